Background: an optimization exercise with open tools, aiming at small area, a short achievable clock period and few clock cycles per item. Do not read the settings as production practice. At most, simulation tests tie the RTL to the original design; equivalence was not proved. Order is by start time. A run may have started before the one above it ended, and the first run may already hold edits. Some runs may be left out. An edit can pass the tests and still lose a function that they never use. Function not checked in runs 2 to 8, 10, 13 to 18, 22 and 23: the RTL went through the layout flow alone. Power figures rest on the tool's default switching activity, not on a simulated workload.

[flow/design.v]
module math_core_alu #(
    parameter int DW = 32,
    parameter int CW = 32
) (
    input  logic          clk,
    input  logic          rst,
    input  logic [0:1]    mode,
    input  logic          in_valid,
    output logic          in_ready,
    input  logic [0:DW-1] ain,
    input  logic [0:DW-1] bin,
    output logic          out_valid,
    input  logic          out_ready,
    output logic [0:DW-1] result,
    output logic          ovf,
    output logic [0:CW-1] statistic,
    input  logic          stat_ld,
    input  logic [0:CW-1] stat_din,
    input  logic          flush,
    output logic          busy
);
    function automatic logic [DW:0] alu_op(input logic [1:0] op,
                                           input logic [DW-1:0] a,
                                           input logic [DW-1:0] b);
        logic [DW:0]     ext;
        logic [2*DW-1:0] prod;
        ext    = '0;
        prod   = '0;
        alu_op = '0;
        case (op)
            2'b00: alu_op = {1'b0, a} + {1'b0, b};
            2'b01: begin
                ext    = {1'b0, a} - {1'b0, b};
                alu_op = {ext[DW], ext[DW-1:0]};
            end
            2'b10: begin
                prod   = {{DW{1'b0}}, a} * {{DW{1'b0}}, b};
                alu_op = {|prod[2*DW-1:DW], prod[DW-1:0]};
            end
            default: alu_op = {1'b0, (a > b) ? a : b};
        endcase
    endfunction
    function automatic logic [CW-1:0] sat_inc(input logic [CW-1:0] v);
        sat_inc = (&v) ? v : v + {{(CW-1){1'b0}}, 1'b1};
    endfunction
    logic [0:DW-1] r_a_p1;
    logic [0:DW-1] r_b_p1;
    logic [1:0]    r_mode_p1;
    logic          r_vld_p1;
    logic [0:DW-1] r_res_p2;
    logic          r_ovf_p2;
    logic          r_vld_p2;
    logic [0:CW-1] r_stat;
    logic          w_take_p2;
    logic          w_acc;
    logic          w_adv;
    logic          w_hs;
    logic [DW:0]   w_alu_p1;
    assign w_take_p2 = !r_vld_p2 || out_ready;
    assign in_ready  = !flush && (!r_vld_p1 || w_take_p2);
    assign w_acc     = in_valid && in_ready;
    assign w_adv     = r_vld_p1 && w_take_p2 && !flush;
    assign w_hs      = r_vld_p2 && out_ready && !flush;
    assign w_alu_p1  = alu_op(r_mode_p1, r_a_p1, r_b_p1);
    assign out_valid = r_vld_p2;
    assign result    = r_res_p2;
    assign ovf       = r_ovf_p2;
    assign statistic = r_stat;
    assign busy      = r_vld_p1 || r_vld_p2;
    always_ff @(posedge clk or negedge rst) begin
        if (!rst) begin
            r_vld_p1 <= 1'b0;
            r_vld_p2 <= 1'b0;
            r_stat   <= '0;
        end else begin
            if (flush)      r_vld_p1 <= 1'b0;
            else if (w_acc) r_vld_p1 <= 1'b1;
            else if (w_adv) r_vld_p1 <= 1'b0;
            if (flush)      r_vld_p2 <= 1'b0;
            else if (w_adv) r_vld_p2 <= 1'b1;
            else if (w_hs)  r_vld_p2 <= 1'b0;
            if (stat_ld)    r_stat <= stat_din;
            else if (w_hs)  r_stat <= sat_inc(r_stat);
        end
    end
    always_ff @(posedge clk) begin
        if (w_acc) begin
            r_a_p1    <= ain;
            r_b_p1    <= bin;
            r_mode_p1 <= mode;
        end
    end
    always_ff @(posedge clk or negedge rst) begin
        if (!rst) begin
            r_res_p2 <= '0;
            r_ovf_p2 <= 1'b0;
        end else if (w_adv) begin
            r_res_p2 <= w_alu_p1[DW-1:0];
            r_ovf_p2 <= w_alu_p1[DW];
        end
    end
endmodule
[flow/config.mk]
export PLATFORM = sky130hd
export DESIGN_NAME = math_core_alu
export DESIGN_NICKNAME = math_core_alu
export VERILOG_FILES = /design/flow/design.v
export SDC_FILE = /design/flow/constraint.sdc
export NUM_CORES = 4
export LEC_CHECK = 0
export CAP_MARGIN = 20
export CORE_MARGIN = 2
export CORE_UTILIZATION = 40
export SLEW_MARGIN = 20
[flow/run.sh]
#!/bin/bash
# synth_recipe.tcl (not shown) runs the flow's synth.tcl, then flattens the netlist and writes it again
# the make line also repeats each setting of config.mk as NAME=value (left out here)
make -C /OpenROAD-flow-scripts/flow DESIGN_CONFIG=/design/flow/config.mk WORK_HOME=/design/flow/orfs CLKGATE_MAP_FILE= SYNTH_SCRIPT=/design/flow/synth_recipe.tcl finish
[flow/constraint.sdc]
create_clock -name core_clock -period 10.0 [get_ports {clk}]
set_input_delay 2.0000 -clock core_clock [delete_from_list [all_inputs] [get_ports {clk}]]
set_output_delay 2.0000 -clock core_clock [all_outputs]
set_load 0.01 [all_outputs]
==> results of run 1 <==
stage by stage:
stage	cell area (um^2)	hold WS [ns]
floorplan	42600	0.515
global placement	45700	0.472
detailed placement	45800	0.479
CTS	46400	0.494
global route	46400	0.519
finish	46400	0.490
registers in the layout, summed over array words and instances, names as in the netlist:
| signal | count |
|---|---|
| r_a_p1 | 32 |
| r_stat | 32 |
| r_ovf_p2 | 1 |
| r_mode_p1 | 2 |
| r_vld_p2 | 1 |
| r_vld_p1 | 1 |
| r_res_p2 | 32 |
| r_b_p1 | 32 |
synth_stat cells, drive strengths merged (7+ instances only):
cell	number	share of area (%)
fa	898	42
inv	795	7.0
and2	579	8.5
nand2	569	5.0
ha	328	9.6
clkbuf	266	2.5
nor2	174	1.5
o21ai	148	1.7
a21oi	146	1.7
dfrtp	67	3.9
edfxtp	66	4.6
xnor2	61	1.3
nand3	42	0.49
mux2i	41	0.96
a21o	39	0.69
xor2	38	0.78
nand4	37	0.56
nor3	32	0.38
a211oi	23	0.44
and3	22	0.32
a31oi	20	0.29
o221ai	19	0.39
nor2b	18	0.26
nor4	17	0.26
o211ai	17	0.30
buf	16	0.26
o21a	16	0.28
o21bai	16	0.28
nand2b	14	0.21
o22ai	13	0.19
a221oi	12	0.25
or3	12	0.18
o31ai	9	0.16
a22oi	8	0.14
o311ai	8	0.16
o2111ai	7	0.14
or2	7	0.10
cell type report:
cell class | instances | area share [%]
sequential | 133 | 7.88
tap | 1391 | 3.75
timing repair buffer | 285 | 5.62
antenna | 1 | 0.00539
clock buffer | 17 | 0.917
clock inverter | 15 | 0.377
inverter | 796 | 6.44
multi-input combinational | 3475 | 75.0
kinds of logic (layout without fill, tap and decap cells):
logic type,Yosys count,in the layout
compound gates,562,562
xor+xnor,100,100
fa+ha+maj,1226,1226
buf+inv,1078,1113
flops,133,133
mux,42,42
other cells,0,1
simple gates,1545,1545
final timing paths:
path,startpoint,end,slack [ns],depth (start not counted)
min in group asynchronous,rst,r_stat[19],1.64,1
max in group asynchronous,rst,r_res_p2[17],7.72,1
max,r_b_p1[23],r_ovf_p2,0.67,25
min,r_res_p2[11],r_res_p2[11],0.49,1
min reg2reg,r_res_p2[11],r_res_p2[11],0.49,1
max reg2reg,r_b_p1[23],r_ovf_p2,0.67,25
per-layer routing:
metal / vias up / wire length, um / share of wire, % / track usage, %
met5: - / 28 / 0.020 / 0
met4: 4 / 4960 / 3.6 / 8.62
met3: 219 / 12600 / 9.1 / 6.23
met2: 1339 / 62000 / 45 / 41.0
met1: 17200 / 58300 / 42 / 36.1
li1: 14600 / - / - / -
==> results_dict.tcl, run 1 <==
set metrics [dict create \
    outcome "timing/DRC/antenna clean" \
    die_y_um 330 \
    track_usage_pct 26.3 \
    core_area_um2 106000 \
    pre_cts_slack_ns 0.804 \
    synth-seq-area-share_pct 8.58 \
    postSynthRegisterBits 133 \
    post-cts-setup-buffer-count 0 \
    largest_net_degree_at_the_start_of_global_routing 68 \
    finalClockSkew_ns 0.0312 \
    slowest_stage_cell_cp "sky130_fd_sc_hd__edfxtp_1" \
    detailedRoute.firstIterationViolations 2547 \
    postSynthAreaPerCell_um2 9.10 \
    cpLargestDelayFamily "adder cells" \
    mostFrequentLayoutCells "898 x sky130_fd_sc_hd__fa_1, 795 x sky130_fd_sc_hd__inv_1, 578 x sky130_fd_sc_hd__and2_1, 569 x sky130_fd_sc_hd__nand2_1, 328 x sky130_fd_sc_hd__ha_1" \
    detail_route.drc_violations 0 \
    clkSlewWorstSetupHoldPaths_ns 0.08 \
    cts-root-to-sink-buffers 2 \
    timing_hold_violations_final 0 \
    cts_tree "built" \
    arrival_ns 9.71 \
    route.antenna.remaining_nets 0 \
    first_pass_grt_wire_length_mm 216 \
    post_synth_num_cell_types 89 \
    floorplan.die.width_um 330 \
    synth_ff_type "sky130_fd_sc_hd__dfrtp_1" \
    number_of_antenna_violations_at_the_first_check_in_global_routing 3 \
    post_synth_xor_area_fraction_pct 2.09 \
    cts_hold_buf 0 \
    final_cells 6113 \
    timing.critical_path.required_ns 10.39 \
    post_syn_area_um2 42600 \
    final_nets 6038 \
    syn_inst 4686 \
    postLayoutCoreUtil_pct 44.0 \
    cts-buffers-inserted 17 \
    globalRoute.totalOverflow 0 \
    max-slew-margin-rel_pct 24.8 \
    async_reset_ff_share_pct 50.4 \
    finalCritPeriodShare_pct 93.3 \
    setup_viol 0 \
    placed_cells_incl_taps 6077 \
    numClockSinks 133 \
    num_vias 33400 \
    setup_total_negative_slack_ns 0 \
    layout-area-overhead-vs-synth_pct 8.87 \
    vias_per_cell 5.46 \
    cp_common_cell "sky130_fd_sc_hd__fa_1" \
    post_route_cells_drive_above_1_share_pct 3.86 \
    final_max_slew_viol_count 0 \
    achievable_frequency_mhz 107 \
    worst_setup_path_end_kind "flop" \
    synthAdderAreaFrac_pct 51.8 \
    synth_comb_area_leader "adder cells" \
    initial_core_util_pct 40.4 \
    synth_compound_gate_area_share_pct 8.54 \
    totalWireLength_mm 138 \
    design.die.area_um2 109000 \
    yosysWarningCount 1 \
    fillers 10300 \
    port_buffers 171 \
    cts_root_buf "sky130_fd_sc_hd__clkbuf_16" \
    postLayoutSetupSlackWorst_ns 0.673 \
    critical_path_maximum_fanout 22 \
    cts-htree-levels 4 \
    commonest_non_fill_non_tap_cell_in_the_layout "sky130_fd_sc_hd__fa_1" \
    routability_congestion_estimate_from_global_placement 0.964 \
    area.sequential_um2 3660 \
    cp_num_buf_inv 4 \
    syn_nets 6016 \
    route.detailed.wl_per_inst_um 22.6 \
    vias_in_the_first_global_route 35700 \
    post_cts_resize_count 0 \
    synth-simple-area-share_pct 18.2 \
    grt_setup_unrepaired "no" \
    core.rowCount 119 \
    drtPass1Iterations 6 \
    synth_edf_count 66 \
    drv_cap 0 \
    worst_slew_pin_slew_ns 1.13 \
    synth.mux.area_fraction_pct 0.989 \
    worst_skew_pair.late_latency_ns 0.51 \
    hold_path.class "reg -> reg" \
    multiInputGateArea_um2 34800 \
    place.detailed.hpwl_mm 114 \
    cp_slowest_stage_delay_ns 1.01 \
    ioPinCount 172 \
    layout_min_cycle_time_ns 9.33 \
    critical_path_startpoint_category "flop" \
    critical_path_class "reg -> reg" \
]
Testbench counts, summed over its fixed seeds: cycles 16,016, items 16,000.
Power of run 1 is left out: the tool's default activity adds up to more than one toggle a clock period on the data nets, which glitch-free logic cannot reach.
==> inputs of run 2 (changes only) <==
==> flow/design.v (replaced) <==
module math_core_alu #(
    parameter int DW = 32,
    parameter int CW = 32
) (
    input  logic          clk,
    input  logic          rst,
    input  logic [0:1]    mode,
    input  logic          in_valid,
    output logic          in_ready,
    input  logic [0:DW-1] ain,
    input  logic [0:DW-1] bin,
    output logic          out_valid,
    input  logic          out_ready,
    output logic [0:DW-1] result,
    output logic          ovf,
    output logic [0:CW-1] statistic,
    input  logic          stat_ld,
    input  logic [0:CW-1] stat_din,
    input  logic          flush,
    output logic          busy
);
    logic [31:0]   a1;
    logic [31:0]   b1;
    logic [1:0]    m1;
    logic          v1;
    logic [31:0]   s2;
    logic [31:0]   c2;
    logic          cin2;
    logic          k1_2;
    logic          k2_2;
    logic          max2;
    logic          mulp2;
    logic [2-1:0] l32_2;
    logic          v2;
    logic [CW-1:0] r_stat;
    logic          take2;
    logic          en1;
    logic          hs;
    assign take2    = !v2 || out_ready;
    assign en1      = !v1 || take2;
    assign in_ready = !flush && en1;
    assign hs       = v2 && out_ready && !flush;
    logic [34:0] bx;
    logic [16:0] bone, btwo, bneg;
    assign bx = {2'b00, b1, 1'b0};
    always_comb begin
        for (int i = 0; i < 17; i++) begin
            bone[i] = bx[2*i+1] ^ bx[2*i];
            btwo[i] = (bx[2*i+2] & ~bx[2*i+1] & ~bx[2*i]) | (~bx[2*i+2] & bx[2*i+1] & bx[2*i]);
            bneg[i] = bx[2*i+2];
        end
    end
    logic [31:0] mul_s, mul_c;
    logic        mul_p32;            
    logic [2-1:0] mul_l32;        
    wire pp0_0, pp0_1, pp0_2, pp0_3, pp0_4, pp0_5, pp0_6, pp0_7, pp0_8, pp0_9, pp0_10, pp0_11, pp0_12, pp0_13, pp0_14, pp0_15, pp0_16, pp0_17, pp0_18, pp0_19, pp0_20, pp0_21, pp0_22, pp0_23, pp0_24, pp0_25, pp0_26, pp0_27, pp0_28, pp0_29, pp0_30, pp0_31, pp0_32, pp1_0, pp1_1, pp1_2, pp1_3, pp1_4, pp1_5, pp1_6, pp1_7, pp1_8, pp1_9, pp1_10, pp1_11, pp1_12, pp1_13, pp1_14, pp1_15, pp1_16, pp1_17, pp1_18, pp1_19, pp1_20, pp1_21, pp1_22, pp1_23, pp1_24, pp1_25, pp1_26, pp1_27, pp1_28, pp1_29, pp1_30, pp2_0, pp2_1, pp2_2, pp2_3, pp2_4, pp2_5, pp2_6, pp2_7, pp2_8, pp2_9, pp2_10, pp2_11, pp2_12, pp2_13, pp2_14, pp2_15, pp2_16, pp2_17, pp2_18, pp2_19, pp2_20, pp2_21, pp2_22, pp2_23, pp2_24, pp2_25, pp2_26, pp2_27, pp2_28, pp3_0, pp3_1, pp3_2, pp3_3, pp3_4, pp3_5, pp3_6, pp3_7, pp3_8, pp3_9, pp3_10, pp3_11, pp3_12, pp3_13, pp3_14, pp3_15, pp3_16, pp3_17, pp3_18, pp3_19, pp3_20, pp3_21, pp3_22, pp3_23, pp3_24, pp3_25, pp3_26, pp4_0, pp4_1, pp4_2, pp4_3, pp4_4, pp4_5, pp4_6, pp4_7, pp4_8, pp4_9, pp4_10, pp4_11, pp4_12, pp4_13, pp4_14, pp4_15, pp4_16, pp4_17, pp4_18, pp4_19, pp4_20, pp4_21, pp4_22, pp4_23, pp4_24, pp5_0, pp5_1, pp5_2, pp5_3, pp5_4, pp5_5, pp5_6, pp5_7, pp5_8, pp5_9, pp5_10, pp5_11, pp5_12, pp5_13, pp5_14, pp5_15, pp5_16, pp5_17, pp5_18, pp5_19, pp5_20, pp5_21, pp5_22, pp6_0, pp6_1, pp6_2, pp6_3, pp6_4, pp6_5, pp6_6, pp6_7, pp6_8, pp6_9, pp6_10, pp6_11, pp6_12, pp6_13, pp6_14, pp6_15, pp6_16, pp6_17, pp6_18, pp6_19, pp6_20, pp7_0, pp7_1, pp7_2, pp7_3, pp7_4, pp7_5, pp7_6, pp7_7, pp7_8, pp7_9, pp7_10, pp7_11, pp7_12, pp7_13, pp7_14, pp7_15, pp7_16, pp7_17, pp7_18, pp8_0, pp8_1, pp8_2, pp8_3, pp8_4, pp8_5, pp8_6, pp8_7, pp8_8, pp8_9, pp8_10, pp8_11, pp8_12, pp8_13, pp8_14, pp8_15, pp8_16, pp9_0, pp9_1, pp9_2, pp9_3, pp9_4, pp9_5, pp9_6, pp9_7, pp9_8, pp9_9, pp9_10, pp9_11, pp9_12, pp9_13, pp9_14, pp10_0, pp10_1, pp10_2, pp10_3, pp10_4, pp10_5, pp10_6, pp10_7, pp10_8, pp10_9, pp10_10, pp10_11, pp10_12, pp11_0, pp11_1, pp11_2, pp11_3, pp11_4, pp11_5, pp11_6, pp11_7, pp11_8, pp11_9, pp11_10, pp12_0, pp12_1, pp12_2, pp12_3, pp12_4, pp12_5, pp12_6, pp12_7, pp12_8, pp13_0, pp13_1, pp13_2, pp13_3, pp13_4, pp13_5, pp13_6, pp14_0, pp14_1, pp14_2, pp14_3, pp14_4, pp15_0, pp15_1, pp15_2, pp16_0;
    assign pp0_0 = bneg[0] ^ ((bone[0] & a1[0]) | (btwo[0] & 1'b0));
    assign pp0_1 = bneg[0] ^ ((bone[0] & a1[1]) | (btwo[0] & a1[0]));
    assign pp0_2 = bneg[0] ^ ((bone[0] & a1[2]) | (btwo[0] & a1[1]));
    assign pp0_3 = bneg[0] ^ ((bone[0] & a1[3]) | (btwo[0] & a1[2]));
    assign pp0_4 = bneg[0] ^ ((bone[0] & a1[4]) | (btwo[0] & a1[3]));
    assign pp0_5 = bneg[0] ^ ((bone[0] & a1[5]) | (btwo[0] & a1[4]));
    assign pp0_6 = bneg[0] ^ ((bone[0] & a1[6]) | (btwo[0] & a1[5]));
    assign pp0_7 = bneg[0] ^ ((bone[0] & a1[7]) | (btwo[0] & a1[6]));
    assign pp0_8 = bneg[0] ^ ((bone[0] & a1[8]) | (btwo[0] & a1[7]));
    assign pp0_9 = bneg[0] ^ ((bone[0] & a1[9]) | (btwo[0] & a1[8]));
    assign pp0_10 = bneg[0] ^ ((bone[0] & a1[10]) | (btwo[0] & a1[9]));
    assign pp0_11 = bneg[0] ^ ((bone[0] & a1[11]) | (btwo[0] & a1[10]));
    assign pp0_12 = bneg[0] ^ ((bone[0] & a1[12]) | (btwo[0] & a1[11]));
    assign pp0_13 = bneg[0] ^ ((bone[0] & a1[13]) | (btwo[0] & a1[12]));
    assign pp0_14 = bneg[0] ^ ((bone[0] & a1[14]) | (btwo[0] & a1[13]));
    assign pp0_15 = bneg[0] ^ ((bone[0] & a1[15]) | (btwo[0] & a1[14]));
    assign pp0_16 = bneg[0] ^ ((bone[0] & a1[16]) | (btwo[0] & a1[15]));
    assign pp0_17 = bneg[0] ^ ((bone[0] & a1[17]) | (btwo[0] & a1[16]));
    assign pp0_18 = bneg[0] ^ ((bone[0] & a1[18]) | (btwo[0] & a1[17]));
    assign pp0_19 = bneg[0] ^ ((bone[0] & a1[19]) | (btwo[0] & a1[18]));
    assign pp0_20 = bneg[0] ^ ((bone[0] & a1[20]) | (btwo[0] & a1[19]));
    assign pp0_21 = bneg[0] ^ ((bone[0] & a1[21]) | (btwo[0] & a1[20]));
    assign pp0_22 = bneg[0] ^ ((bone[0] & a1[22]) | (btwo[0] & a1[21]));
    assign pp0_23 = bneg[0] ^ ((bone[0] & a1[23]) | (btwo[0] & a1[22]));
    assign pp0_24 = bneg[0] ^ ((bone[0] & a1[24]) | (btwo[0] & a1[23]));
    assign pp0_25 = bneg[0] ^ ((bone[0] & a1[25]) | (btwo[0] & a1[24]));
    assign pp0_26 = bneg[0] ^ ((bone[0] & a1[26]) | (btwo[0] & a1[25]));
    assign pp0_27 = bneg[0] ^ ((bone[0] & a1[27]) | (btwo[0] & a1[26]));
    assign pp0_28 = bneg[0] ^ ((bone[0] & a1[28]) | (btwo[0] & a1[27]));
    assign pp0_29 = bneg[0] ^ ((bone[0] & a1[29]) | (btwo[0] & a1[28]));
    assign pp0_30 = bneg[0] ^ ((bone[0] & a1[30]) | (btwo[0] & a1[29]));
    assign pp0_31 = bneg[0] ^ ((bone[0] & a1[31]) | (btwo[0] & a1[30]));
    assign pp0_32 = bneg[0] ^ ((bone[0] & 1'b0) | (btwo[0] & a1[31]));
    assign pp1_0 = bneg[1] ^ ((bone[1] & a1[0]) | (btwo[1] & 1'b0));
    assign pp1_1 = bneg[1] ^ ((bone[1] & a1[1]) | (btwo[1] & a1[0]));
    assign pp1_2 = bneg[1] ^ ((bone[1] & a1[2]) | (btwo[1] & a1[1]));
    assign pp1_3 = bneg[1] ^ ((bone[1] & a1[3]) | (btwo[1] & a1[2]));
    assign pp1_4 = bneg[1] ^ ((bone[1] & a1[4]) | (btwo[1] & a1[3]));
    assign pp1_5 = bneg[1] ^ ((bone[1] & a1[5]) | (btwo[1] & a1[4]));
    assign pp1_6 = bneg[1] ^ ((bone[1] & a1[6]) | (btwo[1] & a1[5]));
    assign pp1_7 = bneg[1] ^ ((bone[1] & a1[7]) | (btwo[1] & a1[6]));
    assign pp1_8 = bneg[1] ^ ((bone[1] & a1[8]) | (btwo[1] & a1[7]));
    assign pp1_9 = bneg[1] ^ ((bone[1] & a1[9]) | (btwo[1] & a1[8]));
    assign pp1_10 = bneg[1] ^ ((bone[1] & a1[10]) | (btwo[1] & a1[9]));
    assign pp1_11 = bneg[1] ^ ((bone[1] & a1[11]) | (btwo[1] & a1[10]));
    assign pp1_12 = bneg[1] ^ ((bone[1] & a1[12]) | (btwo[1] & a1[11]));
    assign pp1_13 = bneg[1] ^ ((bone[1] & a1[13]) | (btwo[1] & a1[12]));
    assign pp1_14 = bneg[1] ^ ((bone[1] & a1[14]) | (btwo[1] & a1[13]));
    assign pp1_15 = bneg[1] ^ ((bone[1] & a1[15]) | (btwo[1] & a1[14]));
    assign pp1_16 = bneg[1] ^ ((bone[1] & a1[16]) | (btwo[1] & a1[15]));
    assign pp1_17 = bneg[1] ^ ((bone[1] & a1[17]) | (btwo[1] & a1[16]));
    assign pp1_18 = bneg[1] ^ ((bone[1] & a1[18]) | (btwo[1] & a1[17]));
    assign pp1_19 = bneg[1] ^ ((bone[1] & a1[19]) | (btwo[1] & a1[18]));
    assign pp1_20 = bneg[1] ^ ((bone[1] & a1[20]) | (btwo[1] & a1[19]));
    assign pp1_21 = bneg[1] ^ ((bone[1] & a1[21]) | (btwo[1] & a1[20]));
    assign pp1_22 = bneg[1] ^ ((bone[1] & a1[22]) | (btwo[1] & a1[21]));
    assign pp1_23 = bneg[1] ^ ((bone[1] & a1[23]) | (btwo[1] & a1[22]));
    assign pp1_24 = bneg[1] ^ ((bone[1] & a1[24]) | (btwo[1] & a1[23]));
    assign pp1_25 = bneg[1] ^ ((bone[1] & a1[25]) | (btwo[1] & a1[24]));
    assign pp1_26 = bneg[1] ^ ((bone[1] & a1[26]) | (btwo[1] & a1[25]));
    assign pp1_27 = bneg[1] ^ ((bone[1] & a1[27]) | (btwo[1] & a1[26]));
    assign pp1_28 = bneg[1] ^ ((bone[1] & a1[28]) | (btwo[1] & a1[27]));
    assign pp1_29 = bneg[1] ^ ((bone[1] & a1[29]) | (btwo[1] & a1[28]));
    assign pp1_30 = bneg[1] ^ ((bone[1] & a1[30]) | (btwo[1] & a1[29]));
    assign pp2_0 = bneg[2] ^ ((bone[2] & a1[0]) | (btwo[2] & 1'b0));
    assign pp2_1 = bneg[2] ^ ((bone[2] & a1[1]) | (btwo[2] & a1[0]));
    assign pp2_2 = bneg[2] ^ ((bone[2] & a1[2]) | (btwo[2] & a1[1]));
    assign pp2_3 = bneg[2] ^ ((bone[2] & a1[3]) | (btwo[2] & a1[2]));
    assign pp2_4 = bneg[2] ^ ((bone[2] & a1[4]) | (btwo[2] & a1[3]));
    assign pp2_5 = bneg[2] ^ ((bone[2] & a1[5]) | (btwo[2] & a1[4]));
    assign pp2_6 = bneg[2] ^ ((bone[2] & a1[6]) | (btwo[2] & a1[5]));
    assign pp2_7 = bneg[2] ^ ((bone[2] & a1[7]) | (btwo[2] & a1[6]));
    assign pp2_8 = bneg[2] ^ ((bone[2] & a1[8]) | (btwo[2] & a1[7]));
    assign pp2_9 = bneg[2] ^ ((bone[2] & a1[9]) | (btwo[2] & a1[8]));
    assign pp2_10 = bneg[2] ^ ((bone[2] & a1[10]) | (btwo[2] & a1[9]));
    assign pp2_11 = bneg[2] ^ ((bone[2] & a1[11]) | (btwo[2] & a1[10]));
    assign pp2_12 = bneg[2] ^ ((bone[2] & a1[12]) | (btwo[2] & a1[11]));
    assign pp2_13 = bneg[2] ^ ((bone[2] & a1[13]) | (btwo[2] & a1[12]));
    assign pp2_14 = bneg[2] ^ ((bone[2] & a1[14]) | (btwo[2] & a1[13]));
    assign pp2_15 = bneg[2] ^ ((bone[2] & a1[15]) | (btwo[2] & a1[14]));
    assign pp2_16 = bneg[2] ^ ((bone[2] & a1[16]) | (btwo[2] & a1[15]));
    assign pp2_17 = bneg[2] ^ ((bone[2] & a1[17]) | (btwo[2] & a1[16]));
    assign pp2_18 = bneg[2] ^ ((bone[2] & a1[18]) | (btwo[2] & a1[17]));
    assign pp2_19 = bneg[2] ^ ((bone[2] & a1[19]) | (btwo[2] & a1[18]));
    assign pp2_20 = bneg[2] ^ ((bone[2] & a1[20]) | (btwo[2] & a1[19]));
    assign pp2_21 = bneg[2] ^ ((bone[2] & a1[21]) | (btwo[2] & a1[20]));
    assign pp2_22 = bneg[2] ^ ((bone[2] & a1[22]) | (btwo[2] & a1[21]));
    assign pp2_23 = bneg[2] ^ ((bone[2] & a1[23]) | (btwo[2] & a1[22]));
    assign pp2_24 = bneg[2] ^ ((bone[2] & a1[24]) | (btwo[2] & a1[23]));
    assign pp2_25 = bneg[2] ^ ((bone[2] & a1[25]) | (btwo[2] & a1[24]));
    assign pp2_26 = bneg[2] ^ ((bone[2] & a1[26]) | (btwo[2] & a1[25]));
    assign pp2_27 = bneg[2] ^ ((bone[2] & a1[27]) | (btwo[2] & a1[26]));
    assign pp2_28 = bneg[2] ^ ((bone[2] & a1[28]) | (btwo[2] & a1[27]));
    assign pp3_0 = bneg[3] ^ ((bone[3] & a1[0]) | (btwo[3] & 1'b0));
    assign pp3_1 = bneg[3] ^ ((bone[3] & a1[1]) | (btwo[3] & a1[0]));
    assign pp3_2 = bneg[3] ^ ((bone[3] & a1[2]) | (btwo[3] & a1[1]));
    assign pp3_3 = bneg[3] ^ ((bone[3] & a1[3]) | (btwo[3] & a1[2]));
    assign pp3_4 = bneg[3] ^ ((bone[3] & a1[4]) | (btwo[3] & a1[3]));
    assign pp3_5 = bneg[3] ^ ((bone[3] & a1[5]) | (btwo[3] & a1[4]));
    assign pp3_6 = bneg[3] ^ ((bone[3] & a1[6]) | (btwo[3] & a1[5]));
    assign pp3_7 = bneg[3] ^ ((bone[3] & a1[7]) | (btwo[3] & a1[6]));
    assign pp3_8 = bneg[3] ^ ((bone[3] & a1[8]) | (btwo[3] & a1[7]));
    assign pp3_9 = bneg[3] ^ ((bone[3] & a1[9]) | (btwo[3] & a1[8]));
    assign pp3_10 = bneg[3] ^ ((bone[3] & a1[10]) | (btwo[3] & a1[9]));
    assign pp3_11 = bneg[3] ^ ((bone[3] & a1[11]) | (btwo[3] & a1[10]));
    assign pp3_12 = bneg[3] ^ ((bone[3] & a1[12]) | (btwo[3] & a1[11]));
    assign pp3_13 = bneg[3] ^ ((bone[3] & a1[13]) | (btwo[3] & a1[12]));
    assign pp3_14 = bneg[3] ^ ((bone[3] & a1[14]) | (btwo[3] & a1[13]));
    assign pp3_15 = bneg[3] ^ ((bone[3] & a1[15]) | (btwo[3] & a1[14]));
    assign pp3_16 = bneg[3] ^ ((bone[3] & a1[16]) | (btwo[3] & a1[15]));
    assign pp3_17 = bneg[3] ^ ((bone[3] & a1[17]) | (btwo[3] & a1[16]));
    assign pp3_18 = bneg[3] ^ ((bone[3] & a1[18]) | (btwo[3] & a1[17]));
    assign pp3_19 = bneg[3] ^ ((bone[3] & a1[19]) | (btwo[3] & a1[18]));
    assign pp3_20 = bneg[3] ^ ((bone[3] & a1[20]) | (btwo[3] & a1[19]));
    assign pp3_21 = bneg[3] ^ ((bone[3] & a1[21]) | (btwo[3] & a1[20]));
    assign pp3_22 = bneg[3] ^ ((bone[3] & a1[22]) | (btwo[3] & a1[21]));
    assign pp3_23 = bneg[3] ^ ((bone[3] & a1[23]) | (btwo[3] & a1[22]));
    assign pp3_24 = bneg[3] ^ ((bone[3] & a1[24]) | (btwo[3] & a1[23]));
    assign pp3_25 = bneg[3] ^ ((bone[3] & a1[25]) | (btwo[3] & a1[24]));
    assign pp3_26 = bneg[3] ^ ((bone[3] & a1[26]) | (btwo[3] & a1[25]));
    assign pp4_0 = bneg[4] ^ ((bone[4] & a1[0]) | (btwo[4] & 1'b0));
    assign pp4_1 = bneg[4] ^ ((bone[4] & a1[1]) | (btwo[4] & a1[0]));
    assign pp4_2 = bneg[4] ^ ((bone[4] & a1[2]) | (btwo[4] & a1[1]));
    assign pp4_3 = bneg[4] ^ ((bone[4] & a1[3]) | (btwo[4] & a1[2]));
    assign pp4_4 = bneg[4] ^ ((bone[4] & a1[4]) | (btwo[4] & a1[3]));
    assign pp4_5 = bneg[4] ^ ((bone[4] & a1[5]) | (btwo[4] & a1[4]));
    assign pp4_6 = bneg[4] ^ ((bone[4] & a1[6]) | (btwo[4] & a1[5]));
    assign pp4_7 = bneg[4] ^ ((bone[4] & a1[7]) | (btwo[4] & a1[6]));
    assign pp4_8 = bneg[4] ^ ((bone[4] & a1[8]) | (btwo[4] & a1[7]));
    assign pp4_9 = bneg[4] ^ ((bone[4] & a1[9]) | (btwo[4] & a1[8]));
    assign pp4_10 = bneg[4] ^ ((bone[4] & a1[10]) | (btwo[4] & a1[9]));
    assign pp4_11 = bneg[4] ^ ((bone[4] & a1[11]) | (btwo[4] & a1[10]));
    assign pp4_12 = bneg[4] ^ ((bone[4] & a1[12]) | (btwo[4] & a1[11]));
    assign pp4_13 = bneg[4] ^ ((bone[4] & a1[13]) | (btwo[4] & a1[12]));
    assign pp4_14 = bneg[4] ^ ((bone[4] & a1[14]) | (btwo[4] & a1[13]));
    assign pp4_15 = bneg[4] ^ ((bone[4] & a1[15]) | (btwo[4] & a1[14]));
    assign pp4_16 = bneg[4] ^ ((bone[4] & a1[16]) | (btwo[4] & a1[15]));
    assign pp4_17 = bneg[4] ^ ((bone[4] & a1[17]) | (btwo[4] & a1[16]));
    assign pp4_18 = bneg[4] ^ ((bone[4] & a1[18]) | (btwo[4] & a1[17]));
    assign pp4_19 = bneg[4] ^ ((bone[4] & a1[19]) | (btwo[4] & a1[18]));
    assign pp4_20 = bneg[4] ^ ((bone[4] & a1[20]) | (btwo[4] & a1[19]));
    assign pp4_21 = bneg[4] ^ ((bone[4] & a1[21]) | (btwo[4] & a1[20]));
    assign pp4_22 = bneg[4] ^ ((bone[4] & a1[22]) | (btwo[4] & a1[21]));
    assign pp4_23 = bneg[4] ^ ((bone[4] & a1[23]) | (btwo[4] & a1[22]));
    assign pp4_24 = bneg[4] ^ ((bone[4] & a1[24]) | (btwo[4] & a1[23]));
    assign pp5_0 = bneg[5] ^ ((bone[5] & a1[0]) | (btwo[5] & 1'b0));
    assign pp5_1 = bneg[5] ^ ((bone[5] & a1[1]) | (btwo[5] & a1[0]));
    assign pp5_2 = bneg[5] ^ ((bone[5] & a1[2]) | (btwo[5] & a1[1]));
    assign pp5_3 = bneg[5] ^ ((bone[5] & a1[3]) | (btwo[5] & a1[2]));
    assign pp5_4 = bneg[5] ^ ((bone[5] & a1[4]) | (btwo[5] & a1[3]));
    assign pp5_5 = bneg[5] ^ ((bone[5] & a1[5]) | (btwo[5] & a1[4]));
    assign pp5_6 = bneg[5] ^ ((bone[5] & a1[6]) | (btwo[5] & a1[5]));
    assign pp5_7 = bneg[5] ^ ((bone[5] & a1[7]) | (btwo[5] & a1[6]));
    assign pp5_8 = bneg[5] ^ ((bone[5] & a1[8]) | (btwo[5] & a1[7]));
    assign pp5_9 = bneg[5] ^ ((bone[5] & a1[9]) | (btwo[5] & a1[8]));
    assign pp5_10 = bneg[5] ^ ((bone[5] & a1[10]) | (btwo[5] & a1[9]));
    assign pp5_11 = bneg[5] ^ ((bone[5] & a1[11]) | (btwo[5] & a1[10]));
    assign pp5_12 = bneg[5] ^ ((bone[5] & a1[12]) | (btwo[5] & a1[11]));
    assign pp5_13 = bneg[5] ^ ((bone[5] & a1[13]) | (btwo[5] & a1[12]));
    assign pp5_14 = bneg[5] ^ ((bone[5] & a1[14]) | (btwo[5] & a1[13]));
    assign pp5_15 = bneg[5] ^ ((bone[5] & a1[15]) | (btwo[5] & a1[14]));
    assign pp5_16 = bneg[5] ^ ((bone[5] & a1[16]) | (btwo[5] & a1[15]));
    assign pp5_17 = bneg[5] ^ ((bone[5] & a1[17]) | (btwo[5] & a1[16]));
    assign pp5_18 = bneg[5] ^ ((bone[5] & a1[18]) | (btwo[5] & a1[17]));
    assign pp5_19 = bneg[5] ^ ((bone[5] & a1[19]) | (btwo[5] & a1[18]));
    assign pp5_20 = bneg[5] ^ ((bone[5] & a1[20]) | (btwo[5] & a1[19]));
    assign pp5_21 = bneg[5] ^ ((bone[5] & a1[21]) | (btwo[5] & a1[20]));
    assign pp5_22 = bneg[5] ^ ((bone[5] & a1[22]) | (btwo[5] & a1[21]));
    assign pp6_0 = bneg[6] ^ ((bone[6] & a1[0]) | (btwo[6] & 1'b0));
    assign pp6_1 = bneg[6] ^ ((bone[6] & a1[1]) | (btwo[6] & a1[0]));
    assign pp6_2 = bneg[6] ^ ((bone[6] & a1[2]) | (btwo[6] & a1[1]));
    assign pp6_3 = bneg[6] ^ ((bone[6] & a1[3]) | (btwo[6] & a1[2]));
    assign pp6_4 = bneg[6] ^ ((bone[6] & a1[4]) | (btwo[6] & a1[3]));
    assign pp6_5 = bneg[6] ^ ((bone[6] & a1[5]) | (btwo[6] & a1[4]));
    assign pp6_6 = bneg[6] ^ ((bone[6] & a1[6]) | (btwo[6] & a1[5]));
    assign pp6_7 = bneg[6] ^ ((bone[6] & a1[7]) | (btwo[6] & a1[6]));
    assign pp6_8 = bneg[6] ^ ((bone[6] & a1[8]) | (btwo[6] & a1[7]));
    assign pp6_9 = bneg[6] ^ ((bone[6] & a1[9]) | (btwo[6] & a1[8]));
    assign pp6_10 = bneg[6] ^ ((bone[6] & a1[10]) | (btwo[6] & a1[9]));
    assign pp6_11 = bneg[6] ^ ((bone[6] & a1[11]) | (btwo[6] & a1[10]));
    assign pp6_12 = bneg[6] ^ ((bone[6] & a1[12]) | (btwo[6] & a1[11]));
    assign pp6_13 = bneg[6] ^ ((bone[6] & a1[13]) | (btwo[6] & a1[12]));
    assign pp6_14 = bneg[6] ^ ((bone[6] & a1[14]) | (btwo[6] & a1[13]));
    assign pp6_15 = bneg[6] ^ ((bone[6] & a1[15]) | (btwo[6] & a1[14]));
    assign pp6_16 = bneg[6] ^ ((bone[6] & a1[16]) | (btwo[6] & a1[15]));
    assign pp6_17 = bneg[6] ^ ((bone[6] & a1[17]) | (btwo[6] & a1[16]));
    assign pp6_18 = bneg[6] ^ ((bone[6] & a1[18]) | (btwo[6] & a1[17]));
    assign pp6_19 = bneg[6] ^ ((bone[6] & a1[19]) | (btwo[6] & a1[18]));
    assign pp6_20 = bneg[6] ^ ((bone[6] & a1[20]) | (btwo[6] & a1[19]));
    assign pp7_0 = bneg[7] ^ ((bone[7] & a1[0]) | (btwo[7] & 1'b0));
    assign pp7_1 = bneg[7] ^ ((bone[7] & a1[1]) | (btwo[7] & a1[0]));
    assign pp7_2 = bneg[7] ^ ((bone[7] & a1[2]) | (btwo[7] & a1[1]));
    assign pp7_3 = bneg[7] ^ ((bone[7] & a1[3]) | (btwo[7] & a1[2]));
    assign pp7_4 = bneg[7] ^ ((bone[7] & a1[4]) | (btwo[7] & a1[3]));
    assign pp7_5 = bneg[7] ^ ((bone[7] & a1[5]) | (btwo[7] & a1[4]));
    assign pp7_6 = bneg[7] ^ ((bone[7] & a1[6]) | (btwo[7] & a1[5]));
    assign pp7_7 = bneg[7] ^ ((bone[7] & a1[7]) | (btwo[7] & a1[6]));
    assign pp7_8 = bneg[7] ^ ((bone[7] & a1[8]) | (btwo[7] & a1[7]));
    assign pp7_9 = bneg[7] ^ ((bone[7] & a1[9]) | (btwo[7] & a1[8]));
    assign pp7_10 = bneg[7] ^ ((bone[7] & a1[10]) | (btwo[7] & a1[9]));
    assign pp7_11 = bneg[7] ^ ((bone[7] & a1[11]) | (btwo[7] & a1[10]));
    assign pp7_12 = bneg[7] ^ ((bone[7] & a1[12]) | (btwo[7] & a1[11]));
    assign pp7_13 = bneg[7] ^ ((bone[7] & a1[13]) | (btwo[7] & a1[12]));
    assign pp7_14 = bneg[7] ^ ((bone[7] & a1[14]) | (btwo[7] & a1[13]));
    assign pp7_15 = bneg[7] ^ ((bone[7] & a1[15]) | (btwo[7] & a1[14]));
    assign pp7_16 = bneg[7] ^ ((bone[7] & a1[16]) | (btwo[7] & a1[15]));
    assign pp7_17 = bneg[7] ^ ((bone[7] & a1[17]) | (btwo[7] & a1[16]));
    assign pp7_18 = bneg[7] ^ ((bone[7] & a1[18]) | (btwo[7] & a1[17]));
    assign pp8_0 = bneg[8] ^ ((bone[8] & a1[0]) | (btwo[8] & 1'b0));
    assign pp8_1 = bneg[8] ^ ((bone[8] & a1[1]) | (btwo[8] & a1[0]));
    assign pp8_2 = bneg[8] ^ ((bone[8] & a1[2]) | (btwo[8] & a1[1]));
    assign pp8_3 = bneg[8] ^ ((bone[8] & a1[3]) | (btwo[8] & a1[2]));
    assign pp8_4 = bneg[8] ^ ((bone[8] & a1[4]) | (btwo[8] & a1[3]));
    assign pp8_5 = bneg[8] ^ ((bone[8] & a1[5]) | (btwo[8] & a1[4]));
    assign pp8_6 = bneg[8] ^ ((bone[8] & a1[6]) | (btwo[8] & a1[5]));
    assign pp8_7 = bneg[8] ^ ((bone[8] & a1[7]) | (btwo[8] & a1[6]));
    assign pp8_8 = bneg[8] ^ ((bone[8] & a1[8]) | (btwo[8] & a1[7]));
    assign pp8_9 = bneg[8] ^ ((bone[8] & a1[9]) | (btwo[8] & a1[8]));
    assign pp8_10 = bneg[8] ^ ((bone[8] & a1[10]) | (btwo[8] & a1[9]));
    assign pp8_11 = bneg[8] ^ ((bone[8] & a1[11]) | (btwo[8] & a1[10]));
    assign pp8_12 = bneg[8] ^ ((bone[8] & a1[12]) | (btwo[8] & a1[11]));
    assign pp8_13 = bneg[8] ^ ((bone[8] & a1[13]) | (btwo[8] & a1[12]));
    assign pp8_14 = bneg[8] ^ ((bone[8] & a1[14]) | (btwo[8] & a1[13]));
    assign pp8_15 = bneg[8] ^ ((bone[8] & a1[15]) | (btwo[8] & a1[14]));
    assign pp8_16 = bneg[8] ^ ((bone[8] & a1[16]) | (btwo[8] & a1[15]));
    assign pp9_0 = bneg[9] ^ ((bone[9] & a1[0]) | (btwo[9] & 1'b0));
    assign pp9_1 = bneg[9] ^ ((bone[9] & a1[1]) | (btwo[9] & a1[0]));
    assign pp9_2 = bneg[9] ^ ((bone[9] & a1[2]) | (btwo[9] & a1[1]));
    assign pp9_3 = bneg[9] ^ ((bone[9] & a1[3]) | (btwo[9] & a1[2]));
    assign pp9_4 = bneg[9] ^ ((bone[9] & a1[4]) | (btwo[9] & a1[3]));
    assign pp9_5 = bneg[9] ^ ((bone[9] & a1[5]) | (btwo[9] & a1[4]));
    assign pp9_6 = bneg[9] ^ ((bone[9] & a1[6]) | (btwo[9] & a1[5]));
    assign pp9_7 = bneg[9] ^ ((bone[9] & a1[7]) | (btwo[9] & a1[6]));
    assign pp9_8 = bneg[9] ^ ((bone[9] & a1[8]) | (btwo[9] & a1[7]));
    assign pp9_9 = bneg[9] ^ ((bone[9] & a1[9]) | (btwo[9] & a1[8]));
    assign pp9_10 = bneg[9] ^ ((bone[9] & a1[10]) | (btwo[9] & a1[9]));
    assign pp9_11 = bneg[9] ^ ((bone[9] & a1[11]) | (btwo[9] & a1[10]));
    assign pp9_12 = bneg[9] ^ ((bone[9] & a1[12]) | (btwo[9] & a1[11]));
    assign pp9_13 = bneg[9] ^ ((bone[9] & a1[13]) | (btwo[9] & a1[12]));
    assign pp9_14 = bneg[9] ^ ((bone[9] & a1[14]) | (btwo[9] & a1[13]));
    assign pp10_0 = bneg[10] ^ ((bone[10] & a1[0]) | (btwo[10] & 1'b0));
    assign pp10_1 = bneg[10] ^ ((bone[10] & a1[1]) | (btwo[10] & a1[0]));
    assign pp10_2 = bneg[10] ^ ((bone[10] & a1[2]) | (btwo[10] & a1[1]));
    assign pp10_3 = bneg[10] ^ ((bone[10] & a1[3]) | (btwo[10] & a1[2]));
    assign pp10_4 = bneg[10] ^ ((bone[10] & a1[4]) | (btwo[10] & a1[3]));
    assign pp10_5 = bneg[10] ^ ((bone[10] & a1[5]) | (btwo[10] & a1[4]));
    assign pp10_6 = bneg[10] ^ ((bone[10] & a1[6]) | (btwo[10] & a1[5]));
    assign pp10_7 = bneg[10] ^ ((bone[10] & a1[7]) | (btwo[10] & a1[6]));
    assign pp10_8 = bneg[10] ^ ((bone[10] & a1[8]) | (btwo[10] & a1[7]));
    assign pp10_9 = bneg[10] ^ ((bone[10] & a1[9]) | (btwo[10] & a1[8]));
    assign pp10_10 = bneg[10] ^ ((bone[10] & a1[10]) | (btwo[10] & a1[9]));
    assign pp10_11 = bneg[10] ^ ((bone[10] & a1[11]) | (btwo[10] & a1[10]));
    assign pp10_12 = bneg[10] ^ ((bone[10] & a1[12]) | (btwo[10] & a1[11]));
    assign pp11_0 = bneg[11] ^ ((bone[11] & a1[0]) | (btwo[11] & 1'b0));
    assign pp11_1 = bneg[11] ^ ((bone[11] & a1[1]) | (btwo[11] & a1[0]));
    assign pp11_2 = bneg[11] ^ ((bone[11] & a1[2]) | (btwo[11] & a1[1]));
    assign pp11_3 = bneg[11] ^ ((bone[11] & a1[3]) | (btwo[11] & a1[2]));
    assign pp11_4 = bneg[11] ^ ((bone[11] & a1[4]) | (btwo[11] & a1[3]));
    assign pp11_5 = bneg[11] ^ ((bone[11] & a1[5]) | (btwo[11] & a1[4]));
    assign pp11_6 = bneg[11] ^ ((bone[11] & a1[6]) | (btwo[11] & a1[5]));
    assign pp11_7 = bneg[11] ^ ((bone[11] & a1[7]) | (btwo[11] & a1[6]));
    assign pp11_8 = bneg[11] ^ ((bone[11] & a1[8]) | (btwo[11] & a1[7]));
    assign pp11_9 = bneg[11] ^ ((bone[11] & a1[9]) | (btwo[11] & a1[8]));
    assign pp11_10 = bneg[11] ^ ((bone[11] & a1[10]) | (btwo[11] & a1[9]));
    assign pp12_0 = bneg[12] ^ ((bone[12] & a1[0]) | (btwo[12] & 1'b0));
    assign pp12_1 = bneg[12] ^ ((bone[12] & a1[1]) | (btwo[12] & a1[0]));
    assign pp12_2 = bneg[12] ^ ((bone[12] & a1[2]) | (btwo[12] & a1[1]));
    assign pp12_3 = bneg[12] ^ ((bone[12] & a1[3]) | (btwo[12] & a1[2]));
    assign pp12_4 = bneg[12] ^ ((bone[12] & a1[4]) | (btwo[12] & a1[3]));
    assign pp12_5 = bneg[12] ^ ((bone[12] & a1[5]) | (btwo[12] & a1[4]));
    assign pp12_6 = bneg[12] ^ ((bone[12] & a1[6]) | (btwo[12] & a1[5]));
    assign pp12_7 = bneg[12] ^ ((bone[12] & a1[7]) | (btwo[12] & a1[6]));
    assign pp12_8 = bneg[12] ^ ((bone[12] & a1[8]) | (btwo[12] & a1[7]));
    assign pp13_0 = bneg[13] ^ ((bone[13] & a1[0]) | (btwo[13] & 1'b0));
    assign pp13_1 = bneg[13] ^ ((bone[13] & a1[1]) | (btwo[13] & a1[0]));
    assign pp13_2 = bneg[13] ^ ((bone[13] & a1[2]) | (btwo[13] & a1[1]));
    assign pp13_3 = bneg[13] ^ ((bone[13] & a1[3]) | (btwo[13] & a1[2]));
    assign pp13_4 = bneg[13] ^ ((bone[13] & a1[4]) | (btwo[13] & a1[3]));
    assign pp13_5 = bneg[13] ^ ((bone[13] & a1[5]) | (btwo[13] & a1[4]));
    assign pp13_6 = bneg[13] ^ ((bone[13] & a1[6]) | (btwo[13] & a1[5]));
    assign pp14_0 = bneg[14] ^ ((bone[14] & a1[0]) | (btwo[14] & 1'b0));
    assign pp14_1 = bneg[14] ^ ((bone[14] & a1[1]) | (btwo[14] & a1[0]));
    assign pp14_2 = bneg[14] ^ ((bone[14] & a1[2]) | (btwo[14] & a1[1]));
    assign pp14_3 = bneg[14] ^ ((bone[14] & a1[3]) | (btwo[14] & a1[2]));
    assign pp14_4 = bneg[14] ^ ((bone[14] & a1[4]) | (btwo[14] & a1[3]));
    assign pp15_0 = bneg[15] ^ ((bone[15] & a1[0]) | (btwo[15] & 1'b0));
    assign pp15_1 = bneg[15] ^ ((bone[15] & a1[1]) | (btwo[15] & a1[0]));
    assign pp15_2 = bneg[15] ^ ((bone[15] & a1[2]) | (btwo[15] & a1[1]));
    assign pp16_0 = bneg[16] ^ ((bone[16] & a1[0]) | (btwo[16] & 1'b0));
    wire ts1, tc2, ts3, tc4, ts5, tc6, ts7, tc8, ts9, tc10, ts11, tc12, ts13, tc14, ts15, tc16;
    wire ts17, tc18, ts19, tc20, ts21, tc22, ts23, tc24, ts25, tc26, ts27, tc28, ts29, tc30, ts31, tc32;
    wire ts33, tc34, ts35, tc36, ts37, tc38, ts39, tc40, ts41, tc42, ts43, tc44, ts45, tc46, ts47, tc48;
    wire ts49, tc50, ts51, tc52, ts53, tc54, ts55, tc56, ts57, tc58, ts59, tc60, ts61, tc62, ts63, tc64;
    wire ts65, tc66, ts67, tc68, ts69, tc70, ts71, tc72, ts73, tc74, ts75, tc76, ts77, tc78, ts79, tc80;
    wire ts81, tc82, ts83, tc84, ts85, tc86, ts87, tc88, ts89, tc90, ts91, tc92, ts93, tc94, ts95, tc96;
    wire ts97, tc98, ts99, tc100, ts101, tc102, ts103, tc104, ts105, tc106, ts107, tc108, ts109, tc110, ts111, tc112;
    wire ts113, tc114, ts115, tc116, ts117, tc118, ts119, tc120, ts121, tc122, ts123, tc124, ts125, tc126, ts127, tc128;
    wire ts129, tc130, ts131, tc132, ts133, tc134, ts135, tc136, ts137, tc138, ts139, tc140, ts141, tc142, ts143, tc144;
    wire ts145, tc146, ts147, tc148, ts149, tc150, ts151, tc152, ts153, tc154, ts155, tc156, ts157, tc158, ts159, tc160;
    wire ts161, tc162, ts163, tc164, ts165, tc166, ts167, tc168, ts169, tc170, ts171, tc172, ts173, tc174, ts175, tc176;
    wire ts177, tc178, ts179, tc180, ts181, tc182, ts183, tc184, ts185, tc186, ts187, tc188, ts189, tc190, ts191, tc192;
    wire ts193, tc194, ts195, tc196, ts197, tc198, ts199, tc200, ts201, tc202, ts203, tc204, ts205, tc206, ts207, tc208;
    wire ts209, tc210, ts211, tc212, ts213, tc214, ts215, tc216, ts217, tc218, ts219, tc220, ts221, tc222, ts223, tc224;
    wire ts225, tc226, ts227, tc228, ts229, tc230, ts231, tc232, ts233, tc234, ts235, tc236, ts237, tc238, ts239, tc240;
    wire ts241, tc242, ts243, tc244, ts245, tc246, ts247, tc248, ts249, tc250, ts251, tc252, ts253, tc254, ts255, tc256;
    wire ts257, tc258, ts259, tc260, ts261, tc262, ts263, tc264, ts265, tc266, ts267, tc268, ts269, tc270, ts271, tc272;
    wire ts273, tc274, ts275, tc276, ts277, tc278, ts279, tc280, ts281, tc282, ts283, tc284, ts285, tc286, ts287, tc288;
    wire ts289, tc290, ts291, tc292, ts293, tc294, ts295, tc296, ts297, tc298, ts299, tc300, ts301, tc302, ts303, tc304;
    wire ts305, tc306, ts307, tc308, ts309, tc310, ts311, tc312, ts313, tc314, ts315, tc316, ts317, tc318, ts319, tc320;
    wire ts321, tc322, ts323, tc324, ts325, tc326, ts327, tc328, ts329, tc330, ts331, tc332, ts333, tc334, ts335, tc336;
    wire ts337, tc338, ts339, tc340, ts341, tc342, ts343, tc344, ts345, tc346, ts347, tc348, ts349, tc350, ts351, tc352;
    wire ts353, tc354, ts355, tc356, ts357, tc358, ts359, tc360, ts361, tc362, ts363, tc364, ts365, tc366, ts367, tc368;
    wire ts369, tc370, ts371, tc372, ts373, tc374, ts375, tc376, ts377, tc378, ts379, tc380, ts381, tc382, ts383, tc384;
    wire ts385, tc386, ts387, tc388, ts389, tc390, ts391, tc392, ts393, tc394, ts395, tc396, ts397, tc398, ts399, tc400;
    wire ts401, tc402, ts403, tc404, ts405, tc406, ts407, tc408, ts409, tc410, ts411, tc412, ts413, tc414, ts415, tc416;
    wire ts417, tc418, ts419, tc420, ts421, tc422, ts423, tc424, ts425, tc426, ts427, tc428, ts429, tc430, ts431, tc432;
    wire ts433, tc434, ts435, tc436, ts437, tc438, ts439, tc440, ts441, tc442, ts443, tc444, ts445, tc446, ts447, tc448;
    wire ts449, tc450, ts451, tc452, ts453, tc454, ts455, tc456, ts457, tc458, ts459, tc460, ts461, tc462, ts463, tc464;
    wire ts465, tc466, ts467, tc468, ts469, tc470, ts471, tc472, ts473, tc474, ts475, tc476, ts477, tc478, ts479, tc480;
    assign ts1 = pp0_24 ^ pp1_22;
    assign tc2 = pp0_24 & pp1_22;
    assign ts3 = pp0_25 ^ pp1_23;
    assign tc4 = pp0_25 & pp1_23;
    assign ts5 = pp0_26 ^ pp1_24 ^ pp2_22;
    assign tc6 = (pp0_26 & pp1_24) | (pp0_26 & pp2_22) | (pp1_24 & pp2_22);
    assign ts7 = pp3_20 ^ pp4_18;
    assign tc8 = pp3_20 & pp4_18;
    assign ts9 = pp0_27 ^ pp1_25 ^ pp2_23;
    assign tc10 = (pp0_27 & pp1_25) | (pp0_27 & pp2_23) | (pp1_25 & pp2_23);
    assign ts11 = pp3_21 ^ pp4_19;
    assign tc12 = pp3_21 & pp4_19;
    assign ts13 = pp0_28 ^ pp1_26 ^ pp2_24;
    assign tc14 = (pp0_28 & pp1_26) | (pp0_28 & pp2_24) | (pp1_26 & pp2_24);
    assign ts15 = pp3_22 ^ pp4_20 ^ pp5_18;
    assign tc16 = (pp3_22 & pp4_20) | (pp3_22 & pp5_18) | (pp4_20 & pp5_18);
    assign ts17 = pp6_16 ^ pp7_14;
    assign tc18 = pp6_16 & pp7_14;
    assign ts19 = pp0_29 ^ pp1_27 ^ pp2_25;
    assign tc20 = (pp0_29 & pp1_27) | (pp0_29 & pp2_25) | (pp1_27 & pp2_25);
    assign ts21 = pp3_23 ^ pp4_21 ^ pp5_19;
    assign tc22 = (pp3_23 & pp4_21) | (pp3_23 & pp5_19) | (pp4_21 & pp5_19);
    assign ts23 = pp6_17 ^ pp7_15;
    assign tc24 = pp6_17 & pp7_15;
    assign ts25 = pp0_30 ^ pp1_28 ^ pp2_26;
    assign tc26 = (pp0_30 & pp1_28) | (pp0_30 & pp2_26) | (pp1_28 & pp2_26);
    assign ts27 = pp3_24 ^ pp4_22 ^ pp5_20;
    assign tc28 = (pp3_24 & pp4_22) | (pp3_24 & pp5_20) | (pp4_22 & pp5_20);
    assign ts29 = pp6_18 ^ pp7_16 ^ pp8_14;
    assign tc30 = (pp6_18 & pp7_16) | (pp6_18 & pp8_14) | (pp7_16 & pp8_14);
    assign ts31 = pp9_12 ^ pp10_10;
    assign tc32 = pp9_12 & pp10_10;
    assign ts33 = pp0_31 ^ pp1_29 ^ pp2_27;
    assign tc34 = (pp0_31 & pp1_29) | (pp0_31 & pp2_27) | (pp1_29 & pp2_27);
    assign ts35 = pp3_25 ^ pp4_23 ^ pp5_21;
    assign tc36 = (pp3_25 & pp4_23) | (pp3_25 & pp5_21) | (pp4_23 & pp5_21);
    assign ts37 = pp6_19 ^ pp7_17 ^ pp8_15;
    assign tc38 = (pp6_19 & pp7_17) | (pp6_19 & pp8_15) | (pp7_17 & pp8_15);
    assign ts39 = pp9_13 ^ pp10_11;
    assign tc40 = pp9_13 & pp10_11;
    assign ts41 = pp0_16 ^ pp1_14;
    assign tc42 = pp0_16 & pp1_14;
    assign ts43 = pp0_17 ^ pp1_15;
    assign tc44 = pp0_17 & pp1_15;
    assign ts45 = pp0_18 ^ pp1_16 ^ pp2_14;
    assign tc46 = (pp0_18 & pp1_16) | (pp0_18 & pp2_14) | (pp1_16 & pp2_14);
    assign ts47 = pp3_12 ^ pp4_10;
    assign tc48 = pp3_12 & pp4_10;
    assign ts49 = pp0_19 ^ pp1_17 ^ pp2_15;
    assign tc50 = (pp0_19 & pp1_17) | (pp0_19 & pp2_15) | (pp1_17 & pp2_15);
    assign ts51 = pp3_13 ^ pp4_11;
    assign tc52 = pp3_13 & pp4_11;
    assign ts53 = pp0_20 ^ pp1_18 ^ pp2_16;
    assign tc54 = (pp0_20 & pp1_18) | (pp0_20 & pp2_16) | (pp1_18 & pp2_16);
    assign ts55 = pp3_14 ^ pp4_12 ^ pp5_10;
    assign tc56 = (pp3_14 & pp4_12) | (pp3_14 & pp5_10) | (pp4_12 & pp5_10);
    assign ts57 = pp6_8 ^ pp7_6;
    assign tc58 = pp6_8 & pp7_6;
    assign ts59 = pp0_21 ^ pp1_19 ^ pp2_17;
    assign tc60 = (pp0_21 & pp1_19) | (pp0_21 & pp2_17) | (pp1_19 & pp2_17);
    assign ts61 = pp3_15 ^ pp4_13 ^ pp5_11;
    assign tc62 = (pp3_15 & pp4_13) | (pp3_15 & pp5_11) | (pp4_13 & pp5_11);
    assign ts63 = pp6_9 ^ pp7_7;
    assign tc64 = pp6_9 & pp7_7;
    assign ts65 = pp0_22 ^ pp1_20 ^ pp2_18;
    assign tc66 = (pp0_22 & pp1_20) | (pp0_22 & pp2_18) | (pp1_20 & pp2_18);
    assign ts67 = pp3_16 ^ pp4_14 ^ pp5_12;
    assign tc68 = (pp3_16 & pp4_14) | (pp3_16 & pp5_12) | (pp4_14 & pp5_12);
    assign ts69 = pp6_10 ^ pp7_8 ^ pp8_6;
    assign tc70 = (pp6_10 & pp7_8) | (pp6_10 & pp8_6) | (pp7_8 & pp8_6);
    assign ts71 = pp9_4 ^ pp10_2;
    assign tc72 = pp9_4 & pp10_2;
    assign ts73 = pp0_23 ^ pp1_21 ^ pp2_19;
    assign tc74 = (pp0_23 & pp1_21) | (pp0_23 & pp2_19) | (pp1_21 & pp2_19);
    assign ts75 = pp3_17 ^ pp4_15 ^ pp5_13;
    assign tc76 = (pp3_17 & pp4_15) | (pp3_17 & pp5_13) | (pp4_15 & pp5_13);
    assign ts77 = pp6_11 ^ pp7_9 ^ pp8_7;
    assign tc78 = (pp6_11 & pp7_9) | (pp6_11 & pp8_7) | (pp7_9 & pp8_7);
    assign ts79 = pp9_5 ^ pp10_3;
    assign tc80 = pp9_5 & pp10_3;
    assign ts81 = ts1 ^ pp2_20 ^ pp3_18;
    assign tc82 = (ts1 & pp2_20) | (ts1 & pp3_18) | (pp2_20 & pp3_18);
    assign ts83 = pp4_16 ^ pp5_14 ^ pp6_12;
    assign tc84 = (pp4_16 & pp5_14) | (pp4_16 & pp6_12) | (pp5_14 & pp6_12);
    assign ts85 = pp7_10 ^ pp8_8 ^ pp9_6;
    assign tc86 = (pp7_10 & pp8_8) | (pp7_10 & pp9_6) | (pp8_8 & pp9_6);
    assign ts87 = pp10_4 ^ pp11_2 ^ pp12_0;
    assign tc88 = (pp10_4 & pp11_2) | (pp10_4 & pp12_0) | (pp11_2 & pp12_0);
    assign ts89 = tc2 ^ ts3 ^ pp2_21;
    assign tc90 = (tc2 & ts3) | (tc2 & pp2_21) | (ts3 & pp2_21);
    assign ts91 = pp3_19 ^ pp4_17 ^ pp5_15;
    assign tc92 = (pp3_19 & pp4_17) | (pp3_19 & pp5_15) | (pp4_17 & pp5_15);
    assign ts93 = pp6_13 ^ pp7_11 ^ pp8_9;
    assign tc94 = (pp6_13 & pp7_11) | (pp6_13 & pp8_9) | (pp7_11 & pp8_9);
    assign ts95 = pp9_7 ^ pp10_5 ^ pp11_3;
    assign tc96 = (pp9_7 & pp10_5) | (pp9_7 & pp11_3) | (pp10_5 & pp11_3);
    assign ts97 = tc4 ^ ts5 ^ ts7;
    assign tc98 = (tc4 & ts5) | (tc4 & ts7) | (ts5 & ts7);
    assign ts99 = pp5_16 ^ pp6_14 ^ pp7_12;
    assign tc100 = (pp5_16 & pp6_14) | (pp5_16 & pp7_12) | (pp6_14 & pp7_12);
    assign ts101 = pp8_10 ^ pp9_8 ^ pp10_6;
    assign tc102 = (pp8_10 & pp9_8) | (pp8_10 & pp10_6) | (pp9_8 & pp10_6);
    assign ts103 = pp11_4 ^ pp12_2 ^ pp13_0;
    assign tc104 = (pp11_4 & pp12_2) | (pp11_4 & pp13_0) | (pp12_2 & pp13_0);
    assign ts105 = tc6 ^ tc8 ^ ts9;
    assign tc106 = (tc6 & tc8) | (tc6 & ts9) | (tc8 & ts9);
    assign ts107 = ts11 ^ pp5_17 ^ pp6_15;
    assign tc108 = (ts11 & pp5_17) | (ts11 & pp6_15) | (pp5_17 & pp6_15);
    assign ts109 = pp7_13 ^ pp8_11 ^ pp9_9;
    assign tc110 = (pp7_13 & pp8_11) | (pp7_13 & pp9_9) | (pp8_11 & pp9_9);
    assign ts111 = pp10_7 ^ pp11_5 ^ pp12_3;
    assign tc112 = (pp10_7 & pp11_5) | (pp10_7 & pp12_3) | (pp11_5 & pp12_3);
    assign ts113 = tc10 ^ tc12 ^ ts13;
    assign tc114 = (tc10 & tc12) | (tc10 & ts13) | (tc12 & ts13);
    assign ts115 = ts15 ^ ts17 ^ pp8_12;
    assign tc116 = (ts15 & ts17) | (ts15 & pp8_12) | (ts17 & pp8_12);
    assign ts117 = pp9_10 ^ pp10_8 ^ pp11_6;
    assign tc118 = (pp9_10 & pp10_8) | (pp9_10 & pp11_6) | (pp10_8 & pp11_6);
    assign ts119 = pp12_4 ^ pp13_2 ^ pp14_0;
    assign tc120 = (pp12_4 & pp13_2) | (pp12_4 & pp14_0) | (pp13_2 & pp14_0);
    assign ts121 = tc14 ^ tc16 ^ tc18;
    assign tc122 = (tc14 & tc16) | (tc14 & tc18) | (tc16 & tc18);
    assign ts123 = ts19 ^ ts21 ^ ts23;
    assign tc124 = (ts19 & ts21) | (ts19 & ts23) | (ts21 & ts23);
    assign ts125 = pp8_13 ^ pp9_11 ^ pp10_9;
    assign tc126 = (pp8_13 & pp9_11) | (pp8_13 & pp10_9) | (pp9_11 & pp10_9);
    assign ts127 = pp11_7 ^ pp12_5 ^ pp13_3;
    assign tc128 = (pp11_7 & pp12_5) | (pp11_7 & pp13_3) | (pp12_5 & pp13_3);
    assign ts129 = tc20 ^ tc22 ^ tc24;
    assign tc130 = (tc20 & tc22) | (tc20 & tc24) | (tc22 & tc24);
    assign ts131 = ts25 ^ ts27 ^ ts29;
    assign tc132 = (ts25 & ts27) | (ts25 & ts29) | (ts27 & ts29);
    assign ts133 = ts31 ^ pp11_8 ^ pp12_6;
    assign tc134 = (ts31 & pp11_8) | (ts31 & pp12_6) | (pp11_8 & pp12_6);
    assign ts135 = pp13_4 ^ pp14_2 ^ pp15_0;
    assign tc136 = (pp13_4 & pp14_2) | (pp13_4 & pp15_0) | (pp14_2 & pp15_0);
    assign ts137 = tc26 ^ tc28 ^ tc30;
    assign tc138 = (tc26 & tc28) | (tc26 & tc30) | (tc28 & tc30);
    assign ts139 = tc32 ^ ts33 ^ ts35;
    assign tc140 = (tc32 & ts33) | (tc32 & ts35) | (ts33 & ts35);
    assign ts141 = ts37 ^ ts39 ^ pp11_9;
    assign tc142 = (ts37 & ts39) | (ts37 & pp11_9) | (ts39 & pp11_9);
    assign ts143 = pp12_7 ^ pp13_5 ^ pp14_3;
    assign tc144 = (pp12_7 & pp13_5) | (pp12_7 & pp14_3) | (pp13_5 & pp14_3);
    assign ts145 = pp0_10 ^ pp1_8;
    assign tc146 = pp0_10 & pp1_8;
    assign ts147 = pp0_11 ^ pp1_9;
    assign tc148 = pp0_11 & pp1_9;
    assign ts149 = pp0_12 ^ pp1_10 ^ pp2_8;
    assign tc150 = (pp0_12 & pp1_10) | (pp0_12 & pp2_8) | (pp1_10 & pp2_8);
    assign ts151 = pp3_6 ^ pp4_4;
    assign tc152 = pp3_6 & pp4_4;
    assign ts153 = pp0_13 ^ pp1_11 ^ pp2_9;
    assign tc154 = (pp0_13 & pp1_11) | (pp0_13 & pp2_9) | (pp1_11 & pp2_9);
    assign ts155 = pp3_7 ^ pp4_5;
    assign tc156 = pp3_7 & pp4_5;
    assign ts157 = pp0_14 ^ pp1_12 ^ pp2_10;
    assign tc158 = (pp0_14 & pp1_12) | (pp0_14 & pp2_10) | (pp1_12 & pp2_10);
    assign ts159 = pp3_8 ^ pp4_6 ^ pp5_4;
    assign tc160 = (pp3_8 & pp4_6) | (pp3_8 & pp5_4) | (pp4_6 & pp5_4);
    assign ts161 = pp6_2 ^ pp7_0;
    assign tc162 = pp6_2 & pp7_0;
    assign ts163 = pp0_15 ^ pp1_13 ^ pp2_11;
    assign tc164 = (pp0_15 & pp1_13) | (pp0_15 & pp2_11) | (pp1_13 & pp2_11);
    assign ts165 = pp3_9 ^ pp4_7 ^ pp5_5;
    assign tc166 = (pp3_9 & pp4_7) | (pp3_9 & pp5_5) | (pp4_7 & pp5_5);
    assign ts167 = pp6_3 ^ pp7_1;
    assign tc168 = pp6_3 & pp7_1;
    assign ts169 = ts41 ^ pp2_12 ^ pp3_10;
    assign tc170 = (ts41 & pp2_12) | (ts41 & pp3_10) | (pp2_12 & pp3_10);
    assign ts171 = pp4_8 ^ pp5_6 ^ pp6_4;
    assign tc172 = (pp4_8 & pp5_6) | (pp4_8 & pp6_4) | (pp5_6 & pp6_4);
    assign ts173 = pp7_2 ^ pp8_0 ^ bneg[8];
    assign tc174 = (pp7_2 & pp8_0) | (pp7_2 & bneg[8]) | (pp8_0 & bneg[8]);
    assign ts175 = tc42 ^ ts43 ^ pp2_13;
    assign tc176 = (tc42 & ts43) | (tc42 & pp2_13) | (ts43 & pp2_13);
    assign ts177 = pp3_11 ^ pp4_9 ^ pp5_7;
    assign tc178 = (pp3_11 & pp4_9) | (pp3_11 & pp5_7) | (pp4_9 & pp5_7);
    assign ts179 = pp6_5 ^ pp7_3 ^ pp8_1;
    assign tc180 = (pp6_5 & pp7_3) | (pp6_5 & pp8_1) | (pp7_3 & pp8_1);
    assign ts181 = tc44 ^ ts45 ^ ts47;
    assign tc182 = (tc44 & ts45) | (tc44 & ts47) | (ts45 & ts47);
    assign ts183 = pp5_8 ^ pp6_6 ^ pp7_4;
    assign tc184 = (pp5_8 & pp6_6) | (pp5_8 & pp7_4) | (pp6_6 & pp7_4);
    assign ts185 = pp8_2 ^ pp9_0 ^ bneg[9];
    assign tc186 = (pp8_2 & pp9_0) | (pp8_2 & bneg[9]) | (pp9_0 & bneg[9]);
    assign ts187 = tc46 ^ tc48 ^ ts49;
    assign tc188 = (tc46 & tc48) | (tc46 & ts49) | (tc48 & ts49);
    assign ts189 = ts51 ^ pp5_9 ^ pp6_7;
    assign tc190 = (ts51 & pp5_9) | (ts51 & pp6_7) | (pp5_9 & pp6_7);
    assign ts191 = pp7_5 ^ pp8_3 ^ pp9_1;
    assign tc192 = (pp7_5 & pp8_3) | (pp7_5 & pp9_1) | (pp8_3 & pp9_1);
    assign ts193 = tc50 ^ tc52 ^ ts53;
    assign tc194 = (tc50 & tc52) | (tc50 & ts53) | (tc52 & ts53);
    assign ts195 = ts55 ^ ts57 ^ pp8_4;
    assign tc196 = (ts55 & ts57) | (ts55 & pp8_4) | (ts57 & pp8_4);
    assign ts197 = pp9_2 ^ pp10_0 ^ bneg[10];
    assign tc198 = (pp9_2 & pp10_0) | (pp9_2 & bneg[10]) | (pp10_0 & bneg[10]);
    assign ts199 = tc54 ^ tc56 ^ tc58;
    assign tc200 = (tc54 & tc56) | (tc54 & tc58) | (tc56 & tc58);
    assign ts201 = ts59 ^ ts61 ^ ts63;
    assign tc202 = (ts59 & ts61) | (ts59 & ts63) | (ts61 & ts63);
    assign ts203 = pp8_5 ^ pp9_3 ^ pp10_1;
    assign tc204 = (pp8_5 & pp9_3) | (pp8_5 & pp10_1) | (pp9_3 & pp10_1);
    assign ts205 = tc60 ^ tc62 ^ tc64;
    assign tc206 = (tc60 & tc62) | (tc60 & tc64) | (tc62 & tc64);
    assign ts207 = ts65 ^ ts67 ^ ts69;
    assign tc208 = (ts65 & ts67) | (ts65 & ts69) | (ts67 & ts69);
    assign ts209 = ts71 ^ pp11_0 ^ bneg[11];
    assign tc210 = (ts71 & pp11_0) | (ts71 & bneg[11]) | (pp11_0 & bneg[11]);
    assign ts211 = tc66 ^ tc68 ^ tc70;
    assign tc212 = (tc66 & tc68) | (tc66 & tc70) | (tc68 & tc70);
    assign ts213 = tc72 ^ ts73 ^ ts75;
    assign tc214 = (tc72 & ts73) | (tc72 & ts75) | (ts73 & ts75);
    assign ts215 = ts77 ^ ts79 ^ pp11_1;
    assign tc216 = (ts77 & ts79) | (ts77 & pp11_1) | (ts79 & pp11_1);
    assign ts217 = tc74 ^ tc76 ^ tc78;
    assign tc218 = (tc74 & tc76) | (tc74 & tc78) | (tc76 & tc78);
    assign ts219 = tc80 ^ ts81 ^ ts83;
    assign tc220 = (tc80 & ts81) | (tc80 & ts83) | (ts81 & ts83);
    assign ts221 = ts85 ^ ts87 ^ bneg[12];
    assign tc222 = (ts85 & ts87) | (ts85 & bneg[12]) | (ts87 & bneg[12]);
    assign ts223 = tc82 ^ tc84 ^ tc86;
    assign tc224 = (tc82 & tc84) | (tc82 & tc86) | (tc84 & tc86);
    assign ts225 = tc88 ^ ts89 ^ ts91;
    assign tc226 = (tc88 & ts89) | (tc88 & ts91) | (ts89 & ts91);
    assign ts227 = ts93 ^ ts95 ^ pp12_1;
    assign tc228 = (ts93 & ts95) | (ts93 & pp12_1) | (ts95 & pp12_1);
    assign ts229 = tc90 ^ tc92 ^ tc94;
    assign tc230 = (tc90 & tc92) | (tc90 & tc94) | (tc92 & tc94);
    assign ts231 = tc96 ^ ts97 ^ ts99;
    assign tc232 = (tc96 & ts97) | (tc96 & ts99) | (ts97 & ts99);
    assign ts233 = ts101 ^ ts103 ^ bneg[13];
    assign tc234 = (ts101 & ts103) | (ts101 & bneg[13]) | (ts103 & bneg[13]);
    assign ts235 = tc98 ^ tc100 ^ tc102;
    assign tc236 = (tc98 & tc100) | (tc98 & tc102) | (tc100 & tc102);
    assign ts237 = tc104 ^ ts105 ^ ts107;
    assign tc238 = (tc104 & ts105) | (tc104 & ts107) | (ts105 & ts107);
    assign ts239 = ts109 ^ ts111 ^ pp13_1;
    assign tc240 = (ts109 & ts111) | (ts109 & pp13_1) | (ts111 & pp13_1);
    assign ts241 = tc106 ^ tc108 ^ tc110;
    assign tc242 = (tc106 & tc108) | (tc106 & tc110) | (tc108 & tc110);
    assign ts243 = tc112 ^ ts113 ^ ts115;
    assign tc244 = (tc112 & ts113) | (tc112 & ts115) | (ts113 & ts115);
    assign ts245 = ts117 ^ ts119 ^ bneg[14];
    assign tc246 = (ts117 & ts119) | (ts117 & bneg[14]) | (ts119 & bneg[14]);
    assign ts247 = tc114 ^ tc116 ^ tc118;
    assign tc248 = (tc114 & tc116) | (tc114 & tc118) | (tc116 & tc118);
    assign ts249 = tc120 ^ ts121 ^ ts123;
    assign tc250 = (tc120 & ts121) | (tc120 & ts123) | (ts121 & ts123);
    assign ts251 = ts125 ^ ts127 ^ pp14_1;
    assign tc252 = (ts125 & ts127) | (ts125 & pp14_1) | (ts127 & pp14_1);
    assign ts253 = tc122 ^ tc124 ^ tc126;
    assign tc254 = (tc122 & tc124) | (tc122 & tc126) | (tc124 & tc126);
    assign ts255 = tc128 ^ ts129 ^ ts131;
    assign tc256 = (tc128 & ts129) | (tc128 & ts131) | (ts129 & ts131);
    assign ts257 = ts133 ^ ts135 ^ bneg[15];
    assign tc258 = (ts133 & ts135) | (ts133 & bneg[15]) | (ts135 & bneg[15]);
    assign ts259 = tc130 ^ tc132 ^ tc134;
    assign tc260 = (tc130 & tc132) | (tc130 & tc134) | (tc132 & tc134);
    assign ts261 = tc136 ^ ts137 ^ ts139;
    assign tc262 = (tc136 & ts137) | (tc136 & ts139) | (ts137 & ts139);
    assign ts263 = ts141 ^ ts143 ^ pp15_1;
    assign tc264 = (ts141 & ts143) | (ts141 & pp15_1) | (ts143 & pp15_1);
    assign ts265 = pp0_6 ^ pp1_4;
    assign tc266 = pp0_6 & pp1_4;
    assign ts267 = pp0_7 ^ pp1_5;
    assign tc268 = pp0_7 & pp1_5;
    assign ts269 = pp0_8 ^ pp1_6 ^ pp2_4;
    assign tc270 = (pp0_8 & pp1_6) | (pp0_8 & pp2_4) | (pp1_6 & pp2_4);
    assign ts271 = pp3_2 ^ pp4_0;
    assign tc272 = pp3_2 & pp4_0;
    assign ts273 = pp0_9 ^ pp1_7 ^ pp2_5;
    assign tc274 = (pp0_9 & pp1_7) | (pp0_9 & pp2_5) | (pp1_7 & pp2_5);
    assign ts275 = pp3_3 ^ pp4_1;
    assign tc276 = pp3_3 & pp4_1;
    assign ts277 = ts145 ^ pp2_6 ^ pp3_4;
    assign tc278 = (ts145 & pp2_6) | (ts145 & pp3_4) | (pp2_6 & pp3_4);
    assign ts279 = pp4_2 ^ pp5_0 ^ bneg[5];
    assign tc280 = (pp4_2 & pp5_0) | (pp4_2 & bneg[5]) | (pp5_0 & bneg[5]);
    assign ts281 = tc146 ^ ts147 ^ pp2_7;
    assign tc282 = (tc146 & ts147) | (tc146 & pp2_7) | (ts147 & pp2_7);
    assign ts283 = pp3_5 ^ pp4_3 ^ pp5_1;
    assign tc284 = (pp3_5 & pp4_3) | (pp3_5 & pp5_1) | (pp4_3 & pp5_1);
    assign ts285 = tc148 ^ ts149 ^ ts151;
    assign tc286 = (tc148 & ts149) | (tc148 & ts151) | (ts149 & ts151);
    assign ts287 = pp5_2 ^ pp6_0 ^ bneg[6];
    assign tc288 = (pp5_2 & pp6_0) | (pp5_2 & bneg[6]) | (pp6_0 & bneg[6]);
    assign ts289 = tc150 ^ tc152 ^ ts153;
    assign tc290 = (tc150 & tc152) | (tc150 & ts153) | (tc152 & ts153);
    assign ts291 = ts155 ^ pp5_3 ^ pp6_1;
    assign tc292 = (ts155 & pp5_3) | (ts155 & pp6_1) | (pp5_3 & pp6_1);
    assign ts293 = tc154 ^ tc156 ^ ts157;
    assign tc294 = (tc154 & tc156) | (tc154 & ts157) | (tc156 & ts157);
    assign ts295 = ts159 ^ ts161 ^ bneg[7];
    assign tc296 = (ts159 & ts161) | (ts159 & bneg[7]) | (ts161 & bneg[7]);
    assign ts297 = tc158 ^ tc160 ^ tc162;
    assign tc298 = (tc158 & tc160) | (tc158 & tc162) | (tc160 & tc162);
    assign ts299 = ts163 ^ ts165 ^ ts167;
    assign tc300 = (ts163 & ts165) | (ts163 & ts167) | (ts165 & ts167);
    assign ts301 = tc164 ^ tc166 ^ tc168;
    assign tc302 = (tc164 & tc166) | (tc164 & tc168) | (tc166 & tc168);
    assign ts303 = ts169 ^ ts171 ^ ts173;
    assign tc304 = (ts169 & ts171) | (ts169 & ts173) | (ts171 & ts173);
    assign ts305 = tc170 ^ tc172 ^ tc174;
    assign tc306 = (tc170 & tc172) | (tc170 & tc174) | (tc172 & tc174);
    assign ts307 = ts175 ^ ts177 ^ ts179;
    assign tc308 = (ts175 & ts177) | (ts175 & ts179) | (ts177 & ts179);
    assign ts309 = tc176 ^ tc178 ^ tc180;
    assign tc310 = (tc176 & tc178) | (tc176 & tc180) | (tc178 & tc180);
    assign ts311 = ts181 ^ ts183 ^ ts185;
    assign tc312 = (ts181 & ts183) | (ts181 & ts185) | (ts183 & ts185);
    assign ts313 = tc182 ^ tc184 ^ tc186;
    assign tc314 = (tc182 & tc184) | (tc182 & tc186) | (tc184 & tc186);
    assign ts315 = ts187 ^ ts189 ^ ts191;
    assign tc316 = (ts187 & ts189) | (ts187 & ts191) | (ts189 & ts191);
    assign ts317 = tc188 ^ tc190 ^ tc192;
    assign tc318 = (tc188 & tc190) | (tc188 & tc192) | (tc190 & tc192);
    assign ts319 = ts193 ^ ts195 ^ ts197;
    assign tc320 = (ts193 & ts195) | (ts193 & ts197) | (ts195 & ts197);
    assign ts321 = tc194 ^ tc196 ^ tc198;
    assign tc322 = (tc194 & tc196) | (tc194 & tc198) | (tc196 & tc198);
    assign ts323 = ts199 ^ ts201 ^ ts203;
    assign tc324 = (ts199 & ts201) | (ts199 & ts203) | (ts201 & ts203);
    assign ts325 = tc200 ^ tc202 ^ tc204;
    assign tc326 = (tc200 & tc202) | (tc200 & tc204) | (tc202 & tc204);
    assign ts327 = ts205 ^ ts207 ^ ts209;
    assign tc328 = (ts205 & ts207) | (ts205 & ts209) | (ts207 & ts209);
    assign ts329 = tc206 ^ tc208 ^ tc210;
    assign tc330 = (tc206 & tc208) | (tc206 & tc210) | (tc208 & tc210);
    assign ts331 = ts211 ^ ts213 ^ ts215;
    assign tc332 = (ts211 & ts213) | (ts211 & ts215) | (ts213 & ts215);
    assign ts333 = tc212 ^ tc214 ^ tc216;
    assign tc334 = (tc212 & tc214) | (tc212 & tc216) | (tc214 & tc216);
    assign ts335 = ts217 ^ ts219 ^ ts221;
    assign tc336 = (ts217 & ts219) | (ts217 & ts221) | (ts219 & ts221);
    assign ts337 = tc218 ^ tc220 ^ tc222;
    assign tc338 = (tc218 & tc220) | (tc218 & tc222) | (tc220 & tc222);
    assign ts339 = ts223 ^ ts225 ^ ts227;
    assign tc340 = (ts223 & ts225) | (ts223 & ts227) | (ts225 & ts227);
    assign ts341 = tc224 ^ tc226 ^ tc228;
    assign tc342 = (tc224 & tc226) | (tc224 & tc228) | (tc226 & tc228);
    assign ts343 = ts229 ^ ts231 ^ ts233;
    assign tc344 = (ts229 & ts231) | (ts229 & ts233) | (ts231 & ts233);
    assign ts345 = tc230 ^ tc232 ^ tc234;
    assign tc346 = (tc230 & tc232) | (tc230 & tc234) | (tc232 & tc234);
    assign ts347 = ts235 ^ ts237 ^ ts239;
    assign tc348 = (ts235 & ts237) | (ts235 & ts239) | (ts237 & ts239);
    assign ts349 = tc236 ^ tc238 ^ tc240;
    assign tc350 = (tc236 & tc238) | (tc236 & tc240) | (tc238 & tc240);
    assign ts351 = ts241 ^ ts243 ^ ts245;
    assign tc352 = (ts241 & ts243) | (ts241 & ts245) | (ts243 & ts245);
    assign ts353 = tc242 ^ tc244 ^ tc246;
    assign tc354 = (tc242 & tc244) | (tc242 & tc246) | (tc244 & tc246);
    assign ts355 = ts247 ^ ts249 ^ ts251;
    assign tc356 = (ts247 & ts249) | (ts247 & ts251) | (ts249 & ts251);
    assign ts357 = tc248 ^ tc250 ^ tc252;
    assign tc358 = (tc248 & tc250) | (tc248 & tc252) | (tc250 & tc252);
    assign ts359 = ts253 ^ ts255 ^ ts257;
    assign tc360 = (ts253 & ts255) | (ts253 & ts257) | (ts255 & ts257);
    assign ts361 = tc254 ^ tc256 ^ tc258;
    assign tc362 = (tc254 & tc256) | (tc254 & tc258) | (tc256 & tc258);
    assign ts363 = ts259 ^ ts261 ^ ts263;
    assign tc364 = (ts259 & ts261) | (ts259 & ts263) | (ts261 & ts263);
    assign ts365 = pp0_4 ^ pp1_2;
    assign tc366 = pp0_4 & pp1_2;
    assign ts367 = pp0_5 ^ pp1_3;
    assign tc368 = pp0_5 & pp1_3;
    assign ts369 = ts265 ^ pp2_2 ^ pp3_0;
    assign tc370 = (ts265 & pp2_2) | (ts265 & pp3_0) | (pp2_2 & pp3_0);
    assign ts371 = tc266 ^ ts267 ^ pp2_3;
    assign tc372 = (tc266 & ts267) | (tc266 & pp2_3) | (ts267 & pp2_3);
    assign ts373 = tc268 ^ ts269 ^ ts271;
    assign tc374 = (tc268 & ts269) | (tc268 & ts271) | (ts269 & ts271);
    assign ts375 = tc270 ^ tc272 ^ ts273;
    assign tc376 = (tc270 & tc272) | (tc270 & ts273) | (tc272 & ts273);
    assign ts377 = tc274 ^ tc276 ^ ts277;
    assign tc378 = (tc274 & tc276) | (tc274 & ts277) | (tc276 & ts277);
    assign ts379 = tc278 ^ tc280 ^ ts281;
    assign tc380 = (tc278 & tc280) | (tc278 & ts281) | (tc280 & ts281);
    assign ts381 = tc282 ^ tc284 ^ ts285;
    assign tc382 = (tc282 & tc284) | (tc282 & ts285) | (tc284 & ts285);
    assign ts383 = tc286 ^ tc288 ^ ts289;
    assign tc384 = (tc286 & tc288) | (tc286 & ts289) | (tc288 & ts289);
    assign ts385 = tc290 ^ tc292 ^ ts293;
    assign tc386 = (tc290 & tc292) | (tc290 & ts293) | (tc292 & ts293);
    assign ts387 = tc294 ^ tc296 ^ ts297;
    assign tc388 = (tc294 & tc296) | (tc294 & ts297) | (tc296 & ts297);
    assign ts389 = tc298 ^ tc300 ^ ts301;
    assign tc390 = (tc298 & tc300) | (tc298 & ts301) | (tc300 & ts301);
    assign ts391 = tc302 ^ tc304 ^ ts305;
    assign tc392 = (tc302 & tc304) | (tc302 & ts305) | (tc304 & ts305);
    assign ts393 = tc306 ^ tc308 ^ ts309;
    assign tc394 = (tc306 & tc308) | (tc306 & ts309) | (tc308 & ts309);
    assign ts395 = tc310 ^ tc312 ^ ts313;
    assign tc396 = (tc310 & tc312) | (tc310 & ts313) | (tc312 & ts313);
    assign ts397 = tc314 ^ tc316 ^ ts317;
    assign tc398 = (tc314 & tc316) | (tc314 & ts317) | (tc316 & ts317);
    assign ts399 = tc318 ^ tc320 ^ ts321;
    assign tc400 = (tc318 & tc320) | (tc318 & ts321) | (tc320 & ts321);
    assign ts401 = tc322 ^ tc324 ^ ts325;
    assign tc402 = (tc322 & tc324) | (tc322 & ts325) | (tc324 & ts325);
    assign ts403 = tc326 ^ tc328 ^ ts329;
    assign tc404 = (tc326 & tc328) | (tc326 & ts329) | (tc328 & ts329);
    assign ts405 = tc330 ^ tc332 ^ ts333;
    assign tc406 = (tc330 & tc332) | (tc330 & ts333) | (tc332 & ts333);
    assign ts407 = tc334 ^ tc336 ^ ts337;
    assign tc408 = (tc334 & tc336) | (tc334 & ts337) | (tc336 & ts337);
    assign ts409 = tc338 ^ tc340 ^ ts341;
    assign tc410 = (tc338 & tc340) | (tc338 & ts341) | (tc340 & ts341);
    assign ts411 = tc342 ^ tc344 ^ ts345;
    assign tc412 = (tc342 & tc344) | (tc342 & ts345) | (tc344 & ts345);
    assign ts413 = tc346 ^ tc348 ^ ts349;
    assign tc414 = (tc346 & tc348) | (tc346 & ts349) | (tc348 & ts349);
    assign ts415 = tc350 ^ tc352 ^ ts353;
    assign tc416 = (tc350 & tc352) | (tc350 & ts353) | (tc352 & ts353);
    assign ts417 = tc354 ^ tc356 ^ ts357;
    assign tc418 = (tc354 & tc356) | (tc354 & ts357) | (tc356 & ts357);
    assign ts419 = tc358 ^ tc360 ^ ts361;
    assign tc420 = (tc358 & tc360) | (tc358 & ts361) | (tc360 & ts361);
    assign ts421 = pp0_2 ^ pp1_0;
    assign tc422 = pp0_2 & pp1_0;
    assign ts423 = pp0_3 ^ pp1_1;
    assign tc424 = pp0_3 & pp1_1;
    assign ts425 = ts365 ^ pp2_0 ^ bneg[2];
    assign tc426 = (ts365 & pp2_0) | (ts365 & bneg[2]) | (pp2_0 & bneg[2]);
    assign ts427 = tc366 ^ ts367 ^ pp2_1;
    assign tc428 = (tc366 & ts367) | (tc366 & pp2_1) | (ts367 & pp2_1);
    assign ts429 = tc368 ^ ts369 ^ bneg[3];
    assign tc430 = (tc368 & ts369) | (tc368 & bneg[3]) | (ts369 & bneg[3]);
    assign ts431 = tc370 ^ ts371 ^ pp3_1;
    assign tc432 = (tc370 & ts371) | (tc370 & pp3_1) | (ts371 & pp3_1);
    assign ts433 = tc372 ^ ts373 ^ bneg[4];
    assign tc434 = (tc372 & ts373) | (tc372 & bneg[4]) | (ts373 & bneg[4]);
    assign ts435 = tc374 ^ ts375 ^ ts275;
    assign tc436 = (tc374 & ts375) | (tc374 & ts275) | (ts375 & ts275);
    assign ts437 = tc376 ^ ts377 ^ ts279;
    assign tc438 = (tc376 & ts377) | (tc376 & ts279) | (ts377 & ts279);
    assign ts439 = tc378 ^ ts379 ^ ts283;
    assign tc440 = (tc378 & ts379) | (tc378 & ts283) | (ts379 & ts283);
    assign ts441 = tc380 ^ ts381 ^ ts287;
    assign tc442 = (tc380 & ts381) | (tc380 & ts287) | (ts381 & ts287);
    assign ts443 = tc382 ^ ts383 ^ ts291;
    assign tc444 = (tc382 & ts383) | (tc382 & ts291) | (ts383 & ts291);
    assign ts445 = tc384 ^ ts385 ^ ts295;
    assign tc446 = (tc384 & ts385) | (tc384 & ts295) | (ts385 & ts295);
    assign ts447 = tc386 ^ ts387 ^ ts299;
    assign tc448 = (tc386 & ts387) | (tc386 & ts299) | (ts387 & ts299);
    assign ts449 = tc388 ^ ts389 ^ ts303;
    assign tc450 = (tc388 & ts389) | (tc388 & ts303) | (ts389 & ts303);
    assign ts451 = tc390 ^ ts391 ^ ts307;
    assign tc452 = (tc390 & ts391) | (tc390 & ts307) | (ts391 & ts307);
    assign ts453 = tc392 ^ ts393 ^ ts311;
    assign tc454 = (tc392 & ts393) | (tc392 & ts311) | (ts393 & ts311);
    assign ts455 = tc394 ^ ts395 ^ ts315;
    assign tc456 = (tc394 & ts395) | (tc394 & ts315) | (ts395 & ts315);
    assign ts457 = tc396 ^ ts397 ^ ts319;
    assign tc458 = (tc396 & ts397) | (tc396 & ts319) | (ts397 & ts319);
    assign ts459 = tc398 ^ ts399 ^ ts323;
    assign tc460 = (tc398 & ts399) | (tc398 & ts323) | (ts399 & ts323);
    assign ts461 = tc400 ^ ts401 ^ ts327;
    assign tc462 = (tc400 & ts401) | (tc400 & ts327) | (ts401 & ts327);
    assign ts463 = tc402 ^ ts403 ^ ts331;
    assign tc464 = (tc402 & ts403) | (tc402 & ts331) | (ts403 & ts331);
    assign ts465 = tc404 ^ ts405 ^ ts335;
    assign tc466 = (tc404 & ts405) | (tc404 & ts335) | (ts405 & ts335);
    assign ts467 = tc406 ^ ts407 ^ ts339;
    assign tc468 = (tc406 & ts407) | (tc406 & ts339) | (ts407 & ts339);
    assign ts469 = tc408 ^ ts409 ^ ts343;
    assign tc470 = (tc408 & ts409) | (tc408 & ts343) | (ts409 & ts343);
    assign ts471 = tc410 ^ ts411 ^ ts347;
    assign tc472 = (tc410 & ts411) | (tc410 & ts347) | (ts411 & ts347);
    assign ts473 = tc412 ^ ts413 ^ ts351;
    assign tc474 = (tc412 & ts413) | (tc412 & ts351) | (ts413 & ts351);
    assign ts475 = tc414 ^ ts415 ^ ts355;
    assign tc476 = (tc414 & ts415) | (tc414 & ts355) | (ts415 & ts355);
    assign ts477 = tc416 ^ ts417 ^ ts359;
    assign tc478 = (tc416 & ts417) | (tc416 & ts359) | (ts417 & ts359);
    assign ts479 = tc418 ^ ts419 ^ ts363;
    assign tc480 = (tc418 & ts419) | (tc418 & ts363) | (ts419 & ts363);
    assign mul_s = {tc478, tc476, tc474, tc472, tc470, tc468, tc466, tc464, tc462, tc460, tc458, tc456, tc454, tc452, tc450, tc448, tc446, tc444, tc442, tc440, tc438, tc436, tc434, tc432, tc430, tc428, tc426, tc424, tc422, ts421, pp0_1, pp0_0};
    assign mul_c = {ts479, ts477, ts475, ts473, ts471, ts469, ts467, ts465, ts463, ts461, ts459, ts457, ts455, ts453, ts451, ts449, ts447, ts445, ts443, ts441, ts439, ts437, ts435, ts433, ts431, ts429, ts427, ts425, ts423, bneg[1], 1'b0, bneg[0]};
    assign mul_p32 = pp0_32 ^ pp1_30 ^ pp2_28 ^ pp3_26 ^ pp4_24 ^ pp5_22 ^ pp6_20 ^ pp7_18 ^ pp8_16 ^ pp9_14 ^ pp10_12 ^ pp11_10 ^ pp12_8 ^ pp13_6 ^ pp14_4 ^ pp15_2 ^ pp16_0 ^ bneg[16] ^ tc34 ^ tc36 ^ tc38 ^ tc40 ^ tc138 ^ tc140 ^ tc142 ^ tc144 ^ tc260 ^ tc262 ^ tc264 ^ tc362 ^ tc364;
    assign mul_l32 = {tc420, tc480};
    logic [31:0] bsuf;
    logic        g32;
    always_comb begin
        bsuf[31] = b1[31];
        for (int k = 30; k >= 0; k--) bsuf[k] = bsuf[k+1] | b1[k];
        g32 = 1'b0;
        for (int i = 1; i < 32; i++) g32 = g32 | (a1[i] & bsuf[32-i]);
    end
    logic        is_mul, is_add, is_max;
    logic [31:0] s_n, c_n;
    logic        cin_n, k1_n, k2_n;
    assign is_add = (m1 == 2'd0);
    assign is_mul = (m1 == 2'd2);
    assign is_max = (m1 == 2'd3);
    assign s_n    = is_mul ? mul_s : a1;
    assign c_n    = is_mul ? mul_c : (is_add ? b1 : ~b1);
    assign cin_n  = !is_mul && !is_add;
    assign k1_n   = (m1 == 2'd1) || (is_mul && (g32 || mul_p32));
    assign k2_n   = !is_max && !(is_mul && g32);
    logic [33:0] sumx;
    logic [31:0] sum;
    logic        cout;
    assign sumx      = {1'b0, s2, cin2} + {1'b0, c2, cin2};
    assign sum       = sumx[32:1];
    assign cout      = sumx[33];
    assign result    = max2 ? (cout ? s2 : ~c2) : sum;
    assign ovf       = k1_2 ^ (k2_2 & cout) ^ (mulp2 & (^l32_2));
    assign out_valid = v2;
    assign statistic = r_stat;
    assign busy      = v1 || v2;
    always_ff @(posedge clk or negedge rst) begin
        if (!rst) begin
            v1     <= 1'b0;
            v2     <= 1'b0;
            r_stat <= '0;
        end else begin
            if (flush)     v1 <= 1'b0;
            else if (en1)  v1 <= in_valid;
            if (flush)      v2 <= 1'b0;
            else if (take2) v2 <= v1;
            if (stat_ld)    r_stat <= stat_din;
            else if (hs && !(&r_stat)) r_stat <= r_stat + 1'b1;
        end
    end
    always_ff @(posedge clk) begin
        if (en1) begin
            a1 <= ain;
            b1 <= bin;
            m1 <= mode;
        end
    end
    always_ff @(posedge clk) begin
        if (take2) begin
            s2   <= s_n;
            c2   <= c_n;
            cin2 <= cin_n;
            k1_2 <= k1_n;
            k2_2 <= k2_n;
            max2 <= is_max;
            mulp2 <= is_mul && !g32;
            l32_2 <= mul_l32;
        end
    end
endmodule
--- a/flow/config.mk
+++ b/flow/config.mk
@@ -8,4 +8,5 @@
 export CAP_MARGIN = 20
 export CORE_MARGIN = 2
 export CORE_UTILIZATION = 40
+export SETUP_SLACK_MARGIN = 5
 export SLEW_MARGIN = 20
==> run 2 against run 1 <==
Hold slack better by 0.12 ns. Still clean. Non-clock buffer count is 185 higher. Synthesized cell count is 30% lower. Critical path depth shrank 12. Sequential share of layout area up 7.7 points. Final cell count is 31% lower.
==> results_dict.tcl, run 2 <==
set metrics [dict create \
    outcome "timing/DRC/antenna clean" \
    place.detailed.hpwl_mm 71.9 \
    synth-seq-area-share_pct 19.5 \
    first_pass_grt_wire_length_mm 164 \
    drtPass1Iterations 9 \
    vias_per_cell 6.51 \
    top_cells_by_area_in_the_synthesized_netlist "sky130_fd_sc_hd__edfxtp_1 16%, sky130_fd_sc_hd__fa_1 16%, sky130_fd_sc_hd__a21oi_1 6.6%" \
    cts_tree "built" \
    cts-root-to-sink-buffers 2 \
    track_usage_pct 33.1 \
    yosysWarningCount 1 \
    finalClockSkew_ns 0.0356 \
    worst_slew_pin_slew_ns 0.980 \
    critical_path_startpoint_category "flop" \
    synth_edf_count 137 \
    floorplan.die.width_um 256 \
    yosysMostFrequentCell "sky130_fd_sc_hd__a21oi_1" \
    max-slew-margin-rel_pct 34.6 \
    slowest_stage_cell_cp "sky130_fd_sc_hd__edfxtp_1" \
    detailedRoute.firstIterationViolations 4541 \
    synth_top_cell_area_share_pct 16.2 \
    vias_in_the_first_global_route 24900 \
    ioPinCount 172 \
    grt_setup_unrepaired "yes" \
    critical_path_maximum_fanout 6 \
    largest_net_degree_at_the_start_of_global_routing 93 \
    route.detailed.wl_per_inst_um 27.2 \
    port_buffers 171 \
    arrival_ns 3.65 \
    min_path_cells 2 \
    design.die.area_um2 65500 \
    timing.critical_path.required_ns 8.00 \
    numClockSinks 171 \
    cts-htree-levels 4 \
    syn_nets 3637 \
    routability_congestion_estimate_from_global_placement 0.979 \
    worst_skew_pair.late_latency_ns 0.53 \
    worst_setup_path_end_kind "output pin" \
    cellPowerDensity_nw_per_um2 237 \
    final_nets 3752 \
    post_route_cells_drive_above_1_share_pct 18.9 \
    synth_largest_area_cell "sky130_fd_sc_hd__edfxtp_1" \
    achievable_frequency_mhz 177 \
    layout-area-overhead-vs-synth_pct 25.8 \
    timing_hold_violations_final 0 \
    irDropWorstVdd_mv 0.204 \
    totalWireLength_mm 116 \
    number_of_antenna_violations_at_the_first_check_in_global_routing 5 \
    core.rowCount 92 \
    final_cell_area_um2 31900 \
    clkSlewWorstSetupHoldPaths_ns 0.11 \
    dpl_cell_area_um2 27400 \
    cts_hold_buf 0 \
    synth_ff_type "sky130_fd_sc_hd__edfxtp_1" \
    detail_route.drc_violations 0 \
    hold_path.class "reg -> reg" \
    die_y_um 256 \
    async_reset_ff_share_pct 19.9 \
    num_vias 27600 \
    cts-buffers-inserted 17 \
    cp_slowest_stage_delay_ns 0.52 \
    mostFrequentLayoutCells "321 x sky130_fd_sc_hd__a21oi_1, 311 x sky130_fd_sc_hd__nand2_1, 234 x sky130_fd_sc_hd__nor2_1, 219 x sky130_fd_sc_hd__o21ai_0, 210 x sky130_fd_sc_hd__inv_1" \
    leakagePower_nw 12.6 \
    setup_viol 0 \
    critical_path_class "reg -> out" \
    postSynthRegisterBits 171 \
    crit_chain "ha_4, and2_2, and4_1, o21ai_4, a21boi_4, o311ai_4, a31o_4, buf_12, buf_8, buf_16, and2_4, o31ai_1, buf_2" \
    route.antenna.remaining_nets 0 \
    worstRegToRegCells 17 \
    syn_inst 3266 \
    postSynthAreaPerCell_um2 7.78 \
    initial_core_util_pct 40.3 \
    commonest_non_fill_non_tap_cell_in_the_layout "sky130_fd_sc_hd__a21oi_1" \
    setup_total_negative_slack_ns 0 \
    final_max_slew_viol_count 0 \
    core_area_um2 63000 \
    globalRoute.totalOverflow 0 \
    finalCritPeriodShare_pct 56.5 \
    postLayoutCoreUtil_pct 50.7 \
    layout_min_cycle_time_ns 5.65 \
    post_synth_num_cell_types 72 \
    most_frequent_cells_after_synthesis "333 x sky130_fd_sc_hd__a21oi_1, 327 x sky130_fd_sc_hd__nand2_1, 287 x sky130_fd_sc_hd__clkbuf_1" \
    drv_cap 0 \
    post_syn_area_um2 25400 \
    cts_root_buf "sky130_fd_sc_hd__clkbuf_16" \
]
[run 2: cells by family (layout without fill, tap and decap cells)]
family          after synthesis  in the layout  synth area share (%)
simple gates                788            789                  13.8
xor+xnor                    158            158                  5.50
fa+ha+maj                   308            308                  20.8
other cells                   0              2                     0
flops                       171            171                  19.5
buf+inv                     625            752                  9.38
mux                          46             46                  1.87
compound gates             1170           1170                  29.1
[run 2: metrics by stage]
stage          worst slack [ns]  std cells  power [mW]  hold WS (ns)
2_1_floorplan              5.00       3266        4.36         0.524
3_3_place_gp               4.14       3983        5.75         0.597
3_5_place_dp               4.07       3983        5.83         0.595
4_1_cts                    4.43       4160        7.06         0.617
5_1_grt                    4.21       4240        8.13         0.636
6_report                   4.35       4242        7.56         0.613
[run 2: final cells by class]
type	count	area, um^2
Timing Repair inverter	2	12.5
Tap cell	846	1060
Timing Repair Buffer	470	5090
Clock buffer	17	425
Antenna cell	2	5.00
Inverter	248	991
Clock inverter	15	196
Multi-Input combinational cell	2471	19200
Fill cell	5906	31000
Sequential cell	171	4960
[run 2: critical path, delay by kind of cell (launching register included)]
kind / cells / cell delay [ns]
AOI/OAI and AO/OA: 5 / 0.97
adders and majority gates: 1 / 0.35
buffers and inverters: 4 / 0.58
DFF: 1 / 0.52
and+or+nand+nor: 3 / 0.69
[run 2: final timing paths]
kind                            start    endpoint  slack [ns]
setup / recovery               c2[14]  result[20]        4.35
hold / removal             r_stat[31]  r_stat[31]        0.61
setup reg to reg                b1[1]      c2[31]        4.96
hold reg to reg            r_stat[31]  r_stat[31]        0.61
max in group asynchronous         rst          v1        7.76
min in group asynchronous         rst   r_stat[5]        1.89
[run 2: repair_timing]
| item | in CTS | in global routing |
|---|---|---|
| gates resized for setup | 337 | 229 |
| setup buffers | 114 | 68 |
| endpoints found under the setup margin | 70 | 58 |
| pin swaps | 47 | 132 |
| cloned | 31 | 11 |
[run 2: layer usage]
metal | global-route usage (%) | wire (um) | vias to the layer above
met1 | 44.3 | 44000 | 13200
met2 | 47.7 | 47400 | 2089
met5 | 0 | 47 | -
li1 | - | - | 11800
met4 | 16.5 | 7500 | 6
met3 | 11.0 | 16500 | 501
[run 2: report_power, final]
part | switching [mW] | internal, mW | total (mW)
logic | 3.11 | 2.63 | 5.73
registers | 0.134 | 0.957 | 1.09
clock network | 0.392 | 0.346 | 0.737
==> inputs of run 3 (changes only) <==
--- a/flow/config.mk
+++ b/flow/config.mk
@@ -5,6 +5,7 @@
 export SDC_FILE = /design/flow/constraint.sdc
 export NUM_CORES = 4
 export LEC_CHECK = 0
+export ABC_AREA = 1
 export CAP_MARGIN = 20
 export CORE_MARGIN = 2
 export CORE_UTILIZATION = 40
==> run 3 against run 2 <==
Largest cell class unchanged. Fmax increased by 10%. Non-clock buffer count is 130 lower. Via count down 28%. Power increased by 1.8%. Sequential power increased by 4%. Cell area fell by 16%. Area after synthesis shrank 16%. Critical path depth is the same. Count of clock-buffer cells in the layout increased by 3. First-iteration DRC count fell by 54%.
==> results_dict.tcl, run 3 <==
set metrics [dict create \
    most_frequent_cells_after_synthesis "488 x sky130_fd_sc_hd__nand2_1, 334 x sky130_fd_sc_hd__inv_1, 303 x sky130_fd_sc_hd__xor2_1" \
    worst_setup_path_end_kind "output pin" \
    sw_frac_of_total_pct 49.3 \
    top_cells_by_area_in_the_synthesized_netlist "sky130_fd_sc_hd__edfxtp_1 19%, sky130_fd_sc_hd__fa_1 19%, sky130_fd_sc_hd__xor2_1 12%" \
    synth_top_cell_area_share_pct 19.4 \
    post_route_cells_drive_above_1_share_pct 19.5 \
    post_syn_area_um2 21200 \
    mostFrequentLayoutCells "446 x sky130_fd_sc_hd__nand2_1, 306 x sky130_fd_sc_hd__inv_1, 295 x sky130_fd_sc_hd__xor2_1, 240 x sky130_fd_sc_hd__o22ai_1, 185 x sky130_fd_sc_hd__fa_1" \
    setup_viol 0 \
    leakagePower_nw 11.6 \
    core_area_um2 52600 \
    finalClockSkew_ns 0.0148 \
    initial_core_util_pct 40.4 \
    yosysMostFrequentCell "sky130_fd_sc_hd__nand2_1" \
    outcome "timing/DRC/antenna clean" \
    detailedRoute.firstIterationViolations 2104 \
    critical_path_startpoint_category "flop" \
    worst_skew_pair.late_latency_ns 0.49 \
    cts_hold_buf 0 \
    cp_slowest_stage_delay_ns 0.52 \
    syn_inst 2561 \
    routability_congestion_estimate_from_global_placement 0.981 \
    total_power_mw 7.70 \
    grt_most_used_layer "met2" \
    globalRoute.totalOverflow 0 \
    cts_tree "built" \
    route.antenna.remaining_nets 0 \
    vias_per_cell 5.76 \
    port_buffers 171 \
    ioPinCount 172 \
    layout_min_cycle_time_ns 5.12 \
    detail_route.drc_violations 0 \
    design.die.area_um2 55000 \
    cts_root_buf "sky130_fd_sc_hd__clkbuf_16" \
    clkSlewWorstSetupHoldPaths_ns 0.08 \
    synth-seq-area-share_pct 23.4 \
    timing.critical_path.required_ns 8.00 \
    place.detailed.hpwl_mm 56.0 \
    irDropWorstVdd_mv 0.210 \
    track_usage_pct 29.0 \
    critical_path_maximum_fanout 13 \
    timing_hold_violations_final 0 \
    worst_setup_path_startpoint "c2[31]" \
    power.sequential.fraction_pct 14.7 \
    numClockSinks 171 \
    launch_point_of_the_worst_reg_to_reg_path "b1[2]" \
    setup_total_negative_slack_ns 0 \
    hold_path.startpoint "r_stat[0]" \
    slowest_stage_cell_cp "sky130_fd_sc_hd__edfxtp_1" \
    gr-usage-met2_pct 44.4 \
    cellPowerDensity_nw_per_um2 287 \
    groute.layer.met3.usage_pct 6.77 \
    finalCritPeriodShare_pct 51.2 \
    cts-htree-levels 4 \
    drv_cap 0 \
    die_y_um 234 \
    synth_largest_area_cell "sky130_fd_sc_hd__edfxtp_1" \
    postSynthAreaPerCell_um2 8.29 \
    max-slew-margin-rel_pct 20.2 \
    number_of_antenna_violations_at_the_first_check_in_global_routing 1 \
    crit_chain "ha_4, inv_4, nor3_4, nand2_2, nor3_4, nand3_2, nand3_4, buf_12, clkinvlp_4, buf_12, o211ai_1, o21ai_1, buf_2" \
    async_reset_ff_share_pct 19.9 \
    critical_path_class "reg -> out" \
    antennaDiodeCount 0 \
    hold_path.class "reg -> reg" \
    synth_ff_type "sky130_fd_sc_hd__edfxtp_1" \
    vias_in_the_first_global_route 19900 \
    achievable_frequency_mhz 195 \
    synth_edf_count 137 \
    commonest_non_fill_non_tap_cell_in_the_layout "sky130_fd_sc_hd__nand2_1" \
    power_frac_comb_pct 76.3 \
    final_cell_area_um2 26900 \
    arrival_ns 3.12 \
    core.rowCount 84 \
    num_vias 20000 \
    first_pass_grt_wire_length_mm 119 \
    power_report.internal_total_mw 3.91 \
    layout-area-overhead-vs-synth_pct 26.5 \
    dpl_cell_area_um2 23500 \
    floorplan.die.width_um 234 \
    final_nets 3142 \
    worst_slew_pin_slew_ns 1.20 \
    grt_setup_unrepaired "yes" \
    totalWireLength_mm 80.5 \
    post_synth_num_cell_types 61 \
    cts-buffers-inserted 17 \
    final_max_slew_viol_count 0 \
    yosysWarningCount 1 \
    power.net_switching_mw 3.79 \
    largest_net_degree_at_the_start_of_global_routing 73 \
    postSynthRegisterBits 171 \
    drtPass1Iterations 8 \
    route.detailed.wl_per_inst_um 23.2 \
    clockPowerShare_pct 9.0 \
    use_met1_pct 38.0 \
    syn_nets 2932 \
    cts-root-to-sink-buffers 2 \
]
[run 3: cell types whose count changed in the layout (fill, tap and decap cells not counted), sizes merged, moves of 55 or more]
cell / delta
a21oi: -273
nor2: -163
o21ai: -125
xnor2: -55
inv: +122
a22oi: -149
xor2: +222
buf: -119
o22ai: +123
a211oi: -85
nand2: +165
[run 3: power by group through the flow]
stage          Combinational, mW  Clock, mW  Sequential, mW
2_1_floorplan               3.49          0            1.06
3_3_place_gp                4.90          0            1.11
3_5_place_dp                5.02          0            1.11
4_1_cts                     5.40      0.710            1.09
5_1_grt                     6.60      0.736            1.15
6_report                    5.87      0.695            1.13
[run 3: worst max-delay path, delay by kind of cell, from the launching register on]
family	cells	cell delay (ns)
adder cells (fa/ha/maj)	1	0.34
flip-flops	1	0.52
buffers and inverters	5	0.58
AND/OR/NAND/NOR	5	0.81
AO/OA/AOI/OAI	2	0.38
[run 3: cells by family (layout without fill, tap and decap cells)]
group,after synthesis,after routing,share of synthesized area [%]
fa+ha+maj,267,267,22.9
simple gates,723,723,14.9
compound gates,544,544,15.6
flops,171,171,23.4
xor+xnor,324,324,13.4
buf+inv,532,755,9.77
[run 3: cell type report]
class	count	area [um^2]
Multi-Input combinational cell	1858	15300
Clock inverter	12	126
Timing Repair Buffer	340	3420
Timing Repair inverter	6	50.0
Sequential cell	171	4960
Clock buffer	20	468
Fill cell	4927	25700
Inverter	377	1630
Tap cell	688	861
[run 3: worst paths after layout]
kind	slack, ns	depth (start not counted)	endpoint
hold / removal	0.58	1	r_stat[0]
setup reg to reg	4.98	18	c2[27]
max in group asynchronous	7.71	2	v2
setup / recovery	4.88	13	result[1]
min in group asynchronous	1.94	2	r_stat[26]
hold reg to reg	0.58	1	r_stat[0]
[run 3: routing by layer]
layer,vias up,wire length [um]
li1,8917,-
met3,250,7930
met4,2,4400
met5,-,18
met1,9730,32200
met2,1104,35900
[run 3: per-stage QoR]
step / hold WS, ns / worst slack, ns / utilization, % / cells
finish: 0.576 / 4.88 / 51.1 / 3472
global route: 0.591 / 4.75 / 51.1 / 3472
CTS: 0.579 / 4.84 / 48.7 / 3424
detailed placement: 0.563 / 3.94 / 44.7 / 3303
global placement: 0.548 / 3.97 / 44.7 / 3303
floorplan: 0.553 / 5.00 / - / 2561
[run 3: what timing repair did]
| action | 4_1_cts | 5_1_grt |
|---|---|---|
| pin swaps | 64 | 92 |
| gates cloned | 14 | 5 |
| setup buffers | 75 | 43 |
| endpoints found under the setup margin | 63 | 59 |
| hold endpoints to repair | 0 | 0 |
| gates resized for setup | 349 | 206 |
==> inputs of run 4 (changes only) <==
==> flow/flow/run.sh (new file) <==
#!/bin/bash
# The standard layout, with plain buf_1 port buffers and a tighter setup target
# for timing repair; the log of the whole make run goes to standard.log.
bash standard.sh BUFFER_PORTS_ARGS="-buffer_cell sky130_fd_sc_hd__buf_1" SETUP_SLACK_MARGIN=5.6 finish > standard.log 2>&1
==> flow/standard.sh (new file) <==
#!/bin/bash
# synth_recipe.tcl (not shown) runs the flow's synth.tcl, then flattens the netlist and writes it again
# the make line also repeats each setting of config.mk as NAME=value (left out here)
make -C /OpenROAD-flow-scripts/flow DESIGN_CONFIG=/design/flow/config.mk WORK_HOME=/design/flow/orfs CLKGATE_MAP_FILE= SYNTH_SCRIPT=/design/flow/synth_recipe.tcl "${@:-finish}"
--- a/flow/config.mk
+++ b/flow/config.mk
@@ -9,5 +9,4 @@
 export CAP_MARGIN = 20
 export CORE_MARGIN = 2
 export CORE_UTILIZATION = 40
-export SETUP_SLACK_MARGIN = 5
 export SLEW_MARGIN = 20
removed: flow/run.sh
==> run 4 against run 3 <==
Non-clock buffer count rose by 30. Critical endpoint is now result[4]. Combinational power rose by 3%. Cell area fell by 0.54%. Fmax barely moved. Global-route usage rose by 0.44 points. Utilization fell by 0.27 points. Sequential power barely moved.
==> results_dict.tcl, run 4 <==
set metrics [dict create \
    synth_edf_count 137 \
    post_route_cells_drive_above_1_share_pct 25.6 \
    post_synth_xor_area_fraction_pct 13.4 \
    design.die.area_um2 55000 \
    core_area_um2 52600 \
    core.rowCount 84 \
    synth_top_cell_area_share_pct 19.4 \
    track_usage_pct 29.4 \
    finalClockSkew_ns 0.0227 \
    async_reset_ff_share_pct 19.9 \
    achievable_frequency_mhz 195 \
    vias_per_cell 5.79 \
    clkSlewWorstSetupHoldPaths_ns 0.08 \
    most_frequent_cells_after_synthesis "488 x sky130_fd_sc_hd__nand2_1, 334 x sky130_fd_sc_hd__inv_1, 303 x sky130_fd_sc_hd__xor2_1" \
    cts_hold_buf 0 \
    setup_total_negative_slack_ns 0 \
    globalRoute.totalOverflow 0 \
    grt_most_used_layer "met2" \
    port_buffers 171 \
    yosysWarningCount 1 \
    cts-htree-levels 4 \
    outcome "timing/DRC/antenna clean" \
    syn_nets 2932 \
    route.detailed.wl_per_inst_um 23.2 \
    synth_comb_area_leader "adder cells" \
    totalWireLength_mm 81.2 \
    synth.mux.area_fraction_pct 0 \
    irDropWorstVdd_mv 0.189 \
    antennaDiodeCount 0 \
    postSynthAreaPerCell_um2 8.29 \
    critical_path_startpoint_category "flop" \
    layout-area-overhead-vs-synth_pct 25.8 \
    first_pass_grt_wire_length_mm 121 \
    critical_path_class "reg -> out" \
    number_of_antenna_violations_at_the_first_check_in_global_routing 0 \
    commonest_non_fill_non_tap_cell_in_the_layout "sky130_fd_sc_hd__nand2_1" \
    grt_setup_unrepaired "yes" \
    timing_hold_violations_final 0 \
    setup_viol 0 \
    synth-seq-area-share_pct 23.4 \
    num_vias 20300 \
    cts_root_buf "sky130_fd_sc_hd__clkbuf_16" \
    initial_core_util_pct 40.4 \
    hold_ws_ns 0.557 \
    synthAdderAreaFrac_pct 22.9 \
    max-slew-margin-rel_pct 12.5 \
    route.antenna.remaining_nets 0 \
    floorplan.die.width_um 234 \
    cts-root-to-sink-buffers 2 \
    final_cells 3507 \
    cellPowerDensity_nw_per_um2 294 \
    yosysMostFrequentCell "sky130_fd_sc_hd__nand2_1" \
    worst_setup_path_end_kind "output pin" \
    pre_cts_slack_ns 4.08 \
    synth_compound_gate_area_share_pct 15.6 \
    groute.layer.met3.usage_pct 8.22 \
    post_synth_num_cell_types 61 \
    final_max_slew_viol_count 0 \
    numClockSinks 171 \
    vias_in_the_first_global_route 20300 \
    postSynthRegisterBits 171 \
    hold_path.class "reg -> reg" \
    worst_skew_pair.late_latency_ns 0.49 \
    critical_path_maximum_fanout 17 \
    arrival_ns 3.13 \
    die_y_um 234 \
    synth-simple-area-share_pct 14.9 \
    finalCritPeriodShare_pct 51.3 \
    ioPinCount 172 \
    use_met1_pct 37.0 \
    top_cells_by_area_in_the_synthesized_netlist "sky130_fd_sc_hd__edfxtp_1 19%, sky130_fd_sc_hd__fa_1 19%, sky130_fd_sc_hd__xor2_1 12%" \
    final_nets 3177 \
    detail_route.drc_violations 0 \
    postLayoutSetupSlackWorst_ns 4.87 \
    drv_cap 0 \
    place.detailed.hpwl_mm 54.7 \
    cts-buffers-inserted 17 \
    leakagePower_nw 11.4 \
    routability_congestion_estimate_from_global_placement 0.928 \
    cts_tree "built" \
    detailedRoute.firstIterationViolations 1809 \
    syn_inst 2561 \
    worst_slew_pin_slew_ns 1.31 \
    post_syn_area_um2 21200 \
    synth_ff_type "sky130_fd_sc_hd__edfxtp_1" \
    synth_largest_area_cell "sky130_fd_sc_hd__edfxtp_1" \
    placed_cells_incl_taps 3297 \
    gr-usage-met2_pct 45.8 \
    drtPass1Iterations 7 \
    mostFrequentLayoutCells "438 x sky130_fd_sc_hd__nand2_1, 289 x sky130_fd_sc_hd__xor2_1, 248 x sky130_fd_sc_hd__inv_1, 218 x sky130_fd_sc_hd__o22ai_1, 141 x sky130_fd_sc_hd__buf_4" \
    timing.critical_path.required_ns 8.00 \
    layout_min_cycle_time_ns 5.13 \
    largest_net_degree_at_the_start_of_global_routing 89 \
]
[run 4: cell type report]
class	count	area (um^2)
Inverter	377	1640
Clock buffer	18	429
Fill cell	4881	25800
Timing Repair Buffer	370	2780
Clock inverter	14	153
Timing Repair inverter	9	70.1
Tap cell	688	861
Multi-Input combinational cell	1860	15800
Sequential cell	171	4960
[run 4: kinds of logic (layout without fill, tap and decap cells)]
logic type	Yosys count	after routing
xor+xnor	324	324
simple gates	723	725
compound gates	544	544
fa+ha+maj	267	267
flops	171	171
buf+inv	532	788
[run 4: what timing repair did]
action | in CTS | in global routing
setup buffers | 110 | 45
setup endpoints to repair | 80 | 78
gates resized for setup | 363 | 238
pin swaps | 136 | 122
gates cloned | 17 | 6
[run 4: final timing paths]
kind	from	end	slack [ns]	depth (start not counted)
worst max-delay path	s2[29]	result[4]	4.87	14
worst min-delay path	m1[0]	cin2	0.56	0
worst max register to register	a1[12]	c2[31]	5.01	15
worst min register to register	m1[0]	cin2	0.56	0
max in group asynchronous	rst	r_stat[12]	7.77	1
min in group asynchronous	rst	r_stat[23]	1.63	1
[run 4: where the power goes]
part | switching [mW] | internal (mW) | leakage, nW
clock | 0.341 | 0.353 | 0.290
sequential | 0.165 | 0.978 | 1.87
combinational | 3.41 | 2.60 | 9.22
[run 4: routing by layer]
metal	share of wire, %	vias to the layer above
met5	0	-
met4	5.7	0
met3	10	267
met2	45	1119
met1	39	9932
li1	-	8991
[run 4: metrics by stage]
stage,utilization [%],cell area [um^2],total power [mW]
global placement,42.8,22500,5.88
CTS,48.3,25400,7.41
detailed placement,42.8,22500,6.01
global route,50.9,26700,8.65
finish,50.9,26700,7.85
floorplan,-,21500,4.63
[run 4: worst max-delay path, stage by stage (launching register included)]
cell and delay, ns:
sky130_fd_sc_hd__edfxtp_1 0.52, sky130_fd_sc_hd__ha_4 0.35, sky130_fd_sc_hd__nand2_4 0.06, sky130_fd_sc_hd__nor3_4 0.23, sky130_fd_sc_hd__nand2_2 0.09, sky130_fd_sc_hd__nor3_4 0.22, sky130_fd_sc_hd__nand3_2 0.13, sky130_fd_sc_hd__nand3_4 0.11
sky130_fd_sc_hd__buf_12 0.13, sky130_fd_sc_hd__clkinvlp_4 0.09, sky130_fd_sc_hd__buf_12 0.16, sky130_fd_sc_hd__o21ai_1 0.12, sky130_fd_sc_hd__a21oi_1 0.06, sky130_fd_sc_hd__a31o_2 0.23, sky130_fd_sc_hd__buf_2 0.14
## Run 5: large edit since run 4, in outline
flow/design.v: 923 -> 671 lines; modules unchanged: 0
  math_core_alu: edited, 923 -> 671 lines, shown in part
==> module math_core_alu, changes in run 5, first 59 of 1453 lines <==
@@ -19,330 +19,263 @@
     input  logic          flush,
     output logic          busy
 );
-    logic [31:0]   a1;
-    logic [31:0]   b1;
-    logic [1:0]    m1;
-    logic          v1;
-    logic [31:0]   s2;
-    logic [31:0]   c2;
-    logic          cin2;
-    logic          k1_2;
-    logic          k2_2;
-    logic          max2;
-    logic          mulp2;
+    logic [31:0]     a1;
+    logic [31:0]     b1;
+    logic [32:1]     a3_1;
+    logic [1:0]      m1;
+    logic            v1;
+    logic [31:0]     s2;
+    logic [31:0]     c2;
+    logic            cin2;
+    logic            k1_2;
+    logic            k2_2;
+    logic            mulp2;
     logic [2-1:0] l32_2;
-    logic          v2;
-    logic [CW-1:0] r_stat;
-    logic          take2;
-    logic          en1;
-    logic          hs;
+    logic            v2;
+    logic [CW-1:0]   r_stat;
+    logic            take2;
+    logic            en1;
+    logic            hs;
     assign take2    = !v2 || out_ready;
     assign en1      = !v1 || take2;
     assign in_ready = !flush && en1;
     assign hs       = v2 && out_ready && !flush;
+    logic [31:0] ain_v;
+    logic [32:0] a3_in;
+    assign ain_v = ain;
+    assign a3_in = {1'b0, ain_v} + {ain_v, 1'b0};
+    logic [32:0] a3;
+    assign a3 = {a3_1, a1[0]};
     logic [34:0] bx;
-    logic [16:0] bone, btwo, bneg;
+    logic [10:0] bs1, bs2, bs3, bs4, bneg;
     assign bx = {2'b00, b1, 1'b0};
     always_comb begin
-        for (int i = 0; i < 17; i++) begin
-            bone[i] = bx[2*i+1] ^ bx[2*i];
-            btwo[i] = (bx[2*i+2] & ~bx[2*i+1] & ~bx[2*i]) | (~bx[2*i+2] & bx[2*i+1] & bx[2*i]);
-            bneg[i] = bx[2*i+2];
+        for (int i = 0; i < 11; i++) begin
+            logic t1, t0, tm;
+            t1 = bx[3*i+2] ^ bx[3*i+3];
removed: flow/flow/run.sh
removed: flow/standard.sh
==> flow/run.sh (new file) <==
#!/bin/bash
# synth_recipe.tcl (not shown) runs the flow's synth.tcl, then flattens the netlist and writes it again
# the make line also repeats each setting of config.mk as NAME=value (left out here)
make -C /OpenROAD-flow-scripts/flow DESIGN_CONFIG=/design/flow/config.mk WORK_HOME=/design/flow/orfs CLKGATE_MAP_FILE= SYNTH_SCRIPT=/design/flow/synth_recipe.tcl finish
--- a/flow/config.mk
+++ b/flow/config.mk
@@ -9,4 +9,5 @@
 export CAP_MARGIN = 20
 export CORE_MARGIN = 2
 export CORE_UTILIZATION = 40
+export SETUP_SLACK_MARGIN = 5
 export SLEW_MARGIN = 20
==> run 5 against run 4 <==
Still clean on timing, DRC and antenna. Fmax about the same. Area after synthesis increased by 7.4%. Sequential power increased by 16%. Routed wire length increased by 8.2%. Critical path type unchanged. Global-route usage decreased by 0.57 points. Setup slack improved by 0.0036 ns. Largest cell class unchanged. Largest power group unchanged. Register-to-register slack improved by 0.08 ns.
==> results_dict.tcl, run 5 <==
set metrics [dict create \
    outcome "timing/DRC/antenna clean" \
    cpLargestDelayFamily "simple AND/OR/NAND/NOR gates" \
    timing.critical_path.required_ns 8.00 \
    initial_core_util_pct 40.4 \
    post_synth_num_cell_types 64 \
    globalRoute.totalOverflow 0 \
    vias_in_the_first_global_route 21200 \
    synth-seq-area-share_pct 25.9 \
    syn_inst 2854 \
    cts-buffers-inserted 23 \
    final_cell_area_um2 27600 \
    commonest_non_fill_non_tap_cell_in_the_layout "sky130_fd_sc_hd__nand2_1" \
    clkSlewWorstSetupHoldPaths_ns 0.06 \
    layout_min_cycle_time_ns 5.12 \
    critical_path_startpoint_category "flop" \
    most_frequent_cells_after_synthesis "646 x sky130_fd_sc_hd__nand2_1, 325 x sky130_fd_sc_hd__inv_1, 251 x sky130_fd_sc_hd__xor2_1" \
    cts-root-to-sink-buffers 3 \
    finalClockSkew_ns 0.0177 \
    drtPass1Iterations 6 \
    cts_root_buf "sky130_fd_sc_hd__clkbuf_16" \
    arrival_ns 3.12 \
    yosysMostFrequentCell "sky130_fd_sc_hd__nand2_1" \
    detailedRoute.firstIterationViolations 2197 \
    floorplan.die.width_um 243 \
    ioPinCount 172 \
    synth_ff_type "sky130_fd_sc_hd__edfxtp_1" \
    post_syn_area_um2 22800 \
    synth_edf_count 168 \
    cp_num_buf_inv 2 \
    setup_viol 0 \
    numClockSinks 202 \
    synth_top_cell_area_share_pct 22.1 \
    routability_congestion_estimate_from_global_placement 0.958 \
    synth_largest_area_cell "sky130_fd_sc_hd__edfxtp_1" \
    final_max_slew_viol_count 0 \
    route.antenna.remaining_nets 0 \
    totalWireLength_mm 87.8 \
    grt_setup_unrepaired "yes" \
    die_y_um 243 \
    postLayoutSetupSlackWorst_ns 4.88 \
    max-slew-margin-rel_pct 29.3 \
    hold_path.class "reg -> reg" \
    num_vias 21800 \
    worst_skew_pair.late_latency_ns 0.57 \
    slowest_stage_cell_cp "sky130_fd_sc_hd__edfxtp_1" \
    worst_setup_path_end_kind "output pin" \
    port_buffers 171 \
    top_cells_by_area_in_the_synthesized_netlist "sky130_fd_sc_hd__edfxtp_1 22%, sky130_fd_sc_hd__fa_1 11%, sky130_fd_sc_hd__nand2_1 11%" \
    timing_hold_violations_final 0 \
    final_nets 3365 \
    number_of_antenna_violations_at_the_first_check_in_global_routing 3 \
    worst-path-stages 17 \
    min_path_cells 2 \
    place.detailed.hpwl_mm 65.6 \
    setup_total_negative_slack_ns 0 \
    async_reset_ff_share_pct 16.8 \
    yosysWarningCount 1 \
    critical_path_class "reg -> out" \
    core_area_um2 56400 \
    worstRegToRegCells 12 \
    crit_chain "ha_4, nand2_2, nor2_2, nand2_2, nand3_4, nand2_2, o211ai_1, buf_4, nand3_4, nand2_4, nand3_2, nand2_2, nand3_2, nand2_4, nand2_4, xnor2_2, buf_2" \
    irDropWorstVdd_mv 0.176 \
    postSynthRegisterBits 202 \
    track_usage_pct 28.8 \
    dpl_cell_area_um2 25200 \
    pre_cts_slack_ns 4.06 \
    cts-htree-levels 1 \
    worst_slew_pin_slew_ns 1.06 \
    critical_path_maximum_fanout 5 \
    cp_common_cell "sky130_fd_sc_hd__nand2_2" \
    post_route_cells_drive_above_1_share_pct 13.3 \
    mostFrequentLayoutCells "623 x sky130_fd_sc_hd__nand2_1, 316 x sky130_fd_sc_hd__inv_1, 247 x sky130_fd_sc_hd__xor2_1, 168 x sky130_fd_sc_hd__edfxtp_1, 146 x sky130_fd_sc_hd__clkdlybuf4s50_1" \
    achievable_frequency_mhz 195 \
    cts_hold_buf 0 \
    total_power_mw 6.86 \
    core.rowCount 87 \
    detail_route.drc_violations 0 \
    design.die.area_um2 58900 \
    syn_nets 3204 \
    layout-area-overhead-vs-synth_pct 21.1 \
    leakagePower_nw 11.9 \
    first_pass_grt_wire_length_mm 131 \
    finalCritPeriodShare_pct 51.2 \
    cp_slowest_stage_delay_ns 0.43 \
    route.detailed.wl_per_inst_um 23.2 \
    cts_tree "built" \
    cellPowerDensity_nw_per_um2 248 \
    largest_net_degree_at_the_start_of_global_routing 72 \
    postSynthAreaPerCell_um2 7.99 \
    drv_cap 0 \
    vias_per_cell 5.76 \
]
[run 5: cell type report]
cell class | instances | area [um^2]
Antenna cell | 1 | 2.50
Clock buffer | 29 | 608
Clock inverter | 13 | 158
Fill cell | 5497 | 28800
Inverter | 350 | 1360
Multi-Input combinational cell | 2136 | 15800
Sequential cell | 202 | 5900
Tap cell | 756 | 946
Timing Repair Buffer | 299 | 2810
Timing Repair inverter | 3 | 18.8
[run 5: repair_timing]
action                                  4_1_cts  5_1_grt
cloned                                        7        2
pin swaps                                    34       54
setup buffers                                33       42
gates resized for setup                     184      105
endpoints found under the setup margin       54       38
[run 5: path summary, 6_finish.rpt]
check	startpoint	endpoint	slack [ns]
max	s2[5]	ovf	4.88
min	r_stat[25]	r_stat[25]	0.57
max reg2reg	a1[17]	c2[31]	5.09
min reg2reg	r_stat[25]	r_stat[25]	0.57
max in group asynchronous	rst	r_stat[7]	7.79
min in group asynchronous	rst	r_stat[17]	1.86
[run 5: per-layer routing]
layer	part of all wire [%]	track usage, %
met5	0.014	0
met4	4.7	12.0
met3	8.7	4.80
met2	46	46.1
met1	41	38.7
[run 5: logic make-up after synthesis]
logic type	Yosys count	synth area share, %
fa+ha+maj	246	17.5
buf+inv	520	8.82
mux	2	0.0988
xor+xnor	293	11.4
simple gates	952	17.9
flops	202	25.9
compound gates	639	18.4
[run 5: worst min-delay path, cell delays in order, from the launching register on]
cell and delay, ns:
sky130_fd_sc_hd__dfrtp_1 0.40, sky130_fd_sc_hd__nand2_1 0.07, sky130_fd_sc_hd__nand3_1 0.06
[run 5: through the flow]
step	utilization, %	instances	hold WS (ns)
2_1_floorplan	-	2854	0.524
3_3_place_gp	44.7	3661	0.543
3_5_place_dp	44.7	3661	0.554
4_1_cts	47.5	3743	0.572
5_1_grt	49.0	3789	0.602
6_report	49.0	3789	0.568
[run 5: report_power, final]
group	internal, mW	leakage, nW	switching, mW
Combinational	1.98	9.34	2.69
Clock	0.511	0.373	0.364
Sequential	1.14	2.20	0.178
Total	3.63	11.9	3.23
--- run 6: outline of the changes from run 5 ---
flow/design.v: 671 -> 925 lines; modules unchanged: 0
  math_core_alu: edited, 671 -> 925 lines, shown in part
==> module math_core_alu, changes in run 6, first 60 of 1448 lines <==
@@ -19,263 +19,331 @@
     input  logic          flush,
     output logic          busy
 );
-    logic [31:0]     a1;
-    logic [31:0]     b1;
-    logic [32:1]     a3_1;
-    logic [1:0]      m1;
-    logic            v1;
-    logic [31:0]     s2;
-    logic [31:0]     c2;
-    logic            cin2;
-    logic            k1_2;
-    logic            k2_2;
-    logic            mulp2;
+    logic [31:0]   a1;
+    logic [31:0]   b1;
+    logic [1:0]    m1;
+    logic          v1;
+    localparam int K = 12;
+    logic [31:K]   s2;
+    logic [31:K]   c2;
+    logic [K-1:0]  lo2;
+    logic          ck2;
+    logic          k1_2;
+    logic          k2_2;
+    logic          mulp2;
     logic [2-1:0] l32_2;
-    logic            v2;
-    logic [CW-1:0]   r_stat;
-    logic            take2;
-    logic            en1;
-    logic            hs;
+    logic          v2;
+    logic [CW-1:0] r_stat;
+    logic          take2;
+    logic          en1;
+    logic          hs;
     assign take2    = !v2 || out_ready;
     assign en1      = !v1 || take2;
     assign in_ready = !flush && en1;
     assign hs       = v2 && out_ready && !flush;
-    logic [31:0] ain_v;
-    logic [32:0] a3_in;
-    assign ain_v = ain;
-    assign a3_in = {1'b0, ain_v} + {ain_v, 1'b0};
-    logic [32:0] a3;
-    assign a3 = {a3_1, a1[0]};
     logic [34:0] bx;
-    logic [10:0] bs1, bs2, bs3, bs4, bneg;
+    logic [16:0] bone, btwo, bneg;
     assign bx = {2'b00, b1, 1'b0};
     always_comb begin
-        for (int i = 0; i < 11; i++) begin
-            logic t1, t0, tm;
-            t1 = bx[3*i+2] ^ bx[3*i+3];
-            t0 = bx[3*i+1] ^ bx[3*i+3];
-            tm = bx[3*i]   ^ bx[3*i+3];
-            bs1[i]  = !t1 & (t0 ^ tm);
-            bs2[i]  = (t1 & !t0 & !tm) | (!t1 & t0 & tm);
removed: flow/run.sh
==> flow/flow/run.sh (new file) <==
#!/bin/bash
# The standard layout, with plain buf_1 port buffers and a tighter setup target
# for timing repair; the log of the whole make run goes to standard.log.
bash standard.sh BUFFER_PORTS_ARGS="-buffer_cell sky130_fd_sc_hd__buf_1" SETUP_SLACK_MARGIN=5.6 finish > standard.log 2>&1
==> flow/standard.sh (new file) <==
#!/bin/bash
# synth_recipe.tcl (not shown) runs the flow's synth.tcl, then flattens the netlist and writes it again
# the make line also repeats each setting of config.mk as NAME=value (left out here)
make -C /OpenROAD-flow-scripts/flow DESIGN_CONFIG=/design/flow/config.mk WORK_HOME=/design/flow/orfs CLKGATE_MAP_FILE= SYNTH_SCRIPT=/design/flow/synth_recipe.tcl "${@:-finish}"
--- a/flow/config.mk
+++ b/flow/config.mk
@@ -9,5 +9,4 @@
 export CAP_MARGIN = 20
 export CORE_MARGIN = 2
 export CORE_UTILIZATION = 40
-export SETUP_SLACK_MARGIN = 5
 export SLEW_MARGIN = 20
==> run 6 against run 5 <==
Still clean. Area after synthesis is 8.7% lower. Die area is 8.6% lower. Count of clock-buffer cells in the layout fell by 12. Non-clock buffer count grew 116. Global-route usage rose by 2.9 points. Flip-flop and latch count is 44 lower. Clock skew increased by 0.00079 ns. Routed wire length down 3.6%. Critical endpoint is now result[0].
==> results_dict.tcl, run 6 <==
set metrics [dict create \
    outcome "timing/DRC/antenna clean" \
    finalCritPeriodShare_pct 50.3 \
    globalRoute.totalOverflow 0 \
    worst_slew_pin_slew_ns 0.941 \
    post_synth_num_cell_types 55 \
    grt_setup_unrepaired "yes" \
    timing.critical_path.required_ns 8.00 \
    final_nets 3162 \
    final_cells 3451 \
    irDropWorstVdd_mv 0.188 \
    total_power_mw 7.01 \
    postSynthRegisterBits 158 \
    met2_length_mm 38.0 \
    initial_core_util_pct 40.5 \
    post_syn_area_um2 20800 \
    synth-seq-area-share_pct 22.0 \
    route.detailed.wl_per_inst_um 24.5 \
    num_vias 20400 \
    route.met3.wl_mm 9.37 \
    layout-area-overhead-vs-synth_pct 28.4 \
    cts-htree-levels 4 \
    max-slew-margin-rel_pct 37.2 \
    vias_in_the_first_global_route 20700 \
    commonest_non_fill_non_tap_cell_in_the_layout "sky130_fd_sc_hd__nand2_1" \
    worst_setup_path_startpoint "s2[12]" \
    drt-met1-wl_mm 32.0 \
    cts-root-to-sink-buffers 2 \
    power.sequential.fraction_pct 14.9 \
    core_area_um2 51400 \
    top_regs "a1 (32), b1 (32), r_stat (32)" \
    floorplan.die.width_um 232 \
    first_pass_grt_wire_length_mm 126 \
    postLayoutCoreUtil_pct 52.0 \
    route.antenna.remaining_nets 0 \
    die_y_um 232 \
    totalWireLength_mm 84.6 \
    post_route_cells_drive_above_1_share_pct 24.9 \
    worst_setup_path_end_kind "output pin" \
    port_buffers 171 \
    design.die.area_um2 53900 \
    r2r_slack_ns 5.09 \
    yosysMostFrequentCell "sky130_fd_sc_hd__nand2_1" \
    cellPowerDensity_nw_per_um2 262 \
    placed_cells_incl_taps 3205 \
    cts_root_buf "sky130_fd_sc_hd__clkbuf_16" \
    power_report.internal_total_mw 3.60 \
    critical_path_class "reg -> out" \
    top_signal_layer_used "met4" \
    synth_top_cell_area_share_pct 19.7 \
    top_cells_by_area_in_the_synthesized_netlist "sky130_fd_sc_hd__fa_1 20%, sky130_fd_sc_hd__edfxtp_1 18%, sky130_fd_sc_hd__xor2_1 13%" \
    drtPass1Iterations 6 \
    cts-buffers-inserted 17 \
    timing_hold_violations_final 0 \
    clockPowerShare_pct 9.4 \
    track_usage_pct 31.8 \
    syn_inst 2462 \
    most_frequent_cells_after_synthesis "408 x sky130_fd_sc_hd__nand2_1, 347 x sky130_fd_sc_hd__inv_1, 314 x sky130_fd_sc_hd__xor2_1" \
    numClockSinks 158 \
    ioPinCount 172 \
    detailedRoute.firstIterationViolations 2326 \
    yosysWarningCount 1 \
    synth_ff_type "sky130_fd_sc_hd__edfxtp_1" \
    postSynthAreaPerCell_um2 8.45 \
    clkSlewWorstSetupHoldPaths_ns 0.07 \
    mostFrequentLayoutCells "363 x sky130_fd_sc_hd__nand2_1, 302 x sky130_fd_sc_hd__xor2_1, 270 x sky130_fd_sc_hd__inv_1, 217 x sky130_fd_sc_hd__o22ai_1, 171 x sky130_fd_sc_hd__buf_4" \
    critical_path_maximum_fanout 2 \
    hold_path.class "reg -> reg" \
    launch_point_of_the_worst_reg_to_reg_path "b1[9]" \
    synth_largest_area_cell "sky130_fd_sc_hd__fa_1" \
    setup_viol 0 \
    largest_net_degree_at_the_start_of_global_routing 71 \
    place.detailed.hpwl_mm 54.8 \
    power_frac_comb_pct 75.7 \
    power.net_switching_mw 3.41 \
    slowest_stage_cell_cp "sky130_fd_sc_hd__edfxtp_1" \
    finalClockSkew_ns 0.0185 \
    fillers 4712 \
    critical_path_startpoint_category "flop" \
    final_max_slew_viol_count 0 \
    number_of_antenna_violations_at_the_first_check_in_global_routing 2 \
    worstRegToRegCells 21 \
    layout_min_cycle_time_ns 5.03 \
    routability_congestion_estimate_from_global_placement 0.950 \
    achievable_frequency_mhz 199 \
    cp_slowest_stage_delay_ns 0.48 \
    worstReg2RegEnd "c2[27]" \
    arrival_ns 3.03 \
    synth_edf_count 124 \
    async_reset_ff_share_pct 21.5 \
    crit_end "result[0]" \
    worst_skew_pair.late_latency_ns 0.50 \
    core.rowCount 83 \
    cts_tree "built" \
    drv_cap 0 \
    vias_per_cell 5.90 \
    setup_total_negative_slack_ns 0 \
    sw_frac_of_total_pct 48.6 \
    leakagePower_nw 11.7 \
    syn_nets 2867 \
    detail_route.drc_violations 0 \
    crit_chain "inv_2, fa_2, nor2_2, nand2_1, nor3_2, nor2_2, o21ai_2, a21oi_4, o21ai_2, a21boi_2, o21ai_2, nand2_1, nand2_1, xor2_1, buf_2" \
]
==> run 6: logic make-up (layout without fill, tap and decap cells) <==
| family | after synthesis | after routing | synth area share (%) |
|---|---|---|---|
| simple gates | 615 | 622 | 12.9 |
| buf+inv | 526 | 827 | 9.77 |
| compound gates | 514 | 514 | 15.2 |
| xor+xnor | 348 | 348 | 14.6 |
| fa+ha+maj | 301 | 301 | 25.5 |
| flops | 158 | 158 | 22.0 |
| other cells | 0 | 1 | 0 |
==> run 6: metrics by stage <==
| stage | cell area, um^2 | worst slack (ns) | hold slack (ns) |
|---|---|---|---|
| 3_3_place_gp | 22200 | 3.75 | 0.549 |
| 3_5_place_dp | 22200 | 3.81 | 0.560 |
| 2_1_floorplan | 21200 | 5.15 | 0.553 |
| 4_1_cts | 25900 | 4.91 | 0.581 |
| 5_1_grt | 26700 | 4.76 | 0.628 |
| 6_report | 26700 | 4.97 | 0.584 |
==> run 6: area by class of cell <==
cell class / instances / area (um^2) / area share [%]
Antenna cell: 1 / 2.50 / 0.00937
Inverter: 376 / 1590 / 5.94
Multi-Input combinational cell: 1785 / 15900 / 59.5
Clock buffer: 17 / 425 / 1.59
Timing Repair Buffer: 415 / 3210 / 12.0
Clock inverter: 15 / 145 / 0.543
Tap cell: 680 / 851 / 3.18
Timing Repair inverter: 4 / 28.8 / 0.108
Sequential cell: 158 / 4570 / 17.1
==> run 6: timing repair <==
action | in CTS | in global routing
endpoints found under the setup margin | 72 | 63
cloned | 20 | 0
resized for setup | 395 | 131
setup buffers | 155 | 38
pin swaps | 138 | 92
hold buffers | 0 | 0
==> run 6: layer usage <==
layer	track usage (%)	up-vias
met5	0	-
met4	17.6	0
met3	8.78	351
met2	49.5	1371
met1	39.7	9876
li1	-	8776
==> run 6: worst min path at each step <==
stage	startpoint	endpoint	slack, ns	cells past startpoint
after floorplan	v1	v2	0.55	2
after global placement	r_stat[0]	r_stat[0]	0.55	1
after detailed placement	r_stat[25]	r_stat[25]	0.56	2
after CTS	r_stat[25]	r_stat[25]	0.58	2
after global routing	r_stat[0]	r_stat[0]	0.63	1
final	r_stat[0]	r_stat[0]	0.58	1
==> run 6: power by group through the flow <==
stage               clock network [mW]  logic, mW  registers [mW]
floorplan                            0       3.27            1.01
global placement                     0       4.36            1.05
detailed placement                   0       4.46            1.05
CTS                              0.676       5.02            1.04
global route                     0.698       6.05            1.06
finish                           0.656       5.31            1.04
==> run 6: critical path: cells and delay by family, from the launching register on <==
kind | cells | cell delay (ns)
AND/OR/NAND/NOR | 6 | 0.55
buffers and inverters | 2 | 0.22
XOR/XNOR | 1 | 0.13
AO/OA/AOI/OAI | 5 | 0.75
flip-flops | 1 | 0.48
adder cells (fa/ha/maj) | 1 | 0.41
==> inputs of run 7 (changes only) <==
--- a/flow/design.v
+++ b/flow/design.v
@@ -23,7 +23,7 @@
     logic [31:0]   b1;
     logic [1:0]    m1;
     logic          v1;
-    localparam int K = 12;
+    localparam int K = 16;
     logic [31:K]   s2;
     logic [31:K]   c2;
     logic [K-1:0]  lo2;
==> run 7 against run 6 <==
Still clean. Cell area is 0.37% higher. Fmax is 0.75% higher. Count of clock-buffer cells in the layout is 6 higher. Power is 1.5% higher. Critical path depth is 6 higher. Flip-flop and latch count is 4 lower. Setup slack better by 0.038 ns. Final cell count is 1.9% higher. Critical endpoint is now c2[27]. Largest power group unchanged.
==> results_dict.tcl, run 7 <==
set metrics [dict create \
    globalRoute.totalOverflow 0 \
    clkSlewWorstSetupHoldPaths_ns 0.07 \
    track_usage_pct 31.5 \
    detailedRoute.firstIterationViolations 2082 \
    detail_route.drc_violations 0 \
    cts_tree "built" \
    postSynthAreaPerCell_um2 8.36 \
    leakagePower_nw 11.8 \
    syn_nets 2895 \
    worst_setup_path_end_kind "flop" \
    cp_slowest_stage_delay_ns 0.57 \
    place.detailed.hpwl_mm 53.3 \
    timing.critical_path.required_ns 10.31 \
    yosysWarningCount 1 \
    routability_congestion_estimate_from_global_placement 0.944 \
    irDropWorstVdd_mv 0.134 \
    drtPass1Iterations 5 \
    finalClockSkew_ns 0.0197 \
    route.met3.wl_mm 9.27 \
    syn_inst 2490 \
    port_buffers 171 \
    vias_in_the_first_global_route 20900 \
    top_signal_layer_used "met4" \
    route.antenna.remaining_nets 0 \
    final_max_slew_viol_count 0 \
    grt_setup_unrepaired "yes" \
    cellPowerDensity_nw_per_um2 265 \
    async_reset_ff_share_pct 22.1 \
    totalWireLength_mm 85.6 \
    achievable_frequency_mhz 200 \
    cts-root-to-sink-buffers 2 \
    ioPinCount 172 \
    cts-htree-levels 4 \
    synth_largest_area_cell "sky130_fd_sc_hd__fa_1" \
    post_synth_num_cell_types 58 \
    setup_total_negative_slack_ns 0 \
    synth_edf_count 120 \
    final_nets 3225 \
    critical_path_maximum_fanout 6 \
    worst_slew_pin_slew_ns 0.953 \
    cts-buffers-inserted 17 \
    total_power_mw 7.11 \
    slowest_stage_cell_cp "sky130_fd_sc_hd__fa_2" \
    vias_per_cell 5.86 \
    post_route_cells_drive_above_1_share_pct 25.6 \
    numClockSinks 154 \
    cts_root_buf "sky130_fd_sc_hd__clkbuf_16" \
    hold_path.class "reg -> reg" \
    top_cells_by_area_in_the_synthesized_netlist "sky130_fd_sc_hd__fa_1 20%, sky130_fd_sc_hd__edfxtp_1 17%, sky130_fd_sc_hd__xor2_1 13%" \
    fillers 4749 \
    outcome "timing/DRC/antenna clean" \
    initial_core_util_pct 40.5 \
    design.die.area_um2 53900 \
    die_y_um 232 \
    largest_net_degree_at_the_start_of_global_routing 61 \
    cts_hold_buf 0 \
    synth-seq-area-share_pct 21.4 \
    met2_length_mm 37.4 \
    setup_viol 0 \
    core_area_um2 51400 \
    worst_skew_pair.late_latency_ns 0.51 \
    drv_cap 0 \
    postSynthRegisterBits 154 \
    critical_path_startpoint_category "flop" \
    post_syn_area_um2 20800 \
    drt-met1-wl_mm 33.0 \
    finalCritPeriodShare_pct 49.9 \
    critical_path_class "reg -> reg" \
    max-slew-margin-rel_pct 36.3 \
    layout_min_cycle_time_ns 4.99 \
    floorplan.die.width_um 232 \
    num_vias 20600 \
    arrival_ns 5.30 \
    crit_chain "buf_6, nand2_4, inv_2, nor2_4, inv_4, buf_12, buf_6, o22ai_4, xor2_2, fa_2, inv_2, fa_2, inv_2, fa_2, inv_2, fa_1, fa_2, inv_2, fa_2, nand2_1, o211ai_1" \
    mostFrequentLayoutCells "373 x sky130_fd_sc_hd__nand2_1, 305 x sky130_fd_sc_hd__xor2_1, 274 x sky130_fd_sc_hd__inv_1, 213 x sky130_fd_sc_hd__o22ai_1, 206 x sky130_fd_sc_hd__buf_4" \
    number_of_antenna_violations_at_the_first_check_in_global_routing 3 \
    timing_hold_violations_final 0 \
    synth_top_cell_area_share_pct 19.7 \
    layout-area-overhead-vs-synth_pct 28.9 \
    route.detailed.wl_per_inst_um 24.3 \
    commonest_non_fill_non_tap_cell_in_the_layout "sky130_fd_sc_hd__nand2_1" \
    synth_ff_type "sky130_fd_sc_hd__edfxtp_1" \
    first_pass_grt_wire_length_mm 126 \
    core.rowCount 83 \
    yosysMostFrequentCell "sky130_fd_sc_hd__nand2_1" \
    top_regs "a1 (32), b1 (32), r_stat (32)" \
    most_frequent_cells_after_synthesis "414 x sky130_fd_sc_hd__nand2_1, 347 x sky130_fd_sc_hd__inv_1, 320 x sky130_fd_sc_hd__xor2_1" \
]
==> run 7: stage by stage <==
step / instances / hold WS [ns] / area, um^2 / setup WS (ns) / utilization [%]
floorplan: 2490 / 0.524 / 21300 / 5.15 / -
global placement: 3225 / 0.529 / 22200 / 3.92 / 43.2
detailed placement: 3225 / 0.539 / 22200 / 4.04 / 43.2
CTS: 3457 / 0.555 / 25800 / 5.07 / 50.2
global route: 3514 / 0.578 / 26800 / 4.80 / 52.2
finish: 3516 / 0.557 / 26800 / 5.01 / 52.2
==> run 7: kinds of logic after synthesis <==
logic type	after synthesis	share of synthesized area (%)
fa+ha+maj	301	25.5
mux	1	0.0481
flops	154	21.4
compound gates	517	15.3
simple gates	647	13.3
xor+xnor	345	14.5
buf+inv	525	9.84
==> run 7: power breakdown <==
part | total, mW | internal [mW] | leakage (nW) | switching (mW)
combinational | 5.41 | 2.38 | 9.86 | 3.02
clock | 0.683 | 0.374 | 0.300 | 0.309
sequential | 1.02 | 0.911 | 1.68 | 0.109
==> run 7: critical path: cells and delay by family, from the launching register on <==
kind	cells	cell delay (ns)
AOI/OAI and AO/OA	2	0.27
xor gates and xnor gates	1	0.10
adders and majority gates	6	2.93
buffers and inverters	9	0.74
DFF	1	0.50
and+or+nand+nor	3	0.24
==> run 7: repair_timing <==
item / in CTS / in global routing
cloned: 18 / 1
pin swaps: 108 / 106
setup endpoints to repair: 63 / 58
setup buffers: 182 / 55
gates resized for setup: 323 / 153
==> run 7: layout make-up <==
cell class / instances / area [um^2] / share of cell area [%]
Multi-Input combinational cell: 1815 / 15800 / 58.9
Sequential cell: 154 / 4450 / 16.6
Timing Repair Buffer: 450 / 3450 / 12.9
Inverter: 375 / 1590 / 5.93
Tap cell: 680 / 851 / 3.17
Clock buffer: 23 / 526 / 1.96
Clock inverter: 9 / 71.3 / 0.266
Timing Repair inverter: 7 / 56.3 / 0.210
Antenna cell: 3 / 7.51 / 0.0280
==> run 7: worst paths after layout <==
kind	slack, ns	endpoint	startpoint	depth (start not counted)
min reg2reg	0.56	r_stat[0]	r_stat[0]	1
min	0.56	r_stat[0]	r_stat[0]	1
min in group asynchronous	1.62	r_stat[16]	rst	1
max in group asynchronous	7.81	v2	rst	1
max	5.01	c2[27]	b1[2]	21
max reg2reg	5.01	c2[27]	b1[2]	21
==> run 7: routing by layer <==
layer / GRT usage (%) / vias to the layer above
met2: 47.4 / 1303
met3: 8.94 / 412
li1: - / 8896
met5: 0 / -
met4: 20.1 / 0
met1: 39.6 / 9976
==> inputs of run 8 (changes only) <==
--- a/flow/design.v
+++ b/flow/design.v
@@ -21,9 +21,12 @@
 );
     logic [31:0]   a1;
     logic [31:0]   b1;
+    logic [16:0]   bone_1;
+    logic [15:0]   btwo_1;
+    logic [15:0]   bneg_1;
     logic [1:0]    m1;
     logic          v1;
-    localparam int K = 16;
+    localparam int K = 24;
     logic [31:K]   s2;
     logic [31:K]   c2;
     logic [K-1:0]  lo2;
@@ -41,14 +44,28 @@
     assign en1      = !v1 || take2;
     assign in_ready = !flush && en1;
     assign hs       = v2 && out_ready && !flush;
+    logic [31:0] bin_v;
     logic [34:0] bx;
-    logic [16:0] bone, btwo, bneg;
-    assign bx = {2'b00, b1, 1'b0};
+    logic [16:0] bone_in, btwo_in;
+    assign bin_v = bin;
+    assign bx    = {2'b00, bin_v, 1'b0};
     always_comb begin
         for (int i = 0; i < 17; i++) begin
-            bone[i] = bx[2*i+1] ^ bx[2*i];
-            btwo[i] = (bx[2*i+2] & ~bx[2*i+1] & ~bx[2*i]) | (~bx[2*i+2] & bx[2*i+1] & bx[2*i]);
-            bneg[i] = bx[2*i+2];
+            bone_in[i] = bx[2*i+1] ^ bx[2*i];
+            btwo_in[i] = (bx[2*i+2] & ~bx[2*i+1] & ~bx[2*i]) | (~bx[2*i+2] & bx[2*i+1] & bx[2*i]);
+        end
+    end
+    logic [16:0] bone, btwo, bneg;
+    assign bone[16] = bone_1[16];
+    assign btwo[16] = 1'b0;
+    assign bneg[16] = 1'b0;
+    assign bone[15:0] = bone_1[15:0];
+    assign btwo[15:0] = btwo_1;
+    assign bneg[15:0] = bneg_1;
+    always_comb begin
+        for (int i = 0; i < 16; i++) begin
+            b1[2*i+1] = bneg_1[i];
+            b1[2*i]   = bone_1[i] ^ ((i == 0) ? 1'b0 : bneg_1[i-1]);
         end
     end
     logic [31:0] mul_s, mul_c;
@@ -906,7 +923,10 @@
     always_ff @(posedge clk) begin
         if (en1) begin
             a1 <= ain;
-            b1 <= bin;
+            bone_1 <= bone_in;
+            btwo_1 <= btwo_in[15:0];
+            bneg_1 <= {bin_v[31], bin_v[29], bin_v[27], bin_v[25], bin_v[23], bin_v[21], bin_v[19], bin_v[17],
+                       bin_v[15], bin_v[13], bin_v[11], bin_v[9], bin_v[7], bin_v[5], bin_v[3], bin_v[1]};
             m1 <= mode;
         end
     end
==> run 8 against run 7 <==
Sequential share of layout area rose by 0.38 points. Clock skew fell by 0.00073 ns. Fmax fell by 9.6%. Via count rose by 4.3%. Synthesized cell count rose by 2.6%. Power rose by 13%. Hold slack improved by 0.024 ns. Die area rose by 2.1%. Critical path depth fell by 2. Count of clock-buffer cells in the layout fell by 2. Register-to-register slack got worse by 0.53 ns.
==> results_dict.tcl, run 8 <==
set metrics [dict create \
    track_usage_pct 33.3 \
    hold_ws_ns 0.581 \
    synth_edf_count 128 \
    async_reset_ff_share_pct 21.0 \
    cp_common_cell "sky130_fd_sc_hd__fa_1" \
    dpl_cell_area_um2 22700 \
    postSynthAreaPerCell_um2 8.32 \
    most_frequent_cells_after_synthesis "393 x sky130_fd_sc_hd__inv_1, 343 x sky130_fd_sc_hd__nand2_1, 321 x sky130_fd_sc_hd__xor2_1" \
    cts-buffers-inserted 17 \
    cts_hold_buf 0 \
    critical_path_maximum_fanout 3 \
    synth_comb_area_leader "adder cells" \
    max-slew-margin-rel_pct 36.3 \
    slowest_stage_cell_cp "sky130_fd_sc_hd__edfxtp_1" \
    critical_path_class "reg -> reg" \
    route.detailed.wl_per_inst_um 26.0 \
    core.rowCount 84 \
    routability_congestion_estimate_from_global_placement 1.04 \
    route.antenna.remaining_nets 0 \
    outcome "timing/DRC/antenna clean" \
    cellPowerDensity_nw_per_um2 290 \
    arrival_ns 5.75 \
    place.detailed.hpwl_mm 60.5 \
    cts_root_buf "sky130_fd_sc_hd__clkbuf_16" \
    synth-simple-area-share_pct 13.0 \
    timing_hold_violations_final 0 \
    top_regs "a1 (32), r_stat (32), lo2 (24)" \
    fillers 4846 \
    clkSlewWorstSetupHoldPaths_ns 0.08 \
    cts_tree "built" \
    achievable_frequency_mhz 181 \
    critical_path_startpoint_category "flop" \
    synth-seq-area-share_pct 22.1 \
    finalCritPeriodShare_pct 55.2 \
    initial_core_util_pct 40.4 \
    floorplan.die.width_um 234 \
    detailedRoute.firstIterationViolations 2811 \
    cts-root-to-sink-buffers 2 \
    commonest_non_fill_non_tap_cell_in_the_layout "sky130_fd_sc_hd__inv_1" \
    synth_ff_type "sky130_fd_sc_hd__edfxtp_1" \
    cp_slowest_stage_delay_ns 0.56 \
    grt_setup_unrepaired "yes" \
    cts-htree-levels 4 \
    first_pass_grt_wire_length_mm 133 \
    irDropWorstVdd_mv 0.165 \
    synth_largest_area_cell "sky130_fd_sc_hd__fa_1" \
    ioPinCount 172 \
    globalRoute.totalOverflow 0 \
    top_cells_by_area_in_the_synthesized_netlist "sky130_fd_sc_hd__fa_1 19%, sky130_fd_sc_hd__edfxtp_1 18%, sky130_fd_sc_hd__xor2_1 13%" \
    final_cells 3596 \
    syn_nets 2959 \
    worst_slew_pin_slew_ns 0.953 \
    finalClockSkew_ns 0.0190 \
    post_synth_num_cell_types 54 \
    multiInputGateArea_um2 16000 \
    synth.mux.area_fraction_pct 1.01 \
    largest_net_degree_at_the_start_of_global_routing 61 \
    leakagePower_nw 12.3 \
    synthAdderAreaFrac_pct 25.0 \
    numClockSinks 162 \
    port_buffers 171 \
    timing.critical_path.required_ns 10.23 \
    num_vias 21500 \
    drtPass1Iterations 9 \
    vias_in_the_first_global_route 21100 \
    hold_path.class "reg -> reg" \
    final_cell_area_um2 27600 \
    synth_compound_gate_area_share_pct 14.4 \
    die_y_um 234 \
    total_power_mw 8.01 \
    syn_inst 2554 \
    worst_skew_pair.late_latency_ns 0.48 \
    post_syn_area_um2 21200 \
    crit_chain "clkinvlp_4, buf_6, o22ai_2, xor2_1, fa_1, inv_1, fa_1, fa_1, inv_1, fa_2, inv_2, fa_2, a221oi_2, ha_1, nand2_4, nor2_4, a2111oi_4, o21a_1, o41ai_2" \
    design.die.area_um2 55000 \
    number_of_antenna_violations_at_the_first_check_in_global_routing 4 \
    mostFrequentLayoutCells "320 x sky130_fd_sc_hd__inv_1, 310 x sky130_fd_sc_hd__nand2_1, 300 x sky130_fd_sc_hd__xor2_1, 231 x sky130_fd_sc_hd__o22ai_1, 172 x sky130_fd_sc_hd__buf_4" \
    worst_setup_path_end_kind "flop" \
    placed_cells_incl_taps 3318 \
    postSynthRegisterBits 162 \
    totalWireLength_mm 93.4 \
    setup_viol 0 \
    synth_top_cell_area_share_pct 19.3 \
    layout-area-overhead-vs-synth_pct 30.1 \
    vias_per_cell 5.97 \
    area.sequential_um2 4690 \
    yosysMostFrequentCell "sky130_fd_sc_hd__inv_1" \
    final_max_slew_viol_count 0 \
    post_synth_xor_area_fraction_pct 14.3 \
    core_area_um2 52600 \
    yosysWarningCount 1 \
    post_route_cells_drive_above_1_share_pct 25.7 \
    layout_min_cycle_time_ns 5.52 \
    detail_route.drc_violations 0 \
    setup_total_negative_slack_ns 0 \
    final_nets 3299 \
    drv_cap 0 \
]
## run 8: path summary, 6_finish.rpt
check / start / to / slack [ns] / depth (start not counted)
hold reg to reg: r_stat[31] / r_stat[31] / 0.58 / 2
setup reg to reg: a1[19] / ck2 / 4.48 / 19
max in group asynchronous: rst / r_stat[18] / 7.78 / 1
hold / removal: r_stat[31] / r_stat[31] / 0.58 / 2
setup / recovery: a1[19] / ck2 / 4.48 / 19
min in group asynchronous: rst / r_stat[4] / 1.65 / 1
## run 8: cell families after synthesis
group,Yosys count
DFF,162
buffers and inverters,571
AOI/OAI and AO/OA,504
muxes,19
adders and majority gates,301
xor gates and xnor gates,347
and+or+nand+nor,650
## run 8: layer usage
layer  part of all wire (%)  vias up  track usage, %
met5                  0.025        -               0
met4                    6.6        4            18.1
met3                     13      416            11.2
met2                     43     1572            50.0
met1                     37    10400            42.4
li1                       -     9094               -
## run 8: power by group
part	switching [mW]	internal [mW]	leakage [nW]	total [mW]
Combinational	3.56	2.72	10.2	6.28
Sequential	0.102	0.962	1.75	1.06
Clock	0.293	0.376	0.275	0.669
## run 8: repair_timing
action | CTS | global route
gates resized for setup | 372 | 217
setup buffers | 171 | 64
pin swaps | 105 | 144
setup endpoints to repair | 49 | 45
cloned | 7 | 3
## run 8: cell type report
class                   instances  area share, %
flip-flops and latches        162           17.0
multi-input cells            1822           58.0
repair inverters                1         0.0272
clock buffers                  21           1.63
repair buffers                464           13.4
diodes                          1        0.00906
clock inverters                11          0.462
inverters                     426           6.37
well taps                     688           3.12
## run 8: critical path: cells and delay by family, from the launching register on
family	cells	cell delay (ns)
adder cells (fa/ha/maj)	6	2.50
AO/OA/AOI/OAI	5	1.14
buffers and inverters	5	0.71
flip-flops	1	0.56
XOR/XNOR	1	0.21
AND/OR/NAND/NOR	2	0.15
## run 8: stage by stage
| step | setup WS (ns) | utilization, % |
|---|---|---|
| global placement | 3.37 | 43.2 |
| floorplan | 4.94 | - |
| detailed placement | 3.19 | 43.2 |
| finish | 4.48 | 52.6 |
| CTS | 4.58 | 49.8 |
| global route | 4.34 | 52.6 |
==> inputs of run 9 (changes only) <==
--- a/flow/design.v
+++ b/flow/design.v
@@ -26,7 +26,7 @@
     logic [15:0]   bneg_1;
     logic [1:0]    m1;
     logic          v1;
-    localparam int K = 24;
+    localparam int K = 20;
     logic [31:K]   s2;
     logic [31:K]   c2;
     logic [K-1:0]  lo2;
==> run 9 against run 8 <==
Still clean. Power shrank 7.5%. Die area is essentially flat. Flip-flop and latch count increased by 4. Hold slack about the same.
==> results_dict.tcl, run 9 <==
set metrics [dict create \
    outcome "timing/DRC/antenna clean" \
    design.die.area_um2 55000 \
    worst_setup_path_end_kind "flop" \
    number_of_antenna_violations_at_the_first_check_in_global_routing 1 \
    synthAdderAreaFrac_pct 25.0 \
    postSynthAreaPerCell_um2 8.39 \
    synth_top_cell_area_share_pct 19.3 \
    clkSlewWorstSetupHoldPaths_ns 0.07 \
    final_nets 3251 \
    syn_inst 2533 \
    core_area_um2 52600 \
    arrival_ns 5.24 \
    synth_compound_gate_area_share_pct 14.2 \
    route.antenna.remaining_nets 0 \
    worst_skew_pair.late_latency_ns 0.51 \
    timing_hold_violations_final 0 \
    drtPass1Iterations 6 \
    worstRegToRegCells 23 \
    post_route_cells_drive_above_1_share_pct 23.5 \
    cts_root_buf "sky130_fd_sc_hd__clkbuf_16" \
    vias_per_cell 5.81 \
    hold_path.startpoint "r_stat[30]" \
    synth.mux.area_fraction_pct 1.01 \
    crit_end "lo2[19]" \
    synth-simple-area-share_pct 12.7 \
    cts-root-to-sink-buffers 2 \
    layout-area-overhead-vs-synth_pct 25.8 \
    globalRoute.totalOverflow 0 \
    syn_nets 2938 \
    numClockSinks 166 \
    pre_cts_slack_ns 3.66 \
    detail_route.drc_violations 0 \
    achievable_frequency_mhz 200 \
    worstReg2RegEnd "lo2[19]" \
    cts_tree "built" \
    yosysMostFrequentCell "sky130_fd_sc_hd__inv_1" \
    synth_edf_count 132 \
    cellPowerDensity_nw_per_um2 277 \
    totalWireLength_mm 84.7 \
    place.detailed.hpwl_mm 54.8 \
    r2r_slack_ns 4.99 \
    top_regs "a1 (32), r_stat (32), lo2 (20)" \
    setup_viol 0 \
    detailedRoute.firstIterationViolations 2330 \
    die_y_um 235 \
    hold_path.class "reg -> reg" \
    cts_hold_buf 0 \
    finalCritPeriodShare_pct 50.1 \
    cts-htree-levels 4 \
    port_buffers 171 \
    first_pass_grt_wire_length_mm 124 \
    async_reset_ff_share_pct 20.5 \
    post_synth_xor_area_fraction_pct 14.3 \
    cts-buffers-inserted 17 \
    routability_congestion_estimate_from_global_placement 0.946 \
    synth_comb_area_leader "adder cells" \
    num_vias 20600 \
    launch_point_of_the_worst_reg_to_reg_path "a1[10]" \
    synth_largest_area_cell "sky130_fd_sc_hd__fa_1" \
    postSynthRegisterBits 166 \
    ioPinCount 172 \
    yosysWarningCount 1 \
    grt_setup_unrepaired "yes" \
    top_cells_by_area_in_the_synthesized_netlist "sky130_fd_sc_hd__fa_1 19%, sky130_fd_sc_hd__edfxtp_1 19%, sky130_fd_sc_hd__xor2_1 13%" \
    critical_path_maximum_fanout 4 \
    final_max_slew_viol_count 0 \
    vias_in_the_first_global_route 20400 \
    core.rowCount 84 \
    post_synth_num_cell_types 47 \
    critical_path_class "reg -> reg" \
    route.detailed.wl_per_inst_um 23.9 \
    post_syn_area_um2 21300 \
    largest_net_degree_at_the_start_of_global_routing 52 \
    layout_min_cycle_time_ns 5.01 \
    commonest_non_fill_non_tap_cell_in_the_layout "sky130_fd_sc_hd__nand2_1" \
    synth_ff_type "sky130_fd_sc_hd__edfxtp_1" \
    leakagePower_nw 11.8 \
    max-slew-margin-rel_pct 37.3 \
    critical_path_startpoint_category "flop" \
    track_usage_pct 30.6 \
    setup_total_negative_slack_ns 0 \
    worst_slew_pin_slew_ns 0.940 \
    synth-seq-area-share_pct 22.6 \
    drv_cap 0 \
    initial_core_util_pct 40.5 \
    floorplan.die.width_um 235 \
    postLayoutSetupSlackWorst_ns 4.99 \
    timing.critical_path.required_ns 10.23 \
    worst_setup_path_startpoint "a1[10]" \
    finalClockSkew_ns 0.0409 \
    most_frequent_cells_after_synthesis "384 x sky130_fd_sc_hd__inv_1, 367 x sky130_fd_sc_hd__nand2_1, 322 x sky130_fd_sc_hd__xor2_1" \
    mostFrequentLayoutCells "339 x sky130_fd_sc_hd__nand2_1, 306 x sky130_fd_sc_hd__inv_1, 304 x sky130_fd_sc_hd__xor2_1, 238 x sky130_fd_sc_hd__o22ai_1, 178 x sky130_fd_sc_hd__buf_4" \
    irDropWorstVdd_mv 0.270 \
]
[run 9: worst min-delay path by stage]
stage / end / slack (ns) / cells past startpoint
2_1_floorplan: v2 / 0.55 / 2
3_3_place_gp: r_stat[30] / 0.55 / 2
3_5_place_dp: r_stat[30] / 0.56 / 2
4_1_cts: r_stat[30] / 0.58 / 2
5_1_grt: r_stat[30] / 0.59 / 2
6_report: r_stat[30] / 0.58 / 2
[run 9: timing repair]
action	CTS	global route
resized for setup	279	196
endpoints found under the setup margin	56	105
gates cloned	19	0
pin swaps	100	112
setup buffers	198	26
hold endpoints to repair	0	0
[run 9: cells by family (layout without fill, tap and decap cells)]
| logic type | Yosys count | in the layout |
|---|---|---|
| fa+ha+maj | 301 | 301 |
| flops | 166 | 166 |
| simple gates | 631 | 632 |
| mux | 19 | 19 |
| compound gates | 505 | 505 |
| xor+xnor | 346 | 346 |
| buf+inv | 565 | 890 |
| other cells | 0 | 1 |
[run 9: final cells by class]
| type | instances | area [um^2] |
|---|---|---|
| fillers | 4941 | 25800 |
| multi-input cells | 1803 | 15400 |
| flip-flops and latches | 166 | 4810 |
| repair buffers | 425 | 3120 |
| inverters | 418 | 1860 |
| well taps | 688 | 861 |
| clock buffers | 17 | 425 |
| clock inverters | 15 | 156 |
| repair inverters | 15 | 108 |
| diodes | 1 | 2.50 |
[run 9: stage by stage]
step / std cells / power (mW) / cell area (um^2) / hold WS (ns) / utilization, %
floorplan: 2533 / 4.25 / 21600 / 0.553 / -
global placement: 3271 / 5.42 / 22500 / 0.550 / 42.8
detailed placement: 3272 / 5.51 / 22500 / 0.559 / 42.8
CTS: 3521 / 6.88 / 25900 / 0.579 / 49.2
global route: 3548 / 8.15 / 26800 / 0.588 / 50.9
finish: 3548 / 7.41 / 26800 / 0.581 / 50.9
[run 9: critical path, cell delays in order, from the launching register on]
cell and delay [ns]:
sky130_fd_sc_hd__edfxtp_1 0.51, sky130_fd_sc_hd__clkinvlp_4 0.21, sky130_fd_sc_hd__o22ai_2 0.22, sky130_fd_sc_hd__xor2_1 0.23
sky130_fd_sc_hd__ha_1 0.29, sky130_fd_sc_hd__inv_2 0.07, sky130_fd_sc_hd__fa_1 0.42, sky130_fd_sc_hd__fa_1 0.51
sky130_fd_sc_hd__inv_1 0.06, sky130_fd_sc_hd__fa_1 0.50, sky130_fd_sc_hd__o22ai_2 0.08, sky130_fd_sc_hd__a31oi_1 0.18
sky130_fd_sc_hd__ha_1 0.32, sky130_fd_sc_hd__nand2_2 0.13, sky130_fd_sc_hd__nor2_2 0.04, sky130_fd_sc_hd__nand2_1 0.06
sky130_fd_sc_hd__o211ai_1 0.09, sky130_fd_sc_hd__a21oi_2 0.21, sky130_fd_sc_hd__inv_2 0.07, sky130_fd_sc_hd__a31oi_4 0.15
sky130_fd_sc_hd__o21ai_2 0.09, sky130_fd_sc_hd__nand3_1 0.08, sky130_fd_sc_hd__nand2_1 0.06, sky130_fd_sc_hd__xor2_1 0.15
[run 9: metal layers]
| layer | GRT usage, % | wire (um) | vias to the layer above |
|---|---|---|---|
| li1 | - | - | 8977 |
| met1 | 39.1 | 32400 | 9864 |
| met2 | 45.8 | 36900 | 1423 |
| met3 | 10.4 | 10600 | 341 |
| met4 | 15.8 | 4750 | 2 |
| met5 | 0 | 42 | - |
[run 9: power by group]
part | switching [mW] | internal, mW
clock | 0.350 | 0.332
sequential | 0.100 | 0.977
combinational | 3.12 | 2.52
Testbench counts for the RTL of run 9, summed over its fixed seeds: cycles 16,016, items 16,000.
==> run 10: too many edits to list; what changed since run 9 <==
flow/design.v: 945 -> 676 lines; modules unchanged: 0
  math_core_alu: edited, 945 -> 676 lines, shown in part
==> module math_core_alu, changes in run 10, first 53 of 1390 lines <==
@@ -21,9 +21,7 @@
 );
     logic [31:0]   a1;
     logic [31:0]   b1;
-    logic [16:0]   bone_1;
-    logic [15:0]   btwo_1;
-    logic [15:0]   bneg_1;
+    logic [32:1]   a3_1;
     logic [1:0]    m1;
     logic          v1;
     localparam int K = 20;
@@ -44,323 +42,242 @@
     assign en1      = !v1 || take2;
     assign in_ready = !flush && en1;
     assign hs       = v2 && out_ready && !flush;
-    logic [31:0] bin_v;
+    logic [31:0] ain_v;
+    logic [32:0] a3_in;
+    assign ain_v = ain;
+    assign a3_in = {1'b0, ain_v} + {ain_v, 1'b0};
+    logic [32:0] a3;
+    assign a3 = {a3_1, a1[0]};
     logic [34:0] bx;
-    logic [16:0] bone_in, btwo_in;
-    assign bin_v = bin;
-    assign bx    = {2'b00, bin_v, 1'b0};
+    logic [10:0] bs1, bs2, bs3, bs4, bneg;
+    assign bx = {2'b00, b1, 1'b0};
     always_comb begin
-        for (int i = 0; i < 17; i++) begin
-            bone_in[i] = bx[2*i+1] ^ bx[2*i];
-            btwo_in[i] = (bx[2*i+2] & ~bx[2*i+1] & ~bx[2*i]) | (~bx[2*i+2] & bx[2*i+1] & bx[2*i]);
-        end
-    end
-    logic [16:0] bone, btwo, bneg;
-    assign bone[16] = bone_1[16];
-    assign btwo[16] = 1'b0;
-    assign bneg[16] = 1'b0;
-    assign bone[15:0] = bone_1[15:0];
-    assign btwo[15:0] = btwo_1;
-    assign bneg[15:0] = bneg_1;
-    always_comb begin
-        for (int i = 0; i < 16; i++) begin
-            b1[2*i+1] = bneg_1[i];
-            b1[2*i]   = bone_1[i] ^ ((i == 0) ? 1'b0 : bneg_1[i-1]);
+        for (int i = 0; i < 11; i++) begin
+            logic t1, t0, tm;
+            t1 = bx[3*i+2] ^ bx[3*i+3];
+            t0 = bx[3*i+1] ^ bx[3*i+3];
+            tm = bx[3*i]   ^ bx[3*i+3];
+            bs1[i]  = !t1 & (t0 ^ tm);
+            bs2[i]  = (t1 & !t0 & !tm) | (!t1 & t0 & tm);
+            bs3[i]  = t1 & (t0 ^ tm);
==> run 10 against run 9 <==
Register-to-register slack lost 0.17 ns. Count of clock-buffer cells in the layout is the same. Largest power group unchanged. Highest routed layer is now met4. Non-clock buffer count decreased by 31. Combinational power shrank 16%. Final cell count rose by 6.5%.
==> results_dict.tcl, run 10 <==
set metrics [dict create \
    setup_viol 0 \
    irDropWorstVdd_mv 0.167 \
    floorplan.die.width_um 238 \
    detailedRoute.firstIterationViolations 2942 \
    syn_nets 3152 \
    track_usage_pct 34.8 \
    achievable_frequency_mhz 193 \
    synth_edf_count 148 \
    globalRoute.totalOverflow 0 \
    commonest_non_fill_non_tap_cell_in_the_layout "sky130_fd_sc_hd__nand2_1" \
    ioPinCount 172 \
    critical_path_class "reg -> reg" \
    num_vias 23200 \
    total_power_mw 6.70 \
    postLayoutCoreUtil_pct 50.7 \
    synth_largest_area_cell "sky130_fd_sc_hd__edfxtp_1" \
    cp_slowest_stage_delay_ns 0.58 \
    route.detailed.wl_per_inst_um 26.5 \
    sw_frac_of_total_pct 49.3 \
    most_frequent_cells_after_synthesis "598 x sky130_fd_sc_hd__nand2_1, 357 x sky130_fd_sc_hd__inv_1, 237 x sky130_fd_sc_hd__xor2_1" \
    grt_setup_unrepaired "yes" \
    cellPowerDensity_nw_per_um2 245 \
    post_synth_num_cell_types 58 \
    cts-htree-levels 4 \
    port_buffers 171 \
    worst_slew_pin_slew_ns 0.968 \
    timing_hold_violations_final 0 \
    die_y_um 238 \
    route.antenna.remaining_nets 0 \
    finalClockSkew_ns 0.0144 \
    max-slew-margin-rel_pct 35.4 \
    core.rowCount 85 \
    post_route_cells_drive_above_1_share_pct 20.6 \
    cts_tree "built" \
    top_cells_by_area_in_the_synthesized_netlist "sky130_fd_sc_hd__edfxtp_1 20%, sky130_fd_sc_hd__fa_1 11%, sky130_fd_sc_hd__nand2_1 10%" \
    synth-seq-area-share_pct 24.2 \
    synth_top_cell_area_share_pct 20.3 \
    postSynthRegisterBits 182 \
    worst_setup_path_end_kind "flop" \
    post_syn_area_um2 21900 \
    layout-area-overhead-vs-synth_pct 25.1 \
    cp_common_cell "sky130_fd_sc_hd__buf_6" \
    arrival_ns 5.41 \
    number_of_antenna_violations_at_the_first_check_in_global_routing 1 \
    postLayoutSetupSlackWorst_ns 4.82 \
    timing.critical_path.required_ns 10.23 \
    totalWireLength_mm 100 \
    final_max_slew_viol_count 0 \
    power.sequential.fraction_pct 18.6 \
    yosysWarningCount 1 \
    hold_path.class "reg -> reg" \
    clkSlewWorstSetupHoldPaths_ns 0.08 \
    vias_per_cell 6.15 \
    cts-root-to-sink-buffers 2 \
    place.detailed.hpwl_mm 70.2 \
    first_pass_grt_wire_length_mm 144 \
    drtPass1Iterations 8 \
    setup_total_negative_slack_ns 0 \
    numClockSinks 182 \
    async_reset_ff_share_pct 18.7 \
    design.die.area_um2 56600 \
    worst_skew_pair.late_latency_ns 0.52 \
    power_frac_comb_pct 70.8 \
    critical_path_startpoint_category "flop" \
    cts_hold_buf 0 \
    synth_ff_type "sky130_fd_sc_hd__edfxtp_1" \
    cts_root_buf "sky130_fd_sc_hd__clkbuf_16" \
    slowest_stage_cell_cp "sky130_fd_sc_hd__fa_1" \
    detail_route.drc_violations 0 \
    cts-buffers-inserted 17 \
    outcome "timing/DRC/antenna clean" \
    clockPowerShare_pct 10.6 \
    syn_inst 2801 \
    power.net_switching_mw 3.30 \
    finalCritPeriodShare_pct 51.8 \
    largest_net_degree_at_the_start_of_global_routing 67 \
    routability_congestion_estimate_from_global_placement 1.01 \
    initial_core_util_pct 40.5 \
    yosysMostFrequentCell "sky130_fd_sc_hd__nand2_1" \
    postSynthAreaPerCell_um2 7.82 \
    critical_path_maximum_fanout 8 \
    final_nets 3419 \
    mostFrequentLayoutCells "553 x sky130_fd_sc_hd__nand2_1, 301 x sky130_fd_sc_hd__inv_1, 228 x sky130_fd_sc_hd__xor2_1, 170 x sky130_fd_sc_hd__buf_4, 160 x sky130_fd_sc_hd__buf_1" \
    core_area_um2 54000 \
    pre_cts_slack_ns 3.54 \
    drv_cap 0 \
    power_report.internal_total_mw 3.40 \
    layout_min_cycle_time_ns 5.18 \
    leakagePower_nw 11.8 \
    vias_in_the_first_global_route 22500 \
]
-- run 10: worst paths after layout --
check                       endpoint  startpoint  slack (ns)  depth (start not counted)
setup / recovery              c2[30]       b1[5]        4.82                         27
hold / removal             r_stat[1]   r_stat[1]        0.56                          2
setup reg to reg              c2[30]       b1[5]        4.82                         27
hold reg to reg            r_stat[1]   r_stat[1]        0.56                          2
max in group asynchronous         v2         rst        7.82                          1
min in group asynchronous  r_stat[9]         rst        1.59                          1
-- run 10: stage by stage --
| step | instances | area, um^2 | hold WS [ns] |
|---|---|---|---|
| final | 3778 | 27400 | 0.556 |
| after global routing | 3777 | 27400 | 0.582 |
| after CTS | 3723 | 26400 | 0.553 |
| after detailed placement | 3549 | 23400 | 0.534 |
| after global placement | 3549 | 23400 | 0.524 |
| after floorplan | 2801 | 22400 | 0.553 |
-- run 10: final cells by class --
| cell class | count | area [um^2] |
|---|---|---|
| fill | 5151 | 26600 |
| multi-input combinational | 2088 | 16100 |
| sequential | 182 | 5300 |
| timing repair buffer | 394 | 2830 |
| inverter | 382 | 1640 |
| tap | 696 | 871 |
| clock buffer | 17 | 425 |
| clock inverter | 15 | 181 |
| timing repair inverter | 3 | 31.3 |
| antenna | 1 | 2.50 |
-- run 10: power groups by stage --
stage	logic (mW)	registers, mW	clock network, mW
2_1_floorplan	2.78	1.18	0
3_3_place_gp	3.92	1.26	0
3_5_place_dp	3.94	1.27	0
4_1_cts	4.42	1.23	0.728
5_1_grt	5.27	1.25	0.755
6_report	4.75	1.25	0.710
-- run 10: kinds of logic after synthesis --
kind of cell / Yosys count / synth area share, %
fa+ha+maj: 247 / 18.4
flops: 182 / 24.2
buf+inv: 537 / 9.46
simple gates: 871 / 16.9
xor+xnor: 280 / 11.2
compound gates: 684 / 19.9
-- run 10: per-layer routing --
metal	part of all wire [%]	GRT usage [%]
met1	37	43.1
met2	43	52.0
met3	11	9.81
met4	8.7	25.1
met5	0	0
-- run 10: timing repair --
action                                 in CTS  in global routing
setup buffers                             127                 53
setup endpoints to repair                  65                 58
resized for setup                         268                152
pin swaps                                 105                124
endpoints found under the hold margin       0                  0
cloned                                     15                  1
-- run 10: critical path: cells and delay by family, from the launching register on --
family,cells,cell delay (ns)
simple gates,5,0.53
flops,1,0.43
xor+xnor,1,0.20
fa+ha+maj,5,2.26
compound gates,3,0.32
buf+inv,13,1.17
==> inputs of run 11 (changes only) <==
==> flow/design.v: back to that of run 9 <==
--- a/flow/config.mk
+++ b/flow/config.mk
@@ -5,7 +5,7 @@
 export SDC_FILE = /design/flow/constraint.sdc
 export NUM_CORES = 4
 export LEC_CHECK = 0
-export ABC_AREA = 1
+export ABC_AREA = 0
 export CAP_MARGIN = 20
 export CORE_MARGIN = 2
 export CORE_UTILIZATION = 40
==> run 11 against run 10 <==
Via count is 16% lower. Largest cell class unchanged. Still clean. Count of clock-buffer cells in the layout increased by 1. Utilization is 1.7 points higher. Die area decreased by 2.9%.
==> results_dict.tcl, run 11 <==
set metrics [dict create \
    max-slew-margin-rel_pct 33.8 \
    outcome "timing/DRC/antenna clean" \
    cts-buffers-inserted 17 \
    die_y_um 234 \
    most_frequent_cells_after_synthesis "272 x sky130_fd_sc_hd__a22oi_1, 242 x sky130_fd_sc_hd__inv_1, 231 x sky130_fd_sc_hd__xnor2_1" \
    top_cells_by_area_in_the_synthesized_netlist "sky130_fd_sc_hd__fa_1 19%, sky130_fd_sc_hd__edfxtp_1 19%, sky130_fd_sc_hd__a22oi_1 9.6%" \
    cts-htree-levels 4 \
    numClockSinks 166 \
    syn_nets 2679 \
    floorplan.die.width_um 234 \
    yosysWarningCount 1 \
    synth_edf_count 132 \
    leakagePower_nw 11.2 \
    route.antenna.remaining_nets 0 \
    cts-root-to-sink-buffers 2 \
    setup_total_negative_slack_ns 0 \
    arrival_ns 3.00 \
    timing.critical_path.required_ns 8.00 \
    cts_hold_buf 0 \
    design.die.area_um2 55000 \
    layout-area-overhead-vs-synth_pct 29.6 \
    vias_in_the_first_global_route 19900 \
    irDropWorstVdd_mv 0.551 \
    cts_root_buf "sky130_fd_sc_hd__clkbuf_16" \
    pre_cts_slack_ns 4.20 \
    track_usage_pct 30.8 \
    dpl_cell_area_um2 22500 \
    place.detailed.hpwl_mm 49.9 \
    final_cell_area_um2 27500 \
    timing_hold_violations_final 0 \
    finalCritPeriodShare_pct 50.0 \
    postSynthRegisterBits 166 \
    mostFrequentLayoutCells "219 x sky130_fd_sc_hd__a22oi_1, 215 x sky130_fd_sc_hd__xnor2_1, 193 x sky130_fd_sc_hd__inv_1, 185 x sky130_fd_sc_hd__buf_4, 184 x sky130_fd_sc_hd__xor2_1" \
    cellPowerDensity_nw_per_um2 307 \
    post_synth_num_cell_types 65 \
    async_reset_ff_share_pct 20.5 \
    crit_chain "ha_1, a21o_1, a21oi_2, nor2b_2, o41a_1, a41o_1, o41ai_4, o22ai_2, xnor2_2, buf_4" \
    cp_slowest_stage_delay_ns 0.41 \
    hold_path.class "reg -> reg" \
    critical_path_startpoint_category "flop" \
    initial_core_util_pct 40.4 \
    synth_largest_area_cell "sky130_fd_sc_hd__fa_1" \
    final_max_slew_viol_count 0 \
    layout_min_cycle_time_ns 5.00 \
    postSynthAreaPerCell_um2 9.34 \
    grt_setup_unrepaired "yes" \
    core_area_um2 52600 \
    totalWireLength_mm 84.5 \
    globalRoute.totalOverflow 0 \
    synth_ff_type "sky130_fd_sc_hd__edfxtp_1" \
    slowest_stage_cell_cp "sky130_fd_sc_hd__edfxtp_1" \
    largest_net_degree_at_the_start_of_global_routing 83 \
    post_route_cells_drive_above_1_share_pct 26.1 \
    cts_tree "built" \
    cpLargestDelayFamily "compound AO/OA/AOI/OAI gates" \
    clkSlewWorstSetupHoldPaths_ns 0.08 \
    cp_num_buf_inv 1 \
    yosysMostFrequentCell "sky130_fd_sc_hd__a22oi_1" \
    syn_inst 2274 \
    postLayoutSetupSlackWorst_ns 5.00 \
    number_of_antenna_violations_at_the_first_check_in_global_routing 5 \
    achievable_frequency_mhz 200 \
    drv_cap 0 \
    detailedRoute.firstIterationViolations 2255 \
    detail_route.drc_violations 0 \
    synth_top_cell_area_share_pct 19.3 \
    setup_viol 0 \
    fillers 4666 \
    port_buffers 171 \
    first_pass_grt_wire_length_mm 125 \
    worst_setup_path_end_kind "output pin" \
    vias_per_cell 6.01 \
    critical_path_maximum_fanout 2 \
    final_nets 2955 \
    num_vias 19500 \
    drtPass1Iterations 6 \
    worst_slew_pin_slew_ns 0.992 \
    ioPinCount 172 \
    routability_congestion_estimate_from_global_placement 0.964 \
    critical_path_class "reg -> out" \
    route.detailed.wl_per_inst_um 26.0 \
    worst_skew_pair.late_latency_ns 0.50 \
    top_regs "a1 (32), r_stat (32), lo2 (20)" \
    synth-seq-area-share_pct 22.7 \
    core.rowCount 84 \
    commonest_non_fill_non_tap_cell_in_the_layout "sky130_fd_sc_hd__a22oi_1" \
    post_syn_area_um2 21200 \
    finalClockSkew_ns 0.0170 \
]
[run 11: cell count changes after synthesis, moves of 38 or more]
cell and change:
sky130_fd_sc_hd__nand2_1 -461, sky130_fd_sc_hd__a22oi_1 +264, sky130_fd_sc_hd__xnor2_1 +188, sky130_fd_sc_hd__a21oi_1 -133
sky130_fd_sc_hd__o22ai_1 -126, sky130_fd_sc_hd__inv_1 -115, sky130_fd_sc_hd__a221oi_1 -96, sky130_fd_sc_hd__fa_1 +81
sky130_fd_sc_hd__o21ai_0 -72, sky130_fd_sc_hd__clkbuf_1 +55, sky130_fd_sc_hd__nor2_1 -49, sky130_fd_sc_hd__o2111ai_1 -41
sky130_fd_sc_hd__o21ai_1 +38
[run 11: worst paths after layout]
path                              endpoint  slack [ns]       start  cells after the start
worst min-delay path            r_stat[27]        0.60  r_stat[27]                      2
max in group asynchronous       r_stat[21]        7.82         rst                      1
min in group asynchronous        r_stat[7]        1.62         rst                      1
worst max-delay path                   ovf        5.00      s2[20]                     10
worst max register to register        k1_2        5.12   btwo_1[0]                     19
worst min register to register  r_stat[27]        0.60  r_stat[27]                      2
[run 11: area by class of cell]
class | count | area, um^2 | area share, %
repair buffers | 463 | 4020 | 14.6
clock inverters | 14 | 160 | 0.582
diodes | 1 | 2.50 | 0.00909
inverters | 243 | 935 | 3.40
multi-input cells | 1659 | 16300 | 59.2
clock buffers | 18 | 450 | 1.64
well taps | 688 | 861 | 3.13
flip-flops and latches | 166 | 4810 | 17.5
[run 11: report_power, final]
group	switching [mW]	total (mW)	internal, mW
clock	0.342	0.712	0.369
sequential	0.0833	1.06	0.975
combinational	3.68	6.69	3.01
[run 11: worst min-delay path: stages (launching register included)]
cell and delay [ns]:
sky130_fd_sc_hd__dfrtp_1 0.39, sky130_fd_sc_hd__xnor2_1 0.13, sky130_fd_sc_hd__o21ai_1 0.05
[run 11: repair_timing]
| action | CTS | global route |
|---|---|---|
| setup buffers | 172 | 34 |
| pin swaps | 153 | 185 |
| hold endpoints to repair | 0 | 0 |
| endpoints found under the setup margin | 53 | 49 |
| gates cloned | 23 | 2 |
| resized for setup | 370 | 167 |
[run 11: kinds of logic (layout without fill, tap and decap cells)]
family,count (synthesis),in the layout,synth area share (%)
xor gates and xnor gates,437,437,18.0
buffers and inverters,451,738,8.06
DFF,166,166,22.7
other,0,1,0
muxes,8,8,0.383
AOI/OAI and AO/OA,511,513,16.4
and+or+nand+nor,400,400,9.49
adders and majority gates,301,301,25.0
[run 11: metrics by stage]
stage               power, mW  instances  hold WS (ns)  utilization, %
floorplan                4.46       2274         0.542               -
global route             9.14       3251         0.629            52.4
detailed placement       6.25       2988         0.583            42.8
CTS                      7.83       3215         0.602            50.6
global placement         6.19       2988         0.578            42.8
finish                   8.46       3252         0.597            52.4
[run 11: layer usage]
metal  part of all wire [%]  track usage, %  vias to the layer above
met4                    7.0            18.3                        4
met3                     13            10.0                      357
met5                  0.032               0                        -
met1                     37            39.1                     9537
met2                     43            45.9                     1351
li1                       -               -                     8283
Testbench counts for the RTL of run 11, summed over its fixed seeds: cycles 16,016, items 16,000.
==> inputs of run 12 (changes only) <==
--- a/flow/config.mk
+++ b/flow/config.mk
@@ -5,8 +5,8 @@
 export SDC_FILE = /design/flow/constraint.sdc
 export NUM_CORES = 4
 export LEC_CHECK = 0
-export ABC_AREA = 0
+export ABC_AREA = 1
 export CAP_MARGIN = 20
 export CORE_MARGIN = 2
-export CORE_UTILIZATION = 40
+export CORE_UTILIZATION = 60
 export SLEW_MARGIN = 20
==> run 12 against run 11 <==
Area after synthesis about the same. Count of clock-buffer cells in the layout unchanged. Sequential share of layout area up 0.53 points. Critical path depth up 13. Die area down 33%. Clock power up 2%. Via count up 7.8%. Register-to-register slack worse by 0.19 ns. Largest power group unchanged. Utilization up 25 points. Final cell count up 2.2%. Synthesized cell count up 11%. Still clean. Flip-flop and latch count unchanged.
==> results_dict.tcl, run 12 <==
set metrics [dict create \
    outcome "timing/DRC/antenna clean" \
    detail_route.drc_violations 0 \
    cellPowerDensity_nw_per_um2 286 \
    routability_congestion_estimate_from_global_placement 0.980 \
    synth-seq-area-share_pct 22.6 \
    syn_inst 2533 \
    first_pass_grt_wire_length_mm 121 \
    fillers 2455 \
    vias_per_cell 6.33 \
    area.sequential_um2 4810 \
    total_power_mw 7.64 \
    number_of_antenna_violations_at_the_first_check_in_global_routing 4 \
    initial_core_util_pct 61.2 \
    layout_min_cycle_time_ns 5.07 \
    multiInputGateArea_um2 15600 \
    vias_in_the_first_global_route 20500 \
    finalCritPeriodShare_pct 50.7 \
    critical_path_maximum_fanout 5 \
    synth_largest_area_cell "sky130_fd_sc_hd__fa_1" \
    whs_endpoint "r_stat[30]" \
    timing.critical_path.required_ns 10.22 \
    min_path_cells 2 \
    finalClockSkew_ns 0.0193 \
    yosysWarningCount 1 \
    launch_point_of_the_worst_reg_to_reg_path "a1[10]" \
    leakagePower_nw 11.9 \
    synth_edf_count 132 \
    max-slew-margin-rel_pct 33.1 \
    worst_setup_path_end_kind "flop" \
    numClockSinks 166 \
    die_y_um 192 \
    r2r_slack_ns 4.93 \
    postSynthAreaPerCell_um2 8.39 \
    cts-root-to-sink-buffers 2 \
    arrival_ns 5.30 \
    worstRegToRegCells 23 \
    port_buffers 171 \
    globalRoute.totalOverflow 0 \
    totalWireLength_mm 84.1 \
    critical_path_startpoint_category "flop" \
    route.detailed.wl_per_inst_um 25.3 \
    num_vias 21100 \
    synth_ff_type "sky130_fd_sc_hd__edfxtp_1" \
    route.antenna.remaining_nets 0 \
    yosysMostFrequentCell "sky130_fd_sc_hd__inv_1" \
    synth_top_cell_area_share_pct 19.3 \
    clkSlewWorstSetupHoldPaths_ns 0.07 \
    setup_viol 0 \
    worst_setup_path_startpoint "a1[10]" \
    layout-area-overhead-vs-synth_pct 25.7 \
    largest_net_degree_at_the_start_of_global_routing 59 \
    drv_cap 0 \
    post_syn_area_um2 21300 \
    ioPinCount 172 \
    mostFrequentLayoutCells "328 x sky130_fd_sc_hd__nand2_1, 300 x sky130_fd_sc_hd__inv_1, 299 x sky130_fd_sc_hd__xor2_1, 222 x sky130_fd_sc_hd__o22ai_1, 197 x sky130_fd_sc_hd__buf_4" \
    cts_hold_buf 0 \
    critical_path_class "reg -> reg" \
    hold_path.startpoint "r_stat[30]" \
    place.detailed.hpwl_mm 53.6 \
    cts-htree-levels 4 \
    design.die.area_um2 37000 \
    detailedRoute.firstIterationViolations 2947 \
    core_area_um2 34700 \
    floorplan.die.width_um 192 \
    worstReg2RegEnd "lo2[19]" \
    final_nets 3259 \
    achievable_frequency_mhz 197 \
    top_regs "a1 (32), r_stat (32), lo2 (20)" \
    irDropWorstVdd_mv 0.484 \
    core.rowCount 68 \
    postSynthRegisterBits 166 \
    worst_slew_pin_slew_ns 1.00 \
    final_max_slew_viol_count 0 \
    cts_root_buf "sky130_fd_sc_hd__clkbuf_16" \
    commonest_non_fill_non_tap_cell_in_the_layout "sky130_fd_sc_hd__nand2_1" \
    track_usage_pct 44.8 \
    async_reset_ff_share_pct 20.5 \
    post_synth_num_cell_types 47 \
    cts_tree "built" \
    grt_setup_unrepaired "yes" \
    cts-buffers-inserted 17 \
    post_route_cells_drive_above_1_share_pct 25.2 \
    most_frequent_cells_after_synthesis "384 x sky130_fd_sc_hd__inv_1, 367 x sky130_fd_sc_hd__nand2_1, 322 x sky130_fd_sc_hd__xor2_1" \
    hold_path.class "reg -> reg" \
    worst_skew_pair.late_latency_ns 0.48 \
    setup_total_negative_slack_ns 0 \
    timing_hold_violations_final 0 \
    drtPass1Iterations 9 \
    top_cells_by_area_in_the_synthesized_netlist "sky130_fd_sc_hd__fa_1 19%, sky130_fd_sc_hd__edfxtp_1 19%, sky130_fd_sc_hd__xor2_1 13%" \
    syn_nets 2938 \
]
## run 12: cell type report
type / instances / area share (%)
tap: 455 / 2.13
timing repair buffer: 437 / 11.7
timing repair inverter: 11 / 0.304
multi-input combinational: 1803 / 58.5
inverter: 418 / 6.97
clock buffer: 18 / 1.61
sequential: 166 / 18.0
clock inverter: 14 / 0.717
antenna: 1 / 0.00937
## run 12: kinds of logic (layout without fill, tap and decap cells)
kind of cell	count (synthesis)	in the layout	share of synthesized area, %
AO/OA/AOI/OAI	505	505	14.2
XOR/XNOR	346	346	14.3
adder cells (fa/ha/maj)	301	301	25.0
buffers and inverters	565	898	10.2
flip-flops	166	166	22.6
multiplexers	19	19	1.01
other	0	1	0
AND/OR/NAND/NOR	631	632	12.7
## run 12: metal layers
layer  wire (um)  share of wire, %  up-vias  track usage [%]
met3       12100                14      499             17.2
met2       36000                43     1743             65.7
met4        6580               7.8        2             29.7
li1            -                 -     8975                -
met5          16             0.019        -            0.824
met1       29500                35     9831             54.7
## run 12: worst max path at each step
stage	endpoint	slack [ns]	cells past startpoint
after detailed placement	ck2	4.22	25
after global placement	lo2[19]	4.34	17
final	lo2[19]	4.93	23
after CTS	lo2[19]	5.10	19
after global routing	lo2[19]	4.78	23
after floorplan	in_ready	5.01	4
## run 12: stage by stage
step,utilization (%),hold WS (ns),area [um^2],worst slack [ns],std cells
final,77.0,0.577,26700,4.93,3323
after global routing,77.0,0.625,26700,4.78,3322
after CTS,72.9,0.578,25300,5.10,3253
after detailed placement,64.0,0.561,22200,4.22,3040
after global placement,64.0,0.553,22200,4.34,3040
after floorplan,-,0.553,21600,5.01,2533
## run 12: timing repair
item | 4_1_cts | 5_1_grt
cloned | 14 | 1
gates resized for setup | 294 | 219
setup endpoints to repair | 56 | 50
setup buffers | 167 | 67
pin swaps | 100 | 139
## run 12: worst max-delay path, stage by stage (launching register included)
cell	delay, ns
sky130_fd_sc_hd__edfxtp_1	0.51
sky130_fd_sc_hd__clkinvlp_4	0.29
sky130_fd_sc_hd__o22ai_2	0.23
sky130_fd_sc_hd__xor2_1	0.09
sky130_fd_sc_hd__ha_1	0.29
sky130_fd_sc_hd__inv_1	0.05
sky130_fd_sc_hd__fa_1	0.52
sky130_fd_sc_hd__fa_1	0.50
sky130_fd_sc_hd__inv_1	0.05
sky130_fd_sc_hd__fa_1	0.49
sky130_fd_sc_hd__o22ai_2	0.07
sky130_fd_sc_hd__a31oi_1	0.20
sky130_fd_sc_hd__ha_1	0.32
sky130_fd_sc_hd__nand2_2	0.11
sky130_fd_sc_hd__nor2_1	0.04
sky130_fd_sc_hd__nand2_1	0.08
sky130_fd_sc_hd__o211ai_1	0.11
sky130_fd_sc_hd__a21oi_2	0.20
sky130_fd_sc_hd__inv_1	0.10
sky130_fd_sc_hd__a31oi_4	0.19
sky130_fd_sc_hd__o21ai_2	0.09
sky130_fd_sc_hd__nand3_1	0.09
sky130_fd_sc_hd__nand2_1	0.08
sky130_fd_sc_hd__xor2_1	0.14
## run 12: power breakdown
part	switching [mW]	leakage [nW]	internal [mW]	total, mW
clock	0.328	0.294	0.400	0.728
sequential	0.0941	1.81	0.977	1.07
combinational	3.35	9.77	2.49	5.84
==> run 13: too many edits to list; what changed since run 12 <==
flow/design.v: 945 -> 702 lines; modules unchanged: 0
  math_core_alu: edited, 945 -> 702 lines, shown in part
==> module math_core_alu, changes in run 13, first 54 of 1414 lines <==
@@ -21,12 +21,12 @@
 );
     logic [31:0]   a1;
     logic [31:0]   b1;
-    logic [16:0]   bone_1;
-    logic [15:0]   btwo_1;
-    logic [15:0]   bneg_1;
+    logic [32:1]   a3_1;
+    logic [10:0]   bs1_1, bs2_1, bs3_1, bs4_1;
+    logic [9:0]    bneg_1;
     logic [1:0]    m1;
     logic          v1;
-    localparam int K = 20;
+    localparam int K = 24;
     logic [31:K]   s2;
     logic [31:K]   c2;
     logic [K-1:0]  lo2;
@@ -44,323 +44,261 @@
     assign en1      = !v1 || take2;
     assign in_ready = !flush && en1;
     assign hs       = v2 && out_ready && !flush;
+    logic [31:0] ain_v;
+    logic [32:0] a3_in;
+    assign ain_v = ain;
+    assign a3_in = {1'b0, ain_v} + {ain_v, 1'b0};
+    logic [32:0] a3;
+    assign a3 = {a3_1, a1[0]};
     logic [31:0] bin_v;
     logic [34:0] bx;
-    logic [16:0] bone_in, btwo_in;
+    logic [10:0] bs1_in, bs2_in, bs3_in, bs4_in;
     assign bin_v = bin;
     assign bx    = {2'b00, bin_v, 1'b0};
     always_comb begin
-        for (int i = 0; i < 17; i++) begin
-            bone_in[i] = bx[2*i+1] ^ bx[2*i];
-            btwo_in[i] = (bx[2*i+2] & ~bx[2*i+1] & ~bx[2*i]) | (~bx[2*i+2] & bx[2*i+1] & bx[2*i]);
+        for (int i = 0; i < 11; i++) begin
+            logic t1, t0, tm;
+            t1 = bx[3*i+2] ^ bx[3*i+3];
+            t0 = bx[3*i+1] ^ bx[3*i+3];
+            tm = bx[3*i]   ^ bx[3*i+3];
+            bs1_in[i] = !t1 & (t0 ^ tm);
+            bs2_in[i] = (t1 & !t0 & !tm) | (!t1 & t0 & tm);
+            bs3_in[i] = t1 & (t0 ^ tm);
+            bs4_in[i] = t1 & t0 & tm;
         end
     end
-    logic [16:0] bone, btwo, bneg;
-    assign bone[16] = bone_1[16];
-    assign btwo[16] = 1'b0;
-    assign bneg[16] = 1'b0;
-    assign bone[15:0] = bone_1[15:0];
-    assign btwo[15:0] = btwo_1;
--- a/flow/config.mk
+++ b/flow/config.mk
@@ -8,5 +8,5 @@
 export ABC_AREA = 1
 export CAP_MARGIN = 20
 export CORE_MARGIN = 2
-export CORE_UTILIZATION = 60
+export CORE_UTILIZATION = 40
 export SLEW_MARGIN = 20
==> run 13 against run 12 <==
Still clean. Clock skew is 0.0043 ns lower. Routed wire length is 17% higher. Hold slack better by 0.018 ns. Area after synthesis is 4.3% higher. Die area is 55% higher. Fmax is 7.2% lower.
==> results_dict.tcl, run 13 <==
set metrics [dict create \
    achievable_frequency_mhz 183 \
    final_cell_area_um2 28200 \
    worstRegToRegCells 32 \
    cellPowerDensity_nw_per_um2 293 \
    detail_route.drc_violations 0 \
    syn_nets 2927 \
    post_route_cells_drive_above_1_share_pct 24.0 \
    route.antenna.remaining_nets 0 \
    track_usage_pct 34.2 \
    globalRoute.totalOverflow 0 \
    ioPinCount 172 \
    postSynthRegisterBits 200 \
    synth_ff_type "sky130_fd_sc_hd__edfxtp_1" \
    worst_setup_path_end_kind "flop" \
    layout_min_cycle_time_ns 5.47 \
    synth-seq-area-share_pct 26.3 \
    synth_top_cell_area_share_pct 22.5 \
    outcome "timing/DRC/antenna clean" \
    die_y_um 239 \
    cts-buffers-inserted 17 \
    leakagePower_nw 11.7 \
    hold_path.class "reg -> reg" \
    post_syn_area_um2 22200 \
    initial_core_util_pct 40.3 \
    core_area_um2 55000 \
    first_pass_grt_wire_length_mm 143 \
    cp_common_cell "sky130_fd_sc_hd__nand2_2" \
    route.detailed.wl_per_inst_um 27.0 \
    syn_inst 2576 \
    detailedRoute.firstIterationViolations 3049 \
    floorplan.die.width_um 239 \
    totalWireLength_mm 98.6 \
    timing_hold_violations_final 0 \
    async_reset_ff_share_pct 17.0 \
    cts-root-to-sink-buffers 2 \
    synth_edf_count 166 \
    cts_tree "built" \
    cp_slowest_stage_delay_ns 0.49 \
    critical_path_class "reg -> reg" \
    post_synth_num_cell_types 63 \
    postLayoutCoreUtil_pct 51.3 \
    clkSlewWorstSetupHoldPaths_ns 0.08 \
    mostFrequentLayoutCells "260 x sky130_fd_sc_hd__nand2_1, 255 x sky130_fd_sc_hd__inv_1, 251 x sky130_fd_sc_hd__xor2_1, 224 x sky130_fd_sc_hd__buf_4, 181 x sky130_fd_sc_hd__o22ai_1" \
    commonest_non_fill_non_tap_cell_in_the_layout "sky130_fd_sc_hd__nand2_1" \
    hold_ws_ns 0.595 \
    critical_path_startpoint_category "flop" \
    most_frequent_cells_after_synthesis "302 x sky130_fd_sc_hd__nand2_1, 299 x sky130_fd_sc_hd__inv_1, 267 x sky130_fd_sc_hd__xor2_1" \
    finalCritPeriodShare_pct 54.7 \
    layout-area-overhead-vs-synth_pct 27.1 \
    setup_viol 0 \
    cts_root_buf "sky130_fd_sc_hd__clkbuf_16" \
    core.rowCount 86 \
    cts-htree-levels 4 \
    vias_per_cell 6.14 \
    top_regs "a1 (32), a3_1 (32), r_stat (32)" \
    top_cells_by_area_in_the_synthesized_netlist "sky130_fd_sc_hd__edfxtp_1 22%, sky130_fd_sc_hd__fa_1 11%, sky130_fd_sc_hd__xor2_1 11%" \
    setup_total_negative_slack_ns 0 \
    finalClockSkew_ns 0.0149 \
    yosysWarningCount 1 \
    final_nets 3245 \
    num_vias 22500 \
    placed_cells_incl_taps 3374 \
    yosysMostFrequentCell "sky130_fd_sc_hd__nand2_1" \
    slowest_stage_cell_cp "sky130_fd_sc_hd__edfxtp_1" \
    final_max_slew_viol_count 0 \
    dpl_cell_area_um2 23600 \
    final_cells 3655 \
    grt_setup_unrepaired "yes" \
    port_buffers 171 \
    critical_path_maximum_fanout 4 \
    max-slew-margin-rel_pct 36.4 \
    worst_slew_pin_slew_ns 0.947 \
    drv_cap 0 \
    postSynthAreaPerCell_um2 8.61 \
    largest_net_degree_at_the_start_of_global_routing 74 \
    min_path_cells 2 \
    antennaDiodeCount 0 \
    cts_hold_buf 0 \
    number_of_antenna_violations_at_the_first_check_in_global_routing 3 \
    arrival_ns 5.74 \
    design.die.area_um2 57300 \
    numClockSinks 200 \
    synth_largest_area_cell "sky130_fd_sc_hd__edfxtp_1" \
    irDropWorstVdd_mv 0.229 \
    vias_in_the_first_global_route 21900 \
    drtPass1Iterations 7 \
    routability_congestion_estimate_from_global_placement 0.991 \
    worst_skew_pair.late_latency_ns 0.52 \
    place.detailed.hpwl_mm 68.1 \
    timing.critical_path.required_ns 10.26 \
]
-- run 13: changes by cell type in the layout (fill, tap and decap cells not counted), sizes merged, moves of 18 or more --
cell      change
nand2        -57
a21oi        +62
a221oi      +175
ha           +27
o22ai        -86
xnor2        +41
xor2         -53
buf          +39
edfxtp       +34
inv          -70
mux2         -18
clkinvlp     -19
fa           -81
nand3        -25
-- run 13: path summary, 6_finish.rpt --
| check | startpoint | to | slack [ns] |
|---|---|---|---|
| max | bneg_1[9] | lo2[23] | 4.53 |
| min | r_stat[31] | r_stat[31] | 0.59 |
| max reg2reg | bneg_1[9] | lo2[23] | 4.53 |
| min reg2reg | r_stat[31] | r_stat[31] | 0.59 |
| max in group asynchronous | rst | v2 | 7.81 |
| min in group asynchronous | rst | r_stat[9] | 1.61 |
-- run 13: area by class of cell --
class | instances | area [um^2]
inverters | 326 | 1380
repair buffers | 482 | 3650
repair inverters | 3 | 25.0
well taps | 748 | 936
clock inverters | 14 | 154
multi-input cells | 1864 | 15800
fillers | 5129 | 26800
flip-flops and latches | 200 | 5840
clock buffers | 18 | 429
-- run 13: worst max-delay path: cells and delay by family (launching register included) --
kind / cells / cell delay, ns
adders and majority gates: 2 / 0.72
DFF: 1 / 0.49
buffers and inverters: 8 / 0.86
and+or+nand+nor: 10 / 1.37
xor gates and xnor gates: 2 / 0.26
AOI/OAI and AO/OA: 10 / 1.50
-- run 13: kinds of logic (layout without fill, tap and decap cells) --
family | after synthesis | after routing | synth area share (%)
adder cells (fa/ha/maj) | 247 | 247 | 18.1
XOR/XNOR | 334 | 334 | 13.3
multiplexers | 3 | 3 | 0.141
AO/OA/AOI/OAI | 711 | 711 | 21.5
AND/OR/NAND/NOR | 567 | 569 | 11.5
buffers and inverters | 514 | 843 | 9.21
flip-flops | 200 | 200 | 26.3
-- run 13: metal layers --
layer	vias to the layer above	global-route usage, %	part of all wire, %
li1	9738	-	-
met1	10800	45.3	40
met2	1540	49.6	42
met3	357	11.1	13
met4	6	17.9	6.0
met5	-	0.173	0.039
-- run 13: repair_timing --
action                                  4_1_cts  5_1_grt
pin swaps                                   104      130
endpoints found under the setup margin       57       50
cloned                                       11        0
setup buffers                               189       49
resized for setup                           293      167
-- run 13: stage by stage --
stage | setup WS (ns) | power [mW]
final | 4.53 | 8.27
after global routing | 4.25 | 8.81
after CTS | 4.65 | 7.74
after detailed placement | 3.43 | 6.52
after global placement | 3.59 | 6.49
after floorplan | 4.68 | 4.54
-- run 13: power breakdown --
group	leakage [nW]	switching, mW	internal [mW]	total (mW)
registers	2.20	0.185	1.18	1.37
logic	9.17	3.63	2.57	6.20
clock network	0.289	0.366	0.334	0.701
==> inputs of run 14 (changes only) <==
--- a/flow/design.v
+++ b/flow/design.v
@@ -26,7 +26,7 @@
     logic [9:0]    bneg_1;
     logic [1:0]    m1;
     logic          v1;
-    localparam int K = 24;
+    localparam int K = 20;
     logic [31:K]   s2;
     logic [31:K]   c2;
     logic [K-1:0]  lo2;
==> run 14 against run 13 <==
Still clean on timing, DRC and antenna. Cell area shrank 1.8%. First-iteration DRC count is 14% lower. Register-to-register slack is essentially flat. Sequential share of layout area increased by 0.81 points. Count of clock-buffer cells in the layout increased by 14. Combinational power decreased by 2%. Clock power rose by about 40%. Critical endpoint is now lo2[19]. Hold slack got worse by 0.030 ns. Power is 2.1% higher.
==> results_dict.tcl, run 14 <==
set metrics [dict create \
    outcome "timing/DRC/antenna clean" \
    globalRoute.totalOverflow 0 \
    detailedRoute.firstIterationViolations 2613 \
    setup_viol 0 \
    post_synth_num_cell_types 56 \
    critical_path_class "reg -> reg" \
    yosysMostFrequentCell "sky130_fd_sc_hd__nand2_1" \
    min_path_cells 2 \
    layout-area-overhead-vs-synth_pct 24.9 \
    fillers 5251 \
    initial_core_util_pct 40.3 \
    leakagePower_nw 11.6 \
    timing_hold_violations_final 0 \
    numClockSinks 204 \
    floorplan.die.width_um 239 \
    cts_tree "built" \
    power_frac_comb_pct 71.9 \
    die_y_um 239 \
    finalClockSkew_ns 0.0357 \
    synth_edf_count 170 \
    yosysWarningCount 1 \
    drtPass1Iterations 7 \
    power_report.internal_total_mw 4.27 \
    timing.critical_path.required_ns 10.31 \
    ioPinCount 172 \
    drv_cap 0 \
    critical_path_maximum_fanout 6 \
    worstReg2RegEnd "lo2[19]" \
    postSynthAreaPerCell_um2 8.51 \
    critical_path_startpoint_category "flop" \
    postSynthRegisterBits 204 \
    cts-htree-levels 1 \
    design.die.area_um2 57300 \
    detail_route.drc_violations 0 \
    worstRegToRegCells 33 \
    first_pass_grt_wire_length_mm 136 \
    hold_path.class "reg -> reg" \
    whs_endpoint "r_stat[26]" \
    r2r_slack_ns 4.54 \
    largest_net_degree_at_the_start_of_global_routing 72 \
    postLayoutCoreUtil_pct 50.4 \
    arrival_ns 5.78 \
    mostFrequentLayoutCells "311 x sky130_fd_sc_hd__nand2_1, 291 x sky130_fd_sc_hd__inv_1, 254 x sky130_fd_sc_hd__xor2_1, 223 x sky130_fd_sc_hd__buf_4, 184 x sky130_fd_sc_hd__o22ai_1" \
    final_max_slew_viol_count 0 \
    most_frequent_cells_after_synthesis "338 x sky130_fd_sc_hd__nand2_1, 320 x sky130_fd_sc_hd__inv_1, 271 x sky130_fd_sc_hd__xor2_1" \
    syn_nets 2956 \
    power.sequential.fraction_pct 16.5 \
    worst_skew_pair.late_latency_ns 0.60 \
    max-slew-margin-rel_pct 38.6 \
    power.net_switching_mw 4.17 \
    cts_hold_buf 0 \
    postLayoutSetupSlackWorst_ns 4.54 \
    port_buffers 171 \
    finalCritPeriodShare_pct 54.6 \
    hold_path.startpoint "r_stat[26]" \
    final_nets 3239 \
    sw_frac_of_total_pct 49.4 \
    post_route_cells_drive_above_1_share_pct 20.6 \
    irDropWorstVdd_mv 0.385 \
    worst_slew_pin_slew_ns 0.921 \
    synth_ff_type "sky130_fd_sc_hd__edfxtp_1" \
    cellPowerDensity_nw_per_um2 305 \
    cts-root-to-sink-buffers 3 \
    top_regs "a1 (32), a3_1 (32), r_stat (32)" \
    cp_slowest_stage_delay_ns 0.50 \
    clockPowerShare_pct 11.6 \
    cts-buffers-inserted 25 \
    commonest_non_fill_non_tap_cell_in_the_layout "sky130_fd_sc_hd__nand2_1" \
    route.detailed.wl_per_inst_um 26.1 \
    track_usage_pct 32.1 \
    vias_per_cell 6.07 \
    route.antenna.remaining_nets 0 \
    async_reset_ff_share_pct 16.7 \
    core.rowCount 86 \
    syn_inst 2605 \
    cts_root_buf "sky130_fd_sc_hd__clkbuf_16" \
    vias_in_the_first_global_route 21200 \
    place.detailed.hpwl_mm 66.7 \
    post_syn_area_um2 22200 \
    core_area_um2 55000 \
    clkSlewWorstSetupHoldPaths_ns 0.06 \
    worst_setup_path_startpoint "bneg_1[5]" \
    synth_top_cell_area_share_pct 23.0 \
    routability_congestion_estimate_from_global_placement 1.01 \
    num_vias 22200 \
    setup_total_negative_slack_ns 0 \
    cp_common_cell "sky130_fd_sc_hd__nand3_1" \
    grt_setup_unrepaired "yes" \
    number_of_antenna_violations_at_the_first_check_in_global_routing 5 \
    slowest_stage_cell_cp "sky130_fd_sc_hd__edfxtp_1" \
    top_cells_by_area_in_the_synthesized_netlist "sky130_fd_sc_hd__edfxtp_1 23%, sky130_fd_sc_hd__fa_1 11%, sky130_fd_sc_hd__xor2_1 11%" \
    pre_cts_slack_ns 3.10 \
    totalWireLength_mm 95.6 \
    synth-seq-area-share_pct 26.9 \
    launch_point_of_the_worst_reg_to_reg_path "bneg_1[5]" \
    layout_min_cycle_time_ns 5.46 \
    worst_setup_path_end_kind "flop" \
    achievable_frequency_mhz 183 \
    synth_largest_area_cell "sky130_fd_sc_hd__edfxtp_1" \
]
run 14: cell types whose count changed after synthesis, moves of 6 or more:
cell | before | now
sky130_fd_sc_hd__o211ai_1 | 25 | 35
sky130_fd_sc_hd__nand2_1 | 302 | 338
sky130_fd_sc_hd__or2_2 | 1 | 11
sky130_fd_sc_hd__nor3_1 | 31 | 15
sky130_fd_sc_hd__o21a_1 | 13 | 2
sky130_fd_sc_hd__nor2_1 | 121 | 115
sky130_fd_sc_hd__buf_6 | 12 | 1
sky130_fd_sc_hd__inv_1 | 299 | 320
sky130_fd_sc_hd__a21oi_1 | 136 | 114
sky130_fd_sc_hd__buf_2 | 1 | 12
sky130_fd_sc_hd__and2_1 | 9 | 1
sky130_fd_sc_hd__clkbuf_1 | 134 | 140
sky130_fd_sc_hd__xnor2_1 | 65 | 75
sky130_fd_sc_hd__nand3_1 | 46 | 67
run 14: per-stage QoR:
stage | cell area, um^2 | total power [mW] | instances | hold slack, ns
2_1_floorplan | 22400 | 4.48 | 2605 | 0.553
3_3_place_gp | 23700 | 6.58 | 3402 | 0.531
3_5_place_dp | 23700 | 6.62 | 3402 | 0.559
4_1_cts | 26100 | 7.93 | 3554 | 0.570
5_1_grt | 27700 | 8.94 | 3659 | 0.588
6_report | 27700 | 8.44 | 3659 | 0.565
run 14: worst max-delay path, delay by kind of cell (launching register included):
family	cells	cell delay (ns)
buf+inv	4	0.52
xor+xnor	3	0.57
fa+ha+maj	2	0.69
simple gates	11	1.06
compound gates	13	1.87
flops	1	0.50
run 14: per-layer routing:
metal	routed length (um)	GRT usage [%]	share of wire [%]	vias up
met2	39700	46.9	42	1466
li1	-	-	-	9715
met3	10400	7.77	11	425
met1	37700	42.4	39	10600
met5	8	0	0.0084	-
met4	7700	20.8	8.1	2
run 14: cells by family (layout without fill, tap and decap cells):
| logic type | count (synthesis) | after routing | synth area share (%) |
|---|---|---|---|
| AO/OA/AOI/OAI | 685 | 685 | 20.8 |
| AND/OR/NAND/NOR | 590 | 592 | 11.3 |
| buffers and inverters | 531 | 831 | 9.13 |
| XOR/XNOR | 346 | 346 | 13.7 |
| adder cells (fa/ha/maj) | 247 | 247 | 18.1 |
| flip-flops | 204 | 204 | 26.9 |
| multiplexers | 2 | 2 | 0.0959 |
| other | 0 | 4 | 0 |
run 14: worst max-delay path by stage:
stage / end / slack (ns) / cells past startpoint
2_1_floorplan: in_ready / 4.68 / 4
3_3_place_gp: ck2 / 3.16 / 37
3_5_place_dp: ck2 / 3.10 / 37
4_1_cts: ck2 / 4.57 / 34
5_1_grt: lo2[19] / 4.20 / 34
6_report: lo2[19] / 4.54 / 33
run 14: area by class of cell:
class	count	area [um^2]	area share (%)
diodes	4	10.0	0.0361
clock buffers	32	682	2.46
clock inverters	14	189	0.682
inverters	343	1420	5.11
multi-input cells	1872	15400	55.6
flip-flops and latches	204	5960	21.5
well taps	748	936	3.38
repair buffers	440	3090	11.2
repair inverters	2	12.5	0.0452
run 14: timing repair:
item                       CTS  global route
gates resized for setup    149           169
setup buffers              101            97
setup endpoints to repair   64            70
pin swaps                   71           112
cloned                       5             4
run 14: power groups by stage:
stage | Combinational (mW) | Sequential, mW | Clock (mW)
after floorplan | 3.16 | 1.32 | 0
after global placement | 5.17 | 1.41 | 0
after detailed placement | 5.20 | 1.41 | 0
after CTS | 5.55 | 1.39 | 0.994
after global routing | 6.51 | 1.40 | 1.03
final | 6.06 | 1.40 | 0.978
==> inputs of run 15 (changes only) <==
--- a/flow/design.v
+++ b/flow/design.v
@@ -24,9 +24,10 @@
     logic [32:1]   a3_1;
     logic [10:0]   bs1_1, bs2_1, bs3_1, bs4_1;
     logic [9:0]    bneg_1;
+    logic          bgt_1;            
     logic [1:0]    m1;
     logic          v1;
-    localparam int K = 20;
+    localparam int K = 24;
     logic [31:K]   s2;
     logic [31:K]   c2;
     logic [K-1:0]  lo2;
@@ -645,7 +646,7 @@
     assign is_sub = (m1 == 2'd1);
     assign is_mul = (m1 == 2'd2);
     assign is_max = (m1 == 2'd3);
-    assign b_gt   = b1 > a1;
+    assign b_gt   = bgt_1;
     assign s_n    = is_mul ? mul_s : ((is_max && b_gt) ? b1 : a1);
     assign c_n    = is_mul ? mul_c : (is_add ? b1 : (is_sub ? ~b1 : 32'd0));
     assign lo_n   = {1'b0, s_n[K-1:0], is_sub} + {1'b0, c_n[K-1:0], is_sub};
@@ -677,6 +678,7 @@
     always_ff @(posedge clk) begin
         if (en1) begin
             a1 <= ain;
+            bgt_1  <= bin_v > ain_v;
             bs1_1  <= bs1_in;
             bs2_1  <= bs2_in;
             bs3_1  <= bs3_in;
==> run 15 against run 14 <==
Largest power group unchanged. Area after synthesis rose by 0.21%. Flip-flop and latch count fell by 3. Combinational power fell by 3.3%. Clock skew rose by 0.00056 ns. Power fell by 2.5%. Synthesized cell count fell by 0.19%. Critical path type unchanged.
==> results_dict.tcl, run 15 <==
set metrics [dict create \
    cp_common_cell "sky130_fd_sc_hd__nand2_1" \
    syn_nets 2951 \
    synth-simple-area-share_pct 11.5 \
    postSynthRegisterBits 201 \
    critical_path_startpoint_category "flop" \
    cp_num_buf_inv 5 \
    final_nets 3188 \
    first_pass_grt_wire_length_mm 140 \
    route.detailed.wl_per_inst_um 26.6 \
    core.rowCount 86 \
    totalWireLength_mm 95.8 \
    syn_inst 2600 \
    vias_per_cell 6.25 \
    die_y_um 240 \
    area.sequential_um2 5870 \
    worst_slew_pin_slew_ns 1.02 \
    slowest_stage_cell_cp "sky130_fd_sc_hd__fa_1" \
    irDropWorstVdd_mv 0.248 \
    mostFrequentLayoutCells "293 x sky130_fd_sc_hd__inv_1, 281 x sky130_fd_sc_hd__nand2_1, 261 x sky130_fd_sc_hd__xor2_1, 181 x sky130_fd_sc_hd__o22ai_1, 171 x sky130_fd_sc_hd__buf_4" \
    post_syn_area_um2 22200 \
    cp_slowest_stage_delay_ns 0.64 \
    port_buffers 171 \
    fillers 5270 \
    placed_cells_incl_taps 3378 \
    detail_route.drc_violations 0 \
    cts-root-to-sink-buffers 3 \
    synth-seq-area-share_pct 26.4 \
    synth_compound_gate_area_share_pct 21.1 \
    cts-buffers-inserted 26 \
    drtPass1Iterations 6 \
    post_synth_xor_area_fraction_pct 13.5 \
    post_route_cells_drive_above_1_share_pct 19.3 \
    layout_min_cycle_time_ns 4.85 \
    synth_top_cell_area_share_pct 22.6 \
    crit_chain "inv_4, buf_12, buf_4, o22ai_2, a221oi_4, xor2_2, fa_1, fa_2, fa_1, inv_2, fa_2, o22ai_2, a21oi_2, ha_4, nand2_1, inv_1, nand2_1, nand2_2, nand3_1, nand2_1, xor2_1" \
    worstReg2RegEnd "lo2[21]" \
    synth.mux.area_fraction_pct 0.0901 \
    cellPowerDensity_nw_per_um2 301 \
    yosysMostFrequentCell "sky130_fd_sc_hd__inv_1" \
    hold_path.startpoint "r_stat[30]" \
    design.die.area_um2 57400 \
    final_cells 3606 \
    largest_net_degree_at_the_start_of_global_routing 85 \
    vias_in_the_first_global_route 21800 \
    cpLargestDelayFamily "adder cells" \
    route.antenna.remaining_nets 0 \
    leakagePower_nw 11.3 \
    initial_core_util_pct 40.4 \
    r2r_slack_ns 5.15 \
    worst_setup_path_end_kind "flop" \
    synth_ff_type "sky130_fd_sc_hd__edfxtp_1" \
    track_usage_pct 32.7 \
    cts-htree-levels 1 \
    setup_viol 0 \
    routability_congestion_estimate_from_global_placement 1.06 \
    worst_setup_path_startpoint "bs1_1[0]" \
    timing.critical_path.required_ns 10.34 \
    yosysWarningCount 1 \
    whs_endpoint "r_stat[30]" \
    postSynthAreaPerCell_um2 8.55 \
    drv_cap 0 \
    synthAdderAreaFrac_pct 18.1 \
    critical_path_maximum_fanout 6 \
    numClockSinks 201 \
    floorplan.die.width_um 240 \
    number_of_antenna_violations_at_the_first_check_in_global_routing 4 \
    hold_ws_ns 0.559 \
    num_vias 22500 \
    globalRoute.totalOverflow 0 \
    launch_point_of_the_worst_reg_to_reg_path "bs1_1[0]" \
    final_max_slew_viol_count 0 \
    core_area_um2 55000 \
    detailedRoute.firstIterationViolations 2757 \
    cts_root_buf "sky130_fd_sc_hd__clkbuf_16" \
    place.detailed.hpwl_mm 65.8 \
    layout-area-overhead-vs-synth_pct 22.9 \
    async_reset_ff_share_pct 16.9 \
    cts_tree "built" \
    synth_comb_area_leader "compound AO/OA/AOI/OAI gates" \
    min_path_cells 2 \
    synth_largest_area_cell "sky130_fd_sc_hd__edfxtp_1" \
    worstRegToRegCells 21 \
    worst_skew_pair.late_latency_ns 0.60 \
    finalCritPeriodShare_pct 48.5 \
    achievable_frequency_mhz 206 \
    grt_setup_unrepaired "yes" \
    top_regs "a1 (32), a3_1 (32), r_stat (32)" \
    top_cells_by_area_in_the_synthesized_netlist "sky130_fd_sc_hd__edfxtp_1 23%, sky130_fd_sc_hd__fa_1 11%, sky130_fd_sc_hd__xor2_1 11%" \
    finalClockSkew_ns 0.0363 \
    setup_total_negative_slack_ns 0 \
    commonest_non_fill_non_tap_cell_in_the_layout "sky130_fd_sc_hd__inv_1" \
    outcome "timing/DRC/antenna clean" \
    timing_hold_violations_final 0 \
    most_frequent_cells_after_synthesis "334 x sky130_fd_sc_hd__inv_1, 297 x sky130_fd_sc_hd__nand2_1, 273 x sky130_fd_sc_hd__xor2_1" \
    critical_path_class "reg -> reg" \
    post_synth_num_cell_types 58 \
    max-slew-margin-rel_pct 32.0 \
    clkSlewWorstSetupHoldPaths_ns 0.06 \
    multiInputGateArea_um2 15400 \
    ioPinCount 172 \
    hold_path.class "reg -> reg" \
    synth_edf_count 167 \
    arrival_ns 5.19 \
]
## run 15: cell count changes in the layout (fill, tap and decap cells not counted), sizes merged, moves of 11 or more
cell   change
a31oi     -12
buf       -59
inv       +14
nand2     -40
nor3      +13
o21ai     -21
or2       -11
## run 15: worst min-delay path, cell delays in order (launching register included)
cell and delay (ns):
sky130_fd_sc_hd__dfrtp_1 0.40, sky130_fd_sc_hd__nand2_1 0.07, sky130_fd_sc_hd__nand3_1 0.06
## run 15: worst max path at each step
stage,end,slack [ns],cells past startpoint
floorplan,in_ready,4.67,4
global placement,lo2[21],4.39,27
detailed placement,lo2[21],4.40,28
CTS,lo2[22],5.29,20
global route,lo2[21],5.00,21
finish,lo2[21],5.15,21
## run 15: repair_timing
item	in CTS	in global routing
endpoints found under the setup margin	47	56
resized for setup	199	111
gates cloned	12	2
setup buffers	129	35
pin swaps	80	85
hold buffers	0	0
## run 15: cell families after synthesis
kind of cell    after synthesis
simple gates                580
buf+inv                     542
fa+ha+maj                   247
mux                           2
flops                       201
compound gates              686
xor+xnor                    342
## run 15: per-layer routing
| layer | vias up | track usage [%] | wire, um | part of all wire, % |
|---|---|---|---|---|
| met5 | - | 0 | 117 | 0.12 |
| met4 | 6 | 15.3 | 6180 | 6.4 |
| met3 | 448 | 9.62 | 12100 | 13 |
| met2 | 1641 | 48.0 | 39300 | 41 |
| met1 | 10800 | 44.2 | 38100 | 40 |
| li1 | 9655 | - | - | - |
## run 15: cell type report
class / instances / share of cell area (%)
clock inverters: 19 / 0.871
repair inverters: 10 / 0.261
inverters: 361 / 5.80
flip-flops and latches: 201 / 21.5
repair buffers: 378 / 9.46
multi-input cells: 1859 / 56.3
clock buffers: 28 / 2.41
diodes: 2 / 0.0183
well taps: 748 / 3.43
## run 15: where the power goes
part,internal [mW],switching (mW)
clock,0.584,0.415
combinational,2.43,3.43
sequential,1.19,0.181
## run 15: metrics by stage
stage,cell area [um^2],setup slack [ns],utilization [%],power [mW]
2_1_floorplan,22700,4.67,-,4.49
5_1_grt,27300,5.00,49.6,8.75
3_5_place_dp,23600,4.40,42.9,6.31
3_3_place_gp,23600,4.39,42.9,6.27
4_1_cts,26500,5.29,48.2,7.78
6_report,27300,5.15,49.6,8.23
==> inputs of run 16 (changes only) <==
--- a/flow/design.v
+++ b/flow/design.v
@@ -27,7 +27,7 @@
     logic          bgt_1;            
     logic [1:0]    m1;
     logic          v1;
-    localparam int K = 24;
+    localparam int K = 20;
     logic [31:K]   s2;
     logic [31:K]   c2;
     logic [K-1:0]  lo2;
==> run 16 against run 15 <==
Still clean on timing, DRC and antenna. Sequential share of layout area increased by 0.16 points. Clock skew decreased by 0.0054 ns. Clock power decreased by 3.1%. Critical path depth decreased by 6. Die area increased by 0.37%. Final cell count increased by 0.61%. Utilization increased by 0.55 points. Sequential power about the same. Flip-flop and latch count increased by 4. Count of clock-buffer cells in the layout increased by 2. Routed wire length increased by 0.35%. Highest routed layer unchanged.
==> results_dict.tcl, run 16 <==
set metrics [dict create \
    detailedRoute.firstIterationViolations 3025 \
    async_reset_ff_share_pct 16.6 \
    grt_setup_unrepaired "yes" \
    core.rowCount 86 \
    cts_root_buf "sky130_fd_sc_hd__clkbuf_16" \
    cts-htree-levels 1 \
    final_max_slew_viol_count 0 \
    fillers 5298 \
    drtPass1Iterations 7 \
    num_vias 22400 \
    setup_total_negative_slack_ns 0 \
    route.antenna.remaining_nets 0 \
    placed_cells_incl_taps 3384 \
    finalClockSkew_ns 0.0309 \
    outcome "timing/DRC/antenna clean" \
    yosysMostFrequentCell "sky130_fd_sc_hd__inv_1" \
    top_cells_by_area_in_the_synthesized_netlist "sky130_fd_sc_hd__edfxtp_1 23%, sky130_fd_sc_hd__fa_1 11%, sky130_fd_sc_hd__xor2_1 11%" \
    detail_route.drc_violations 0 \
    ioPinCount 172 \
    yosysWarningCount 1 \
    route.detailed.wl_per_inst_um 26.5 \
    globalRoute.totalOverflow 0 \
    post_synth_num_cell_types 54 \
    worst_skew_pair.late_latency_ns 0.58 \
    finalCritPeriodShare_pct 48.7 \
    achievable_frequency_mhz 205 \
    irDropWorstVdd_mv 0.218 \
    hold_path.class "reg -> reg" \
    design.die.area_um2 57700 \
    slowest_stage_cell_cp "sky130_fd_sc_hd__edfxtp_1" \
    largest_net_degree_at_the_start_of_global_routing 63 \
    timing_hold_violations_final 0 \
    cts_hold_buf 0 \
    postLayoutCoreUtil_pct 50.2 \
    commonest_non_fill_non_tap_cell_in_the_layout "sky130_fd_sc_hd__inv_1" \
    postSynthRegisterBits 205 \
    floorplan.die.width_um 240 \
    routability_congestion_estimate_from_global_placement 1.00 \
    cp_slowest_stage_delay_ns 0.46 \
    setup_viol 0 \
    antennaDiodeCount 0 \
    postLayoutSetupSlackWorst_ns 5.13 \
    place.detailed.hpwl_mm 64.8 \
    synth_top_cell_area_share_pct 23.0 \
    port_buffers 171 \
    layout_min_cycle_time_ns 4.87 \
    synth_ff_type "sky130_fd_sc_hd__edfxtp_1" \
    cts_tree "built" \
    cts-buffers-inserted 26 \
    worst_setup_path_end_kind "output pin" \
    synth_largest_area_cell "sky130_fd_sc_hd__edfxtp_1" \
    synth-seq-area-share_pct 26.8 \
    critical_path_maximum_fanout 2 \
    final_nets 3213 \
    post_syn_area_um2 22300 \
    crit_chain "inv_2, fa_2, nand3b_1, and2_4, nor2_4, o21ai_2, nand2_2, a21o_1, a21oi_2, o21ai_2, a21oi_2, nor2_1, nor2_1, xor2_1, buf_2" \
    drv_cap 0 \
    postSynthAreaPerCell_um2 8.58 \
    critical_path_startpoint_category "flop" \
    max-slew-margin-rel_pct 22.6 \
    number_of_antenna_violations_at_the_first_check_in_global_routing 2 \
    first_pass_grt_wire_length_mm 138 \
    clkSlewWorstSetupHoldPaths_ns 0.06 \
    die_y_um 240 \
    vias_in_the_first_global_route 21600 \
    mostFrequentLayoutCells "309 x sky130_fd_sc_hd__inv_1, 274 x sky130_fd_sc_hd__nand2_1, 270 x sky130_fd_sc_hd__xor2_1, 188 x sky130_fd_sc_hd__buf_4, 179 x sky130_fd_sc_hd__o22ai_1" \
    core_area_um2 55100 \
    cellPowerDensity_nw_per_um2 290 \
    syn_nets 2950 \
    initial_core_util_pct 40.5 \
    pre_cts_slack_ns 4.30 \
    leakagePower_nw 11.6 \
    track_usage_pct 32.2 \
    totalWireLength_mm 96.2 \
    vias_per_cell 6.18 \
    arrival_ns 2.87 \
    numClockSinks 205 \
    cts-root-to-sink-buffers 3 \
    final_cells 3628 \
    area.sequential_um2 5990 \
    multiInputGateArea_um2 15200 \
    worst_slew_pin_slew_ns 1.16 \
    layout-area-overhead-vs-synth_pct 24.0 \
    critical_path_class "reg -> out" \
    most_frequent_cells_after_synthesis "353 x sky130_fd_sc_hd__inv_1, 297 x sky130_fd_sc_hd__nand2_1, 273 x sky130_fd_sc_hd__xor2_1" \
    timing.critical_path.required_ns 8.00 \
    synth_edf_count 171 \
    post_route_cells_drive_above_1_share_pct 20.6 \
    syn_inst 2599 \
    top_regs "a1 (32), a3_1 (32), r_stat (32)" \
]
==> run 16: area by class of cell <==
class | instances | area share [%]
Multi-Input combinational cell | 1834 | 55.0
Timing Repair Buffer | 412 | 10.8
Tap cell | 748 | 3.38
Clock inverter | 16 | 0.724
Sequential cell | 205 | 21.6
Timing Repair inverter | 8 | 0.167
Clock buffer | 30 | 2.41
Inverter | 375 | 5.87
==> run 16: where the power goes <==
part           switching, mW  leakage [nW]  internal, mW
Sequential             0.172          2.26          1.20
Combinational           3.30          8.89          2.37
Clock                  0.389         0.419         0.580
==> run 16: final timing paths <==
check / startpoint / endpoint / slack (ns) / cells past startpoint
worst max-delay path: ck2 / result[0] / 5.13 / 15
worst min-delay path: r_stat[0] / r_stat[0] / 0.58 / 1
min in group asynchronous: rst / r_stat[1] / 1.58 / 1
worst min register to register: r_stat[0] / r_stat[0] / 0.58 / 1
max in group asynchronous: rst / v2 / 7.84 / 1
worst max register to register: bs2_1[0] / lo2[19] / 5.43 / 21
==> run 16: repair_timing <==
| item | in CTS | in global routing |
|---|---|---|
| cloned | 13 | 2 |
| endpoints found under the setup margin | 47 | 44 |
| resized for setup | 198 | 183 |
| setup buffers | 118 | 65 |
| endpoints found under the hold margin | 0 | 0 |
| pin swaps | 52 | 130 |
==> run 16: cells by family (layout without fill, tap and decap cells) <==
logic type,Yosys count,in the layout,share of synthesized area (%)
AOI/OAI and AO/OA,675,675,20.9
and+or+nand+nor,576,576,11.3
buffers and inverters,560,841,9.68
xor gates and xnor gates,336,336,13.2
adders and majority gates,247,247,18.0
DFF,205,205,26.8
==> run 16: routing by layer <==
layer	track usage, %	vias up	wire length, um
met5	0	-	23
met4	14.9	4	5570
met3	9.15	413	12000
met2	49.1	1608	41400
met1	42.3	10700	37200
li1	-	9701	-
==> run 16: per-stage QoR <==
step           area (um^2)  hold WS [ns]  power [mW]
2_1_floorplan        22600         0.553        4.34
3_3_place_gp         23600         0.565        6.03
3_5_place_dp         23600         0.562        6.06
4_1_cts              26300         0.575        7.35
5_1_grt              27700         0.595        8.50
6_report             27700         0.578        8.01
==> run 16: critical path: cells and delay by family, from the launching register on <==
family | cells | cell delay [ns]
xor+xnor | 1 | 0.14
buf+inv | 2 | 0.25
flops | 1 | 0.46
simple gates | 6 | 0.53
compound gates | 5 | 0.69
fa+ha+maj | 1 | 0.21
==> inputs of run 17 (changes only) <==
--- a/flow/design.v
+++ b/flow/design.v
@@ -27,7 +27,7 @@
     logic          bgt_1;            
     logic [1:0]    m1;
     logic          v1;
-    localparam int K = 20;
+    localparam int K = 24;
     logic [31:K]   s2;
     logic [31:K]   c2;
     logic [K-1:0]  lo2;
--- a/flow/config.mk
+++ b/flow/config.mk
@@ -9,4 +9,5 @@
 export CAP_MARGIN = 20
 export CORE_MARGIN = 2
 export CORE_UTILIZATION = 40
+export CTS_BUF_LIST = sky130_fd_sc_hd__clkbuf_4 sky130_fd_sc_hd__clkbuf_8
 export SLEW_MARGIN = 20
==> run 17 against run 16 <==
Power up 1.9%. Count of clock-buffer cells in the layout grew 19. Fmax decreased by 0.62%. Highest routed layer unchanged.
==> results_dict.tcl, run 17 <==
set metrics [dict create \
    drv_cap 0 \
    num_vias 22400 \
    worst_slew_pin_slew_ns 1.01 \
    drtPass1Iterations 12 \
    cts-buffers-inserted 40 \
    synth_top_cell_area_share_pct 22.6 \
    first_pass_grt_wire_length_mm 140 \
    use_met1_pct 43.6 \
    top_cells_by_area_in_the_synthesized_netlist "sky130_fd_sc_hd__edfxtp_1 23%, sky130_fd_sc_hd__fa_1 11%, sky130_fd_sc_hd__xor2_1 11%" \
    timing.critical_path.required_ns 10.37 \
    syn_nets 2951 \
    largest_net_degree_at_the_start_of_global_routing 85 \
    top_regs "a1 (32), a3_1 (32), r_stat (32)" \
    route.detailed.wl_per_inst_um 26.5 \
    worst_skew_pair.late_latency_ns 0.64 \
    most_frequent_cells_after_synthesis "334 x sky130_fd_sc_hd__inv_1, 297 x sky130_fd_sc_hd__nand2_1, 273 x sky130_fd_sc_hd__xor2_1" \
    ioPinCount 172 \
    final_cells 3622 \
    initial_core_util_pct 40.4 \
    cts-htree-levels 2 \
    core.rowCount 86 \
    place.detailed.hpwl_mm 65.8 \
    routability_congestion_estimate_from_global_placement 1.06 \
    finalClockSkew_ns 0.0551 \
    synth_edf_count 167 \
    async_reset_ff_share_pct 16.9 \
    number_of_antenna_violations_at_the_first_check_in_global_routing 4 \
    final_max_slew_viol_count 0 \
    synth-seq-area-share_pct 26.4 \
    design.die.area_um2 57400 \
    finalCritPeriodShare_pct 49.0 \
    port_buffers 171 \
    fillers 5283 \
    detailedRoute.firstIterationViolations 2977 \
    cts-root-to-sink-buffers 3 \
    hold_ws_ns 0.560 \
    worst_setup_path_end_kind "flop" \
    layout-area-overhead-vs-synth_pct 22.0 \
    dpl_cell_area_um2 23600 \
    cts_hold_buf 0 \
    globalRoute.totalOverflow 0 \
    core_area_um2 55000 \
    clkSlewWorstSetupHoldPaths_ns 0.06 \
    arrival_ns 5.27 \
    hold_path.class "reg -> reg" \
    route.antenna.remaining_nets 0 \
    outcome "timing/DRC/antenna clean" \
    yosysWarningCount 1 \
    synth_ff_type "sky130_fd_sc_hd__edfxtp_1" \
    max-slew-margin-rel_pct 32.6 \
    yosysMostFrequentCell "sky130_fd_sc_hd__inv_1" \
    final_cell_area_um2 27100 \
    totalWireLength_mm 96.1 \
    gr-usage-met2_pct 47.9 \
    critical_path_startpoint_category "flop" \
    cellPowerDensity_nw_per_um2 301 \
    cts_tree "built" \
    detail_route.drc_violations 0 \
    final_nets 3191 \
    critical_path_class "reg -> reg" \
    post_synth_num_cell_types 58 \
    vias_in_the_first_global_route 21900 \
    setup_viol 0 \
    track_usage_pct 32.9 \
    synth_largest_area_cell "sky130_fd_sc_hd__edfxtp_1" \
    floorplan.die.width_um 240 \
    layout_min_cycle_time_ns 4.90 \
    syn_inst 2600 \
    achievable_frequency_mhz 204 \
    postSynthRegisterBits 201 \
    vias_per_cell 6.19 \
    postSynthAreaPerCell_um2 8.55 \
    grt_most_used_layer "met2" \
    irDropWorstVdd_mv 0.236 \
    leakagePower_nw 11.2 \
    cts_root_buf "sky130_fd_sc_hd__clkbuf_8" \
    post_syn_area_um2 22200 \
    placed_cells_incl_taps 3378 \
    commonest_non_fill_non_tap_cell_in_the_layout "sky130_fd_sc_hd__inv_1" \
    numClockSinks 201 \
    post_route_cells_drive_above_1_share_pct 19.8 \
    groute.layer.met3.usage_pct 10.9 \
    setup_total_negative_slack_ns 0 \
    grt_setup_unrepaired "yes" \
    mostFrequentLayoutCells "289 x sky130_fd_sc_hd__inv_1, 282 x sky130_fd_sc_hd__nand2_1, 260 x sky130_fd_sc_hd__xor2_1, 179 x sky130_fd_sc_hd__o22ai_1, 167 x sky130_fd_sc_hd__edfxtp_1" \
    critical_path_maximum_fanout 7 \
    die_y_um 240 \
    timing_hold_violations_final 0 \
]
[run 17: worst paths after layout]
kind	start	to	slack, ns	cells after the start
max	bs2_1[0]	lo2[21]	5.10	22
max in group asynchronous	rst	v1	7.86	1
min reg2reg	r_stat[30]	r_stat[30]	0.56	2
min	r_stat[30]	r_stat[30]	0.56	2
min in group asynchronous	rst	r_stat[16]	1.51	1
max reg2reg	bs2_1[0]	lo2[21]	5.10	22
[run 17: report_power, final]
group	total, mW	internal, mW	switching, mW	leakage [nW]
logic	5.96	2.48	3.48	8.56
clock network	0.824	0.416	0.408	0.388
registers	1.38	1.19	0.193	2.22
[run 17: kinds of logic after synthesis]
family	after synthesis	share of synthesized area [%]
compound gates	686	21.1
xor+xnor	342	13.5
fa+ha+maj	247	18.1
buf+inv	542	9.35
flops	201	26.4
mux	2	0.0901
simple gates	580	11.5
[run 17: worst max-delay path: stages (launching register included)]
cell                         delay (ns)
sky130_fd_sc_hd__edfxtp_1          0.45
sky130_fd_sc_hd__clkinvlp_4        0.16
sky130_fd_sc_hd__buf_12            0.12
sky130_fd_sc_hd__buf_12            0.13
sky130_fd_sc_hd__o22ai_1           0.10
sky130_fd_sc_hd__a221oi_2          0.38
sky130_fd_sc_hd__xor2_1            0.14
sky130_fd_sc_hd__ha_1              0.33
sky130_fd_sc_hd__inv_2             0.04
sky130_fd_sc_hd__fa_1              0.46
sky130_fd_sc_hd__fa_1              0.49
sky130_fd_sc_hd__inv_1             0.05
sky130_fd_sc_hd__fa_1              0.44
sky130_fd_sc_hd__o22ai_1           0.16
sky130_fd_sc_hd__a21oi_1           0.07
sky130_fd_sc_hd__ha_1              0.38
sky130_fd_sc_hd__a21oi_1           0.15
sky130_fd_sc_hd__nand2_1           0.09
sky130_fd_sc_hd__nand2_1           0.09
sky130_fd_sc_hd__nand2_2           0.10
sky130_fd_sc_hd__nand3_2           0.09
sky130_fd_sc_hd__nand2_2           0.05
sky130_fd_sc_hd__xor2_1            0.16
[run 17: cell type report]
class / count / area, um^2 / area share, %
well taps: 748 / 936 / 3.45
inverters: 361 / 1580 / 5.83
diodes: 3 / 7.51 / 0.0277
flip-flops and latches: 201 / 5870 / 21.6
clock buffers: 49 / 618 / 2.28
clock inverters: 24 / 139 / 0.512
multi-input cells: 1859 / 15400 / 56.8
repair inverters: 9 / 73.8 / 0.272
repair buffers: 368 / 2480 / 9.15
[run 17: repair_timing]
action | CTS | global route
endpoints found under the setup margin | 47 | 57
setup buffers | 116 | 40
resized for setup | 190 | 143
cloned | 12 | 0
pin swaps | 82 | 106
[run 17: through the flow]
step	power, mW	setup slack [ns]	util, %
after floorplan	4.49	4.67	-
after global placement	6.27	4.39	42.9
after detailed placement	6.31	4.40	42.9
after CTS	7.59	5.29	47.5
after global routing	8.71	4.93	49.3
final	8.16	5.10	49.3
[run 17: per-layer routing]
layer,up-vias,part of all wire (%)
li1,9672,-
met1,10700,40
met2,1616,41
met3,423,13
met4,2,5.9
met5,-,0.015
==> inputs of run 18 (changes only) <==
--- a/flow/design.v
+++ b/flow/design.v
@@ -27,7 +27,7 @@
     logic          bgt_1;            
     logic [1:0]    m1;
     logic          v1;
-    localparam int K = 24;
+    localparam int K = 22;
     logic [31:K]   s2;
     logic [31:K]   c2;
     logic [K-1:0]  lo2;
--- a/flow/config.mk
+++ b/flow/config.mk
@@ -9,5 +9,4 @@
 export CAP_MARGIN = 20
 export CORE_MARGIN = 2
 export CORE_UTILIZATION = 40
-export CTS_BUF_LIST = sky130_fd_sc_hd__clkbuf_4 sky130_fd_sc_hd__clkbuf_8
 export SLEW_MARGIN = 20
==> run 18 against run 17 <==
Power up 4.1%. Sequential share of layout area fell by 0.19 points. Hold slack better by 0.026 ns. Flip-flop and latch count grew 2. Via count is 0.30% lower. Utilization is 0.64 points higher. Still clean on timing, DRC and antenna. Combinational power grew 3%. Critical endpoint is now ovf. Largest cell class unchanged. Critical path depth decreased by 7.
==> results_dict.tcl, run 18 <==
set metrics [dict create \
    detail_route.drc_violations 0 \
    outcome "timing/DRC/antenna clean" \
    post_synth_num_cell_types 65 \
    cts_root_buf "sky130_fd_sc_hd__clkbuf_16" \
    ioPinCount 172 \
    globalRoute.totalOverflow 0 \
    post_syn_area_um2 22400 \
    antennaDiodeCount 0 \
    yosysMostFrequentCell "sky130_fd_sc_hd__inv_1" \
    route.detailed.wl_per_inst_um 26.9 \
    port_buffers 171 \
    hold_path.class "reg -> reg" \
    dpl_cell_area_um2 23800 \
    placed_cells_incl_taps 3381 \
    cts_tree "built" \
    drv_cap 0 \
    hold_ws_ns 0.587 \
    critical_path_startpoint_category "flop" \
    routability_congestion_estimate_from_global_placement 1.03 \
    total_power_mw 8.50 \
    synth-seq-area-share_pct 26.4 \
    max-slew-margin-rel_pct 27.8 \
    final_cell_area_um2 27600 \
    top_regs "a1 (32), a3_1 (32), r_stat (32)" \
    worstRegToRegCells 18 \
    postSynthAreaPerCell_um2 8.65 \
    num_vias 22400 \
    worst_skew_pair.late_latency_ns 0.57 \
    hold_path.startpoint "r_stat[0]" \
    leakagePower_nw 11.5 \
    grt_setup_unrepaired "yes" \
    layout_min_cycle_time_ns 4.89 \
    top_cells_by_area_in_the_synthesized_netlist "sky130_fd_sc_hd__edfxtp_1 23%, sky130_fd_sc_hd__fa_1 11%, sky130_fd_sc_hd__xor2_1 11%" \
    cts-root-to-sink-buffers 3 \
    postLayoutSetupSlackWorst_ns 5.11 \
    final_nets 3193 \
    worst_setup_path_end_kind "output pin" \
    timing.critical_path.required_ns 8.00 \
    setup_total_negative_slack_ns 0 \
    initial_core_util_pct 40.6 \
    pre_cts_slack_ns 4.67 \
    route.antenna.remaining_nets 0 \
    floorplan.die.width_um 241 \
    setup_viol 0 \
    achievable_frequency_mhz 205 \
    yosysWarningCount 1 \
    multiInputGateArea_um2 15400 \
    synth_ff_type "sky130_fd_sc_hd__edfxtp_1" \
    synth_edf_count 169 \
    fillers 5249 \
    synth_largest_area_cell "sky130_fd_sc_hd__edfxtp_1" \
    drtPass1Iterations 9 \
    worst_slew_pin_slew_ns 1.08 \
    vias_per_cell 6.20 \
    timing_hold_violations_final 0 \
    arrival_ns 2.89 \
    cts-htree-levels 1 \
    synth_top_cell_area_share_pct 22.6 \
    finalCritPeriodShare_pct 48.9 \
    clkSlewWorstSetupHoldPaths_ns 0.06 \
    r2r_slack_ns 5.13 \
    finalClockSkew_ns 0.0306 \
    most_frequent_cells_after_synthesis "346 x sky130_fd_sc_hd__inv_1, 290 x sky130_fd_sc_hd__nand2_1, 275 x sky130_fd_sc_hd__xor2_1" \
    min_path_cells 1 \
    design.die.area_um2 58000 \
    largest_net_degree_at_the_start_of_global_routing 81 \
    detailedRoute.firstIterationViolations 2596 \
    postLayoutCoreUtil_pct 49.9 \
    cts-buffers-inserted 25 \
    final_cells 3609 \
    irDropWorstVdd_mv 0.267 \
    totalWireLength_mm 97.1 \
    core.rowCount 86 \
    area.sequential_um2 5930 \
    place.detailed.hpwl_mm 65.7 \
    vias_in_the_first_global_route 21300 \
    layout-area-overhead-vs-synth_pct 23.1 \
    syn_inst 2594 \
    first_pass_grt_wire_length_mm 137 \
    mostFrequentLayoutCells "295 x sky130_fd_sc_hd__inv_1, 278 x sky130_fd_sc_hd__nand2_1, 269 x sky130_fd_sc_hd__xor2_1, 177 x sky130_fd_sc_hd__o22ai_1, 169 x sky130_fd_sc_hd__edfxtp_1" \
    critical_path_maximum_fanout 3 \
    whs_endpoint "r_stat[0]" \
    launch_point_of_the_worst_reg_to_reg_path "bs2_1[0]" \
    die_y_um 241 \
    post_route_cells_drive_above_1_share_pct 20.6 \
    postSynthRegisterBits 203 \
    final_max_slew_viol_count 0 \
    numClockSinks 203 \
    worstReg2RegEnd "lo2[21]" \
    cellPowerDensity_nw_per_um2 308 \
    track_usage_pct 31.9 \
    syn_nets 2945 \
    number_of_antenna_violations_at_the_first_check_in_global_routing 0 \
    core_area_um2 55300 \
    commonest_non_fill_non_tap_cell_in_the_layout "sky130_fd_sc_hd__inv_1" \
    async_reset_ff_share_pct 16.7 \
    critical_path_class "reg -> out" \
]
run 18: cell count changes in the layout (fill, tap and decap cells not counted), sizes merged, moves of 9 or more:
| cell | previous run | this run |
|---|---|---|
| buf | 365 | 388 |
| clkbuf | 52 | 34 |
| inv | 333 | 343 |
| nand3 | 78 | 69 |
| nand4 | 20 | 32 |
| o21ai | 83 | 70 |
run 18: layout make-up:
| class | instances | share of cell area, % |
|---|---|---|
| timing repair inverter | 5 | 0.159 |
| inverter | 372 | 6.05 |
| clock inverter | 17 | 0.738 |
| tap | 748 | 3.39 |
| timing repair buffer | 393 | 10.1 |
| multi-input combinational | 1842 | 55.8 |
| sequential | 203 | 21.5 |
| clock buffer | 29 | 2.32 |
run 18: worst max path at each step:
stage | from | endpoint | slack (ns) | cells after the start
2_1_floorplan | out_ready | in_ready | 4.67 | 4
3_3_place_gp | a1[5] | lo2[20] | 4.67 | 22
3_5_place_dp | a1[5] | lo2[20] | 4.67 | 22
4_1_cts | c2[24] | result[0] | 4.94 | 16
5_1_grt | s2[24] | result[0] | 4.84 | 16
6_report | s2[24] | ovf | 5.11 | 15
run 18: timing repair:
action	4_1_cts	5_1_grt
pin swaps	55	133
endpoints found under the setup margin	43	38
gates cloned	8	4
setup buffers	96	74
hold buffers	0	0
gates resized for setup	174	191
run 18: kinds of logic after synthesis:
kind of cell / Yosys count / synth area share [%]
and+or+nand+nor: 571 / 11.4
adders and majority gates: 247 / 17.9
muxes: 1 / 0.0446
AOI/OAI and AO/OA: 682 / 21.1
xor gates and xnor gates: 339 / 13.3
DFF: 203 / 26.4
buffers and inverters: 551 / 9.77
run 18: critical path, stage by stage, from the launching register on:
cell,delay (ns)
sky130_fd_sc_hd__edfxtp_1,0.42
sky130_fd_sc_hd__ha_4,0.27
sky130_fd_sc_hd__buf_4,0.13
sky130_fd_sc_hd__buf_4,0.13
sky130_fd_sc_hd__nand4_1,0.08
sky130_fd_sc_hd__o221ai_2,0.12
sky130_fd_sc_hd__a21o_1,0.19
sky130_fd_sc_hd__a21oi_2,0.18
sky130_fd_sc_hd__o21ai_2,0.08
sky130_fd_sc_hd__nand2_1,0.08
sky130_fd_sc_hd__inv_2,0.05
sky130_fd_sc_hd__nor2_2,0.10
sky130_fd_sc_hd__nor2_1,0.05
sky130_fd_sc_hd__o21ai_1,0.15
sky130_fd_sc_hd__xnor2_1,0.15
sky130_fd_sc_hd__buf_2,0.16
run 18: power by group:
part / leakage, nW / switching [mW] / internal [mW]
Sequential: 2.24 / 0.189 / 1.20
Clock: 0.411 / 0.386 / 0.565
Combinational: 8.83 / 3.61 / 2.55
run 18: metal layers:
layer	up-vias	global-route usage (%)	wire length (um)
met5	-	0	0
met1	10700	42.9	38200
li1	9667	-	-
met4	0	14.9	6270
met3	452	9.53	12100
met2	1527	47.1	40500
==> inputs of run 19 (changes only) <==
--- a/flow/design.v
+++ b/flow/design.v
@@ -27,7 +27,7 @@
     logic          bgt_1;            
     logic [1:0]    m1;
     logic          v1;
-    localparam int K = 22;
+    localparam int K = 24;
     logic [31:K]   s2;
     logic [31:K]   c2;
     logic [K-1:0]  lo2;
@@ -41,8 +41,9 @@
     logic          take2;
     logic          en1;
     logic          hs;
+    logic          full;
     assign take2    = !v2 || out_ready;
-    assign en1      = !v1 || take2;
+    assign en1      = !full || out_ready;
     assign in_ready = !flush && en1;
     assign hs       = v2 && out_ready && !flush;
     logic [31:0] ain_v;
@@ -665,12 +666,15 @@
         if (!rst) begin
             v1     <= 1'b0;
             v2     <= 1'b0;
+            full   <= 1'b0;
             r_stat <= '0;
         end else begin
             if (flush)     v1 <= 1'b0;
             else if (en1)  v1 <= in_valid;
             if (flush)      v2 <= 1'b0;
             else if (take2) v2 <= v1;
+            if (flush)      full <= 1'b0;
+            else            full <= (en1 ? in_valid : v1) && (take2 ? v1 : v2);
             if (stat_ld)    r_stat <= stat_din;
             else if (hs && !(&r_stat)) r_stat <= r_stat + 1'b1;
         end
==> run 19 against run 18 <==
Still clean on timing, DRC and antenna. Combinational power decreased by 4.2%. Synthesized cell count increased by 0.39%. Cell area fell by 0.91%. Critical path type is now reg -> reg.
==> results_dict.tcl, run 19 <==
set metrics [dict create \
    synth_top_cell_area_share_pct 22.5 \
    timing_hold_violations_final 0 \
    totalWireLength_mm 96.5 \
    detail_route.drc_violations 0 \
    finalCritPeriodShare_pct 48.2 \
    drv_cap 0 \
    worst_setup_path_end_kind "flop" \
    route.antenna.remaining_nets 0 \
    synth_edf_count 167 \
    initial_core_util_pct 40.5 \
    most_frequent_cells_after_synthesis "336 x sky130_fd_sc_hd__inv_1, 274 x sky130_fd_sc_hd__nand2_1, 272 x sky130_fd_sc_hd__xor2_1" \
    final_max_slew_viol_count 0 \
    cts-htree-levels 1 \
    port_buffers 171 \
    core.rowCount 86 \
    synth_ff_type "sky130_fd_sc_hd__edfxtp_1" \
    setup_total_negative_slack_ns 0 \
    die_y_um 240 \
    grt_setup_unrepaired "yes" \
    yosysMostFrequentCell "sky130_fd_sc_hd__inv_1" \
    layout-area-overhead-vs-synth_pct 22.7 \
    setup_viol 0 \
    floorplan.die.width_um 240 \
    route.detailed.wl_per_inst_um 26.7 \
    yosysWarningCount 1 \
    cts-root-to-sink-buffers 3 \
    place.detailed.hpwl_mm 64.4 \
    vias_per_cell 6.24 \
    cp_slowest_stage_delay_ns 0.55 \
    worst_slew_pin_slew_ns 0.998 \
    postSynthRegisterBits 202 \
    synth-seq-area-share_pct 26.4 \
    finalClockSkew_ns 0.0332 \
    critical_path_startpoint_category "flop" \
    post_synth_num_cell_types 64 \
    critical_path_class "reg -> reg" \
    cellPowerDensity_nw_per_um2 299 \
    track_usage_pct 32.4 \
    cts_tree "built" \
    cts_root_buf "sky130_fd_sc_hd__clkbuf_16" \
    top_regs "a1 (32), a3_1 (32), r_stat (32)" \
    timing.critical_path.required_ns 10.32 \
    post_syn_area_um2 22300 \
    numClockSinks 202 \
    globalRoute.totalOverflow 0 \
    cts-buffers-inserted 25 \
    leakagePower_nw 11.4 \
    routability_congestion_estimate_from_global_placement 0.991 \
    layout_min_cycle_time_ns 4.82 \
    cp_num_buf_inv 3 \
    core_area_um2 55100 \
    postLayoutCoreUtil_pct 49.7 \
    crit_chain "inv_4, o22ai_1, a221oi_1, xor2_1, fa_1, fa_1, inv_1, fa_1, inv_1, fa_1, o21ai_0, a22oi_1, ha_1, a21oi_1, o21ai_1" \
    first_pass_grt_wire_length_mm 139 \
    ioPinCount 172 \
    detailedRoute.firstIterationViolations 2797 \
    arrival_ns 5.14 \
    drtPass1Iterations 6 \
    max-slew-margin-rel_pct 33.5 \
    cpLargestDelayFamily "adder cells" \
    synth_largest_area_cell "sky130_fd_sc_hd__edfxtp_1" \
    num_vias 22600 \
    largest_net_degree_at_the_start_of_global_routing 77 \
    area.sequential_um2 5890 \
    final_nets 3198 \
    syn_nets 2955 \
    cp_common_cell "sky130_fd_sc_hd__fa_1" \
    antennaDiodeCount 0 \
    clkSlewWorstSetupHoldPaths_ns 0.07 \
    multiInputGateArea_um2 15400 \
    slowest_stage_cell_cp "sky130_fd_sc_hd__fa_1" \
    async_reset_ff_share_pct 17.3 \
    design.die.area_um2 57700 \
    achievable_frequency_mhz 207 \
    irDropWorstVdd_mv 0.245 \
    outcome "timing/DRC/antenna clean" \
    postSynthAreaPerCell_um2 8.57 \
    final_cell_area_um2 27400 \
    vias_in_the_first_global_route 21800 \
    dpl_cell_area_um2 23600 \
    number_of_antenna_violations_at_the_first_check_in_global_routing 0 \
    mostFrequentLayoutCells "291 x sky130_fd_sc_hd__inv_1, 265 x sky130_fd_sc_hd__xor2_1, 257 x sky130_fd_sc_hd__nand2_1, 180 x sky130_fd_sc_hd__buf_4, 179 x sky130_fd_sc_hd__o22ai_1" \
    top_cells_by_area_in_the_synthesized_netlist "sky130_fd_sc_hd__edfxtp_1 22%, sky130_fd_sc_hd__fa_1 11%, sky130_fd_sc_hd__xor2_1 11%" \
    hold_path.class "reg -> reg" \
    post_route_cells_drive_above_1_share_pct 19.9 \
    fillers 5345 \
    critical_path_maximum_fanout 13 \
    worst_skew_pair.late_latency_ns 0.58 \
    syn_inst 2604 \
    commonest_non_fill_non_tap_cell_in_the_layout "sky130_fd_sc_hd__inv_1" \
]
==> run 19: worst paths after layout <==
path | startpoint | endpoint | slack (ns) | cells after the start
setup / recovery | a1[16] | ck2 | 5.18 | 15
hold / removal | v1 | v2 | 0.55 | 2
setup reg to reg | a1[16] | ck2 | 5.18 | 15
hold reg to reg | v1 | v2 | 0.55 | 2
max in group asynchronous | rst | r_stat[2] | 7.81 | 1
min in group asynchronous | rst | full | 1.58 | 1
==> run 19: final cells by class <==
cell class | instances | share of cell area, %
clock buffers | 27 | 2.31
clock inverters | 19 | 0.617
inverters | 357 | 5.50
multi-input cells | 1862 | 56.4
flip-flops and latches | 202 | 21.5
well taps | 748 | 3.42
repair buffers | 390 | 10.0
repair inverters | 9 | 0.247
==> run 19: logic make-up after synthesis <==
family,share of synthesized area [%]
muxes,0.185
and+or+nand+nor,11.7
DFF,26.4
buffers and inverters,9.34
AOI/OAI and AO/OA,21.5
adders and majority gates,18.0
xor gates and xnor gates,12.9
==> run 19: worst register-to-register path, delay by kind of cell, from the launching register on <==
kind                     cells  cell delay [ns]
flip-flops                   1             0.45
adder cells (fa/ha/maj)      5             2.45
AO/OA/AOI/OAI                6             1.15
XOR/XNOR                     1             0.17
buffers and inverters        3             0.34
==> run 19: metal layers <==
metal / global-route usage (%) / part of all wire [%]
met5: 0 / 0
met3: 9.94 / 13
met1: 43.1 / 39
met4: 15.2 / 6.3
met2: 48.1 / 42
==> run 19: power breakdown <==
part | switching [mW] | internal (mW) | leakage [nW]
Sequential | 0.193 | 1.19 | 2.22
Clock | 0.389 | 0.514 | 0.399
Combinational | 3.45 | 2.44 | 8.78
==> run 19: timing repair <==
item	in CTS	in global routing
hold buffers	0	0
setup buffers	127	42
gates cloned	14	1
endpoints found under the setup margin	47	39
resized for setup	170	149
pin swaps	39	107
==> run 19: metrics by stage <==
stage                     hold WS, ns  total power, mW  worst slack (ns)  cells
after floorplan                 0.488             4.47              5.56   2604
after global placement          0.517             6.22              4.50   3383
after detailed placement        0.536             6.25              4.44   3383
after CTS                       0.549             7.49              5.27   3570
after global routing            0.570             8.67              5.04   3614
final                           0.546             8.19              5.18   3614
Testbench counts for the RTL of run 19, summed over its fixed seeds: cycles 16,016, items 16,000.
==> inputs of run 20 (changes only) <==
==> flow/flow/run.sh (replaced) <==
#!/bin/bash
# The standard layout, with plain buf_1 port buffers and a tighter setup target
# for timing repair; the log of the whole make run goes to standard.log.
bash standard.sh BUFFER_PORTS_ARGS="-buffer_cell sky130_fd_sc_hd__buf_1" SETUP_SLACK_MARGIN=5.2 finish > standard.log 2>&1
==> run 20 against run 19 <==
Clock power up 2%. Hold slack better by 0.014 ns. Synthesized cell count unchanged. Routed wire length decreased by 1.5%. Count of clock-buffer cells in the layout grew 6. Non-clock buffer count is 41 lower. Sequential power hardly changed. Via count fell by 1.5%. Fmax down 2.6%. Sequential share of layout area grew 0.88 points. Cell area down 3.9%. Largest cell class unchanged.
==> results_dict.tcl, run 20 <==
set metrics [dict create \
    commonest_non_fill_non_tap_cell_in_the_layout "sky130_fd_sc_hd__inv_1" \
    achievable_frequency_mhz 202 \
    die_y_um 240 \
    pre_cts_slack_ns 4.39 \
    hold_path.startpoint "v1" \
    leakagePower_nw 11.0 \
    top_regs "a1 (32), a3_1 (32), r_stat (32)" \
    postSynthAreaPerCell_um2 8.57 \
    routability_congestion_estimate_from_global_placement 1.01 \
    postSynthRegisterBits 202 \
    async_reset_ff_share_pct 17.3 \
    grt_setup_unrepaired "yes" \
    route.antenna.remaining_nets 0 \
    drv_cap 0 \
    largest_net_degree_at_the_start_of_global_routing 72 \
    finalCritPeriodShare_pct 49.5 \
    syn_inst 2604 \
    final_cell_area_um2 26300 \
    hold_path.class "reg -> reg" \
    timing_hold_violations_final 0 \
    mostFrequentLayoutCells "307 x sky130_fd_sc_hd__inv_1, 270 x sky130_fd_sc_hd__nand2_1, 267 x sky130_fd_sc_hd__xor2_1, 188 x sky130_fd_sc_hd__o22ai_1" \
    top_cells_by_area_in_the_synthesized_netlist "sky130_fd_sc_hd__edfxtp_1 22%, sky130_fd_sc_hd__fa_1 11%, sky130_fd_sc_hd__xor2_1 11%" \
    critical_path_maximum_fanout 6 \
    synth-seq-area-share_pct 26.4 \
    cts_root_buf "sky130_fd_sc_hd__clkbuf_16" \
    first_pass_grt_wire_length_mm 137 \
    number_of_antenna_violations_at_the_first_check_in_global_routing 0 \
    arrival_ns 5.25 \
    post_synth_xor_area_fraction_pct 12.9 \
    core.rowCount 86 \
    synth_edf_count 167 \
    synth-simple-area-share_pct 11.7 \
    final_nets 3157 \
    cellPowerDensity_nw_per_um2 290 \
    synth_largest_area_cell "sky130_fd_sc_hd__edfxtp_1" \
    port_buffers 171 \
    finalClockSkew_ns 0.0305 \
    syn_nets 2955 \
    totalWireLength_mm 95.1 \
    initial_core_util_pct 40.5 \
    detailedRoute.firstIterationViolations 3004 \
    postLayoutSetupSlackWorst_ns 5.05 \
    critical_path_class "reg -> reg" \
    track_usage_pct 32.1 \
    cts_tree "built" \
    irDropWorstVdd_mv 0.192 \
    most_frequent_cells_after_synthesis "336 x sky130_fd_sc_hd__inv_1, 274 x sky130_fd_sc_hd__nand2_1, 272 x sky130_fd_sc_hd__xor2_1" \
    layout-area-overhead-vs-synth_pct 17.9 \
    whs_endpoint "v2" \
    worst_skew_pair.late_latency_ns 0.58 \
    worst_setup_path_end_kind "flop" \
    detail_route.drc_violations 0 \
    layout_min_cycle_time_ns 4.95 \
    synth_comb_area_leader "compound AO/OA/AOI/OAI gates" \
    timing.critical_path.required_ns 10.30 \
    setup_viol 0 \
    route.detailed.wl_per_inst_um 26.6 \
    vias_in_the_first_global_route 21400 \
    r2r_slack_ns 5.05 \
    design.die.area_um2 57700 \
    clkSlewWorstSetupHoldPaths_ns 0.05 \
    ioPinCount 172 \
    synth_ff_type "sky130_fd_sc_hd__edfxtp_1" \
    globalRoute.totalOverflow 0 \
    synth.mux.area_fraction_pct 0.185 \
    num_vias 22200 \
    min_path_cells 2 \
    post_synth_num_cell_types 64 \
    worst_slew_pin_slew_ns 1.15 \
    yosysMostFrequentCell "sky130_fd_sc_hd__inv_1" \
    final_max_slew_viol_count 0 \
    core_area_um2 55100 \
    critical_path_startpoint_category "flop" \
    vias_per_cell 6.22 \
    place.detailed.hpwl_mm 64.7 \
    outcome "timing/DRC/antenna clean" \
    yosysWarningCount 1 \
    numClockSinks 202 \
    dpl_cell_area_um2 23500 \
    launch_point_of_the_worst_reg_to_reg_path "bs1_1[0]" \
    synth_compound_gate_area_share_pct 21.5 \
    drtPass1Iterations 8 \
    floorplan.die.width_um 240 \
    setup_total_negative_slack_ns 0 \
    cts-root-to-sink-buffers 3 \
    post_route_cells_drive_above_1_share_pct 14.0 \
    max-slew-margin-rel_pct 23.4 \
    cts-htree-levels 1 \
    cts_hold_buf 0 \
    worstReg2RegEnd "lo2[22]" \
    post_syn_area_um2 22300 \
    cts-buffers-inserted 26 \
    hold_ws_ns 0.560 \
    synthAdderAreaFrac_pct 18.0 \
    worstRegToRegCells 18 \
    synth_top_cell_area_share_pct 22.5 \
]
==> run 20: cell counts after synthesis <==
No cell type changed its count.
==> run 20: worst max path at each step <==
| stage | from | to | depth (start not counted) |
|---|---|---|---|
| CTS | bneg_1[2] | lo2[23] | 17 |
| global route | bs1_1[0] | lo2[22] | 18 |
| finish | bs1_1[0] | lo2[22] | 18 |
| floorplan | a1[11] | lo2[23] | 21 |
| global placement | bneg_1[0] | lo2[23] | 16 |
| detailed placement | bneg_1[0] | lo2[23] | 16 |
==> run 20: worst max-delay path: stages, from the launching register on <==
cell	delay, ns
sky130_fd_sc_hd__edfxtp_1	0.42
sky130_fd_sc_hd__inv_4	0.14
sky130_fd_sc_hd__buf_12	0.15
sky130_fd_sc_hd__o22ai_1	0.11
sky130_fd_sc_hd__a221oi_2	0.30
sky130_fd_sc_hd__xor2_1	0.24
sky130_fd_sc_hd__fa_1	0.49
sky130_fd_sc_hd__fa_1	0.52
sky130_fd_sc_hd__inv_1	0.06
sky130_fd_sc_hd__fa_1	0.53
sky130_fd_sc_hd__inv_1	0.06
sky130_fd_sc_hd__fa_2	0.53
sky130_fd_sc_hd__nand2_1	0.05
sky130_fd_sc_hd__o211ai_1	0.17
sky130_fd_sc_hd__ha_1	0.36
sky130_fd_sc_hd__a21oi_2	0.19
sky130_fd_sc_hd__o21ai_0	0.11
sky130_fd_sc_hd__a21oi_1	0.16
sky130_fd_sc_hd__xor2_1	0.09
==> run 20: timing repair <==
action | 4_1_cts | 5_1_grt
setup buffers | 92 | 32
setup endpoints to repair | 31 | 32
pin swaps | 16 | 29
hold endpoints to repair | 0 | 0
gates cloned | 11 | 3
resized for setup | 119 | 63
==> run 20: cell type report <==
type / count / area (um^2)
fillers: 5346 / 28800
multi-input cells: 1862 / 14800
flip-flops and latches: 202 / 5890
repair buffers: 349 / 2310
inverters: 357 / 1460
well taps: 748 / 936
clock buffers: 33 / 697
clock inverters: 13 / 144
repair inverters: 8 / 50.0
diodes: 3 / 7.51
==> run 20: logic make-up after synthesis <==
logic type / after synthesis
XOR/XNOR: 328
adder cells (fa/ha/maj): 247
flip-flops: 202
AND/OR/NAND/NOR: 584
buffers and inverters: 540
multiplexers: 4
AO/OA/AOI/OAI: 699
==> run 20: report_power, final <==
| group | switching (mW) | total, mW | internal [mW] |
|---|---|---|---|
| registers | 0.193 | 1.39 | 1.19 |
| clock network | 0.377 | 0.922 | 0.545 |
| logic | 3.21 | 5.31 | 2.10 |
| total | 3.78 | 7.62 | 3.84 |
==> run 20: per-stage QoR <==
stage               instances  power, mW  utilization, %
finish                   3575       7.62            47.7
global route             3572       8.16            47.7
CTS                      3537       7.31            46.7
detailed placement       3388       6.18            42.7
global placement         3388       6.18            42.7
floorplan                2604       4.41               -
==> run 20: layer usage <==
metal / part of all wire (%) / track usage [%] / wire, um
met1: 39 / 42.8 / 37000
met2: 42 / 47.3 / 39700
met3: 13 / 10.6 / 12500
met4: 6.1 / 14.5 / 5830
met5: 0 / 0 / 0
==> inputs of run 21 (changes only) <==
==> flow/flow/run.sh (replaced) <==
#!/bin/bash
# The standard layout, with plain buf_1 port buffers and a tighter setup target
# for timing repair; the log of the whole make run goes to standard.log.
bash standard.sh BUFFER_PORTS_ARGS="-buffer_cell sky130_fd_sc_hd__buf_1" SETUP_SLACK_MARGIN=4.4 finish > standard.log 2>&1
==> run 21 against run 20 <==
Combinational power down 4.5%. Critical path type unchanged. Flip-flop and latch count unchanged. Synthesized cell count did not move. Final cell count shrank 2.9%. First-iteration DRC count fell by 9.3%. Non-clock buffer count decreased by 99. Via count shrank 3.8%. Power decreased by 2.9%. Die area did not move.
==> results_dict.tcl, run 21 <==
set metrics [dict create \
    outcome "timing/DRC/antenna clean" \
    critical_path_maximum_fanout 29 \
    synth-seq-area-share_pct 26.4 \
    setup_total_negative_slack_ns 0 \
    die_y_um 240 \
    postSynthAreaPerCell_um2 8.57 \
    postSynthRegisterBits 202 \
    grt_setup_unrepaired "yes" \
    r2r_slack_ns 4.56 \
    globalRoute.totalOverflow 0 \
    critical_path_class "reg -> reg" \
    initial_core_util_pct 40.5 \
    routability_congestion_estimate_from_global_placement 1.01 \
    launch_point_of_the_worst_reg_to_reg_path "bneg_1[1]" \
    worst_setup_path_startpoint "bneg_1[1]" \
    yosysMostFrequentCell "sky130_fd_sc_hd__inv_1" \
    arrival_ns 5.75 \
    design.die.area_um2 57700 \
    vias_per_cell 6.17 \
    post_synth_num_cell_types 64 \
    core_area_um2 55100 \
    drv_cap 0 \
    finalClockSkew_ns 0.0396 \
    achievable_frequency_mhz 184 \
    hold_path.class "reg -> reg" \
    synth_top_cell_area_share_pct 22.5 \
    core.rowCount 86 \
    commonest_non_fill_non_tap_cell_in_the_layout "sky130_fd_sc_hd__inv_1" \
    cts-htree-levels 1 \
    cp_slowest_stage_delay_ns 0.71 \
    synth_ff_type "sky130_fd_sc_hd__edfxtp_1" \
    numClockSinks 202 \
    leakagePower_nw 10.3 \
    syn_inst 2604 \
    cpLargestDelayFamily "adder cells" \
    cts_hold_buf 0 \
    critical_path_startpoint_category "flop" \
    drtPass1Iterations 6 \
    postLayoutSetupSlackWorst_ns 4.56 \
    num_vias 21400 \
    totalWireLength_mm 88.9 \
    slowest_stage_cell_cp "sky130_fd_sc_hd__inv_2" \
    detail_route.drc_violations 0 \
    cp_num_buf_inv 4 \
    number_of_antenna_violations_at_the_first_check_in_global_routing 0 \
    post_syn_area_um2 22300 \
    most_frequent_cells_after_synthesis "336 x sky130_fd_sc_hd__inv_1, 274 x sky130_fd_sc_hd__nand2_1, 272 x sky130_fd_sc_hd__xor2_1" \
    layout_min_cycle_time_ns 5.44 \
    synth_largest_area_cell "sky130_fd_sc_hd__edfxtp_1" \
    largest_net_degree_at_the_start_of_global_routing 72 \
    async_reset_ff_share_pct 17.3 \
    top_cells_by_area_in_the_synthesized_netlist "sky130_fd_sc_hd__edfxtp_1 22%, sky130_fd_sc_hd__fa_1 11%, sky130_fd_sc_hd__xor2_1 11%" \
    cts_tree "built" \
    yosysWarningCount 1 \
    clkSlewWorstSetupHoldPaths_ns 0.06 \
    crit_chain "buf_4, inv_2, xor2_1, fa_1, inv_1, fa_1, fa_1, inv_1, fa_1, o21ai_0, a22oi_1, ha_1, a21oi_1, o31ai_1, a21oi_1, xnor2_1" \
    setup_viol 0 \
    multiInputGateArea_um2 14400 \
    cts-root-to-sink-buffers 3 \
    hold_ws_ns 0.570 \
    cp_common_cell "sky130_fd_sc_hd__fa_1" \
    ioPinCount 172 \
    synth_edf_count 167 \
    place.detailed.hpwl_mm 65.4 \
    cts-buffers-inserted 26 \
    worst_slew_pin_slew_ns 1.17 \
    layout-area-overhead-vs-synth_pct 11.0 \
    floorplan.die.width_um 240 \
    timing.critical_path.required_ns 10.31 \
    cellPowerDensity_nw_per_um2 299 \
    mostFrequentLayoutCells "319 x sky130_fd_sc_hd__inv_1, 272 x sky130_fd_sc_hd__xor2_1, 272 x sky130_fd_sc_hd__nand2_1, 189 x sky130_fd_sc_hd__o22ai_1, 170 x sky130_fd_sc_hd__buf_1" \
    detailedRoute.firstIterationViolations 2726 \
    finalCritPeriodShare_pct 54.4 \
    fillers 5457 \
    area.sequential_um2 5890 \
    cts_root_buf "sky130_fd_sc_hd__clkbuf_16" \
    hold_path.startpoint "r_stat[31]" \
    route.detailed.wl_per_inst_um 25.6 \
    final_cells 3470 \
    vias_in_the_first_global_route 20400 \
    syn_nets 2955 \
    total_power_mw 7.40 \
    final_max_slew_viol_count 0 \
    final_nets 3053 \
    pre_cts_slack_ns 4.32 \
    worst_setup_path_end_kind "flop" \
    postLayoutCoreUtil_pct 45.0 \
    port_buffers 171 \
    track_usage_pct 30.4 \
    final_cell_area_um2 24800 \
    post_route_cells_drive_above_1_share_pct 7.64 \
    first_pass_grt_wire_length_mm 131 \
    max-slew-margin-rel_pct 22.3 \
    route.antenna.remaining_nets 0 \
    irDropWorstVdd_mv 0.216 \
    worst_skew_pair.late_latency_ns 0.59 \
    placed_cells_incl_taps 3388 \
    dpl_cell_area_um2 23500 \
    timing_hold_violations_final 0 \
    top_regs "a1 (32), a3_1 (32), r_stat (32)" \
]
## run 21: cell counts after synthesis
Identical to the previous run, type by type.
## run 21: metal layers
metal | global-route usage (%) | share of wire, % | up-vias | wire, um
li1 | - | - | 9391 | -
met1 | 42.2 | 41 | 10200 | 36200
met2 | 44.9 | 42 | 1498 | 37500
met3 | 7.90 | 12 | 307 | 10700
met4 | 12.2 | 5.1 | 0 | 4500
met5 | 0 | 0 | - | 0
## run 21: layout make-up
type	count	area share, %
well taps	748	3.78
clock buffers	30	2.77
inverters	357	5.72
flip-flops and latches	202	23.8
multi-input cells	1862	58.1
clock inverters	17	0.687
repair buffers	250	5.12
repair inverters	3	0.0606
diodes	1	0.0101
## run 21: worst paths after layout
check,to,cells after the start
min in group asynchronous,r_stat[14],1
worst min-delay path,r_stat[31],2
worst max-delay path,lo2[23],16
max in group asynchronous,r_stat[24],1
worst min register to register,r_stat[31],2
worst max register to register,lo2[23],16
## run 21: tightest hold or removal path: cells and delay by family, from the launching register on
family,cells,cell delay [ns]
AND/OR/NAND/NOR,1,0.08
AO/OA/AOI/OAI,1,0.08
flip-flops,1,0.36
## run 21: what timing repair did
item	4_1_cts	5_1_grt
cloned	1	2
setup endpoints to repair	5	8
gates resized for setup	1	31
pin swaps	0	0
setup buffers	2	29
## run 21: power by group
group          internal [mW]  leakage [nW]  switching (mW)
clock                  0.546         0.420           0.400
sequential              1.19          2.22           0.198
combinational           1.95          7.68            3.12
## run 21: kinds of logic (layout without fill, tap and decap cells)
logic type | Yosys count | after routing | synth area share, %
compound gates | 699 | 699 | 21.5
fa+ha+maj | 247 | 247 | 18.0
flops | 202 | 202 | 26.4
buf+inv | 540 | 657 | 9.34
simple gates | 584 | 584 | 11.7
mux | 4 | 4 | 0.185
xor+xnor | 328 | 328 | 12.9
other cells | 0 | 1 | 0
==> inputs of run 22 (changes only) <==
--- a/flow/design.v
+++ b/flow/design.v
@@ -34,8 +34,6 @@
     logic          ck2;
     logic          k1_2;
     logic          k2_2;
-    logic          mulp2;
-    logic [2-1:0] l32_2;
     logic          v2;
     logic [CW-1:0] r_stat;
     logic          take2;
@@ -89,7 +87,6 @@
     end
     logic [31:0] mul_s, mul_c;
     logic        mul_p32;            
-    logic [2-1:0] mul_l32;        
     wire pp0_0, pp0_1, pp0_2, pp0_3, pp0_4, pp0_5, pp0_6, pp0_7, pp0_8, pp0_9, pp0_10, pp0_11, pp0_12, pp0_13, pp0_14, pp0_15;
     wire pp0_16, pp0_17, pp0_18, pp0_19, pp0_20, pp0_21, pp0_22, pp0_23, pp0_24, pp0_25, pp0_26, pp0_27, pp0_28, pp0_29, pp0_30, pp0_31;
     wire pp0_32, pp1_0, pp1_1, pp1_2, pp1_3, pp1_4, pp1_5, pp1_6, pp1_7, pp1_8, pp1_9, pp1_10, pp1_11, pp1_12, pp1_13, pp1_14;
@@ -629,8 +626,7 @@
     assign tc306 = (tc246 & ts247) | (tc246 & ts195) | (ts247 & ts195);
     assign mul_s = {tc304, tc302, tc300, tc298, tc296, tc294, tc292, tc290, tc288, tc286, tc284, tc282, tc280, tc278, tc276, tc274, tc272, tc270, tc268, tc266, tc264, tc262, tc260, tc258, tc256, tc254, tc252, tc250, ts249, pp0_2, pp0_1, pp0_0};
     assign mul_c = {ts305, ts303, ts301, ts299, ts297, ts295, ts293, ts291, ts289, ts287, ts285, ts283, ts281, ts279, ts277, ts275, ts273, ts271, ts269, ts267, ts265, ts263, ts261, ts259, ts257, ts255, ts253, ts251, bneg[1], 1'b0, 1'b0, bneg[0]};
-    assign mul_p32 = pp0_32 ^ pp1_29 ^ pp2_26 ^ pp3_23 ^ pp4_20 ^ pp5_17 ^ pp6_14 ^ pp7_11 ^ pp8_8 ^ pp9_5 ^ pp10_2 ^ tc24 ^ tc26 ^ tc106 ^ tc108 ^ tc110 ^ tc194 ^ tc196;
-    assign mul_l32 = {tc248, tc306};
+    assign mul_p32 = pp0_32 ^ pp1_29 ^ pp2_26 ^ pp3_23 ^ pp4_20 ^ pp5_17 ^ pp6_14 ^ pp7_11 ^ pp8_8 ^ pp9_5 ^ pp10_2 ^ tc24 ^ tc26 ^ tc106 ^ tc108 ^ tc110 ^ tc194 ^ tc196 ^ tc248 ^ tc306;
     logic [31:0] bsuf;
     logic        g32;
     always_comb begin
@@ -658,7 +654,7 @@
     assign hi        = {1'b0, s2, ck2} + {1'b0, c2, ck2};
     assign cout      = hi[33-K];
     assign result    = {hi[32-K:1], lo2};
-    assign ovf       = k1_2 ^ (k2_2 & cout) ^ (mulp2 & (^l32_2));
+    assign ovf       = k1_2 ^ (k2_2 & cout);
     assign out_valid = v2;
     assign statistic = r_stat;
     assign busy      = v1 || v2;
@@ -701,8 +697,6 @@
             ck2  <= lo_n[K+1];
             k1_2 <= k1_n;
             k2_2 <= k2_n;
-            mulp2 <= is_mul && !g32;
-            l32_2 <= mul_l32;
         end
     end
 endmodule
==> flow/flow/run.sh (replaced) <==
#!/bin/bash
# The standard layout, with plain buf_1 port buffers and a tighter setup target
# for timing repair; the log of the whole make run goes to standard.log.
bash standard.sh BUFFER_PORTS_ARGS="-buffer_cell sky130_fd_sc_hd__buf_1" SETUP_SLACK_MARGIN=4.8 finish > standard.log 2>&1
==> run 22 against run 21 <==
Critical endpoint unchanged. Flip-flop and latch count decreased by 3. Largest cell class unchanged. Hold slack got worse by 0.0099 ns. Die area decreased by 0.87%. Combinational power increased by 9.7%. Largest power group unchanged. First-iteration DRC count increased by 23%. Sequential share of layout area decreased by 1.1 points. Clock power decreased by 26%.
==> results_dict.tcl, run 22 <==
set metrics [dict create \
    outcome "timing/DRC/antenna clean" \
    cpLargestDelayFamily "adder cells" \
    setup_viol 0 \
    post_route_cells_drive_above_1_share_pct 12.9 \
    routability_congestion_estimate_from_global_placement 1.02 \
    area.sequential_um2 5800 \
    critical_path_class "reg -> reg" \
    drv_cap 0 \
    timing_hold_violations_final 0 \
    cts-buffers-inserted 17 \
    totalWireLength_mm 94.5 \
    post_syn_area_um2 22100 \
    detail_route.drc_violations 0 \
    track_usage_pct 32.1 \
    achievable_frequency_mhz 191 \
    final_max_slew_viol_count 0 \
    cts_tree "built" \
    cellPowerDensity_nw_per_um2 297 \
    globalRoute.totalOverflow 0 \
    design.die.area_um2 57200 \
    cts-htree-levels 4 \
    syn_nets 2941 \
    crit_chain "clkinvlp_4, buf_12, o22ai_1, a221oi_2, xor2_1, ha_1, inv_1, fa_1, fa_1, inv_1, fa_1, o22ai_1, a21oi_1, ha_1, a21oi_1, o21ai_2, nand3_1, nand2_1, nand3_1, o21bai_1, xor2_1" \
    die_y_um 239 \
    commonest_non_fill_non_tap_cell_in_the_layout "sky130_fd_sc_hd__inv_1" \
    postLayoutSetupSlackWorst_ns 4.75 \
    cp_num_buf_inv 4 \
    core.rowCount 86 \
    max-slew-margin-rel_pct 35.3 \
    hold_ws_ns 0.560 \
    cp_common_cell "sky130_fd_sc_hd__fa_1" \
    port_buffers 171 \
    num_vias 22200 \
    postSynthAreaPerCell_um2 8.54 \
    critical_path_maximum_fanout 6 \
    place.detailed.hpwl_mm 64.4 \
    pre_cts_slack_ns 4.04 \
    hold_path.startpoint "v1" \
    slowest_stage_cell_cp "sky130_fd_sc_hd__edfxtp_1" \
    floorplan.die.width_um 239 \
    post_synth_num_cell_types 54 \
    mostFrequentLayoutCells "303 x sky130_fd_sc_hd__inv_1, 284 x sky130_fd_sc_hd__nand2_1, 270 x sky130_fd_sc_hd__xor2_1, 187 x sky130_fd_sc_hd__o22ai_1, 169 x sky130_fd_sc_hd__buf_1" \
    grt_setup_unrepaired "yes" \
    worst_slew_pin_slew_ns 0.962 \
    yosysWarningCount 1 \
    vias_per_cell 6.36 \
    top_cells_by_area_in_the_synthesized_netlist "sky130_fd_sc_hd__edfxtp_1 22%, sky130_fd_sc_hd__fa_1 11%, sky130_fd_sc_hd__xor2_1 11%" \
    synth_top_cell_area_share_pct 22.3 \
    synth-seq-area-share_pct 26.2 \
    worst_setup_path_startpoint "a1[13]" \
    layout_min_cycle_time_ns 5.25 \
    clkSlewWorstSetupHoldPaths_ns 0.07 \
    core_area_um2 54900 \
    setup_total_negative_slack_ns 0 \
    cts_hold_buf 0 \
    route.detailed.wl_per_inst_um 27.0 \
    final_nets 3125 \
    layout-area-overhead-vs-synth_pct 15.9 \
    leakagePower_nw 10.6 \
    async_reset_ff_share_pct 17.6 \
    finalClockSkew_ns 0.0121 \
    detailedRoute.firstIterationViolations 3344 \
    yosysMostFrequentCell "sky130_fd_sc_hd__inv_1" \
    critical_path_startpoint_category "flop" \
    cp_slowest_stage_delay_ns 0.55 \
    fillers 5305 \
    worst_skew_pair.late_latency_ns 0.52 \
    worst_setup_path_end_kind "flop" \
    numClockSinks 199 \
    postSynthRegisterBits 199 \
    route.antenna.remaining_nets 0 \
    syn_inst 2590 \
    vias_in_the_first_global_route 21000 \
    drtPass1Iterations 12 \
    irDropWorstVdd_mv 0.360 \
    synth_ff_type "sky130_fd_sc_hd__edfxtp_1" \
    number_of_antenna_violations_at_the_first_check_in_global_routing 4 \
    cts_root_buf "sky130_fd_sc_hd__clkbuf_16" \
    top_regs "a1 (32), a3_1 (32), r_stat (32)" \
    synth_edf_count 164 \
    hold_path.class "reg -> reg" \
    launch_point_of_the_worst_reg_to_reg_path "a1[13]" \
    multiInputGateArea_um2 14600 \
    largest_net_degree_at_the_start_of_global_routing 73 \
    ioPinCount 172 \
    most_frequent_cells_after_synthesis "330 x sky130_fd_sc_hd__inv_1, 287 x sky130_fd_sc_hd__nand2_1, 273 x sky130_fd_sc_hd__xor2_1" \
    synth_largest_area_cell "sky130_fd_sc_hd__edfxtp_1" \
    first_pass_grt_wire_length_mm 135 \
    finalCritPeriodShare_pct 52.5 \
    cts-root-to-sink-buffers 2 \
    timing.critical_path.required_ns 10.26 \
    initial_core_util_pct 40.3 \
    arrival_ns 5.51 \
]
==> run 22: cell families after synthesis <==
logic type,Yosys count,share of synthesized area (%)
AOI/OAI and AO/OA,678,20.9
xor gates and xnor gates,342,13.7
adders and majority gates,247,18.2
buffers and inverters,538,9.37
DFF,199,26.2
muxes,2,0.0905
and+or+nand+nor,584,11.5
==> run 22: worst min-delay path: cells and delay by family (launching register included) <==
kind	cells	cell delay, ns
AOI/OAI and AO/OA	1	0.06
DFF	1	0.37
and+or+nand+nor	1	0.09
==> run 22: path summary, 6_finish.rpt <==
check | to | slack, ns | cells after the start
worst max-delay path | lo2[23] | 4.75 | 21
worst min-delay path | v2 | 0.56 | 2
worst max register to register | lo2[23] | 4.75 | 21
worst min register to register | v2 | 0.56 | 2
max in group asynchronous | r_stat[10] | 7.80 | 1
min in group asynchronous | r_stat[17] | 1.62 | 1
==> run 22: layout make-up <==
type                       count  share of cell area (%)
clock buffer                  21                    1.84
multi-input combinational   1853                    56.9
timing repair inverter         6                   0.142
tap                          704                    3.44
timing repair buffer         341                    8.77
sequential                   199                    22.6
clock inverter                11                   0.405
inverter                     356                    5.81
antenna                        2                  0.0195
==> run 22: report_power, final <==
group	switching [mW]	leakage [nW]	internal, mW
logic	3.35	8.16	2.21
clock network	0.355	0.282	0.348
registers	0.194	2.20	1.16
total	3.90	10.6	3.72
==> run 22: per-layer routing <==
metal / vias up / GRT usage, % / part of all wire, %
met1: 10600 / 42.4 / 39
met2: 1690 / 46.6 / 41
li1: 9509 / - / -
met4: 2 / 17.3 / 6.8
met3: 439 / 10.3 / 13
met5: - / 0.0866 / 0.012
==> run 22: stage by stage <==
stage / power [mW] / util [%] / instances / instance area [um^2]
2_1_floorplan: 4.52 / - / 2590 / 22100
3_3_place_gp: 6.33 / 42.3 / 3325 / 23200
3_5_place_dp: 6.35 / 42.3 / 3325 / 23200
4_1_cts: 7.15 / 45.0 / 3432 / 24700
5_1_grt: 8.11 / 46.7 / 3491 / 25600
6_report: 7.62 / 46.7 / 3493 / 25600
==> run 22: timing repair <==
action	in CTS	in global routing
pin swaps	4	36
endpoints found under the setup margin	12	10
resized for setup	69	90
setup buffers	69	52
cloned	6	7
==> inputs of run 23 (changes only) <==
--- a/flow/design.v
+++ b/flow/design.v
@@ -324,306 +324,306 @@
     assign tc4 = pp0_25 & pp1_22;
     assign ts5 = pp0_26 ^ pp1_23;
     assign tc6 = pp0_26 & pp1_23;
-    assign ts7 = pp0_27 ^ pp1_24 ^ pp2_21;
-    assign tc8 = (pp0_27 & pp1_24) | (pp0_27 & pp2_21) | (pp1_24 & pp2_21);
+    assign ts7 = (pp0_27 ^ pp1_24) ^ pp2_21;
+    assign tc8 = (pp0_27 ^ pp1_24) ? pp2_21 : pp0_27;
     assign ts9 = pp3_18 ^ pp4_15;
     assign tc10 = pp3_18 & pp4_15;
-    assign ts11 = pp0_28 ^ pp1_25 ^ pp2_22;
-    assign tc12 = (pp0_28 & pp1_25) | (pp0_28 & pp2_22) | (pp1_25 & pp2_22);
+    assign ts11 = (pp0_28 ^ pp1_25) ^ pp2_22;
+    assign tc12 = (pp0_28 ^ pp1_25) ? pp2_22 : pp0_28;
     assign ts13 = pp3_19 ^ pp4_16;
     assign tc14 = pp3_19 & pp4_16;
-    assign ts15 = pp0_29 ^ pp1_26 ^ pp2_23;
-    assign tc16 = (pp0_29 & pp1_26) | (pp0_29 & pp2_23) | (pp1_26 & pp2_23);
+    assign ts15 = (pp0_29 ^ pp1_26) ^ pp2_23;
+    assign tc16 = (pp0_29 ^ pp1_26) ? pp2_23 : pp0_29;
     assign ts17 = pp3_20 ^ pp4_17;
     assign tc18 = pp3_20 & pp4_17;
-    assign ts19 = pp0_30 ^ pp1_27 ^ pp2_24;
-    assign tc20 = (pp0_30 & pp1_27) | (pp0_30 & pp2_24) | (pp1_27 & pp2_24);
-    assign ts21 = pp3_21 ^ pp4_18 ^ pp5_15;
-    assign tc22 = (pp3_21 & pp4_18) | (pp3_21 & pp5_15) | (pp4_18 & pp5_15);
-    assign ts23 = pp0_31 ^ pp1_28 ^ pp2_25;
-    assign tc24 = (pp0_31 & pp1_28) | (pp0_31 & pp2_25) | (pp1_28 & pp2_25);
-    assign ts25 = pp3_22 ^ pp4_19 ^ pp5_16;
-    assign tc26 = (pp3_22 & pp4_19) | (pp3_22 & pp5_16) | (pp4_19 & pp5_16);
+    assign ts19 = (pp0_30 ^ pp1_27) ^ pp2_24;
+    assign tc20 = (pp0_30 ^ pp1_27) ? pp2_24 : pp0_30;
+    assign ts21 = (pp3_21 ^ pp4_18) ^ pp5_15;
+    assign tc22 = (pp3_21 ^ pp4_18) ? pp5_15 : pp3_21;
+    assign ts23 = (pp0_31 ^ pp1_28) ^ pp2_25;
+    assign tc24 = (pp0_31 ^ pp1_28) ? pp2_25 : pp0_31;
+    assign ts25 = (pp3_22 ^ pp4_19) ^ pp5_16;
+    assign tc26 = (pp3_22 ^ pp4_19) ? pp5_16 : pp3_22;
     assign ts27 = pp0_15 ^ pp1_12;
     assign tc28 = pp0_15 & pp1_12;
     assign ts29 = pp0_16 ^ pp1_13;
     assign tc30 = pp0_16 & pp1_13;
     assign ts31 = pp0_17 ^ pp1_14;
     assign tc32 = pp0_17 & pp1_14;
-    assign ts33 = pp0_18 ^ pp1_15 ^ pp2_12;
-    assign tc34 = (pp0_18 & pp1_15) | (pp0_18 & pp2_12) | (pp1_15 & pp2_12);
+    assign ts33 = (pp0_18 ^ pp1_15) ^ pp2_12;
+    assign tc34 = (pp0_18 ^ pp1_15) ? pp2_12 : pp0_18;
     assign ts35 = pp3_9 ^ pp4_6;
     assign tc36 = pp3_9 & pp4_6;
-    assign ts37 = pp0_19 ^ pp1_16 ^ pp2_13;
-    assign tc38 = (pp0_19 & pp1_16) | (pp0_19 & pp2_13) | (pp1_16 & pp2_13);
+    assign ts37 = (pp0_19 ^ pp1_16) ^ pp2_13;
+    assign tc38 = (pp0_19 ^ pp1_16) ? pp2_13 : pp0_19;
     assign ts39 = pp3_10 ^ pp4_7;
     assign tc40 = pp3_10 & pp4_7;
-    assign ts41 = pp0_20 ^ pp1_17 ^ pp2_14;
-    assign tc42 = (pp0_20 & pp1_17) | (pp0_20 & pp2_14) | (pp1_17 & pp2_14);
+    assign ts41 = (pp0_20 ^ pp1_17) ^ pp2_14;
+    assign tc42 = (pp0_20 ^ pp1_17) ? pp2_14 : pp0_20;
     assign ts43 = pp3_11 ^ pp4_8;
     assign tc44 = pp3_11 & pp4_8;
-    assign ts45 = pp0_21 ^ pp1_18 ^ pp2_15;
-    assign tc46 = (pp0_21 & pp1_18) | (pp0_21 & pp2_15) | (pp1_18 & pp2_15);
-    assign ts47 = pp3_12 ^ pp4_9 ^ pp5_6;
-    assign tc48 = (pp3_12 & pp4_9) | (pp3_12 & pp5_6) | (pp4_9 & pp5_6);
+    assign ts45 = (pp0_21 ^ pp1_18) ^ pp2_15;
+    assign tc46 = (pp0_21 ^ pp1_18) ? pp2_15 : pp0_21;
+    assign ts47 = (pp3_12 ^ pp4_9) ^ pp5_6;
+    assign tc48 = (pp3_12 ^ pp4_9) ? pp5_6 : pp3_12;
     assign ts49 = pp6_3 ^ pp7_0;
     assign tc50 = pp6_3 & pp7_0;
-    assign ts51 = pp0_22 ^ pp1_19 ^ pp2_16;
-    assign tc52 = (pp0_22 & pp1_19) | (pp0_22 & pp2_16) | (pp1_19 & pp2_16);
-    assign ts53 = pp3_13 ^ pp4_10 ^ pp5_7;
-    assign tc54 = (pp3_13 & pp4_10) | (pp3_13 & pp5_7) | (pp4_10 & pp5_7);
+    assign ts51 = (pp0_22 ^ pp1_19) ^ pp2_16;
+    assign tc52 = (pp0_22 ^ pp1_19) ? pp2_16 : pp0_22;
+    assign ts53 = (pp3_13 ^ pp4_10) ^ pp5_7;
+    assign tc54 = (pp3_13 ^ pp4_10) ? pp5_7 : pp3_13;
     assign ts55 = pp6_4 ^ pp7_1;
     assign tc56 = pp6_4 & pp7_1;
-    assign ts57 = pp0_23 ^ pp1_20 ^ pp2_17;
-    assign tc58 = (pp0_23 & pp1_20) | (pp0_23 & pp2_17) | (pp1_20 & pp2_17);
-    assign ts59 = pp3_14 ^ pp4_11 ^ pp5_8;
-    assign tc60 = (pp3_14 & pp4_11) | (pp3_14 & pp5_8) | (pp4_11 & pp5_8);
+    assign ts57 = (pp0_23 ^ pp1_20) ^ pp2_17;
+    assign tc58 = (pp0_23 ^ pp1_20) ? pp2_17 : pp0_23;
+    assign ts59 = (pp3_14 ^ pp4_11) ^ pp5_8;
+    assign tc60 = (pp3_14 ^ pp4_11) ? pp5_8 : pp3_14;
     assign ts61 = pp6_5 ^ pp7_2;
     assign tc62 = pp6_5 & pp7_2;
-    assign ts63 = ts1 ^ pp2_18 ^ pp3_15;
-    assign tc64 = (ts1 & pp2_18) | (ts1 & pp3_15) | (pp2_18 & pp3_15);
-    assign ts65 = pp4_12 ^ pp5_9 ^ pp6_6;
-    assign tc66 = (pp4_12 & pp5_9) | (pp4_12 & pp6_6) | (pp5_9 & pp6_6);
-    assign ts67 = pp7_3 ^ pp8_0 ^ bneg[8];
-    assign tc68 = (pp7_3 & pp8_0) | (pp7_3 & bneg[8]) | (pp8_0 & bneg[8]);
-    assign ts69 = tc2 ^ ts3 ^ pp2_19;
-    assign tc70 = (tc2 & ts3) | (tc2 & pp2_19) | (ts3 & pp2_19);
-    assign ts71 = pp3_16 ^ pp4_13 ^ pp5_10;
-    assign tc72 = (pp3_16 & pp4_13) | (pp3_16 & pp5_10) | (pp4_13 & pp5_10);
-    assign ts73 = pp6_7 ^ pp7_4 ^ pp8_1;
-    assign tc74 = (pp6_7 & pp7_4) | (pp6_7 & pp8_1) | (pp7_4 & pp8_1);
-    assign ts75 = tc4 ^ ts5 ^ pp2_20;
-    assign tc76 = (tc4 & ts5) | (tc4 & pp2_20) | (ts5 & pp2_20);
-    assign ts77 = pp3_17 ^ pp4_14 ^ pp5_11;
-    assign tc78 = (pp3_17 & pp4_14) | (pp3_17 & pp5_11) | (pp4_14 & pp5_11);
-    assign ts79 = pp6_8 ^ pp7_5 ^ pp8_2;
-    assign tc80 = (pp6_8 & pp7_5) | (pp6_8 & pp8_2) | (pp7_5 & pp8_2);
-    assign ts81 = tc6 ^ ts7 ^ ts9;
-    assign tc82 = (tc6 & ts7) | (tc6 & ts9) | (ts7 & ts9);
-    assign ts83 = pp5_12 ^ pp6_9 ^ pp7_6;
-    assign tc84 = (pp5_12 & pp6_9) | (pp5_12 & pp7_6) | (pp6_9 & pp7_6);
-    assign ts85 = pp8_3 ^ pp9_0 ^ bneg[9];
-    assign tc86 = (pp8_3 & pp9_0) | (pp8_3 & bneg[9]) | (pp9_0 & bneg[9]);
-    assign ts87 = tc8 ^ tc10 ^ ts11;
-    assign tc88 = (tc8 & tc10) | (tc8 & ts11) | (tc10 & ts11);
-    assign ts89 = ts13 ^ pp5_13 ^ pp6_10;
-    assign tc90 = (ts13 & pp5_13) | (ts13 & pp6_10) | (pp5_13 & pp6_10);
-    assign ts91 = pp7_7 ^ pp8_4 ^ pp9_1;
-    assign tc92 = (pp7_7 & pp8_4) | (pp7_7 & pp9_1) | (pp8_4 & pp9_1);
-    assign ts93 = tc12 ^ tc14 ^ ts15;
-    assign tc94 = (tc12 & tc14) | (tc12 & ts15) | (tc14 & ts15);
-    assign ts95 = ts17 ^ pp5_14 ^ pp6_11;
-    assign tc96 = (ts17 & pp5_14) | (ts17 & pp6_11) | (pp5_14 & pp6_11);
-    assign ts97 = pp7_8 ^ pp8_5 ^ pp9_2;
-    assign tc98 = (pp7_8 & pp8_5) | (pp7_8 & pp9_2) | (pp8_5 & pp9_2);
-    assign ts99 = tc16 ^ tc18 ^ ts19;
-    assign tc100 = (tc16 & tc18) | (tc16 & ts19) | (tc18 & ts19);
-    assign ts101 = ts21 ^ pp6_12 ^ pp7_9;
-    assign tc102 = (ts21 & pp6_12) | (ts21 & pp7_9) | (pp6_12 & pp7_9);
-    assign ts103 = pp8_6 ^ pp9_3 ^ pp10_0;
-    assign tc104 = (pp8_6 & pp9_3) | (pp8_6 & pp10_0) | (pp9_3 & pp10_0);
-    assign ts105 = tc20 ^ tc22 ^ ts23;
-    assign tc106 = (tc20 & tc22) | (tc20 & ts23) | (tc22 & ts23);
-    assign ts107 = ts25 ^ pp6_13 ^ pp7_10;
-    assign tc108 = (ts25 & pp6_13) | (ts25 & pp7_10) | (pp6_13 & pp7_10);
-    assign ts109 = pp8_7 ^ pp9_4 ^ pp10_1;
-    assign tc110 = (pp8_7 & pp9_4) | (pp8_7 & pp10_1) | (pp9_4 & pp10_1);
+    assign ts63 = (ts1 ^ pp2_18) ^ pp3_15;
+    assign tc64 = (ts1 ^ pp2_18) ? pp3_15 : ts1;
+    assign ts65 = (pp4_12 ^ pp5_9) ^ pp6_6;
+    assign tc66 = (pp4_12 ^ pp5_9) ? pp6_6 : pp4_12;
+    assign ts67 = (pp7_3 ^ pp8_0) ^ bneg[8];
+    assign tc68 = (pp7_3 ^ pp8_0) ? bneg[8] : pp7_3;
+    assign ts69 = (tc2 ^ ts3) ^ pp2_19;
+    assign tc70 = (tc2 ^ ts3) ? pp2_19 : tc2;
+    assign ts71 = (pp3_16 ^ pp4_13) ^ pp5_10;
+    assign tc72 = (pp3_16 ^ pp4_13) ? pp5_10 : pp3_16;
+    assign ts73 = (pp6_7 ^ pp7_4) ^ pp8_1;
+    assign tc74 = (pp6_7 ^ pp7_4) ? pp8_1 : pp6_7;
+    assign ts75 = (tc4 ^ ts5) ^ pp2_20;
+    assign tc76 = (tc4 ^ ts5) ? pp2_20 : tc4;
+    assign ts77 = (pp3_17 ^ pp4_14) ^ pp5_11;
+    assign tc78 = (pp3_17 ^ pp4_14) ? pp5_11 : pp3_17;
+    assign ts79 = (pp6_8 ^ pp7_5) ^ pp8_2;
+    assign tc80 = (pp6_8 ^ pp7_5) ? pp8_2 : pp6_8;
+    assign ts81 = (tc6 ^ ts7) ^ ts9;
+    assign tc82 = (tc6 ^ ts7) ? ts9 : tc6;
+    assign ts83 = (pp5_12 ^ pp6_9) ^ pp7_6;
+    assign tc84 = (pp5_12 ^ pp6_9) ? pp7_6 : pp5_12;
+    assign ts85 = (pp8_3 ^ pp9_0) ^ bneg[9];
+    assign tc86 = (pp8_3 ^ pp9_0) ? bneg[9] : pp8_3;
+    assign ts87 = (tc8 ^ tc10) ^ ts11;
+    assign tc88 = (tc8 ^ tc10) ? ts11 : tc8;
+    assign ts89 = (ts13 ^ pp5_13) ^ pp6_10;
+    assign tc90 = (ts13 ^ pp5_13) ? pp6_10 : ts13;
+    assign ts91 = (pp7_7 ^ pp8_4) ^ pp9_1;
+    assign tc92 = (pp7_7 ^ pp8_4) ? pp9_1 : pp7_7;
+    assign ts93 = (tc12 ^ tc14) ^ ts15;
+    assign tc94 = (tc12 ^ tc14) ? ts15 : tc12;
+    assign ts95 = (ts17 ^ pp5_14) ^ pp6_11;
+    assign tc96 = (ts17 ^ pp5_14) ? pp6_11 : ts17;
+    assign ts97 = (pp7_8 ^ pp8_5) ^ pp9_2;
+    assign tc98 = (pp7_8 ^ pp8_5) ? pp9_2 : pp7_8;
+    assign ts99 = (tc16 ^ tc18) ^ ts19;
+    assign tc100 = (tc16 ^ tc18) ? ts19 : tc16;
+    assign ts101 = (ts21 ^ pp6_12) ^ pp7_9;
+    assign tc102 = (ts21 ^ pp6_12) ? pp7_9 : ts21;
+    assign ts103 = (pp8_6 ^ pp9_3) ^ pp10_0;
+    assign tc104 = (pp8_6 ^ pp9_3) ? pp10_0 : pp8_6;
+    assign ts105 = (tc20 ^ tc22) ^ ts23;
+    assign tc106 = (tc20 ^ tc22) ? ts23 : tc20;
+    assign ts107 = (ts25 ^ pp6_13) ^ pp7_10;
+    assign tc108 = (ts25 ^ pp6_13) ? pp7_10 : ts25;
+    assign ts109 = (pp8_7 ^ pp9_4) ^ pp10_1;
+    assign tc110 = (pp8_7 ^ pp9_4) ? pp10_1 : pp8_7;
     assign ts111 = pp0_9 ^ pp1_6;
     assign tc112 = pp0_9 & pp1_6;
     assign ts113 = pp0_10 ^ pp1_7;
     assign tc114 = pp0_10 & pp1_7;
     assign ts115 = pp0_11 ^ pp1_8;
     assign tc116 = pp0_11 & pp1_8;
-    assign ts117 = pp0_12 ^ pp1_9 ^ pp2_6;
-    assign tc118 = (pp0_12 & pp1_9) | (pp0_12 & pp2_6) | (pp1_9 & pp2_6);
+    assign ts117 = (pp0_12 ^ pp1_9) ^ pp2_6;
+    assign tc118 = (pp0_12 ^ pp1_9) ? pp2_6 : pp0_12;
     assign ts119 = pp3_3 ^ pp4_0;
     assign tc120 = pp3_3 & pp4_0;
-    assign ts121 = pp0_13 ^ pp1_10 ^ pp2_7;
-    assign tc122 = (pp0_13 & pp1_10) | (pp0_13 & pp2_7) | (pp1_10 & pp2_7);
+    assign ts121 = (pp0_13 ^ pp1_10) ^ pp2_7;
+    assign tc122 = (pp0_13 ^ pp1_10) ? pp2_7 : pp0_13;
     assign ts123 = pp3_4 ^ pp4_1;
     assign tc124 = pp3_4 & pp4_1;
-    assign ts125 = pp0_14 ^ pp1_11 ^ pp2_8;
-    assign tc126 = (pp0_14 & pp1_11) | (pp0_14 & pp2_8) | (pp1_11 & pp2_8);
+    assign ts125 = (pp0_14 ^ pp1_11) ^ pp2_8;
+    assign tc126 = (pp0_14 ^ pp1_11) ? pp2_8 : pp0_14;
     assign ts127 = pp3_5 ^ pp4_2;
     assign tc128 = pp3_5 & pp4_2;
-    assign ts129 = ts27 ^ pp2_9 ^ pp3_6;
-    assign tc130 = (ts27 & pp2_9) | (ts27 & pp3_6) | (pp2_9 & pp3_6);
-    assign ts131 = pp4_3 ^ pp5_0 ^ bneg[5];
-    assign tc132 = (pp4_3 & pp5_0) | (pp4_3 & bneg[5]) | (pp5_0 & bneg[5]);
-    assign ts133 = tc28 ^ ts29 ^ pp2_10;
-    assign tc134 = (tc28 & ts29) | (tc28 & pp2_10) | (ts29 & pp2_10);
-    assign ts135 = pp3_7 ^ pp4_4 ^ pp5_1;
-    assign tc136 = (pp3_7 & pp4_4) | (pp3_7 & pp5_1) | (pp4_4 & pp5_1);
-    assign ts137 = tc30 ^ ts31 ^ pp2_11;
-    assign tc138 = (tc30 & ts31) | (tc30 & pp2_11) | (ts31 & pp2_11);
-    assign ts139 = pp3_8 ^ pp4_5 ^ pp5_2;
-    assign tc140 = (pp3_8 & pp4_5) | (pp3_8 & pp5_2) | (pp4_5 & pp5_2);
-    assign ts141 = tc32 ^ ts33 ^ ts35;
-    assign tc142 = (tc32 & ts33) | (tc32 & ts35) | (ts33 & ts35);
-    assign ts143 = pp5_3 ^ pp6_0 ^ bneg[6];
-    assign tc144 = (pp5_3 & pp6_0) | (pp5_3 & bneg[6]) | (pp6_0 & bneg[6]);
-    assign ts145 = tc34 ^ tc36 ^ ts37;
-    assign tc146 = (tc34 & tc36) | (tc34 & ts37) | (tc36 & ts37);
-    assign ts147 = ts39 ^ pp5_4 ^ pp6_1;
-    assign tc148 = (ts39 & pp5_4) | (ts39 & pp6_1) | (pp5_4 & pp6_1);
-    assign ts149 = tc38 ^ tc40 ^ ts41;
-    assign tc150 = (tc38 & tc40) | (tc38 & ts41) | (tc40 & ts41);
-    assign ts151 = ts43 ^ pp5_5 ^ pp6_2;
-    assign tc152 = (ts43 & pp5_5) | (ts43 & pp6_2) | (pp5_5 & pp6_2);
-    assign ts153 = tc42 ^ tc44 ^ ts45;
-    assign tc154 = (tc42 & tc44) | (tc42 & ts45) | (tc44 & ts45);
-    assign ts155 = ts47 ^ ts49 ^ bneg[7];
-    assign tc156 = (ts47 & ts49) | (ts47 & bneg[7]) | (ts49 & bneg[7]);
-    assign ts157 = tc46 ^ tc48 ^ tc50;
-    assign tc158 = (tc46 & tc48) | (tc46 & tc50) | (tc48 & tc50);
-    assign ts159 = ts51 ^ ts53 ^ ts55;
-    assign tc160 = (ts51 & ts53) | (ts51 & ts55) | (ts53 & ts55);
-    assign ts161 = tc52 ^ tc54 ^ tc56;
-    assign tc162 = (tc52 & tc54) | (tc52 & tc56) | (tc54 & tc56);
-    assign ts163 = ts57 ^ ts59 ^ ts61;
-    assign tc164 = (ts57 & ts59) | (ts57 & ts61) | (ts59 & ts61);
-    assign ts165 = tc58 ^ tc60 ^ tc62;
-    assign tc166 = (tc58 & tc60) | (tc58 & tc62) | (tc60 & tc62);
-    assign ts167 = ts63 ^ ts65 ^ ts67;
-    assign tc168 = (ts63 & ts65) | (ts63 & ts67) | (ts65 & ts67);
-    assign ts169 = tc64 ^ tc66 ^ tc68;
-    assign tc170 = (tc64 & tc66) | (tc64 & tc68) | (tc66 & tc68);
-    assign ts171 = ts69 ^ ts71 ^ ts73;
-    assign tc172 = (ts69 & ts71) | (ts69 & ts73) | (ts71 & ts73);
-    assign ts173 = tc70 ^ tc72 ^ tc74;
-    assign tc174 = (tc70 & tc72) | (tc70 & tc74) | (tc72 & tc74);
-    assign ts175 = ts75 ^ ts77 ^ ts79;
-    assign tc176 = (ts75 & ts77) | (ts75 & ts79) | (ts77 & ts79);
-    assign ts177 = tc76 ^ tc78 ^ tc80;
-    assign tc178 = (tc76 & tc78) | (tc76 & tc80) | (tc78 & tc80);
-    assign ts179 = ts81 ^ ts83 ^ ts85;
-    assign tc180 = (ts81 & ts83) | (ts81 & ts85) | (ts83 & ts85);
-    assign ts181 = tc82 ^ tc84 ^ tc86;
-    assign tc182 = (tc82 & tc84) | (tc82 & tc86) | (tc84 & tc86);
-    assign ts183 = ts87 ^ ts89 ^ ts91;
-    assign tc184 = (ts87 & ts89) | (ts87 & ts91) | (ts89 & ts91);
-    assign ts185 = tc88 ^ tc90 ^ tc92;
-    assign tc186 = (tc88 & tc90) | (tc88 & tc92) | (tc90 & tc92);
-    assign ts187 = ts93 ^ ts95 ^ ts97;
-    assign tc188 = (ts93 & ts95) | (ts93 & ts97) | (ts95 & ts97);
-    assign ts189 = tc94 ^ tc96 ^ tc98;
-    assign tc190 = (tc94 & tc96) | (tc94 & tc98) | (tc96 & tc98);
-    assign ts191 = ts99 ^ ts101 ^ ts103;
-    assign tc192 = (ts99 & ts101) | (ts99 & ts103) | (ts101 & ts103);
-    assign ts193 = tc100 ^ tc102 ^ tc104;
-    assign tc194 = (tc100 & tc102) | (tc100 & tc104) | (tc102 & tc104);
-    assign ts195 = ts105 ^ ts107 ^ ts109;
-    assign tc196 = (ts105 & ts107) | (ts105 & ts109) | (ts107 & ts109);
+    assign ts129 = (ts27 ^ pp2_9) ^ pp3_6;
+    assign tc130 = (ts27 ^ pp2_9) ? pp3_6 : ts27;
+    assign ts131 = (pp4_3 ^ pp5_0) ^ bneg[5];
+    assign tc132 = (pp4_3 ^ pp5_0) ? bneg[5] : pp4_3;
+    assign ts133 = (tc28 ^ ts29) ^ pp2_10;
+    assign tc134 = (tc28 ^ ts29) ? pp2_10 : tc28;
+    assign ts135 = (pp3_7 ^ pp4_4) ^ pp5_1;
+    assign tc136 = (pp3_7 ^ pp4_4) ? pp5_1 : pp3_7;
+    assign ts137 = (tc30 ^ ts31) ^ pp2_11;
+    assign tc138 = (tc30 ^ ts31) ? pp2_11 : tc30;
+    assign ts139 = (pp3_8 ^ pp4_5) ^ pp5_2;
+    assign tc140 = (pp3_8 ^ pp4_5) ? pp5_2 : pp3_8;
+    assign ts141 = (tc32 ^ ts33) ^ ts35;
+    assign tc142 = (tc32 ^ ts33) ? ts35 : tc32;
+    assign ts143 = (pp5_3 ^ pp6_0) ^ bneg[6];
+    assign tc144 = (pp5_3 ^ pp6_0) ? bneg[6] : pp5_3;
+    assign ts145 = (tc34 ^ tc36) ^ ts37;
+    assign tc146 = (tc34 ^ tc36) ? ts37 : tc34;
+    assign ts147 = (ts39 ^ pp5_4) ^ pp6_1;
+    assign tc148 = (ts39 ^ pp5_4) ? pp6_1 : ts39;
+    assign ts149 = (tc38 ^ tc40) ^ ts41;
+    assign tc150 = (tc38 ^ tc40) ? ts41 : tc38;
+    assign ts151 = (ts43 ^ pp5_5) ^ pp6_2;
+    assign tc152 = (ts43 ^ pp5_5) ? pp6_2 : ts43;
+    assign ts153 = (tc42 ^ tc44) ^ ts45;
+    assign tc154 = (tc42 ^ tc44) ? ts45 : tc42;
+    assign ts155 = (ts47 ^ ts49) ^ bneg[7];
+    assign tc156 = (ts47 ^ ts49) ? bneg[7] : ts47;
+    assign ts157 = (tc46 ^ tc48) ^ tc50;
+    assign tc158 = (tc46 ^ tc48) ? tc50 : tc46;
+    assign ts159 = (ts51 ^ ts53) ^ ts55;
+    assign tc160 = (ts51 ^ ts53) ? ts55 : ts51;
+    assign ts161 = (tc52 ^ tc54) ^ tc56;
+    assign tc162 = (tc52 ^ tc54) ? tc56 : tc52;
+    assign ts163 = (ts57 ^ ts59) ^ ts61;
+    assign tc164 = (ts57 ^ ts59) ? ts61 : ts57;
+    assign ts165 = (tc58 ^ tc60) ^ tc62;
+    assign tc166 = (tc58 ^ tc60) ? tc62 : tc58;
+    assign ts167 = (ts63 ^ ts65) ^ ts67;
+    assign tc168 = (ts63 ^ ts65) ? ts67 : ts63;
+    assign ts169 = (tc64 ^ tc66) ^ tc68;
+    assign tc170 = (tc64 ^ tc66) ? tc68 : tc64;
+    assign ts171 = (ts69 ^ ts71) ^ ts73;
+    assign tc172 = (ts69 ^ ts71) ? ts73 : ts69;
+    assign ts173 = (tc70 ^ tc72) ^ tc74;
+    assign tc174 = (tc70 ^ tc72) ? tc74 : tc70;
+    assign ts175 = (ts75 ^ ts77) ^ ts79;
+    assign tc176 = (ts75 ^ ts77) ? ts79 : ts75;
+    assign ts177 = (tc76 ^ tc78) ^ tc80;
+    assign tc178 = (tc76 ^ tc78) ? tc80 : tc76;
+    assign ts179 = (ts81 ^ ts83) ^ ts85;
+    assign tc180 = (ts81 ^ ts83) ? ts85 : ts81;
+    assign ts181 = (tc82 ^ tc84) ^ tc86;
+    assign tc182 = (tc82 ^ tc84) ? tc86 : tc82;
+    assign ts183 = (ts87 ^ ts89) ^ ts91;
+    assign tc184 = (ts87 ^ ts89) ? ts91 : ts87;
+    assign ts185 = (tc88 ^ tc90) ^ tc92;
+    assign tc186 = (tc88 ^ tc90) ? tc92 : tc88;
+    assign ts187 = (ts93 ^ ts95) ^ ts97;
+    assign tc188 = (ts93 ^ ts95) ? ts97 : ts93;
+    assign ts189 = (tc94 ^ tc96) ^ tc98;
+    assign tc190 = (tc94 ^ tc96) ? tc98 : tc94;
+    assign ts191 = (ts99 ^ ts101) ^ ts103;
+    assign tc192 = (ts99 ^ ts101) ? ts103 : ts99;
+    assign ts193 = (tc100 ^ tc102) ^ tc104;
+    assign tc194 = (tc100 ^ tc102) ? tc104 : tc100;
+    assign ts195 = (ts105 ^ ts107) ^ ts109;
+    assign tc196 = (ts105 ^ ts107) ? ts109 : ts105;
     assign ts197 = pp0_6 ^ pp1_3;
     assign tc198 = pp0_6 & pp1_3;
     assign ts199 = pp0_7 ^ pp1_4;
     assign tc200 = pp0_7 & pp1_4;
     assign ts201 = pp0_8 ^ pp1_5;
     assign tc202 = pp0_8 & pp1_5;
-    assign ts203 = ts111 ^ pp2_3 ^ pp3_0;
-    assign tc204 = (ts111 & pp2_3) | (ts111 & pp3_0) | (pp2_3 & pp3_0);
-    assign ts205 = tc112 ^ ts113 ^ pp2_4;
-    assign tc206 = (tc112 & ts113) | (tc112 & pp2_4) | (ts113 & pp2_4);
-    assign ts207 = tc114 ^ ts115 ^ pp2_5;
-    assign tc208 = (tc114 & ts115) | (tc114 & pp2_5) | (ts115 & pp2_5);
-    assign ts209 = tc116 ^ ts117 ^ ts119;
-    assign tc210 = (tc116 & ts117) | (tc116 & ts119) | (ts117 & ts119);
-    assign ts211 = tc118 ^ tc120 ^ ts121;
-    assign tc212 = (tc118 & tc120) | (tc118 & ts121) | (tc120 & ts121);
-    assign ts213 = tc122 ^ tc124 ^ ts125;
-    assign tc214 = (tc122 & tc124) | (tc122 & ts125) | (tc124 & ts125);
-    assign ts215 = tc126 ^ tc128 ^ ts129;
-    assign tc216 = (tc126 & tc128) | (tc126 & ts129) | (tc128 & ts129);
-    assign ts217 = tc130 ^ tc132 ^ ts133;
-    assign tc218 = (tc130 & tc132) | (tc130 & ts133) | (tc132 & ts133);
-    assign ts219 = tc134 ^ tc136 ^ ts137;
-    assign tc220 = (tc134 & tc136) | (tc134 & ts137) | (tc136 & ts137);
-    assign ts221 = tc138 ^ tc140 ^ ts141;
-    assign tc222 = (tc138 & tc140) | (tc138 & ts141) | (tc140 & ts141);
-    assign ts223 = tc142 ^ tc144 ^ ts145;
-    assign tc224 = (tc142 & tc144) | (tc142 & ts145) | (tc144 & ts145);
-    assign ts225 = tc146 ^ tc148 ^ ts149;
-    assign tc226 = (tc146 & tc148) | (tc146 & ts149) | (tc148 & ts149);
-    assign ts227 = tc150 ^ tc152 ^ ts153;
-    assign tc228 = (tc150 & tc152) | (tc150 & ts153) | (tc152 & ts153);
-    assign ts229 = tc154 ^ tc156 ^ ts157;
-    assign tc230 = (tc154 & tc156) | (tc154 & ts157) | (tc156 & ts157);
-    assign ts231 = tc158 ^ tc160 ^ ts161;
-    assign tc232 = (tc158 & tc160) | (tc158 & ts161) | (tc160 & ts161);
-    assign ts233 = tc162 ^ tc164 ^ ts165;
-    assign tc234 = (tc162 & tc164) | (tc162 & ts165) | (tc164 & ts165);
-    assign ts235 = tc166 ^ tc168 ^ ts169;
-    assign tc236 = (tc166 & tc168) | (tc166 & ts169) | (tc168 & ts169);
-    assign ts237 = tc170 ^ tc172 ^ ts173;
-    assign tc238 = (tc170 & tc172) | (tc170 & ts173) | (tc172 & ts173);
-    assign ts239 = tc174 ^ tc176 ^ ts177;
-    assign tc240 = (tc174 & tc176) | (tc174 & ts177) | (tc176 & ts177);
-    assign ts241 = tc178 ^ tc180 ^ ts181;
-    assign tc242 = (tc178 & tc180) | (tc178 & ts181) | (tc180 & ts181);
-    assign ts243 = tc182 ^ tc184 ^ ts185;
-    assign tc244 = (tc182 & tc184) | (tc182 & ts185) | (tc184 & ts185);
-    assign ts245 = tc186 ^ tc188 ^ ts189;
-    assign tc246 = (tc186 & tc188) | (tc186 & ts189) | (tc188 & ts189);
-    assign ts247 = tc190 ^ tc192 ^ ts193;
-    assign tc248 = (tc190 & tc192) | (tc190 & ts193) | (tc192 & ts193);
+    assign ts203 = (ts111 ^ pp2_3) ^ pp3_0;
+    assign tc204 = (ts111 ^ pp2_3) ? pp3_0 : ts111;
+    assign ts205 = (tc112 ^ ts113) ^ pp2_4;
+    assign tc206 = (tc112 ^ ts113) ? pp2_4 : tc112;
+    assign ts207 = (tc114 ^ ts115) ^ pp2_5;
+    assign tc208 = (tc114 ^ ts115) ? pp2_5 : tc114;
+    assign ts209 = (tc116 ^ ts117) ^ ts119;
+    assign tc210 = (tc116 ^ ts117) ? ts119 : tc116;
+    assign ts211 = (tc118 ^ tc120) ^ ts121;
+    assign tc212 = (tc118 ^ tc120) ? ts121 : tc118;
+    assign ts213 = (tc122 ^ tc124) ^ ts125;
+    assign tc214 = (tc122 ^ tc124) ? ts125 : tc122;
+    assign ts215 = (tc126 ^ tc128) ^ ts129;
+    assign tc216 = (tc126 ^ tc128) ? ts129 : tc126;
+    assign ts217 = (tc130 ^ tc132) ^ ts133;
+    assign tc218 = (tc130 ^ tc132) ? ts133 : tc130;
+    assign ts219 = (tc134 ^ tc136) ^ ts137;
+    assign tc220 = (tc134 ^ tc136) ? ts137 : tc134;
+    assign ts221 = (tc138 ^ tc140) ^ ts141;
+    assign tc222 = (tc138 ^ tc140) ? ts141 : tc138;
+    assign ts223 = (tc142 ^ tc144) ^ ts145;
+    assign tc224 = (tc142 ^ tc144) ? ts145 : tc142;
+    assign ts225 = (tc146 ^ tc148) ^ ts149;
+    assign tc226 = (tc146 ^ tc148) ? ts149 : tc146;
+    assign ts227 = (tc150 ^ tc152) ^ ts153;
+    assign tc228 = (tc150 ^ tc152) ? ts153 : tc150;
+    assign ts229 = (tc154 ^ tc156) ^ ts157;
+    assign tc230 = (tc154 ^ tc156) ? ts157 : tc154;
+    assign ts231 = (tc158 ^ tc160) ^ ts161;
+    assign tc232 = (tc158 ^ tc160) ? ts161 : tc158;
+    assign ts233 = (tc162 ^ tc164) ^ ts165;
+    assign tc234 = (tc162 ^ tc164) ? ts165 : tc162;
+    assign ts235 = (tc166 ^ tc168) ^ ts169;
+    assign tc236 = (tc166 ^ tc168) ? ts169 : tc166;
+    assign ts237 = (tc170 ^ tc172) ^ ts173;
+    assign tc238 = (tc170 ^ tc172) ? ts173 : tc170;
+    assign ts239 = (tc174 ^ tc176) ^ ts177;
+    assign tc240 = (tc174 ^ tc176) ? ts177 : tc174;
+    assign ts241 = (tc178 ^ tc180) ^ ts181;
+    assign tc242 = (tc178 ^ tc180) ? ts181 : tc178;
+    assign ts243 = (tc182 ^ tc184) ^ ts185;
+    assign tc244 = (tc182 ^ tc184) ? ts185 : tc182;
+    assign ts245 = (tc186 ^ tc188) ^ ts189;
+    assign tc246 = (tc186 ^ tc188) ? ts189 : tc186;
+    assign ts247 = (tc190 ^ tc192) ^ ts193;
+    assign tc248 = (tc190 ^ tc192) ? ts193 : tc190;
     assign ts249 = pp0_3 ^ pp1_0;
     assign tc250 = pp0_3 & pp1_0;
     assign ts251 = pp0_4 ^ pp1_1;
     assign tc252 = pp0_4 & pp1_1;
     assign ts253 = pp0_5 ^ pp1_2;
     assign tc254 = pp0_5 & pp1_2;
-    assign ts255 = ts197 ^ pp2_0 ^ bneg[2];
-    assign tc256 = (ts197 & pp2_0) | (ts197 & bneg[2]) | (pp2_0 & bneg[2]);
-    assign ts257 = tc198 ^ ts199 ^ pp2_1;
-    assign tc258 = (tc198 & ts199) | (tc198 & pp2_1) | (ts199 & pp2_1);
-    assign ts259 = tc200 ^ ts201 ^ pp2_2;
-    assign tc260 = (tc200 & ts201) | (tc200 & pp2_2) | (ts201 & pp2_2);
-    assign ts261 = tc202 ^ ts203 ^ bneg[3];
-    assign tc262 = (tc202 & ts203) | (tc202 & bneg[3]) | (ts203 & bneg[3]);
-    assign ts263 = tc204 ^ ts205 ^ pp3_1;
-    assign tc264 = (tc204 & ts205) | (tc204 & pp3_1) | (ts205 & pp3_1);
-    assign ts265 = tc206 ^ ts207 ^ pp3_2;
-    assign tc266 = (tc206 & ts207) | (tc206 & pp3_2) | (ts207 & pp3_2);
-    assign ts267 = tc208 ^ ts209 ^ bneg[4];
-    assign tc268 = (tc208 & ts209) | (tc208 & bneg[4]) | (ts209 & bneg[4]);
-    assign ts269 = tc210 ^ ts211 ^ ts123;
-    assign tc270 = (tc210 & ts211) | (tc210 & ts123) | (ts211 & ts123);
-    assign ts271 = tc212 ^ ts213 ^ ts127;
-    assign tc272 = (tc212 & ts213) | (tc212 & ts127) | (ts213 & ts127);
-    assign ts273 = tc214 ^ ts215 ^ ts131;
-    assign tc274 = (tc214 & ts215) | (tc214 & ts131) | (ts215 & ts131);
-    assign ts275 = tc216 ^ ts217 ^ ts135;
-    assign tc276 = (tc216 & ts217) | (tc216 & ts135) | (ts217 & ts135);
-    assign ts277 = tc218 ^ ts219 ^ ts139;
-    assign tc278 = (tc218 & ts219) | (tc218 & ts139) | (ts219 & ts139);
-    assign ts279 = tc220 ^ ts221 ^ ts143;
-    assign tc280 = (tc220 & ts221) | (tc220 & ts143) | (ts221 & ts143);
-    assign ts281 = tc222 ^ ts223 ^ ts147;
-    assign tc282 = (tc222 & ts223) | (tc222 & ts147) | (ts223 & ts147);
-    assign ts283 = tc224 ^ ts225 ^ ts151;
-    assign tc284 = (tc224 & ts225) | (tc224 & ts151) | (ts225 & ts151);
-    assign ts285 = tc226 ^ ts227 ^ ts155;
-    assign tc286 = (tc226 & ts227) | (tc226 & ts155) | (ts227 & ts155);
-    assign ts287 = tc228 ^ ts229 ^ ts159;
-    assign tc288 = (tc228 & ts229) | (tc228 & ts159) | (ts229 & ts159);
-    assign ts289 = tc230 ^ ts231 ^ ts163;
-    assign tc290 = (tc230 & ts231) | (tc230 & ts163) | (ts231 & ts163);
-    assign ts291 = tc232 ^ ts233 ^ ts167;
-    assign tc292 = (tc232 & ts233) | (tc232 & ts167) | (ts233 & ts167);
-    assign ts293 = tc234 ^ ts235 ^ ts171;
-    assign tc294 = (tc234 & ts235) | (tc234 & ts171) | (ts235 & ts171);
-    assign ts295 = tc236 ^ ts237 ^ ts175;
-    assign tc296 = (tc236 & ts237) | (tc236 & ts175) | (ts237 & ts175);
-    assign ts297 = tc238 ^ ts239 ^ ts179;
-    assign tc298 = (tc238 & ts239) | (tc238 & ts179) | (ts239 & ts179);
-    assign ts299 = tc240 ^ ts241 ^ ts183;
-    assign tc300 = (tc240 & ts241) | (tc240 & ts183) | (ts241 & ts183);
-    assign ts301 = tc242 ^ ts243 ^ ts187;
-    assign tc302 = (tc242 & ts243) | (tc242 & ts187) | (ts243 & ts187);
-    assign ts303 = tc244 ^ ts245 ^ ts191;
-    assign tc304 = (tc244 & ts245) | (tc244 & ts191) | (ts245 & ts191);
-    assign ts305 = tc246 ^ ts247 ^ ts195;
-    assign tc306 = (tc246 & ts247) | (tc246 & ts195) | (ts247 & ts195);
+    assign ts255 = (ts197 ^ pp2_0) ^ bneg[2];
+    assign tc256 = (ts197 ^ pp2_0) ? bneg[2] : ts197;
+    assign ts257 = (tc198 ^ ts199) ^ pp2_1;
+    assign tc258 = (tc198 ^ ts199) ? pp2_1 : tc198;
+    assign ts259 = (tc200 ^ ts201) ^ pp2_2;
+    assign tc260 = (tc200 ^ ts201) ? pp2_2 : tc200;
+    assign ts261 = (tc202 ^ ts203) ^ bneg[3];
+    assign tc262 = (tc202 ^ ts203) ? bneg[3] : tc202;
+    assign ts263 = (tc204 ^ ts205) ^ pp3_1;
+    assign tc264 = (tc204 ^ ts205) ? pp3_1 : tc204;
+    assign ts265 = (tc206 ^ ts207) ^ pp3_2;
+    assign tc266 = (tc206 ^ ts207) ? pp3_2 : tc206;
+    assign ts267 = (tc208 ^ ts209) ^ bneg[4];
+    assign tc268 = (tc208 ^ ts209) ? bneg[4] : tc208;
+    assign ts269 = (tc210 ^ ts211) ^ ts123;
+    assign tc270 = (tc210 ^ ts211) ? ts123 : tc210;
+    assign ts271 = (tc212 ^ ts213) ^ ts127;
+    assign tc272 = (tc212 ^ ts213) ? ts127 : tc212;
+    assign ts273 = (tc214 ^ ts215) ^ ts131;
+    assign tc274 = (tc214 ^ ts215) ? ts131 : tc214;
+    assign ts275 = (tc216 ^ ts217) ^ ts135;
+    assign tc276 = (tc216 ^ ts217) ? ts135 : tc216;
+    assign ts277 = (tc218 ^ ts219) ^ ts139;
+    assign tc278 = (tc218 ^ ts219) ? ts139 : tc218;
+    assign ts279 = (tc220 ^ ts221) ^ ts143;
+    assign tc280 = (tc220 ^ ts221) ? ts143 : tc220;
+    assign ts281 = (tc222 ^ ts223) ^ ts147;
+    assign tc282 = (tc222 ^ ts223) ? ts147 : tc222;
+    assign ts283 = (tc224 ^ ts225) ^ ts151;
+    assign tc284 = (tc224 ^ ts225) ? ts151 : tc224;
+    assign ts285 = (tc226 ^ ts227) ^ ts155;
+    assign tc286 = (tc226 ^ ts227) ? ts155 : tc226;
+    assign ts287 = (tc228 ^ ts229) ^ ts159;
+    assign tc288 = (tc228 ^ ts229) ? ts159 : tc228;
+    assign ts289 = (tc230 ^ ts231) ^ ts163;
+    assign tc290 = (tc230 ^ ts231) ? ts163 : tc230;
+    assign ts291 = (tc232 ^ ts233) ^ ts167;
+    assign tc292 = (tc232 ^ ts233) ? ts167 : tc232;
+    assign ts293 = (tc234 ^ ts235) ^ ts171;
+    assign tc294 = (tc234 ^ ts235) ? ts171 : tc234;
+    assign ts295 = (tc236 ^ ts237) ^ ts175;
+    assign tc296 = (tc236 ^ ts237) ? ts175 : tc236;
+    assign ts297 = (tc238 ^ ts239) ^ ts179;
+    assign tc298 = (tc238 ^ ts239) ? ts179 : tc238;
+    assign ts299 = (tc240 ^ ts241) ^ ts183;
+    assign tc300 = (tc240 ^ ts241) ? ts183 : tc240;
+    assign ts301 = (tc242 ^ ts243) ^ ts187;
+    assign tc302 = (tc242 ^ ts243) ? ts187 : tc242;
+    assign ts303 = (tc244 ^ ts245) ^ ts191;
+    assign tc304 = (tc244 ^ ts245) ? ts191 : tc244;
+    assign ts305 = (tc246 ^ ts247) ^ ts195;
+    assign tc306 = (tc246 ^ ts247) ? ts195 : tc246;
     assign mul_s = {tc304, tc302, tc300, tc298, tc296, tc294, tc292, tc290, tc288, tc286, tc284, tc282, tc280, tc278, tc276, tc274, tc272, tc270, tc268, tc266, tc264, tc262, tc260, tc258, tc256, tc254, tc252, tc250, ts249, pp0_2, pp0_1, pp0_0};
     assign mul_c = {ts305, ts303, ts301, ts299, ts297, ts295, ts293, ts291, ts289, ts287, ts285, ts283, ts281, ts279, ts277, ts275, ts273, ts271, ts269, ts267, ts265, ts263, ts261, ts259, ts257, ts255, ts253, ts251, bneg[1], 1'b0, 1'b0, bneg[0]};
     assign mul_p32 = pp0_32 ^ pp1_29 ^ pp2_26 ^ pp3_23 ^ pp4_20 ^ pp5_17 ^ pp6_14 ^ pp7_11 ^ pp8_8 ^ pp9_5 ^ pp10_2 ^ tc24 ^ tc26 ^ tc106 ^ tc108 ^ tc110 ^ tc194 ^ tc196 ^ tc248 ^ tc306;
==> run 23 against run 22 <==
Non-clock buffer count shrank 115. Cell area is essentially flat. Sequential share of layout area is essentially flat. Largest cell class unchanged. Critical endpoint unchanged. Synthesized cell count grew 27%. Clock power grew 5.3%. Die area grew 7.2%. Fmax grew 4.4%. Clock skew grew 0.018 ns.
==> results_dict.tcl, run 23 <==
set metrics [dict create \
    layout-area-overhead-vs-synth_pct 7.99 \
    pre_cts_slack_ns 4.53 \
    cts-root-to-sink-buffers 2 \
    cp_common_cell "sky130_fd_sc_hd__nand3_1" \
    detail_route.drc_violations 0 \
    irDropWorstVdd_mv 0.172 \
    worst_slew_pin_slew_ns 1.03 \
    postLayoutSetupSlackWorst_ns 4.97 \
    timing.critical_path.required_ns 10.26 \
    power_frac_comb_pct 69.8 \
    critical_path_class "reg -> reg" \
    power.net_switching_mw 3.65 \
    clkSlewWorstSetupHoldPaths_ns 0.08 \
    worst_skew_pair.late_latency_ns 0.53 \
    route.antenna.remaining_nets 0 \
    final_cells 4158 \
    globalRoute.totalOverflow 0 \
    yosysMostFrequentCell "sky130_fd_sc_hd__nand2_1" \
    synth_top_cell_area_share_pct 20.7 \
    leakagePower_nw 11.4 \
    power.sequential.fraction_pct 19.4 \
    port_buffers 171 \
    layout_min_cycle_time_ns 5.03 \
    synth_edf_count 164 \
    crit_chain "buf_4, clkinvlp_4, o221ai_1, xor2_1, ha_1, or2_1, nand3_1, nand3_1, nand2_1, or2_1, nand3_1, o211ai_1, inv_1, ha_1, a21oi_1, o21ai_0, a21oi_1, o21ai_0, nand3_1, nand2_1, a221oi_1, xor2_1" \
    synth-seq-area-share_pct 24.4 \
    cp_slowest_stage_delay_ns 0.63 \
    grt_setup_unrepaired "yes" \
    core.rowCount 89 \
    outcome "timing/DRC/antenna clean" \
    post_route_cells_drive_above_1_share_pct 6.74 \
    postSynthAreaPerCell_um2 7.21 \
    finalCritPeriodShare_pct 50.3 \
    setup_viol 0 \
    final_max_slew_viol_count 0 \
    largest_net_degree_at_the_start_of_global_routing 63 \
    vias_per_cell 5.92 \
    place.detailed.hpwl_mm 70.2 \
    first_pass_grt_wire_length_mm 140 \
    placed_cells_incl_taps 4107 \
    final_nets 3600 \
    worstRegToRegCells 22 \
    top_regs "a1 (32), a3_1 (32), r_stat (32)" \
    synth_ff_type "sky130_fd_sc_hd__edfxtp_1" \
    finalClockSkew_ns 0.0297 \
    core_area_um2 58800 \
    power_report.internal_total_mw 3.19 \
    max-slew-margin-rel_pct 31.2 \
    most_frequent_cells_after_synthesis "674 x sky130_fd_sc_hd__nand2_1, 316 x sky130_fd_sc_hd__xor2_1, 283 x sky130_fd_sc_hd__inv_1" \
    totalWireLength_mm 96.1 \
    route.detailed.wl_per_inst_um 23.1 \
    die_y_um 248 \
    worst_setup_path_end_kind "flop" \
    cts_hold_buf 0 \
    top_cells_by_area_in_the_synthesized_netlist "sky130_fd_sc_hd__edfxtp_1 21%, sky130_fd_sc_hd__xor2_1 12%, sky130_fd_sc_hd__nand2_1 11%" \
    syn_inst 3291 \
    achievable_frequency_mhz 199 \
    cellPowerDensity_nw_per_um2 267 \
    synth_largest_area_cell "sky130_fd_sc_hd__edfxtp_1" \
    routability_congestion_estimate_from_global_placement 1.02 \
    numClockSinks 199 \
    critical_path_startpoint_category "flop" \
    postSynthRegisterBits 199 \
    floorplan.die.width_um 248 \
    cts_tree "built" \
    async_reset_ff_share_pct 17.6 \
    detailedRoute.firstIterationViolations 3117 \
    arrival_ns 5.29 \
    yosysWarningCount 1 \
    post_synth_num_cell_types 71 \
    critical_path_maximum_fanout 23 \
    initial_core_util_pct 40.4 \
    ioPinCount 172 \
    total_power_mw 6.84 \
    cts-buffers-inserted 17 \
    cts-htree-levels 4 \
    min_path_cells 2 \
    commonest_non_fill_non_tap_cell_in_the_layout "sky130_fd_sc_hd__nand2_1" \
    number_of_antenna_violations_at_the_first_check_in_global_routing 0 \
    slowest_stage_cell_cp "sky130_fd_sc_hd__clkinvlp_4" \
    clockPowerShare_pct 10.8 \
    post_syn_area_um2 23700 \
    hold_path.class "reg -> reg" \
    num_vias 24600 \
    drtPass1Iterations 9 \
    cts_root_buf "sky130_fd_sc_hd__clkbuf_16" \
    design.die.area_um2 61300 \
    syn_nets 3521 \
    timing_hold_violations_final 0 \
    setup_total_negative_slack_ns 0 \
    drv_cap 0 \
    sw_frac_of_total_pct 53.4 \
    vias_in_the_first_global_route 22300 \
    mostFrequentLayoutCells "671 x sky130_fd_sc_hd__nand2_1, 316 x sky130_fd_sc_hd__xor2_1, 278 x sky130_fd_sc_hd__inv_1, 263 x sky130_fd_sc_hd__nor2_1, 227 x sky130_fd_sc_hd__o22ai_1" \
    track_usage_pct 30.9 \
]
==> run 23: what timing repair did <==
action | 4_1_cts | 5_1_grt
gates resized for setup | 2 | 34
endpoints found under the setup margin | 1 | 8
endpoints found under the hold margin | 0 | 0
setup buffers | 0 | 13
pin swaps | 0 | 0
cloned | 0 | 3
==> run 23: area by class of cell <==
type / count / area [um^2]
antenna: 2 / 5.00
clock buffer: 17 / 425
clock inverter: 15 / 174
fill: 6160 / 33200
inverter: 339 / 1340
multi-input combinational: 2584 / 15800
sequential: 199 / 5800
tap: 773 / 967
timing repair buffer: 226 / 1100
timing repair inverter: 3 / 15.0
==> run 23: critical path: cells and delay by family, from the launching register on <==
family	cells	cell delay, ns
AO/OA/AOI/OAI	7	1.50
XOR/XNOR	2	0.24
adder cells (fa/ha/maj)	2	0.59
buffers and inverters	3	1.01
flip-flops	1	0.34
AND/OR/NAND/NOR	8	1.08
==> run 23: power by group through the flow <==
stage	Clock (mW)	Combinational, mW	Sequential (mW)
floorplan	0	3.59	1.25
global placement	0	4.62	1.33
detailed placement	0	4.66	1.33
CTS	0.755	4.68	1.31
global route	0.784	5.36	1.33
finish	0.739	4.77	1.32
==> run 23: path summary, 6_finish.rpt <==
path	from	end	slack, ns
max in group asynchronous	rst	r_stat[25]	7.82
worst min-delay path	v1	v2	0.55
worst max-delay path	a1[1]	lo2[23]	4.97
worst max register to register	a1[1]	lo2[23]	4.97
min in group asynchronous	rst	r_stat[15]	1.60
worst min register to register	v1	v2	0.55
==> run 23: cell families after synthesis <==
| logic type | Yosys count | share of synthesized area [%] |
|---|---|---|
| simple gates | 1255 | 22.6 |
| mux | 4 | 0.169 |
| fa+ha+maj | 136 | 7.17 |
| buf+inv | 508 | 9.12 |
| compound gates | 776 | 20.9 |
| flops | 199 | 24.4 |
| xor+xnor | 413 | 15.5 |
==> run 23: per-stage QoR <==
step                hold WS (ns)  area, um^2  util, %
detailed placement         0.527       24800     42.2
finish                     0.551       25600     43.6
floorplan                  0.488       23700        -
global placement           0.522       24800     42.2
global route               0.617       25600     43.6
CTS                        0.553       25400     43.2
==> run 23: per-layer routing <==
layer	global-route usage (%)	part of all wire, %	vias to the layer above
met5	0	0	-
met4	16.7	6.6	0
met3	9.16	13	423
met2	44.1	40	1562
met1	41.5	41	11100
li1	-	-	11500
==> inputs of run 24 (changes only) <==
==> flow/design.v: back to that of run 19 <==
==> run 24 against run 23 <==
Largest power group unchanged. Count of clock-buffer cells in the layout is 16 higher. Area after synthesis is 6.0% lower. Sequential power is 5% higher. Still clean on timing, DRC and antenna. Critical endpoint is now lo2[20]. Hold slack worse by 0.0039 ns.
==> results_dict.tcl, run 24 <==
set metrics [dict create \
    ioPinCount 172 \
    final_max_slew_viol_count 0 \
    total_power_mw 7.46 \
    synth_largest_area_cell "sky130_fd_sc_hd__edfxtp_1" \
    core_area_um2 55100 \
    port_buffers 171 \
    globalRoute.totalOverflow 0 \
    top_regs "a1 (32), a3_1 (32), r_stat (32)" \
    layout_min_cycle_time_ns 5.12 \
    achievable_frequency_mhz 195 \
    hold_ws_ns 0.547 \
    finalCritPeriodShare_pct 51.2 \
    synth_ff_type "sky130_fd_sc_hd__edfxtp_1" \
    finalClockSkew_ns 0.0203 \
    cpLargestDelayFamily "adder cells" \
    grt_setup_unrepaired "yes" \
    leakagePower_nw 10.6 \
    critical_path_maximum_fanout 16 \
    post_route_cells_drive_above_1_share_pct 10.5 \
    detailedRoute.firstIterationViolations 2669 \
    totalWireLength_mm 91.0 \
    cp_slowest_stage_delay_ns 0.56 \
    cts_hold_buf 0 \
    top_signal_layer_used "met4" \
    setup_total_negative_slack_ns 0 \
    route.detailed.wl_per_inst_um 25.8 \
    slowest_stage_cell_cp "sky130_fd_sc_hd__fa_1" \
    largest_net_degree_at_the_start_of_global_routing 85 \
    final_cell_area_um2 25400 \
    outcome "timing/DRC/antenna clean" \
    syn_nets 2955 \
    track_usage_pct 30.5 \
    synth_edf_count 167 \
    die_y_um 240 \
    drtPass1Iterations 8 \
    critical_path_class "reg -> reg" \
    arrival_ns 5.43 \
    mostFrequentLayoutCells "310 x sky130_fd_sc_hd__inv_1, 272 x sky130_fd_sc_hd__nand2_1, 271 x sky130_fd_sc_hd__xor2_1, 189 x sky130_fd_sc_hd__o22ai_1, 170 x sky130_fd_sc_hd__buf_1" \
    timing_hold_violations_final 0 \
    place.detailed.hpwl_mm 65.2 \
    route.antenna.remaining_nets 0 \
    syn_inst 2604 \
    cts-buffers-inserted 26 \
    critical_path_startpoint_category "flop" \
    placed_cells_incl_taps 3393 \
    met2_length_mm 38.1 \
    numClockSinks 202 \
    cts-htree-levels 1 \
    worst_skew_pair.late_latency_ns 0.58 \
    cellPowerDensity_nw_per_um2 294 \
    number_of_antenna_violations_at_the_first_check_in_global_routing 0 \
    post_syn_area_um2 22300 \
    num_vias 21700 \
    vias_in_the_first_global_route 20700 \
    postSynthRegisterBits 202 \
    final_nets 3106 \
    vias_per_cell 6.16 \
    routability_congestion_estimate_from_global_placement 1.00 \
    worst_slew_pin_slew_ns 1.04 \
    floorplan.die.width_um 240 \
    cts_root_buf "sky130_fd_sc_hd__clkbuf_16" \
    hold_path.class "reg -> reg" \
    drv_cap 0 \
    route.met3.wl_mm 10.7 \
    final_cells 3523 \
    cts-root-to-sink-buffers 3 \
    core.rowCount 86 \
    cts_tree "built" \
    crit_chain "inv_2, buf_12, o22ai_1, a221oi_2, xor2_2, fa_1, fa_1, fa_1, inv_1, fa_1, o221ai_1, inv_1, ha_2, nand2_1, o21ai_0, a21oi_2, xnor2_1" \
    max-slew-margin-rel_pct 30.9 \
    cp_num_buf_inv 4 \
    layout-area-overhead-vs-synth_pct 13.8 \
    yosysMostFrequentCell "sky130_fd_sc_hd__inv_1" \
    first_pass_grt_wire_length_mm 132 \
    timing.critical_path.required_ns 10.32 \
    clkSlewWorstSetupHoldPaths_ns 0.06 \
    detail_route.drc_violations 0 \
    cp_common_cell "sky130_fd_sc_hd__fa_1" \
    design.die.area_um2 57700 \
    irDropWorstVdd_mv 0.218 \
    async_reset_ff_share_pct 17.3 \
    synth-seq-area-share_pct 26.4 \
    yosysWarningCount 1 \
    setup_viol 0 \
    drt-met1-wl_mm 36.9 \
    most_frequent_cells_after_synthesis "336 x sky130_fd_sc_hd__inv_1, 274 x sky130_fd_sc_hd__nand2_1, 272 x sky130_fd_sc_hd__xor2_1" \
    dpl_cell_area_um2 23600 \
    synth_top_cell_area_share_pct 22.5 \
    commonest_non_fill_non_tap_cell_in_the_layout "sky130_fd_sc_hd__inv_1" \
    initial_core_util_pct 40.5 \
    top_cells_by_area_in_the_synthesized_netlist "sky130_fd_sc_hd__edfxtp_1 22%, sky130_fd_sc_hd__fa_1 11%, sky130_fd_sc_hd__xor2_1 11%" \
    post_synth_num_cell_types 64 \
    worst_setup_path_end_kind "flop" \
    postSynthAreaPerCell_um2 8.57 \
]
[run 24: cell types whose count changed after synthesis, moves of 29 or more]
cell | previous run | this run
sky130_fd_sc_hd__nand2_1 | 674 | 274
sky130_fd_sc_hd__nor2_1 | 264 | 136
sky130_fd_sc_hd__fa_1 | 3 | 124
sky130_fd_sc_hd__clkbuf_1 | 70 | 133
sky130_fd_sc_hd__nand3_1 | 138 | 78
sky130_fd_sc_hd__a221oi_1 | 118 | 175
sky130_fd_sc_hd__a21oi_1 | 179 | 124
sky130_fd_sc_hd__inv_1 | 283 | 336
sky130_fd_sc_hd__xor2_1 | 316 | 272
sky130_fd_sc_hd__o22ai_1 | 227 | 189
sky130_fd_sc_hd__buf_2 | 44 | 9
sky130_fd_sc_hd__inv_2 | 42 | 7
sky130_fd_sc_hd__xnor2_1 | 89 | 56
sky130_fd_sc_hd__or2_1 | 29 | 0
[run 24: worst min-delay path, cell delays in order, from the launching register on]
cell and delay [ns]:
sky130_fd_sc_hd__dfrtp_1 0.36, sky130_fd_sc_hd__a21oi_1 0.06, sky130_fd_sc_hd__nor2_1 0.08
[run 24: kinds of logic (layout without fill, tap and decap cells)]
| family | Yosys count | after routing | synth area share (%) |
|---|---|---|---|
| AOI/OAI and AO/OA | 699 | 699 | 21.5 |
| xor gates and xnor gates | 328 | 328 | 12.9 |
| adders and majority gates | 247 | 247 | 18.0 |
| buffers and inverters | 540 | 710 | 9.34 |
| DFF | 202 | 202 | 26.4 |
| muxes | 4 | 4 | 0.185 |
| other | 0 | 1 | 0 |
| and+or+nand+nor | 584 | 584 | 11.7 |
[run 24: stage by stage]
stage | utilization, % | setup slack (ns)
floorplan | - | 4.97
global placement | 42.8 | 4.42
detailed placement | 42.8 | 4.32
CTS | 44.9 | 4.81
global route | 46.1 | 4.74
finish | 46.1 | 4.88
[run 24: cell type report]
type | count | area, um^2
fillers | 5439 | 29700
multi-input cells | 1862 | 14500
flip-flops and latches | 202 | 5890
repair buffers | 300 | 1760
inverters | 357 | 1450
well taps | 748 | 936
clock buffers | 33 | 687
clock inverters | 14 | 130
repair inverters | 6 | 32.5
diodes | 1 | 2.50
[run 24: worst paths after layout]
path | startpoint | to | slack, ns | cells after the start
worst max register to register | bs1_1[0] | lo2[20] | 4.88 | 17
min in group asynchronous | rst | r_stat[7] | 1.58 | 1
worst max-delay path | bs1_1[0] | lo2[20] | 4.88 | 17
worst min-delay path | v1 | v2 | 0.55 | 2
max in group asynchronous | rst | v2 | 7.81 | 1
worst min register to register | v1 | v2 | 0.55 | 2
[run 24: power by group]
part           internal, mW  leakage, nW  total [mW]  switching, mW
clock                 0.515        0.396       0.906          0.391
combinational          2.00         7.97        5.17           3.17
sequential             1.19         2.22        1.38          0.192
[run 24: what timing repair did]
item,CTS,global route
resized for setup,33,64
pin swaps,0,7
cloned,2,5
setup buffers,32,42
endpoints found under the setup margin,11,12
[run 24: layer usage]
layer / vias to the layer above / GRT usage [%]
met5: - / 0
met4: 0 / 13.6
met3: 352 / 7.06
met2: 1486 / 45.4
met1: 10400 / 42.1
li1: 9511 / -
Testbench counts for the RTL of run 24, summed over its fixed seeds: cycles 16,016, items 16,000.
==> inputs of run 25 (changes only) <==
--- a/flow/design.v
+++ b/flow/design.v
@@ -327,306 +327,306 @@
     assign tc4 = pp0_25 & pp1_22;
     assign ts5 = pp0_26 ^ pp1_23;
     assign tc6 = pp0_26 & pp1_23;
-    assign ts7 = pp0_27 ^ pp1_24 ^ pp2_21;
-    assign tc8 = (pp0_27 & pp1_24) | (pp0_27 & pp2_21) | (pp1_24 & pp2_21);
+    assign ts7 = (pp0_27 ^ pp1_24) ^ pp2_21;
+    assign tc8 = (pp0_27 ^ pp1_24) ? pp2_21 : pp0_27;
     assign ts9 = pp3_18 ^ pp4_15;
     assign tc10 = pp3_18 & pp4_15;
-    assign ts11 = pp0_28 ^ pp1_25 ^ pp2_22;
-    assign tc12 = (pp0_28 & pp1_25) | (pp0_28 & pp2_22) | (pp1_25 & pp2_22);
+    assign ts11 = (pp0_28 ^ pp1_25) ^ pp2_22;
+    assign tc12 = (pp0_28 ^ pp1_25) ? pp2_22 : pp0_28;
     assign ts13 = pp3_19 ^ pp4_16;
     assign tc14 = pp3_19 & pp4_16;
-    assign ts15 = pp0_29 ^ pp1_26 ^ pp2_23;
-    assign tc16 = (pp0_29 & pp1_26) | (pp0_29 & pp2_23) | (pp1_26 & pp2_23);
+    assign ts15 = (pp0_29 ^ pp1_26) ^ pp2_23;
+    assign tc16 = (pp0_29 ^ pp1_26) ? pp2_23 : pp0_29;
     assign ts17 = pp3_20 ^ pp4_17;
     assign tc18 = pp3_20 & pp4_17;
-    assign ts19 = pp0_30 ^ pp1_27 ^ pp2_24;
-    assign tc20 = (pp0_30 & pp1_27) | (pp0_30 & pp2_24) | (pp1_27 & pp2_24);
-    assign ts21 = pp3_21 ^ pp4_18 ^ pp5_15;
-    assign tc22 = (pp3_21 & pp4_18) | (pp3_21 & pp5_15) | (pp4_18 & pp5_15);
-    assign ts23 = pp0_31 ^ pp1_28 ^ pp2_25;
-    assign tc24 = (pp0_31 & pp1_28) | (pp0_31 & pp2_25) | (pp1_28 & pp2_25);
-    assign ts25 = pp3_22 ^ pp4_19 ^ pp5_16;
-    assign tc26 = (pp3_22 & pp4_19) | (pp3_22 & pp5_16) | (pp4_19 & pp5_16);
+    assign ts19 = (pp0_30 ^ pp1_27) ^ pp2_24;
+    assign tc20 = (pp0_30 ^ pp1_27) ? pp2_24 : pp0_30;
+    assign ts21 = (pp3_21 ^ pp4_18) ^ pp5_15;
+    assign tc22 = (pp3_21 ^ pp4_18) ? pp5_15 : pp3_21;
+    assign ts23 = (pp0_31 ^ pp1_28) ^ pp2_25;
+    assign tc24 = (pp0_31 ^ pp1_28) ? pp2_25 : pp0_31;
+    assign ts25 = (pp3_22 ^ pp4_19) ^ pp5_16;
+    assign tc26 = (pp3_22 ^ pp4_19) ? pp5_16 : pp3_22;
     assign ts27 = pp0_15 ^ pp1_12;
     assign tc28 = pp0_15 & pp1_12;
     assign ts29 = pp0_16 ^ pp1_13;
     assign tc30 = pp0_16 & pp1_13;
     assign ts31 = pp0_17 ^ pp1_14;
     assign tc32 = pp0_17 & pp1_14;
-    assign ts33 = pp0_18 ^ pp1_15 ^ pp2_12;
-    assign tc34 = (pp0_18 & pp1_15) | (pp0_18 & pp2_12) | (pp1_15 & pp2_12);
+    assign ts33 = (pp0_18 ^ pp1_15) ^ pp2_12;
+    assign tc34 = (pp0_18 ^ pp1_15) ? pp2_12 : pp0_18;
     assign ts35 = pp3_9 ^ pp4_6;
     assign tc36 = pp3_9 & pp4_6;
-    assign ts37 = pp0_19 ^ pp1_16 ^ pp2_13;
-    assign tc38 = (pp0_19 & pp1_16) | (pp0_19 & pp2_13) | (pp1_16 & pp2_13);
+    assign ts37 = (pp0_19 ^ pp1_16) ^ pp2_13;
+    assign tc38 = (pp0_19 ^ pp1_16) ? pp2_13 : pp0_19;
     assign ts39 = pp3_10 ^ pp4_7;
     assign tc40 = pp3_10 & pp4_7;
-    assign ts41 = pp0_20 ^ pp1_17 ^ pp2_14;
-    assign tc42 = (pp0_20 & pp1_17) | (pp0_20 & pp2_14) | (pp1_17 & pp2_14);
+    assign ts41 = (pp0_20 ^ pp1_17) ^ pp2_14;
+    assign tc42 = (pp0_20 ^ pp1_17) ? pp2_14 : pp0_20;
     assign ts43 = pp3_11 ^ pp4_8;
     assign tc44 = pp3_11 & pp4_8;
-    assign ts45 = pp0_21 ^ pp1_18 ^ pp2_15;
-    assign tc46 = (pp0_21 & pp1_18) | (pp0_21 & pp2_15) | (pp1_18 & pp2_15);
-    assign ts47 = pp3_12 ^ pp4_9 ^ pp5_6;
-    assign tc48 = (pp3_12 & pp4_9) | (pp3_12 & pp5_6) | (pp4_9 & pp5_6);
+    assign ts45 = (pp0_21 ^ pp1_18) ^ pp2_15;
+    assign tc46 = (pp0_21 ^ pp1_18) ? pp2_15 : pp0_21;
+    assign ts47 = (pp3_12 ^ pp4_9) ^ pp5_6;
+    assign tc48 = (pp3_12 ^ pp4_9) ? pp5_6 : pp3_12;
     assign ts49 = pp6_3 ^ pp7_0;
     assign tc50 = pp6_3 & pp7_0;
-    assign ts51 = pp0_22 ^ pp1_19 ^ pp2_16;
-    assign tc52 = (pp0_22 & pp1_19) | (pp0_22 & pp2_16) | (pp1_19 & pp2_16);
-    assign ts53 = pp3_13 ^ pp4_10 ^ pp5_7;
-    assign tc54 = (pp3_13 & pp4_10) | (pp3_13 & pp5_7) | (pp4_10 & pp5_7);
+    assign ts51 = (pp0_22 ^ pp1_19) ^ pp2_16;
+    assign tc52 = (pp0_22 ^ pp1_19) ? pp2_16 : pp0_22;
+    assign ts53 = (pp3_13 ^ pp4_10) ^ pp5_7;
+    assign tc54 = (pp3_13 ^ pp4_10) ? pp5_7 : pp3_13;
     assign ts55 = pp6_4 ^ pp7_1;
     assign tc56 = pp6_4 & pp7_1;
-    assign ts57 = pp0_23 ^ pp1_20 ^ pp2_17;
-    assign tc58 = (pp0_23 & pp1_20) | (pp0_23 & pp2_17) | (pp1_20 & pp2_17);
-    assign ts59 = pp3_14 ^ pp4_11 ^ pp5_8;
-    assign tc60 = (pp3_14 & pp4_11) | (pp3_14 & pp5_8) | (pp4_11 & pp5_8);
+    assign ts57 = (pp0_23 ^ pp1_20) ^ pp2_17;
+    assign tc58 = (pp0_23 ^ pp1_20) ? pp2_17 : pp0_23;
+    assign ts59 = (pp3_14 ^ pp4_11) ^ pp5_8;
+    assign tc60 = (pp3_14 ^ pp4_11) ? pp5_8 : pp3_14;
     assign ts61 = pp6_5 ^ pp7_2;
     assign tc62 = pp6_5 & pp7_2;
-    assign ts63 = ts1 ^ pp2_18 ^ pp3_15;
-    assign tc64 = (ts1 & pp2_18) | (ts1 & pp3_15) | (pp2_18 & pp3_15);
-    assign ts65 = pp4_12 ^ pp5_9 ^ pp6_6;
-    assign tc66 = (pp4_12 & pp5_9) | (pp4_12 & pp6_6) | (pp5_9 & pp6_6);
-    assign ts67 = pp7_3 ^ pp8_0 ^ bneg[8];
-    assign tc68 = (pp7_3 & pp8_0) | (pp7_3 & bneg[8]) | (pp8_0 & bneg[8]);
-    assign ts69 = tc2 ^ ts3 ^ pp2_19;
-    assign tc70 = (tc2 & ts3) | (tc2 & pp2_19) | (ts3 & pp2_19);
-    assign ts71 = pp3_16 ^ pp4_13 ^ pp5_10;
-    assign tc72 = (pp3_16 & pp4_13) | (pp3_16 & pp5_10) | (pp4_13 & pp5_10);
-    assign ts73 = pp6_7 ^ pp7_4 ^ pp8_1;
-    assign tc74 = (pp6_7 & pp7_4) | (pp6_7 & pp8_1) | (pp7_4 & pp8_1);
-    assign ts75 = tc4 ^ ts5 ^ pp2_20;
-    assign tc76 = (tc4 & ts5) | (tc4 & pp2_20) | (ts5 & pp2_20);
-    assign ts77 = pp3_17 ^ pp4_14 ^ pp5_11;
-    assign tc78 = (pp3_17 & pp4_14) | (pp3_17 & pp5_11) | (pp4_14 & pp5_11);
-    assign ts79 = pp6_8 ^ pp7_5 ^ pp8_2;
-    assign tc80 = (pp6_8 & pp7_5) | (pp6_8 & pp8_2) | (pp7_5 & pp8_2);
-    assign ts81 = tc6 ^ ts7 ^ ts9;
-    assign tc82 = (tc6 & ts7) | (tc6 & ts9) | (ts7 & ts9);
-    assign ts83 = pp5_12 ^ pp6_9 ^ pp7_6;
-    assign tc84 = (pp5_12 & pp6_9) | (pp5_12 & pp7_6) | (pp6_9 & pp7_6);
-    assign ts85 = pp8_3 ^ pp9_0 ^ bneg[9];
-    assign tc86 = (pp8_3 & pp9_0) | (pp8_3 & bneg[9]) | (pp9_0 & bneg[9]);
-    assign ts87 = tc8 ^ tc10 ^ ts11;
-    assign tc88 = (tc8 & tc10) | (tc8 & ts11) | (tc10 & ts11);
-    assign ts89 = ts13 ^ pp5_13 ^ pp6_10;
-    assign tc90 = (ts13 & pp5_13) | (ts13 & pp6_10) | (pp5_13 & pp6_10);
-    assign ts91 = pp7_7 ^ pp8_4 ^ pp9_1;
-    assign tc92 = (pp7_7 & pp8_4) | (pp7_7 & pp9_1) | (pp8_4 & pp9_1);
-    assign ts93 = tc12 ^ tc14 ^ ts15;
-    assign tc94 = (tc12 & tc14) | (tc12 & ts15) | (tc14 & ts15);
-    assign ts95 = ts17 ^ pp5_14 ^ pp6_11;
-    assign tc96 = (ts17 & pp5_14) | (ts17 & pp6_11) | (pp5_14 & pp6_11);
-    assign ts97 = pp7_8 ^ pp8_5 ^ pp9_2;
-    assign tc98 = (pp7_8 & pp8_5) | (pp7_8 & pp9_2) | (pp8_5 & pp9_2);
-    assign ts99 = tc16 ^ tc18 ^ ts19;
-    assign tc100 = (tc16 & tc18) | (tc16 & ts19) | (tc18 & ts19);
-    assign ts101 = ts21 ^ pp6_12 ^ pp7_9;
-    assign tc102 = (ts21 & pp6_12) | (ts21 & pp7_9) | (pp6_12 & pp7_9);
-    assign ts103 = pp8_6 ^ pp9_3 ^ pp10_0;
-    assign tc104 = (pp8_6 & pp9_3) | (pp8_6 & pp10_0) | (pp9_3 & pp10_0);
-    assign ts105 = tc20 ^ tc22 ^ ts23;
-    assign tc106 = (tc20 & tc22) | (tc20 & ts23) | (tc22 & ts23);
-    assign ts107 = ts25 ^ pp6_13 ^ pp7_10;
-    assign tc108 = (ts25 & pp6_13) | (ts25 & pp7_10) | (pp6_13 & pp7_10);
-    assign ts109 = pp8_7 ^ pp9_4 ^ pp10_1;
-    assign tc110 = (pp8_7 & pp9_4) | (pp8_7 & pp10_1) | (pp9_4 & pp10_1);
+    assign ts63 = (ts1 ^ pp2_18) ^ pp3_15;
+    assign tc64 = (ts1 ^ pp2_18) ? pp3_15 : ts1;
+    assign ts65 = (pp4_12 ^ pp5_9) ^ pp6_6;
+    assign tc66 = (pp4_12 ^ pp5_9) ? pp6_6 : pp4_12;
+    assign ts67 = (pp7_3 ^ pp8_0) ^ bneg[8];
+    assign tc68 = (pp7_3 ^ pp8_0) ? bneg[8] : pp7_3;
+    assign ts69 = (tc2 ^ ts3) ^ pp2_19;
+    assign tc70 = (tc2 ^ ts3) ? pp2_19 : tc2;
+    assign ts71 = (pp3_16 ^ pp4_13) ^ pp5_10;
+    assign tc72 = (pp3_16 ^ pp4_13) ? pp5_10 : pp3_16;
+    assign ts73 = (pp6_7 ^ pp7_4) ^ pp8_1;
+    assign tc74 = (pp6_7 ^ pp7_4) ? pp8_1 : pp6_7;
+    assign ts75 = (tc4 ^ ts5) ^ pp2_20;
+    assign tc76 = (tc4 ^ ts5) ? pp2_20 : tc4;
+    assign ts77 = (pp3_17 ^ pp4_14) ^ pp5_11;
+    assign tc78 = (pp3_17 ^ pp4_14) ? pp5_11 : pp3_17;
+    assign ts79 = (pp6_8 ^ pp7_5) ^ pp8_2;
+    assign tc80 = (pp6_8 ^ pp7_5) ? pp8_2 : pp6_8;
+    assign ts81 = (tc6 ^ ts7) ^ ts9;
+    assign tc82 = (tc6 ^ ts7) ? ts9 : tc6;
+    assign ts83 = (pp5_12 ^ pp6_9) ^ pp7_6;
+    assign tc84 = (pp5_12 ^ pp6_9) ? pp7_6 : pp5_12;
+    assign ts85 = (pp8_3 ^ pp9_0) ^ bneg[9];
+    assign tc86 = (pp8_3 ^ pp9_0) ? bneg[9] : pp8_3;
+    assign ts87 = (tc8 ^ tc10) ^ ts11;
+    assign tc88 = (tc8 ^ tc10) ? ts11 : tc8;
+    assign ts89 = (ts13 ^ pp5_13) ^ pp6_10;
+    assign tc90 = (ts13 ^ pp5_13) ? pp6_10 : ts13;
+    assign ts91 = (pp7_7 ^ pp8_4) ^ pp9_1;
+    assign tc92 = (pp7_7 ^ pp8_4) ? pp9_1 : pp7_7;
+    assign ts93 = (tc12 ^ tc14) ^ ts15;
+    assign tc94 = (tc12 ^ tc14) ? ts15 : tc12;
+    assign ts95 = (ts17 ^ pp5_14) ^ pp6_11;
+    assign tc96 = (ts17 ^ pp5_14) ? pp6_11 : ts17;
+    assign ts97 = (pp7_8 ^ pp8_5) ^ pp9_2;
+    assign tc98 = (pp7_8 ^ pp8_5) ? pp9_2 : pp7_8;
+    assign ts99 = (tc16 ^ tc18) ^ ts19;
+    assign tc100 = (tc16 ^ tc18) ? ts19 : tc16;
+    assign ts101 = (ts21 ^ pp6_12) ^ pp7_9;
+    assign tc102 = (ts21 ^ pp6_12) ? pp7_9 : ts21;
+    assign ts103 = (pp8_6 ^ pp9_3) ^ pp10_0;
+    assign tc104 = (pp8_6 ^ pp9_3) ? pp10_0 : pp8_6;
+    assign ts105 = (tc20 ^ tc22) ^ ts23;
+    assign tc106 = (tc20 ^ tc22) ? ts23 : tc20;
+    assign ts107 = (ts25 ^ pp6_13) ^ pp7_10;
+    assign tc108 = (ts25 ^ pp6_13) ? pp7_10 : ts25;
+    assign ts109 = (pp8_7 ^ pp9_4) ^ pp10_1;
+    assign tc110 = (pp8_7 ^ pp9_4) ? pp10_1 : pp8_7;
     assign ts111 = pp0_9 ^ pp1_6;
     assign tc112 = pp0_9 & pp1_6;
     assign ts113 = pp0_10 ^ pp1_7;
     assign tc114 = pp0_10 & pp1_7;
     assign ts115 = pp0_11 ^ pp1_8;
     assign tc116 = pp0_11 & pp1_8;
-    assign ts117 = pp0_12 ^ pp1_9 ^ pp2_6;
-    assign tc118 = (pp0_12 & pp1_9) | (pp0_12 & pp2_6) | (pp1_9 & pp2_6);
+    assign ts117 = (pp0_12 ^ pp1_9) ^ pp2_6;
+    assign tc118 = (pp0_12 ^ pp1_9) ? pp2_6 : pp0_12;
     assign ts119 = pp3_3 ^ pp4_0;
     assign tc120 = pp3_3 & pp4_0;
-    assign ts121 = pp0_13 ^ pp1_10 ^ pp2_7;
-    assign tc122 = (pp0_13 & pp1_10) | (pp0_13 & pp2_7) | (pp1_10 & pp2_7);
+    assign ts121 = (pp0_13 ^ pp1_10) ^ pp2_7;
+    assign tc122 = (pp0_13 ^ pp1_10) ? pp2_7 : pp0_13;
     assign ts123 = pp3_4 ^ pp4_1;
     assign tc124 = pp3_4 & pp4_1;
-    assign ts125 = pp0_14 ^ pp1_11 ^ pp2_8;
-    assign tc126 = (pp0_14 & pp1_11) | (pp0_14 & pp2_8) | (pp1_11 & pp2_8);
+    assign ts125 = (pp0_14 ^ pp1_11) ^ pp2_8;
+    assign tc126 = (pp0_14 ^ pp1_11) ? pp2_8 : pp0_14;
     assign ts127 = pp3_5 ^ pp4_2;
     assign tc128 = pp3_5 & pp4_2;
-    assign ts129 = ts27 ^ pp2_9 ^ pp3_6;
-    assign tc130 = (ts27 & pp2_9) | (ts27 & pp3_6) | (pp2_9 & pp3_6);
-    assign ts131 = pp4_3 ^ pp5_0 ^ bneg[5];
-    assign tc132 = (pp4_3 & pp5_0) | (pp4_3 & bneg[5]) | (pp5_0 & bneg[5]);
-    assign ts133 = tc28 ^ ts29 ^ pp2_10;
-    assign tc134 = (tc28 & ts29) | (tc28 & pp2_10) | (ts29 & pp2_10);
-    assign ts135 = pp3_7 ^ pp4_4 ^ pp5_1;
-    assign tc136 = (pp3_7 & pp4_4) | (pp3_7 & pp5_1) | (pp4_4 & pp5_1);
-    assign ts137 = tc30 ^ ts31 ^ pp2_11;
-    assign tc138 = (tc30 & ts31) | (tc30 & pp2_11) | (ts31 & pp2_11);
-    assign ts139 = pp3_8 ^ pp4_5 ^ pp5_2;
-    assign tc140 = (pp3_8 & pp4_5) | (pp3_8 & pp5_2) | (pp4_5 & pp5_2);
-    assign ts141 = tc32 ^ ts33 ^ ts35;
-    assign tc142 = (tc32 & ts33) | (tc32 & ts35) | (ts33 & ts35);
-    assign ts143 = pp5_3 ^ pp6_0 ^ bneg[6];
-    assign tc144 = (pp5_3 & pp6_0) | (pp5_3 & bneg[6]) | (pp6_0 & bneg[6]);
-    assign ts145 = tc34 ^ tc36 ^ ts37;
-    assign tc146 = (tc34 & tc36) | (tc34 & ts37) | (tc36 & ts37);
-    assign ts147 = ts39 ^ pp5_4 ^ pp6_1;
-    assign tc148 = (ts39 & pp5_4) | (ts39 & pp6_1) | (pp5_4 & pp6_1);
-    assign ts149 = tc38 ^ tc40 ^ ts41;
-    assign tc150 = (tc38 & tc40) | (tc38 & ts41) | (tc40 & ts41);
-    assign ts151 = ts43 ^ pp5_5 ^ pp6_2;
-    assign tc152 = (ts43 & pp5_5) | (ts43 & pp6_2) | (pp5_5 & pp6_2);
-    assign ts153 = tc42 ^ tc44 ^ ts45;
-    assign tc154 = (tc42 & tc44) | (tc42 & ts45) | (tc44 & ts45);
-    assign ts155 = ts47 ^ ts49 ^ bneg[7];
-    assign tc156 = (ts47 & ts49) | (ts47 & bneg[7]) | (ts49 & bneg[7]);
-    assign ts157 = tc46 ^ tc48 ^ tc50;
-    assign tc158 = (tc46 & tc48) | (tc46 & tc50) | (tc48 & tc50);
-    assign ts159 = ts51 ^ ts53 ^ ts55;
-    assign tc160 = (ts51 & ts53) | (ts51 & ts55) | (ts53 & ts55);
-    assign ts161 = tc52 ^ tc54 ^ tc56;
-    assign tc162 = (tc52 & tc54) | (tc52 & tc56) | (tc54 & tc56);
-    assign ts163 = ts57 ^ ts59 ^ ts61;
-    assign tc164 = (ts57 & ts59) | (ts57 & ts61) | (ts59 & ts61);
-    assign ts165 = tc58 ^ tc60 ^ tc62;
-    assign tc166 = (tc58 & tc60) | (tc58 & tc62) | (tc60 & tc62);
-    assign ts167 = ts63 ^ ts65 ^ ts67;
-    assign tc168 = (ts63 & ts65) | (ts63 & ts67) | (ts65 & ts67);
-    assign ts169 = tc64 ^ tc66 ^ tc68;
-    assign tc170 = (tc64 & tc66) | (tc64 & tc68) | (tc66 & tc68);
-    assign ts171 = ts69 ^ ts71 ^ ts73;
-    assign tc172 = (ts69 & ts71) | (ts69 & ts73) | (ts71 & ts73);
-    assign ts173 = tc70 ^ tc72 ^ tc74;
-    assign tc174 = (tc70 & tc72) | (tc70 & tc74) | (tc72 & tc74);
-    assign ts175 = ts75 ^ ts77 ^ ts79;
-    assign tc176 = (ts75 & ts77) | (ts75 & ts79) | (ts77 & ts79);
-    assign ts177 = tc76 ^ tc78 ^ tc80;
-    assign tc178 = (tc76 & tc78) | (tc76 & tc80) | (tc78 & tc80);
-    assign ts179 = ts81 ^ ts83 ^ ts85;
-    assign tc180 = (ts81 & ts83) | (ts81 & ts85) | (ts83 & ts85);
-    assign ts181 = tc82 ^ tc84 ^ tc86;
-    assign tc182 = (tc82 & tc84) | (tc82 & tc86) | (tc84 & tc86);
-    assign ts183 = ts87 ^ ts89 ^ ts91;
-    assign tc184 = (ts87 & ts89) | (ts87 & ts91) | (ts89 & ts91);
-    assign ts185 = tc88 ^ tc90 ^ tc92;
-    assign tc186 = (tc88 & tc90) | (tc88 & tc92) | (tc90 & tc92);
-    assign ts187 = ts93 ^ ts95 ^ ts97;
-    assign tc188 = (ts93 & ts95) | (ts93 & ts97) | (ts95 & ts97);
-    assign ts189 = tc94 ^ tc96 ^ tc98;
-    assign tc190 = (tc94 & tc96) | (tc94 & tc98) | (tc96 & tc98);
-    assign ts191 = ts99 ^ ts101 ^ ts103;
-    assign tc192 = (ts99 & ts101) | (ts99 & ts103) | (ts101 & ts103);
-    assign ts193 = tc100 ^ tc102 ^ tc104;
-    assign tc194 = (tc100 & tc102) | (tc100 & tc104) | (tc102 & tc104);
-    assign ts195 = ts105 ^ ts107 ^ ts109;
-    assign tc196 = (ts105 & ts107) | (ts105 & ts109) | (ts107 & ts109);
+    assign ts129 = (ts27 ^ pp2_9) ^ pp3_6;
+    assign tc130 = (ts27 ^ pp2_9) ? pp3_6 : ts27;
+    assign ts131 = (pp4_3 ^ pp5_0) ^ bneg[5];
+    assign tc132 = (pp4_3 ^ pp5_0) ? bneg[5] : pp4_3;
+    assign ts133 = (tc28 ^ ts29) ^ pp2_10;
+    assign tc134 = (tc28 ^ ts29) ? pp2_10 : tc28;
+    assign ts135 = (pp3_7 ^ pp4_4) ^ pp5_1;
+    assign tc136 = (pp3_7 ^ pp4_4) ? pp5_1 : pp3_7;
+    assign ts137 = (tc30 ^ ts31) ^ pp2_11;
+    assign tc138 = (tc30 ^ ts31) ? pp2_11 : tc30;
+    assign ts139 = (pp3_8 ^ pp4_5) ^ pp5_2;
+    assign tc140 = (pp3_8 ^ pp4_5) ? pp5_2 : pp3_8;
+    assign ts141 = (tc32 ^ ts33) ^ ts35;
+    assign tc142 = (tc32 ^ ts33) ? ts35 : tc32;
+    assign ts143 = (pp5_3 ^ pp6_0) ^ bneg[6];
+    assign tc144 = (pp5_3 ^ pp6_0) ? bneg[6] : pp5_3;
+    assign ts145 = (tc34 ^ tc36) ^ ts37;
+    assign tc146 = (tc34 ^ tc36) ? ts37 : tc34;
+    assign ts147 = (ts39 ^ pp5_4) ^ pp6_1;
+    assign tc148 = (ts39 ^ pp5_4) ? pp6_1 : ts39;
+    assign ts149 = (tc38 ^ tc40) ^ ts41;
+    assign tc150 = (tc38 ^ tc40) ? ts41 : tc38;
+    assign ts151 = (ts43 ^ pp5_5) ^ pp6_2;
+    assign tc152 = (ts43 ^ pp5_5) ? pp6_2 : ts43;
+    assign ts153 = (tc42 ^ tc44) ^ ts45;
+    assign tc154 = (tc42 ^ tc44) ? ts45 : tc42;
+    assign ts155 = (ts47 ^ ts49) ^ bneg[7];
+    assign tc156 = (ts47 ^ ts49) ? bneg[7] : ts47;
+    assign ts157 = (tc46 ^ tc48) ^ tc50;
+    assign tc158 = (tc46 ^ tc48) ? tc50 : tc46;
+    assign ts159 = (ts51 ^ ts53) ^ ts55;
+    assign tc160 = (ts51 ^ ts53) ? ts55 : ts51;
+    assign ts161 = (tc52 ^ tc54) ^ tc56;
+    assign tc162 = (tc52 ^ tc54) ? tc56 : tc52;
+    assign ts163 = (ts57 ^ ts59) ^ ts61;
+    assign tc164 = (ts57 ^ ts59) ? ts61 : ts57;
+    assign ts165 = (tc58 ^ tc60) ^ tc62;
+    assign tc166 = (tc58 ^ tc60) ? tc62 : tc58;
+    assign ts167 = (ts63 ^ ts65) ^ ts67;
+    assign tc168 = (ts63 ^ ts65) ? ts67 : ts63;
+    assign ts169 = (tc64 ^ tc66) ^ tc68;
+    assign tc170 = (tc64 ^ tc66) ? tc68 : tc64;
+    assign ts171 = (ts69 ^ ts71) ^ ts73;
+    assign tc172 = (ts69 ^ ts71) ? ts73 : ts69;
+    assign ts173 = (tc70 ^ tc72) ^ tc74;
+    assign tc174 = (tc70 ^ tc72) ? tc74 : tc70;
+    assign ts175 = (ts75 ^ ts77) ^ ts79;
+    assign tc176 = (ts75 ^ ts77) ? ts79 : ts75;
+    assign ts177 = (tc76 ^ tc78) ^ tc80;
+    assign tc178 = (tc76 ^ tc78) ? tc80 : tc76;
+    assign ts179 = (ts81 ^ ts83) ^ ts85;
+    assign tc180 = (ts81 ^ ts83) ? ts85 : ts81;
+    assign ts181 = (tc82 ^ tc84) ^ tc86;
+    assign tc182 = (tc82 ^ tc84) ? tc86 : tc82;
+    assign ts183 = (ts87 ^ ts89) ^ ts91;
+    assign tc184 = (ts87 ^ ts89) ? ts91 : ts87;
+    assign ts185 = (tc88 ^ tc90) ^ tc92;
+    assign tc186 = (tc88 ^ tc90) ? tc92 : tc88;
+    assign ts187 = (ts93 ^ ts95) ^ ts97;
+    assign tc188 = (ts93 ^ ts95) ? ts97 : ts93;
+    assign ts189 = (tc94 ^ tc96) ^ tc98;
+    assign tc190 = (tc94 ^ tc96) ? tc98 : tc94;
+    assign ts191 = (ts99 ^ ts101) ^ ts103;
+    assign tc192 = (ts99 ^ ts101) ? ts103 : ts99;
+    assign ts193 = (tc100 ^ tc102) ^ tc104;
+    assign tc194 = (tc100 ^ tc102) ? tc104 : tc100;
+    assign ts195 = (ts105 ^ ts107) ^ ts109;
+    assign tc196 = (ts105 ^ ts107) ? ts109 : ts105;
     assign ts197 = pp0_6 ^ pp1_3;
     assign tc198 = pp0_6 & pp1_3;
     assign ts199 = pp0_7 ^ pp1_4;
     assign tc200 = pp0_7 & pp1_4;
     assign ts201 = pp0_8 ^ pp1_5;
     assign tc202 = pp0_8 & pp1_5;
-    assign ts203 = ts111 ^ pp2_3 ^ pp3_0;
-    assign tc204 = (ts111 & pp2_3) | (ts111 & pp3_0) | (pp2_3 & pp3_0);
-    assign ts205 = tc112 ^ ts113 ^ pp2_4;
-    assign tc206 = (tc112 & ts113) | (tc112 & pp2_4) | (ts113 & pp2_4);
-    assign ts207 = tc114 ^ ts115 ^ pp2_5;
-    assign tc208 = (tc114 & ts115) | (tc114 & pp2_5) | (ts115 & pp2_5);
-    assign ts209 = tc116 ^ ts117 ^ ts119;
-    assign tc210 = (tc116 & ts117) | (tc116 & ts119) | (ts117 & ts119);
-    assign ts211 = tc118 ^ tc120 ^ ts121;
-    assign tc212 = (tc118 & tc120) | (tc118 & ts121) | (tc120 & ts121);
-    assign ts213 = tc122 ^ tc124 ^ ts125;
-    assign tc214 = (tc122 & tc124) | (tc122 & ts125) | (tc124 & ts125);
-    assign ts215 = tc126 ^ tc128 ^ ts129;
-    assign tc216 = (tc126 & tc128) | (tc126 & ts129) | (tc128 & ts129);
-    assign ts217 = tc130 ^ tc132 ^ ts133;
-    assign tc218 = (tc130 & tc132) | (tc130 & ts133) | (tc132 & ts133);
-    assign ts219 = tc134 ^ tc136 ^ ts137;
-    assign tc220 = (tc134 & tc136) | (tc134 & ts137) | (tc136 & ts137);
-    assign ts221 = tc138 ^ tc140 ^ ts141;
-    assign tc222 = (tc138 & tc140) | (tc138 & ts141) | (tc140 & ts141);
-    assign ts223 = tc142 ^ tc144 ^ ts145;
-    assign tc224 = (tc142 & tc144) | (tc142 & ts145) | (tc144 & ts145);
-    assign ts225 = tc146 ^ tc148 ^ ts149;
-    assign tc226 = (tc146 & tc148) | (tc146 & ts149) | (tc148 & ts149);
-    assign ts227 = tc150 ^ tc152 ^ ts153;
-    assign tc228 = (tc150 & tc152) | (tc150 & ts153) | (tc152 & ts153);
-    assign ts229 = tc154 ^ tc156 ^ ts157;
-    assign tc230 = (tc154 & tc156) | (tc154 & ts157) | (tc156 & ts157);
-    assign ts231 = tc158 ^ tc160 ^ ts161;
-    assign tc232 = (tc158 & tc160) | (tc158 & ts161) | (tc160 & ts161);
-    assign ts233 = tc162 ^ tc164 ^ ts165;
-    assign tc234 = (tc162 & tc164) | (tc162 & ts165) | (tc164 & ts165);
-    assign ts235 = tc166 ^ tc168 ^ ts169;
-    assign tc236 = (tc166 & tc168) | (tc166 & ts169) | (tc168 & ts169);
-    assign ts237 = tc170 ^ tc172 ^ ts173;
-    assign tc238 = (tc170 & tc172) | (tc170 & ts173) | (tc172 & ts173);
-    assign ts239 = tc174 ^ tc176 ^ ts177;
-    assign tc240 = (tc174 & tc176) | (tc174 & ts177) | (tc176 & ts177);
-    assign ts241 = tc178 ^ tc180 ^ ts181;
-    assign tc242 = (tc178 & tc180) | (tc178 & ts181) | (tc180 & ts181);
-    assign ts243 = tc182 ^ tc184 ^ ts185;
-    assign tc244 = (tc182 & tc184) | (tc182 & ts185) | (tc184 & ts185);
-    assign ts245 = tc186 ^ tc188 ^ ts189;
-    assign tc246 = (tc186 & tc188) | (tc186 & ts189) | (tc188 & ts189);
-    assign ts247 = tc190 ^ tc192 ^ ts193;
-    assign tc248 = (tc190 & tc192) | (tc190 & ts193) | (tc192 & ts193);
+    assign ts203 = (ts111 ^ pp2_3) ^ pp3_0;
+    assign tc204 = (ts111 ^ pp2_3) ? pp3_0 : ts111;
+    assign ts205 = (tc112 ^ ts113) ^ pp2_4;
+    assign tc206 = (tc112 ^ ts113) ? pp2_4 : tc112;
+    assign ts207 = (tc114 ^ ts115) ^ pp2_5;
+    assign tc208 = (tc114 ^ ts115) ? pp2_5 : tc114;
+    assign ts209 = (tc116 ^ ts117) ^ ts119;
+    assign tc210 = (tc116 ^ ts117) ? ts119 : tc116;
+    assign ts211 = (tc118 ^ tc120) ^ ts121;
+    assign tc212 = (tc118 ^ tc120) ? ts121 : tc118;
+    assign ts213 = (tc122 ^ tc124) ^ ts125;
+    assign tc214 = (tc122 ^ tc124) ? ts125 : tc122;
+    assign ts215 = (tc126 ^ tc128) ^ ts129;
+    assign tc216 = (tc126 ^ tc128) ? ts129 : tc126;
+    assign ts217 = (tc130 ^ tc132) ^ ts133;
+    assign tc218 = (tc130 ^ tc132) ? ts133 : tc130;
+    assign ts219 = (tc134 ^ tc136) ^ ts137;
+    assign tc220 = (tc134 ^ tc136) ? ts137 : tc134;
+    assign ts221 = (tc138 ^ tc140) ^ ts141;
+    assign tc222 = (tc138 ^ tc140) ? ts141 : tc138;
+    assign ts223 = (tc142 ^ tc144) ^ ts145;
+    assign tc224 = (tc142 ^ tc144) ? ts145 : tc142;
+    assign ts225 = (tc146 ^ tc148) ^ ts149;
+    assign tc226 = (tc146 ^ tc148) ? ts149 : tc146;
+    assign ts227 = (tc150 ^ tc152) ^ ts153;
+    assign tc228 = (tc150 ^ tc152) ? ts153 : tc150;
+    assign ts229 = (tc154 ^ tc156) ^ ts157;
+    assign tc230 = (tc154 ^ tc156) ? ts157 : tc154;
+    assign ts231 = (tc158 ^ tc160) ^ ts161;
+    assign tc232 = (tc158 ^ tc160) ? ts161 : tc158;
+    assign ts233 = (tc162 ^ tc164) ^ ts165;
+    assign tc234 = (tc162 ^ tc164) ? ts165 : tc162;
+    assign ts235 = (tc166 ^ tc168) ^ ts169;
+    assign tc236 = (tc166 ^ tc168) ? ts169 : tc166;
+    assign ts237 = (tc170 ^ tc172) ^ ts173;
+    assign tc238 = (tc170 ^ tc172) ? ts173 : tc170;
+    assign ts239 = (tc174 ^ tc176) ^ ts177;
+    assign tc240 = (tc174 ^ tc176) ? ts177 : tc174;
+    assign ts241 = (tc178 ^ tc180) ^ ts181;
+    assign tc242 = (tc178 ^ tc180) ? ts181 : tc178;
+    assign ts243 = (tc182 ^ tc184) ^ ts185;
+    assign tc244 = (tc182 ^ tc184) ? ts185 : tc182;
+    assign ts245 = (tc186 ^ tc188) ^ ts189;
+    assign tc246 = (tc186 ^ tc188) ? ts189 : tc186;
+    assign ts247 = (tc190 ^ tc192) ^ ts193;
+    assign tc248 = (tc190 ^ tc192) ? ts193 : tc190;
     assign ts249 = pp0_3 ^ pp1_0;
     assign tc250 = pp0_3 & pp1_0;
     assign ts251 = pp0_4 ^ pp1_1;
     assign tc252 = pp0_4 & pp1_1;
     assign ts253 = pp0_5 ^ pp1_2;
     assign tc254 = pp0_5 & pp1_2;
-    assign ts255 = ts197 ^ pp2_0 ^ bneg[2];
-    assign tc256 = (ts197 & pp2_0) | (ts197 & bneg[2]) | (pp2_0 & bneg[2]);
-    assign ts257 = tc198 ^ ts199 ^ pp2_1;
-    assign tc258 = (tc198 & ts199) | (tc198 & pp2_1) | (ts199 & pp2_1);
-    assign ts259 = tc200 ^ ts201 ^ pp2_2;
-    assign tc260 = (tc200 & ts201) | (tc200 & pp2_2) | (ts201 & pp2_2);
-    assign ts261 = tc202 ^ ts203 ^ bneg[3];
-    assign tc262 = (tc202 & ts203) | (tc202 & bneg[3]) | (ts203 & bneg[3]);
-    assign ts263 = tc204 ^ ts205 ^ pp3_1;
-    assign tc264 = (tc204 & ts205) | (tc204 & pp3_1) | (ts205 & pp3_1);
-    assign ts265 = tc206 ^ ts207 ^ pp3_2;
-    assign tc266 = (tc206 & ts207) | (tc206 & pp3_2) | (ts207 & pp3_2);
-    assign ts267 = tc208 ^ ts209 ^ bneg[4];
-    assign tc268 = (tc208 & ts209) | (tc208 & bneg[4]) | (ts209 & bneg[4]);
-    assign ts269 = tc210 ^ ts211 ^ ts123;
-    assign tc270 = (tc210 & ts211) | (tc210 & ts123) | (ts211 & ts123);
-    assign ts271 = tc212 ^ ts213 ^ ts127;
-    assign tc272 = (tc212 & ts213) | (tc212 & ts127) | (ts213 & ts127);
-    assign ts273 = tc214 ^ ts215 ^ ts131;
-    assign tc274 = (tc214 & ts215) | (tc214 & ts131) | (ts215 & ts131);
-    assign ts275 = tc216 ^ ts217 ^ ts135;
-    assign tc276 = (tc216 & ts217) | (tc216 & ts135) | (ts217 & ts135);
-    assign ts277 = tc218 ^ ts219 ^ ts139;
-    assign tc278 = (tc218 & ts219) | (tc218 & ts139) | (ts219 & ts139);
-    assign ts279 = tc220 ^ ts221 ^ ts143;
-    assign tc280 = (tc220 & ts221) | (tc220 & ts143) | (ts221 & ts143);
-    assign ts281 = tc222 ^ ts223 ^ ts147;
-    assign tc282 = (tc222 & ts223) | (tc222 & ts147) | (ts223 & ts147);
-    assign ts283 = tc224 ^ ts225 ^ ts151;
-    assign tc284 = (tc224 & ts225) | (tc224 & ts151) | (ts225 & ts151);
-    assign ts285 = tc226 ^ ts227 ^ ts155;
-    assign tc286 = (tc226 & ts227) | (tc226 & ts155) | (ts227 & ts155);
-    assign ts287 = tc228 ^ ts229 ^ ts159;
-    assign tc288 = (tc228 & ts229) | (tc228 & ts159) | (ts229 & ts159);
-    assign ts289 = tc230 ^ ts231 ^ ts163;
-    assign tc290 = (tc230 & ts231) | (tc230 & ts163) | (ts231 & ts163);
-    assign ts291 = tc232 ^ ts233 ^ ts167;
-    assign tc292 = (tc232 & ts233) | (tc232 & ts167) | (ts233 & ts167);
-    assign ts293 = tc234 ^ ts235 ^ ts171;
-    assign tc294 = (tc234 & ts235) | (tc234 & ts171) | (ts235 & ts171);
-    assign ts295 = tc236 ^ ts237 ^ ts175;
-    assign tc296 = (tc236 & ts237) | (tc236 & ts175) | (ts237 & ts175);
-    assign ts297 = tc238 ^ ts239 ^ ts179;
-    assign tc298 = (tc238 & ts239) | (tc238 & ts179) | (ts239 & ts179);
-    assign ts299 = tc240 ^ ts241 ^ ts183;
-    assign tc300 = (tc240 & ts241) | (tc240 & ts183) | (ts241 & ts183);
-    assign ts301 = tc242 ^ ts243 ^ ts187;
-    assign tc302 = (tc242 & ts243) | (tc242 & ts187) | (ts243 & ts187);
-    assign ts303 = tc244 ^ ts245 ^ ts191;
-    assign tc304 = (tc244 & ts245) | (tc244 & ts191) | (ts245 & ts191);
-    assign ts305 = tc246 ^ ts247 ^ ts195;
-    assign tc306 = (tc246 & ts247) | (tc246 & ts195) | (ts247 & ts195);
+    assign ts255 = (ts197 ^ pp2_0) ^ bneg[2];
+    assign tc256 = (ts197 ^ pp2_0) ? bneg[2] : ts197;
+    assign ts257 = (tc198 ^ ts199) ^ pp2_1;
+    assign tc258 = (tc198 ^ ts199) ? pp2_1 : tc198;
+    assign ts259 = (tc200 ^ ts201) ^ pp2_2;
+    assign tc260 = (tc200 ^ ts201) ? pp2_2 : tc200;
+    assign ts261 = (tc202 ^ ts203) ^ bneg[3];
+    assign tc262 = (tc202 ^ ts203) ? bneg[3] : tc202;
+    assign ts263 = (tc204 ^ ts205) ^ pp3_1;
+    assign tc264 = (tc204 ^ ts205) ? pp3_1 : tc204;
+    assign ts265 = (tc206 ^ ts207) ^ pp3_2;
+    assign tc266 = (tc206 ^ ts207) ? pp3_2 : tc206;
+    assign ts267 = (tc208 ^ ts209) ^ bneg[4];
+    assign tc268 = (tc208 ^ ts209) ? bneg[4] : tc208;
+    assign ts269 = (tc210 ^ ts211) ^ ts123;
+    assign tc270 = (tc210 ^ ts211) ? ts123 : tc210;
+    assign ts271 = (tc212 ^ ts213) ^ ts127;
+    assign tc272 = (tc212 ^ ts213) ? ts127 : tc212;
+    assign ts273 = (tc214 ^ ts215) ^ ts131;
+    assign tc274 = (tc214 ^ ts215) ? ts131 : tc214;
+    assign ts275 = (tc216 ^ ts217) ^ ts135;
+    assign tc276 = (tc216 ^ ts217) ? ts135 : tc216;
+    assign ts277 = (tc218 ^ ts219) ^ ts139;
+    assign tc278 = (tc218 ^ ts219) ? ts139 : tc218;
+    assign ts279 = (tc220 ^ ts221) ^ ts143;
+    assign tc280 = (tc220 ^ ts221) ? ts143 : tc220;
+    assign ts281 = (tc222 ^ ts223) ^ ts147;
+    assign tc282 = (tc222 ^ ts223) ? ts147 : tc222;
+    assign ts283 = (tc224 ^ ts225) ^ ts151;
+    assign tc284 = (tc224 ^ ts225) ? ts151 : tc224;
+    assign ts285 = (tc226 ^ ts227) ^ ts155;
+    assign tc286 = (tc226 ^ ts227) ? ts155 : tc226;
+    assign ts287 = (tc228 ^ ts229) ^ ts159;
+    assign tc288 = (tc228 ^ ts229) ? ts159 : tc228;
+    assign ts289 = (tc230 ^ ts231) ^ ts163;
+    assign tc290 = (tc230 ^ ts231) ? ts163 : tc230;
+    assign ts291 = (tc232 ^ ts233) ^ ts167;
+    assign tc292 = (tc232 ^ ts233) ? ts167 : tc232;
+    assign ts293 = (tc234 ^ ts235) ^ ts171;
+    assign tc294 = (tc234 ^ ts235) ? ts171 : tc234;
+    assign ts295 = (tc236 ^ ts237) ^ ts175;
+    assign tc296 = (tc236 ^ ts237) ? ts175 : tc236;
+    assign ts297 = (tc238 ^ ts239) ^ ts179;
+    assign tc298 = (tc238 ^ ts239) ? ts179 : tc238;
+    assign ts299 = (tc240 ^ ts241) ^ ts183;
+    assign tc300 = (tc240 ^ ts241) ? ts183 : tc240;
+    assign ts301 = (tc242 ^ ts243) ^ ts187;
+    assign tc302 = (tc242 ^ ts243) ? ts187 : tc242;
+    assign ts303 = (tc244 ^ ts245) ^ ts191;
+    assign tc304 = (tc244 ^ ts245) ? ts191 : tc244;
+    assign ts305 = (tc246 ^ ts247) ^ ts195;
+    assign tc306 = (tc246 ^ ts247) ? ts195 : tc246;
     assign mul_s = {tc304, tc302, tc300, tc298, tc296, tc294, tc292, tc290, tc288, tc286, tc284, tc282, tc280, tc278, tc276, tc274, tc272, tc270, tc268, tc266, tc264, tc262, tc260, tc258, tc256, tc254, tc252, tc250, ts249, pp0_2, pp0_1, pp0_0};
     assign mul_c = {ts305, ts303, ts301, ts299, ts297, ts295, ts293, ts291, ts289, ts287, ts285, ts283, ts281, ts279, ts277, ts275, ts273, ts271, ts269, ts267, ts265, ts263, ts261, ts259, ts257, ts255, ts253, ts251, bneg[1], 1'b0, 1'b0, bneg[0]};
     assign mul_p32 = pp0_32 ^ pp1_29 ^ pp2_26 ^ pp3_23 ^ pp4_20 ^ pp5_17 ^ pp6_14 ^ pp7_11 ^ pp8_8 ^ pp9_5 ^ pp10_2 ^ tc24 ^ tc26 ^ tc106 ^ tc108 ^ tc110 ^ tc194 ^ tc196;
==> run 25 against run 24 <==
Still clean on timing, DRC and antenna. Routed wire length grew 2.9%. Final cell count increased by 15%. Clock power grew 14%. Setup slack improved by 0.20 ns. Flip-flop and latch count stayed put. Sequential power is essentially flat. Non-clock buffer count is 76 lower. Die area rose by 6.7%. Register-to-register slack improved by 0.20 ns.
==> results_dict.tcl, run 25 <==
set metrics [dict create \
    totalWireLength_mm 93.7 \
    design.die.area_um2 61500 \
    achievable_frequency_mhz 203 \
    synth_top_cell_area_share_pct 21.0 \
    core.rowCount 89 \
    initial_core_util_pct 40.4 \
    yosysWarningCount 1 \
    synthAdderAreaFrac_pct 7.23 \
    postLayoutCoreUtil_pct 44.1 \
    synth_comb_area_leader "compound AO/OA/AOI/OAI gates" \
    slowest_stage_cell_cp "sky130_fd_sc_hd__a221oi_1" \
    synth-simple-area-share_pct 20.5 \
    finalCritPeriodShare_pct 49.2 \
    post_synth_xor_area_fraction_pct 16.8 \
    cts-htree-levels 1 \
    postSynthRegisterBits 202 \
    place.detailed.hpwl_mm 69.7 \
    worst_setup_path_end_kind "flop" \
    power.net_switching_mw 3.84 \
    setup_total_negative_slack_ns 0 \
    placed_cells_incl_taps 3999 \
    top_cells_by_area_in_the_synthesized_netlist "sky130_fd_sc_hd__edfxtp_1 21%, sky130_fd_sc_hd__xor2_1 12%, sky130_fd_sc_hd__nand2_1 9.8%" \
    timing.critical_path.required_ns 10.35 \
    largest_net_degree_at_the_start_of_global_routing 69 \
    detailedRoute.firstIterationViolations 2983 \
    port_buffers 171 \
    routability_congestion_estimate_from_global_placement 1.02 \
    cellPowerDensity_nw_per_um2 286 \
    vias_in_the_first_global_route 22000 \
    ioPinCount 172 \
    cp_slowest_stage_delay_ns 0.39 \
    finalClockSkew_ns 0.0448 \
    drtPass1Iterations 9 \
    synth_compound_gate_area_share_pct 21.3 \
    commonest_non_fill_non_tap_cell_in_the_layout "sky130_fd_sc_hd__nand2_1" \
    max-slew-margin-rel_pct 34.3 \
    power_frac_comb_pct 67.6 \
    die_y_um 248 \
    sw_frac_of_total_pct 51.7 \
    clkSlewWorstSetupHoldPaths_ns 0.06 \
    cts-root-to-sink-buffers 3 \
    globalRoute.totalOverflow 0 \
    hold_path.class "reg -> reg" \
    floorplan.die.width_um 248 \
    critical_path_startpoint_category "flop" \
    arrival_ns 5.27 \
    most_frequent_cells_after_synthesis "620 x sky130_fd_sc_hd__nand2_1, 326 x sky130_fd_sc_hd__xor2_1, 284 x sky130_fd_sc_hd__inv_1" \
    layout-area-overhead-vs-synth_pct 9.08 \
    post_synth_num_cell_types 78 \
    cts_hold_buf 0 \
    timing_hold_violations_final 0 \
    post_route_cells_drive_above_1_share_pct 7.62 \
    power_report.internal_total_mw 3.59 \
    outcome "timing/DRC/antenna clean" \
    critical_path_maximum_fanout 22 \
    cts-buffers-inserted 26 \
    postSynthAreaPerCell_um2 7.46 \
    core_area_um2 58900 \
    number_of_antenna_violations_at_the_first_check_in_global_routing 3 \
    top_regs "a1 (32), a3_1 (32), r_stat (32)" \
    vias_per_cell 5.86 \
    final_nets 3504 \
    worst_skew_pair.late_latency_ns 0.62 \
    first_pass_grt_wire_length_mm 138 \
    layout_min_cycle_time_ns 4.92 \
    detail_route.drc_violations 0 \
    numClockSinks 202 \
    post_syn_area_um2 23800 \
    synth-seq-area-share_pct 24.7 \
    worst_slew_pin_slew_ns 0.985 \
    synth_edf_count 167 \
    syn_nets 3425 \
    synth_ff_type "sky130_fd_sc_hd__edfxtp_1" \
    critical_path_class "reg -> reg" \
    cts_tree "built" \
    synth_largest_area_cell "sky130_fd_sc_hd__edfxtp_1" \
    final_cells 4068 \
    cts_root_buf "sky130_fd_sc_hd__clkbuf_16" \
    leakagePower_nw 11.3 \
    syn_inst 3195 \
    route.antenna.remaining_nets 0 \
    mostFrequentLayoutCells "617 x sky130_fd_sc_hd__nand2_1, 325 x sky130_fd_sc_hd__xor2_1, 277 x sky130_fd_sc_hd__inv_1, 229 x sky130_fd_sc_hd__o22ai_1, 205 x sky130_fd_sc_hd__nor2_1" \
    track_usage_pct 29.8 \
    setup_viol 0 \
    num_vias 23800 \
    irDropWorstVdd_mv 0.133 \
    synth.mux.area_fraction_pct 0.131 \
    clockPowerShare_pct 13.9 \
    grt_setup_unrepaired "yes" \
    async_reset_ff_share_pct 17.3 \
    drv_cap 0 \
    route.detailed.wl_per_inst_um 23.0 \
    yosysMostFrequentCell "sky130_fd_sc_hd__nand2_1" \
    power.sequential.fraction_pct 18.5 \
    crit_chain "buf_4, inv_1, o22ai_1, nor2_1, xor2_1, or2_1, nand3_1, nand2_1, or2_1, nand2_1, xor2_1, xor2_1, nand3_1, nand3b_1, a21oi_1, a221oi_1, ha_1, a21oi_1, a21boi_2, o21ai_1, a21oi_1, o21bai_1" \
    final_max_slew_viol_count 0 \
]
## run 25: cell types whose count changed in the layout (fill, tap and decap cells not counted), moves of 28 or more
cell / before / now
sky130_fd_sc_hd__xor2_1: 271 / 325
sky130_fd_sc_hd__a21oi_1: 118 / 163
sky130_fd_sc_hd__buf_4: 112 / 49
sky130_fd_sc_hd__or2_1: 0 / 29
sky130_fd_sc_hd__a221oi_1: 158 / 115
sky130_fd_sc_hd__xnor2_1: 56 / 111
sky130_fd_sc_hd__nand3_1: 78 / 116
sky130_fd_sc_hd__nor2_1: 134 / 205
sky130_fd_sc_hd__nand2_1: 272 / 617
sky130_fd_sc_hd__o21ai_0: 73 / 104
sky130_fd_sc_hd__fa_1: 124 / 3
sky130_fd_sc_hd__o22ai_1: 189 / 229
sky130_fd_sc_hd__inv_1: 310 / 277
sky130_fd_sc_hd__o21ai_1: 10 / 38
## run 25: worst paths after layout
path,slack (ns),depth (start not counted),to,from
max in group asynchronous,7.86,1,r_stat[30],rst
worst max register to register,5.08,22,ck2,bs3_1[1]
worst min register to register,0.55,2,v2,v1
worst min-delay path,0.55,2,v2,v1
worst max-delay path,5.08,22,ck2,bs3_1[1]
min in group asynchronous,1.55,1,v1,rst
## run 25: through the flow
step                      setup slack (ns)  hold WS (ns)  area, um^2  power, mW
after CTS                             4.81         0.554       25800       7.34
after floorplan                       5.00         0.488       23800       5.04
after detailed placement              4.45         0.542       24800       6.28
final                                 5.08         0.546       26000       7.42
after global placement                4.45         0.518       24800       6.23
after global routing                  4.78         0.587       26000       8.08
## run 25: per-layer routing
layer  vias to the layer above  track usage (%)  routed length, um
met5                         -             1.27                110
met4                         2             13.8               5640
met3                       358             8.75              11500
met2                      1445             42.9              37900
met1                     10800             40.8              38600
li1                      11300                -                  -
## run 25: logic make-up (layout without fill, tap and decap cells)
logic type,count (synthesis),count (layout)
and+or+nand+nor,1115,1115
AOI/OAI and AO/OA,785,785
buffers and inverters,505,603
xor gates and xnor gates,447,447
DFF,202,202
adders and majority gates,138,138
muxes,3,3
other,0,2
## run 25: what timing repair did
item                       CTS  global route
setup buffers                9             8
pin swaps                    0             0
gates resized for setup     17            37
gates cloned                 1             2
setup endpoints to repair    6             8
## run 25: final cells by class
cell class | instances | area (um^2)
clock inverter | 18 | 263
antenna | 2 | 5.00
timing repair inverter | 3 | 15.0
tap | 773 | 967
multi-input combinational | 2488 | 15800
clock buffer | 29 | 662
inverter | 329 | 1330
sequential | 202 | 5890
timing repair buffer | 224 | 1060
fill | 5979 | 32900
## run 25: power by group through the flow
stage	clock (mW)	sequential [mW]	combinational, mW
after detailed placement	0	1.38	4.90
after global routing	1.08	1.38	5.62
after CTS	1.05	1.36	4.93
after global placement	0	1.38	4.86
final	1.03	1.37	5.02
after floorplan	0	1.29	3.75
## run 25: critical path: cells and delay by family, from the launching register on
family / cells / cell delay, ns
AND/OR/NAND/NOR: 8 / 1.17
XOR/XNOR: 3 / 0.64
flip-flops: 1 / 0.32
buffers and inverters: 2 / 0.72
AO/OA/AOI/OAI: 8 / 1.45
adder cells (fa/ha/maj): 1 / 0.37
Testbench counts for the RTL of run 25, summed over its fixed seeds: cycles 16,016, items 16,000.
==> inputs of run 26 (changes only) <==
--- a/flow/design.v
+++ b/flow/design.v
@@ -27,7 +27,7 @@
     logic          bgt_1;            
     logic [1:0]    m1;
     logic          v1;
-    localparam int K = 24;
+    localparam int K = 20;
     logic [31:K]   s2;
     logic [31:K]   c2;
     logic [K-1:0]  lo2;
==> run 26 against run 25 <==
Still clean. Via count up 2.3%. Hold slack got worse by 0.0099 ns. Setup slack worse by 0.026 ns. Fmax down 0.53%. Clock skew fell by 0.025 ns. Power down 1.6%. Largest cell class unchanged. Highest routed layer unchanged.
==> results_dict.tcl, run 26 <==
set metrics [dict create \
    worstRegToRegCells 21 \
    synth_top_cell_area_share_pct 21.7 \
    detailedRoute.firstIterationViolations 3273 \
    route.detailed.wl_per_inst_um 22.8 \
    synth_ff_type "sky130_fd_sc_hd__edfxtp_1" \
    timing_hold_violations_final 0 \
    grt_setup_unrepaired "yes" \
    first_pass_grt_wire_length_mm 138 \
    initial_core_util_pct 40.2 \
    place.detailed.hpwl_mm 69.4 \
    slowest_stage_cell_cp "sky130_fd_sc_hd__edfxtp_1" \
    vias_per_cell 5.96 \
    cp_num_buf_inv 4 \
    outcome "timing/DRC/antenna clean" \
    design.die.area_um2 61100 \
    syn_nets 3439 \
    critical_path_class "reg -> reg" \
    cp_slowest_stage_delay_ns 0.87 \
    achievable_frequency_mhz 202 \
    drtPass1Iterations 8 \
    most_frequent_cells_after_synthesis "578 x sky130_fd_sc_hd__nand2_1, 331 x sky130_fd_sc_hd__xor2_1, 301 x sky130_fd_sc_hd__inv_1" \
    post_synth_num_cell_types 67 \
    post_syn_area_um2 23700 \
    cellPowerDensity_nw_per_um2 282 \
    final_cell_area_um2 25900 \
    worst_slew_pin_slew_ns 1.02 \
    hold_path.class "reg -> reg" \
    hold_path.startpoint "v1" \
    critical_path_maximum_fanout 12 \
    port_buffers 171 \
    critical_path_startpoint_category "flop" \
    worstReg2RegEnd "lo2[19]" \
    numClockSinks 206 \
    mostFrequentLayoutCells "576 x sky130_fd_sc_hd__nand2_1, 330 x sky130_fd_sc_hd__xor2_1, 294 x sky130_fd_sc_hd__inv_1, 245 x sky130_fd_sc_hd__nor2_1, 230 x sky130_fd_sc_hd__o22ai_1" \
    postSynthAreaPerCell_um2 7.37 \
    final_cells 4094 \
    routability_congestion_estimate_from_global_placement 1.04 \
    cts-buffers-inserted 28 \
    route.antenna.remaining_nets 0 \
    core_area_um2 58800 \
    min_path_cells 2 \
    worst_setup_path_end_kind "flop" \
    core.rowCount 89 \
    setup_viol 0 \
    timing.critical_path.required_ns 10.33 \
    yosysWarningCount 1 \
    cts_tree "built" \
    irDropWorstVdd_mv 0.154 \
    yosysMostFrequentCell "sky130_fd_sc_hd__nand2_1" \
    postSynthRegisterBits 206 \
    layout-area-overhead-vs-synth_pct 9.56 \
    num_vias 24400 \
    max-slew-margin-rel_pct 31.8 \
    worst_skew_pair.late_latency_ns 0.59 \
    commonest_non_fill_non_tap_cell_in_the_layout "sky130_fd_sc_hd__nand2_1" \
    top_regs "a1 (32), a3_1 (32), r_stat (32)" \
    dpl_cell_area_um2 24700 \
    leakagePower_nw 11.3 \
    whs_endpoint "v2" \
    floorplan.die.width_um 247 \
    setup_total_negative_slack_ns 0 \
    async_reset_ff_share_pct 17.0 \
    cts-root-to-sink-buffers 3 \
    detail_route.drc_violations 0 \
    clkSlewWorstSetupHoldPaths_ns 0.06 \
    synth_edf_count 171 \
    vias_in_the_first_global_route 22300 \
    launch_point_of_the_worst_reg_to_reg_path "bs3_1[1]" \
    cts_root_buf "sky130_fd_sc_hd__clkbuf_16" \
    die_y_um 247 \
    r2r_slack_ns 5.05 \
    final_nets 3531 \
    placed_cells_incl_taps 4013 \
    finalClockSkew_ns 0.0199 \
    post_route_cells_drive_above_1_share_pct 6.48 \
    cts-htree-levels 1 \
    totalWireLength_mm 93.5 \
    top_cells_by_area_in_the_synthesized_netlist "sky130_fd_sc_hd__edfxtp_1 22%, sky130_fd_sc_hd__xor2_1 12%, sky130_fd_sc_hd__nand2_1 9.2%" \
    drv_cap 0 \
    largest_net_degree_at_the_start_of_global_routing 62 \
    synth-seq-area-share_pct 25.4 \
    final_max_slew_viol_count 0 \
    arrival_ns 5.27 \
    track_usage_pct 29.8 \
    syn_inst 3209 \
    cts_hold_buf 0 \
    crit_chain "inv_1, o22ai_1, nor2_1, xor2_1, xnor2_1, xor2_1, xor2_1, xor2_1, xor2_1, inv_1, nand2_1, nand2_1, or2_1, nand3_1, o211ai_1, inv_1, ha_1, inv_1, nor2_1, nor2_1, xor2_1" \
    layout_min_cycle_time_ns 4.95 \
    number_of_antenna_violations_at_the_first_check_in_global_routing 1 \
    finalCritPeriodShare_pct 49.5 \
    cpLargestDelayFamily "XOR/XNOR gates" \
    synth_largest_area_cell "sky130_fd_sc_hd__edfxtp_1" \
    cp_common_cell "sky130_fd_sc_hd__xor2_1" \
    ioPinCount 172 \
    globalRoute.totalOverflow 0 \
]
## run 26: worst register-to-register path: cells and delay by family (launching register included)
| kind | cells | cell delay, ns |
|---|---|---|
| buffers and inverters | 4 | 0.81 |
| DFF | 1 | 0.87 |
| AOI/OAI and AO/OA | 2 | 0.40 |
| xor gates and xnor gates | 7 | 1.44 |
| and+or+nand+nor | 7 | 0.88 |
| adders and majority gates | 1 | 0.29 |
## run 26: cells by family after synthesis
kind of cell / share of synthesized area (%)
simple gates: 20.3
buf+inv: 9.00
mux: 0.127
xor+xnor: 16.7
compound gates: 21.3
flops: 25.4
fa+ha+maj: 7.19
## run 26: worst max-delay path by stage
stage	endpoint	slack, ns	depth (start not counted)	start
floorplan	a3_1[29]	5.37	21	ain[31]
global placement	a3_1[29]	4.68	22	ain[30]
detailed placement	a3_1[29]	4.64	22	ain[30]
CTS	lo2[19]	4.73	24	a1[8]
global route	lo2[19]	4.77	27	bs2_1[1]
finish	lo2[19]	5.05	21	bs3_1[1]
## run 26: per-stage QoR
step	worst slack [ns]	util [%]	hold WS, ns	total power, mW
2_1_floorplan	5.37	-	0.488	4.97
3_3_place_gp	4.68	42.0	0.526	6.19
3_5_place_dp	4.64	42.0	0.532	6.22
4_1_cts	4.73	43.4	0.547	7.17
5_1_grt	4.77	44.1	0.586	7.94
6_report	5.05	44.1	0.536	7.30
## run 26: what timing repair did
item                                    in CTS  in global routing
cloned                                       0                  2
setup buffers                                0                 29
gates resized for setup                      5                 40
endpoints found under the setup margin       5                 11
pin swaps                                    0                  2
## run 26: final cells by class
class	instances	area [um^2]
Sequential cell	206	6010
Clock buffer	31	733
Clock inverter	17	98.8
Multi-Input combinational cell	2485	15600
Timing Repair inverter	2	10.0
Inverter	345	1370
Antenna cell	2	5.00
Tap cell	773	967
Fill cell	6139	32900
Timing Repair Buffer	233	1140
## run 26: power by group
part / switching, mW / internal (mW)
clock: 0.400 / 0.524
combinational: 3.18 / 1.80
sequential: 0.219 / 1.19
## run 26: routing by layer
metal  global-route usage, %  wire, um
met1                    39.8     37900
met2                    43.2     38200
met3                    10.4     12000
met4                    13.0      5350
met5                   0.245        34
Testbench counts for the RTL of run 26, summed over its fixed seeds: cycles 16,016, items 16,000.
==> inputs of run 27 (changes only) <==
--- a/flow/design.v
+++ b/flow/design.v
@@ -27,7 +27,7 @@
     logic          bgt_1;            
     logic [1:0]    m1;
     logic          v1;
-    localparam int K = 20;
+    localparam int K = 24;
     logic [31:K]   s2;
     logic [31:K]   c2;
     logic [K-1:0]  lo2;
==> flow/flow/run.sh (replaced) <==
#!/bin/bash
# The standard layout, with plain buf_1 port buffers and a tighter setup target
# for timing repair; the log of the whole make run goes to standard.log.
bash standard.sh BUFFER_PORTS_ARGS="-buffer_cell sky130_fd_sc_hd__buf_1" SETUP_SLACK_MARGIN=5.2 finish > standard.log 2>&1
==> run 27 against run 26 <==
Power increased by 2.4%. Sequential share of layout area decreased by 1.1 points. Synthesized cell count decreased by 0.44%. Highest routed layer unchanged. Critical path type unchanged.
==> results_dict.tcl, run 27 <==
set metrics [dict create \
    outcome "timing/DRC/antenna clean" \
    leakagePower_nw 11.6 \
    initial_core_util_pct 40.4 \
    cts_hold_buf 0 \
    placed_cells_incl_taps 4000 \
    detailedRoute.firstIterationViolations 2888 \
    worst_setup_path_end_kind "flop" \
    first_pass_grt_wire_length_mm 140 \
    cts_tree "built" \
    synth_ff_type "sky130_fd_sc_hd__edfxtp_1" \
    arrival_ns 5.18 \
    post_synth_num_cell_types 78 \
    postSynthRegisterBits 202 \
    synth-seq-area-share_pct 24.7 \
    timing.critical_path.required_ns 10.33 \
    route.antenna.remaining_nets 0 \
    layout-area-overhead-vs-synth_pct 11.7 \
    commonest_non_fill_non_tap_cell_in_the_layout "sky130_fd_sc_hd__nand2_1" \
    ioPinCount 172 \
    syn_inst 3195 \
    globalRoute.totalOverflow 0 \
    top_regs "a1 (32), a3_1 (32), r_stat (32)" \
    cellPowerDensity_nw_per_um2 281 \
    synth_edf_count 167 \
    cts_root_buf "sky130_fd_sc_hd__clkbuf_16" \
    worst_slew_pin_slew_ns 1.09 \
    grt_most_used_layer "met2" \
    syn_nets 3425 \
    final_nets 3546 \
    critical_path_class "reg -> reg" \
    core_area_um2 58900 \
    cts-htree-levels 1 \
    post_syn_area_um2 23800 \
    die_y_um 248 \
    largest_net_degree_at_the_start_of_global_routing 65 \
    setup_viol 0 \
    synth_top_cell_area_share_pct 21.0 \
    routability_congestion_estimate_from_global_placement 1.01 \
    yosysMostFrequentCell "sky130_fd_sc_hd__nand2_1" \
    synth_largest_area_cell "sky130_fd_sc_hd__edfxtp_1" \
    postSynthAreaPerCell_um2 7.46 \
    gr-usage-met2_pct 43.6 \
    final_max_slew_viol_count 0 \
    timing_hold_violations_final 0 \
    clkSlewWorstSetupHoldPaths_ns 0.06 \
    setup_total_negative_slack_ns 0 \
    detail_route.drc_violations 0 \
    irDropWorstVdd_mv 0.196 \
    vias_in_the_first_global_route 22300 \
    numClockSinks 202 \
    r2r_slack_ns 5.14 \
    critical_path_startpoint_category "flop" \
    async_reset_ff_share_pct 17.3 \
    drv_cap 0 \
    finalClockSkew_ns 0.0116 \
    design.die.area_um2 61500 \
    use_met1_pct 41.7 \
    top_cells_by_area_in_the_synthesized_netlist "sky130_fd_sc_hd__edfxtp_1 21%, sky130_fd_sc_hd__xor2_1 12%, sky130_fd_sc_hd__nand2_1 9.8%" \
    number_of_antenna_violations_at_the_first_check_in_global_routing 1 \
    finalCritPeriodShare_pct 48.6 \
    mostFrequentLayoutCells "617 x sky130_fd_sc_hd__nand2_1, 320 x sky130_fd_sc_hd__xor2_1, 271 x sky130_fd_sc_hd__inv_1, 229 x sky130_fd_sc_hd__o22ai_1, 203 x sky130_fd_sc_hd__nor2_1" \
    critical_path_maximum_fanout 13 \
    cts-buffers-inserted 25 \
    totalWireLength_mm 96.4 \
    port_buffers 171 \
    achievable_frequency_mhz 206 \
    layout_min_cycle_time_ns 4.86 \
    hold_path.class "reg -> reg" \
    groute.layer.met3.usage_pct 8.88 \
    track_usage_pct 30.5 \
    final_cells 4109 \
    most_frequent_cells_after_synthesis "620 x sky130_fd_sc_hd__nand2_1, 326 x sky130_fd_sc_hd__xor2_1, 284 x sky130_fd_sc_hd__inv_1" \
    worst_skew_pair.late_latency_ns 0.58 \
    place.detailed.hpwl_mm 69.9 \
    core.rowCount 89 \
    drtPass1Iterations 9 \
    yosysWarningCount 1 \
    grt_setup_unrepaired "yes" \
    post_route_cells_drive_above_1_share_pct 10.1 \
    num_vias 24300 \
    floorplan.die.width_um 248 \
    route.detailed.wl_per_inst_um 23.5 \
    vias_per_cell 5.92 \
    cts-root-to-sink-buffers 3 \
    max-slew-margin-rel_pct 26.4 \
]
==> run 27: timing repair <==
item / 4_1_cts / 5_1_grt
setup endpoints to repair: 12 / 18
cloned: 5 / 3
endpoints found under the hold margin: 0 / 0
resized for setup: 45 / 102
setup buffers: 21 / 33
pin swaps: 1 / 6
==> run 27: worst paths after layout <==
path / to / start / cells after the start
setup / recovery: lo2[23] / a1[20] / 20
max in group asynchronous: r_stat[21] / rst / 1
min in group asynchronous: r_stat[14] / rst / 1
hold / removal: v2 / v1 / 2
setup reg to reg: lo2[23] / a1[20] / 20
hold reg to reg: v2 / v1 / 2
==> run 27: worst max-delay path: stages (launching register included) <==
cell,delay (ns)
sky130_fd_sc_hd__edfxtp_1,0.55
sky130_fd_sc_hd__inv_1,0.55
sky130_fd_sc_hd__o22ai_1,0.18
sky130_fd_sc_hd__nor2_1,0.28
sky130_fd_sc_hd__xor2_1,0.24
sky130_fd_sc_hd__xnor2_1,0.17
sky130_fd_sc_hd__or2_1,0.26
sky130_fd_sc_hd__nand2_1,0.19
sky130_fd_sc_hd__nand3b_1,0.22
sky130_fd_sc_hd__nand2_1,0.16
sky130_fd_sc_hd__xnor2_1,0.15
sky130_fd_sc_hd__xor2_1,0.11
sky130_fd_sc_hd__or2_1,0.28
sky130_fd_sc_hd__nand2_1,0.07
sky130_fd_sc_hd__nand2_1,0.05
sky130_fd_sc_hd__a31oi_1,0.26
sky130_fd_sc_hd__ha_1,0.33
sky130_fd_sc_hd__a21oi_1,0.15
sky130_fd_sc_hd__o21ai_0,0.08
sky130_fd_sc_hd__o21bai_1,0.16
sky130_fd_sc_hd__xor2_1,0.14
==> run 27: logic make-up (layout without fill, tap and decap cells) <==
group                    Yosys count  in the layout  synth area share, %
AND/OR/NAND/NOR                 1115           1115                 20.5
AO/OA/AOI/OAI                    785            785                 21.3
adder cells (fa/ha/maj)          138            138                 7.23
buffers and inverters            505            645                 9.24
flip-flops                       202            202                 24.7
XOR/XNOR                         447            447                 16.8
multiplexers                       3              3                0.131
other                              0              1                    0
==> run 27: final cells by class <==
cell class	instances	area [um^2]
fillers	6033	32300
multi-input cells	2488	16000
flip-flops and latches	202	5890
repair buffers	263	1470
inverters	329	1420
well taps	773	967
clock buffers	27	633
clock inverters	19	164
repair inverters	7	47.5
diodes	1	2.50
==> run 27: stage by stage <==
stage          total power, mW  area [um^2]  hold WS (ns)  utilization [%]  setup WS, ns
6_report                  7.48        26600         0.538             45.2          5.14
5_1_grt                   8.13        26600         0.566             45.2          5.01
4_1_cts                   7.28        25900         0.544             44.0          5.17
3_5_place_dp              6.32        24800         0.531             42.1          4.50
3_3_place_gp              6.28        24800         0.521             42.1          4.56
2_1_floorplan             5.04        23800         0.488                -          5.28
==> run 27: per-layer routing <==
metal | vias up | routed length (um)
li1 | 11300 | -
met1 | 11100 | 39600
met5 | - | 79
met2 | 1434 | 38400
met3 | 415 | 12100
met4 | 2 | 6240
==> run 27: report_power, final <==
part	internal (mW)	total [mW]	switching, mW
clock	0.512	0.897	0.385
sequential	1.17	1.35	0.184
combinational	1.90	5.23	3.33
Testbench counts for the RTL of run 27, summed over its fixed seeds: cycles 16,016, items 16,000.
==> inputs of run 28 (changes only) <==
--- a/flow/config.mk
+++ b/flow/config.mk
@@ -8,5 +8,5 @@
 export ABC_AREA = 1
 export CAP_MARGIN = 20
 export CORE_MARGIN = 2
-export CORE_UTILIZATION = 40
+export CORE_UTILIZATION = 50
 export SLEW_MARGIN = 20
==> run 28 against run 27 <==
Non-clock buffer count rose by 56. Routed wire length rose by 5.1%. First-iteration DRC count rose by 21%. Count of clock-buffer cells in the layout fell by 2. Sequential share of layout area fell by 0.36 points. Combinational power rose by 4%. Final cell count fell by 2.8%. Cell area rose by 1.6%. Global-route usage rose by 8.7 points. Sequential power barely moved. Setup slack improved by 0.12 ns. Die area fell by 20%. Largest power group unchanged.
==> results_dict.tcl, run 28 <==
set metrics [dict create \
    critical_path_class "reg -> reg" \
    syn_inst 3195 \
    synth-simple-area-share_pct 20.5 \
    place.detailed.hpwl_mm 72.1 \
    async_reset_ff_share_pct 17.3 \
    irDropWorstVdd_mv 0.175 \
    worst_slew_pin_slew_ns 1.18 \
    cellPowerDensity_nw_per_um2 286 \
    timing_hold_violations_final 0 \
    setup_total_negative_slack_ns 0 \
    timing.critical_path.required_ns 10.33 \
    vias_in_the_first_global_route 23600 \
    arrival_ns 5.07 \
    fillers 4377 \
    mostFrequentLayoutCells "617 x sky130_fd_sc_hd__nand2_1, 322 x sky130_fd_sc_hd__xor2_1, 267 x sky130_fd_sc_hd__inv_1, 228 x sky130_fd_sc_hd__o22ai_1, 204 x sky130_fd_sc_hd__nor2_1" \
    cts_root_buf "sky130_fd_sc_hd__clkbuf_16" \
    placed_cells_incl_taps 3836 \
    drv_cap 0 \
    finalCritPeriodShare_pct 47.3 \
    syn_nets 3425 \
    hold_ws_ns 0.552 \
    top_regs "a1 (32), a3_1 (32), r_stat (32)" \
    port_buffers 171 \
    detailedRoute.firstIterationViolations 3505 \
    post_synth_xor_area_fraction_pct 16.8 \
    die_y_um 222 \
    layout-area-overhead-vs-synth_pct 13.5 \
    critical_path_startpoint_category "flop" \
    cts-htree-levels 1 \
    clockPowerShare_pct 12.7 \
    totalWireLength_mm 101 \
    route.antenna.remaining_nets 0 \
    number_of_antenna_violations_at_the_first_check_in_global_routing 1 \
    synth_largest_area_cell "sky130_fd_sc_hd__edfxtp_1" \
    leakagePower_nw 11.9 \
    yosysWarningCount 1 \
    cts-buffers-inserted 24 \
    setup_viol 0 \
    top_cells_by_area_in_the_synthesized_netlist "sky130_fd_sc_hd__edfxtp_1 21%, sky130_fd_sc_hd__xor2_1 12%, sky130_fd_sc_hd__nand2_1 9.8%" \
    core.rowCount 79 \
    outcome "timing/DRC/antenna clean" \
    initial_core_util_pct 51.0 \
    route.detailed.wl_per_inst_um 25.4 \
    largest_net_degree_at_the_start_of_global_routing 88 \
    max-slew-margin-rel_pct 21.2 \
    track_usage_pct 39.2 \
    postSynthAreaPerCell_um2 7.46 \
    worst_setup_path_end_kind "flop" \
    post_route_cells_drive_above_1_share_pct 11.9 \
    detail_route.drc_violations 0 \
    area.sequential_um2 5890 \
    synthAdderAreaFrac_pct 7.23 \
    grt_setup_unrepaired "yes" \
    critical_path_maximum_fanout 13 \
    commonest_non_fill_non_tap_cell_in_the_layout "sky130_fd_sc_hd__nand2_1" \
    clkSlewWorstSetupHoldPaths_ns 0.07 \
    synth_compound_gate_area_share_pct 21.3 \
    cts_tree "built" \
    design.die.area_um2 49400 \
    cts-root-to-sink-buffers 3 \
    synth_top_cell_area_share_pct 21.0 \
    power_report.internal_total_mw 3.71 \
    hold_path.class "reg -> reg" \
    multiInputGateArea_um2 16000 \
    power_frac_comb_pct 70.0 \
    num_vias 25600 \
    globalRoute.totalOverflow 0 \
    synth.mux.area_fraction_pct 0.131 \
    finalClockSkew_ns 0.0369 \
    drtPass1Iterations 10 \
    cts_hold_buf 0 \
    first_pass_grt_wire_length_mm 146 \
    synth_comb_area_leader "compound AO/OA/AOI/OAI gates" \
    postSynthRegisterBits 202 \
    numClockSinks 202 \
    floorplan.die.width_um 222 \
    ioPinCount 172 \
    vias_per_cell 6.40 \
    yosysMostFrequentCell "sky130_fd_sc_hd__nand2_1" \
    power.sequential.fraction_pct 17.4 \
    synth_ff_type "sky130_fd_sc_hd__edfxtp_1" \
    achievable_frequency_mhz 211 \
    post_syn_area_um2 23800 \
    antennaDiodeCount 0 \
    worst_skew_pair.late_latency_ns 0.59 \
    final_max_slew_viol_count 0 \
    final_nets 3601 \
    synth_edf_count 167 \
    synth-seq-area-share_pct 24.7 \
    core_area_um2 46800 \
    power.net_switching_mw 4.04 \
    routability_congestion_estimate_from_global_placement 1.05 \
    layout_min_cycle_time_ns 4.73 \
    final_cells 3996 \
    most_frequent_cells_after_synthesis "620 x sky130_fd_sc_hd__nand2_1, 326 x sky130_fd_sc_hd__xor2_1, 284 x sky130_fd_sc_hd__inv_1" \
    post_synth_num_cell_types 78 \
    sw_frac_of_total_pct 52.1 \
]
run 28: cell counts after synthesis:
Identical to the previous run, type by type.
run 28: critical path, stage by stage (launching register included):
cell and delay (ns):
sky130_fd_sc_hd__edfxtp_1 0.68, sky130_fd_sc_hd__o21ai_0 0.88, sky130_fd_sc_hd__xor2_1 0.18, sky130_fd_sc_hd__ha_1 0.27, sky130_fd_sc_hd__a21o_1 0.20, sky130_fd_sc_hd__nand3_1 0.14, sky130_fd_sc_hd__nand2_1 0.07, sky130_fd_sc_hd__nand3_1 0.10
sky130_fd_sc_hd__nand2_1 0.07, sky130_fd_sc_hd__or2_1 0.22, sky130_fd_sc_hd__nand3_1 0.13, sky130_fd_sc_hd__o211ai_1 0.14, sky130_fd_sc_hd__inv_1 0.08, sky130_fd_sc_hd__ha_1 0.25, sky130_fd_sc_hd__a21oi_1 0.17, sky130_fd_sc_hd__o21ai_1 0.09
sky130_fd_sc_hd__a21oi_2 0.24, sky130_fd_sc_hd__o21ai_2 0.10, sky130_fd_sc_hd__nand3_1 0.07, sky130_fd_sc_hd__nand2_1 0.07, sky130_fd_sc_hd__nand3_1 0.09, sky130_fd_sc_hd__o21bai_1 0.09, sky130_fd_sc_hd__xor2_1 0.14
run 28: cell type report:
class | count | share of cell area [%]
multi-input cells | 2488 | 59.3
flip-flops and latches | 202 | 21.8
repair buffers | 319 | 7.28
inverters | 329 | 5.45
well taps | 607 | 2.81
clock buffers | 25 | 2.23
clock inverters | 19 | 0.980
repair inverters | 7 | 0.166
run 28: per-layer routing:
| layer | vias up | wire [um] | track usage [%] |
|---|---|---|---|
| met5 | - | 128 | 0 |
| met4 | 4 | 8430 | 24.7 |
| met3 | 536 | 12700 | 10.6 |
| met2 | 1815 | 41300 | 57.9 |
| met1 | 11800 | 38800 | 50.6 |
| li1 | 11400 | - | - |
run 28: timing repair:
item | 4_1_cts | 5_1_grt
endpoints found under the setup margin | 13 | 20
gates resized for setup | 66 | 98
pin swaps | 0 | 20
cloned | 7 | 2
setup buffers | 26 | 81
run 28: path summary, 6_finish.rpt:
check / endpoint / slack, ns / from / depth (start not counted)
max: lo2[23] / 5.27 / bs3_1[4] / 22
min: r_stat[16] / 0.55 / r_stat[16] / 2
max reg2reg: lo2[23] / 5.27 / bs3_1[4] / 22
min reg2reg: r_stat[16] / 0.55 / r_stat[16] / 2
max in group asynchronous: r_stat[4] / 7.83 / rst / 1
min in group asynchronous: full / 1.56 / rst / 1
run 28: power groups by stage:
stage	combinational (mW)	sequential, mW	clock (mW)
after floorplan	3.75	1.29	0
after global placement	4.90	1.36	0
after detailed placement	4.99	1.36	0
after CTS	5.07	1.34	0.992
after global routing	5.95	1.35	1.02
final	5.42	1.35	0.981
run 28: cell families (layout without fill, tap and decap cells):
family / Yosys count / in the layout
AOI/OAI and AO/OA: 785 / 785
and+or+nand+nor: 1115 / 1115
adders and majority gates: 138 / 138
buffers and inverters: 505 / 699
DFF: 202 / 202
muxes: 3 / 3
xor gates and xnor gates: 447 / 447
run 28: per-stage QoR:
step	utilization, %	total power [mW]	setup slack (ns)	area [um^2]
floorplan	-	5.04	5.28	23800
global placement	52.6	6.26	4.58	24600
detailed placement	52.6	6.35	4.51	24600
CTS	55.5	7.40	5.17	26000
global route	57.9	8.32	5.12	27100
finish	57.9	7.75	5.27	27100
==> inputs of run 29 (changes only) <==
--- a/flow/config.mk
+++ b/flow/config.mk
@@ -8,5 +8,7 @@
 export ABC_AREA = 1
 export CAP_MARGIN = 20
 export CORE_MARGIN = 2
-export CORE_UTILIZATION = 50
+export CORE_UTILIZATION = 40
+export CTS_CLUSTER_DIAMETER = 100
+export CTS_CLUSTER_SIZE = 30
 export SLEW_MARGIN = 20
==> run 29 against run 28 <==
Still clean on timing, DRC and antenna. Count of clock-buffer cells in the layout shrank 12. Utilization is 13 points lower. Non-clock buffer count decreased by 37. Critical path depth decreased by 1. Cell area is 1.9% lower. Combinational power is 3% lower. Fmax down 0.44%.
==> results_dict.tcl, run 29 <==
set metrics [dict create \
    clkSlewWorstSetupHoldPaths_ns 0.11 \
    synth_ff_type "sky130_fd_sc_hd__edfxtp_1" \
    syn_inst 3195 \
    outcome "timing/DRC/antenna clean" \
    top_regs "a1 (32), a3_1 (32), r_stat (32)" \
    dpl_cell_area_um2 24800 \
    post_synth_num_cell_types 78 \
    num_vias 24600 \
    cp_slowest_stage_delay_ns 0.70 \
    setup_viol 0 \
    cts_tree "built" \
    fillers 6038 \
    yosysMostFrequentCell "sky130_fd_sc_hd__nand2_1" \
    post_syn_area_um2 23800 \
    cts-htree-levels 1 \
    first_pass_grt_wire_length_mm 140 \
    cellPowerDensity_nw_per_um2 273 \
    worst_skew_pair.late_latency_ns 0.54 \
    arrival_ns 5.03 \
    grt_setup_unrepaired "yes" \
    critical_path_class "reg -> reg" \
    cts_root_buf "sky130_fd_sc_hd__clkbuf_16" \
    vias_per_cell 6.00 \
    worst_slew_pin_slew_ns 1.00 \
    synth_largest_area_cell "sky130_fd_sc_hd__edfxtp_1" \
    max-slew-margin-rel_pct 32.7 \
    multiInputGateArea_um2 16000 \
    post_route_cells_drive_above_1_share_pct 10.4 \
    postSynthAreaPerCell_um2 7.46 \
    layout_min_cycle_time_ns 4.76 \
    vias_in_the_first_global_route 22200 \
    synth_edf_count 167 \
    drv_cap 0 \
    route.antenna.remaining_nets 0 \
    place.detailed.hpwl_mm 69.9 \
    core.rowCount 89 \
    leakagePower_nw 11.5 \
    total_power_mw 7.24 \
    cp_common_cell "sky130_fd_sc_hd__nand2_1" \
    totalWireLength_mm 97.0 \
    ioPinCount 172 \
    synth_top_cell_area_share_pct 21.0 \
    yosysWarningCount 1 \
    routability_congestion_estimate_from_global_placement 1.01 \
    worst_setup_path_end_kind "flop" \
    floorplan.die.width_um 248 \
    port_buffers 171 \
    layout-area-overhead-vs-synth_pct 11.4 \
    final_max_slew_viol_count 0 \
    finalCritPeriodShare_pct 47.6 \
    crit_chain "buf_4, clkinvlp_2, o22ai_1, a221oi_1, xor2_1, nand3_1, nand2_1, xnor2_1, nor2_1, inv_1, nand2_1, xor2_1, inv_1, nand2_1, nand2_1, a21oi_1, ha_1, a21oi_1, o21ai_0, o21bai_1, xor2_1" \
    timing.critical_path.required_ns 10.28 \
    cts-buffers-inserted 13 \
    postLayoutSetupSlackWorst_ns 5.24 \
    final_cells 4105 \
    critical_path_startpoint_category "flop" \
    detailedRoute.firstIterationViolations 2864 \
    core_area_um2 58900 \
    hold_path.class "reg -> reg" \
    placed_cells_incl_taps 4000 \
    postSynthRegisterBits 202 \
    slowest_stage_cell_cp "sky130_fd_sc_hd__clkinvlp_2" \
    pre_cts_slack_ns 4.50 \
    cts-root-to-sink-buffers 3 \
    top_cells_by_area_in_the_synthesized_netlist "sky130_fd_sc_hd__edfxtp_1 21%, sky130_fd_sc_hd__xor2_1 12%, sky130_fd_sc_hd__nand2_1 9.8%" \
    design.die.area_um2 61500 \
    largest_net_degree_at_the_start_of_global_routing 65 \
    timing_hold_violations_final 0 \
    hold_ws_ns 0.546 \
    final_nets 3554 \
    numClockSinks 202 \
    critical_path_maximum_fanout 14 \
    irDropWorstVdd_mv 0.187 \
    drtPass1Iterations 9 \
    number_of_antenna_violations_at_the_first_check_in_global_routing 1 \
    die_y_um 248 \
    postLayoutCoreUtil_pct 45.0 \
    finalClockSkew_ns 0.0251 \
    area.sequential_um2 5890 \
    initial_core_util_pct 40.4 \
    final_cell_area_um2 26500 \
    achievable_frequency_mhz 210 \
    most_frequent_cells_after_synthesis "620 x sky130_fd_sc_hd__nand2_1, 326 x sky130_fd_sc_hd__xor2_1, 284 x sky130_fd_sc_hd__inv_1" \
    setup_total_negative_slack_ns 0 \
    track_usage_pct 30.4 \
    syn_nets 3425 \
    globalRoute.totalOverflow 0 \
    commonest_non_fill_non_tap_cell_in_the_layout "sky130_fd_sc_hd__nand2_1" \
    route.detailed.wl_per_inst_um 23.6 \
    async_reset_ff_share_pct 17.3 \
    synth-seq-area-share_pct 24.7 \
    mostFrequentLayoutCells "617 x sky130_fd_sc_hd__nand2_1, 319 x sky130_fd_sc_hd__xor2_1, 268 x sky130_fd_sc_hd__inv_1, 228 x sky130_fd_sc_hd__o22ai_1, 203 x sky130_fd_sc_hd__nor2_1" \
    detail_route.drc_violations 0 \
]
[run 29: cell count changes in the layout (fill, tap and decap cells not counted), sizes merged]
cell / change
clkbuf: -8
diode: +2
clkinv: -4
buf: -41
inv: +5
clkinvlp: -6
bufinv: -5
[run 29: final cells by class]
type	count	share of cell area, %
timing repair buffer	282	6.30
timing repair inverter	8	0.222
tap	773	3.65
antenna	2	0.0189
inverter	329	5.46
sequential	202	22.2
clock buffer	13	1.23
multi-input combinational	2488	60.4
clock inverter	8	0.476
[run 29: path summary, 6_finish.rpt]
path,endpoint,slack [ns],from,cells past startpoint
max,lo2[23],5.24,a1[2],21
min,v2,0.55,v1,2
max reg2reg,lo2[23],5.24,a1[2],21
min reg2reg,v2,0.55,v1,2
max in group asynchronous,r_stat[9],7.83,rst,1
min in group asynchronous,r_stat[1],1.59,rst,1
[run 29: critical path, delay by kind of cell, from the launching register on]
family	cells	cell delay (ns)
AOI/OAI and AO/OA	6	1.06
xor gates and xnor gates	4	0.98
adders and majority gates	1	0.32
buffers and inverters	4	1.21
DFF	1	0.34
and+or+nand+nor	6	0.58
[run 29: per-layer routing]
layer / part of all wire [%] / global-route usage (%) / routed length [um] / vias to the layer above
met4: 6.6 / 15.3 / 6390 / 0
li1: - / - / - / 11300
met2: 40 / 43.2 / 38500 / 1606
met1: 41 / 42.0 / 40200 / 11300
met5: 0 / 0.0795 / 0 / -
met3: 12 / 8.30 / 11900 / 436
[run 29: timing repair]
item	CTS	global route
cloned	8	3
endpoints found under the setup margin	12	18
resized for setup	54	101
hold buffers	0	0
pin swaps	0	11
setup buffers	23	48
[run 29: cell families after synthesis]
family	share of synthesized area (%)
fa+ha+maj	7.23
xor+xnor	16.8
compound gates	21.3
mux	0.131
flops	24.7
simple gates	20.5
buf+inv	9.24
[run 29: report_power, final]
part | leakage [nW] | switching, mW | internal [mW]
registers | 2.23 | 0.183 | 1.17
clock network | 0.220 | 0.354 | 0.268
logic | 9.04 | 3.35 | 1.92
total | 11.5 | 3.88 | 3.36
==> inputs of run 30 (changes only) <==
--- a/flow/design.v
+++ b/flow/design.v
@@ -27,7 +27,7 @@
     logic          bgt_1;            
     logic [1:0]    m1;
     logic          v1;
-    localparam int K = 24;
+    localparam int K = 20;
     logic [31:K]   s2;
     logic [31:K]   c2;
     logic [K-1:0]  lo2;
--- a/flow/config.mk
+++ b/flow/config.mk
@@ -9,6 +9,4 @@
 export CAP_MARGIN = 20
 export CORE_MARGIN = 2
 export CORE_UTILIZATION = 40
-export CTS_CLUSTER_DIAMETER = 100
-export CTS_CLUSTER_SIZE = 30
 export SLEW_MARGIN = 20
==> run 30 against run 29 <==
Power increased by 2.8%. Critical endpoint is now result[0]. Hold slack got worse by 0.0041 ns. Final cell count barely moved. Combinational power down 3%. Routed wire length shrank 2.8%. Area after synthesis is 0.72% lower. Via count down 0.80%. Synthesized cell count grew 0.44%. Cell area down 0.98%. Highest routed layer is now met5. Largest power group unchanged. Clock power is 48% higher.
==> results_dict.tcl, run 30 <==
set metrics [dict create \
    ioPinCount 172 \
    critical_path_class "reg -> out" \
    slowest_stage_cell_cp "sky130_fd_sc_hd__edfxtp_1" \
    final_nets 3547 \
    cts-htree-levels 1 \
    synth_edf_count 171 \
    power.sequential.fraction_pct 18.9 \
    hold_ws_ns 0.542 \
    track_usage_pct 30.0 \
    groute.layer.met3.usage_pct 11.0 \
    post_syn_area_um2 23700 \
    most_frequent_cells_after_synthesis "578 x sky130_fd_sc_hd__nand2_1, 331 x sky130_fd_sc_hd__xor2_1, 301 x sky130_fd_sc_hd__inv_1" \
    cts-buffers-inserted 28 \
    worstReg2RegEnd "lo2[19]" \
    cp_num_buf_inv 3 \
    cts-root-to-sink-buffers 3 \
    setup_total_negative_slack_ns 0 \
    cp_common_cell "sky130_fd_sc_hd__a21oi_1" \
    post_route_cells_drive_above_1_share_pct 8.04 \
    cellPowerDensity_nw_per_um2 283 \
    first_pass_grt_wire_length_mm 139 \
    globalRoute.totalOverflow 0 \
    hold_path.class "reg -> reg" \
    port_buffers 171 \
    async_reset_ff_share_pct 17.0 \
    synth-simple-area-share_pct 20.3 \
    critical_path_maximum_fanout 2 \
    synth-seq-area-share_pct 25.4 \
    vias_in_the_first_global_route 22500 \
    route.detailed.wl_per_inst_um 23.0 \
    finalCritPeriodShare_pct 47.8 \
    use_met1_pct 39.6 \
    power_report.internal_total_mw 3.59 \
    sw_frac_of_total_pct 51.8 \
    commonest_non_fill_non_tap_cell_in_the_layout "sky130_fd_sc_hd__nand2_1" \
    max-slew-margin-rel_pct 32.5 \
    dpl_cell_area_um2 24700 \
    floorplan.die.width_um 247 \
    placed_cells_incl_taps 4013 \
    achievable_frequency_mhz 209 \
    post_synth_num_cell_types 67 \
    mostFrequentLayoutCells "572 x sky130_fd_sc_hd__nand2_1, 327 x sky130_fd_sc_hd__xor2_1, 290 x sky130_fd_sc_hd__inv_1, 244 x sky130_fd_sc_hd__nor2_1, 230 x sky130_fd_sc_hd__o22ai_1" \
    postSynthAreaPerCell_um2 7.37 \
    drv_cap 0 \
    power.net_switching_mw 3.86 \
    worst-path-stages 14 \
    cts_hold_buf 0 \
    largest_net_degree_at_the_start_of_global_routing 62 \
    post_synth_xor_area_fraction_pct 16.7 \
    final_max_slew_viol_count 0 \
    place.detailed.hpwl_mm 69.4 \
    routability_congestion_estimate_from_global_placement 1.04 \
    top_regs "a1 (32), a3_1 (32), r_stat (32)" \
    gr-usage-met2_pct 43.7 \
    synth_largest_area_cell "sky130_fd_sc_hd__edfxtp_1" \
    finalClockSkew_ns 0.0189 \
    worst_slew_pin_slew_ns 1.01 \
    syn_nets 3439 \
    yosysMostFrequentCell "sky130_fd_sc_hd__nand2_1" \
    initial_core_util_pct 40.2 \
    layout_min_cycle_time_ns 4.78 \
    vias_per_cell 5.95 \
    cpLargestDelayFamily "compound AO/OA/AOI/OAI gates" \
    grt_most_used_layer "met2" \
    synthAdderAreaFrac_pct 7.19 \
    cp_slowest_stage_delay_ns 0.44 \
    numClockSinks 206 \
    detail_route.drc_violations 0 \
    worst_skew_pair.late_latency_ns 0.58 \
    synth_comb_area_leader "compound AO/OA/AOI/OAI gates" \
    timing.critical_path.required_ns 8.00 \
    crit_end "result[0]" \
    grt_setup_unrepaired "yes" \
    leakagePower_nw 11.4 \
    crit_chain "inv_1, fa_2, o21ai_2, a21oi_1, inv_1, a21oi_2, o21ai_2, a21oi_1, o21bai_1, a21oi_1, nor2_1, nor2_1, xor2_1, buf_2" \
    totalWireLength_mm 94.3 \
    setup_viol 0 \
    synth_compound_gate_area_share_pct 21.3 \
    syn_inst 3209 \
    detailedRoute.firstIterationViolations 3057 \
    core.rowCount 89 \
    num_vias 24500 \
    cts_root_buf "sky130_fd_sc_hd__clkbuf_16" \
    postSynthRegisterBits 206 \
    worst_setup_path_end_kind "output pin" \
    worst_setup_path_startpoint "ck2" \
    yosysWarningCount 1 \
    cts_tree "built" \
    timing_hold_violations_final 0 \
    synth.mux.area_fraction_pct 0.127 \
    fillers 6111 \
    worstRegToRegCells 21 \
    irDropWorstVdd_mv 0.164 \
    postLayoutCoreUtil_pct 44.7 \
    top_cells_by_area_in_the_synthesized_netlist "sky130_fd_sc_hd__edfxtp_1 22%, sky130_fd_sc_hd__xor2_1 12%, sky130_fd_sc_hd__nand2_1 9.2%" \
    outcome "timing/DRC/antenna clean" \
    design.die.area_um2 61100 \
    launch_point_of_the_worst_reg_to_reg_path "bs3_1[2]" \
    antennaDiodeCount 0 \
    r2r_slack_ns 5.28 \
    number_of_antenna_violations_at_the_first_check_in_global_routing 2 \
    power_frac_comb_pct 68.7 \
    synth_top_cell_area_share_pct 21.7 \
    core_area_um2 58800 \
    synth_ff_type "sky130_fd_sc_hd__edfxtp_1" \
    route.antenna.remaining_nets 0 \
    critical_path_startpoint_category "flop" \
    arrival_ns 2.78 \
    clkSlewWorstSetupHoldPaths_ns 0.06 \
    layout-area-overhead-vs-synth_pct 11.1 \
    final_cell_area_um2 26300 \
    final_cells 4108 \
    die_y_um 247 \
    clockPowerShare_pct 12.4 \
    drtPass1Iterations 8 \
]
==> run 30: changes by cell type after synthesis, moves of 9 or more <==
cell                       previous run  this run
sky130_fd_sc_hd__inv_1              284       301
sky130_fd_sc_hd__clkinv_1             6        19
sky130_fd_sc_hd__o21ai_0            107       130
sky130_fd_sc_hd__nor2_1             209       247
sky130_fd_sc_hd__buf_6               17         5
sky130_fd_sc_hd__o21ai_1             35        22
sky130_fd_sc_hd__nand2_1            620       578
sky130_fd_sc_hd__inv_2               36        22
sky130_fd_sc_hd__nand4_1             26        35
sky130_fd_sc_hd__nand3_1            116       132
==> run 30: metrics by stage <==
step | worst slack [ns] | power, mW
after floorplan | 5.37 | 4.97
after global placement | 4.68 | 6.19
after detailed placement | 4.64 | 6.22
after CTS | 5.09 | 7.27
after global routing | 5.01 | 8.08
final | 5.22 | 7.44
==> run 30: logic make-up (layout without fill, tap and decap cells) <==
| family | after synthesis | count (layout) |
|---|---|---|
| AND/OR/NAND/NOR | 1114 | 1114 |
| AO/OA/AOI/OAI | 785 | 785 |
| buffers and inverters | 518 | 644 |
| multiplexers | 3 | 3 |
| flip-flops | 206 | 206 |
| adder cells (fa/ha/maj) | 136 | 136 |
| XOR/XNOR | 447 | 447 |
==> run 30: cell type report <==
type                    count  area, um^2  share of cell area (%)
flip-flops and latches    206        6010                    22.9
multi-input cells        2485       15700                    59.9
clock inverters            17        98.8                   0.376
repair inverters            7        38.8                   0.148
inverters                 345        1410                    5.36
well taps                 773         967                    3.68
repair buffers            244        1280                    4.87
clock buffers              31         733                    2.79
==> run 30: timing repair <==
action	4_1_cts	5_1_grt
setup endpoints to repair	14	19
pin swaps	8	6
resized for setup	38	74
cloned	1	6
setup buffers	19	21
==> run 30: metal layers <==
metal,share of wire (%),vias to the layer above
met5,0.098,-
met4,6.1,6
met1,40,11100
li1,-,11400
met3,13,461
met2,40,1512
==> run 30: worst min path at each step <==
stage                     startpoint  end  slack (ns)  depth (start not counted)
after global placement            v1   v2        0.53                          2
after global routing              v1   v2        0.59                          2
after CTS                         v1   v2        0.55                          2
after floorplan                   v1   v2        0.49                          2
after detailed placement          v1   v2        0.53                          2
final                             v1   v2        0.54                          2
==> run 30: power groups by stage <==
| stage | registers, mW | logic, mW | clock network [mW] |
|---|---|---|---|
| floorplan | 1.30 | 3.67 | 0 |
| global placement | 1.41 | 4.78 | 0 |
| detailed placement | 1.41 | 4.81 | 0 |
| CTS | 1.39 | 4.93 | 0.943 |
| global route | 1.41 | 5.70 | 0.971 |
| finish | 1.41 | 5.11 | 0.923 |
==> run 30: worst reg2reg max path: cells and delay by family (launching register included) <==
kind                     cells  cell delay (ns)
AO/OA/AOI/OAI                2             0.55
buffers and inverters        5             1.18
flip-flops                   1             0.32
adder cells (fa/ha/maj)      1             0.28
XOR/XNOR                     6             1.24
AND/OR/NAND/NOR              7             0.90
Testbench counts for the RTL of run 30, summed over its fixed seeds: cycles 16,016, items 16,000.
==> inputs of run 31 (changes only) <==
--- a/flow/config.mk
+++ b/flow/config.mk
@@ -9,4 +9,6 @@
 export CAP_MARGIN = 20
 export CORE_MARGIN = 2
 export CORE_UTILIZATION = 40
+export CTS_CLUSTER_DIAMETER = 100
+export CTS_CLUSTER_SIZE = 30
 export SLEW_MARGIN = 20
==> run 31 against run 30 <==
Utilization shrank 0.32 points. Sequential power is essentially flat. Sequential share of layout area grew 0.17 points. Critical endpoint unchanged. Largest cell class unchanged.
==> results_dict.tcl, run 31 <==
set metrics [dict create \
    outcome "timing/DRC/antenna clean" \
    place.detailed.hpwl_mm 69.4 \
    timing_hold_violations_final 0 \
    detail_route.drc_violations 0 \
    cp_common_cell "sky130_fd_sc_hd__a21oi_2" \
    synth_top_cell_area_share_pct 21.7 \
    postSynthAreaPerCell_um2 7.37 \
    floorplan.die.width_um 247 \
    first_pass_grt_wire_length_mm 139 \
    fillers 6136 \
    layout_min_cycle_time_ns 4.76 \
    setup_total_negative_slack_ns 0 \
    die_y_um 247 \
    async_reset_ff_share_pct 17.0 \
    largest_net_degree_at_the_start_of_global_routing 62 \
    placed_cells_incl_taps 4013 \
    track_usage_pct 29.9 \
    cts_hold_buf 0 \
    synth_ff_type "sky130_fd_sc_hd__edfxtp_1" \
    final_nets 3551 \
    mostFrequentLayoutCells "572 x sky130_fd_sc_hd__nand2_1, 325 x sky130_fd_sc_hd__xor2_1, 290 x sky130_fd_sc_hd__inv_1, 244 x sky130_fd_sc_hd__nor2_1, 230 x sky130_fd_sc_hd__o22ai_1" \
    routability_congestion_estimate_from_global_placement 1.04 \
    max-slew-margin-rel_pct 32.7 \
    syn_inst 3209 \
    setup_viol 0 \
    critical_path_class "reg -> out" \
    port_buffers 171 \
    route.antenna.remaining_nets 0 \
    critical_path_startpoint_category "flop" \
    final_max_slew_viol_count 0 \
    numClockSinks 206 \
    vias_in_the_first_global_route 22300 \
    dpl_cell_area_um2 24700 \
    critical_path_maximum_fanout 4 \
    initial_core_util_pct 40.2 \
    top_cells_by_area_in_the_synthesized_netlist "sky130_fd_sc_hd__edfxtp_1 22%, sky130_fd_sc_hd__xor2_1 12%, sky130_fd_sc_hd__nand2_1 9.2%" \
    core_area_um2 58800 \
    grt_setup_unrepaired "yes" \
    synth_largest_area_cell "sky130_fd_sc_hd__edfxtp_1" \
    slowest_stage_cell_cp "sky130_fd_sc_hd__edfxtp_1" \
    timing.critical_path.required_ns 8.00 \
    num_vias 24400 \
    most_frequent_cells_after_synthesis "578 x sky130_fd_sc_hd__nand2_1, 331 x sky130_fd_sc_hd__xor2_1, 301 x sky130_fd_sc_hd__inv_1" \
    hold_path.class "reg -> reg" \
    worst_setup_path_end_kind "output pin" \
    final_cells 4103 \
    cts-root-to-sink-buffers 3 \
    achievable_frequency_mhz 210 \
    commonest_non_fill_non_tap_cell_in_the_layout "sky130_fd_sc_hd__nand2_1" \
    route.detailed.wl_per_inst_um 23.0 \
    cts_tree "built" \
    leakagePower_nw 11.3 \
    number_of_antenna_violations_at_the_first_check_in_global_routing 3 \
    finalClockSkew_ns 0.0697 \
    drv_cap 0 \
    yosysWarningCount 1 \
    cellPowerDensity_nw_per_um2 273 \
    post_synth_num_cell_types 67 \
    final_cell_area_um2 26100 \
    post_route_cells_drive_above_1_share_pct 8.26 \
    post_syn_area_um2 23700 \
    total_power_mw 7.12 \
    globalRoute.totalOverflow 0 \
    top_regs "a1 (32), a3_1 (32), r_stat (32)" \
    cts-buffers-inserted 13 \
    totalWireLength_mm 94.4 \
    synth_edf_count 171 \
    design.die.area_um2 61100 \
    worst_skew_pair.late_latency_ns 0.55 \
    worst_slew_pin_slew_ns 1.01 \
    crit_chain "ha_4, a21oi_2, o21ai_2, a21oi_2, inv_1, a21oi_2, o21ai_2, a21oi_1, o21bai_1, a21oi_1, nor2_1, nor2_1, xor2_1, buf_2" \
    drtPass1Iterations 9 \
    syn_nets 3439 \
    ioPinCount 172 \
    cts_root_buf "sky130_fd_sc_hd__clkbuf_16" \
    cp_slowest_stage_delay_ns 0.42 \
    arrival_ns 2.76 \
    synth-seq-area-share_pct 25.4 \
    r2r_slack_ns 5.25 \
    core.rowCount 89 \
    detailedRoute.firstIterationViolations 3288 \
    finalCritPeriodShare_pct 47.6 \
    clkSlewWorstSetupHoldPaths_ns 0.11 \
    vias_per_cell 5.95 \
    postSynthRegisterBits 206 \
    cts-htree-levels 1 \
    yosysMostFrequentCell "sky130_fd_sc_hd__nand2_1" \
    irDropWorstVdd_mv 0.187 \
    layout-area-overhead-vs-synth_pct 10.3 \
]
-- run 31: cell counts after synthesis --
Identical to the previous run, type by type.
-- run 31: what timing repair did --
action,CTS,global route
pin swaps,11,23
gates cloned,2,5
setup buffers,24,35
setup endpoints to repair,13,17
hold endpoints to repair,0,0
resized for setup,44,76
-- run 31: layout make-up --
cell class	count	area [um^2]	share of cell area, %
timing repair buffer	264	1470	5.62
inverter	345	1410	5.39
multi-input combinational	2485	15800	60.6
clock buffer	14	329	1.26
sequential	206	6010	23.0
clock inverter	8	67.6	0.259
timing repair inverter	6	30.0	0.115
tap	773	967	3.71
antenna	2	5.00	0.0192
-- run 31: power by group --
part,internal (mW),switching [mW]
sequential,1.19,0.211
clock,0.251,0.323
combinational,1.89,3.26
total,3.33,3.79
-- run 31: path summary, 6_finish.rpt --
kind | from | to | cells past startpoint
max | s2[22] | result[0] | 14
min | v1 | v2 | 2
max reg2reg | bs1_1[0] | lo2[19] | 26
min reg2reg | v1 | v2 | 2
max in group asynchronous | rst | r_stat[23] | 1
min in group asynchronous | rst | r_stat[10] | 1
-- run 31: through the flow --
step / util [%] / setup slack, ns / hold slack (ns)
floorplan: - / 5.37 / 0.488
global placement: 42.0 / 4.68 / 0.526
detailed placement: 42.0 / 4.64 / 0.532
CTS: 43.3 / 5.18 / 0.557
global route: 44.4 / 5.01 / 0.598
finish: 44.4 / 5.24 / 0.551
-- run 31: routing by layer --
layer	GRT usage (%)	part of all wire [%]	up-vias
met4	12.8	6.3	4
met1	40.1	41	11100
li1	-	-	11400
met3	10.1	13	415
met2	43.6	40	1533
met5	0.245	0.093	-
-- run 31: logic make-up (layout without fill, tap and decap cells) --
| kind of cell | Yosys count | after routing | synth area share, % |
|---|---|---|---|
| simple gates | 1114 | 1114 | 20.3 |
| compound gates | 785 | 785 | 21.3 |
| buf+inv | 518 | 637 | 9.00 |
| xor+xnor | 447 | 447 | 16.7 |
| flops | 206 | 206 | 25.4 |
| fa+ha+maj | 136 | 136 | 7.19 |
| mux | 3 | 3 | 0.127 |
| other cells | 0 | 2 | 0 |
-- run 31: critical path, delay by kind of cell, from the launching register on --
kind                     cells  cell delay (ns)
AO/OA/AOI/OAI                8             1.03
flip-flops                   1             0.42
adder cells (fa/ha/maj)      1             0.28
buffers and inverters        2             0.21
AND/OR/NAND/NOR              2             0.18
XOR/XNOR                     1             0.14
==> inputs of run 32 (changes only) <==
--- a/flow/config.mk
+++ b/flow/config.mk
@@ -10,5 +10,5 @@
 export CORE_MARGIN = 2
 export CORE_UTILIZATION = 40
 export CTS_CLUSTER_DIAMETER = 100
-export CTS_CLUSTER_SIZE = 30
+export CTS_CLUSTER_SIZE = 20
 export SLEW_MARGIN = 20
==> run 32 against run 31 <==
Cell area shrank 0.56%. Largest power group unchanged. Final cell count down 0.39%. Via count is 0.23% higher. Still clean.
==> results_dict.tcl, run 32 <==
set metrics [dict create \
    postLayoutSetupSlackWorst_ns 5.20 \
    clkSlewWorstSetupHoldPaths_ns 0.09 \
    die_y_um 247 \
    cts_root_buf "sky130_fd_sc_hd__clkbuf_16" \
    arrival_ns 2.80 \
    first_pass_grt_wire_length_mm 139 \
    total_power_mw 7.18 \
    syn_inst 3209 \
    routability_congestion_estimate_from_global_placement 1.04 \
    largest_net_degree_at_the_start_of_global_routing 62 \
    yosysWarningCount 1 \
    vias_per_cell 5.99 \
    irDropWorstVdd_mv 0.186 \
    finalClockSkew_ns 0.0283 \
    design.die.area_um2 61100 \
    timing_hold_violations_final 0 \
    post_syn_area_um2 23700 \
    worst_skew_pair.late_latency_ns 0.54 \
    hold_ws_ns 0.540 \
    cts_hold_buf 0 \
    detailedRoute.firstIterationViolations 3006 \
    core.rowCount 89 \
    top_cells_by_area_in_the_synthesized_netlist "sky130_fd_sc_hd__edfxtp_1 22%, sky130_fd_sc_hd__xor2_1 12%, sky130_fd_sc_hd__nand2_1 9.2%" \
    track_usage_pct 30.0 \
    top_regs "a1 (32), a3_1 (32), r_stat (32)" \
    globalRoute.totalOverflow 0 \
    postLayoutCoreUtil_pct 44.1 \
    async_reset_ff_share_pct 17.0 \
    critical_path_startpoint_category "flop" \
    max-slew-margin-rel_pct 29.6 \
    route.detailed.wl_per_inst_um 23.1 \
    outcome "timing/DRC/antenna clean" \
    synth_ff_type "sky130_fd_sc_hd__edfxtp_1" \
    cellPowerDensity_nw_per_um2 277 \
    final_nets 3533 \
    core_area_um2 58800 \
    cts-root-to-sink-buffers 3 \
    detail_route.drc_violations 0 \
    place.detailed.hpwl_mm 69.4 \
    drtPass1Iterations 12 \
    commonest_non_fill_non_tap_cell_in_the_layout "sky130_fd_sc_hd__nand2_1" \
    vias_in_the_first_global_route 22300 \
    most_frequent_cells_after_synthesis "578 x sky130_fd_sc_hd__nand2_1, 331 x sky130_fd_sc_hd__xor2_1, 301 x sky130_fd_sc_hd__inv_1" \
    worst_slew_pin_slew_ns 1.06 \
    route.antenna.remaining_nets 0 \
    setup_total_negative_slack_ns 0 \
    ioPinCount 172 \
    initial_core_util_pct 40.2 \
    post_synth_num_cell_types 67 \
    achievable_frequency_mhz 209 \
    drv_cap 0 \
    syn_nets 3439 \
    mostFrequentLayoutCells "572 x sky130_fd_sc_hd__nand2_1, 328 x sky130_fd_sc_hd__xor2_1, 291 x sky130_fd_sc_hd__inv_1, 244 x sky130_fd_sc_hd__nor2_1, 230 x sky130_fd_sc_hd__o22ai_1" \
    num_vias 24500 \
    postSynthRegisterBits 206 \
    synth_top_cell_area_share_pct 21.7 \
    critical_path_class "reg -> out" \
    hold_path.class "reg -> reg" \
    floorplan.die.width_um 247 \
    cts-htree-levels 1 \
    port_buffers 171 \
    number_of_antenna_violations_at_the_first_check_in_global_routing 3 \
    finalCritPeriodShare_pct 48.0 \
    setup_viol 0 \
    pre_cts_slack_ns 4.64 \
    critical_path_maximum_fanout 2 \
    worst_setup_path_end_kind "output pin" \
    yosysMostFrequentCell "sky130_fd_sc_hd__nand2_1" \
    leakagePower_nw 11.2 \
    synth_edf_count 171 \
    layout_min_cycle_time_ns 4.80 \
    cts-buffers-inserted 16 \
    numClockSinks 206 \
    grt_setup_unrepaired "yes" \
    totalWireLength_mm 94.4 \
    timing.critical_path.required_ns 8.00 \
    postSynthAreaPerCell_um2 7.37 \
    post_route_cells_drive_above_1_share_pct 7.55 \
    synth_largest_area_cell "sky130_fd_sc_hd__edfxtp_1" \
    synth-seq-area-share_pct 25.4 \
    layout-area-overhead-vs-synth_pct 9.65 \
    final_max_slew_viol_count 0 \
    cts_tree "built" \
]
run 32: path summary, 6_finish.rpt:
| path | start | to | slack [ns] | cells past startpoint |
|---|---|---|---|---|
| setup / recovery | ck2 | result[0] | 5.20 | 14 |
| hold / removal | v1 | v2 | 0.54 | 2 |
| setup reg to reg | bs3_1[2] | lo2[19] | 5.26 | 21 |
| hold reg to reg | v1 | v2 | 0.54 | 2 |
| max in group asynchronous | rst | r_stat[6] | 7.82 | 1 |
| min in group asynchronous | rst | r_stat[10] | 1.61 | 1 |
run 32: critical path, cell delays in order (launching register included):
cell and delay (ns):
sky130_fd_sc_hd__edfxtp_1 0.43, sky130_fd_sc_hd__inv_2 0.06, sky130_fd_sc_hd__fa_2 0.40, sky130_fd_sc_hd__o21ai_2 0.20, sky130_fd_sc_hd__a21oi_2 0.08, sky130_fd_sc_hd__inv_1 0.07, sky130_fd_sc_hd__a21oi_2 0.07, sky130_fd_sc_hd__o21ai_2 0.13
sky130_fd_sc_hd__a21oi_1 0.08, sky130_fd_sc_hd__o21bai_1 0.19, sky130_fd_sc_hd__a21oi_1 0.10, sky130_fd_sc_hd__nor2_1 0.10, sky130_fd_sc_hd__nor2_1 0.06, sky130_fd_sc_hd__xor2_1 0.15, sky130_fd_sc_hd__buf_2 0.14
run 32: layout make-up:
| class | count | area, um^2 |
|---|---|---|
| Antenna cell | 2 | 5.00 |
| Clock buffer | 20 | 437 |
| Clock inverter | 7 | 66.3 |
| Fill cell | 6141 | 32900 |
| Inverter | 345 | 1410 |
| Multi-Input combinational cell | 2485 | 15700 |
| Sequential cell | 206 | 6010 |
| Tap cell | 773 | 967 |
| Timing Repair Buffer | 242 | 1260 |
| Timing Repair inverter | 7 | 38.8 |
run 32: timing repair:
action	in CTS	in global routing
resized for setup	42	68
setup buffers	20	18
setup endpoints to repair	14	16
gates cloned	1	6
pin swaps	8	18
run 32: routing by layer:
layer | global-route usage [%] | share of wire [%]
met5 | 0.245 | 0.013
met4 | 12.7 | 6.1
met3 | 10.2 | 13
met2 | 44.0 | 40
met1 | 40.0 | 41
run 32: report_power, final:
group	total (mW)	internal (mW)	switching, mW
sequential	1.40	1.19	0.219
combinational	5.11	1.87	3.24
clock	0.671	0.323	0.348
run 32: cell families after synthesis:
| kind of cell | share of synthesized area [%] |
|---|---|
| simple gates | 20.3 |
| compound gates | 21.3 |
| buf+inv | 9.00 |
| xor+xnor | 16.7 |
| flops | 25.4 |
| fa+ha+maj | 7.19 |
| mux | 0.127 |
run 32: stage by stage:
step           instances  cell area [um^2]
4_1_cts             4061             25500
2_1_floorplan       3209             23700
3_5_place_dp        4013             24700
5_1_grt             4085             25900
6_report            4087             25900
3_3_place_gp        4013             24700

-- re-timing with driven ports --
Ports are ideal in the flow. The routed layouts listed here were re-timed in OpenROAD. Step 1 sets driving cells, clkbuf_16 on the clock port and buf_2 on the other inputs (assumed; they add their load-dependent delay and slew). Step 2 times the ports against the registers' clock, not the clock port: input delays grow and output delays shrink by t, the midpoint of the rising clock arrivals with the driver on. Slacks: ideal / step 1 / step 2; pairs: ideal / step 1.
| run | t, ns | setup WS [ns] | worst setup path at the end | worst register clock-pin slew, ns |
|---|---|---|---|---|
| run 1 | 0.558 | 0.673 / 0.673 / 0.673 | register to register | 0.09 / 0.09 |
| run 2 | 0.573 | 4.354 / 4.291 / 4.864 | register to output | 0.11 / 0.11 |
| run 3 | 0.538 | 4.876 / 4.816 / 4.984 | register to register | 0.08 / 0.08 |
| run 4 | 0.538 | 4.872 / 4.815 / 5.009 | register to register | 0.09 / 0.09 |
| run 5 | 0.614 | 4.876 / 4.819 / 4.631 | input to register | 0.07 / 0.07 |
| run 6 | 0.557 | 4.969 / 4.907 / 5.090 | register to register | 0.08 / 0.08 |
| run 7 | 0.553 | 5.007 / 5.007 / 5.007 | register to register | 0.07 / 0.07 |
| run 8 | 0.528 | 4.478 / 4.478 / 4.478 | register to register | 0.08 / 0.08 |
| run 9 | 0.553 | 4.993 / 4.993 / 4.993 | register to register | 0.09 / 0.09 |
| run 10 | 0.571 | 4.819 / 4.819 / 4.819 | register to register | 0.09 / 0.09 |
| run 11 | 0.542 | 5.002 / 4.945 / 5.118 | register to register | 0.08 / 0.08 |
| run 12 | 0.524 | 4.925 / 4.925 / 4.925 | register to register | 0.08 / 0.08 |
| run 13 | 0.573 | 4.529 / 4.529 / 4.529 | register to register | 0.09 / 0.09 |
| run 14 | 0.646 | 4.537 / 4.537 / 4.537 | register to register | 0.06 / 0.06 |
| run 15 | 0.647 | 5.147 / 5.147 / 5.019 | input to register | 0.08 / 0.08 |
| run 16 | 0.617 | 5.133 / 5.077 / 5.159 | input to register | 0.06 / 0.06 |
| run 17 | 0.667 | 5.103 / 5.103 / 5.014 | input to register | 0.07 / 0.07 |
| run 18 | 0.615 | 5.115 / 5.058 / 5.134 | register to register | 0.07 / 0.07 |
| run 19 | 0.631 | 5.178 / 5.178 / 5.130 | input to register | 0.08 / 0.08 |
| run 20 | 0.623 | 5.050 / 5.050 / 4.814 | input to register | 0.06 / 0.06 |
| run 21 | 0.626 | 4.559 / 4.559 / 4.451 | input to register | 0.07 / 0.07 |
| run 22 | 0.576 | 4.751 / 4.751 / 4.585 | input to register | 0.08 / 0.08 |
| run 23 | 0.575 | 4.971 / 4.971 / 4.684 | input to register | 0.09 / 0.09 |
| run 24 | 0.633 | 4.881 / 4.881 / 4.635 | input to register | 0.07 / 0.07 |
| run 25 | 0.657 | 5.080 / 5.080 / 4.628 | input to register | 0.08 / 0.08 |
| run 26 | 0.637 | 5.054 / 5.008 / 4.704 | input to register | 0.06 / 0.06 |
| run 27 | 0.640 | 5.145 / 5.145 / 4.962 | input to register | 0.06 / 0.06 |
| run 28 | 0.635 | 5.265 / 5.265 / 4.858 | input to register | 0.08 / 0.08 |
| run 29 | 0.590 | 5.244 / 5.244 / 4.934 | input to register | 0.11 / 0.11 |
| run 30 | 0.635 | 5.223 / 5.161 / 4.929 | input to register | 0.06 / 0.06 |
| run 31 | 0.576 | 5.242 / 5.180 / 4.985 | input to register | 0.11 / 0.11 |
| run 32 | 0.588 | 5.204 / 5.143 / 4.923 | input to register | 0.09 / 0.09 |
After both steps setup and hold are still met in every run listed. For run 25, which loses most, drivers alone change the setup slack by 0.000 ns; drivers and shift together by -0.452 ns.
